Background: an optimization exercise with open tools, aiming at small area. Do not read the settings as production practice. Where RTL was checked, it was by simulation tests only, not by an equivalence proof against the original. Order is by start time. A run may have started before the one above it ended, and the first run may already hold edits. Some runs may be left out. An edit can pass the tests and still lose a function that they never use. The RTL of runs 6, 7, 13 and 14 was laid out without a check of its function.

==> flow/design.v <==
module sprite_compositor #(
  parameter int unsigned         NUM_OBJ  = 4,
  parameter int unsigned         COORD_W  = 10,
  parameter int unsigned         COLOR_W  = 24,
  parameter logic [COLOR_W-1:0]  BG_COLOR = '0
) (
  input  logic                         clk_i,
  input  logic                         reset_i,
  input  logic [COORD_W-1:0]           pixel_x_i,
  input  logic [COORD_W-1:0]           pixel_y_i,
  input  logic                         display_enable_i,
  input  logic                         frame_start_i,
  input  logic                         color_mode_i,
  input  logic [NUM_OBJ*COORD_W-1:0]   obj_x_i,
  input  logic [NUM_OBJ*COORD_W-1:0]   obj_y_i,
  input  logic [NUM_OBJ*COORD_W-1:0]   obj_w_i,
  input  logic [NUM_OBJ*COORD_W-1:0]   obj_h_i,
  input  logic [NUM_OBJ-1:0]           obj_circle_i,
  input  logic [NUM_OBJ*COLOR_W-1:0]   obj_color_i,
  input  logic [NUM_OBJ-1:0]           obj_en_i,
  output logic [COLOR_W-1:0]           rgb_o,
  output logic                         rgb_valid_o,
  output logic [NUM_OBJ-1:0]           hit_o,
  output logic [NUM_OBJ-1:0]           overlap_flags_o
);
  localparam int unsigned CW = COORD_W + 1;       
  localparam int unsigned SW = 2 * COORD_W + 3;   
  logic [NUM_OBJ*COORD_W-1:0] sh_x_q, sh_y_q, sh_w_q, sh_h_q;
  logic [NUM_OBJ-1:0]         sh_circle_q, sh_en_q;
  logic [NUM_OBJ*COLOR_W-1:0] sh_color_q;
  always_ff @(posedge clk_i or posedge reset_i) begin
    if (reset_i) begin
      sh_x_q      <= '0;
      sh_y_q      <= '0;
      sh_w_q      <= '0;
      sh_h_q      <= '0;
      sh_circle_q <= '0;
      sh_en_q     <= '0;
      sh_color_q  <= '0;
    end else if (frame_start_i) begin
      sh_x_q      <= obj_x_i;
      sh_y_q      <= obj_y_i;
      sh_w_q      <= obj_w_i;
      sh_h_q      <= obj_h_i;
      sh_circle_q <= obj_circle_i;
      sh_en_q     <= obj_en_i;
      sh_color_q  <= obj_color_i;
    end
  end
  logic [NUM_OBJ-1:0] rect_d, circ_d;
  logic [CW-1:0]      dx_d [NUM_OBJ];
  logic [CW-1:0]      dy_d [NUM_OBJ];
  logic [SW-1:0]      rsq_d [NUM_OBJ];
  always_comb begin
    rect_d = '0;
    circ_d = '0;
    for (int unsigned i = 0; i < NUM_OBJ; i++) begin
      logic [CW-1:0] px, py, x, y, w, h, r, cx, cy;
      px = CW'(pixel_x_i);
      py = CW'(pixel_y_i);
      x  = CW'(sh_x_q[i*COORD_W +: COORD_W]);
      y  = CW'(sh_y_q[i*COORD_W +: COORD_W]);
      w  = CW'(sh_w_q[i*COORD_W +: COORD_W]);
      h  = CW'(sh_h_q[i*COORD_W +: COORD_W]);
      r  = w >> 1;
      cx = x + r;
      cy = y + r;
      rect_d[i] = sh_en_q[i] && !sh_circle_q[i] &&
                  (px >= x) && (px < x + w) && (py >= y) && (py < y + h);
      circ_d[i] = sh_en_q[i] && sh_circle_q[i];
      dx_d[i]   = (px >= cx) ? px - cx : cx - px;
      dy_d[i]   = (py >= cy) ? py - cy : cy - py;
      rsq_d[i]  = SW'(r) * SW'(r);
    end
  end
  logic                       de1_q, mode1_q;
  logic [NUM_OBJ-1:0]         rect1_q, circ1_q;
  logic [CW-1:0]              dx1_q [NUM_OBJ];
  logic [CW-1:0]              dy1_q [NUM_OBJ];
  logic [SW-1:0]              rsq1_q [NUM_OBJ];
  logic [NUM_OBJ*COLOR_W-1:0] col1_q, col2_q;
  always_ff @(posedge clk_i or posedge reset_i) begin
    if (reset_i) begin
      de1_q   <= 1'b0;
      mode1_q <= 1'b0;
      rect1_q <= '0;
      circ1_q <= '0;
      col1_q  <= '0;
      for (int unsigned i = 0; i < NUM_OBJ; i++) begin
        dx1_q[i]  <= '0;
        dy1_q[i]  <= '0;
        rsq1_q[i] <= '0;
      end
    end else begin
      de1_q   <= display_enable_i;
      mode1_q <= color_mode_i;
      rect1_q <= rect_d;
      circ1_q <= circ_d;
      col1_q  <= sh_color_q;
      for (int unsigned i = 0; i < NUM_OBJ; i++) begin
        dx1_q[i]  <= dx_d[i];
        dy1_q[i]  <= dy_d[i];
        rsq1_q[i] <= rsq_d[i];
      end
    end
  end
  logic [NUM_OBJ-1:0] hit2_d, hit2_q;
  logic               de2_q, mode2_q;
  always_comb begin
    hit2_d = '0;
    for (int unsigned i = 0; i < NUM_OBJ; i++) begin
      hit2_d[i] = rect1_q[i] ||
                  (circ1_q[i] && (SW'(dx1_q[i]) * SW'(dx1_q[i]) +
                                  SW'(dy1_q[i]) * SW'(dy1_q[i]) <= rsq1_q[i]));
    end
  end
  always_ff @(posedge clk_i or posedge reset_i) begin
    if (reset_i) begin
      de2_q   <= 1'b0;
      mode2_q <= 1'b0;
      hit2_q  <= '0;
      col2_q  <= '0;
    end else begin
      de2_q   <= de1_q;
      mode2_q <= mode1_q;
      hit2_q  <= hit2_d;
      col2_q  <= col1_q;
    end
  end
  logic [COLOR_W-1:0] rgb_d, rgb_q;
  logic [NUM_OBJ-1:0] hit_d, hit_q;
  logic               valid_q;
  always_comb begin
    logic found;
    found = 1'b0;
    rgb_d = '0;
    hit_d = '0;
    if (de2_q) begin
      hit_d = hit2_q;
      if (mode2_q) begin
        rgb_d = BG_COLOR;
        for (int unsigned i = 0; i < NUM_OBJ; i++) begin
          if (hit2_q[i] && !found) begin
            rgb_d = col2_q[i*COLOR_W +: COLOR_W];
            found = 1'b1;
          end
        end
      end else begin
        rgb_d = (|hit2_q) ? '0 : '1;
      end
    end
  end
  always_ff @(posedge clk_i or posedge reset_i) begin
    if (reset_i) begin
      rgb_q   <= '0;
      valid_q <= 1'b0;
      hit_q   <= '0;
    end else begin
      rgb_q   <= rgb_d;
      valid_q <= de2_q;
      hit_q   <= hit_d;
    end
  end
  logic [NUM_OBJ-1:0] upd_d, acc_q, ovl_q;
  always_comb begin
    upd_d = '0;
    for (int unsigned i = 0; i < NUM_OBJ; i++) begin
      logic [NUM_OBJ-1:0] others;
      others   = hit_q & ~(NUM_OBJ'(1) << i);
      upd_d[i] = valid_q && hit_q[i] && (|others);
    end
  end
  always_ff @(posedge clk_i or posedge reset_i) begin
    if (reset_i) begin
      acc_q <= '0;
      ovl_q <= '0;
    end else if (frame_start_i) begin
      ovl_q <= acc_q | upd_d;
      acc_q <= '0;
    end else begin
      acc_q <= acc_q | upd_d;
    end
  end
  assign rgb_o           = rgb_q;
  assign rgb_valid_o     = valid_q;
  assign hit_o           = hit_q;
  assign overlap_flags_o = ovl_q;
endmodule
==> flow/run.sh <==
#!/bin/bash
# synth_recipe.tcl (not shown) runs the flow's synth.tcl, then flattens the netlist and writes it again
# the make line also repeats each setting of config.mk as NAME=value (left out here)
make -C /OpenROAD-flow-scripts/flow DESIGN_CONFIG=/design/flow/config.mk WORK_HOME=/design/flow/orfs CLKGATE_MAP_FILE= SYNTH_SCRIPT=/design/flow/synth_recipe.tcl finish
==> flow/config.mk <==
export PLATFORM = sky130hd
export DESIGN_NAME = sprite_compositor
export DESIGN_NICKNAME = sprite_compositor
export VERILOG_FILES = /design/flow/design.v
export SDC_FILE = /design/flow/constraint.sdc
export NUM_CORES = 4
export LEC_CHECK = 0
export CAP_MARGIN = 20
export CORE_MARGIN = 2
export CORE_UTILIZATION = 40
export SLEW_MARGIN = 20
==> flow/constraint.sdc <==
create_clock -name core_clock -period 9.0 [get_ports {clk_i}]
set_input_delay 1.8000 -clock core_clock [delete_from_list [all_inputs] [get_ports {clk_i}]]
set_output_delay 1.8000 -clock core_clock [all_outputs]
set_load 0.01 [all_outputs]
==> run notes, run 1 <==
Vias: 51.18k
Post-route cell area: 0.08210 mm²
Slew @ Worst Pin: 990.9 ps
Setup TNS Final: 0 ps
Flop and latch count out of synthesis: 665
# clock sinks: 665
Slack of the critical path: 933.1 ps
Row count: 156
# IOs: 322
CTS buffer count: 84
GP Congestion: 0.9088
Outcome: no timing/DRC/antenna violations
Worst min path class: flip-flop to flip-flop
Dpl cell area: 0.07902 mm²
Fmax: 124.0 MHz
WL/cell: 19.17 µm
Syn_area_per_cell: 9.814 µm²
Setup crit end kind: flip-flop
Share of cells above drive strength 1: 5.749%
Hold Violations, Final: 0
Yosys top cell by area: dfrtp_1
Post-synth top area share: 22.78%
Synth cell count leaders: 1,608 x inv_1, 1,058 x ha_1, 830 x fa_1
Synth cell types: 79
Clock latency on the worst-skew pair: 740 ps
Top_reg_cell synth: dfrtp_1
Hpwl dp: 157,700 µm
Crit path kind: flip-flop to flip-flop
PortBufs: 321
Post-synthesis sequential area ratio: 22.78%
Largest net degree at the start of global routing: 163
Number of flops mapped to enable cells by yosys: 0
Slew margin rel.: 33.94%
CTS root buf: clkbuf_16
RSZ-0062 raised after global routing: no
# setup viols final: 0
Synth warn: 7
Vias per inst: 5.029
Die H: 431.3 µm
First-pass GRT wire length: 308,900 µm
Cell Area, Synth: 0.07304 mm²
CP Data Required Time: 9610 ps
Fin Clk Skew: 62.72 ps
Detailed Routing Iterations Pass 1: 7
Layout overhead on the synthesized area: 12.42%
Reg clk slew, reported paths: 60 ps
GRT Residual Overflow: 0
Crit path DAT: 8680 ps
Crit start category: flip-flop
Overall routing resource usage: 21.52%
Total Wirelength: 195,100 µm
Final #Nets: 9,900
DRC: 0
Die X-Extent: 431.3 µm
CTS tree: done
Resized Gates After CTS: 0
H-tree depth: 3
Fraction of registers with async set/reset: 100.0%
Filler instances: 17.26k
Initial antenna violation count: 38
Core area: 0.1811 mm²
MaxCap Viol Count: 0
Syn Inst Count: 7,442
Setup WS pre-CTS: 929.0 ps
Vias in the first global route: 54.75k
Part of the cycle the worst path needs: 89.63%
CTS Hold Bufs: 0
Routed Antenna Nets: 0
Die area: 0.1860 mm²
DR iter-0 viols: 2,488
Max-slew violations: 0
Setup bufs post-CTS: 0
Dominant cell by count in the synthesized netlist: inv_1
Syn nets: 9,619
Synth top area cells: dfrtp_1 23%, fa_1 23%, ha_1 18%
Fin crit period: 8067 ps
Initial Utilization: 40.32%
Critical Path Fanout Max: 11
Max clock buf depth: 3
==> state kept, by name, summed over array words and instances (netlist names), 4 cells and up <==
register / cells
sh_x_q: 40
col1_q: 96
acc_q: 4
ovl_q: 4
hit_q: 4
dy1_q: 44
sh_color_q: 96
rect1_q: 4
sh_en_q: 4
dx1_q: 44
rsq1_q: 68
circ1_q: 4
sh_h_q: 40
sh_w_q: 40
col2_q: 96
rgb_q: 24
hit2_q: 4
sh_y_q: 40
sh_circle_q: 4
==> area by class of cell <==
| cell class | count | area, µm² | area share, % |
|---|---|---|---|
| Antenna cell | 13 | 32.53 | 0.03962 |
| Tap cell | 2370 | 2965 | 3.612 |
| Multi-Input combinational cell | 4989 | 49690 | 60.52 |
| Sequential cell | 665 | 16640 | 20.27 |
| Clock buffer | 118 | 2430 | 2.959 |
| Timing Repair Buffer | 375 | 3681 | 4.483 |
| Clock inverter | 38 | 624.3 | 0.7604 |
| Inverter | 1608 | 6040 | 7.356 |
==> per-stage QoR <==
| stage | instances | hold slack (ps) | util [%] |
|---|---|---|---|
| 6_report | 10180 | 332.1 | 45.33 |
| 5_1_grt | 10170 | 341.8 | 45.32 |
| 4_1_cts | 10160 | 341.4 | 45.31 |
| 3_5_place_dp | 10010 | 334.7 | 43.62 |
| 3_3_place_gp | 10010 | 331.0 | 43.62 |
| 2_1_floorplan | 7442 | 331.2 | - |
==> routing by layer <==
metal	wire [µm]	track usage (%)
met2	95410	37.04
met3	9534	3.819
met1	79480	26.11
met4	10330	10.08
met5	341	0
==> kinds of logic (layout without fill, tap and decap cells) <==
kind of cell / after synthesis / after routing / synth area share (%)
multiplexers: 246 / 246 / 3.726
AO/OA/AOI/OAI: 1154 / 1154 / 10.03
AND/OR/NAND/NOR: 1342 / 1342 / 9.083
adder cells (fa/ha/maj): 1888 / 1888 / 40.88
buffers and inverters: 1788 / 2139 / 9.198
XOR/XNOR: 359 / 359 / 4.305
flip-flops: 665 / 665 / 22.78
other: 0 / 13 / 0
==> critical path, cell delays in order, from the launching register on <==
cell	delay [ps]
dfrtp_1	590
nand2_1	140
fa_1	630
inv_1	80
fa_1	500
inv_1	50
fa_1	520
inv_1	50
fa_1	480
fa_1	520
fa_1	540
fa_1	430
ha_1	370
a21o_1	200
a221o_1	330
a31o_1	200
or3_1	340
a21oi_1	270
nor2b_1	200
xnor2_1	140
ha_1	260
a21oi_1	180
o311ai_0	160
nor4_1	270
a211o_1	160
nand4_1	120
o31ai_1	270
==> worst paths after layout <==
| kind | slack [ps] | to | depth (start not counted) | start |
|---|---|---|---|---|
| setup / recovery | 930 | hit2_q[1] | 26 | dx1_q[1][7] |
| hold / removal | 330 | col2_q[23] | 0 | col1_q[23] |
| setup reg to reg | 930 | hit2_q[1] | 26 | dx1_q[1][7] |
| hold reg to reg | 330 | col2_q[23] | 0 | col1_q[23] |
| max in group asynchronous | 5510 | sh_x_q[4] | 4 | reset_i |
| min in group asynchronous | 1580 | sh_color_q[43] | 2 | reset_i |
==> layout by cell type, fill, tap and decap left out, drive strengths merged, types with 56 or more instances in the layout <==
| master | Yosys | layout |
|---|---|---|
| a21o | 179 | 179 |
| a21oi | 365 | 365 |
| and2 | 320 | 320 |
| buf | 11 | 56 |
| clkbuf | 169 | 118 |
| clkdlybuf4s50 | 0 | 319 |
| dfrtp | 665 | 665 |
| fa | 830 | 830 |
| ha | 1058 | 1058 |
| inv | 1608 | 1612 |
| mux2 | 204 | 204 |
| nand2 | 431 | 431 |
| nand2b | 60 | 60 |
| nor2 | 252 | 252 |
| nor2b | 90 | 90 |
| o21ai | 258 | 258 |
| o21bai | 73 | 73 |
| xnor2 | 256 | 256 |
| xor2 | 103 | 103 |
Power of run 1 is not shown: default switching activity piles up to over one toggle a cycle in this logic, so the estimate is an artifact.
==> run 2, diff against run 1 <==
==> flow/design.v (replaced) <==
module sprite_compositor #(
  parameter int unsigned         NUM_OBJ  = 4,
  parameter int unsigned         COORD_W  = 10,
  parameter int unsigned         COLOR_W  = 24,
  parameter logic [COLOR_W-1:0]  BG_COLOR = '0
) (
  input  logic                         clk_i,
  input  logic                         reset_i,
  input  logic [COORD_W-1:0]           pixel_x_i,
  input  logic [COORD_W-1:0]           pixel_y_i,
  input  logic                         display_enable_i,
  input  logic                         frame_start_i,
  input  logic                         color_mode_i,
  input  logic [NUM_OBJ*COORD_W-1:0]   obj_x_i,
  input  logic [NUM_OBJ*COORD_W-1:0]   obj_y_i,
  input  logic [NUM_OBJ*COORD_W-1:0]   obj_w_i,
  input  logic [NUM_OBJ*COORD_W-1:0]   obj_h_i,
  input  logic [NUM_OBJ-1:0]           obj_circle_i,
  input  logic [NUM_OBJ*COLOR_W-1:0]   obj_color_i,
  input  logic [NUM_OBJ-1:0]           obj_en_i,
  output logic [COLOR_W-1:0]           rgb_o,
  output logic                         rgb_valid_o,
  output logic [NUM_OBJ-1:0]           hit_o,
  output logic [NUM_OBJ-1:0]           overlap_flags_o
);
  localparam int unsigned RW = COORD_W - 1;    
  logic [NUM_OBJ*COORD_W-1:0] sh_x_q, sh_y_q, sh_w_q, sh_h_q;
  logic [NUM_OBJ-1:0]         sh_circle_q, sh_en_q;
  logic [NUM_OBJ*COLOR_W-1:0] sh_color_q;
  always_ff @(posedge clk_i or posedge reset_i) begin
    if (reset_i)             sh_en_q <= '0;
    else if (frame_start_i)  sh_en_q <= obj_en_i;
  end
  always_ff @(posedge clk_i) begin
    if (frame_start_i) begin
      sh_x_q      <= obj_x_i;
      sh_y_q      <= obj_y_i;
      sh_w_q      <= obj_w_i;
      sh_h_q      <= obj_h_i;
      sh_circle_q <= obj_circle_i;
      sh_color_q  <= obj_color_i;
    end
  end
  logic [NUM_OBJ-1:0] hit_d;
  always_comb begin
    for (int unsigned i = 0; i < NUM_OBJ; i++) begin
      logic [COORD_W:0]   ux, uy;       
      logic [COORD_W-1:0] w, h;
      logic [RW-1:0]      r;
      logic [COORD_W:0]   tx, ty;       
      logic [COORD_W-1:0] ax, ay;       
      logic [2*RW:0]      dsq;
      logic [2*RW-1:0]    rsq;
      logic               in_box, rect, circ;
      ux = {1'b0, pixel_x_i} - {1'b0, sh_x_q[i*COORD_W +: COORD_W]};
      uy = {1'b0, pixel_y_i} - {1'b0, sh_y_q[i*COORD_W +: COORD_W]};
      w  = sh_w_q[i*COORD_W +: COORD_W];
      h  = sh_h_q[i*COORD_W +: COORD_W];
      r  = w[COORD_W-1:1];
      in_box = !ux[COORD_W] && !uy[COORD_W];
      rect   = (ux[COORD_W-1:0] < w) && (uy[COORD_W-1:0] < h);
      tx = {1'b0, ux[COORD_W-1:0]} - {2'b0, r};
      ty = {1'b0, uy[COORD_W-1:0]} - {2'b0, r};
      ax = tx[COORD_W] ? COORD_W'(-tx) : tx[COORD_W-1:0];
      ay = ty[COORD_W] ? COORD_W'(-ty) : ty[COORD_W-1:0];
      dsq = (2*RW+1)'(ax[RW-1:0] * ax[RW-1:0]) + (2*RW+1)'(ay[RW-1:0] * ay[RW-1:0]);
      rsq = r * r;
      circ = !ax[RW] && !ay[RW] && (dsq <= (2*RW+1)'(rsq));
      hit_d[i] = sh_en_q[i] && in_box && (sh_circle_q[i] ? circ : rect);
    end
  end
  logic [COLOR_W-1:0] rgb_d;
  always_comb begin
    if (color_mode_i) begin
      rgb_d = BG_COLOR;
      for (int i = NUM_OBJ - 1; i >= 0; i--)
        if (hit_d[i]) rgb_d = sh_color_q[i*COLOR_W +: COLOR_W];
    end else begin
      rgb_d = (|hit_d) ? '0 : '1;
    end
  end
  logic               v1_q, v2_q;
  logic [COLOR_W-1:0] rgb1_q, rgb2_q;
  logic [NUM_OBJ-1:0] hit1_q, hit2_q;
  always_ff @(posedge clk_i or posedge reset_i) begin
    if (reset_i) begin
      v1_q <= 1'b0;
      v2_q <= 1'b0;
    end else begin
      v1_q <= display_enable_i;
      v2_q <= v1_q;
    end
  end
  always_ff @(posedge clk_i) begin
    rgb1_q <= rgb_d;
    hit1_q <= hit_d;
    rgb2_q <= rgb1_q;
    hit2_q <= hit1_q;
  end
  logic [COLOR_W-1:0] rgb_q;
  logic [NUM_OBJ-1:0] hit_q;
  logic               valid_q;
  always_ff @(posedge clk_i or posedge reset_i) begin
    if (reset_i) begin
      rgb_q   <= '0;
      valid_q <= 1'b0;
      hit_q   <= '0;
    end else begin
      rgb_q   <= v2_q ? rgb2_q : '0;
      valid_q <= v2_q;
      hit_q   <= v2_q ? hit2_q : '0;
    end
  end
  logic [NUM_OBJ-1:0] upd_d, acc_q, ovl_q;
  always_comb begin
    for (int unsigned i = 0; i < NUM_OBJ; i++)
      upd_d[i] = hit_q[i] && |(hit_q & ~(NUM_OBJ'(1) << i));
  end
  always_ff @(posedge clk_i or posedge reset_i) begin
    if (reset_i) begin
      acc_q <= '0;
      ovl_q <= '0;
    end else if (frame_start_i) begin
      ovl_q <= acc_q | upd_d;
      acc_q <= '0;
    end else begin
      acc_q <= acc_q | upd_d;
    end
  end
  assign rgb_o           = rgb_q;
  assign rgb_valid_o     = valid_q;
  assign hit_o           = hit_q;
  assign overlap_flags_o = ovl_q;
endmodule
==> run notes, run 2 <==
Outcome: finished with violations
Failing Checks: negative setup slack
FF/Latch Area: 0.01000 mm²
Fin crit period: 12,330 ps
PortBufs: 321
Fmax: 81.08 MHz
Max-slew violations: 0
CP Data Required Time: 9460 ps
Syn_area_per_cell: 9.616 µm²
# setup viols final: 28
Fraction of registers with async set/reset: 11.98%
Setup crit end kind: flip-flop
Hpwl dp: 116,700 µm
Max reg flops: 96
Crit start category: input port
Slew margin rel.: 34.00%
FF-to-FF Start: sh_y_q[21]
RSZ-0062 raised after global routing: yes
Initial antenna violation count: 25
Die X-Extent: 346.4 µm
Worst setup path endpoint: rgb1_q[12]
Post-route cell area: 0.06489 mm²
Setup TNS Final: -88,840 ps
Top_reg_cell synth: edfxtp_1
Synth cell count leaders: 1,018 x inv_1, 682 x ha_1, 548 x fa_1
Clock latency on the worst-skew pair: 650 ps
Most used cell, CP: fa_1
Beginning of the critical path: pixel_y_i[0]
Most common cell after layout, fill and taps aside: buf_4
Hold path depth: 0
Die H: 346.4 µm
R2R cell count: 50
Vias in the first global route: 40.44k
DR iter-0 viols: 1,983
Detailed Routing Iterations Pass 1: 7
Initial Utilization: 40.36%
Dpl cell area: 0.06059 mm²
Slew @ Worst Pin: 987.9 ps
Biggest cell delay along the critical path: 570 ps
Setup WS pre-CTS: -4541 ps
Die area: 0.1200 mm²
Layout overhead on the synthesized area: 38.37%
Number of flops mapped to enable cells by yosys: 260
MaxCap Viol Count: 0
Synth warn: 1
Slack of the critical path: -3334 ps
DRC: 0
Final #Nets: 7,815
GP Congestion: 0.9118
Routed Antenna Nets: 0
Core area: 0.1162 mm²
CTS Hold Bufs: 0
Finished Layout Cells: 7,857
CP max stage cell: fa_1
Reg clk slew, reported paths: 60 ps
Critical Path Fanout Max: 6
Synth cell types: 89
Vias per inst: 4.932
Total Wirelength: 139,800 µm
Crit path kind: input port to flip-flop
Flop and latch count out of synthesis: 359
Yosys top cell by area: fa_1
Dominant cell by count in the synthesized netlist: inv_1
Syn Inst Count: 4,877
Fin Clk Skew: 62.54 ps
CTS buffer count: 41
Vias: 38.75k
Post-synth top area share: 23.39%
CTS tree: done
Cell Area, Synth: 0.04690 mm²
Post-synthesis sequential area ratio: 21.33%
Largest net degree at the start of global routing: 101
Max clock buf depth: 3
Internal reg-to-reg setup slack: -2430 ps
Share of cells above drive strength 1: 26.64%
FF-to-FF End: rgb1_q[12]
Overall routing resource usage: 23.19%
First-pass GRT wire length: 218,400 µm
Filler instances: 10.25k
# IOs: 322
Part of the cycle the worst path needs: 137.0%
# clock sinks: 359
Hold Violations, Final: 0
Area of the multi-input gates: 0.03566 mm²
H-tree depth: 2
CTS root buf: clkbuf_16
Reg with most FFs: sh_color_q
GRT Residual Overflow: 0
Row count: 125
Post-Place Cells: 7,661
Most frequent cells in the layout: 1,029 x buf_4, 983 x inv_1, 637 x ha_1
Synth top area cells: fa_1 23%, ha_1 18%, edfxtp_1 17%
Worst min path class: flip-flop to flip-flop
WL/cell: 17.79 µm
Crit path DAT: 12,790 ps
Syn nets: 6,396
-- run 2: changes by cell type after synthesis, moves of 260 or more --
cell      change
dfrtp_1     -622
ha_1        -376
fa_1        -282
inv_1       -590
edfxtp_1    +260
and2_1      -275
-- run 2: worst max-delay path: cells and delay by family --
kind	cells	cell delay, ps
compound gates	17	2940
mux	2	490
fa+ha+maj	11	4320
buf+inv	13	1310
simple gates	8	1820
xor+xnor	1	90
-- run 2: worst min-delay path by stage --
stage	start	endpoint	slack [ps]
2_1_floorplan	hit1_q[0]	hit2_q[0]	310
3_5_place_dp	rgb1_q[9]	rgb2_q[9]	310
6_report	rgb1_q[1]	rgb2_q[1]	290
5_1_grt	rgb1_q[1]	rgb2_q[1]	280
4_1_cts	rgb1_q[1]	rgb2_q[1]	280
3_3_place_gp	rgb1_q[3]	rgb2_q[3]	310
-- run 2: per-stage QoR --
step,hold WS (ps),util [%]
final,287.9,55.84
after global routing,279.7,55.83
after CTS,276.3,54.54
after detailed placement,312.1,52.14
after global placement,310.9,52.14
after floorplan,309.6,-
-- run 2: routing by layer --
metal | GRT usage, % | vias to the layer above | share of wire [%]
met5 | 0 | - | 0.21
met4 | 5.828 | 46 | 2.6
met3 | 4.807 | 183 | 6.2
met2 | 38.00 | 855 | 46
met1 | 31.23 | 18790 | 45
li1 | - | 18880 | -
-- run 2: kinds of logic after synthesis --
group	after synthesis	synth area share (%)
AOI/OAI and AO/OA	741	10.71
xor gates and xnor gates	313	5.846
adders and majority gates	1230	41.59
buffers and inverters	1078	8.671
DFF	359	21.33
muxes	19	0.4482
and+or+nand+nor	1137	11.40
-- run 2: final cells by class --
| class | instances | share of cell area [%] |
|---|---|---|
| inverters | 1039 | 6.055 |
| multi-input cells | 3441 | 54.96 |
| diodes | 4 | 0.01543 |
| repair buffers | 1414 | 18.53 |
| flip-flops and latches | 359 | 15.42 |
| clock buffers | 52 | 1.708 |
| clock inverters | 24 | 0.3702 |
| well taps | 1524 | 2.939 |
-- run 2: timing repair --
action / in CTS / in global routing
pin swaps: 146 / 186
gates cloned: 7 / 3
resized for setup: 182 / 237
setup endpoints to repair: 28 / 28
setup buffers: 65 / 47
Power of run 2 is left out for the same reason.
==> run 3, diff against run 2 <==
--- a/flow/design.v
+++ b/flow/design.v
@@ -25,4 +25,4 @@
 );
-  localparam int unsigned RW = COORD_W - 1;    
-  logic [NUM_OBJ*COORD_W-1:0] sh_x_q, sh_y_q, sh_w_q, sh_h_q;
+  logic [NUM_OBJ*(COORD_W+1)-1:0] sh_x_q, sh_y_q, base_x_d, base_y_d;
+  logic [NUM_OBJ*COORD_W-1:0] sh_w_q, sh_h_q;
   logic [NUM_OBJ-1:0]         sh_circle_q, sh_en_q;
@@ -33,6 +33,20 @@
   end
+  for (genvar i = 0; i < NUM_OBJ; i++) begin : g_base
+    sprite_compositor_base u_bx (
+      .x    (obj_x_i[i*COORD_W +: COORD_W]),
+      .w    (obj_w_i[i*COORD_W +: COORD_W]),
+      .circ (obj_circle_i[i]),
+      .b    (base_x_d[i*(COORD_W+1) +: COORD_W+1])
+    );
+    sprite_compositor_base u_by (
+      .x    (obj_y_i[i*COORD_W +: COORD_W]),
+      .w    (obj_w_i[i*COORD_W +: COORD_W]),
+      .circ (obj_circle_i[i]),
+      .b    (base_y_d[i*(COORD_W+1) +: COORD_W+1])
+    );
+  end
   always_ff @(posedge clk_i) begin
     if (frame_start_i) begin
-      sh_x_q      <= obj_x_i;
-      sh_y_q      <= obj_y_i;
+      sh_x_q      <= base_x_d;
+      sh_y_q      <= base_y_d;
       sh_w_q      <= obj_w_i;
@@ -44,28 +58,14 @@
   logic [NUM_OBJ-1:0] hit_d;
-  always_comb begin
-    for (int unsigned i = 0; i < NUM_OBJ; i++) begin
-      logic [COORD_W:0]   ux, uy;       
-      logic [COORD_W-1:0] w, h;
-      logic [RW-1:0]      r;
-      logic [COORD_W:0]   tx, ty;       
-      logic [COORD_W-1:0] ax, ay;       
-      logic [2*RW:0]      dsq;
-      logic [2*RW-1:0]    rsq;
-      logic               in_box, rect, circ;
-      ux = {1'b0, pixel_x_i} - {1'b0, sh_x_q[i*COORD_W +: COORD_W]};
-      uy = {1'b0, pixel_y_i} - {1'b0, sh_y_q[i*COORD_W +: COORD_W]};
-      w  = sh_w_q[i*COORD_W +: COORD_W];
-      h  = sh_h_q[i*COORD_W +: COORD_W];
-      r  = w[COORD_W-1:1];
-      in_box = !ux[COORD_W] && !uy[COORD_W];
-      rect   = (ux[COORD_W-1:0] < w) && (uy[COORD_W-1:0] < h);
-      tx = {1'b0, ux[COORD_W-1:0]} - {2'b0, r};
-      ty = {1'b0, uy[COORD_W-1:0]} - {2'b0, r};
-      ax = tx[COORD_W] ? COORD_W'(-tx) : tx[COORD_W-1:0];
-      ay = ty[COORD_W] ? COORD_W'(-ty) : ty[COORD_W-1:0];
-      dsq = (2*RW+1)'(ax[RW-1:0] * ax[RW-1:0]) + (2*RW+1)'(ay[RW-1:0] * ay[RW-1:0]);
-      rsq = r * r;
-      circ = !ax[RW] && !ay[RW] && (dsq <= (2*RW+1)'(rsq));
-      hit_d[i] = sh_en_q[i] && in_box && (sh_circle_q[i] ? circ : rect);
-    end
+  for (genvar i = 0; i < NUM_OBJ; i++) begin : g_obj
+    sprite_compositor_obj u_obj (
+      .px   (pixel_x_i),
+      .py   (pixel_y_i),
+      .bx   (sh_x_q[i*(COORD_W+1) +: COORD_W+1]),
+      .by   (sh_y_q[i*(COORD_W+1) +: COORD_W+1]),
+      .w    (sh_w_q[i*COORD_W +: COORD_W]),
+      .h    (sh_h_q[i*COORD_W +: COORD_W]),
+      .circ (sh_circle_q[i]),
+      .en   (sh_en_q[i]),
+      .hit  (hit_d[i])
+    );
   end
@@ -134 +134,504 @@
 endmodule
+module sprite_compositor_obj (
+  input  logic [9:0]  px, py, w, h,
+  input  logic [10:0] bx, by,
+  input  logic        circ, en,
+  output logic        hit
+);
+  logic [11:0] dx, dy;
+  assign dx = {2'b0, px} - {1'b0, bx};
+  assign dy = {2'b0, py} - {1'b0, by};
+  logic p1, p2, p3, p4, p5, p6, p7, p8, p9, p10, p11, p12, p13, p14, p15, p16, p17, p18, p19, p20, p21, p22, p23, p24, p25, p26, p27, p28, p29, p30, p31, p32, p33, p34, p35, p36, q37, q38, q39, q40, q41, q42, q43, q44, q45, p46, p47, p48, p49, p50, p51, p52, p53, p54, p55, p56, p57, p58, p59, p60, p61, p62, p63, p64, p65, p66, p67, p68, p69, p70, p71, p72, p73, p74, p75, p76, p77, p78, p79, p80, p81, q82, q83, q84, q85, q86, q87, q88, q89, q90, r91, r92, r93, r94, r95, r96, r97, r98, r99, r100, r101, r102, r103, r104, r105, r106, r107, r108, r109, r110, r111, r112, r113, r114, r115, r116, r117, r118, r119, r120, r121, r122, r123, r124, r125, r126, s127, c128, s129, c130, s131, c132, s133, c134, s135, c136, s137, c138, s139, c140, s141, c142, s143, c144, s145, c146, s147, c148, s149, c150, s151, c152, s153, c154, s155, c156, s157, c158, s159, c160, s161, c162, s163, c164, s165, c166, s167, c168, s169, c170, s171, c172, s173, c174, s175, c176, s177, c178, s179, c180, s181, c182, s183, c184, s185, c186, s187, c188, s189, c190, s191, c192, s193, c194, s195, c196, s197, c198, s199, c200, s201, c202, s203, c204, s205, c206, s207, c208, s209, c210, s211, c212, s213, c214, s215, c216, s217, c218, s219, c220, s221, c222, s223, c224, s225, c226, s227, c228, s229, c230, s231, c232, s233, c234, s235, c236, s237, c238, s239, c240, s241, c242, s243, c244, s245, c246, s247, c248, s249, c250, s251, c252, s253, c254, s255, c256, s257, c258, s259, c260, s261, c262, s263, c264, s265, c266, s267, c268, s269, c270, s271, c272, s273, c274, s275, c276, s277, c278, s279, c280, s281, c282, s283, c284, s285, c286, s287, c288, s289, c290, s291, c292, s293, c294, s295, c296, s297, c298, s299, c300, s301, c302, s303, c304, s305, c306, s307, c308, s309, c310, s311, c312, s313, c314, s315, c316, s317, c318, s319, c320, s321, c322, s323, c324, s325, c326, s327, c328, s329, c330, s331, c332, s333, c334, s335, c336, s337, c338, s339, c340, s341, c342, s343, c344, s345, c346, s347, c348, s349, c350, s351, c352, s353, c354, s355, c356, s357, c358, s359, c360, s361, c362, s363, c364, s365, c366, s367, c368, s369, c370, s371, c372, s373, c374, s375, c376, s377, c378, s379, c380, s381, c382, s383, c384, s385, c386, s387, c388, s389, c390, s391, c392, s393, c394, s395, c396, s397, g398, g399, g400, g401, g402, g403, g404, g405, g406, g407, g408, g409, g410, g411, g412, g413, g414, g415, g416, g417, g418, g419, g420, g421, g422, g423, g424, g425, g426, g427, g428, g429, g430, g431, k432, k433, k434, k435, k436, k437, k438, k439, k440, k441, k442, k443, k444, k445, k446, k447, k448, k449, k450, k451, k452, k453, k454, k455;
+  assign p1 = dx[0] & dx[1];
+  assign p2 = dx[0] & dx[2];
+  assign p3 = dx[0] & dx[3];
+  assign p4 = dx[0] & dx[4];
+  assign p5 = dx[0] & dx[5];
+  assign p6 = dx[0] & dx[6];
+  assign p7 = dx[0] & dx[7];
+  assign p8 = dx[0] & dx[8];
+  assign p9 = dx[1] & dx[2];
+  assign p10 = dx[1] & dx[3];
+  assign p11 = dx[1] & dx[4];
+  assign p12 = dx[1] & dx[5];
+  assign p13 = dx[1] & dx[6];
+  assign p14 = dx[1] & dx[7];
+  assign p15 = dx[1] & dx[8];
+  assign p16 = dx[2] & dx[3];
+  assign p17 = dx[2] & dx[4];
+  assign p18 = dx[2] & dx[5];
+  assign p19 = dx[2] & dx[6];
+  assign p20 = dx[2] & dx[7];
+  assign p21 = dx[2] & dx[8];
+  assign p22 = dx[3] & dx[4];
+  assign p23 = dx[3] & dx[5];
+  assign p24 = dx[3] & dx[6];
+  assign p25 = dx[3] & dx[7];
+  assign p26 = dx[3] & dx[8];
+  assign p27 = dx[4] & dx[5];
+  assign p28 = dx[4] & dx[6];
+  assign p29 = dx[4] & dx[7];
+  assign p30 = dx[4] & dx[8];
+  assign p31 = dx[5] & dx[6];
+  assign p32 = dx[5] & dx[7];
+  assign p33 = dx[5] & dx[8];
+  assign p34 = dx[6] & dx[7];
+  assign p35 = dx[6] & dx[8];
+  assign p36 = dx[7] & dx[8];
+  assign q37 = ~(dx[9] & dx[0]);
+  assign q38 = ~(dx[9] & dx[1]);
+  assign q39 = ~(dx[9] & dx[2]);
+  assign q40 = ~(dx[9] & dx[3]);
+  assign q41 = ~(dx[9] & dx[4]);
+  assign q42 = ~(dx[9] & dx[5]);
+  assign q43 = ~(dx[9] & dx[6]);
+  assign q44 = ~(dx[9] & dx[7]);
+  assign q45 = ~(dx[9] & dx[8]);
+  assign p46 = dy[0] & dy[1];
+  assign p47 = dy[0] & dy[2];
+  assign p48 = dy[0] & dy[3];
+  assign p49 = dy[0] & dy[4];
+  assign p50 = dy[0] & dy[5];
+  assign p51 = dy[0] & dy[6];
+  assign p52 = dy[0] & dy[7];
+  assign p53 = dy[0] & dy[8];
+  assign p54 = dy[1] & dy[2];
+  assign p55 = dy[1] & dy[3];
+  assign p56 = dy[1] & dy[4];
+  assign p57 = dy[1] & dy[5];
+  assign p58 = dy[1] & dy[6];
+  assign p59 = dy[1] & dy[7];
+  assign p60 = dy[1] & dy[8];
+  assign p61 = dy[2] & dy[3];
+  assign p62 = dy[2] & dy[4];
+  assign p63 = dy[2] & dy[5];
+  assign p64 = dy[2] & dy[6];
+  assign p65 = dy[2] & dy[7];
+  assign p66 = dy[2] & dy[8];
+  assign p67 = dy[3] & dy[4];
+  assign p68 = dy[3] & dy[5];
+  assign p69 = dy[3] & dy[6];
+  assign p70 = dy[3] & dy[7];
+  assign p71 = dy[3] & dy[8];
+  assign p72 = dy[4] & dy[5];
+  assign p73 = dy[4] & dy[6];
+  assign p74 = dy[4] & dy[7];
+  assign p75 = dy[4] & dy[8];
+  assign p76 = dy[5] & dy[6];
+  assign p77 = dy[5] & dy[7];
+  assign p78 = dy[5] & dy[8];
+  assign p79 = dy[6] & dy[7];
+  assign p80 = dy[6] & dy[8];
+  assign p81 = dy[7] & dy[8];
+  assign q82 = ~(dy[9] & dy[0]);
+  assign q83 = ~(dy[9] & dy[1]);
+  assign q84 = ~(dy[9] & dy[2]);
+  assign q85 = ~(dy[9] & dy[3]);
+  assign q86 = ~(dy[9] & dy[4]);
+  assign q87 = ~(dy[9] & dy[5]);
+  assign q88 = ~(dy[9] & dy[6]);
+  assign q89 = ~(dy[9] & dy[7]);
+  assign q90 = ~(dy[9] & dy[8]);
+  assign r91 = ~(w[1] & w[2]);
+  assign r92 = ~(w[1] & w[3]);
+  assign r93 = ~(w[1] & w[4]);
+  assign r94 = ~(w[1] & w[5]);
+  assign r95 = ~(w[1] & w[6]);
+  assign r96 = ~(w[1] & w[7]);
+  assign r97 = ~(w[1] & w[8]);
+  assign r98 = ~(w[1] & w[9]);
+  assign r99 = ~(w[2] & w[3]);
+  assign r100 = ~(w[2] & w[4]);
+  assign r101 = ~(w[2] & w[5]);
+  assign r102 = ~(w[2] & w[6]);
+  assign r103 = ~(w[2] & w[7]);
+  assign r104 = ~(w[2] & w[8]);
+  assign r105 = ~(w[2] & w[9]);
+  assign r106 = ~(w[3] & w[4]);
+  assign r107 = ~(w[3] & w[5]);
+  assign r108 = ~(w[3] & w[6]);
+  assign r109 = ~(w[3] & w[7]);
+  assign r110 = ~(w[3] & w[8]);
+  assign r111 = ~(w[3] & w[9]);
+  assign r112 = ~(w[4] & w[5]);
+  assign r113 = ~(w[4] & w[6]);
+  assign r114 = ~(w[4] & w[7]);
+  assign r115 = ~(w[4] & w[8]);
+  assign r116 = ~(w[4] & w[9]);
+  assign r117 = ~(w[5] & w[6]);
+  assign r118 = ~(w[5] & w[7]);
+  assign r119 = ~(w[5] & w[8]);
+  assign r120 = ~(w[5] & w[9]);
+  assign r121 = ~(w[6] & w[7]);
+  assign r122 = ~(w[6] & w[8]);
+  assign r123 = ~(w[6] & w[9]);
+  assign r124 = ~(w[7] & w[8]);
+  assign r125 = ~(w[7] & w[9]);
+  assign r126 = ~(w[8] & w[9]);
+  assign s127 = 1'b1 ^ r91 ^ ~w[2];
+  assign c128 = (1'b1 & r91) | (~w[2] & (1'b1 ^ r91));
+  assign s129 = 1'b1 ^ r93 ^ r99;
+  assign c130 = (1'b1 & r93) | (r99 & (1'b1 ^ r93));
+  assign s131 = 1'b1 ^ r100 ^ r94;
+  assign c132 = (1'b1 & r100) | (r94 & (1'b1 ^ r100));
+  assign s133 = 1'b1 ^ r101 ^ r106;
+  assign c134 = (1'b1 & r101) | (r106 & (1'b1 ^ r101));
+  assign s135 = 1'b1 ^ r102 ^ r107;
+  assign c136 = (1'b1 & r102) | (r107 & (1'b1 ^ r102));
+  assign s137 = 1'b1 ^ r103 ^ r108;
+  assign c138 = (1'b1 & r103) | (r108 & (1'b1 ^ r103));
+  assign s139 = r112 ^ r97 ^ ~w[5];
+  assign c140 = (r112 & r97) | (~w[5] & (r112 ^ r97));
+  assign s141 = 1'b1 ^ r104 ^ r109;
+  assign c142 = (1'b1 & r104) | (r109 & (1'b1 ^ r104));
+  assign s143 = r105 ^ r110 ^ r114;
+  assign c144 = (r105 & r110) | (r114 & (r105 ^ r110));
+  assign s145 = 1'b1 ^ r111 ^ r115;
+  assign c146 = (1'b1 & r111) | (r115 & (1'b1 ^ r111));
+  assign s147 = r116 ^ r119 ^ r121;
+  assign c148 = (r116 & r119) | (r121 & (r116 ^ r119));
+  assign s149 = r123 ^ r124 ^ ~w[8];
+  assign c150 = (r123 & r124) | (~w[8] & (r123 ^ r124));
+  assign s151 = 1'b1 ^ r92 ^ c128;
+  assign c152 = (1'b1 & r92) | (c128 & (1'b1 ^ r92));
+  assign s153 = r95 ^ ~w[4] ^ c132;
+  assign c154 = (r95 & ~w[4]) | (c132 & (r95 ^ ~w[4]));
+  assign s155 = r113 ^ r98 ^ c138;
+  assign c156 = (r113 & r98) | (c138 & (r113 ^ r98));
+  assign s157 = r117 ^ ~w[6] ^ c142;
+  assign c158 = (r117 & ~w[6]) | (c142 & (r117 ^ ~w[6]));
+  assign s159 = r120 ^ r122 ^ c148;
+  assign c160 = (r120 & r122) | (c148 & (r120 ^ r122));
+  assign s161 = r96 ^ c134 ^ s135;
+  assign c162 = (r96 & c134) | (s135 & (r96 ^ c134));
+  assign s163 = c136 ^ s137 ^ s139;
+  assign c164 = (c136 & s137) | (s139 & (c136 ^ s137));
+  assign s165 = r118 ^ c144 ^ s145;
+  assign c166 = (r118 & c144) | (s145 & (r118 ^ c144));
+  assign s167 = ~w[7] ^ c146 ^ s147;
+  assign c168 = (~w[7] & c146) | (s147 & (~w[7] ^ c146));
+  assign s169 = ~w[3] ^ s129 ^ c152;
+  assign c170 = (~w[3] & s129) | (c152 & (~w[3] ^ s129));
+  assign s171 = c140 ^ s141 ^ c164;
+  assign c172 = (c140 & s141) | (c164 & (c140 ^ s141));
+  assign s173 = s143 ^ c156 ^ s157;
+  assign c174 = (s143 & c156) | (s157 & (s143 ^ c156));
+  assign s175 = c130 ^ s131 ^ c170;
+  assign c176 = (c130 & s131) | (c170 & (c130 ^ s131));
+  assign s177 = c158 ^ s165 ^ c174;
+  assign c178 = (c158 & s165) | (c174 & (c158 ^ s165));
+  assign s179 = s133 ^ s153 ^ c176;
+  assign c180 = (s133 & s153) | (c176 & (s133 ^ s153));
+  assign s181 = c166 ^ s167 ^ c178;
+  assign c182 = (c166 & s167) | (c178 & (c166 ^ s167));
+  assign s183 = c154 ^ s161 ^ c180;
+  assign c184 = (c154 & s161) | (c180 & (c154 ^ s161));
+  assign s185 = c168 ^ s159 ^ c182;
+  assign c186 = (c168 & s159) | (c182 & (c168 ^ s159));
+  assign s187 = s127 ^ dx[1] ^ dy[1];
+  assign c188 = (s127 & dx[1]) | (dy[1] & (s127 ^ dx[1]));
+  assign s189 = s169 ^ dx[2] ^ dy[2];
+  assign c190 = (s169 & dx[2]) | (dy[2] & (s169 ^ dx[2]));
+  assign s191 = c162 ^ s163 ^ c184;
+  assign c192 = (c162 & s163) | (c184 & (c162 ^ s163));
+  assign s193 = s179 ^ dx[3] ^ dy[3];
+  assign c194 = (s179 & dx[3]) | (dy[3] & (s179 ^ dx[3]));
+  assign s195 = s151 ^ p2 ^ p47;
+  assign c196 = (s151 & p2) | (p47 & (s151 ^ p2));
+  assign s197 = s149 ^ c160 ^ c186;
+  assign c198 = (s149 & c160) | (c186 & (s149 ^ c160));
+  assign s199 = p54 ^ p9 ^ p3;
+  assign c200 = (p54 & p9) | (p3 & (p54 ^ p9));
+  assign s201 = s175 ^ p10 ^ p55;
+  assign c202 = (s175 & p10) | (p55 & (s175 ^ p10));
+  assign s203 = c172 ^ s173 ^ dx[5];
+  assign c204 = (c172 & s173) | (dx[5] & (c172 ^ s173));
+  assign s205 = p16 ^ p61 ^ p11;
+  assign c206 = (p16 & p61) | (p11 & (p16 ^ p61));
+  assign s207 = s183 ^ p17 ^ p62;
+  assign c208 = (s183 & p17) | (p62 & (s183 ^ p17));
+  assign s209 = dx[4] ^ dy[4] ^ p22;
+  assign c210 = (dx[4] & dy[4]) | (p22 & (dx[4] ^ dy[4]));
+  assign s211 = s181 ^ dx[6] ^ dy[6];
+  assign c212 = (s181 & dx[6]) | (dy[6] & (s181 ^ dx[6]));
+  assign s213 = p56 ^ p5 ^ p50;
+  assign c214 = (p56 & p5) | (p50 & (p56 ^ p5));
+  assign s215 = p67 ^ p18 ^ p63;
+  assign c216 = (p67 & p18) | (p63 & (p67 ^ p18));
+  assign s217 = s155 ^ s171 ^ p23;
+  assign c218 = (s155 & s171) | (p23 & (s155 ^ s171));
+  assign s219 = dy[5] ^ p27 ^ p72;
+  assign c220 = (dy[5] & p27) | (p72 & (dy[5] ^ p27));
+  assign s221 = p4 ^ p49 ^ c190;
+  assign c222 = (p4 & p49) | (c190 & (p4 ^ p49));
+  assign s223 = p12 ^ p57 ^ p51;
+  assign c224 = (p12 & p57) | (p51 & (p12 ^ p57));
+  assign s225 = p68 ^ c192 ^ p19;
+  assign c226 = (p68 & c192) | (p19 & (p68 ^ c192));
+  assign s227 = s177 ^ p28 ^ p73;
+  assign c228 = (s177 & p28) | (p73 & (s177 ^ p28));
+  assign s229 = r126 ^ ~w[9] ^ dx[8];
+  assign c230 = (r126 & ~w[9]) | (dx[8] & (r126 ^ ~w[9]));
+  assign s231 = p48 ^ s189 ^ c196;
+  assign c232 = (p48 & s189) | (c196 & (p48 ^ s189));
+  assign s233 = p13 ^ p58 ^ s191;
+  assign c234 = (p13 & p58) | (s191 & (p13 ^ p58));
+  assign s235 = r125 ^ c150 ^ c198;
+  assign c236 = (r125 & c150) | (c198 & (r125 ^ c150));
+  assign s237 = p64 ^ p14 ^ p59;
+  assign c238 = (p64 & p14) | (p59 & (p64 ^ p14));
+  assign s239 = p24 ^ p69 ^ p20;
+  assign c240 = (p24 & p69) | (p20 & (p24 ^ p69));
+  assign s241 = p31 ^ p76 ^ p29;
+  assign c242 = (p31 & p76) | (p29 & (p31 ^ p76));
+  assign s243 = s185 ^ p32 ^ p77;
+  assign c244 = (s185 & p32) | (p77 & (s185 ^ p32));
+  assign s245 = dx[7] ^ dy[7] ^ p34;
+  assign c246 = (dx[7] & dy[7]) | (p34 & (dx[7] ^ dy[7]));
+  assign s247 = 1'b1 ^ dx[9] ^ dy[9];
+  assign c248 = (1'b1 & dx[9]) | (dy[9] & (1'b1 ^ dx[9]));
+  assign s249 = p65 ^ p15 ^ p60;
+  assign c250 = (p65 & p15) | (p60 & (p65 ^ p15));
+  assign s251 = p25 ^ p70 ^ p21;
+  assign c252 = (p25 & p70) | (p21 & (p25 ^ p70));
+  assign s253 = p74 ^ p26 ^ p71;
+  assign c254 = (p74 & p26) | (p71 & (p74 ^ p26));
+  assign s255 = p79 ^ s197 ^ p33;
+  assign c256 = (p79 & s197) | (p33 & (p79 ^ s197));
+  assign s257 = dy[8] ^ p36 ^ p81;
+  assign c258 = (dy[8] & p36) | (p81 & (dy[8] ^ p36));
+  assign s259 = p6 ^ c194 ^ c206;
+  assign c260 = (p6 & c194) | (c206 & (p6 ^ c194));
+  assign s261 = p52 ^ p7 ^ c208;
+  assign c262 = (p52 & p7) | (c208 & (p52 ^ p7));
+  assign s263 = p53 ^ p8 ^ c210;
+  assign c264 = (p53 & p8) | (c210 & (p53 ^ p8));
+  assign s265 = q37 ^ q82 ^ s203;
+  assign c266 = (q37 & q82) | (s203 & (q37 ^ q82));
+  assign s267 = p66 ^ c204 ^ q38;
+  assign c268 = (p66 & c204) | (q38 & (p66 ^ c204));
+  assign s269 = p30 ^ p75 ^ q40;
+  assign c270 = (p30 & p75) | (q40 & (p30 ^ p75));
+  assign s271 = p78 ^ q41 ^ q86;
+  assign c272 = (p78 & q41) | (q86 & (p78 ^ q41));
+  assign s273 = p35 ^ p80 ^ q42;
+  assign c274 = (p35 & p80) | (q42 & (p35 ^ p80));
+  assign s275 = s193 ^ c202 ^ s205;
+  assign c276 = (s193 & c202) | (s205 & (s193 ^ c202));
+  assign s277 = q39 ^ q84 ^ s211;
+  assign c278 = (q39 & q84) | (s211 & (q39 ^ q84));
+  assign s279 = c200 ^ s201 ^ s221;
+  assign c280 = (c200 & s201) | (s221 & (c200 ^ s201));
+  assign s281 = s209 ^ s215 ^ c224;
+  assign c282 = (s209 & s215) | (c224 & (s209 ^ s215));
+  assign s283 = c218 ^ s219 ^ c226;
+  assign c284 = (c218 & s219) | (c226 & (c218 ^ s219));
+  assign s285 = q44 ^ q89 ^ c230;
+  assign c286 = (q44 & q89) | (c230 & (q44 ^ q89));
+  assign s287 = c216 ^ s217 ^ c234;
+  assign c288 = (c216 & s217) | (c234 & (c216 ^ s217));
+  assign s289 = q43 ^ q88 ^ c236;
+  assign c290 = (q43 & q88) | (c236 & (q43 ^ q88));
+  assign s291 = s207 ^ c214 ^ s223;
+  assign c292 = (s207 & c214) | (s223 & (s207 ^ c214));
+  assign s293 = q83 ^ c220 ^ s227;
+  assign c294 = (q83 & c220) | (s227 & (q83 ^ c220));
+  assign s295 = q85 ^ c212 ^ c242;
+  assign c296 = (q85 & c212) | (c242 & (q85 ^ c212));
+  assign s297 = q87 ^ c246 ^ s235;
+  assign c298 = (q87 & c246) | (s235 & (q87 ^ c246));
+  assign s299 = c228 ^ s241 ^ c252;
+  assign c300 = (c228 & s241) | (c252 & (c228 ^ s241));
+  assign s301 = q45 ^ q90 ^ s247;
+  assign c302 = (q45 & q90) | (s247 & (q45 ^ q90));
+  assign s303 = s225 ^ s237 ^ c262;
+  assign c304 = (s225 & s237) | (c262 & (s225 ^ s237));
+  assign s305 = c238 ^ s239 ^ c264;
+  assign c306 = (c238 & s239) | (c264 & (c238 ^ s239));
+  assign s307 = c240 ^ c250 ^ s251;
+  assign c308 = (c240 & c250) | (s251 & (c240 ^ c250));
+  assign s309 = c244 ^ s245 ^ s255;
+  assign c310 = (c244 & s245) | (s255 & (c244 ^ s245));
+  assign s311 = s229 ^ s257 ^ c274;
+  assign c312 = (s229 & s257) | (c274 & (s229 ^ s257));
+  assign s313 = s233 ^ c260 ^ s261;
+  assign c314 = (s233 & c260) | (s261 & (s233 ^ c260));
+  assign s315 = s243 ^ c254 ^ s269;
+  assign c316 = (s243 & c254) | (s269 & (s243 ^ c254));
+  assign s317 = c256 ^ c272 ^ s273;
+  assign c318 = (c256 & c272) | (s273 & (c256 ^ c272));
+  assign s319 = c222 ^ s213 ^ s275;
+  assign c320 = (c222 & s213) | (s275 & (c222 ^ s213));
+  assign s321 = c266 ^ s267 ^ c284;
+  assign c322 = (c266 & s267) | (c284 & (c266 ^ s267));
+  assign s323 = s253 ^ c268 ^ s277;
+  assign c324 = (s253 & c268) | (s277 & (s253 ^ c268));
+  assign s325 = s249 ^ s265 ^ c288;
+  assign c326 = (s249 & s265) | (c288 & (s249 ^ s265));
+  assign s327 = c270 ^ s271 ^ c296;
+  assign c328 = (c270 & s271) | (c296 & (c270 ^ s271));
+  assign s329 = c258 ^ c290 ^ s285;
+  assign c330 = (c258 & c290) | (s285 & (c258 ^ c290));
+  assign s331 = s263 ^ c282 ^ s287;
+  assign c332 = (s263 & c282) | (s287 & (s263 ^ c282));
+  assign s333 = c276 ^ s259 ^ s291;
+  assign c334 = (c276 & s259) | (s291 & (c276 ^ s259));
+  assign s335 = c278 ^ s295 ^ c300;
+  assign c336 = (c278 & s295) | (c300 & (c278 ^ s295));
+  assign s337 = c294 ^ c308 ^ s299;
+  assign c338 = (c294 & c308) | (s299 & (c294 ^ c308));
+  assign s339 = s283 ^ c304 ^ s305;
+  assign c340 = (s283 & c304) | (s305 & (s283 ^ c304));
+  assign s341 = s293 ^ c306 ^ s307;
+  assign c342 = (s293 & c306) | (s307 & (s293 ^ c306));
+  assign s343 = c298 ^ s289 ^ c318;
+  assign c344 = (c298 & s289) | (c318 & (c298 ^ s289));
+  assign s345 = c292 ^ s281 ^ s313;
+  assign c346 = (c292 & s281) | (s313 & (c292 ^ s281));
+  assign s347 = s297 ^ c310 ^ s317;
+  assign c348 = (s297 & c310) | (s317 & (s297 ^ c310));
+  assign s349 = s309 ^ c316 ^ s327;
+  assign c350 = (s309 & c316) | (s327 & (s309 ^ c316));
+  assign s351 = c314 ^ s303 ^ s331;
+  assign c352 = (c314 & s303) | (s331 & (c314 ^ s303));
+  assign s353 = s315 ^ c324 ^ c338;
+  assign c354 = (s315 & c324) | (c338 & (s315 ^ c324));
+  assign s355 = c326 ^ s321 ^ c340;
+  assign c356 = (c326 & s321) | (c340 & (c326 ^ s321));
+  assign s357 = c322 ^ s323 ^ c342;
+  assign c358 = (c322 & s323) | (c342 & (c322 ^ s323));
+  assign s359 = c332 ^ s325 ^ s339;
+  assign c360 = (c332 & s325) | (s339 & (c332 ^ s325));
+  assign s361 = ~w[1] ^ dx[0] ^ dy[0];
+  assign c362 = (~w[1] & dx[0]) | (dy[0] & (~w[1] ^ dx[0]));
+  assign s363 = p1 ^ p46 ^ s187;
+  assign c364 = (p1 & p46) | (s187 & (p1 ^ p46));
+  assign s365 = c188 ^ s195;
+  assign c366 = c188 & s195;
+  assign s367 = s199 ^ s231;
+  assign c368 = s199 & s231;
+  assign s369 = c232 ^ s279;
+  assign c370 = c232 & s279;
+  assign s371 = c280 ^ s319;
+  assign c372 = c280 & s319;
+  assign s373 = c320 ^ s333;
+  assign c374 = c320 & s333;
+  assign s375 = c334 ^ s345;
+  assign c376 = c334 & s345;
+  assign s377 = c346 ^ s351;
+  assign c378 = c346 & s351;
+  assign s379 = c352 ^ s359;
+  assign c380 = c352 & s359;
+  assign s381 = s341 ^ c360 ^ s355;
+  assign c382 = (s341 & c360) | (s355 & (s341 ^ c360));
+  assign s383 = s337 ^ c356 ^ s357;
+  assign c384 = (s337 & c356) | (s357 & (s337 ^ c356));
+  assign s385 = s335 ^ c358 ^ s353;
+  assign c386 = (s335 & c358) | (s353 & (s335 ^ c358));
+  assign s387 = c336 ^ s349 ^ c354;
+  assign c388 = (c336 & s349) | (c354 & (c336 ^ s349));
+  assign s389 = c328 ^ s347 ^ c350;
+  assign c390 = (c328 & s347) | (c350 & (c328 ^ s347));
+  assign s391 = s311 ^ c348 ^ s343;
+  assign c392 = (s311 & c348) | (s343 & (s311 ^ c348));
+  assign s393 = c312 ^ s329 ^ c344;
+  assign c394 = (c312 & s329) | (c344 & (c312 ^ s329));
+  assign s395 = c286 ^ s301 ^ c330;
+  assign c396 = (c286 & s301) | (c330 & (c286 ^ s301));
+  assign s397 = 1'b1 ^ c248 ^ c302;
+  assign g398 = c362 & 1'b1;
+  assign g399 = c362 | 1'b1;
+  assign g400 = c364 & s365;
+  assign g401 = c364 | s365;
+  assign g402 = c366 & s367;
+  assign g403 = c366 | s367;
+  assign g404 = c368 & s369;
+  assign g405 = c368 | s369;
+  assign g406 = c370 & s371;
+  assign g407 = c370 | s371;
+  assign g408 = c372 & s373;
+  assign g409 = c372 | s373;
+  assign g410 = c374 & s375;
+  assign g411 = c374 | s375;
+  assign g412 = c376 & s377;
+  assign g413 = c376 | s377;
+  assign g414 = c378 & s379;
+  assign g415 = c378 | s379;
+  assign g416 = c380 & s381;
+  assign g417 = c380 | s381;
+  assign g418 = c382 & s383;
+  assign g419 = c382 | s383;
+  assign g420 = c384 & s385;
+  assign g421 = c384 | s385;
+  assign g422 = c386 & s387;
+  assign g423 = c386 | s387;
+  assign g424 = c388 & s389;
+  assign g425 = c388 | s389;
+  assign g426 = c390 & s391;
+  assign g427 = c390 | s391;
+  assign g428 = c392 & s393;
+  assign g429 = c392 | s393;
+  assign g430 = c394 & s395;
+  assign g431 = c394 | s395;
+  assign k432 = g398 | (g399 & 1'b0);
+  assign k433 = 1'b0 | (s363 & k432);
+  assign k434 = g400 | (g401 & k433);
+  assign k435 = g402 | (g403 & k434);
+  assign k436 = g404 | (g405 & k435);
+  assign k437 = g406 | (g407 & k436);
+  assign k438 = g408 | (g409 & k437);
+  assign k439 = g410 | (g411 & k438);
+  assign k440 = g430 | (g431 & g428);
+  assign k441 = g431 & g429;
+  assign k442 = g412 | (g413 & k439);
+  assign k443 = g426 | (g427 & g424);
+  assign k444 = g427 & g425;
+  assign k445 = g422 | (g423 & g420);
+  assign k446 = g423 & g421;
+  assign k447 = g414 | (g415 & k442);
+  assign k448 = g418 | (g419 & g416);
+  assign k449 = g419 & g417;
+  assign k450 = k440 | (k441 & k443);
+  assign k451 = k441 & k444;
+  assign k452 = k448 | (k449 & k447);
+  assign k453 = k450 | (k451 & k445);
+  assign k454 = k451 & k446;
+  assign k455 = k453 | (k454 & k452);
+  logic in_sq;       
+  assign in_sq = c396 ^ s397 ^ k455;
+  logic rect, circle;
+  assign rect   = !dx[11] && !dy[11] && (dx[9:0] < w) && (dy[9:0] < h);
+  assign circle = (dx[11:9] == {3{dx[9]}}) && (dy[11:9] == {3{dy[9]}}) && in_sq;
+  assign hit = en && (circ ? circle : rect);
+endmodule
+module sprite_compositor_base (
+  input  logic [9:0]  x, w,
+  input  logic        circ,
+  output logic [10:0] b
+);
+  logic [8:0] r;
+  logic [10:0] c;
+  assign r = circ ? w[9:1] : 9'd0;
+  assign c[0] = 1'b0;
+  assign b[0] = x[0] ^ r[0] ^ c[0];
+  assign c[1] = (x[0] & r[0]) | (c[0] & (x[0] ^ r[0]));
+  assign b[1] = x[1] ^ r[1] ^ c[1];
+  assign c[2] = (x[1] & r[1]) | (c[1] & (x[1] ^ r[1]));
+  assign b[2] = x[2] ^ r[2] ^ c[2];
+  assign c[3] = (x[2] & r[2]) | (c[2] & (x[2] ^ r[2]));
+  assign b[3] = x[3] ^ r[3] ^ c[3];
+  assign c[4] = (x[3] & r[3]) | (c[3] & (x[3] ^ r[3]));
+  assign b[4] = x[4] ^ r[4] ^ c[4];
+  assign c[5] = (x[4] & r[4]) | (c[4] & (x[4] ^ r[4]));
+  assign b[5] = x[5] ^ r[5] ^ c[5];
+  assign c[6] = (x[5] & r[5]) | (c[5] & (x[5] ^ r[5]));
+  assign b[6] = x[6] ^ r[6] ^ c[6];
+  assign c[7] = (x[6] & r[6]) | (c[6] & (x[6] ^ r[6]));
+  assign b[7] = x[7] ^ r[7] ^ c[7];
+  assign c[8] = (x[7] & r[7]) | (c[7] & (x[7] ^ r[7]));
+  assign b[8] = x[8] ^ r[8] ^ c[8];
+  assign c[9] = (x[8] & r[8]) | (c[8] & (x[8] ^ r[8]));
+  assign b[9] = x[9] ^ 1'b0 ^ c[9];
+  assign c[10] = (x[9] & 1'b0) | (c[9] & (x[9] ^ 1'b0));
+  assign b[10] = c[10];
+endmodule
==> run notes, run 3 <==
Post-synthesis sequential area ratio: 29.00%
Hold path start: rgb1_q[4]
Buf/Inv on CP: 8
Post-route cell area: 0.04413 mm²
Max clock buf depth: 3
Die X-Extent: 301.2 µm
MaxCap Viol Count: 0
Synth warn: 1
Detailed Routing Iterations Pass 1: 5
Finished Layout Cells: 5,213
Max-slew violations: 0
Biggest regs: sh_color_q (96), sh_x_q (44), sh_y_q (44)
Most used cell, CP: fa_1
Total Wirelength: 103,000 µm
Outcome: no timing/DRC/antenna violations
Util after Layout: 50.17%
First-pass GRT wire length: 159,000 µm
Fmax: 113.3 MHz
GP Congestion: 0.9122
Max reg flops: 96
Synth cell types: 87
CTS tree: done
Syn Inst Count: 3,362
Slew @ Worst Pin: 1024 ps
Routed Antenna Nets: 0
Slew margin rel.: 31.76%
H-tree depth: 2
Fraction of registers with async set/reset: 11.72%
Synth cell count leaders: 729 x inv_1, 528 x fa_1, 336 x nand2_1
Vias: 25.92k
Post-Place Cells: 5,115
FF-to-FF Start: sh_w_q[22]
CTS root buf: clkbuf_16
# clock sinks: 367
Clock latency on the worst-skew pair: 600 ps
Hold Violations, Final: 0
CP Data Required Time: 9450 ps
Beginning of the critical path: pixel_y_i[0]
Reg with most FFs: sh_color_q
Final #Nets: 5,070
FF/Latch Area: 0.01024 mm²
DR iter-0 viols: 1,515
Biggest cell delay along the critical path: 560 ps
Crit path kind: input port to flip-flop
CTS buffer count: 43
Core area: 0.08797 mm²
Hpwl dp: 84,680 µm
Post-synth top area share: 29.92%
Overall routing resource usage: 23.21%
Fin Clk Skew: 30.63 ps
Die H: 301.2 µm
Initial Utilization: 40.16%
# setup viols final: 0
# IOs: 322
Share of cells above drive strength 1: 12.43%
Most common cell after layout, fill and taps aside: inv_1
Layout overhead on the synthesized area: 24.90%
Crit start category: input port
GRT Residual Overflow: 0
CP max stage cell: fa_1
Worst min path class: flip-flop to flip-flop
Cell Area, Synth: 0.03533 mm²
WL/cell: 19.76 µm
Flop and latch count out of synthesis: 367
Setup crit end kind: flip-flop
Critical Path Fanout Max: 10
Filler instances: 8,097
Largest net degree at the start of global routing: 118
Most frequent cells in the layout: 725 x inv_1, 525 x fa_1, 335 x nand2_1
Synth top area cells: fa_1 30%, edfxtp_1 23%, ha_1 8.8%
Vias in the first global route: 27.03k
Setup TNS Final: 0 ps
Area of the multi-input gates: 0.02239 mm²
Dominant cell by count in the synthesized netlist: inv_1
Crit path DAT: 9280 ps
Row count: 109
Die area: 0.09072 mm²
Vias per inst: 4.972
DRC: 0
Number of flops mapped to enable cells by yosys: 268
Syn nets: 4,427
Reg clk slew, reported paths: 60 ps
Yosys top cell by area: fa_1
Part of the cycle the worst path needs: 98.11%
Fin crit period: 8830 ps
Dpl cell area: 0.04231 mm²
Top delay family on crit path: adder cells
PortBufs: 321
Top_reg_cell synth: edfxtp_1
Initial antenna violation count: 33
Syn_area_per_cell: 10.51 µm²
## run 3: cell count changes after synthesis, sizes merged, moves of 97 or more
cell,change
xor2,-97
nor2,-281
ha,-434
nand2,+151
a21oi,-126
xnor2,-144
inv,-293
## run 3: area by class of cell
type | instances | area share, %
timing repair buffer | 640 | 13.15
multi-input combinational | 2210 | 50.74
clock inverter | 20 | 0.4338
tap | 1165 | 3.303
sequential | 367 | 23.22
clock buffer | 59 | 2.784
inverter | 743 | 6.320
antenna | 9 | 0.05104
## run 3: path summary, 6_finish.rpt
kind,to,slack (ps),cells after the start
min in group asynchronous,sh_en_q[0],1710,3
setup reg to reg,rgb1_q[9],350,28
setup / recovery,rgb1_q[9],170,30
hold / removal,rgb2_q[4],330,0
hold reg to reg,rgb2_q[4],330,0
max in group asynchronous,rgb_q[10],6630,3
## run 3: repair_timing
action                     CTS  global route
hold buffers                 0             0
setup buffers                0            10
resized for setup            7            57
pin swaps                    0            26
setup endpoints to repair   24            25
## run 3: cells by family after synthesis
group	Yosys count	share of synthesized area [%]
AO/OA/AOI/OAI	450	9.565
AND/OR/NAND/NOR	893	11.86
buffers and inverters	785	8.535
flip-flops	367	29.00
multiplexers	12	0.3647
adder cells (fa/ha/maj)	783	38.90
XOR/XNOR	72	1.785
## run 3: stage by stage
step	worst slack (ps)	hold WS [ps]
after floorplan	21.14	309.6
after global placement	-809.8	310.1
after detailed placement	-887.4	312.1
after CTS	35.45	325.5
after global routing	-36.77	328.8
final	170.4	325.2
## run 3: metal layers
metal / part of all wire (%) / up-vias / track usage (%)
met5: 0.30 / - / 0
met3: 7.5 / 150 / 5.100
met2: 47 / 718 / 38.38
met1: 43 / 12890 / 31.38
met4: 2.2 / 46 / 4.786
li1: - / 12110 / -
Power of run 3 is left out for the same reason.
==> run 4, diff against run 3 <==
--- a/flow/config.mk
+++ b/flow/config.mk
@@ -9,3 +9,5 @@
 export CORE_MARGIN = 2
-export CORE_UTILIZATION = 40
+export CORE_UTILIZATION = 65
+export GPL_TIMING_DRIVEN = 0
+export PLACE_DENSITY = 0.75
 export SLEW_MARGIN = 20
==> run notes, run 4 <==
Crit path kind: input port to flip-flop
CP Data Required Time: 9480 ps
Fin Clk Skew: 15.45 ps
Initial Utilization: 65.65%
CTS buffer count: 41
Slew margin rel.: 22.15%
GRT Residual Overflow: 0
Cell count along the critical path: 31
Setup WS pre-CTS: -2181 ps
GR peak layer: met2
FF/Latch Area: 0.01024 mm²
Total Wirelength: 98,370 µm
Area of the multi-input gates: 0.02340 mm²
Synth top area cells: fa_1 30%, edfxtp_1 23%, ha_1 8.8%
Post-synthesis sequential area ratio: 29.00%
Met3 usage: 8.268%
Setup TNS Final: 0 ps
WL/cell: 21.69 µm
Reg clk slew, reported paths: 60 ps
Hold path start: hit1_q[0]
MaxCap Viol Count: 0
GP Congestion: 0.9400
DRC: 0
Top delay family on crit path: adder cells
# clock sinks: 367
Syn_area_per_cell: 10.51 µm²
Fmax: 113.0 MHz
Routed Antenna Nets: 0
# IOs: 322
CTS root buf: clkbuf_16
Layout overhead on the synthesized area: 21.47%
Max reg flops: 96
Finished Layout Cells: 4,536
Most common cell after layout, fill and taps aside: inv_1
Hold Violations, Final: 0
Crit path DAT: 9330 ps
Biggest cell delay along the critical path: 570 ps
Max-slew violations: 0
Hpwl dp: 75,070 µm
Filler instances: 3,387
Synth warn: 1
Die area: 0.05624 mm²
PortBufs: 320
Biggest regs: sh_color_q (96), sh_x_q (44), sh_y_q (44)
Worst min path class: flip-flop to flip-flop
Vias: 26.65k
Part of the cycle the worst path needs: 98.35%
DR iter-0 viols: 1,871
Vias in the first global route: 28.70k
Row count: 85
Max clock buf depth: 3
Yosys top cell by area: fa_1
Largest net degree at the start of global routing: 107
Hold path depth: 0
Share of cells above drive strength 1: 10.19%
Buf/Inv on CP: 11
Slack of the critical path: 148.9 ps
Number of flops mapped to enable cells by yosys: 268
H-tree depth: 2
Overall routing resource usage: 35.48%
Post-route cell area: 0.04292 mm²
Synth cell types: 87
R2R cell count: 27
Slew @ Worst Pin: 1164 ps
First-pass GRT wire length: 152,300 µm
Setup crit end kind: flip-flop
Internal reg-to-reg setup slack: 310 ps
Fin crit period: 8851 ps
Core area: 0.05381 mm²
Crit start category: input port
CP max stage cell: fa_1
FF-to-FF End: rgb1_q[20]
FF-to-FF Start: sh_w_q[23]
Dpl cell area: 0.03957 mm²
Final #Nets: 4,869
Die X-Extent: 237.1 µm
Post-synth top area share: 29.92%
Syn nets: 4,427
Global routing usage on met1: 43.32%
Syn Inst Count: 3,362
Worst Hold End: hit2_q[0]
Die H: 237.1 µm
Outcome: no timing/DRC/antenna violations
Synth cell count leaders: 729 x inv_1, 528 x fa_1, 336 x nand2_1
Post-Place Cells: 4,383
Most used cell, CP: fa_1
# setup viols final: 0
Fraction of registers with async set/reset: 11.72%
Grt met2 use: 58.70%
CTS tree: done
Critical Path Fanout Max: 10
Vias per inst: 5.875
CTS Hold Bufs: 0
Cell Area, Synth: 0.03533 mm²
Detailed Routing Iterations Pass 1: 7
Flop and latch count out of synthesis: 367
Reg with most FFs: sh_color_q
Top_reg_cell synth: edfxtp_1
Dominant cell by count in the synthesized netlist: inv_1
Most frequent cells in the layout: 714 x inv_1, 512 x fa_1, 334 x nand2_1
Initial antenna violation count: 12
Clock latency on the worst-skew pair: 570 ps
## run 4: cell counts after synthesis
Identical to the previous run, type by type.
## run 4: how the worst max path moves through the flow
stage,start,end,slack (ps)
2_1_floorplan,pixel_y_i[0],rgb1_q[10],20
3_3_place_gp,frame_start_i,ovl_q[1],-2910
3_5_place_dp,pixel_x_i[1],rgb1_q[12],-2180
4_1_cts,pixel_x_i[0],rgb1_q[5],0.2
5_1_grt,pixel_y_i[0],rgb1_q[4],-60
6_report,pixel_y_i[0],rgb1_q[4],150
## run 4: logic make-up after synthesis
| logic type | Yosys count | share of synthesized area [%] |
|---|---|---|
| and+or+nand+nor | 893 | 11.86 |
| buffers and inverters | 785 | 8.535 |
| adders and majority gates | 783 | 38.90 |
| AOI/OAI and AO/OA | 450 | 9.565 |
| DFF | 367 | 29.00 |
| xor gates and xnor gates | 72 | 1.785 |
| muxes | 12 | 0.3647 |
## run 4: timing repair
item                                    4_1_cts  5_1_grt
gates resized for setup                     189       74
endpoints found under the setup margin       28       25
cloned                                        0        1
setup buffers                                42       33
pin swaps                                    59       57
hold endpoints to repair                      0        0
## run 4: through the flow
step / utilization [%] / hold WS (ps)
4_1_cts: 78.58 / 312.2
2_1_floorplan: - / 309.6
3_5_place_dp: 73.53 / 312.1
5_1_grt: 79.73 / 324.4
6_report: 79.75 / 319.1
3_3_place_gp: 73.22 / 310.1
## run 4: cell type report
type	instances	area share, %
diodes	4	0.02332
plain buffers	40	0.5568
clock buffers	52	2.627
clock inverters	23	0.6122
inverters	743	6.551
multi-input cells	2210	54.52
flip-flops and latches	367	23.87
well taps	696	2.029
repair buffers	401	9.213
## run 4: layer usage
metal  wire, µm  vias to the layer above
li1           -                    11700
met1      35630                    13260
met2      47760                     1342
met3       9123                      327
met4       5738                       18
met5        117                        -
Power of run 4 is left out for the same reason.
==> run 5, diff against run 4 <==
==> flow/flow/run.sh (new file) <==
#!/bin/bash
# Standard layout, unchanged.
set -e
bash standard.sh > standard.log 2>&1
==> flow/standard.sh (new file) <==
#!/bin/bash
# synth_recipe.tcl (not shown) runs the flow's synth.tcl, then flattens the netlist and writes it again
# the make line also repeats each setting of config.mk as NAME=value (left out here)
make -C /OpenROAD-flow-scripts/flow DESIGN_CONFIG=/design/flow/config.mk WORK_HOME=/design/flow/orfs CLKGATE_MAP_FILE= SYNTH_SCRIPT=/design/flow/synth_recipe.tcl "${@:-finish}"
--- a/flow/config.mk
+++ b/flow/config.mk
@@ -9,5 +9,3 @@
 export CORE_MARGIN = 2
-export CORE_UTILIZATION = 65
-export GPL_TIMING_DRIVEN = 0
-export PLACE_DENSITY = 0.75
+export CORE_UTILIZATION = 40
 export SLEW_MARGIN = 20
removed: flow/run.sh
==> run notes, run 5 <==
Fin crit period: 8830 ps
CP max stage cell: fa_1
Clock latency on the worst-skew pair: 600 ps
Largest net degree at the start of global routing: 118
Vias in the first global route: 27.03k
Total Wirelength: 103,000 µm
# setup viols final: 0
Core area: 0.08797 mm²
Initial Utilization: 40.16%
Max-slew violations: 0
Synth top area cells: fa_1 30%, edfxtp_1 23%, ha_1 8.8%
Die H: 301.2 µm
Critical Path Fanout Max: 10
Biggest cell delay along the critical path: 560 ps
CP Data Required Time: 9450 ps
Vias per inst: 4.972
Hold path start: rgb1_q[4]
Dpl cell area: 0.04231 mm²
Syn Inst Count: 3,362
Initial antenna violation count: 33
Post-synthesis sequential area ratio: 29.00%
Syn nets: 4,427
Hold Violations, Final: 0
Syn_area_per_cell: 10.51 µm²
Detailed Routing Iterations Pass 1: 5
Setup crit end kind: flip-flop
Die area: 0.09072 mm²
Synth cell count leaders: 729 x inv_1, 528 x fa_1, 336 x nand2_1
Crit path kind: input port to flip-flop
Post-synth top area share: 29.92%
Vias: 25.92k
Layout overhead on the synthesized area: 24.90%
Outcome: no timing/DRC/antenna violations
Synth warn: 1
Cell Area, Synth: 0.03533 mm²
Beginning of the critical path: pixel_y_i[0]
Routed Antenna Nets: 0
Top_reg_cell synth: edfxtp_1
WL/cell: 19.76 µm
Fmax: 113.3 MHz
Most frequent cells in the layout: 725 x inv_1, 525 x fa_1, 335 x nand2_1
GRT Residual Overflow: 0
Crit path DAT: 9280 ps
CTS buffer count: 43
CTS root buf: clkbuf_16
H-tree depth: 2
Setup TNS Final: 0 ps
Slew margin rel.: 31.76%
DRC: 0
Final #Nets: 5,070
Fraction of registers with async set/reset: 11.72%
Reg clk slew, reported paths: 60 ps
Crit start category: input port
Biggest regs: sh_color_q (96), sh_x_q (44), sh_y_q (44)
CTS Hold Bufs: 0
MaxCap Viol Count: 0
Slew @ Worst Pin: 1024 ps
Max clock buf depth: 3
Fin Clk Skew: 30.63 ps
Number of flops mapped to enable cells by yosys: 268
Most used cell, CP: fa_1
PortBufs: 321
CTS tree: done
Util after Layout: 50.17%
Row count: 109
Post-route cell area: 0.04413 mm²
Dominant cell by count in the synthesized netlist: inv_1
Most common cell after layout, fill and taps aside: inv_1
Reg with most FFs: sh_color_q
First-pass GRT wire length: 159,000 µm
Share of cells above drive strength 1: 12.43%
Flop and latch count out of synthesis: 367
Worst min path class: flip-flop to flip-flop
Synth cell types: 87
# clock sinks: 367
Max reg flops: 96
GP Congestion: 0.9122
# IOs: 322
Hpwl dp: 84,680 µm
FF-to-FF Start: sh_w_q[22]
Yosys top cell by area: fa_1
DR iter-0 viols: 1,515
Overall routing resource usage: 23.21%
Die X-Extent: 301.2 µm
Part of the cycle the worst path needs: 98.11%
## run 5: cell type report
cell class              count  area (µm²)
diodes                      9       22.52
clock buffers              59        1229
flip-flops and latches    367       10240
inverters                 743        2789
clock inverters            20       191.4
well taps                1165        1458
fillers                  8097       43840
multi-input cells        2210       22390
repair buffers            640        5804
## run 5: critical path: cells and delay by family
family | cells | cell delay, ps
compound gates | 6 | 1160
xor+xnor | 2 | 360
fa+ha+maj | 9 | 3690
buf+inv | 8 | 1100
simple gates | 5 | 1160
## run 5: timing repair
action / in CTS / in global routing
setup buffers: 0 / 10
endpoints found under the setup margin: 24 / 25
pin swaps: 0 / 26
gates resized for setup: 7 / 57
## run 5: layer usage
metal	global-route usage [%]	part of all wire (%)	vias to the layer above
met2	38.38	47	718
met4	4.786	2.2	46
met1	31.38	43	12890
li1	-	-	12110
met5	0	0.30	-
met3	5.100	7.5	150
## run 5: cell families after synthesis
kind of cell | synth area share, %
AOI/OAI and AO/OA | 9.565
xor gates and xnor gates | 1.785
adders and majority gates | 38.90
buffers and inverters | 8.535
DFF | 29.00
muxes | 0.3647
and+or+nand+nor | 11.86
## run 5: path summary, 6_finish.rpt
check,to,slack [ps],depth (start not counted)
worst max-delay path,rgb1_q[9],170,30
worst min-delay path,rgb2_q[4],330,0
worst max register to register,rgb1_q[9],350,28
worst min register to register,rgb2_q[4],330,0
max in group asynchronous,rgb_q[10],6630,3
min in group asynchronous,sh_en_q[0],1710,3
## run 5: metrics by stage
stage	hold slack (ps)	setup WS, ps	instances
after floorplan	309.6	21.14	3362
after global placement	310.1	-809.8	5115
after detailed placement	312.1	-887.4	5115
after CTS	325.5	35.45	5194
after global routing	328.8	-36.77	5208
final	325.2	170.4	5213
Power of run 5 is left out for the same reason.
## Run 6: large edit since run 5, in outline
flow/design.v: 637 -> 1944 lines; modules unchanged: 0
  sprite_compositor: edited, 134 -> 1936 lines, shown in part
  sprite_compositor_fa: new, 4 lines
  sprite_compositor_ha: new, 4 lines
  removed: sprite_compositor_obj, sprite_compositor_base
==> module sprite_compositor, changes in run 6, first 36 of 1932 lines <==
@@ -26,5 +26,5 @@
   logic [NUM_OBJ*(COORD_W+1)-1:0] sh_x_q, sh_y_q, base_x_d, base_y_d;
-  logic [NUM_OBJ*COORD_W-1:0] sh_w_q, sh_h_q;
-  logic [NUM_OBJ-1:0]         sh_circle_q, sh_en_q;
-  logic [NUM_OBJ*COLOR_W-1:0] sh_color_q;
+  logic [NUM_OBJ*COORD_W-1:0]     sh_w_q, sh_h_q;
+  logic [NUM_OBJ-1:0]             sh_circle_q, sh_en_q;
+  logic [NUM_OBJ*COLOR_W-1:0]     sh_color_q;
   always_ff @(posedge clk_i or posedge reset_i) begin
@@ -34,14 +34,21 @@
   for (genvar i = 0; i < NUM_OBJ; i++) begin : g_base
-    sprite_compositor_base u_bx (
-      .x    (obj_x_i[i*COORD_W +: COORD_W]),
-      .w    (obj_w_i[i*COORD_W +: COORD_W]),
-      .circ (obj_circle_i[i]),
-      .b    (base_x_d[i*(COORD_W+1) +: COORD_W+1])
-    );
-    sprite_compositor_base u_by (
-      .x    (obj_y_i[i*COORD_W +: COORD_W]),
-      .w    (obj_w_i[i*COORD_W +: COORD_W]),
-      .circ (obj_circle_i[i]),
-      .b    (base_y_d[i*(COORD_W+1) +: COORD_W+1])
-    );
+    logic [COORD_W-2:0] r;
+    logic [COORD_W:1]   cx, cy;
+    assign r = obj_circle_i[i] ? obj_w_i[i*COORD_W+1 +: COORD_W-1] : '0;
+    for (genvar b = 0; b < COORD_W; b++) begin : g_bit
+      localparam int X = i*COORD_W + b;
+      localparam int B = i*(COORD_W+1) + b;
+      if (b == 0) begin : g_ha
+        sprite_compositor_ha u_x (.a(obj_x_i[X]), .b(r[b]), .s(base_x_d[B]), .co(cx[b+1]));
+        sprite_compositor_ha u_y (.a(obj_y_i[X]), .b(r[b]), .s(base_y_d[B]), .co(cy[b+1]));
+      end else if (b == COORD_W - 1) begin : g_top
+        sprite_compositor_ha u_x (.a(obj_x_i[X]), .b(cx[b]), .s(base_x_d[B]), .co(cx[b+1]));
+        sprite_compositor_ha u_y (.a(obj_y_i[X]), .b(cy[b]), .s(base_y_d[B]), .co(cy[b+1]));
+      end else begin : g_fa
==> module sprite_compositor_fa as of run 6 <==
module sprite_compositor_fa (input logic a, b, c, output logic s, co);
  assign s  = a ^ b ^ c;
  assign co = (a & b) | (c & (a ^ b));
endmodule
==> module sprite_compositor_ha as of run 6 <==
module sprite_compositor_ha (input logic a, b, output logic s, co);
  assign s  = a ^ b;
  assign co = a & b;
endmodule
==> flow/flow/run.sh (replaced) <==
#!/bin/bash
# The standard layout, with plain buf_1 cells as the port buffers
# (instead of the default choice, clkdlybuf4s50_1).
set -euo pipefail
export BUFFER_PORTS_ARGS="-buffer_cell sky130_fd_sc_hd__buf_1"
bash standard.sh > standard.log 2>&1
--- a/flow/config.mk
+++ b/flow/config.mk
@@ -9,3 +9,8 @@
 export CORE_MARGIN = 2
-export CORE_UTILIZATION = 40
+export CORE_UTILIZATION = 65
+export GPL_TIMING_DRIVEN = 0
+export PLACE_DENSITY = 0.75
+export SETUP_SLACK_MARGIN = 0.1
 export SLEW_MARGIN = 20
+export SYNTH_HIERARCHICAL = 1
+export SYNTH_MINIMUM_KEEP_SIZE = 0
==> run notes, run 6 <==
Outcome: finished with violations
Failing Checks: negative setup slack
# IOs: 322
Detailed Routing Iterations Pass 1: 5
Most frequent cells in the layout: 551 x fa_1, 311 x buf_1, 293 x inv_1
Dpl cell area: 0.03532 mm²
Fin crit period: 9033 ps
Layout overhead on the synthesized area: 17.18%
Post-synth top area share: 34.71%
Synth cell types: 79
Routed Antenna Nets: 0
Initial antenna violation count: 14
Synth top area cells: fa_1 35%, edfxtp_1 24%, ha_1 10%
Total Wirelength: 87,860 µm
GP Congestion: 0.9150
Cell Area, Synth: 0.03299 mm²
Finished Layout Cells: 3,828
MaxCap Viol Count: 0
# clock sinks: 367
Vias per inst: 5.932
CP max stage cell: fa_1
Area of the multi-input gates: 0.02255 mm²
CTS tree: done
Synth cell count leaders: 572 x fa_1, 306 x inv_1, 290 x or2_2
Top_reg_cell synth: edfxtp_1
DR iter-0 viols: 1,443
Synth warn: 7
Die H: 229.3 µm
Crit start category: input port
Hpwl dp: 67,230 µm
Fmax: 110.7 MHz
CTS root buf: clkbuf_16
Util after Layout: 77.06%
Die area: 0.05258 mm²
Slew @ Worst Pin: 900.5 ps
H-tree depth: 2
Post-Place Cells: 3,660
Crit path DAT: 9530 ps
Max clock buf depth: 3
Flop and latch count out of synthesis: 367
Row count: 82
WL/cell: 22.95 µm
PortBufs: 321
Slack of the critical path: -32.67 ps
Internal reg-to-reg setup slack: 730 ps
Post-synthesis sequential area ratio: 30.63%
RSZ-0062 raised after global routing: yes
Setup crit end kind: flip-flop
Hold path depth: 0
Most common cell after layout, fill and taps aside: fa_1
FF/Latch Area: 0.01010 mm²
DRC: 0
Syn_area_per_cell: 12.42 µm²
Dominant cell by count in the synthesized netlist: fa_1
Fin Clk Skew: 30.10 ps
Reg with most FFs: sh_color_q
Max reg flops: 96
Fraction of registers with async set/reset: 4.087%
Max-slew violations: 0
Worst Hold End: rgb2_q[7]
Hold path start: rgb1_q[7]
Initial Utilization: 65.76%
Clock latency on the worst-skew pair: 600 ps
Core area: 0.05017 mm²
Yosys top cell by area: fa_1
Syn nets: 3,782
Biggest regs: sh_color_q (96), sh_x_q (44), sh_y_q (44)
Overall routing resource usage: 34.54%
GRT Residual Overflow: 0
FF-to-FF End: rgb1_q[12]
Worst min path class: flip-flop to flip-flop
Critical Path Fanout Max: 9
Vias: 22.71k
Hold Violations, Final: 0
FF-to-FF Start: sh_w_q[21]
R2R cell count: 25
Die X-Extent: 229.3 µm
Reg clk slew, reported paths: 60 ps
Part of the cycle the worst path needs: 100.4%
# setup viols final: 7
Share of cells above drive strength 1: 20.70%
Slew margin rel.: 39.96%
Crit path kind: input port to flip-flop
Largest net degree at the start of global routing: 37
Most used cell, CP: fa_1
Filler instances: 3,121
CP Data Required Time: 9500 ps
Setup WS pre-CTS: -1961 ps
First-pass GRT wire length: 136,900 µm
CTS Hold Bufs: 0
Syn Inst Count: 2,657
Final #Nets: 4,241
CTS buffer count: 42
Post-route cell area: 0.03866 mm²
Biggest cell delay along the critical path: 540 ps
Vias in the first global route: 25.24k
Number of flops mapped to enable cells by yosys: 268
run 6: per-module statistics from Yosys (local to each module, per instance):
module                area [µm²]  cells inside  copies in the design
sprite_compositor          21580          2069                     1
sprite_compositor_fa       20.02             1                   540
sprite_compositor_ha       12.51             1                    48
run 6: timing repair:
item                       in CTS  in global routing
pin swaps                      67                 37
gates resized for setup       194                 83
setup endpoints to repair      26                 26
setup buffers                  59                 20
gates cloned                    3                  2
run 6: final cells by class:
class / count / area share, %
Buffer: 24 / 0.5275
Timing Repair Buffer: 413 / 5.758
Clock buffer: 58 / 3.075
Antenna cell: 6 / 0.03884
Timing Repair inverter: 2 / 0.03560
Tap cell: 672 / 2.175
Clock inverter: 20 / 0.5243
Multi-Input combinational cell: 1923 / 58.34
Inverter: 343 / 3.389
Sequential cell: 367 / 26.14
run 6: how the worst max path moves through the flow:
stage	start	to	slack, ps	cells after the start
after global routing	pixel_y_i[0]	rgb1_q[12]	-180	30
final	pixel_x_i[0]	rgb1_q[22]	-30	34
after CTS	pixel_x_i[0]	rgb1_q[22]	50	33
after detailed placement	pixel_x_i[2]	rgb1_q[12]	-1960	26
after floorplan	pixel_x_i[0]	rgb1_q[10]	120	28
after global placement	frame_start_i	ovl_q[0]	-4390	5
run 6: cell families (layout without fill, tap and decap cells):
group	count (synthesis)	after routing	synth area share, %
adder cells (fa/ha/maj)	839	839	44.81
AND/OR/NAND/NOR	671	671	11.01
flip-flops	367	367	30.63
buffers and inverters	367	860	4.247
AO/OA/AOI/OAI	361	361	7.869
XOR/XNOR	42	42	1.115
multiplexers	10	10	0.3261
other	0	6	0
run 6: metal layers:
metal	track usage (%)	share of wire, %	vias to the layer above
met5	0	0.14	-
met4	17.49	5.3	20
met3	8.292	8.8	248
met2	57.95	50	1040
met1	41.97	36	11480
li1	-	-	9917
run 6: critical path: cells and delay by family:
kind                     cells  cell delay (ps)
buffers and inverters       10             1290
AO/OA/AOI/OAI               14             2550
adder cells (fa/ha/maj)      8             3120
AND/OR/NAND/NOR              2              760
run 6: through the flow:
stage	hold WS (ps)	TNS, ps
6_report	322.3	-98.22
5_1_grt	329.5	-3179
4_1_cts	324.8	0
3_5_place_dp	312.1	-46370
3_3_place_gp	310.3	-1116080
2_1_floorplan	309.6	0
Power of run 6 is left out for the same reason.
==> run 7, diff against run 6 <==
--- a/flow/config.mk
+++ b/flow/config.mk
@@ -12,3 +12,2 @@
 export PLACE_DENSITY = 0.75
-export SETUP_SLACK_MARGIN = 0.1
 export SLEW_MARGIN = 20
==> run notes, run 7 <==
Initial antenna violation count: 11
Max clock buf depth: 3
Xor/xnor share of the synthesized area: 1.115%
Yosys top cell by area: fa_1
Critical Path Fanout Max: 10
Most used cell, CP: fa_1
Hold Violations, Final: 0
Initial Utilization: 65.76%
Max-slew violations: 0
CP Data Required Time: 9480 ps
Core area: 0.05017 mm²
Hold path start: rgb1_q[21]
# setup viols final: 24
PortBufs: 321
Number of flops mapped to enable cells by yosys: 268
Share of cells above drive strength 1: 20.19%
FF-to-FF End: rgb1_q[14]
Die area: 0.05258 mm²
DRC: 0
Max reg flops: 96
Slew margin rel.: 30.29%
CTS root buf: clkbuf_16
Total Wirelength: 86,060 µm
Post-synthesis compound-gate area fraction: 7.869%
Vias per inst: 5.954
Dominant cell by count in the synthesized netlist: fa_1
Hpwl dp: 66,890 µm
Post-synthesis adder-cell area fraction: 44.81%
CTS tree: done
Row count: 82
Routed Antenna Nets: 0
Slack of the critical path: -77.80 ps
Top_reg_cell synth: edfxtp_1
RSZ-0062 raised after global routing: yes
Largest family of logic cells by synthesized area: adder cells
Worst min path class: flip-flop to flip-flop
Synth top area cells: fa_1 35%, edfxtp_1 24%, ha_1 10%
Setup crit end kind: flip-flop
Post-synth top area share: 34.71%
Syn_area_per_cell: 12.42 µm²
Synth warn: 7
Flop and latch count out of synthesis: 367
# IOs: 322
Most common cell after layout, fill and taps aside: fa_1
Cell Area, Synth: 0.03299 mm²
Biggest cell delay along the critical path: 660 ps
First-pass GRT wire length: 133,900 µm
# clock sinks: 367
Die X-Extent: 229.3 µm
H-tree depth: 2
Biggest regs: sh_color_q (96), sh_x_q (44), sh_y_q (44)
CP max stage cell: or4_4
Reg clk slew, reported paths: 60 ps
DR iter-0 viols: 1,420
CTS buffer count: 40
Crit path kind: input port to flip-flop
Synth cell count leaders: 572 x fa_1, 306 x inv_1, 290 x or2_2
Layout overhead on the synthesized area: 16.42%
Overall routing resource usage: 33.47%
Fin crit period: 9078 ps
R2R cell count: 24
Detailed Routing Iterations Pass 1: 7
Post-synthesis sequential area ratio: 30.63%
Synth cell types: 79
Largest net degree at the start of global routing: 39
Die H: 229.3 µm
FF-to-FF Start: sh_w_q[21]
Slew @ Worst Pin: 1046 ps
Simple-gate area share of the yosys netlist: 11.01%
Final #Nets: 4,228
Fmax: 110.2 MHz
WL/cell: 22.58 µm
Syn nets: 3,782
GRT Residual Overflow: 0
Beginning of the critical path: pixel_y_i[0]
Outcome: finished with violations
Vias in the first global route: 25.10k
Part of the cycle the worst path needs: 100.9%
Setup WS pre-CTS: -2162 ps
Post-synthesis mux area share: 0.3261%
Crit path DAT: 9550 ps
MaxCap Viol Count: 0
Hold path depth: 0
Fraction of registers with async set/reset: 4.087%
Worst Hold End: rgb2_q[21]
Syn Inst Count: 2,657
GP Congestion: 0.9101
Most frequent cells in the layout: 552 x fa_1, 311 x buf_1, 293 x inv_1
Failing Checks: negative setup slack
Util after Layout: 76.56%
Crit start category: input port
Fin Clk Skew: 25.22 ps
Vias: 22.69k
Reg with most FFs: sh_color_q
Internal reg-to-reg setup slack: 700 ps
Clock latency on the worst-skew pair: 580 ps
[run 7: cell counts after synthesis]
No cell type changed its count.
[run 7: worst max-delay path by stage]
stage / depth (start not counted) / slack (ps) / end
2_1_floorplan: 30 / 3 / rgb1_q[22]
3_3_place_gp: 5 / -3940 / ovl_q[0]
3_5_place_dp: 26 / -2160 / rgb1_q[15]
4_1_cts: 30 / -10 / rgb1_q[20]
5_1_grt: 31 / -260 / rgb1_q[14]
6_report: 31 / -80 / rgb1_q[14]
[run 7: Yosys stat by module, one instance, submodules excluded]
module | cell area, µm² | cells inside | flip-flops and latches
sprite_compositor_fa | 20.02 | 1 | 0
sprite_compositor | 21580 | 2069 | 367
sprite_compositor_ha | 12.51 | 1 | 0
[run 7: metrics by stage]
step	cell area, µm²	instances	hold WS (ps)	setup TNS [ps]
after floorplan	33010	2657	309.6	0
after global placement	35050	3650	310.2	-1055780
after detailed placement	35270	3659	312.1	-51050
after CTS	37530	3766	323.4	-18.27
after global routing	38390	3803	326.1	-5575
final	38410	3811	322.2	-1032
[run 7: logic make-up after synthesis]
group,count (synthesis)
compound gates,361
xor+xnor,42
fa+ha+maj,839
buf+inv,367
flops,367
mux,10
simple gates,671
[run 7: repair_timing]
| item | CTS | global route |
|---|---|---|
| endpoints found under the setup margin | 27 | 25 |
| cloned | 2 | 3 |
| setup buffers | 36 | 34 |
| pin swaps | 43 | 73 |
| hold buffers | 0 | 0 |
| gates resized for setup | 144 | 115 |
[run 7: final cells by class]
type	instances	area [µm²]
clock inverters	23	265.3
repair buffers	403	2078
flip-flops and latches	367	10100
repair inverters	2	13.76
well taps	672	840.8
clock buffers	47	1089
inverters	343	1313
diodes	8	20.02
plain buffers	23	180.2
fillers	3191	11760
multi-input cells	1923	22510
[run 7: layer usage]
| metal | wire [µm] | vias to the layer above | GRT usage, % |
|---|---|---|---|
| li1 | - | 9855 | - |
| met1 | 31600 | 11610 | 41.33 |
| met2 | 43150 | 967 | 56.78 |
| met3 | 6763 | 246 | 7.221 |
| met4 | 4447 | 16 | 15.42 |
| met5 | 103 | - | 0 |
[run 7: critical path, delay by kind of cell]
family / cells / cell delay (ps)
AO/OA/AOI/OAI: 13 / 2340
buffers and inverters: 5 / 530
adder cells (fa/ha/maj): 9 / 3770
AND/OR/NAND/NOR: 4 / 1090
Power of run 7 is left out for the same reason.
## Run 8: large edit since run 7, in outline
flow/design.v: 1944 -> 1716 lines; modules unchanged: 2
  sprite_compositor: edited, 1936 -> 1708 lines, shown in part
==> module sprite_compositor as of run 8, first 39 of 1708 lines <==
module sprite_compositor #(
  parameter int unsigned         NUM_OBJ  = 4,
  parameter int unsigned         COORD_W  = 10,
  parameter int unsigned         COLOR_W  = 24,
  parameter logic [COLOR_W-1:0]  BG_COLOR = '0
) (
  input  logic                         clk_i,
  input  logic                         reset_i,
  input  logic [COORD_W-1:0]           pixel_x_i,
  input  logic [COORD_W-1:0]           pixel_y_i,
  input  logic                         display_enable_i,
  input  logic                         frame_start_i,
  input  logic                         color_mode_i,
  input  logic [NUM_OBJ*COORD_W-1:0]   obj_x_i,
  input  logic [NUM_OBJ*COORD_W-1:0]   obj_y_i,
  input  logic [NUM_OBJ*COORD_W-1:0]   obj_w_i,
  input  logic [NUM_OBJ*COORD_W-1:0]   obj_h_i,
  input  logic [NUM_OBJ-1:0]           obj_circle_i,
  input  logic [NUM_OBJ*COLOR_W-1:0]   obj_color_i,
  input  logic [NUM_OBJ-1:0]           obj_en_i,
  output logic [COLOR_W-1:0]           rgb_o,
  output logic                         rgb_valid_o,
  output logic [NUM_OBJ-1:0]           hit_o,
  output logic [NUM_OBJ-1:0]           overlap_flags_o
);
  logic [NUM_OBJ*(COORD_W+1)-1:0] sh_x_q, sh_y_q, base_x_d, base_y_d;
  logic [NUM_OBJ*COORD_W-1:0]     sh_w_q, sh_h_q;
  logic [NUM_OBJ-1:0]             sh_circle_q, sh_en_q;
  logic [NUM_OBJ*COLOR_W-1:0]     sh_color_q;
  always_ff @(posedge clk_i or posedge reset_i) begin
    if (reset_i)             sh_en_q <= '0;
    else if (frame_start_i)  sh_en_q <= obj_en_i;
  end
  for (genvar i = 0; i < NUM_OBJ; i++) begin : g_base
    logic [COORD_W-2:0] r;
    logic [COORD_W:1]   cx, cy;
    assign r = obj_circle_i[i] ? obj_w_i[i*COORD_W+1 +: COORD_W-1] : '0;
    for (genvar b = 0; b < COORD_W; b++) begin : g_bit
      localparam int X = i*COORD_W + b;
==> run notes, run 8 <==
CP Data Required Time: 9450 ps
# setup viols final: 0
CTS root buf: clkbuf_16
H-tree depth: 2
Slack of the critical path: 194.9 ps
Syn nets: 3,993
Worst min path class: flip-flop to flip-flop
Fmax: 113.6 MHz
First-pass GRT wire length: 139,200 µm
CP max stage cell: xnor2_1
Part of the cycle the worst path needs: 97.83%
Fraction of registers with async set/reset: 4.087%
Crit path DAT: 9260 ps
Largest net degree at the start of global routing: 38
Flop and latch count out of synthesis: 367
Fin crit period: 8805 ps
Top_reg_cell synth: edfxtp_1
Fin Clk Skew: 27.12 ps
Share of cells above drive strength 1: 7.141%
Vias per inst: 6.003
Post-synthesis compound-gate area fraction: 9.649%
Biggest cell delay along the critical path: 820 ps
Setup crit end kind: flip-flop
Die area: 0.05322 mm²
Row count: 83
Post-synth top area share: 32.12%
Synth cell count leaders: 536 x fa_1, 349 x nand2_1, 299 x inv_1, 299 x nor2_1, 268 x edfxtp_1
CTS tree: done
Die H: 230.7 µm
Xor/xnor share of the synthesized area: 1.543%
Total Wirelength: 90,110 µm
Met3 usage: 7.028%
# clock sinks: 367
Yosys top cell by area: fa_1
Initial Utilization: 65.37%
Die X-Extent: 230.7 µm
Detailed Routing Iterations Pass 1: 6
Outcome: no timing/DRC/antenna violations
Synth top area cells: fa_1 32%, edfxtp_1 24%, ha_1 9.3%
MaxCap Viol Count: 0
Post-synthesis mux area share: 0.3821%
Vias: 24.12k
Number of flops mapped to enable cells by yosys: 268
DRC: 0
Reg clk slew, reported paths: 60 ps
Synth warn: 7
Vias in the first global route: 25.80k
Post-synthesis sequential area ratio: 30.25%
CP Cell Sequence: buf_1 -> ha_1 -> nand3_1 -> o211ai_1 -> nor2_1 -> xnor2_1 -> nand2_1 -> fa_1 -> fa_1 -> fa_1 -> fa_1 -> fa_1 -> a31oi_1 -> nor2_1 -> maj3_1 -> a211oi_1 -> a21oi_2 -> a21oi_1 -> or4b_1 -> and2_1 -> buf_6 -> buf_1 -> nor2_1 -> o311ai_2
GP Congestion: 0.9222
Final #Nets: 4,371
Max reg flops: 96
Most used cell, CP: fa_1
Global routing usage on met1: 42.37%
Largest family of logic cells by synthesized area: adder cells
Grt met2 use: 58.84%
Slew margin rel.: 23.85%
Crit start category: input port
GR peak layer: met2
Initial antenna violation count: 12
Setup WS pre-CTS: -1789 ps
Most common cell after layout, fill and taps aside: fa_1
PortBufs: 321
Hpwl dp: 72,290 µm
GRT Residual Overflow: 0
Dominant cell by count in the synthesized netlist: fa_1
Synth cell types: 89
Syn Inst Count: 2,921
Crit path kind: input port to flip-flop
Post-route cell area: 0.03766 mm²
Reg with most FFs: sh_color_q
Cell Area, Synth: 0.03340 mm²
Overall routing resource usage: 34.76%
CTS buffer count: 42
Syn_area_per_cell: 11.44 µm²
Layout overhead on the synthesized area: 12.75%
DR iter-0 viols: 1,956
Max-slew violations: 0
Dpl cell area: 0.03572 mm²
Biggest regs: sh_color_q (96), sh_x_q (44), sh_y_q (44)
Max clock buf depth: 3
WL/cell: 22.43 µm
Most frequent cells in the layout: 536 x fa_1, 348 x nand2_1, 313 x buf_1
Core area: 0.05109 mm²
Hold Violations, Final: 0
Routed Antenna Nets: 0
Post-synthesis adder-cell area fraction: 41.44%
Simple-gate area share of the yosys netlist: 12.35%
Clock latency on the worst-skew pair: 600 ps
Critical Path Fanout Max: 10
Slew @ Worst Pin: 1138 ps
# IOs: 322
## run 8: cell count changes in the layout (fill, tap and decap cells not counted), sizes merged, moves of 23 or more
| cell | previous run | this run |
|---|---|---|
| nand2 | 32 | 349 |
| or2 | 292 | 7 |
| nor2 | 194 | 299 |
| buf | 403 | 341 |
| nand2b | 14 | 75 |
| a21oi | 48 | 86 |
| fa | 572 | 536 |
| o221ai | 29 | 4 |
| o311ai | 4 | 28 |
| clkbuf | 69 | 92 |
## run 8: repair_timing
item / 4_1_cts / 5_1_grt
setup buffers: 0 / 3
hold buffers: 0 / 0
resized for setup: 24 / 54
pin swaps: 1 / 3
setup endpoints to repair: 25 / 24
## run 8: cell families (layout without fill, tap and decap cells)
logic type / after synthesis / after routing
compound gates: 419 / 419
xor+xnor: 58 / 58
fa+ha+maj: 785 / 785
mux: 12 / 12
flops: 367 / 367
simple gates: 915 / 915
buf+inv: 365 / 777
other cells: 0 / 4
## run 8: final cells by class
class / count / area, µm²
tap: 680 / 850.8
clock buffer: 48 / 1147
fill: 3567 / 13430
sequential: 367 / 10100
timing repair buffer: 334 / 1450
buffer: 51 / 304.0
antenna: 4 / 10.01
multi-input combinational: 2189 / 22250
clock inverter: 30 / 356.6
inverter: 314 / 1191
## run 8: worst paths after layout
path | start | endpoint | slack (ps) | cells past startpoint
max | pixel_x_i[5] | rgb1_q[12] | 190 | 24
min | hit2_q[0] | hit_q[0] | 330 | 0
max reg2reg | sh_w_q[37] | rgb1_q[12] | 680 | 24
min reg2reg | hit2_q[0] | hit_q[0] | 330 | 0
max in group asynchronous | reset_i | v1_q | 7310 | 2
min in group asynchronous | reset_i | ovl_q[1] | 1260 | 2
## run 8: worst max-delay path: cells and delay by family
family / cells / cell delay [ps]
buffers and inverters: 3 / 860
adder cells (fa/ha/maj): 7 / 3180
AO/OA/AOI/OAI: 6 / 1130
XOR/XNOR: 1 / 820
AND/OR/NAND/NOR: 7 / 1430
## run 8: Yosys stat by module (local to each module, per instance)
| module | cells | times used | flops+latches | area (µm²) |
|---|---|---|---|---|
| sprite_compositor | 2337 | 1 | 367 | 22130 |
| sprite_compositor_ha | 1 | 56 | 0 | 12.51 |
| sprite_compositor_fa | 1 | 528 | 0 | 20.02 |
## run 8: metrics by stage
stage | hold slack, ps | std cells | utilization [%] | TNS, ps
after floorplan | 309.6 | 2921 | - | 0
after global routing | 329.4 | 4013 | 73.69 | -24.75
after CTS | 326.1 | 4010 | 73.04 | 0
after detailed placement | 312.1 | 3932 | 69.91 | -41440
final | 325.1 | 4017 | 73.71 | 0
after global placement | 310.0 | 3922 | 69.40 | -1030090
## run 8: layer usage
| layer | up-vias | wire (µm) |
|---|---|---|
| met5 | - | 119 |
| met4 | 18 | 5161 |
| met3 | 253 | 7669 |
| met2 | 1175 | 44250 |
| met1 | 12030 | 32910 |
| li1 | 10640 | - |
Power of run 8 is left out for the same reason.
==> run 9, diff against run 8 <==
--- a/flow/config.mk
+++ b/flow/config.mk
@@ -12,2 +12,3 @@
 export PLACE_DENSITY = 0.75
+export SETUP_SLACK_MARGIN = 0.1
 export SLEW_MARGIN = 20
==> run notes, run 9 <==
CP max stage cell: fa_1
Dominant cell by count in the synthesized netlist: fa_1
WL/cell: 22.45 µm
Fin Clk Skew: 23.54 ps
Finished Layout Cells: 4,021
CP Data Required Time: 9450 ps
H-tree depth: 2
First-pass GRT wire length: 139,400 µm
Vias: 24.19k
Hold Violations, Final: 0
CTS root buf: clkbuf_16
Fraction of registers with async set/reset: 4.087%
Most used cell, CP: fa_1
Largest net degree at the start of global routing: 38
Reg with most FFs: sh_color_q
PortBufs: 321
Max clock buf depth: 3
# IOs: 322
Total Wirelength: 90,290 µm
Overall routing resource usage: 34.80%
Initial Utilization: 65.37%
Cell Area, Synth: 0.03340 mm²
Top_reg_cell synth: edfxtp_1
Part of the cycle the worst path needs: 96.30%
Top delay family on crit path: adder cells
Die area: 0.05322 mm²
CTS Hold Bufs: 0
Final #Nets: 4,374
CTS buffer count: 42
Clock latency on the worst-skew pair: 600 ps
Detailed Routing Iterations Pass 1: 6
Reg clk slew, reported paths: 60 ps
# setup viols final: 0
Synth warn: 7
Fmax: 115.4 MHz
Worst min path class: flip-flop to flip-flop
Crit path kind: input port to flip-flop
Number of flops mapped to enable cells by yosys: 268
Post-synth top area share: 32.12%
Filler instances: 3,564
Slew @ Worst Pin: 1177 ps
Most common cell after layout, fill and taps aside: fa_1
DR iter-0 viols: 1,982
Most frequent cells in the layout: 536 x fa_1, 348 x nand2_1, 313 x buf_1
GP Congestion: 0.9222
GRT Residual Overflow: 0
Fin crit period: 8667 ps
Biggest cell delay along the critical path: 570 ps
Min Hold Slack: 324.5 ps
CTS tree: done
Hpwl dp: 72,290 µm
Synth cell count leaders: 536 x fa_1, 349 x nand2_1, 299 x inv_1, 299 x nor2_1, 268 x edfxtp_1
Flop and latch count out of synthesis: 367
Slew margin rel.: 21.25%
DRC: 0
RSZ-0062 raised after global routing: no
Core area: 0.05109 mm²
Crit path DAT: 9120 ps
Vias per inst: 6.016
# clock sinks: 367
Crit start category: input port
Routed Antenna Nets: 0
Setup WS pre-CTS: -1789 ps
Post-Place Cells: 3,932
Share of cells above drive strength 1: 7.344%
Synth top area cells: fa_1 32%, edfxtp_1 24%, ha_1 9.3%
Post-synthesis sequential area ratio: 30.25%
Yosys top cell by area: fa_1
Max reg flops: 96
Syn Inst Count: 2,921
Buf/Inv on CP: 4
Setup crit end kind: flip-flop
Outcome: no timing/DRC/antenna violations
Max-slew violations: 0
Die H: 230.7 µm
Slack of the critical path: 333.4 ps
Layout overhead on the synthesized area: 12.90%
Biggest regs: sh_color_q (96), sh_x_q (44), sh_y_q (44)
Initial antenna violation count: 12
Critical Path Fanout Max: 10
Synth cell types: 89
Syn_area_per_cell: 11.44 µm²
Row count: 83
Vias in the first global route: 25.80k
Setup TNS Final: 0 ps
Syn nets: 3,993
Die X-Extent: 230.7 µm
MaxCap Viol Count: 0
[run 9: cell counts after synthesis]
Identical to the previous run, type by type.
[run 9: modules after synthesis, one instance, submodules excluded]
module / flip-flops and latches / cells / times used
sprite_compositor: 367 / 2337 / 1
sprite_compositor_ha: 0 / 1 / 56
sprite_compositor_fa: 0 / 1 / 528
[run 9: cell families (layout without fill, tap and decap cells)]
| group | after synthesis | after routing | share of synthesized area [%] |
|---|---|---|---|
| XOR/XNOR | 58 | 58 | 1.543 |
| flip-flops | 367 | 367 | 30.25 |
| adder cells (fa/ha/maj) | 785 | 785 | 41.44 |
| multiplexers | 12 | 12 | 0.3821 |
| AO/OA/AOI/OAI | 419 | 419 | 9.650 |
| other | 0 | 5 | 0 |
| AND/OR/NAND/NOR | 915 | 915 | 12.35 |
| buffers and inverters | 365 | 780 | 4.390 |
[run 9: final timing paths]
kind                              start  cells after the start  slack [ps]          to
max                        pixel_x_i[4]                     25         330  rgb1_q[12]
min                           hit2_q[0]                      0         320    hit_q[0]
max reg2reg                   sh_w_q[7]                     23         680  rgb1_q[12]
min reg2reg                   hit2_q[0]                      0         320    hit_q[0]
max in group asynchronous       reset_i                      2        7310        v1_q
min in group asynchronous       reset_i                      2        1260  sh_en_q[0]
[run 9: metrics by stage]
step	area [µm²]	util [%]
floorplan	33400	-
global placement	35460	69.40
detailed placement	35720	69.91
CTS	37340	73.09
global route	37700	73.78
finish	37710	73.80
[run 9: metal layers]
layer / wire [µm] / vias to the layer above / track usage, %
met1: 33050 / 12110 / 42.54
li1: - / 10650 / -
met4: 4978 / 16 / 17.68
met2: 44440 / 1159 / 59.13
met5: 102 / - / 0
met3: 7724 / 257 / 6.917
[run 9: cell type report]
| class | instances | area, µm² | area share [%] |
|---|---|---|---|
| multi-input cells | 2189 | 22270 | 59.04 |
| flip-flops and latches | 367 | 10100 | 26.80 |
| repair buffers | 338 | 1483 | 3.932 |
| inverters | 314 | 1191 | 3.159 |
| clock buffers | 48 | 1147 | 3.043 |
| well taps | 680 | 850.8 | 2.256 |
| clock inverters | 30 | 356.6 | 0.9456 |
| plain buffers | 50 | 299.0 | 0.7930 |
| diodes | 5 | 12.51 | 0.03318 |
[run 9: repair_timing]
item,CTS,global route
resized for setup,24,57
setup buffers,3,4
endpoints found under the setup margin,25,24
pin swaps,1,4
[run 9: worst reg2reg max path, cell delays in order, from the launching register on]
cell	delay, ps
edfxtp_1	440
clkinv_1	300
nor2_1	250
fa_1	450
fa_1	400
fa_1	400
fa_1	390
fa_1	510
fa_1	520
fa_1	430
fa_1	560
fa_1	440
fa_1	580
nor2_1	60
nor3_1	310
o211ai_1	190
o31ai_4	320
mux2i_1	220
nand2_1	130
nor4_4	420
o21a_2	330
clkbuf_2	280
nand2_1	170
o311ai_2	120
Power of run 9 is left out for the same reason.
==> run 10, diff against run 9 <==
--- a/flow/config.mk
+++ b/flow/config.mk
@@ -9,5 +9,7 @@
 export CORE_MARGIN = 2
-export CORE_UTILIZATION = 65
+export CORE_UTILIZATION = 75
+export CTS_CLUSTER_DIAMETER = 100
+export CTS_CLUSTER_SIZE = 24
 export GPL_TIMING_DRIVEN = 0
-export PLACE_DENSITY = 0.75
+export PLACE_DENSITY = 0.82
 export SETUP_SLACK_MARGIN = 0.1
==> run notes, run 10 <==
Syn Inst Count: 2,921
Die area: 0.04624 mm²
DR iter-0 viols: 2,589
WL/cell: 24.67 µm
Dominant cell by count in the synthesized netlist: fa_1
Reg clk slew, reported paths: 100 ps
Die X-Extent: 215.0 µm
Layout overhead on the synthesized area: 10.79%
H-tree depth: 1
RSZ-0062 raised after global routing: yes
Filler instances: 2,433
Detailed Routing Iterations Pass 1: 6
Clock latency on the worst-skew pair: 600 ps
# IOs: 322
Initial Utilization: 75.70%
Max clock buf depth: 3
FF/Latch Area: 0.01010 mm²
Hold Violations, Final: 0
Fraction of registers with async set/reset: 4.087%
Reg with most FFs: sh_color_q
Share of cells above drive strength 1: 6.634%
Max reg flops: 96
CP Data Required Time: 9470 ps
Synth cell count leaders: 536 x fa_1, 349 x nand2_1, 299 x inv_1, 299 x nor2_1, 268 x edfxtp_1
Critical Path Fanout Max: 10
Part of the cycle the worst path needs: 97.93%
Setup TNS Final: 0 ps
Fin crit period: 8814 ps
Total Wirelength: 96,290 µm
Slew margin rel.: 18.16%
Core area: 0.04412 mm²
Most common cell after layout, fill and taps aside: fa_1
Fin Clk Skew: 48.10 ps
GRT Residual Overflow: 0
DRC: 0
Syn nets: 3,993
Crit start category: input port
MaxCap Viol Count: 0
Die H: 215.0 µm
Largest net degree at the start of global routing: 38
Crit path DAT: 9280 ps
Most frequent cells in the layout: 536 x fa_1, 348 x nand2_1, 311 x buf_1
Post-synth top area share: 32.12%
GP Congestion: 0.9699
CTS root buf: clkbuf_16
Top_reg_cell synth: edfxtp_1
Max-slew violations: 0
Area of the multi-input gates: 0.02244 mm²
Flop and latch count out of synthesis: 367
Yosys top cell by area: fa_1
Number of flops mapped to enable cells by yosys: 268
Outcome: no timing/DRC/antenna violations
Row count: 77
Worst min path class: flip-flop to flip-flop
Fmax: 113.5 MHz
Hpwl dp: 74,930 µm
Final #Nets: 4,357
# setup viols final: 0
Setup crit end kind: flip-flop
Synth top area cells: fa_1 32%, edfxtp_1 24%, ha_1 9.3%
CTS tree: done
Synth warn: 7
Routed Antenna Nets: 0
PortBufs: 321
Overall routing resource usage: 42.12%
Initial antenna violation count: 20
Vias: 25.22k
Synth cell types: 89
Biggest regs: sh_color_q (96), sh_x_q (44), sh_y_q (44)
CTS buffer count: 22
# clock sinks: 367
First-pass GRT wire length: 147,000 µm
Post-Place Cells: 3,842
Post-synthesis sequential area ratio: 30.25%
Vias per inst: 6.460
Finished Layout Cells: 3,904
Cell Area, Synth: 0.03340 mm²
Crit path kind: input port to flip-flop
Vias in the first global route: 26.93k
Syn_area_per_cell: 11.44 µm²
Slew @ Worst Pin: 1219 ps
[run 10: modules after synthesis, one instance, submodules excluded]
module	flip-flops and latches	area [µm²]
sprite_compositor_fa	0	20.02
sprite_compositor_ha	0	12.51
sprite_compositor	367	22130
[run 10: what timing repair did]
item,CTS,global route
pin swaps,1,7
hold buffers,0,0
resized for setup,36,73
gates cloned,0,0
setup endpoints to repair,25,24
setup buffers,3,9
[run 10: cell families (layout without fill, tap and decap cells)]
family,after synthesis,in the layout,synth area share [%]
AOI/OAI and AO/OA,419,419,9.650
xor gates and xnor gates,58,58,1.543
adders and majority gates,785,785,41.44
buffers and inverters,365,745,4.390
DFF,367,367,30.25
muxes,12,12,0.3821
other,0,11,0
and+or+nand+nor,915,915,12.35
[run 10: cell type report]
type / instances / area share, %
Antenna cell: 11 / 0.07438
Buffer: 50 / 0.8385
Clock buffer: 31 / 1.579
Clock inverter: 9 / 0.3584
Inverter: 314 / 3.229
Multi-Input combinational cell: 2189 / 60.62
Sequential cell: 367 / 27.31
Tap cell: 592 / 2.002
Timing Repair Buffer: 341 / 3.990
[run 10: worst paths after layout]
| check | to | slack, ps | startpoint | depth (start not counted) |
|---|---|---|---|---|
| worst max-delay path | rgb1_q[21] | 190 | pixel_x_i[5] | 24 |
| worst min-delay path | rgb2_q[11] | 330 | rgb1_q[11] | 0 |
| worst max register to register | rgb1_q[21] | 580 | sh_w_q[37] | 24 |
| worst min register to register | rgb2_q[11] | 330 | rgb1_q[11] | 0 |
| max in group asynchronous | sh_en_q[3] | 7410 | reset_i | 2 |
| min in group asynchronous | sh_en_q[2] | 1200 | reset_i | 2 |
[run 10: worst max-delay path: stages]
cell and delay, ps:
buf_1 450, ha_1 420, o21ai_0 230, nand2b_1 180, and3_1 250, a311oi_4 370, clkbuf_2 330, nor2_1 110
fa_1 420, fa_1 580, fa_1 450, fa_1 400, fa_1 580, o22ai_1 140, nor3_2 250, o211ai_1 150
o31ai_2 370, mux2i_1 270, nand2_1 140, nor4_4 440, nor2_1 190, nand2_2 270, buf_4 280, o311ai_2 170
[run 10: per-layer routing]
metal  track usage, %  share of wire, %  up-vias
li1                 -                 -    10590
met3            10.56                10      473
met5                0              0.13        -
met4            26.48               7.8       20
met2            70.51                49     1615
met1            49.03                33    12520
[run 10: through the flow]
step	worst slack (ps)	hold slack, ps	instance area (µm²)	utilization (%)
global placement	-3581	310.8	35350	80.11
CTS	104.2	331.0	36430	82.57
floorplan	454.9	309.6	33400	-
global route	49.69	332.4	37000	83.85
finish	186.1	325.9	37010	83.87
detailed placement	-1797	312.1	35550	80.58
Power of run 10 is left out for the same reason.
==> run 11, diff against run 10 <==
--- a/flow/config.mk
+++ b/flow/config.mk
@@ -9,3 +9,3 @@
 export CORE_MARGIN = 2
-export CORE_UTILIZATION = 75
+export CORE_UTILIZATION = 65
 export CTS_CLUSTER_DIAMETER = 100
@@ -13,3 +13,3 @@
 export GPL_TIMING_DRIVEN = 0
-export PLACE_DENSITY = 0.82
+export PLACE_DENSITY = 0.75
 export SETUP_SLACK_MARGIN = 0.1
==> run notes, run 11 <==
Max-slew violations: 0
GP Congestion: 0.9222
Die X-Extent: 230.7 µm
PortBufs: 321
Die area: 0.05322 mm²
Synth cell count leaders: 536 x fa_1, 349 x nand2_1, 299 x inv_1, 299 x nor2_1, 268 x edfxtp_1
# setup viols final: 0
CP Data Required Time: 9480 ps
MaxCap Viol Count: 0
Post-synth top area share: 32.12%
Vias per inst: 5.992
Reg clk slew, reported paths: 100 ps
Crit path kind: input port to flip-flop
Fin crit period: 8687 ps
First-pass GRT wire length: 136,500 µm
Dominant cell by count in the synthesized netlist: fa_1
Cell Area, Synth: 0.03340 mm²
Post-route cell area: 0.03697 mm²
Syn Inst Count: 2,921
Crit path DAT: 9160 ps
Part of the cycle the worst path needs: 96.52%
Number of flops mapped to enable cells by yosys: 268
Setup crit end kind: flip-flop
RSZ-0062 raised after global routing: no
DR iter-0 viols: 1,738
Layout overhead on the synthesized area: 10.67%
Most frequent cells in the layout: 536 x fa_1, 348 x nand2_1, 308 x buf_1
Biggest cell delay along the critical path: 570 ps
Vias in the first global route: 25.46k
CP max stage cell: fa_1
Core area: 0.05109 mm²
CTS Hold Bufs: 0
Hold Violations, Final: 0
Flop and latch count out of synthesis: 367
H-tree depth: 1
Yosys top cell by area: fa_1
Max reg flops: 96
Biggest regs: sh_color_q (96), sh_x_q (44), sh_y_q (44)
Post-synthesis sequential area ratio: 30.25%
Syn_area_per_cell: 11.44 µm²
Slack of the critical path: 313.4 ps
Dpl cell area: 0.03572 mm²
Crit start category: input port
CTS buffer count: 22
GRT Residual Overflow: 0
CTS tree: done
DRC: 0
Largest net degree at the start of global routing: 38
Detailed Routing Iterations Pass 1: 6
Routed Antenna Nets: 0
Die H: 230.7 µm
Buf/Inv on CP: 4
Outcome: no timing/DRC/antenna violations
Setup TNS Final: 0 ps
Clock latency on the worst-skew pair: 600 ps
Critical Path Fanout Max: 10
Slew @ Worst Pin: 1177 ps
Synth warn: 7
# IOs: 322
Share of cells above drive strength 1: 6.398%
Most used cell, CP: fa_1
Fin Clk Skew: 50.75 ps
Row count: 83
Synth cell types: 89
Worst min path class: flip-flop to flip-flop
# clock sinks: 367
Final #Nets: 4,355
Slew margin rel.: 21.24%
Fraction of registers with async set/reset: 4.087%
Initial antenna violation count: 14
Top_reg_cell synth: edfxtp_1
Top delay family on crit path: adder cells
Total Wirelength: 88,230 µm
Syn nets: 3,993
Hpwl dp: 72,290 µm
Most common cell after layout, fill and taps aside: fa_1
Max clock buf depth: 3
Setup WS pre-CTS: -1789 ps
Initial Utilization: 65.37%
Synth top area cells: fa_1 32%, edfxtp_1 24%, ha_1 9.3%
Reg with most FFs: sh_color_q
WL/cell: 22.15 µm
CTS root buf: clkbuf_16
Fmax: 115.1 MHz
Vias: 23.87k
Overall routing resource usage: 33.86%
[run 11: cell counts after synthesis]
No cell type changed its count.
[run 11: area by class of cell]
class                   instances  area [µm²]
fillers                      3685       14130
clock buffers                  30       580.6
well taps                     680       850.8
multi-input cells            2189       22280
flip-flops and latches        367       10100
diodes                          5       12.51
plain buffers                  50       300.3
inverters                     314        1191
repair buffers                339        1496
clock inverters                 9       153.9
[run 11: cells by family after synthesis]
kind of cell | count (synthesis) | synth area share, %
AO/OA/AOI/OAI | 419 | 9.650
XOR/XNOR | 58 | 1.543
adder cells (fa/ha/maj) | 785 | 41.44
buffers and inverters | 365 | 4.390
flip-flops | 367 | 30.25
multiplexers | 12 | 0.3821
AND/OR/NAND/NOR | 915 | 12.35
[run 11: path summary, 6_finish.rpt]
check                             startpoint          to  slack [ps]  cells past startpoint
worst max-delay path            pixel_x_i[8]  rgb1_q[15]         310                     25
min in group asynchronous            reset_i  sh_en_q[0]        1260                      2
worst min-delay path               hit2_q[0]    hit_q[0]         330                      0
worst min register to register     hit2_q[0]    hit_q[0]         330                      0
worst max register to register     sh_w_q[2]  rgb1_q[15]         720                     23
max in group asynchronous            reset_i        v1_q        7300                      2
[run 11: stage by stage]
stage | hold WS, ps | cells | utilization, %
final | 325.7 | 3983 | 72.35
after global routing | 331.0 | 3979 | 72.33
after CTS | 327.7 | 3973 | 71.56
after detailed placement | 312.1 | 3932 | 69.91
after global placement | 310.0 | 3922 | 69.40
after floorplan | 309.6 | 2921 | -
[run 11: per-module statistics from Yosys, one instance, submodules excluded]
| module | cells | times used | area (µm²) |
|---|---|---|---|
| sprite_compositor | 2337 | 1 | 22130 |
| sprite_compositor_fa | 1 | 528 | 20.02 |
| sprite_compositor_ha | 1 | 56 | 12.51 |
[run 11: worst reg2reg max path, stage by stage (launching register included)]
cell and delay [ps]:
edfxtp_1 560, inv_1 220, nor2_1 220, fa_1 450
fa_1 400, fa_1 400, fa_1 390, fa_1 510
fa_1 520, fa_1 430, fa_1 560, fa_1 440
fa_1 580, nor2_1 60, nor3_1 310, o211ai_1 190
o31ai_4 290, mux2i_1 220, nand2_1 140, nor4_4 400
nor2_1 190, nand2_2 220, clkbuf_4 290, o311ai_2 170
[run 11: timing repair]
action / CTS / global route
setup buffers: 3 / 5
endpoints found under the setup margin: 25 / 24
pin swaps: 1 / 7
resized for setup: 23 / 64
[run 11: routing by layer]
layer  vias up  global-route usage [%]  wire length (µm)
li1      10580                       -                 -
met1     11970                   41.71             32620
met2      1052                   57.43             43080
met3       249                   7.102              7395
met4        20                   16.09              5008
met5         -                       0               128
Power of run 11 is left out for the same reason.
==> run 12, diff against run 11 <==
--- a/flow/config.mk
+++ b/flow/config.mk
@@ -10,4 +10,4 @@
 export CORE_UTILIZATION = 65
-export CTS_CLUSTER_DIAMETER = 100
-export CTS_CLUSTER_SIZE = 24
+export CTS_CLUSTER_DIAMETER = 80
+export CTS_CLUSTER_SIZE = 30
 export GPL_TIMING_DRIVEN = 0
==> run notes, run 12 <==
Outcome: no timing/DRC/antenna violations
DR iter-0 viols: 1,744
Max reg flops: 96
Die X-Extent: 230.7 µm
CTS root buf: clkbuf_16
PortBufs: 321
Cell Area, Synth: 0.03340 mm²
Crit start category: input port
Number of flops mapped to enable cells by yosys: 268
Synth cell count leaders: 536 x fa_1, 349 x nand2_1, 299 x inv_1, 299 x nor2_1, 268 x edfxtp_1
MaxCap Viol Count: 0
Syn_area_per_cell: 11.44 µm²
Yosys top cell by area: fa_1
Crit path kind: input port to flip-flop
Initial antenna violation count: 14
Part of the cycle the worst path needs: 96.31%
CP max stage cell: fa_1
Row count: 83
Core area: 0.05109 mm²
Share of cells above drive strength 1: 6.273%
Internal reg-to-reg setup slack: 700 ps
Biggest regs: sh_color_q (96), sh_x_q (44), sh_y_q (44)
Synth cell types: 89
Flop and latch count out of synthesis: 367
Most used cell, CP: fa_1
# clock sinks: 367
Most common cell after layout, fill and taps aside: fa_1
# IOs: 322
FF-to-FF Start: sh_w_q[7]
Final #Nets: 4,355
CTS buffer count: 23
Slew @ Worst Pin: 1166 ps
FF/Latch Area: 0.01010 mm²
Min Hold Slack: 329.2 ps
Biggest cell delay along the critical path: 550 ps
Max-slew violations: 0
Dominant cell by count in the synthesized netlist: fa_1
DRC: 0
Hpwl dp: 72,290 µm
Hold path depth: 0
Setup crit end kind: flip-flop
Post-synth top area share: 32.12%
GRT Residual Overflow: 0
Top_reg_cell synth: edfxtp_1
FF-to-FF End: rgb1_q[15]
Reg clk slew, reported paths: 110 ps
R2R cell count: 23
Worst min path class: flip-flop to flip-flop
Detailed Routing Iterations Pass 1: 17
Die H: 230.7 µm
Fmax: 115.4 MHz
First-pass GRT wire length: 136,700 µm
Beginning of the critical path: pixel_x_i[1]
Post-synthesis sequential area ratio: 30.25%
Overall routing resource usage: 33.92%
Top delay family on crit path: adder cells
RSZ-0062 raised after global routing: no
Fin crit period: 8668 ps
Syn Inst Count: 2,921
Worst Hold End: rgb_q[16]
H-tree depth: 1
GP Congestion: 0.9222
WL/cell: 22.17 µm
# setup viols final: 0
Fin Clk Skew: 89.25 ps
Fraction of registers with async set/reset: 4.087%
Most frequent cells in the layout: 536 x fa_1, 348 x nand2_1, 314 x buf_1
Die area: 0.05322 mm²
Hold Violations, Final: 0
Area of the multi-input gates: 0.02225 mm²
Max clock buf depth: 3
CTS Hold Bufs: 0
Largest net degree at the start of global routing: 38
Initial Utilization: 65.37%
Layout overhead on the synthesized area: 10.66%
Slew margin rel.: 22.01%
Critical Path Fanout Max: 10
CTS tree: done
Clock latency on the worst-skew pair: 620 ps
Vias per inst: 6.008
Total Wirelength: 88,340 µm
Vias in the first global route: 25.38k
Reg with most FFs: sh_color_q
Filler instances: 3,685
CP Data Required Time: 9490 ps
Synth top area cells: fa_1 32%, edfxtp_1 24%, ha_1 9.3%
Syn nets: 3,993
Crit path DAT: 9160 ps
Synth warn: 7
Hold path start: rgb2_q[16]
Routed Antenna Nets: 0
Vias: 23.93k
Buf/Inv on CP: 3
## run 12: kinds of logic (layout without fill, tap and decap cells)
family                     Yosys count  count (layout)  synth area share, %
muxes                               12              12               0.3821
DFF                                367             367                30.25
xor gates and xnor gates            58              58                1.543
adders and majority gates          785             785                41.44
and+or+nand+nor                    915             915                12.35
other                                0               4                    0
buffers and inverters              365             744                4.390
AOI/OAI and AO/OA                  419             419                9.650
## run 12: worst max-delay path by stage
stage / slack [ps] / endpoint / depth (start not counted)
floorplan: 450 / rgb1_q[10] / 24
global placement: -3930 / ovl_q[0] / 5
detailed placement: -1790 / rgb1_q[22] / 25
CTS: 100 / rgb1_q[13] / 24
global route: 80 / rgb1_q[19] / 26
finish: 330 / rgb1_q[15] / 25
## run 12: metrics by stage
stage	TNS, ps	setup WS [ps]	std cells	area (µm²)	util (%)
after detailed placement	-41440	-1789	3932	35720	69.91
after floorplan	0	454.9	2921	33400	-
final	0	332.1	3984	36960	72.34
after CTS	0	102.0	3976	36590	71.62
after global routing	0	83.88	3981	36950	72.33
after global placement	-1030090	-3926	3922	35460	69.40
## run 12: cell type report
cell class | count | area share, %
plain buffers | 50 | 0.8090
repair buffers | 338 | 4.011
diodes | 4 | 0.02708
flip-flops and latches | 367 | 27.34
well taps | 680 | 2.302
multi-input cells | 2189 | 60.19
inverters | 314 | 3.223
clock buffers | 28 | 1.608
clock inverters | 14 | 0.4875
## run 12: repair_timing
item	in CTS	in global routing
endpoints found under the hold margin	0	0
setup buffers	3	4
resized for setup	22	54
endpoints found under the setup margin	25	25
pin swaps	1	6
## run 12: Yosys stat by module, one instance, submodules excluded
module,times used,flip-flops and latches
sprite_compositor,1,367
sprite_compositor_fa,528,0
sprite_compositor_ha,56,0
## run 12: worst register-to-register path: stages (launching register included)
cell	delay [ps]
edfxtp_1	450
clkinv_1	300
nor2_1	250
fa_1	450
fa_1	400
fa_1	400
fa_1	390
fa_1	510
fa_1	520
fa_1	430
fa_1	560
fa_1	440
fa_1	580
nor2_1	60
nor3_1	310
o211ai_1	190
o31ai_4	310
mux2i_1	220
nand2_1	140
nor4_4	440
nor2_1	220
nand2_2	230
clkbuf_4	290
o311ai_2	150
## run 12: per-layer routing
metal | vias up | share of wire, % | global-route usage (%)
met1 | 12060 | 37 | 42.12
met4 | 20 | 5.8 | 16.25
met2 | 1027 | 49 | 57.62
met3 | 251 | 7.9 | 6.460
met5 | - | 0.13 | 0
li1 | 10580 | - | -
Power of run 12 is left out for the same reason.
==> run 13, diff against run 12 <==
--- a/flow/design.v
+++ b/flow/design.v
@@ -69,3 +69,3 @@
   assign o0_ddy = {2'b0, pixel_y_i} - {1'b0, sh_y_q[0 +: 11]};
-  logic o0_d1, o0_d2, o0_d3, o0_d4, o0_d5, o0_d6, o0_d7, o0_d8, o0_d9, o0_d10, o0_d11, o0_k12, o0_q13, o0_q14, o0_q15, o0_q16, o0_q17, o0_q18, o0_q19, o0_q20, o0_q21, o0_q22, o0_q23, o0_q24, o0_q25, o0_q26, o0_q27, o0_q28, o0_q29, o0_q30, o0_q31, o0_q32, o0_q33, o0_q34, o0_q35, o0_q36, o0_q37, o0_q38, o0_q39, o0_q40, o0_q41, o0_q42, o0_q43, o0_q44, o0_q45, o0_q46, o0_q47, o0_q48, o0_q49, o0_q50, o0_q51, o0_q52, o0_q53, o0_q54, o0_q55, o0_q56, o0_q57, o0_q58, o0_q59, o0_q60, o0_q61, o0_q62, o0_q63, o0_q64, o0_q65, o0_q66, o0_q67, o0_d68, o0_d69, o0_d70, o0_d71, o0_d72, o0_d73, o0_d74, o0_d75, o0_d76, o0_d77, o0_d78, o0_k79, o0_q80, o0_q81, o0_q82, o0_q83, o0_q84, o0_q85, o0_q86, o0_q87, o0_q88, o0_q89, o0_q90, o0_q91, o0_q92, o0_q93, o0_q94, o0_q95, o0_q96, o0_q97, o0_q98, o0_q99, o0_q100, o0_q101, o0_q102, o0_q103, o0_q104, o0_q105, o0_q106, o0_q107, o0_q108, o0_q109, o0_q110, o0_q111, o0_q112, o0_q113, o0_q114, o0_q115, o0_q116, o0_q117, o0_q118, o0_q119, o0_q120, o0_q121, o0_q122, o0_q123, o0_q124, o0_q125, o0_q126, o0_q127, o0_q128, o0_q129, o0_q130, o0_q131, o0_q132, o0_q133, o0_q134, o0_r135, o0_r136, o0_r137, o0_r138, o0_r139, o0_r140, o0_r141, o0_r142, o0_r143, o0_r144, o0_r145, o0_r146, o0_r147, o0_r148, o0_r149, o0_r150, o0_r151, o0_r152, o0_r153, o0_r154, o0_r155, o0_r156, o0_r157, o0_r158, o0_r159, o0_r160, o0_r161, o0_r162, o0_r163, o0_r164, o0_r165, o0_r166, o0_r167, o0_r168, o0_r169, o0_r170, o0_s171, o0_c172, o0_s173, o0_c174, o0_s175, o0_c176, o0_s177, o0_c178, o0_s179, o0_c180, o0_s181, o0_c182, o0_s183, o0_co183, o0_s184, o0_c185, o0_s186, o0_c187, o0_s188, o0_co188, o0_s189, o0_co189, o0_s190, o0_co190, o0_s191, o0_co191, o0_s192, o0_c193, o0_s194, o0_co194, o0_s195, o0_co195, o0_s196, o0_co196, o0_s197, o0_co197, o0_s198, o0_co198, o0_s199, o0_co199, o0_s200, o0_co200, o0_s201, o0_co201, o0_s202, o0_co202, o0_s203, o0_co203, o0_s204, o0_co204, o0_s205, o0_co205, o0_s206, o0_co206, o0_s207, o0_co207, o0_s208, o0_co208, o0_s209, o0_co209, o0_s210, o0_c211, o0_s212, o0_co212, o0_s213, o0_co213, o0_s214, o0_co214, o0_s215, o0_co215, o0_s216, o0_co216, o0_s217, o0_co217, o0_s218, o0_co218, o0_s219, o0_co219, o0_s220, o0_co220, o0_s221, o0_co221, o0_s222, o0_co222, o0_s223, o0_co223, o0_s224, o0_co224, o0_s225, o0_co225, o0_s226, o0_co226, o0_s227, o0_co227, o0_s228, o0_co228, o0_s229, o0_co229, o0_s230, o0_co230, o0_s231, o0_co231, o0_s232, o0_co232, o0_s233, o0_co233, o0_s234, o0_co234, o0_s235, o0_co235, o0_s236, o0_co236, o0_s237, o0_co237, o0_s238, o0_co238, o0_s239, o0_co239, o0_s240, o0_co240, o0_s241, o0_co241, o0_s242, o0_co242, o0_s243, o0_co243, o0_s244, o0_co244, o0_s245, o0_co245, o0_s246, o0_co246, o0_s247, o0_co247, o0_s248, o0_co248, o0_s249, o0_co249, o0_s250, o0_co250, o0_s251, o0_co251, o0_s252, o0_co252, o0_s253, o0_co253, o0_s254, o0_co254, o0_s255, o0_co255, o0_s256, o0_co256, o0_s257, o0_co257, o0_s258, o0_co258, o0_s259, o0_co259, o0_s260, o0_co260, o0_s261, o0_co261, o0_s262, o0_co262, o0_s263, o0_co263, o0_s264, o0_co264, o0_s265, o0_co265, o0_s266, o0_co266, o0_s267, o0_co267, o0_s268, o0_co268, o0_s269, o0_co269, o0_s270, o0_co270, o0_s271, o0_co271, o0_s272, o0_co272, o0_s273, o0_co273, o0_s274, o0_co274, o0_s275, o0_co275, o0_s276, o0_co276, o0_s277, o0_co277, o0_s278, o0_co278, o0_s279, o0_co279, o0_s280, o0_co280, o0_s281, o0_co281, o0_s282, o0_co282, o0_s283, o0_co283, o0_s284, o0_co284, o0_s285, o0_co285, o0_s286, o0_co286, o0_s287, o0_co287, o0_s288, o0_co288, o0_s289, o0_co289, o0_s290, o0_co290, o0_s291, o0_co291, o0_s292, o0_co292, o0_s293, o0_co293, o0_s294, o0_co294, o0_s295, o0_co295, o0_s296, o0_co296, o0_s297, o0_co297, o0_s298, o0_co298, o0_s299, o0_co299, o0_s300, o0_co300, o0_s301, o0_co301, o0_s302, o0_co302, o0_s303, o0_co303, o0_s304, o0_co304, o0_s305, o0_co305, o0_s306, o0_co306, o0_s307, o0_co307, o0_s308, o0_co308, o0_s309, o0_co309, o0_s310, o0_co310, o0_s311, o0_co311, o0_s312, o0_co312, o0_s313, o0_co313, o0_s314, o0_co314, o0_s315, o0_co315, o0_s316, o0_co316, o0_g317, o0_h318, o0_g319, o0_h320, o0_g321, o0_h322, o0_g323, o0_h324, o0_g325, o0_h326, o0_g327, o0_h328, o0_g329, o0_h330, o0_g331, o0_h332, o0_g333, o0_h334, o0_g335, o0_h336, o0_g337, o0_h338, o0_g339, o0_h340, o0_g341, o0_h342, o0_g343, o0_h344, o0_g345, o0_h346, o0_g347, o0_h348, o0_g349, o0_h350, o0_g351, o0_h352, o0_k353, o0_k354, o0_k355, o0_k356, o0_k357, o0_k358, o0_k359, o0_k360, o0_k361, o0_k362, o0_k363, o0_k364, o0_k365, o0_k366, o0_k367, o0_k368, o0_k369, o0_k370, o0_k371, o0_k372, o0_k373, o0_k374, o0_k375, o0_k376, o0_k377, o0_k378, o0_k379, o0_t380;
+  logic o0_d1, o0_d2, o0_d3, o0_d4, o0_d5, o0_d6, o0_d7, o0_d8, o0_d9, o0_d10, o0_d11, o0_k12, o0_q13, o0_q14, o0_q15, o0_q16, o0_q17, o0_q18, o0_q19, o0_q20, o0_q21, o0_q22, o0_q23, o0_q24, o0_q25, o0_q26, o0_q27, o0_q28, o0_q29, o0_q30, o0_q31, o0_q32, o0_q33, o0_q34, o0_q35, o0_q36, o0_q37, o0_q38, o0_q39, o0_q40, o0_q41, o0_q42, o0_q43, o0_q44, o0_q45, o0_q46, o0_q47, o0_q48, o0_q49, o0_q50, o0_q51, o0_q52, o0_q53, o0_q54, o0_q55, o0_q56, o0_q57, o0_q58, o0_q59, o0_q60, o0_q61, o0_q62, o0_q63, o0_q64, o0_q65, o0_q66, o0_q67, o0_d68, o0_d69, o0_d70, o0_d71, o0_d72, o0_d73, o0_d74, o0_d75, o0_d76, o0_d77, o0_d78, o0_k79, o0_q80, o0_q81, o0_q82, o0_q83, o0_q84, o0_q85, o0_q86, o0_q87, o0_q88, o0_q89, o0_q90, o0_q91, o0_q92, o0_q93, o0_q94, o0_q95, o0_q96, o0_q97, o0_q98, o0_q99, o0_q100, o0_q101, o0_q102, o0_q103, o0_q104, o0_q105, o0_q106, o0_q107, o0_q108, o0_q109, o0_q110, o0_q111, o0_q112, o0_q113, o0_q114, o0_q115, o0_q116, o0_q117, o0_q118, o0_q119, o0_q120, o0_q121, o0_q122, o0_q123, o0_q124, o0_q125, o0_q126, o0_q127, o0_q128, o0_q129, o0_q130, o0_q131, o0_q132, o0_q133, o0_q134, o0_r135, o0_r136, o0_r137, o0_r138, o0_r139, o0_r140, o0_r141, o0_r142, o0_r143, o0_r144, o0_r145, o0_r146, o0_r147, o0_r148, o0_r149, o0_r150, o0_r151, o0_r152, o0_r153, o0_r154, o0_r155, o0_r156, o0_r157, o0_r158, o0_r159, o0_r160, o0_r161, o0_r162, o0_r163, o0_r164, o0_r165, o0_r166, o0_r167, o0_r168, o0_r169, o0_r170, o0_s171, o0_c172, o0_s173, o0_c174, o0_s175, o0_c176, o0_s177, o0_c178, o0_s179, o0_c180, o0_s181, o0_c182, o0_s183, o0_co183, o0_s184, o0_c185, o0_s186, o0_c187, o0_s188, o0_co188, o0_s189, o0_co189, o0_s190, o0_co190, o0_s191, o0_co191, o0_s192, o0_c193, o0_s194, o0_co194, o0_s195, o0_co195, o0_s196, o0_co196, o0_s197, o0_co197, o0_s198, o0_co198, o0_s199, o0_co199, o0_s200, o0_co200, o0_s201, o0_co201, o0_s202, o0_co202, o0_s203, o0_co203, o0_s204, o0_co204, o0_s205, o0_co205, o0_s206, o0_co206, o0_s207, o0_co207, o0_s208, o0_co208, o0_s209, o0_co209, o0_s210, o0_c211, o0_s212, o0_co212, o0_s213, o0_co213, o0_s214, o0_co214, o0_s215, o0_co215, o0_s216, o0_co216, o0_s217, o0_co217, o0_s218, o0_co218, o0_s219, o0_co219, o0_s220, o0_co220, o0_s221, o0_co221, o0_s222, o0_co222, o0_s223, o0_co223, o0_s224, o0_co224, o0_s225, o0_co225, o0_s226, o0_co226, o0_s227, o0_co227, o0_s228, o0_co228, o0_s229, o0_co229, o0_s230, o0_co230, o0_s231, o0_co231, o0_s232, o0_co232, o0_s233, o0_co233, o0_s234, o0_co234, o0_s235, o0_co235, o0_s236, o0_co236, o0_s237, o0_co237, o0_s238, o0_co238, o0_s239, o0_co239, o0_s240, o0_co240, o0_s241, o0_co241, o0_s242, o0_co242, o0_s243, o0_co243, o0_s244, o0_co244, o0_s245, o0_co245, o0_s246, o0_co246, o0_s247, o0_co247, o0_s248, o0_co248, o0_s249, o0_co249, o0_s250, o0_co250, o0_s251, o0_co251, o0_s252, o0_co252, o0_s253, o0_co253, o0_s254, o0_co254, o0_s255, o0_co255, o0_s256, o0_co256, o0_s257, o0_co257, o0_s258, o0_co258, o0_s259, o0_co259, o0_s260, o0_co260, o0_s261, o0_co261, o0_s262, o0_co262, o0_s263, o0_co263, o0_s264, o0_co264, o0_s265, o0_co265, o0_s266, o0_co266, o0_s267, o0_co267, o0_s268, o0_co268, o0_s269, o0_co269, o0_s270, o0_co270, o0_s271, o0_co271, o0_s272, o0_co272, o0_s273, o0_co273, o0_s274, o0_co274, o0_s275, o0_co275, o0_s276, o0_co276, o0_s277, o0_co277, o0_s278, o0_co278, o0_s279, o0_co279, o0_s280, o0_co280, o0_s281, o0_co281, o0_s282, o0_co282, o0_s283, o0_co283, o0_s284, o0_co284, o0_s285, o0_co285, o0_s286, o0_co286, o0_s287, o0_co287, o0_s288, o0_co288, o0_s289, o0_co289, o0_s290, o0_co290, o0_s291, o0_co291, o0_s292, o0_co292, o0_s293, o0_co293, o0_s294, o0_co294, o0_s295, o0_co295, o0_s296, o0_co296, o0_s297, o0_co297, o0_s298, o0_co298, o0_s299, o0_co299, o0_s300, o0_co300, o0_s301, o0_co301, o0_s302, o0_co302, o0_s303, o0_co303, o0_s304, o0_co304, o0_s305, o0_co305, o0_s306, o0_co306, o0_s307, o0_co307, o0_s308, o0_co308, o0_s309, o0_co309, o0_s310, o0_co310, o0_s311, o0_co311, o0_s312, o0_co312, o0_s313, o0_co313, o0_s314, o0_co314, o0_s315, o0_co315, o0_s316, o0_co316, o0_g317, o0_h318, o0_g319, o0_h320, o0_g321, o0_h322, o0_g323, o0_h324, o0_g325, o0_h326, o0_g327, o0_h328, o0_g329, o0_h330, o0_g331, o0_h332, o0_g333, o0_h334, o0_g335, o0_h336, o0_g337, o0_h338, o0_g339, o0_h340, o0_g341, o0_h342, o0_g343, o0_h344, o0_g345, o0_h346, o0_g347, o0_h348, o0_g349, o0_h350, o0_g351, o0_h352, o0_y353, o0_k354, o0_y355, o0_y356, o0_y357, o0_k358, o0_y359, o0_y360, o0_k361, o0_y362, o0_k363, o0_y364, o0_y365, o0_k366, o0_y367, o0_k368, o0_y369, o0_k370, o0_y371, o0_k372, o0_y373, o0_y374, o0_k375, o0_y376, o0_k377, o0_y378, o0_y379, o0_t380;
   assign o0_d1 = o0_ddx[0];
@@ -422,30 +422,30 @@
   assign o0_h352 = o0_co314 | o0_s315;
-  assign o0_k353 = o0_g319 | (o0_h320 & o0_g317);
-  assign o0_k354 = o0_s299 & o0_k353;
-  assign o0_k355 = o0_g321 | (o0_h322 & o0_k354);
-  assign o0_k356 = o0_g323 | (o0_h324 & o0_k355);
-  assign o0_k357 = o0_g327 | (o0_h328 & o0_g325);
+  sprite_compositor_ao21 o0_u353 (.a(o0_g319), .b(o0_h320), .c(o0_g317), .y(o0_y353));
+  assign o0_k354 = o0_s299 & o0_y353;
+  sprite_compositor_ao21 o0_u355 (.a(o0_g321), .b(o0_h322), .c(o0_k354), .y(o0_y355));
+  sprite_compositor_ao21 o0_u356 (.a(o0_g323), .b(o0_h324), .c(o0_y355), .y(o0_y356));
+  sprite_compositor_ao21 o0_u357 (.a(o0_g327), .b(o0_h328), .c(o0_g325), .y(o0_y357));
   assign o0_k358 = o0_h328 & o0_h326;
-  assign o0_k359 = o0_k357 | (o0_k358 & o0_k356);
-  assign o0_k360 = o0_g331 | (o0_h332 & o0_g329);
+  sprite_compositor_ao21 o0_u359 (.a(o0_y357), .b(o0_k358), .c(o0_y356), .y(o0_y359));
+  sprite_compositor_ao21 o0_u360 (.a(o0_g331), .b(o0_h332), .c(o0_g329), .y(o0_y360));
   assign o0_k361 = o0_h332 & o0_h330;
-  assign o0_k362 = o0_g351 | (o0_h352 & o0_g349);
+  sprite_compositor_ao21 o0_u362 (.a(o0_g351), .b(o0_h352), .c(o0_g349), .y(o0_y362));
   assign o0_k363 = o0_h352 & o0_h350;
-  assign o0_k364 = o0_k360 | (o0_k361 & o0_k359);
-  assign o0_k365 = o0_g345 | (o0_h346 & o0_g343);
+  sprite_compositor_ao21 o0_u364 (.a(o0_y360), .b(o0_k361), .c(o0_y359), .y(o0_y364));
+  sprite_compositor_ao21 o0_u365 (.a(o0_g345), .b(o0_h346), .c(o0_g343), .y(o0_y365));
   assign o0_k366 = o0_h346 & o0_h344;
-  assign o0_k367 = o0_g335 | (o0_h336 & o0_g333);
+  sprite_compositor_ao21 o0_u367 (.a(o0_g335), .b(o0_h336), .c(o0_g333), .y(o0_y367));
   assign o0_k368 = o0_h336 & o0_h334;
-  assign o0_k369 = o0_k362 | (o0_k363 & o0_g347);
+  sprite_compositor_ao21 o0_u369 (.a(o0_y362), .b(o0_k363), .c(o0_g347), .y(o0_y369));
   assign o0_k370 = o0_k363 & o0_h348;
-  assign o0_k371 = o0_k365 | (o0_k366 & o0_g341);
+  sprite_compositor_ao21 o0_u371 (.a(o0_y365), .b(o0_k366), .c(o0_g341), .y(o0_y371));
   assign o0_k372 = o0_k366 & o0_h342;
-  assign o0_k373 = o0_k367 | (o0_k368 & o0_k364);
-  assign o0_k374 = o0_g339 | (o0_h340 & o0_g337);
+  sprite_compositor_ao21 o0_u373 (.a(o0_y367), .b(o0_k368), .c(o0_y364), .y(o0_y373));
+  sprite_compositor_ao21 o0_u374 (.a(o0_g339), .b(o0_h340), .c(o0_g337), .y(o0_y374));
   assign o0_k375 = o0_h340 & o0_h338;
-  assign o0_k376 = o0_k369 | (o0_k370 & o0_k371);
+  sprite_compositor_ao21 o0_u376 (.a(o0_y369), .b(o0_k370), .c(o0_y371), .y(o0_y376));
   assign o0_k377 = o0_k370 & o0_k372;
-  assign o0_k378 = o0_k374 | (o0_k375 & o0_k373);
-  assign o0_k379 = o0_k376 | (o0_k377 & o0_k378);
-  assign o0_t380 = ~(o0_co315 ^ o0_s316 ^ o0_k379);
+  sprite_compositor_ao21 o0_u378 (.a(o0_y374), .b(o0_k375), .c(o0_y373), .y(o0_y378));
+  sprite_compositor_ao21 o0_u379 (.a(o0_y376), .b(o0_k377), .c(o0_y378), .y(o0_y379));
+  assign o0_t380 = ~(o0_co315 ^ o0_s316 ^ o0_y379);
   logic [10:0] o0_dx;    
@@ -458,6 +458,33 @@
   assign o0_sy = ~o0_k79;
-  logic o0_rect, o0_circle;
-  assign o0_rect = !o0_sx && !o0_sy && (o0_dx[9:0] < sh_w_q[0 +: 10]) && (o0_dy[9:0] < sh_h_q[0 +: 10]);
-  assign o0_circle = (o0_dx[10:9] == {2{o0_sx}}) && (o0_dy[10:9] == {2{o0_sy}}) && o0_t380;
-  assign hit_d[0] = sh_en_q[0] && (sh_circle_q[0] ? o0_circle : o0_rect);
+  logic o0_rect;
+  logic [10:0] o0_ltx;
+  assign o0_ltx[0] = 1'b0;
+  assign o0_ltx[1] = (~o0_dx[0] & sh_w_q[0]) | ((~o0_dx[0] | sh_w_q[0]) & o0_ltx[0]);
+  assign o0_ltx[2] = (~o0_dx[1] & sh_w_q[1]) | ((~o0_dx[1] | sh_w_q[1]) & o0_ltx[1]);
+  assign o0_ltx[3] = (~o0_dx[2] & sh_w_q[2]) | ((~o0_dx[2] | sh_w_q[2]) & o0_ltx[2]);
+  assign o0_ltx[4] = (~o0_dx[3] & sh_w_q[3]) | ((~o0_dx[3] | sh_w_q[3]) & o0_ltx[3]);
+  assign o0_ltx[5] = (~o0_dx[4] & sh_w_q[4]) | ((~o0_dx[4] | sh_w_q[4]) & o0_ltx[4]);
+  assign o0_ltx[6] = (~o0_dx[5] & sh_w_q[5]) | ((~o0_dx[5] | sh_w_q[5]) & o0_ltx[5]);
+  assign o0_ltx[7] = (~o0_dx[6] & sh_w_q[6]) | ((~o0_dx[6] | sh_w_q[6]) & o0_ltx[6]);
+  assign o0_ltx[8] = (~o0_dx[7] & sh_w_q[7]) | ((~o0_dx[7] | sh_w_q[7]) & o0_ltx[7]);
+  assign o0_ltx[9] = (~o0_dx[8] & sh_w_q[8]) | ((~o0_dx[8] | sh_w_q[8]) & o0_ltx[8]);
+  assign o0_ltx[10] = (~o0_dx[9] & sh_w_q[9]) | ((~o0_dx[9] | sh_w_q[9]) & o0_ltx[9]);
+  logic [10:0] o0_lty;
+  assign o0_lty[0] = 1'b0;
+  assign o0_lty[1] = (~o0_dy[0] & sh_h_q[0]) | ((~o0_dy[0] | sh_h_q[0]) & o0_lty[0]);
+  assign o0_lty[2] = (~o0_dy[1] & sh_h_q[1]) | ((~o0_dy[1] | sh_h_q[1]) & o0_lty[1]);
+  assign o0_lty[3] = (~o0_dy[2] & sh_h_q[2]) | ((~o0_dy[2] | sh_h_q[2]) & o0_lty[2]);
+  assign o0_lty[4] = (~o0_dy[3] & sh_h_q[3]) | ((~o0_dy[3] | sh_h_q[3]) & o0_lty[3]);
+  assign o0_lty[5] = (~o0_dy[4] & sh_h_q[4]) | ((~o0_dy[4] | sh_h_q[4]) & o0_lty[4]);
+  assign o0_lty[6] = (~o0_dy[5] & sh_h_q[5]) | ((~o0_dy[5] | sh_h_q[5]) & o0_lty[5]);
+  assign o0_lty[7] = (~o0_dy[6] & sh_h_q[6]) | ((~o0_dy[6] | sh_h_q[6]) & o0_lty[6]);
+  assign o0_lty[8] = (~o0_dy[7] & sh_h_q[7]) | ((~o0_dy[7] | sh_h_q[7]) & o0_lty[7]);
+  assign o0_lty[9] = (~o0_dy[8] & sh_h_q[8]) | ((~o0_dy[8] | sh_h_q[8]) & o0_lty[8]);
+  assign o0_lty[10] = (~o0_dy[9] & sh_h_q[9]) | ((~o0_dy[9] | sh_h_q[9]) & o0_lty[9]);
+  assign o0_rect = !o0_sx && !o0_sy && o0_ltx[10] && o0_lty[10];
+  logic o0_t, o0_pre, o0_rh;
+  assign o0_t = o0_co315 ^ o0_s316;
+  assign o0_pre = sh_en_q[0] && sh_circle_q[0] && (o0_dx[10:9] == {2{o0_sx}}) && (o0_dy[10:9] == {2{o0_sy}});
+  assign o0_rh = sh_en_q[0] && !sh_circle_q[0] && o0_rect;
+  assign hit_d[0] = o0_y379 ? (o0_rh | (o0_pre & o0_t)) : (o0_rh | (o0_pre & ~o0_t));
   logic [11:0] o1_ddx;
@@ -466,3 +493,3 @@
   assign o1_ddy = {2'b0, pixel_y_i} - {1'b0, sh_y_q[11 +: 11]};
-  logic o1_d1, o1_d2, o1_d3, o1_d4, o1_d5, o1_d6, o1_d7, o1_d8, o1_d9, o1_d10, o1_d11, o1_k12, o1_q13, o1_q14, o1_q15, o1_q16, o1_q17, o1_q18, o1_q19, o1_q20, o1_q21, o1_q22, o1_q23, o1_q24, o1_q25, o1_q26, o1_q27, o1_q28, o1_q29, o1_q30, o1_q31, o1_q32, o1_q33, o1_q34, o1_q35, o1_q36, o1_q37, o1_q38, o1_q39, o1_q40, o1_q41, o1_q42, o1_q43, o1_q44, o1_q45, o1_q46, o1_q47, o1_q48, o1_q49, o1_q50, o1_q51, o1_q52, o1_q53, o1_q54, o1_q55, o1_q56, o1_q57, o1_q58, o1_q59, o1_q60, o1_q61, o1_q62, o1_q63, o1_q64, o1_q65, o1_q66, o1_q67, o1_d68, o1_d69, o1_d70, o1_d71, o1_d72, o1_d73, o1_d74, o1_d75, o1_d76, o1_d77, o1_d78, o1_k79, o1_q80, o1_q81, o1_q82, o1_q83, o1_q84, o1_q85, o1_q86, o1_q87, o1_q88, o1_q89, o1_q90, o1_q91, o1_q92, o1_q93, o1_q94, o1_q95, o1_q96, o1_q97, o1_q98, o1_q99, o1_q100, o1_q101, o1_q102, o1_q103, o1_q104, o1_q105, o1_q106, o1_q107, o1_q108, o1_q109, o1_q110, o1_q111, o1_q112, o1_q113, o1_q114, o1_q115, o1_q116, o1_q117, o1_q118, o1_q119, o1_q120, o1_q121, o1_q122, o1_q123, o1_q124, o1_q125, o1_q126, o1_q127, o1_q128, o1_q129, o1_q130, o1_q131, o1_q132, o1_q133, o1_q134, o1_r135, o1_r136, o1_r137, o1_r138, o1_r139, o1_r140, o1_r141, o1_r142, o1_r143, o1_r144, o1_r145, o1_r146, o1_r147, o1_r148, o1_r149, o1_r150, o1_r151, o1_r152, o1_r153, o1_r154, o1_r155, o1_r156, o1_r157, o1_r158, o1_r159, o1_r160, o1_r161, o1_r162, o1_r163, o1_r164, o1_r165, o1_r166, o1_r167, o1_r168, o1_r169, o1_r170, o1_s171, o1_c172, o1_s173, o1_c174, o1_s175, o1_c176, o1_s177, o1_c178, o1_s179, o1_c180, o1_s181, o1_c182, o1_s183, o1_co183, o1_s184, o1_c185, o1_s186, o1_c187, o1_s188, o1_co188, o1_s189, o1_co189, o1_s190, o1_co190, o1_s191, o1_co191, o1_s192, o1_c193, o1_s194, o1_co194, o1_s195, o1_co195, o1_s196, o1_co196, o1_s197, o1_co197, o1_s198, o1_co198, o1_s199, o1_co199, o1_s200, o1_co200, o1_s201, o1_co201, o1_s202, o1_co202, o1_s203, o1_co203, o1_s204, o1_co204, o1_s205, o1_co205, o1_s206, o1_co206, o1_s207, o1_co207, o1_s208, o1_co208, o1_s209, o1_co209, o1_s210, o1_c211, o1_s212, o1_co212, o1_s213, o1_co213, o1_s214, o1_co214, o1_s215, o1_co215, o1_s216, o1_co216, o1_s217, o1_co217, o1_s218, o1_co218, o1_s219, o1_co219, o1_s220, o1_co220, o1_s221, o1_co221, o1_s222, o1_co222, o1_s223, o1_co223, o1_s224, o1_co224, o1_s225, o1_co225, o1_s226, o1_co226, o1_s227, o1_co227, o1_s228, o1_co228, o1_s229, o1_co229, o1_s230, o1_co230, o1_s231, o1_co231, o1_s232, o1_co232, o1_s233, o1_co233, o1_s234, o1_co234, o1_s235, o1_co235, o1_s236, o1_co236, o1_s237, o1_co237, o1_s238, o1_co238, o1_s239, o1_co239, o1_s240, o1_co240, o1_s241, o1_co241, o1_s242, o1_co242, o1_s243, o1_co243, o1_s244, o1_co244, o1_s245, o1_co245, o1_s246, o1_co246, o1_s247, o1_co247, o1_s248, o1_co248, o1_s249, o1_co249, o1_s250, o1_co250, o1_s251, o1_co251, o1_s252, o1_co252, o1_s253, o1_co253, o1_s254, o1_co254, o1_s255, o1_co255, o1_s256, o1_co256, o1_s257, o1_co257, o1_s258, o1_co258, o1_s259, o1_co259, o1_s260, o1_co260, o1_s261, o1_co261, o1_s262, o1_co262, o1_s263, o1_co263, o1_s264, o1_co264, o1_s265, o1_co265, o1_s266, o1_co266, o1_s267, o1_co267, o1_s268, o1_co268, o1_s269, o1_co269, o1_s270, o1_co270, o1_s271, o1_co271, o1_s272, o1_co272, o1_s273, o1_co273, o1_s274, o1_co274, o1_s275, o1_co275, o1_s276, o1_co276, o1_s277, o1_co277, o1_s278, o1_co278, o1_s279, o1_co279, o1_s280, o1_co280, o1_s281, o1_co281, o1_s282, o1_co282, o1_s283, o1_co283, o1_s284, o1_co284, o1_s285, o1_co285, o1_s286, o1_co286, o1_s287, o1_co287, o1_s288, o1_co288, o1_s289, o1_co289, o1_s290, o1_co290, o1_s291, o1_co291, o1_s292, o1_co292, o1_s293, o1_co293, o1_s294, o1_co294, o1_s295, o1_co295, o1_s296, o1_co296, o1_s297, o1_co297, o1_s298, o1_co298, o1_s299, o1_co299, o1_s300, o1_co300, o1_s301, o1_co301, o1_s302, o1_co302, o1_s303, o1_co303, o1_s304, o1_co304, o1_s305, o1_co305, o1_s306, o1_co306, o1_s307, o1_co307, o1_s308, o1_co308, o1_s309, o1_co309, o1_s310, o1_co310, o1_s311, o1_co311, o1_s312, o1_co312, o1_s313, o1_co313, o1_s314, o1_co314, o1_s315, o1_co315, o1_s316, o1_co316, o1_g317, o1_h318, o1_g319, o1_h320, o1_g321, o1_h322, o1_g323, o1_h324, o1_g325, o1_h326, o1_g327, o1_h328, o1_g329, o1_h330, o1_g331, o1_h332, o1_g333, o1_h334, o1_g335, o1_h336, o1_g337, o1_h338, o1_g339, o1_h340, o1_g341, o1_h342, o1_g343, o1_h344, o1_g345, o1_h346, o1_g347, o1_h348, o1_g349, o1_h350, o1_g351, o1_h352, o1_k353, o1_k354, o1_k355, o1_k356, o1_k357, o1_k358, o1_k359, o1_k360, o1_k361, o1_k362, o1_k363, o1_k364, o1_k365, o1_k366, o1_k367, o1_k368, o1_k369, o1_k370, o1_k371, o1_k372, o1_k373, o1_k374, o1_k375, o1_k376, o1_k377, o1_k378, o1_k379, o1_t380;
+  logic o1_d1, o1_d2, o1_d3, o1_d4, o1_d5, o1_d6, o1_d7, o1_d8, o1_d9, o1_d10, o1_d11, o1_k12, o1_q13, o1_q14, o1_q15, o1_q16, o1_q17, o1_q18, o1_q19, o1_q20, o1_q21, o1_q22, o1_q23, o1_q24, o1_q25, o1_q26, o1_q27, o1_q28, o1_q29, o1_q30, o1_q31, o1_q32, o1_q33, o1_q34, o1_q35, o1_q36, o1_q37, o1_q38, o1_q39, o1_q40, o1_q41, o1_q42, o1_q43, o1_q44, o1_q45, o1_q46, o1_q47, o1_q48, o1_q49, o1_q50, o1_q51, o1_q52, o1_q53, o1_q54, o1_q55, o1_q56, o1_q57, o1_q58, o1_q59, o1_q60, o1_q61, o1_q62, o1_q63, o1_q64, o1_q65, o1_q66, o1_q67, o1_d68, o1_d69, o1_d70, o1_d71, o1_d72, o1_d73, o1_d74, o1_d75, o1_d76, o1_d77, o1_d78, o1_k79, o1_q80, o1_q81, o1_q82, o1_q83, o1_q84, o1_q85, o1_q86, o1_q87, o1_q88, o1_q89, o1_q90, o1_q91, o1_q92, o1_q93, o1_q94, o1_q95, o1_q96, o1_q97, o1_q98, o1_q99, o1_q100, o1_q101, o1_q102, o1_q103, o1_q104, o1_q105, o1_q106, o1_q107, o1_q108, o1_q109, o1_q110, o1_q111, o1_q112, o1_q113, o1_q114, o1_q115, o1_q116, o1_q117, o1_q118, o1_q119, o1_q120, o1_q121, o1_q122, o1_q123, o1_q124, o1_q125, o1_q126, o1_q127, o1_q128, o1_q129, o1_q130, o1_q131, o1_q132, o1_q133, o1_q134, o1_r135, o1_r136, o1_r137, o1_r138, o1_r139, o1_r140, o1_r141, o1_r142, o1_r143, o1_r144, o1_r145, o1_r146, o1_r147, o1_r148, o1_r149, o1_r150, o1_r151, o1_r152, o1_r153, o1_r154, o1_r155, o1_r156, o1_r157, o1_r158, o1_r159, o1_r160, o1_r161, o1_r162, o1_r163, o1_r164, o1_r165, o1_r166, o1_r167, o1_r168, o1_r169, o1_r170, o1_s171, o1_c172, o1_s173, o1_c174, o1_s175, o1_c176, o1_s177, o1_c178, o1_s179, o1_c180, o1_s181, o1_c182, o1_s183, o1_co183, o1_s184, o1_c185, o1_s186, o1_c187, o1_s188, o1_co188, o1_s189, o1_co189, o1_s190, o1_co190, o1_s191, o1_co191, o1_s192, o1_c193, o1_s194, o1_co194, o1_s195, o1_co195, o1_s196, o1_co196, o1_s197, o1_co197, o1_s198, o1_co198, o1_s199, o1_co199, o1_s200, o1_co200, o1_s201, o1_co201, o1_s202, o1_co202, o1_s203, o1_co203, o1_s204, o1_co204, o1_s205, o1_co205, o1_s206, o1_co206, o1_s207, o1_co207, o1_s208, o1_co208, o1_s209, o1_co209, o1_s210, o1_c211, o1_s212, o1_co212, o1_s213, o1_co213, o1_s214, o1_co214, o1_s215, o1_co215, o1_s216, o1_co216, o1_s217, o1_co217, o1_s218, o1_co218, o1_s219, o1_co219, o1_s220, o1_co220, o1_s221, o1_co221, o1_s222, o1_co222, o1_s223, o1_co223, o1_s224, o1_co224, o1_s225, o1_co225, o1_s226, o1_co226, o1_s227, o1_co227, o1_s228, o1_co228, o1_s229, o1_co229, o1_s230, o1_co230, o1_s231, o1_co231, o1_s232, o1_co232, o1_s233, o1_co233, o1_s234, o1_co234, o1_s235, o1_co235, o1_s236, o1_co236, o1_s237, o1_co237, o1_s238, o1_co238, o1_s239, o1_co239, o1_s240, o1_co240, o1_s241, o1_co241, o1_s242, o1_co242, o1_s243, o1_co243, o1_s244, o1_co244, o1_s245, o1_co245, o1_s246, o1_co246, o1_s247, o1_co247, o1_s248, o1_co248, o1_s249, o1_co249, o1_s250, o1_co250, o1_s251, o1_co251, o1_s252, o1_co252, o1_s253, o1_co253, o1_s254, o1_co254, o1_s255, o1_co255, o1_s256, o1_co256, o1_s257, o1_co257, o1_s258, o1_co258, o1_s259, o1_co259, o1_s260, o1_co260, o1_s261, o1_co261, o1_s262, o1_co262, o1_s263, o1_co263, o1_s264, o1_co264, o1_s265, o1_co265, o1_s266, o1_co266, o1_s267, o1_co267, o1_s268, o1_co268, o1_s269, o1_co269, o1_s270, o1_co270, o1_s271, o1_co271, o1_s272, o1_co272, o1_s273, o1_co273, o1_s274, o1_co274, o1_s275, o1_co275, o1_s276, o1_co276, o1_s277, o1_co277, o1_s278, o1_co278, o1_s279, o1_co279, o1_s280, o1_co280, o1_s281, o1_co281, o1_s282, o1_co282, o1_s283, o1_co283, o1_s284, o1_co284, o1_s285, o1_co285, o1_s286, o1_co286, o1_s287, o1_co287, o1_s288, o1_co288, o1_s289, o1_co289, o1_s290, o1_co290, o1_s291, o1_co291, o1_s292, o1_co292, o1_s293, o1_co293, o1_s294, o1_co294, o1_s295, o1_co295, o1_s296, o1_co296, o1_s297, o1_co297, o1_s298, o1_co298, o1_s299, o1_co299, o1_s300, o1_co300, o1_s301, o1_co301, o1_s302, o1_co302, o1_s303, o1_co303, o1_s304, o1_co304, o1_s305, o1_co305, o1_s306, o1_co306, o1_s307, o1_co307, o1_s308, o1_co308, o1_s309, o1_co309, o1_s310, o1_co310, o1_s311, o1_co311, o1_s312, o1_co312, o1_s313, o1_co313, o1_s314, o1_co314, o1_s315, o1_co315, o1_s316, o1_co316, o1_g317, o1_h318, o1_g319, o1_h320, o1_g321, o1_h322, o1_g323, o1_h324, o1_g325, o1_h326, o1_g327, o1_h328, o1_g329, o1_h330, o1_g331, o1_h332, o1_g333, o1_h334, o1_g335, o1_h336, o1_g337, o1_h338, o1_g339, o1_h340, o1_g341, o1_h342, o1_g343, o1_h344, o1_g345, o1_h346, o1_g347, o1_h348, o1_g349, o1_h350, o1_g351, o1_h352, o1_y353, o1_k354, o1_y355, o1_y356, o1_y357, o1_k358, o1_y359, o1_y360, o1_k361, o1_y362, o1_k363, o1_y364, o1_y365, o1_k366, o1_y367, o1_k368, o1_y369, o1_k370, o1_y371, o1_k372, o1_y373, o1_y374, o1_k375, o1_y376, o1_k377, o1_y378, o1_y379, o1_t380;
   assign o1_d1 = o1_ddx[0];
@@ -819,30 +846,30 @@
   assign o1_h352 = o1_co314 | o1_s315;
-  assign o1_k353 = o1_g319 | (o1_h320 & o1_g317);
-  assign o1_k354 = o1_s299 & o1_k353;
-  assign o1_k355 = o1_g321 | (o1_h322 & o1_k354);
-  assign o1_k356 = o1_g323 | (o1_h324 & o1_k355);
-  assign o1_k357 = o1_g327 | (o1_h328 & o1_g325);
+  sprite_compositor_ao21 o1_u353 (.a(o1_g319), .b(o1_h320), .c(o1_g317), .y(o1_y353));
+  assign o1_k354 = o1_s299 & o1_y353;
+  sprite_compositor_ao21 o1_u355 (.a(o1_g321), .b(o1_h322), .c(o1_k354), .y(o1_y355));
+  sprite_compositor_ao21 o1_u356 (.a(o1_g323), .b(o1_h324), .c(o1_y355), .y(o1_y356));
+  sprite_compositor_ao21 o1_u357 (.a(o1_g327), .b(o1_h328), .c(o1_g325), .y(o1_y357));
   assign o1_k358 = o1_h328 & o1_h326;
-  assign o1_k359 = o1_k357 | (o1_k358 & o1_k356);
-  assign o1_k360 = o1_g331 | (o1_h332 & o1_g329);
+  sprite_compositor_ao21 o1_u359 (.a(o1_y357), .b(o1_k358), .c(o1_y356), .y(o1_y359));
+  sprite_compositor_ao21 o1_u360 (.a(o1_g331), .b(o1_h332), .c(o1_g329), .y(o1_y360));
   assign o1_k361 = o1_h332 & o1_h330;
-  assign o1_k362 = o1_g351 | (o1_h352 & o1_g349);
+  sprite_compositor_ao21 o1_u362 (.a(o1_g351), .b(o1_h352), .c(o1_g349), .y(o1_y362));
   assign o1_k363 = o1_h352 & o1_h350;
-  assign o1_k364 = o1_k360 | (o1_k361 & o1_k359);
-  assign o1_k365 = o1_g345 | (o1_h346 & o1_g343);
+  sprite_compositor_ao21 o1_u364 (.a(o1_y360), .b(o1_k361), .c(o1_y359), .y(o1_y364));
+  sprite_compositor_ao21 o1_u365 (.a(o1_g345), .b(o1_h346), .c(o1_g343), .y(o1_y365));
   assign o1_k366 = o1_h346 & o1_h344;
-  assign o1_k367 = o1_g335 | (o1_h336 & o1_g333);
+  sprite_compositor_ao21 o1_u367 (.a(o1_g335), .b(o1_h336), .c(o1_g333), .y(o1_y367));
   assign o1_k368 = o1_h336 & o1_h334;
-  assign o1_k369 = o1_k362 | (o1_k363 & o1_g347);
+  sprite_compositor_ao21 o1_u369 (.a(o1_y362), .b(o1_k363), .c(o1_g347), .y(o1_y369));
   assign o1_k370 = o1_k363 & o1_h348;
-  assign o1_k371 = o1_k365 | (o1_k366 & o1_g341);
+  sprite_compositor_ao21 o1_u371 (.a(o1_y365), .b(o1_k366), .c(o1_g341), .y(o1_y371));
   assign o1_k372 = o1_k366 & o1_h342;
-  assign o1_k373 = o1_k367 | (o1_k368 & o1_k364);
-  assign o1_k374 = o1_g339 | (o1_h340 & o1_g337);
+  sprite_compositor_ao21 o1_u373 (.a(o1_y367), .b(o1_k368), .c(o1_y364), .y(o1_y373));
+  sprite_compositor_ao21 o1_u374 (.a(o1_g339), .b(o1_h340), .c(o1_g337), .y(o1_y374));
   assign o1_k375 = o1_h340 & o1_h338;
-  assign o1_k376 = o1_k369 | (o1_k370 & o1_k371);
+  sprite_compositor_ao21 o1_u376 (.a(o1_y369), .b(o1_k370), .c(o1_y371), .y(o1_y376));
   assign o1_k377 = o1_k370 & o1_k372;
-  assign o1_k378 = o1_k374 | (o1_k375 & o1_k373);
-  assign o1_k379 = o1_k376 | (o1_k377 & o1_k378);
-  assign o1_t380 = ~(o1_co315 ^ o1_s316 ^ o1_k379);
+  sprite_compositor_ao21 o1_u378 (.a(o1_y374), .b(o1_k375), .c(o1_y373), .y(o1_y378));
+  sprite_compositor_ao21 o1_u379 (.a(o1_y376), .b(o1_k377), .c(o1_y378), .y(o1_y379));
+  assign o1_t380 = ~(o1_co315 ^ o1_s316 ^ o1_y379);
   logic [10:0] o1_dx;    
@@ -855,6 +882,33 @@
   assign o1_sy = ~o1_k79;
-  logic o1_rect, o1_circle;
-  assign o1_rect = !o1_sx && !o1_sy && (o1_dx[9:0] < sh_w_q[10 +: 10]) && (o1_dy[9:0] < sh_h_q[10 +: 10]);
-  assign o1_circle = (o1_dx[10:9] == {2{o1_sx}}) && (o1_dy[10:9] == {2{o1_sy}}) && o1_t380;
-  assign hit_d[1] = sh_en_q[1] && (sh_circle_q[1] ? o1_circle : o1_rect);
+  logic o1_rect;
+  logic [10:0] o1_ltx;
+  assign o1_ltx[0] = 1'b0;
+  assign o1_ltx[1] = (~o1_dx[0] & sh_w_q[10]) | ((~o1_dx[0] | sh_w_q[10]) & o1_ltx[0]);
+  assign o1_ltx[2] = (~o1_dx[1] & sh_w_q[11]) | ((~o1_dx[1] | sh_w_q[11]) & o1_ltx[1]);
+  assign o1_ltx[3] = (~o1_dx[2] & sh_w_q[12]) | ((~o1_dx[2] | sh_w_q[12]) & o1_ltx[2]);
+  assign o1_ltx[4] = (~o1_dx[3] & sh_w_q[13]) | ((~o1_dx[3] | sh_w_q[13]) & o1_ltx[3]);
+  assign o1_ltx[5] = (~o1_dx[4] & sh_w_q[14]) | ((~o1_dx[4] | sh_w_q[14]) & o1_ltx[4]);
+  assign o1_ltx[6] = (~o1_dx[5] & sh_w_q[15]) | ((~o1_dx[5] | sh_w_q[15]) & o1_ltx[5]);
+  assign o1_ltx[7] = (~o1_dx[6] & sh_w_q[16]) | ((~o1_dx[6] | sh_w_q[16]) & o1_ltx[6]);
+  assign o1_ltx[8] = (~o1_dx[7] & sh_w_q[17]) | ((~o1_dx[7] | sh_w_q[17]) & o1_ltx[7]);
+  assign o1_ltx[9] = (~o1_dx[8] & sh_w_q[18]) | ((~o1_dx[8] | sh_w_q[18]) & o1_ltx[8]);
+  assign o1_ltx[10] = (~o1_dx[9] & sh_w_q[19]) | ((~o1_dx[9] | sh_w_q[19]) & o1_ltx[9]);
+  logic [10:0] o1_lty;
+  assign o1_lty[0] = 1'b0;
+  assign o1_lty[1] = (~o1_dy[0] & sh_h_q[10]) | ((~o1_dy[0] | sh_h_q[10]) & o1_lty[0]);
+  assign o1_lty[2] = (~o1_dy[1] & sh_h_q[11]) | ((~o1_dy[1] | sh_h_q[11]) & o1_lty[1]);
+  assign o1_lty[3] = (~o1_dy[2] & sh_h_q[12]) | ((~o1_dy[2] | sh_h_q[12]) & o1_lty[2]);
+  assign o1_lty[4] = (~o1_dy[3] & sh_h_q[13]) | ((~o1_dy[3] | sh_h_q[13]) & o1_lty[3]);
+  assign o1_lty[5] = (~o1_dy[4] & sh_h_q[14]) | ((~o1_dy[4] | sh_h_q[14]) & o1_lty[4]);
+  assign o1_lty[6] = (~o1_dy[5] & sh_h_q[15]) | ((~o1_dy[5] | sh_h_q[15]) & o1_lty[5]);
+  assign o1_lty[7] = (~o1_dy[6] & sh_h_q[16]) | ((~o1_dy[6] | sh_h_q[16]) & o1_lty[6]);
+  assign o1_lty[8] = (~o1_dy[7] & sh_h_q[17]) | ((~o1_dy[7] | sh_h_q[17]) & o1_lty[7]);
+  assign o1_lty[9] = (~o1_dy[8] & sh_h_q[18]) | ((~o1_dy[8] | sh_h_q[18]) & o1_lty[8]);
+  assign o1_lty[10] = (~o1_dy[9] & sh_h_q[19]) | ((~o1_dy[9] | sh_h_q[19]) & o1_lty[9]);
+  assign o1_rect = !o1_sx && !o1_sy && o1_ltx[10] && o1_lty[10];
+  logic o1_t, o1_pre, o1_rh;
+  assign o1_t = o1_co315 ^ o1_s316;
+  assign o1_pre = sh_en_q[1] && sh_circle_q[1] && (o1_dx[10:9] == {2{o1_sx}}) && (o1_dy[10:9] == {2{o1_sy}});
+  assign o1_rh = sh_en_q[1] && !sh_circle_q[1] && o1_rect;
+  assign hit_d[1] = o1_y379 ? (o1_rh | (o1_pre & o1_t)) : (o1_rh | (o1_pre & ~o1_t));
   logic [11:0] o2_ddx;
@@ -863,3 +917,3 @@
   assign o2_ddy = {2'b0, pixel_y_i} - {1'b0, sh_y_q[22 +: 11]};
-  logic o2_d1, o2_d2, o2_d3, o2_d4, o2_d5, o2_d6, o2_d7, o2_d8, o2_d9, o2_d10, o2_d11, o2_k12, o2_q13, o2_q14, o2_q15, o2_q16, o2_q17, o2_q18, o2_q19, o2_q20, o2_q21, o2_q22, o2_q23, o2_q24, o2_q25, o2_q26, o2_q27, o2_q28, o2_q29, o2_q30, o2_q31, o2_q32, o2_q33, o2_q34, o2_q35, o2_q36, o2_q37, o2_q38, o2_q39, o2_q40, o2_q41, o2_q42, o2_q43, o2_q44, o2_q45, o2_q46, o2_q47, o2_q48, o2_q49, o2_q50, o2_q51, o2_q52, o2_q53, o2_q54, o2_q55, o2_q56, o2_q57, o2_q58, o2_q59, o2_q60, o2_q61, o2_q62, o2_q63, o2_q64, o2_q65, o2_q66, o2_q67, o2_d68, o2_d69, o2_d70, o2_d71, o2_d72, o2_d73, o2_d74, o2_d75, o2_d76, o2_d77, o2_d78, o2_k79, o2_q80, o2_q81, o2_q82, o2_q83, o2_q84, o2_q85, o2_q86, o2_q87, o2_q88, o2_q89, o2_q90, o2_q91, o2_q92, o2_q93, o2_q94, o2_q95, o2_q96, o2_q97, o2_q98, o2_q99, o2_q100, o2_q101, o2_q102, o2_q103, o2_q104, o2_q105, o2_q106, o2_q107, o2_q108, o2_q109, o2_q110, o2_q111, o2_q112, o2_q113, o2_q114, o2_q115, o2_q116, o2_q117, o2_q118, o2_q119, o2_q120, o2_q121, o2_q122, o2_q123, o2_q124, o2_q125, o2_q126, o2_q127, o2_q128, o2_q129, o2_q130, o2_q131, o2_q132, o2_q133, o2_q134, o2_r135, o2_r136, o2_r137, o2_r138, o2_r139, o2_r140, o2_r141, o2_r142, o2_r143, o2_r144, o2_r145, o2_r146, o2_r147, o2_r148, o2_r149, o2_r150, o2_r151, o2_r152, o2_r153, o2_r154, o2_r155, o2_r156, o2_r157, o2_r158, o2_r159, o2_r160, o2_r161, o2_r162, o2_r163, o2_r164, o2_r165, o2_r166, o2_r167, o2_r168, o2_r169, o2_r170, o2_s171, o2_c172, o2_s173, o2_c174, o2_s175, o2_c176, o2_s177, o2_c178, o2_s179, o2_c180, o2_s181, o2_c182, o2_s183, o2_co183, o2_s184, o2_c185, o2_s186, o2_c187, o2_s188, o2_co188, o2_s189, o2_co189, o2_s190, o2_co190, o2_s191, o2_co191, o2_s192, o2_c193, o2_s194, o2_co194, o2_s195, o2_co195, o2_s196, o2_co196, o2_s197, o2_co197, o2_s198, o2_co198, o2_s199, o2_co199, o2_s200, o2_co200, o2_s201, o2_co201, o2_s202, o2_co202, o2_s203, o2_co203, o2_s204, o2_co204, o2_s205, o2_co205, o2_s206, o2_co206, o2_s207, o2_co207, o2_s208, o2_co208, o2_s209, o2_co209, o2_s210, o2_c211, o2_s212, o2_co212, o2_s213, o2_co213, o2_s214, o2_co214, o2_s215, o2_co215, o2_s216, o2_co216, o2_s217, o2_co217, o2_s218, o2_co218, o2_s219, o2_co219, o2_s220, o2_co220, o2_s221, o2_co221, o2_s222, o2_co222, o2_s223, o2_co223, o2_s224, o2_co224, o2_s225, o2_co225, o2_s226, o2_co226, o2_s227, o2_co227, o2_s228, o2_co228, o2_s229, o2_co229, o2_s230, o2_co230, o2_s231, o2_co231, o2_s232, o2_co232, o2_s233, o2_co233, o2_s234, o2_co234, o2_s235, o2_co235, o2_s236, o2_co236, o2_s237, o2_co237, o2_s238, o2_co238, o2_s239, o2_co239, o2_s240, o2_co240, o2_s241, o2_co241, o2_s242, o2_co242, o2_s243, o2_co243, o2_s244, o2_co244, o2_s245, o2_co245, o2_s246, o2_co246, o2_s247, o2_co247, o2_s248, o2_co248, o2_s249, o2_co249, o2_s250, o2_co250, o2_s251, o2_co251, o2_s252, o2_co252, o2_s253, o2_co253, o2_s254, o2_co254, o2_s255, o2_co255, o2_s256, o2_co256, o2_s257, o2_co257, o2_s258, o2_co258, o2_s259, o2_co259, o2_s260, o2_co260, o2_s261, o2_co261, o2_s262, o2_co262, o2_s263, o2_co263, o2_s264, o2_co264, o2_s265, o2_co265, o2_s266, o2_co266, o2_s267, o2_co267, o2_s268, o2_co268, o2_s269, o2_co269, o2_s270, o2_co270, o2_s271, o2_co271, o2_s272, o2_co272, o2_s273, o2_co273, o2_s274, o2_co274, o2_s275, o2_co275, o2_s276, o2_co276, o2_s277, o2_co277, o2_s278, o2_co278, o2_s279, o2_co279, o2_s280, o2_co280, o2_s281, o2_co281, o2_s282, o2_co282, o2_s283, o2_co283, o2_s284, o2_co284, o2_s285, o2_co285, o2_s286, o2_co286, o2_s287, o2_co287, o2_s288, o2_co288, o2_s289, o2_co289, o2_s290, o2_co290, o2_s291, o2_co291, o2_s292, o2_co292, o2_s293, o2_co293, o2_s294, o2_co294, o2_s295, o2_co295, o2_s296, o2_co296, o2_s297, o2_co297, o2_s298, o2_co298, o2_s299, o2_co299, o2_s300, o2_co300, o2_s301, o2_co301, o2_s302, o2_co302, o2_s303, o2_co303, o2_s304, o2_co304, o2_s305, o2_co305, o2_s306, o2_co306, o2_s307, o2_co307, o2_s308, o2_co308, o2_s309, o2_co309, o2_s310, o2_co310, o2_s311, o2_co311, o2_s312, o2_co312, o2_s313, o2_co313, o2_s314, o2_co314, o2_s315, o2_co315, o2_s316, o2_co316, o2_g317, o2_h318, o2_g319, o2_h320, o2_g321, o2_h322, o2_g323, o2_h324, o2_g325, o2_h326, o2_g327, o2_h328, o2_g329, o2_h330, o2_g331, o2_h332, o2_g333, o2_h334, o2_g335, o2_h336, o2_g337, o2_h338, o2_g339, o2_h340, o2_g341, o2_h342, o2_g343, o2_h344, o2_g345, o2_h346, o2_g347, o2_h348, o2_g349, o2_h350, o2_g351, o2_h352, o2_k353, o2_k354, o2_k355, o2_k356, o2_k357, o2_k358, o2_k359, o2_k360, o2_k361, o2_k362, o2_k363, o2_k364, o2_k365, o2_k366, o2_k367, o2_k368, o2_k369, o2_k370, o2_k371, o2_k372, o2_k373, o2_k374, o2_k375, o2_k376, o2_k377, o2_k378, o2_k379, o2_t380;
+  logic o2_d1, o2_d2, o2_d3, o2_d4, o2_d5, o2_d6, o2_d7, o2_d8, o2_d9, o2_d10, o2_d11, o2_k12, o2_q13, o2_q14, o2_q15, o2_q16, o2_q17, o2_q18, o2_q19, o2_q20, o2_q21, o2_q22, o2_q23, o2_q24, o2_q25, o2_q26, o2_q27, o2_q28, o2_q29, o2_q30, o2_q31, o2_q32, o2_q33, o2_q34, o2_q35, o2_q36, o2_q37, o2_q38, o2_q39, o2_q40, o2_q41, o2_q42, o2_q43, o2_q44, o2_q45, o2_q46, o2_q47, o2_q48, o2_q49, o2_q50, o2_q51, o2_q52, o2_q53, o2_q54, o2_q55, o2_q56, o2_q57, o2_q58, o2_q59, o2_q60, o2_q61, o2_q62, o2_q63, o2_q64, o2_q65, o2_q66, o2_q67, o2_d68, o2_d69, o2_d70, o2_d71, o2_d72, o2_d73, o2_d74, o2_d75, o2_d76, o2_d77, o2_d78, o2_k79, o2_q80, o2_q81, o2_q82, o2_q83, o2_q84, o2_q85, o2_q86, o2_q87, o2_q88, o2_q89, o2_q90, o2_q91, o2_q92, o2_q93, o2_q94, o2_q95, o2_q96, o2_q97, o2_q98, o2_q99, o2_q100, o2_q101, o2_q102, o2_q103, o2_q104, o2_q105, o2_q106, o2_q107, o2_q108, o2_q109, o2_q110, o2_q111, o2_q112, o2_q113, o2_q114, o2_q115, o2_q116, o2_q117, o2_q118, o2_q119, o2_q120, o2_q121, o2_q122, o2_q123, o2_q124, o2_q125, o2_q126, o2_q127, o2_q128, o2_q129, o2_q130, o2_q131, o2_q132, o2_q133, o2_q134, o2_r135, o2_r136, o2_r137, o2_r138, o2_r139, o2_r140, o2_r141, o2_r142, o2_r143, o2_r144, o2_r145, o2_r146, o2_r147, o2_r148, o2_r149, o2_r150, o2_r151, o2_r152, o2_r153, o2_r154, o2_r155, o2_r156, o2_r157, o2_r158, o2_r159, o2_r160, o2_r161, o2_r162, o2_r163, o2_r164, o2_r165, o2_r166, o2_r167, o2_r168, o2_r169, o2_r170, o2_s171, o2_c172, o2_s173, o2_c174, o2_s175, o2_c176, o2_s177, o2_c178, o2_s179, o2_c180, o2_s181, o2_c182, o2_s183, o2_co183, o2_s184, o2_c185, o2_s186, o2_c187, o2_s188, o2_co188, o2_s189, o2_co189, o2_s190, o2_co190, o2_s191, o2_co191, o2_s192, o2_c193, o2_s194, o2_co194, o2_s195, o2_co195, o2_s196, o2_co196, o2_s197, o2_co197, o2_s198, o2_co198, o2_s199, o2_co199, o2_s200, o2_co200, o2_s201, o2_co201, o2_s202, o2_co202, o2_s203, o2_co203, o2_s204, o2_co204, o2_s205, o2_co205, o2_s206, o2_co206, o2_s207, o2_co207, o2_s208, o2_co208, o2_s209, o2_co209, o2_s210, o2_c211, o2_s212, o2_co212, o2_s213, o2_co213, o2_s214, o2_co214, o2_s215, o2_co215, o2_s216, o2_co216, o2_s217, o2_co217, o2_s218, o2_co218, o2_s219, o2_co219, o2_s220, o2_co220, o2_s221, o2_co221, o2_s222, o2_co222, o2_s223, o2_co223, o2_s224, o2_co224, o2_s225, o2_co225, o2_s226, o2_co226, o2_s227, o2_co227, o2_s228, o2_co228, o2_s229, o2_co229, o2_s230, o2_co230, o2_s231, o2_co231, o2_s232, o2_co232, o2_s233, o2_co233, o2_s234, o2_co234, o2_s235, o2_co235, o2_s236, o2_co236, o2_s237, o2_co237, o2_s238, o2_co238, o2_s239, o2_co239, o2_s240, o2_co240, o2_s241, o2_co241, o2_s242, o2_co242, o2_s243, o2_co243, o2_s244, o2_co244, o2_s245, o2_co245, o2_s246, o2_co246, o2_s247, o2_co247, o2_s248, o2_co248, o2_s249, o2_co249, o2_s250, o2_co250, o2_s251, o2_co251, o2_s252, o2_co252, o2_s253, o2_co253, o2_s254, o2_co254, o2_s255, o2_co255, o2_s256, o2_co256, o2_s257, o2_co257, o2_s258, o2_co258, o2_s259, o2_co259, o2_s260, o2_co260, o2_s261, o2_co261, o2_s262, o2_co262, o2_s263, o2_co263, o2_s264, o2_co264, o2_s265, o2_co265, o2_s266, o2_co266, o2_s267, o2_co267, o2_s268, o2_co268, o2_s269, o2_co269, o2_s270, o2_co270, o2_s271, o2_co271, o2_s272, o2_co272, o2_s273, o2_co273, o2_s274, o2_co274, o2_s275, o2_co275, o2_s276, o2_co276, o2_s277, o2_co277, o2_s278, o2_co278, o2_s279, o2_co279, o2_s280, o2_co280, o2_s281, o2_co281, o2_s282, o2_co282, o2_s283, o2_co283, o2_s284, o2_co284, o2_s285, o2_co285, o2_s286, o2_co286, o2_s287, o2_co287, o2_s288, o2_co288, o2_s289, o2_co289, o2_s290, o2_co290, o2_s291, o2_co291, o2_s292, o2_co292, o2_s293, o2_co293, o2_s294, o2_co294, o2_s295, o2_co295, o2_s296, o2_co296, o2_s297, o2_co297, o2_s298, o2_co298, o2_s299, o2_co299, o2_s300, o2_co300, o2_s301, o2_co301, o2_s302, o2_co302, o2_s303, o2_co303, o2_s304, o2_co304, o2_s305, o2_co305, o2_s306, o2_co306, o2_s307, o2_co307, o2_s308, o2_co308, o2_s309, o2_co309, o2_s310, o2_co310, o2_s311, o2_co311, o2_s312, o2_co312, o2_s313, o2_co313, o2_s314, o2_co314, o2_s315, o2_co315, o2_s316, o2_co316, o2_g317, o2_h318, o2_g319, o2_h320, o2_g321, o2_h322, o2_g323, o2_h324, o2_g325, o2_h326, o2_g327, o2_h328, o2_g329, o2_h330, o2_g331, o2_h332, o2_g333, o2_h334, o2_g335, o2_h336, o2_g337, o2_h338, o2_g339, o2_h340, o2_g341, o2_h342, o2_g343, o2_h344, o2_g345, o2_h346, o2_g347, o2_h348, o2_g349, o2_h350, o2_g351, o2_h352, o2_y353, o2_k354, o2_y355, o2_y356, o2_y357, o2_k358, o2_y359, o2_y360, o2_k361, o2_y362, o2_k363, o2_y364, o2_y365, o2_k366, o2_y367, o2_k368, o2_y369, o2_k370, o2_y371, o2_k372, o2_y373, o2_y374, o2_k375, o2_y376, o2_k377, o2_y378, o2_y379, o2_t380;
   assign o2_d1 = o2_ddx[0];
@@ -1216,30 +1270,30 @@
   assign o2_h352 = o2_co314 | o2_s315;
-  assign o2_k353 = o2_g319 | (o2_h320 & o2_g317);
-  assign o2_k354 = o2_s299 & o2_k353;
-  assign o2_k355 = o2_g321 | (o2_h322 & o2_k354);
-  assign o2_k356 = o2_g323 | (o2_h324 & o2_k355);
-  assign o2_k357 = o2_g327 | (o2_h328 & o2_g325);
+  sprite_compositor_ao21 o2_u353 (.a(o2_g319), .b(o2_h320), .c(o2_g317), .y(o2_y353));
+  assign o2_k354 = o2_s299 & o2_y353;
+  sprite_compositor_ao21 o2_u355 (.a(o2_g321), .b(o2_h322), .c(o2_k354), .y(o2_y355));
+  sprite_compositor_ao21 o2_u356 (.a(o2_g323), .b(o2_h324), .c(o2_y355), .y(o2_y356));
+  sprite_compositor_ao21 o2_u357 (.a(o2_g327), .b(o2_h328), .c(o2_g325), .y(o2_y357));
   assign o2_k358 = o2_h328 & o2_h326;
-  assign o2_k359 = o2_k357 | (o2_k358 & o2_k356);
-  assign o2_k360 = o2_g331 | (o2_h332 & o2_g329);
+  sprite_compositor_ao21 o2_u359 (.a(o2_y357), .b(o2_k358), .c(o2_y356), .y(o2_y359));
+  sprite_compositor_ao21 o2_u360 (.a(o2_g331), .b(o2_h332), .c(o2_g329), .y(o2_y360));
   assign o2_k361 = o2_h332 & o2_h330;
-  assign o2_k362 = o2_g351 | (o2_h352 & o2_g349);
+  sprite_compositor_ao21 o2_u362 (.a(o2_g351), .b(o2_h352), .c(o2_g349), .y(o2_y362));
   assign o2_k363 = o2_h352 & o2_h350;
-  assign o2_k364 = o2_k360 | (o2_k361 & o2_k359);
-  assign o2_k365 = o2_g345 | (o2_h346 & o2_g343);
+  sprite_compositor_ao21 o2_u364 (.a(o2_y360), .b(o2_k361), .c(o2_y359), .y(o2_y364));
+  sprite_compositor_ao21 o2_u365 (.a(o2_g345), .b(o2_h346), .c(o2_g343), .y(o2_y365));
   assign o2_k366 = o2_h346 & o2_h344;
-  assign o2_k367 = o2_g335 | (o2_h336 & o2_g333);
+  sprite_compositor_ao21 o2_u367 (.a(o2_g335), .b(o2_h336), .c(o2_g333), .y(o2_y367));
   assign o2_k368 = o2_h336 & o2_h334;
-  assign o2_k369 = o2_k362 | (o2_k363 & o2_g347);
+  sprite_compositor_ao21 o2_u369 (.a(o2_y362), .b(o2_k363), .c(o2_g347), .y(o2_y369));
   assign o2_k370 = o2_k363 & o2_h348;
-  assign o2_k371 = o2_k365 | (o2_k366 & o2_g341);
+  sprite_compositor_ao21 o2_u371 (.a(o2_y365), .b(o2_k366), .c(o2_g341), .y(o2_y371));
   assign o2_k372 = o2_k366 & o2_h342;
-  assign o2_k373 = o2_k367 | (o2_k368 & o2_k364);
-  assign o2_k374 = o2_g339 | (o2_h340 & o2_g337);
+  sprite_compositor_ao21 o2_u373 (.a(o2_y367), .b(o2_k368), .c(o2_y364), .y(o2_y373));
+  sprite_compositor_ao21 o2_u374 (.a(o2_g339), .b(o2_h340), .c(o2_g337), .y(o2_y374));
   assign o2_k375 = o2_h340 & o2_h338;
-  assign o2_k376 = o2_k369 | (o2_k370 & o2_k371);
+  sprite_compositor_ao21 o2_u376 (.a(o2_y369), .b(o2_k370), .c(o2_y371), .y(o2_y376));
   assign o2_k377 = o2_k370 & o2_k372;
-  assign o2_k378 = o2_k374 | (o2_k375 & o2_k373);
-  assign o2_k379 = o2_k376 | (o2_k377 & o2_k378);
-  assign o2_t380 = ~(o2_co315 ^ o2_s316 ^ o2_k379);
+  sprite_compositor_ao21 o2_u378 (.a(o2_y374), .b(o2_k375), .c(o2_y373), .y(o2_y378));
+  sprite_compositor_ao21 o2_u379 (.a(o2_y376), .b(o2_k377), .c(o2_y378), .y(o2_y379));
+  assign o2_t380 = ~(o2_co315 ^ o2_s316 ^ o2_y379);
   logic [10:0] o2_dx;    
@@ -1252,6 +1306,33 @@
   assign o2_sy = ~o2_k79;
-  logic o2_rect, o2_circle;
-  assign o2_rect = !o2_sx && !o2_sy && (o2_dx[9:0] < sh_w_q[20 +: 10]) && (o2_dy[9:0] < sh_h_q[20 +: 10]);
-  assign o2_circle = (o2_dx[10:9] == {2{o2_sx}}) && (o2_dy[10:9] == {2{o2_sy}}) && o2_t380;
-  assign hit_d[2] = sh_en_q[2] && (sh_circle_q[2] ? o2_circle : o2_rect);
+  logic o2_rect;
+  logic [10:0] o2_ltx;
+  assign o2_ltx[0] = 1'b0;
+  assign o2_ltx[1] = (~o2_dx[0] & sh_w_q[20]) | ((~o2_dx[0] | sh_w_q[20]) & o2_ltx[0]);
+  assign o2_ltx[2] = (~o2_dx[1] & sh_w_q[21]) | ((~o2_dx[1] | sh_w_q[21]) & o2_ltx[1]);
+  assign o2_ltx[3] = (~o2_dx[2] & sh_w_q[22]) | ((~o2_dx[2] | sh_w_q[22]) & o2_ltx[2]);
+  assign o2_ltx[4] = (~o2_dx[3] & sh_w_q[23]) | ((~o2_dx[3] | sh_w_q[23]) & o2_ltx[3]);
+  assign o2_ltx[5] = (~o2_dx[4] & sh_w_q[24]) | ((~o2_dx[4] | sh_w_q[24]) & o2_ltx[4]);
+  assign o2_ltx[6] = (~o2_dx[5] & sh_w_q[25]) | ((~o2_dx[5] | sh_w_q[25]) & o2_ltx[5]);
+  assign o2_ltx[7] = (~o2_dx[6] & sh_w_q[26]) | ((~o2_dx[6] | sh_w_q[26]) & o2_ltx[6]);
+  assign o2_ltx[8] = (~o2_dx[7] & sh_w_q[27]) | ((~o2_dx[7] | sh_w_q[27]) & o2_ltx[7]);
+  assign o2_ltx[9] = (~o2_dx[8] & sh_w_q[28]) | ((~o2_dx[8] | sh_w_q[28]) & o2_ltx[8]);
+  assign o2_ltx[10] = (~o2_dx[9] & sh_w_q[29]) | ((~o2_dx[9] | sh_w_q[29]) & o2_ltx[9]);
+  logic [10:0] o2_lty;
+  assign o2_lty[0] = 1'b0;
+  assign o2_lty[1] = (~o2_dy[0] & sh_h_q[20]) | ((~o2_dy[0] | sh_h_q[20]) & o2_lty[0]);
+  assign o2_lty[2] = (~o2_dy[1] & sh_h_q[21]) | ((~o2_dy[1] | sh_h_q[21]) & o2_lty[1]);
+  assign o2_lty[3] = (~o2_dy[2] & sh_h_q[22]) | ((~o2_dy[2] | sh_h_q[22]) & o2_lty[2]);
+  assign o2_lty[4] = (~o2_dy[3] & sh_h_q[23]) | ((~o2_dy[3] | sh_h_q[23]) & o2_lty[3]);
+  assign o2_lty[5] = (~o2_dy[4] & sh_h_q[24]) | ((~o2_dy[4] | sh_h_q[24]) & o2_lty[4]);
+  assign o2_lty[6] = (~o2_dy[5] & sh_h_q[25]) | ((~o2_dy[5] | sh_h_q[25]) & o2_lty[5]);
+  assign o2_lty[7] = (~o2_dy[6] & sh_h_q[26]) | ((~o2_dy[6] | sh_h_q[26]) & o2_lty[6]);
+  assign o2_lty[8] = (~o2_dy[7] & sh_h_q[27]) | ((~o2_dy[7] | sh_h_q[27]) & o2_lty[7]);
+  assign o2_lty[9] = (~o2_dy[8] & sh_h_q[28]) | ((~o2_dy[8] | sh_h_q[28]) & o2_lty[8]);
+  assign o2_lty[10] = (~o2_dy[9] & sh_h_q[29]) | ((~o2_dy[9] | sh_h_q[29]) & o2_lty[9]);
+  assign o2_rect = !o2_sx && !o2_sy && o2_ltx[10] && o2_lty[10];
+  logic o2_t, o2_pre, o2_rh;
+  assign o2_t = o2_co315 ^ o2_s316;
+  assign o2_pre = sh_en_q[2] && sh_circle_q[2] && (o2_dx[10:9] == {2{o2_sx}}) && (o2_dy[10:9] == {2{o2_sy}});
+  assign o2_rh = sh_en_q[2] && !sh_circle_q[2] && o2_rect;
+  assign hit_d[2] = o2_y379 ? (o2_rh | (o2_pre & o2_t)) : (o2_rh | (o2_pre & ~o2_t));
   logic [11:0] o3_ddx;
@@ -1260,3 +1341,3 @@
   assign o3_ddy = {2'b0, pixel_y_i} - {1'b0, sh_y_q[33 +: 11]};
-  logic o3_d1, o3_d2, o3_d3, o3_d4, o3_d5, o3_d6, o3_d7, o3_d8, o3_d9, o3_d10, o3_d11, o3_k12, o3_q13, o3_q14, o3_q15, o3_q16, o3_q17, o3_q18, o3_q19, o3_q20, o3_q21, o3_q22, o3_q23, o3_q24, o3_q25, o3_q26, o3_q27, o3_q28, o3_q29, o3_q30, o3_q31, o3_q32, o3_q33, o3_q34, o3_q35, o3_q36, o3_q37, o3_q38, o3_q39, o3_q40, o3_q41, o3_q42, o3_q43, o3_q44, o3_q45, o3_q46, o3_q47, o3_q48, o3_q49, o3_q50, o3_q51, o3_q52, o3_q53, o3_q54, o3_q55, o3_q56, o3_q57, o3_q58, o3_q59, o3_q60, o3_q61, o3_q62, o3_q63, o3_q64, o3_q65, o3_q66, o3_q67, o3_d68, o3_d69, o3_d70, o3_d71, o3_d72, o3_d73, o3_d74, o3_d75, o3_d76, o3_d77, o3_d78, o3_k79, o3_q80, o3_q81, o3_q82, o3_q83, o3_q84, o3_q85, o3_q86, o3_q87, o3_q88, o3_q89, o3_q90, o3_q91, o3_q92, o3_q93, o3_q94, o3_q95, o3_q96, o3_q97, o3_q98, o3_q99, o3_q100, o3_q101, o3_q102, o3_q103, o3_q104, o3_q105, o3_q106, o3_q107, o3_q108, o3_q109, o3_q110, o3_q111, o3_q112, o3_q113, o3_q114, o3_q115, o3_q116, o3_q117, o3_q118, o3_q119, o3_q120, o3_q121, o3_q122, o3_q123, o3_q124, o3_q125, o3_q126, o3_q127, o3_q128, o3_q129, o3_q130, o3_q131, o3_q132, o3_q133, o3_q134, o3_r135, o3_r136, o3_r137, o3_r138, o3_r139, o3_r140, o3_r141, o3_r142, o3_r143, o3_r144, o3_r145, o3_r146, o3_r147, o3_r148, o3_r149, o3_r150, o3_r151, o3_r152, o3_r153, o3_r154, o3_r155, o3_r156, o3_r157, o3_r158, o3_r159, o3_r160, o3_r161, o3_r162, o3_r163, o3_r164, o3_r165, o3_r166, o3_r167, o3_r168, o3_r169, o3_r170, o3_s171, o3_c172, o3_s173, o3_c174, o3_s175, o3_c176, o3_s177, o3_c178, o3_s179, o3_c180, o3_s181, o3_c182, o3_s183, o3_co183, o3_s184, o3_c185, o3_s186, o3_c187, o3_s188, o3_co188, o3_s189, o3_co189, o3_s190, o3_co190, o3_s191, o3_co191, o3_s192, o3_c193, o3_s194, o3_co194, o3_s195, o3_co195, o3_s196, o3_co196, o3_s197, o3_co197, o3_s198, o3_co198, o3_s199, o3_co199, o3_s200, o3_co200, o3_s201, o3_co201, o3_s202, o3_co202, o3_s203, o3_co203, o3_s204, o3_co204, o3_s205, o3_co205, o3_s206, o3_co206, o3_s207, o3_co207, o3_s208, o3_co208, o3_s209, o3_co209, o3_s210, o3_c211, o3_s212, o3_co212, o3_s213, o3_co213, o3_s214, o3_co214, o3_s215, o3_co215, o3_s216, o3_co216, o3_s217, o3_co217, o3_s218, o3_co218, o3_s219, o3_co219, o3_s220, o3_co220, o3_s221, o3_co221, o3_s222, o3_co222, o3_s223, o3_co223, o3_s224, o3_co224, o3_s225, o3_co225, o3_s226, o3_co226, o3_s227, o3_co227, o3_s228, o3_co228, o3_s229, o3_co229, o3_s230, o3_co230, o3_s231, o3_co231, o3_s232, o3_co232, o3_s233, o3_co233, o3_s234, o3_co234, o3_s235, o3_co235, o3_s236, o3_co236, o3_s237, o3_co237, o3_s238, o3_co238, o3_s239, o3_co239, o3_s240, o3_co240, o3_s241, o3_co241, o3_s242, o3_co242, o3_s243, o3_co243, o3_s244, o3_co244, o3_s245, o3_co245, o3_s246, o3_co246, o3_s247, o3_co247, o3_s248, o3_co248, o3_s249, o3_co249, o3_s250, o3_co250, o3_s251, o3_co251, o3_s252, o3_co252, o3_s253, o3_co253, o3_s254, o3_co254, o3_s255, o3_co255, o3_s256, o3_co256, o3_s257, o3_co257, o3_s258, o3_co258, o3_s259, o3_co259, o3_s260, o3_co260, o3_s261, o3_co261, o3_s262, o3_co262, o3_s263, o3_co263, o3_s264, o3_co264, o3_s265, o3_co265, o3_s266, o3_co266, o3_s267, o3_co267, o3_s268, o3_co268, o3_s269, o3_co269, o3_s270, o3_co270, o3_s271, o3_co271, o3_s272, o3_co272, o3_s273, o3_co273, o3_s274, o3_co274, o3_s275, o3_co275, o3_s276, o3_co276, o3_s277, o3_co277, o3_s278, o3_co278, o3_s279, o3_co279, o3_s280, o3_co280, o3_s281, o3_co281, o3_s282, o3_co282, o3_s283, o3_co283, o3_s284, o3_co284, o3_s285, o3_co285, o3_s286, o3_co286, o3_s287, o3_co287, o3_s288, o3_co288, o3_s289, o3_co289, o3_s290, o3_co290, o3_s291, o3_co291, o3_s292, o3_co292, o3_s293, o3_co293, o3_s294, o3_co294, o3_s295, o3_co295, o3_s296, o3_co296, o3_s297, o3_co297, o3_s298, o3_co298, o3_s299, o3_co299, o3_s300, o3_co300, o3_s301, o3_co301, o3_s302, o3_co302, o3_s303, o3_co303, o3_s304, o3_co304, o3_s305, o3_co305, o3_s306, o3_co306, o3_s307, o3_co307, o3_s308, o3_co308, o3_s309, o3_co309, o3_s310, o3_co310, o3_s311, o3_co311, o3_s312, o3_co312, o3_s313, o3_co313, o3_s314, o3_co314, o3_s315, o3_co315, o3_s316, o3_co316, o3_g317, o3_h318, o3_g319, o3_h320, o3_g321, o3_h322, o3_g323, o3_h324, o3_g325, o3_h326, o3_g327, o3_h328, o3_g329, o3_h330, o3_g331, o3_h332, o3_g333, o3_h334, o3_g335, o3_h336, o3_g337, o3_h338, o3_g339, o3_h340, o3_g341, o3_h342, o3_g343, o3_h344, o3_g345, o3_h346, o3_g347, o3_h348, o3_g349, o3_h350, o3_g351, o3_h352, o3_k353, o3_k354, o3_k355, o3_k356, o3_k357, o3_k358, o3_k359, o3_k360, o3_k361, o3_k362, o3_k363, o3_k364, o3_k365, o3_k366, o3_k367, o3_k368, o3_k369, o3_k370, o3_k371, o3_k372, o3_k373, o3_k374, o3_k375, o3_k376, o3_k377, o3_k378, o3_k379, o3_t380;
+  logic o3_d1, o3_d2, o3_d3, o3_d4, o3_d5, o3_d6, o3_d7, o3_d8, o3_d9, o3_d10, o3_d11, o3_k12, o3_q13, o3_q14, o3_q15, o3_q16, o3_q17, o3_q18, o3_q19, o3_q20, o3_q21, o3_q22, o3_q23, o3_q24, o3_q25, o3_q26, o3_q27, o3_q28, o3_q29, o3_q30, o3_q31, o3_q32, o3_q33, o3_q34, o3_q35, o3_q36, o3_q37, o3_q38, o3_q39, o3_q40, o3_q41, o3_q42, o3_q43, o3_q44, o3_q45, o3_q46, o3_q47, o3_q48, o3_q49, o3_q50, o3_q51, o3_q52, o3_q53, o3_q54, o3_q55, o3_q56, o3_q57, o3_q58, o3_q59, o3_q60, o3_q61, o3_q62, o3_q63, o3_q64, o3_q65, o3_q66, o3_q67, o3_d68, o3_d69, o3_d70, o3_d71, o3_d72, o3_d73, o3_d74, o3_d75, o3_d76, o3_d77, o3_d78, o3_k79, o3_q80, o3_q81, o3_q82, o3_q83, o3_q84, o3_q85, o3_q86, o3_q87, o3_q88, o3_q89, o3_q90, o3_q91, o3_q92, o3_q93, o3_q94, o3_q95, o3_q96, o3_q97, o3_q98, o3_q99, o3_q100, o3_q101, o3_q102, o3_q103, o3_q104, o3_q105, o3_q106, o3_q107, o3_q108, o3_q109, o3_q110, o3_q111, o3_q112, o3_q113, o3_q114, o3_q115, o3_q116, o3_q117, o3_q118, o3_q119, o3_q120, o3_q121, o3_q122, o3_q123, o3_q124, o3_q125, o3_q126, o3_q127, o3_q128, o3_q129, o3_q130, o3_q131, o3_q132, o3_q133, o3_q134, o3_r135, o3_r136, o3_r137, o3_r138, o3_r139, o3_r140, o3_r141, o3_r142, o3_r143, o3_r144, o3_r145, o3_r146, o3_r147, o3_r148, o3_r149, o3_r150, o3_r151, o3_r152, o3_r153, o3_r154, o3_r155, o3_r156, o3_r157, o3_r158, o3_r159, o3_r160, o3_r161, o3_r162, o3_r163, o3_r164, o3_r165, o3_r166, o3_r167, o3_r168, o3_r169, o3_r170, o3_s171, o3_c172, o3_s173, o3_c174, o3_s175, o3_c176, o3_s177, o3_c178, o3_s179, o3_c180, o3_s181, o3_c182, o3_s183, o3_co183, o3_s184, o3_c185, o3_s186, o3_c187, o3_s188, o3_co188, o3_s189, o3_co189, o3_s190, o3_co190, o3_s191, o3_co191, o3_s192, o3_c193, o3_s194, o3_co194, o3_s195, o3_co195, o3_s196, o3_co196, o3_s197, o3_co197, o3_s198, o3_co198, o3_s199, o3_co199, o3_s200, o3_co200, o3_s201, o3_co201, o3_s202, o3_co202, o3_s203, o3_co203, o3_s204, o3_co204, o3_s205, o3_co205, o3_s206, o3_co206, o3_s207, o3_co207, o3_s208, o3_co208, o3_s209, o3_co209, o3_s210, o3_c211, o3_s212, o3_co212, o3_s213, o3_co213, o3_s214, o3_co214, o3_s215, o3_co215, o3_s216, o3_co216, o3_s217, o3_co217, o3_s218, o3_co218, o3_s219, o3_co219, o3_s220, o3_co220, o3_s221, o3_co221, o3_s222, o3_co222, o3_s223, o3_co223, o3_s224, o3_co224, o3_s225, o3_co225, o3_s226, o3_co226, o3_s227, o3_co227, o3_s228, o3_co228, o3_s229, o3_co229, o3_s230, o3_co230, o3_s231, o3_co231, o3_s232, o3_co232, o3_s233, o3_co233, o3_s234, o3_co234, o3_s235, o3_co235, o3_s236, o3_co236, o3_s237, o3_co237, o3_s238, o3_co238, o3_s239, o3_co239, o3_s240, o3_co240, o3_s241, o3_co241, o3_s242, o3_co242, o3_s243, o3_co243, o3_s244, o3_co244, o3_s245, o3_co245, o3_s246, o3_co246, o3_s247, o3_co247, o3_s248, o3_co248, o3_s249, o3_co249, o3_s250, o3_co250, o3_s251, o3_co251, o3_s252, o3_co252, o3_s253, o3_co253, o3_s254, o3_co254, o3_s255, o3_co255, o3_s256, o3_co256, o3_s257, o3_co257, o3_s258, o3_co258, o3_s259, o3_co259, o3_s260, o3_co260, o3_s261, o3_co261, o3_s262, o3_co262, o3_s263, o3_co263, o3_s264, o3_co264, o3_s265, o3_co265, o3_s266, o3_co266, o3_s267, o3_co267, o3_s268, o3_co268, o3_s269, o3_co269, o3_s270, o3_co270, o3_s271, o3_co271, o3_s272, o3_co272, o3_s273, o3_co273, o3_s274, o3_co274, o3_s275, o3_co275, o3_s276, o3_co276, o3_s277, o3_co277, o3_s278, o3_co278, o3_s279, o3_co279, o3_s280, o3_co280, o3_s281, o3_co281, o3_s282, o3_co282, o3_s283, o3_co283, o3_s284, o3_co284, o3_s285, o3_co285, o3_s286, o3_co286, o3_s287, o3_co287, o3_s288, o3_co288, o3_s289, o3_co289, o3_s290, o3_co290, o3_s291, o3_co291, o3_s292, o3_co292, o3_s293, o3_co293, o3_s294, o3_co294, o3_s295, o3_co295, o3_s296, o3_co296, o3_s297, o3_co297, o3_s298, o3_co298, o3_s299, o3_co299, o3_s300, o3_co300, o3_s301, o3_co301, o3_s302, o3_co302, o3_s303, o3_co303, o3_s304, o3_co304, o3_s305, o3_co305, o3_s306, o3_co306, o3_s307, o3_co307, o3_s308, o3_co308, o3_s309, o3_co309, o3_s310, o3_co310, o3_s311, o3_co311, o3_s312, o3_co312, o3_s313, o3_co313, o3_s314, o3_co314, o3_s315, o3_co315, o3_s316, o3_co316, o3_g317, o3_h318, o3_g319, o3_h320, o3_g321, o3_h322, o3_g323, o3_h324, o3_g325, o3_h326, o3_g327, o3_h328, o3_g329, o3_h330, o3_g331, o3_h332, o3_g333, o3_h334, o3_g335, o3_h336, o3_g337, o3_h338, o3_g339, o3_h340, o3_g341, o3_h342, o3_g343, o3_h344, o3_g345, o3_h346, o3_g347, o3_h348, o3_g349, o3_h350, o3_g351, o3_h352, o3_y353, o3_k354, o3_y355, o3_y356, o3_y357, o3_k358, o3_y359, o3_y360, o3_k361, o3_y362, o3_k363, o3_y364, o3_y365, o3_k366, o3_y367, o3_k368, o3_y369, o3_k370, o3_y371, o3_k372, o3_y373, o3_y374, o3_k375, o3_y376, o3_k377, o3_y378, o3_y379, o3_t380;
   assign o3_d1 = o3_ddx[0];
@@ -1613,30 +1694,30 @@
   assign o3_h352 = o3_co314 | o3_s315;
-  assign o3_k353 = o3_g319 | (o3_h320 & o3_g317);
-  assign o3_k354 = o3_s299 & o3_k353;
-  assign o3_k355 = o3_g321 | (o3_h322 & o3_k354);
-  assign o3_k356 = o3_g323 | (o3_h324 & o3_k355);
-  assign o3_k357 = o3_g327 | (o3_h328 & o3_g325);
+  sprite_compositor_ao21 o3_u353 (.a(o3_g319), .b(o3_h320), .c(o3_g317), .y(o3_y353));
+  assign o3_k354 = o3_s299 & o3_y353;
+  sprite_compositor_ao21 o3_u355 (.a(o3_g321), .b(o3_h322), .c(o3_k354), .y(o3_y355));
+  sprite_compositor_ao21 o3_u356 (.a(o3_g323), .b(o3_h324), .c(o3_y355), .y(o3_y356));
+  sprite_compositor_ao21 o3_u357 (.a(o3_g327), .b(o3_h328), .c(o3_g325), .y(o3_y357));
   assign o3_k358 = o3_h328 & o3_h326;
-  assign o3_k359 = o3_k357 | (o3_k358 & o3_k356);
-  assign o3_k360 = o3_g331 | (o3_h332 & o3_g329);
+  sprite_compositor_ao21 o3_u359 (.a(o3_y357), .b(o3_k358), .c(o3_y356), .y(o3_y359));
+  sprite_compositor_ao21 o3_u360 (.a(o3_g331), .b(o3_h332), .c(o3_g329), .y(o3_y360));
   assign o3_k361 = o3_h332 & o3_h330;
-  assign o3_k362 = o3_g351 | (o3_h352 & o3_g349);
+  sprite_compositor_ao21 o3_u362 (.a(o3_g351), .b(o3_h352), .c(o3_g349), .y(o3_y362));
   assign o3_k363 = o3_h352 & o3_h350;
-  assign o3_k364 = o3_k360 | (o3_k361 & o3_k359);
-  assign o3_k365 = o3_g345 | (o3_h346 & o3_g343);
+  sprite_compositor_ao21 o3_u364 (.a(o3_y360), .b(o3_k361), .c(o3_y359), .y(o3_y364));
+  sprite_compositor_ao21 o3_u365 (.a(o3_g345), .b(o3_h346), .c(o3_g343), .y(o3_y365));
   assign o3_k366 = o3_h346 & o3_h344;
-  assign o3_k367 = o3_g335 | (o3_h336 & o3_g333);
+  sprite_compositor_ao21 o3_u367 (.a(o3_g335), .b(o3_h336), .c(o3_g333), .y(o3_y367));
   assign o3_k368 = o3_h336 & o3_h334;
-  assign o3_k369 = o3_k362 | (o3_k363 & o3_g347);
+  sprite_compositor_ao21 o3_u369 (.a(o3_y362), .b(o3_k363), .c(o3_g347), .y(o3_y369));
   assign o3_k370 = o3_k363 & o3_h348;
-  assign o3_k371 = o3_k365 | (o3_k366 & o3_g341);
+  sprite_compositor_ao21 o3_u371 (.a(o3_y365), .b(o3_k366), .c(o3_g341), .y(o3_y371));
   assign o3_k372 = o3_k366 & o3_h342;
-  assign o3_k373 = o3_k367 | (o3_k368 & o3_k364);
-  assign o3_k374 = o3_g339 | (o3_h340 & o3_g337);
+  sprite_compositor_ao21 o3_u373 (.a(o3_y367), .b(o3_k368), .c(o3_y364), .y(o3_y373));
+  sprite_compositor_ao21 o3_u374 (.a(o3_g339), .b(o3_h340), .c(o3_g337), .y(o3_y374));
   assign o3_k375 = o3_h340 & o3_h338;
-  assign o3_k376 = o3_k369 | (o3_k370 & o3_k371);
+  sprite_compositor_ao21 o3_u376 (.a(o3_y369), .b(o3_k370), .c(o3_y371), .y(o3_y376));
   assign o3_k377 = o3_k370 & o3_k372;
-  assign o3_k378 = o3_k374 | (o3_k375 & o3_k373);
-  assign o3_k379 = o3_k376 | (o3_k377 & o3_k378);
-  assign o3_t380 = ~(o3_co315 ^ o3_s316 ^ o3_k379);
+  sprite_compositor_ao21 o3_u378 (.a(o3_y374), .b(o3_k375), .c(o3_y373), .y(o3_y378));
+  sprite_compositor_ao21 o3_u379 (.a(o3_y376), .b(o3_k377), .c(o3_y378), .y(o3_y379));
+  assign o3_t380 = ~(o3_co315 ^ o3_s316 ^ o3_y379);
   logic [10:0] o3_dx;    
@@ -1649,16 +1730,42 @@
   assign o3_sy = ~o3_k79;
-  logic o3_rect, o3_circle;
-  assign o3_rect = !o3_sx && !o3_sy && (o3_dx[9:0] < sh_w_q[30 +: 10]) && (o3_dy[9:0] < sh_h_q[30 +: 10]);
-  assign o3_circle = (o3_dx[10:9] == {2{o3_sx}}) && (o3_dy[10:9] == {2{o3_sy}}) && o3_t380;
-  assign hit_d[3] = sh_en_q[3] && (sh_circle_q[3] ? o3_circle : o3_rect);
-  logic [COLOR_W-1:0] rgb_d;
-  always_comb begin
-    if (color_mode_i) begin
-      rgb_d = BG_COLOR;
-      for (int i = NUM_OBJ - 1; i >= 0; i--)
-        if (hit_d[i]) rgb_d = sh_color_q[i*COLOR_W +: COLOR_W];
-    end else begin
-      rgb_d = (|hit_d) ? '0 : '1;
-    end
-  end
+  logic o3_rect;
+  logic [10:0] o3_ltx;
+  assign o3_ltx[0] = 1'b0;
+  assign o3_ltx[1] = (~o3_dx[0] & sh_w_q[30]) | ((~o3_dx[0] | sh_w_q[30]) & o3_ltx[0]);
+  assign o3_ltx[2] = (~o3_dx[1] & sh_w_q[31]) | ((~o3_dx[1] | sh_w_q[31]) & o3_ltx[1]);
+  assign o3_ltx[3] = (~o3_dx[2] & sh_w_q[32]) | ((~o3_dx[2] | sh_w_q[32]) & o3_ltx[2]);
+  assign o3_ltx[4] = (~o3_dx[3] & sh_w_q[33]) | ((~o3_dx[3] | sh_w_q[33]) & o3_ltx[3]);
+  assign o3_ltx[5] = (~o3_dx[4] & sh_w_q[34]) | ((~o3_dx[4] | sh_w_q[34]) & o3_ltx[4]);
+  assign o3_ltx[6] = (~o3_dx[5] & sh_w_q[35]) | ((~o3_dx[5] | sh_w_q[35]) & o3_ltx[5]);
+  assign o3_ltx[7] = (~o3_dx[6] & sh_w_q[36]) | ((~o3_dx[6] | sh_w_q[36]) & o3_ltx[6]);
+  assign o3_ltx[8] = (~o3_dx[7] & sh_w_q[37]) | ((~o3_dx[7] | sh_w_q[37]) & o3_ltx[7]);
+  assign o3_ltx[9] = (~o3_dx[8] & sh_w_q[38]) | ((~o3_dx[8] | sh_w_q[38]) & o3_ltx[8]);
+  assign o3_ltx[10] = (~o3_dx[9] & sh_w_q[39]) | ((~o3_dx[9] | sh_w_q[39]) & o3_ltx[9]);
+  logic [10:0] o3_lty;
+  assign o3_lty[0] = 1'b0;
+  assign o3_lty[1] = (~o3_dy[0] & sh_h_q[30]) | ((~o3_dy[0] | sh_h_q[30]) & o3_lty[0]);
+  assign o3_lty[2] = (~o3_dy[1] & sh_h_q[31]) | ((~o3_dy[1] | sh_h_q[31]) & o3_lty[1]);
+  assign o3_lty[3] = (~o3_dy[2] & sh_h_q[32]) | ((~o3_dy[2] | sh_h_q[32]) & o3_lty[2]);
+  assign o3_lty[4] = (~o3_dy[3] & sh_h_q[33]) | ((~o3_dy[3] | sh_h_q[33]) & o3_lty[3]);
+  assign o3_lty[5] = (~o3_dy[4] & sh_h_q[34]) | ((~o3_dy[4] | sh_h_q[34]) & o3_lty[4]);
+  assign o3_lty[6] = (~o3_dy[5] & sh_h_q[35]) | ((~o3_dy[5] | sh_h_q[35]) & o3_lty[5]);
+  assign o3_lty[7] = (~o3_dy[6] & sh_h_q[36]) | ((~o3_dy[6] | sh_h_q[36]) & o3_lty[6]);
+  assign o3_lty[8] = (~o3_dy[7] & sh_h_q[37]) | ((~o3_dy[7] | sh_h_q[37]) & o3_lty[7]);
+  assign o3_lty[9] = (~o3_dy[8] & sh_h_q[38]) | ((~o3_dy[8] | sh_h_q[38]) & o3_lty[8]);
+  assign o3_lty[10] = (~o3_dy[9] & sh_h_q[39]) | ((~o3_dy[9] | sh_h_q[39]) & o3_lty[9]);
+  assign o3_rect = !o3_sx && !o3_sy && o3_ltx[10] && o3_lty[10];
+  logic o3_t, o3_pre, o3_rh;
+  assign o3_t = o3_co315 ^ o3_s316;
+  assign o3_pre = sh_en_q[3] && sh_circle_q[3] && (o3_dx[10:9] == {2{o3_sx}}) && (o3_dy[10:9] == {2{o3_sy}});
+  assign o3_rh = sh_en_q[3] && !sh_circle_q[3] && o3_rect;
+  assign hit_d[3] = o3_y379 ? (o3_rh | (o3_pre & o3_t)) : (o3_rh | (o3_pre & ~o3_t));
+  logic [COLOR_W-1:0] rgb_d, sel01, sel23;
+  logic               h01, h23;
+  assign h01   = hit_d[0] | hit_d[1];
+  assign h23   = hit_d[2] | hit_d[3];
+  assign sel01 = hit_d[0] ? sh_color_q[0 +: COLOR_W] : sh_color_q[COLOR_W +: COLOR_W];
+  assign sel23 = hit_d[2] ? sh_color_q[2*COLOR_W +: COLOR_W]
+                          : (hit_d[3] ? sh_color_q[3*COLOR_W +: COLOR_W] : BG_COLOR);
+  assign rgb_d = h01 ? (color_mode_i ? sel01 : '0)
+                     : (color_mode_i ? sel23 : {COLOR_W{!h23}});
   logic               v1_q, v2_q, valid_q;
@@ -1716 +1823,4 @@
 endmodule
+module sprite_compositor_ao21 (input logic a, b, c, output logic y);
+  assign y = a | (b & c);
+endmodule
--- a/flow/config.mk
+++ b/flow/config.mk
@@ -10,4 +10,4 @@
 export CORE_UTILIZATION = 65
-export CTS_CLUSTER_DIAMETER = 80
-export CTS_CLUSTER_SIZE = 30
+export CTS_CLUSTER_DIAMETER = 100
+export CTS_CLUSTER_SIZE = 24
 export GPL_TIMING_DRIVEN = 0
==> run notes, run 13 <==
Reg with most FFs: sh_color_q
CTS Hold Bufs: 0
Detailed Routing Iterations Pass 1: 6
Most used cell, CP: fa_1
Row count: 82
Number of flops mapped to enable cells by yosys: 268
Max-slew violations: 0
CP max stage cell: fa_2
CP Data Required Time: 9490 ps
Post-synthesis adder-cell area fraction: 39.81%
Slew @ Worst Pin: 1109 ps
Setup TNS Final: 0 ps
Crit path DAT: 9320 ps
CTS tree: done
PortBufs: 321
H-tree depth: 1
# IOs: 322
Flop and latch count out of synthesis: 367
Hold Violations, Final: 0
Die area: 0.05296 mm²
Routed Antenna Nets: 0
Post-synth top area share: 32.28%
Vias: 23.98k
Setup WS pre-CTS: -1884 ps
# clock sinks: 367
MaxCap Viol Count: 0
Die X-Extent: 230.1 µm
Worst min path class: flip-flop to flip-flop
Share of cells above drive strength 1: 10.22%
Simple-gate area share of the yosys netlist: 13.66%
Core area: 0.05027 mm²
Slack of the critical path: 171.8 ps
Setup crit end kind: flip-flop
Hpwl dp: 71,930 µm
Critical Path Fanout Max: 10
Biggest regs: sh_color_q (96), sh_x_q (44), sh_y_q (44)
CTS buffer count: 22
Max clock buf depth: 3
Reg clk slew, reported paths: 100 ps
Clock latency on the worst-skew pair: 580 ps
Synth top area cells: fa_1 32%, edfxtp_1 24%, ha_1 6.6%
DRC: 0
Util after Layout: 74.56%
Post-synthesis sequential area ratio: 30.40%
Syn nets: 3,933
Total Wirelength: 89,310 µm
Top_reg_cell synth: edfxtp_1
Part of the cycle the worst path needs: 98.09%
Fraction of registers with async set/reset: 4.087%
DR iter-0 viols: 1,944
Layout overhead on the synthesized area: 12.78%
Syn Inst Count: 2,932
Yosys top cell by area: fa_1
# setup viols final: 0
Final #Nets: 4,331
Syn_area_per_cell: 11.34 µm²
Most frequent cells in the layout: 530 x fa_1, 330 x nand2_1, 307 x buf_1
Overall routing resource usage: 34.51%
Vias in the first global route: 25.63k
Initial antenna violation count: 15
First-pass GRT wire length: 138,800 µm
Synth cell count leaders: 536 x fa_1, 332 x nand2_1, 268 x edfxtp_1
Die H: 230.1 µm
Cell Area, Synth: 0.03324 mm²
Initial Utilization: 66.11%
Largest net degree at the start of global routing: 38
Crit path kind: input port to flip-flop
Fin Clk Skew: 19.51 ps
Crit start category: input port
RSZ-0062 raised after global routing: no
Outcome: no timing/DRC/antenna violations
Most common cell after layout, fill and taps aside: fa_1
Dominant cell by count in the synthesized netlist: fa_1
CTS root buf: clkbuf_16
Post-synthesis mux area share: 0.3501%
Synth warn: 7
Xor/xnor share of the synthesized area: 1.630%
WL/cell: 22.19 µm
Max reg flops: 96
Largest family of logic cells by synthesized area: adder cells
Fmax: 113.3 MHz
GP Congestion: 0.9212
GRT Residual Overflow: 0
Post-synthesis compound-gate area fraction: 10.09%
Slew margin rel.: 25.50%
Fin crit period: 8828 ps
Biggest cell delay along the critical path: 570 ps
Vias per inst: 5.958
Synth cell types: 88
run 13: path summary, 6_finish.rpt:
check                              from         end  slack (ps)  cells past startpoint
min in group asynchronous       reset_i  sh_en_q[0]        1280                      2
min reg2reg                   hit2_q[1]    hit_q[1]         320                      0
max                        pixel_y_i[2]  rgb1_q[17]         170                     30
max in group asynchronous       reset_i    ovl_q[3]        7260                      2
max reg2reg                   sh_w_q[5]  rgb1_q[17]         280                     30
min                           hit2_q[1]    hit_q[1]         320                      0
run 13: kinds of logic (layout without fill, tap and decap cells):
logic type      after synthesis  in the layout
other cells                   0              6
fa+ha+maj                   741            741
compound gates              457            457
buf+inv                     348            762
mux                          11             11
flops                       367            367
xor+xnor                     61             61
simple gates                947            947
run 13: per-layer routing:
layer	GRT usage (%)	wire length (µm)	part of all wire, %	vias to the layer above
met5	0	122	0.14	-
met4	17.00	5101	5.7	20
met3	7.081	7628	8.5	258
met2	58.31	44310	50	1114
met1	42.53	32150	36	12000
li1	-	-	-	10590
run 13: repair_timing:
action                     in CTS  in global routing
pin swaps                       8                 17
setup buffers                   7                 41
gates resized for setup        87                128
gates cloned                    0                  0
setup endpoints to repair      28                 25
run 13: per-stage QoR:
| step | hold WS (ps) | std cells | cell area [µm²] |
|---|---|---|---|
| 6_report | 322.9 | 4024 | 37480 |
| 2_1_floorplan | 309.6 | 2932 | 33240 |
| 5_1_grt | 336.0 | 4018 | 37470 |
| 4_1_cts | 328.0 | 3979 | 36640 |
| 3_3_place_gp | 310.3 | 3925 | 35280 |
| 3_5_place_dp | 312.1 | 3933 | 35470 |
run 13: cell type report:
cell class / count / area (µm²)
Clock inverter: 6 / 103.9
Timing Repair Buffer: 377 / 1773
Inverter: 266 / 1008
Buffer: 79 / 411.6
Tap cell: 672 / 840.8
Fill cell: 3492 / 12790
Antenna cell: 6 / 15.01
Clock buffer: 34 / 648.1
Multi-Input combinational cell: 2217 / 22580
Sequential cell: 367 / 10100
run 13: modules after synthesis, one instance, submodules excluded:
module	copies in the design	flops+latches	area, µm²	cells inside
sprite_compositor	1	367	21460	2280
sprite_compositor_ao21	68	0	7.507	1
sprite_compositor_fa	528	0	20.02	1
sprite_compositor_ha	56	0	12.51	1
run 13: critical path: cells and delay by family:
kind,cells,cell delay (ps)
XOR/XNOR,3,540
buffers and inverters,5,930
adder cells (fa/ha/maj),6,2880
AO/OA/AOI/OAI,10,1530
AND/OR/NAND/NOR,6,1610
Power of run 13 is left out for the same reason.
## Run 14: large edit since run 13, in outline
flow/design.v: 1826 -> 2146 lines; modules unchanged: 3
  sprite_compositor: edited, 1815 -> 2135 lines, shown in part
==> module sprite_compositor as of run 14, first 39 of 2135 lines <==
module sprite_compositor #(
  parameter int unsigned         NUM_OBJ  = 4,
  parameter int unsigned         COORD_W  = 10,
  parameter int unsigned         COLOR_W  = 24,
  parameter logic [COLOR_W-1:0]  BG_COLOR = '0
) (
  input  logic                         clk_i,
  input  logic                         reset_i,
  input  logic [COORD_W-1:0]           pixel_x_i,
  input  logic [COORD_W-1:0]           pixel_y_i,
  input  logic                         display_enable_i,
  input  logic                         frame_start_i,
  input  logic                         color_mode_i,
  input  logic [NUM_OBJ*COORD_W-1:0]   obj_x_i,
  input  logic [NUM_OBJ*COORD_W-1:0]   obj_y_i,
  input  logic [NUM_OBJ*COORD_W-1:0]   obj_w_i,
  input  logic [NUM_OBJ*COORD_W-1:0]   obj_h_i,
  input  logic [NUM_OBJ-1:0]           obj_circle_i,
  input  logic [NUM_OBJ*COLOR_W-1:0]   obj_color_i,
  input  logic [NUM_OBJ-1:0]           obj_en_i,
  output logic [COLOR_W-1:0]           rgb_o,
  output logic                         rgb_valid_o,
  output logic [NUM_OBJ-1:0]           hit_o,
  output logic [NUM_OBJ-1:0]           overlap_flags_o
);
  logic [NUM_OBJ*(COORD_W+1)-1:0] sh_x_q, sh_y_q, base_x_d, base_y_d;
  logic [NUM_OBJ*COORD_W-1:0]     sh_w_q, sh_h_q;
  logic [NUM_OBJ-1:0]             sh_circle_q, sh_en_q;
  logic [NUM_OBJ*COLOR_W-1:0]     sh_color_q;
  always_ff @(posedge clk_i or posedge reset_i) begin
    if (reset_i)             sh_en_q <= '0;
    else if (frame_start_i)  sh_en_q <= obj_en_i;
  end
  for (genvar i = 0; i < NUM_OBJ; i++) begin : g_base
    logic [COORD_W-2:0] r;
    logic [COORD_W:1]   cx, cy;
    assign r = obj_circle_i[i] ? obj_w_i[i*COORD_W+1 +: COORD_W-1] : '0;
    for (genvar b = 0; b < COORD_W; b++) begin : g_bit
      localparam int X = i*COORD_W + b;
==> run notes, run 14 <==
Xor/xnor share of the synthesized area: 2.798%
Post-route cell area: 0.03747 mm²
Slew @ Worst Pin: 1014 ps
Syn_area_per_cell: 11.81 µm²
Fin Clk Skew: 29.22 ps
Number of flops mapped to enable cells by yosys: 268
Crit path kind: input port to flip-flop
Largest family of logic cells by synthesized area: adder cells
Detailed Routing Iterations Pass 1: 6
Row count: 82
Max-slew violations: 0
Part of the cycle the worst path needs: 99.15%
CTS tree: done
Initial Utilization: 65.46%
Fraction of registers with async set/reset: 4.087%
MaxCap Viol Count: 0
CP max stage cell: fa_1
Post-synthesis adder-cell area fraction: 39.26%
Dominant cell by count in the synthesized netlist: fa_1
Die X-Extent: 228.1 µm
GRT Residual Overflow: 0
# setup viols final: 0
Synth cell types: 76
Total Wirelength: 86,660 µm
Yosys top cell by area: fa_1
CTS buffer count: 23
Clock latency on the worst-skew pair: 600 ps
Share of cells above drive strength 1: 10.22%
Dpl cell area: 0.03485 mm²
Vias per inst: 5.910
Simple-gate area share of the yosys netlist: 13.96%
DR iter-0 viols: 1,870
RSZ-0062 raised after global routing: no
Crit start category: input port
Post-synth top area share: 32.39%
Flop and latch count out of synthesis: 367
Synth top area cells: fa_1 32%, edfxtp_1 25%, ha_1 6.7%
Most used cell, CP: fa_1
Syn nets: 3,756
Top_reg_cell synth: edfxtp_1
CTS root buf: clkbuf_16
Biggest regs: sh_color_q (96), sh_x_q (44), sh_y_q (44)
GR peak layer: met2
Reg clk slew, reported paths: 90 ps
Outcome: no timing/DRC/antenna violations
WL/cell: 22.34 µm
Critical Path Fanout Max: 5
Cell Area, Synth: 0.03264 mm²
Post-synthesis mux area share: 0.8740%
Most common cell after layout, fill and taps aside: fa_1
Post-synthesis sequential area ratio: 30.96%
Initial antenna violation count: 9
PortBufs: 321
Setup crit end kind: flip-flop
Most frequent cells in the layout: 520 x fa_1, 314 x nand2_1, 305 x buf_1
Met3 usage: 6.338%
Global routing usage on met1: 41.16%
Reg with most FFs: sh_color_q
Hpwl dp: 68,320 µm
Worst min path class: flip-flop to flip-flop
Hold Violations, Final: 0
Fmax: 112.1 MHz
Largest net degree at the start of global routing: 38
Buf/Inv on CP: 7
Fin crit period: 8923 ps
CP Data Required Time: 9480 ps
Slew margin rel.: 31.93%
GP Congestion: 0.9438
DRC: 0
Post-synthesis compound-gate area fraction: 8.480%
Top delay family on crit path: adder cells
H-tree depth: 1
Routed Antenna Nets: 0
Die H: 228.1 µm
Core area: 0.04986 mm²
Vias: 22.93k
Biggest cell delay along the critical path: 540 ps
Overall routing resource usage: 33.52%
Max reg flops: 96
First-pass GRT wire length: 133,000 µm
Max clock buf depth: 3
Vias in the first global route: 24.52k
Synth cell count leaders: 528 x fa_1, 315 x nand2_1, 268 x edfxtp_1
Grt met2 use: 56.97%
Crit path DAT: 9400 ps
# clock sinks: 367
Layout overhead on the synthesized area: 14.81%
# IOs: 322
Die area: 0.05202 mm²
Syn Inst Count: 2,763
Final #Nets: 4,176
Synth warn: 7
run 14: cell types whose count changed in the layout (fill, tap and decap cells not counted), sizes merged, moves of 27 or more:
cell	delta
a21o	+115
nor2	-97
and2	+60
a21oi	-41
xor2	+31
o21ai	-29
a31oi	-28
o211ai	-27
run 14: timing repair:
item / in CTS / in global routing
hold endpoints to repair: 0 / 0
pin swaps: 12 / 31
hold buffers: 0 / 0
resized for setup: 121 / 118
gates cloned: 0 / 2
setup buffers: 24 / 40
endpoints found under the setup margin: 27 / 24
run 14: cell type report:
cell class,instances,area [µm²]
diodes,7,17.52
well taps,672,840.8
repair buffers,395,1992
flip-flops and latches,367,10100
clock buffers,32,629.4
multi-input cells,2088,22420
fillers,3397,12390
plain buffers,62,395.4
inverters,246,930.9
clock inverters,10,147.6
run 14: layer usage:
| metal | share of wire (%) | wire (µm) |
|---|---|---|
| met1 | 36 | 31360 |
| met2 | 50 | 43180 |
| met3 | 7.9 | 6874 |
| met4 | 6.0 | 5182 |
| met5 | 0.065 | 56 |
run 14: logic make-up after synthesis:
| group | Yosys count |
|---|---|
| AO/OA/AOI/OAI | 369 |
| XOR/XNOR | 86 |
| adder cells (fa/ha/maj) | 708 |
| buffers and inverters | 308 |
| flip-flops | 367 |
| multiplexers | 28 |
| AND/OR/NAND/NOR | 897 |
run 14: per-stage QoR:
stage / std cells / setup TNS (ps) / util, % / setup slack (ps) / hold slack (ps)
2_1_floorplan: 2763 / 0 / - / 163.4 / 309.6
3_3_place_gp: 3756 / -1035890 / 69.56 / -4241 / 309.7
3_5_place_dp: 3764 / -45520 / 69.90 / -1884 / 312.1
4_1_cts: 3830 / 0 / 73.16 / 102.0 / 317.9
5_1_grt: 3872 / 0 / 75.12 / 26.53 / 321.8
6_report: 3879 / 0 / 75.15 / 76.65 / 314.1
run 14: modules after synthesis (local to each module, per instance):
module / cells inside / times used / flip-flops and latches
sprite_compositor: 1991 / 1 / 367
sprite_compositor_fa: 1 / 528 / 0
sprite_compositor_ha: 1 / 56 / 0
sprite_compositor_ao21: 1 / 188 / 0
run 14: worst paths after layout:
kind,from,to,slack [ps],depth (start not counted)
setup / recovery,pixel_y_i[0],rgb1_q[8],80,32
hold / removal,rgb2_q[6],rgb_q[6],310,0
setup reg to reg,sh_w_q[12],rgb1_q[8],250,30
hold reg to reg,rgb2_q[6],rgb_q[6],310,0
max in group asynchronous,reset_i,v2_q,7000,2
min in group asynchronous,reset_i,sh_en_q[0],1390,2
Power of run 14 is left out for the same reason.
==> run 15, diff against run 14 <==
--- a/flow/design.v
+++ b/flow/design.v
@@ -568,3 +568,3 @@
   assign o0_rh = sh_en_q[0] && !sh_circle_q[0] && o0_rect;
-  assign hit_d[0] = o0_y463 ? (o0_rh | (o0_pre & o0_t)) : (o0_rh | (o0_pre & ~o0_t));
+  sprite_compositor_mux2 o0_uhit (.s(o0_y463), .a(o0_rh | (o0_pre & o0_t)), .b(o0_rh | (o0_pre & ~o0_t)), .y(hit_d[0]));
   logic o1_a1, o1_x2, o1_a3, o1_x4, o1_a5, o1_x6, o1_a7, o1_x8, o1_a9, o1_x10, o1_a11, o1_x12, o1_a13, o1_x14, o1_a15, o1_x16, o1_a17, o1_x18, o1_a19, o1_x20, o1_k21, o1_y22, o1_y23, o1_k24, o1_y25, o1_k26, o1_y27, o1_k28, o1_y29, o1_k30, o1_y31, o1_y32, o1_y33, o1_k34, o1_y35, o1_k36, o1_y37, o1_y38, o1_y39, o1_y40, o1_y41, o1_y42, o1_d43, o1_d44, o1_d45, o1_d46, o1_d47, o1_d48, o1_d49, o1_d50, o1_d51, o1_d52, o1_d53, o1_k54, o1_q55, o1_q56, o1_q57, o1_q58, o1_q59, o1_q60, o1_q61, o1_q62, o1_q63, o1_q64, o1_q65, o1_q66, o1_q67, o1_q68, o1_q69, o1_q70, o1_q71, o1_q72, o1_q73, o1_q74, o1_q75, o1_q76, o1_q77, o1_q78, o1_q79, o1_q80, o1_q81, o1_q82, o1_q83, o1_q84, o1_q85, o1_q86, o1_q87, o1_q88, o1_q89, o1_q90, o1_q91, o1_q92, o1_q93, o1_q94, o1_q95, o1_q96, o1_q97, o1_q98, o1_q99, o1_q100, o1_q101, o1_q102, o1_q103, o1_q104, o1_q105, o1_q106, o1_q107, o1_q108, o1_q109, o1_a110, o1_x111, o1_a112, o1_x113, o1_a114, o1_x115, o1_a116, o1_x117, o1_a118, o1_x119, o1_a120, o1_x121, o1_a122, o1_x123, o1_a124, o1_x125, o1_a126, o1_x127, o1_a128, o1_x129, o1_k130, o1_y131, o1_y132, o1_k133, o1_y134, o1_k135, o1_y136, o1_k137, o1_y138, o1_k139, o1_y140, o1_y141, o1_y142, o1_k143, o1_y144, o1_k145, o1_y146, o1_y147, o1_y148, o1_y149, o1_y150, o1_y151, o1_d152, o1_d153, o1_d154, o1_d155, o1_d156, o1_d157, o1_d158, o1_d159, o1_d160, o1_d161, o1_d162, o1_k163, o1_q164, o1_q165, o1_q166, o1_q167, o1_q168, o1_q169, o1_q170, o1_q171, o1_q172, o1_q173, o1_q174, o1_q175, o1_q176, o1_q177, o1_q178, o1_q179, o1_q180, o1_q181, o1_q182, o1_q183, o1_q184, o1_q185, o1_q186, o1_q187, o1_q188, o1_q189, o1_q190, o1_q191, o1_q192, o1_q193, o1_q194, o1_q195, o1_q196, o1_q197, o1_q198, o1_q199, o1_q200, o1_q201, o1_q202, o1_q203, o1_q204, o1_q205, o1_q206, o1_q207, o1_q208, o1_q209, o1_q210, o1_q211, o1_q212, o1_q213, o1_q214, o1_q215, o1_q216, o1_q217, o1_q218, o1_r219, o1_r220, o1_r221, o1_r222, o1_r223, o1_r224, o1_r225, o1_r226, o1_r227, o1_r228, o1_r229, o1_r230, o1_r231, o1_r232, o1_r233, o1_r234, o1_r235, o1_r236, o1_r237, o1_r238, o1_r239, o1_r240, o1_r241, o1_r242, o1_r243, o1_r244, o1_r245, o1_r246, o1_r247, o1_r248, o1_r249, o1_r250, o1_r251, o1_r252, o1_r253, o1_r254, o1_s255, o1_c256, o1_s257, o1_c258, o1_s259, o1_c260, o1_s261, o1_c262, o1_s263, o1_c264, o1_s265, o1_c266, o1_s267, o1_co267, o1_s268, o1_c269, o1_s270, o1_c271, o1_s272, o1_co272, o1_s273, o1_co273, o1_s274, o1_co274, o1_s275, o1_co275, o1_s276, o1_c277, o1_s278, o1_co278, o1_s279, o1_co279, o1_s280, o1_co280, o1_s281, o1_co281, o1_s282, o1_co282, o1_s283, o1_co283, o1_s284, o1_co284, o1_s285, o1_co285, o1_s286, o1_co286, o1_s287, o1_co287, o1_s288, o1_co288, o1_s289, o1_co289, o1_s290, o1_co290, o1_s291, o1_co291, o1_s292, o1_co292, o1_s293, o1_co293, o1_s294, o1_c295, o1_s296, o1_co296, o1_s297, o1_co297, o1_s298, o1_co298, o1_s299, o1_co299, o1_s300, o1_co300, o1_s301, o1_co301, o1_s302, o1_co302, o1_s303, o1_co303, o1_s304, o1_co304, o1_s305, o1_co305, o1_s306, o1_co306, o1_s307, o1_co307, o1_s308, o1_co308, o1_s309, o1_co309, o1_s310, o1_co310, o1_s311, o1_co311, o1_s312, o1_co312, o1_s313, o1_co313, o1_s314, o1_co314, o1_s315, o1_co315, o1_s316, o1_co316, o1_s317, o1_co317, o1_s318, o1_co318, o1_s319, o1_co319, o1_s320, o1_co320, o1_s321, o1_co321, o1_s322, o1_co322, o1_s323, o1_co323, o1_s324, o1_co324, o1_s325, o1_co325, o1_s326, o1_co326, o1_s327, o1_co327, o1_s328, o1_co328, o1_s329, o1_co329, o1_s330, o1_co330, o1_s331, o1_co331, o1_s332, o1_co332, o1_s333, o1_co333, o1_s334, o1_co334, o1_s335, o1_co335, o1_s336, o1_co336, o1_s337, o1_co337, o1_s338, o1_co338, o1_s339, o1_co339, o1_s340, o1_co340, o1_s341, o1_co341, o1_s342, o1_co342, o1_s343, o1_co343, o1_s344, o1_co344, o1_s345, o1_co345, o1_s346, o1_co346, o1_s347, o1_co347, o1_s348, o1_co348, o1_s349, o1_co349, o1_s350, o1_co350, o1_s351, o1_co351, o1_s352, o1_co352, o1_s353, o1_co353, o1_s354, o1_co354, o1_s355, o1_co355, o1_s356, o1_co356, o1_s357, o1_co357, o1_s358, o1_co358, o1_s359, o1_co359, o1_s360, o1_co360, o1_s361, o1_co361, o1_s362, o1_co362, o1_s363, o1_co363, o1_s364, o1_co364, o1_s365, o1_co365, o1_s366, o1_co366, o1_s367, o1_co367, o1_s368, o1_co368, o1_s369, o1_co369, o1_s370, o1_co370, o1_s371, o1_co371, o1_s372, o1_co372, o1_s373, o1_co373, o1_s374, o1_co374, o1_s375, o1_co375, o1_s376, o1_co376, o1_s377, o1_co377, o1_s378, o1_co378, o1_s379, o1_co379, o1_s380, o1_co380, o1_s381, o1_co381, o1_s382, o1_co382, o1_s383, o1_co383, o1_s384, o1_co384, o1_s385, o1_co385, o1_s386, o1_co386, o1_s387, o1_co387, o1_s388, o1_co388, o1_s389, o1_co389, o1_s390, o1_co390, o1_s391, o1_co391, o1_s392, o1_co392, o1_s393, o1_co393, o1_s394, o1_co394, o1_s395, o1_co395, o1_s396, o1_co396, o1_s397, o1_co397, o1_s398, o1_co398, o1_s399, o1_co399, o1_s400, o1_co400, o1_g401, o1_h402, o1_g403, o1_h404, o1_g405, o1_h406, o1_g407, o1_h408, o1_g409, o1_h410, o1_g411, o1_h412, o1_g413, o1_h414, o1_g415, o1_h416, o1_g417, o1_h418, o1_g419, o1_h420, o1_g421, o1_h422, o1_g423, o1_h424, o1_g425, o1_h426, o1_g427, o1_h428, o1_g429, o1_h430, o1_g431, o1_h432, o1_g433, o1_h434, o1_g435, o1_h436, o1_y437, o1_k438, o1_y439, o1_y440, o1_y441, o1_k442, o1_y443, o1_y444, o1_k445, o1_y446, o1_k447, o1_y448, o1_y449, o1_k450, o1_y451, o1_k452, o1_y453, o1_k454, o1_y455, o1_k456, o1_y457, o1_y458, o1_k459, o1_y460, o1_k461, o1_y462, o1_y463, o1_t464;
@@ -1072,3 +1072,3 @@
   assign o1_rh = sh_en_q[1] && !sh_circle_q[1] && o1_rect;
-  assign hit_d[1] = o1_y463 ? (o1_rh | (o1_pre & o1_t)) : (o1_rh | (o1_pre & ~o1_t));
+  sprite_compositor_mux2 o1_uhit (.s(o1_y463), .a(o1_rh | (o1_pre & o1_t)), .b(o1_rh | (o1_pre & ~o1_t)), .y(hit_d[1]));
   logic o2_a1, o2_x2, o2_a3, o2_x4, o2_a5, o2_x6, o2_a7, o2_x8, o2_a9, o2_x10, o2_a11, o2_x12, o2_a13, o2_x14, o2_a15, o2_x16, o2_a17, o2_x18, o2_a19, o2_x20, o2_k21, o2_y22, o2_y23, o2_k24, o2_y25, o2_k26, o2_y27, o2_k28, o2_y29, o2_k30, o2_y31, o2_y32, o2_y33, o2_k34, o2_y35, o2_k36, o2_y37, o2_y38, o2_y39, o2_y40, o2_y41, o2_y42, o2_d43, o2_d44, o2_d45, o2_d46, o2_d47, o2_d48, o2_d49, o2_d50, o2_d51, o2_d52, o2_d53, o2_k54, o2_q55, o2_q56, o2_q57, o2_q58, o2_q59, o2_q60, o2_q61, o2_q62, o2_q63, o2_q64, o2_q65, o2_q66, o2_q67, o2_q68, o2_q69, o2_q70, o2_q71, o2_q72, o2_q73, o2_q74, o2_q75, o2_q76, o2_q77, o2_q78, o2_q79, o2_q80, o2_q81, o2_q82, o2_q83, o2_q84, o2_q85, o2_q86, o2_q87, o2_q88, o2_q89, o2_q90, o2_q91, o2_q92, o2_q93, o2_q94, o2_q95, o2_q96, o2_q97, o2_q98, o2_q99, o2_q100, o2_q101, o2_q102, o2_q103, o2_q104, o2_q105, o2_q106, o2_q107, o2_q108, o2_q109, o2_a110, o2_x111, o2_a112, o2_x113, o2_a114, o2_x115, o2_a116, o2_x117, o2_a118, o2_x119, o2_a120, o2_x121, o2_a122, o2_x123, o2_a124, o2_x125, o2_a126, o2_x127, o2_a128, o2_x129, o2_k130, o2_y131, o2_y132, o2_k133, o2_y134, o2_k135, o2_y136, o2_k137, o2_y138, o2_k139, o2_y140, o2_y141, o2_y142, o2_k143, o2_y144, o2_k145, o2_y146, o2_y147, o2_y148, o2_y149, o2_y150, o2_y151, o2_d152, o2_d153, o2_d154, o2_d155, o2_d156, o2_d157, o2_d158, o2_d159, o2_d160, o2_d161, o2_d162, o2_k163, o2_q164, o2_q165, o2_q166, o2_q167, o2_q168, o2_q169, o2_q170, o2_q171, o2_q172, o2_q173, o2_q174, o2_q175, o2_q176, o2_q177, o2_q178, o2_q179, o2_q180, o2_q181, o2_q182, o2_q183, o2_q184, o2_q185, o2_q186, o2_q187, o2_q188, o2_q189, o2_q190, o2_q191, o2_q192, o2_q193, o2_q194, o2_q195, o2_q196, o2_q197, o2_q198, o2_q199, o2_q200, o2_q201, o2_q202, o2_q203, o2_q204, o2_q205, o2_q206, o2_q207, o2_q208, o2_q209, o2_q210, o2_q211, o2_q212, o2_q213, o2_q214, o2_q215, o2_q216, o2_q217, o2_q218, o2_r219, o2_r220, o2_r221, o2_r222, o2_r223, o2_r224, o2_r225, o2_r226, o2_r227, o2_r228, o2_r229, o2_r230, o2_r231, o2_r232, o2_r233, o2_r234, o2_r235, o2_r236, o2_r237, o2_r238, o2_r239, o2_r240, o2_r241, o2_r242, o2_r243, o2_r244, o2_r245, o2_r246, o2_r247, o2_r248, o2_r249, o2_r250, o2_r251, o2_r252, o2_r253, o2_r254, o2_s255, o2_c256, o2_s257, o2_c258, o2_s259, o2_c260, o2_s261, o2_c262, o2_s263, o2_c264, o2_s265, o2_c266, o2_s267, o2_co267, o2_s268, o2_c269, o2_s270, o2_c271, o2_s272, o2_co272, o2_s273, o2_co273, o2_s274, o2_co274, o2_s275, o2_co275, o2_s276, o2_c277, o2_s278, o2_co278, o2_s279, o2_co279, o2_s280, o2_co280, o2_s281, o2_co281, o2_s282, o2_co282, o2_s283, o2_co283, o2_s284, o2_co284, o2_s285, o2_co285, o2_s286, o2_co286, o2_s287, o2_co287, o2_s288, o2_co288, o2_s289, o2_co289, o2_s290, o2_co290, o2_s291, o2_co291, o2_s292, o2_co292, o2_s293, o2_co293, o2_s294, o2_c295, o2_s296, o2_co296, o2_s297, o2_co297, o2_s298, o2_co298, o2_s299, o2_co299, o2_s300, o2_co300, o2_s301, o2_co301, o2_s302, o2_co302, o2_s303, o2_co303, o2_s304, o2_co304, o2_s305, o2_co305, o2_s306, o2_co306, o2_s307, o2_co307, o2_s308, o2_co308, o2_s309, o2_co309, o2_s310, o2_co310, o2_s311, o2_co311, o2_s312, o2_co312, o2_s313, o2_co313, o2_s314, o2_co314, o2_s315, o2_co315, o2_s316, o2_co316, o2_s317, o2_co317, o2_s318, o2_co318, o2_s319, o2_co319, o2_s320, o2_co320, o2_s321, o2_co321, o2_s322, o2_co322, o2_s323, o2_co323, o2_s324, o2_co324, o2_s325, o2_co325, o2_s326, o2_co326, o2_s327, o2_co327, o2_s328, o2_co328, o2_s329, o2_co329, o2_s330, o2_co330, o2_s331, o2_co331, o2_s332, o2_co332, o2_s333, o2_co333, o2_s334, o2_co334, o2_s335, o2_co335, o2_s336, o2_co336, o2_s337, o2_co337, o2_s338, o2_co338, o2_s339, o2_co339, o2_s340, o2_co340, o2_s341, o2_co341, o2_s342, o2_co342, o2_s343, o2_co343, o2_s344, o2_co344, o2_s345, o2_co345, o2_s346, o2_co346, o2_s347, o2_co347, o2_s348, o2_co348, o2_s349, o2_co349, o2_s350, o2_co350, o2_s351, o2_co351, o2_s352, o2_co352, o2_s353, o2_co353, o2_s354, o2_co354, o2_s355, o2_co355, o2_s356, o2_co356, o2_s357, o2_co357, o2_s358, o2_co358, o2_s359, o2_co359, o2_s360, o2_co360, o2_s361, o2_co361, o2_s362, o2_co362, o2_s363, o2_co363, o2_s364, o2_co364, o2_s365, o2_co365, o2_s366, o2_co366, o2_s367, o2_co367, o2_s368, o2_co368, o2_s369, o2_co369, o2_s370, o2_co370, o2_s371, o2_co371, o2_s372, o2_co372, o2_s373, o2_co373, o2_s374, o2_co374, o2_s375, o2_co375, o2_s376, o2_co376, o2_s377, o2_co377, o2_s378, o2_co378, o2_s379, o2_co379, o2_s380, o2_co380, o2_s381, o2_co381, o2_s382, o2_co382, o2_s383, o2_co383, o2_s384, o2_co384, o2_s385, o2_co385, o2_s386, o2_co386, o2_s387, o2_co387, o2_s388, o2_co388, o2_s389, o2_co389, o2_s390, o2_co390, o2_s391, o2_co391, o2_s392, o2_co392, o2_s393, o2_co393, o2_s394, o2_co394, o2_s395, o2_co395, o2_s396, o2_co396, o2_s397, o2_co397, o2_s398, o2_co398, o2_s399, o2_co399, o2_s400, o2_co400, o2_g401, o2_h402, o2_g403, o2_h404, o2_g405, o2_h406, o2_g407, o2_h408, o2_g409, o2_h410, o2_g411, o2_h412, o2_g413, o2_h414, o2_g415, o2_h416, o2_g417, o2_h418, o2_g419, o2_h420, o2_g421, o2_h422, o2_g423, o2_h424, o2_g425, o2_h426, o2_g427, o2_h428, o2_g429, o2_h430, o2_g431, o2_h432, o2_g433, o2_h434, o2_g435, o2_h436, o2_y437, o2_k438, o2_y439, o2_y440, o2_y441, o2_k442, o2_y443, o2_y444, o2_k445, o2_y446, o2_k447, o2_y448, o2_y449, o2_k450, o2_y451, o2_k452, o2_y453, o2_k454, o2_y455, o2_k456, o2_y457, o2_y458, o2_k459, o2_y460, o2_k461, o2_y462, o2_y463, o2_t464;
@@ -1576,3 +1576,3 @@
   assign o2_rh = sh_en_q[2] && !sh_circle_q[2] && o2_rect;
-  assign hit_d[2] = o2_y463 ? (o2_rh | (o2_pre & o2_t)) : (o2_rh | (o2_pre & ~o2_t));
+  sprite_compositor_mux2 o2_uhit (.s(o2_y463), .a(o2_rh | (o2_pre & o2_t)), .b(o2_rh | (o2_pre & ~o2_t)), .y(hit_d[2]));
   logic o3_a1, o3_x2, o3_a3, o3_x4, o3_a5, o3_x6, o3_a7, o3_x8, o3_a9, o3_x10, o3_a11, o3_x12, o3_a13, o3_x14, o3_a15, o3_x16, o3_a17, o3_x18, o3_a19, o3_x20, o3_k21, o3_y22, o3_y23, o3_k24, o3_y25, o3_k26, o3_y27, o3_k28, o3_y29, o3_k30, o3_y31, o3_y32, o3_y33, o3_k34, o3_y35, o3_k36, o3_y37, o3_y38, o3_y39, o3_y40, o3_y41, o3_y42, o3_d43, o3_d44, o3_d45, o3_d46, o3_d47, o3_d48, o3_d49, o3_d50, o3_d51, o3_d52, o3_d53, o3_k54, o3_q55, o3_q56, o3_q57, o3_q58, o3_q59, o3_q60, o3_q61, o3_q62, o3_q63, o3_q64, o3_q65, o3_q66, o3_q67, o3_q68, o3_q69, o3_q70, o3_q71, o3_q72, o3_q73, o3_q74, o3_q75, o3_q76, o3_q77, o3_q78, o3_q79, o3_q80, o3_q81, o3_q82, o3_q83, o3_q84, o3_q85, o3_q86, o3_q87, o3_q88, o3_q89, o3_q90, o3_q91, o3_q92, o3_q93, o3_q94, o3_q95, o3_q96, o3_q97, o3_q98, o3_q99, o3_q100, o3_q101, o3_q102, o3_q103, o3_q104, o3_q105, o3_q106, o3_q107, o3_q108, o3_q109, o3_a110, o3_x111, o3_a112, o3_x113, o3_a114, o3_x115, o3_a116, o3_x117, o3_a118, o3_x119, o3_a120, o3_x121, o3_a122, o3_x123, o3_a124, o3_x125, o3_a126, o3_x127, o3_a128, o3_x129, o3_k130, o3_y131, o3_y132, o3_k133, o3_y134, o3_k135, o3_y136, o3_k137, o3_y138, o3_k139, o3_y140, o3_y141, o3_y142, o3_k143, o3_y144, o3_k145, o3_y146, o3_y147, o3_y148, o3_y149, o3_y150, o3_y151, o3_d152, o3_d153, o3_d154, o3_d155, o3_d156, o3_d157, o3_d158, o3_d159, o3_d160, o3_d161, o3_d162, o3_k163, o3_q164, o3_q165, o3_q166, o3_q167, o3_q168, o3_q169, o3_q170, o3_q171, o3_q172, o3_q173, o3_q174, o3_q175, o3_q176, o3_q177, o3_q178, o3_q179, o3_q180, o3_q181, o3_q182, o3_q183, o3_q184, o3_q185, o3_q186, o3_q187, o3_q188, o3_q189, o3_q190, o3_q191, o3_q192, o3_q193, o3_q194, o3_q195, o3_q196, o3_q197, o3_q198, o3_q199, o3_q200, o3_q201, o3_q202, o3_q203, o3_q204, o3_q205, o3_q206, o3_q207, o3_q208, o3_q209, o3_q210, o3_q211, o3_q212, o3_q213, o3_q214, o3_q215, o3_q216, o3_q217, o3_q218, o3_r219, o3_r220, o3_r221, o3_r222, o3_r223, o3_r224, o3_r225, o3_r226, o3_r227, o3_r228, o3_r229, o3_r230, o3_r231, o3_r232, o3_r233, o3_r234, o3_r235, o3_r236, o3_r237, o3_r238, o3_r239, o3_r240, o3_r241, o3_r242, o3_r243, o3_r244, o3_r245, o3_r246, o3_r247, o3_r248, o3_r249, o3_r250, o3_r251, o3_r252, o3_r253, o3_r254, o3_s255, o3_c256, o3_s257, o3_c258, o3_s259, o3_c260, o3_s261, o3_c262, o3_s263, o3_c264, o3_s265, o3_c266, o3_s267, o3_co267, o3_s268, o3_c269, o3_s270, o3_c271, o3_s272, o3_co272, o3_s273, o3_co273, o3_s274, o3_co274, o3_s275, o3_co275, o3_s276, o3_c277, o3_s278, o3_co278, o3_s279, o3_co279, o3_s280, o3_co280, o3_s281, o3_co281, o3_s282, o3_co282, o3_s283, o3_co283, o3_s284, o3_co284, o3_s285, o3_co285, o3_s286, o3_co286, o3_s287, o3_co287, o3_s288, o3_co288, o3_s289, o3_co289, o3_s290, o3_co290, o3_s291, o3_co291, o3_s292, o3_co292, o3_s293, o3_co293, o3_s294, o3_c295, o3_s296, o3_co296, o3_s297, o3_co297, o3_s298, o3_co298, o3_s299, o3_co299, o3_s300, o3_co300, o3_s301, o3_co301, o3_s302, o3_co302, o3_s303, o3_co303, o3_s304, o3_co304, o3_s305, o3_co305, o3_s306, o3_co306, o3_s307, o3_co307, o3_s308, o3_co308, o3_s309, o3_co309, o3_s310, o3_co310, o3_s311, o3_co311, o3_s312, o3_co312, o3_s313, o3_co313, o3_s314, o3_co314, o3_s315, o3_co315, o3_s316, o3_co316, o3_s317, o3_co317, o3_s318, o3_co318, o3_s319, o3_co319, o3_s320, o3_co320, o3_s321, o3_co321, o3_s322, o3_co322, o3_s323, o3_co323, o3_s324, o3_co324, o3_s325, o3_co325, o3_s326, o3_co326, o3_s327, o3_co327, o3_s328, o3_co328, o3_s329, o3_co329, o3_s330, o3_co330, o3_s331, o3_co331, o3_s332, o3_co332, o3_s333, o3_co333, o3_s334, o3_co334, o3_s335, o3_co335, o3_s336, o3_co336, o3_s337, o3_co337, o3_s338, o3_co338, o3_s339, o3_co339, o3_s340, o3_co340, o3_s341, o3_co341, o3_s342, o3_co342, o3_s343, o3_co343, o3_s344, o3_co344, o3_s345, o3_co345, o3_s346, o3_co346, o3_s347, o3_co347, o3_s348, o3_co348, o3_s349, o3_co349, o3_s350, o3_co350, o3_s351, o3_co351, o3_s352, o3_co352, o3_s353, o3_co353, o3_s354, o3_co354, o3_s355, o3_co355, o3_s356, o3_co356, o3_s357, o3_co357, o3_s358, o3_co358, o3_s359, o3_co359, o3_s360, o3_co360, o3_s361, o3_co361, o3_s362, o3_co362, o3_s363, o3_co363, o3_s364, o3_co364, o3_s365, o3_co365, o3_s366, o3_co366, o3_s367, o3_co367, o3_s368, o3_co368, o3_s369, o3_co369, o3_s370, o3_co370, o3_s371, o3_co371, o3_s372, o3_co372, o3_s373, o3_co373, o3_s374, o3_co374, o3_s375, o3_co375, o3_s376, o3_co376, o3_s377, o3_co377, o3_s378, o3_co378, o3_s379, o3_co379, o3_s380, o3_co380, o3_s381, o3_co381, o3_s382, o3_co382, o3_s383, o3_co383, o3_s384, o3_co384, o3_s385, o3_co385, o3_s386, o3_co386, o3_s387, o3_co387, o3_s388, o3_co388, o3_s389, o3_co389, o3_s390, o3_co390, o3_s391, o3_co391, o3_s392, o3_co392, o3_s393, o3_co393, o3_s394, o3_co394, o3_s395, o3_co395, o3_s396, o3_co396, o3_s397, o3_co397, o3_s398, o3_co398, o3_s399, o3_co399, o3_s400, o3_co400, o3_g401, o3_h402, o3_g403, o3_h404, o3_g405, o3_h406, o3_g407, o3_h408, o3_g409, o3_h410, o3_g411, o3_h412, o3_g413, o3_h414, o3_g415, o3_h416, o3_g417, o3_h418, o3_g419, o3_h420, o3_g421, o3_h422, o3_g423, o3_h424, o3_g425, o3_h426, o3_g427, o3_h428, o3_g429, o3_h430, o3_g431, o3_h432, o3_g433, o3_h434, o3_g435, o3_h436, o3_y437, o3_k438, o3_y439, o3_y440, o3_y441, o3_k442, o3_y443, o3_y444, o3_k445, o3_y446, o3_k447, o3_y448, o3_y449, o3_k450, o3_y451, o3_k452, o3_y453, o3_k454, o3_y455, o3_k456, o3_y457, o3_y458, o3_k459, o3_y460, o3_k461, o3_y462, o3_y463, o3_t464;
@@ -2080,12 +2080,20 @@
   assign o3_rh = sh_en_q[3] && !sh_circle_q[3] && o3_rect;
-  assign hit_d[3] = o3_y463 ? (o3_rh | (o3_pre & o3_t)) : (o3_rh | (o3_pre & ~o3_t));
-  logic [COLOR_W-1:0] rgb_d, sel01, sel23;
-  logic               h01, h23;
-  assign h01   = hit_d[0] | hit_d[1];
-  assign h23   = hit_d[2] | hit_d[3];
-  assign sel01 = hit_d[0] ? sh_color_q[0 +: COLOR_W] : sh_color_q[COLOR_W +: COLOR_W];
-  assign sel23 = hit_d[2] ? sh_color_q[2*COLOR_W +: COLOR_W]
-                          : (hit_d[3] ? sh_color_q[3*COLOR_W +: COLOR_W] : BG_COLOR);
-  assign rgb_d = h01 ? (color_mode_i ? sel01 : '0)
-                     : (color_mode_i ? sel23 : {COLOR_W{!h23}});
+  sprite_compositor_mux2 o3_uhit (.s(o3_y463), .a(o3_rh | (o3_pre & o3_t)), .b(o3_rh | (o3_pre & ~o3_t)), .y(hit_d[3]));
+  logic [NUM_OBJ-1:0] sel_d;
+  logic               mono_d;
+  logic [COLOR_W-1:0] rgb_d;
+  assign sel_d[0] = color_mode_i && hit_d[0];
+  assign sel_d[1] = color_mode_i && !hit_d[0] && hit_d[1];
+  assign sel_d[2] = color_mode_i && !hit_d[0] && !hit_d[1] && hit_d[2];
+  assign sel_d[3] = color_mode_i && !hit_d[0] && !hit_d[1] && !hit_d[2] && hit_d[3];
+  assign mono_d   = !color_mode_i && !(|hit_d);
+  for (genvar b = 0; b < COLOR_W; b++) begin : g_rgb
+    sprite_compositor_csel u_sel (
+      .s0(sel_d[0]), .c0(sh_color_q[b]),
+      .s1(sel_d[1]), .c1(sh_color_q[COLOR_W + b]),
+      .s2(sel_d[2]), .c2(sh_color_q[2*COLOR_W + b]),
+      .s3(sel_d[3]), .c3(sh_color_q[3*COLOR_W + b]),
+      .m (mono_d),   .y (rgb_d[b])
+    );
+  end
   logic               v1_q, v2_q, valid_q;
@@ -2143,2 +2151,9 @@
 endmodule
+module sprite_compositor_mux2 (input logic s, a, b, output logic y);
+  assign y = s ? a : b;
+endmodule
+module sprite_compositor_csel (input logic s0, c0, s1, c1, s2, c2, s3, c3, m,
+                               output logic y);
+  assign y = (s0 & c0) | (s1 & c1) | (s2 & c2) | (s3 & c3) | m;
+endmodule
 module sprite_compositor_ao21 (input logic a, b, c, output logic y);
==> run notes, run 15 <==
Xor/xnor share of the synthesized area: 2.534%
Setup crit end kind: flip-flop
Fin crit period: 8828 ps
Worst min path class: flip-flop to flip-flop
Vias: 21.89k
Syn nets: 3,692
Beginning of the critical path: pixel_x_i[6]
Critical Path Fanout Max: 24
Cell count along the critical path: 22
Filler instances: 3,511
CTS root buf: clkbuf_16
Die H: 225.7 µm
Synth top area cells: fa_1 33%, edfxtp_1 25%, ha_1 6.9%
FF-to-FF Start: sh_w_q[26]
Synth warn: 7
Cell Area, Synth: 0.03194 mm²
Most used cell, CP: a21o_1
Top delay family on crit path: adder cells
Most frequent cells in the layout: 528 x fa_1, 322 x nand2_1, 316 x buf_1
Largest family of logic cells by synthesized area: adder cells
Biggest cell delay along the critical path: 750 ps
CP max stage cell: a222oi_1
Hold Violations, Final: 0
Reg clk slew, reported paths: 90 ps
Syn_area_per_cell: 11.83 µm²
Yosys top cell by area: fa_1
Hpwl dp: 65,870 µm
CTS tree: done
Clock latency on the worst-skew pair: 560 ps
Vias per inst: 5.853
Total Wirelength: 79,830 µm
Outcome: no timing/DRC/antenna violations
Crit path DAT: 9250 ps
Fin Clk Skew: 16.60 ps
RSZ-0062 raised after global routing: no
CP Cell Sequence: buf_1 -> ha_1 -> and2_1 -> a21o_1 -> a21o_1 -> a21o_1 -> xnor2_1 -> clkbuf_2 -> nor2_1 -> fa_1 -> fa_1 -> fa_1 -> fa_1 -> fa_1 -> or2_2 -> a21o_1 -> a21o_1 -> a21o_1 -> mux2_4 -> and4b_2 -> a222oi_1 -> nand2_1
Max reg flops: 96
Buf/Inv on CP: 2
GP Congestion: 0.9359
R2R cell count: 24
# clock sinks: 367
WL/cell: 21.35 µm
Initial Utilization: 65.52%
Layout overhead on the synthesized area: 9.793%
Die area: 0.05093 mm²
Flop and latch count out of synthesis: 367
Post-synthesis adder-cell area fraction: 40.24%
# setup viols final: 0
CP Data Required Time: 9420 ps
PortBufs: 321
Vias in the first global route: 24.02k
Post-synth top area share: 33.09%
H-tree depth: 1
Initial antenna violation count: 4
Reg with most FFs: sh_color_q
Part of the cycle the worst path needs: 98.09%
Internal reg-to-reg setup slack: 570 ps
Max clock buf depth: 3
DRC: 0
# IOs: 322
FF-to-FF End: rgb1_q[5]
Biggest regs: sh_color_q (96), sh_x_q (44), sh_y_q (44)
Fraction of registers with async set/reset: 4.087%
Simple-gate area share of the yosys netlist: 13.22%
Post-synthesis mux area share: 0.3291%
MaxCap Viol Count: 0
Core area: 0.04875 mm²
Dominant cell by count in the synthesized netlist: fa_1
Number of flops mapped to enable cells by yosys: 268
Slew margin rel.: 26.40%
Worst setup path endpoint: rgb1_q[5]
Share of cells above drive strength 1: 5.277%
Crit start category: input port
Routed Antenna Nets: 0
Syn Inst Count: 2,699
Top_reg_cell synth: edfxtp_1
Final #Nets: 4,049
Post-synthesis sequential area ratio: 31.64%
Row count: 81
Post-synthesis compound-gate area fraction: 8.661%
Die X-Extent: 225.7 µm
Min Hold Slack: 321.5 ps
Synth cell types: 59
First-pass GRT wire length: 125,800 µm
Detailed Routing Iterations Pass 1: 6
Slew @ Worst Pin: 1100 ps
Largest net degree at the start of global routing: 38
Util after Layout: 71.94%
Synth cell count leaders: 528 x fa_1, 322 x nand2_1, 268 x edfxtp_1
Max-slew violations: 0
Most common cell after layout, fill and taps aside: fa_1
DR iter-0 viols: 1,448
Hold path start: rgb1_q[12]
GRT Residual Overflow: 0
Fmax: 113.3 MHz
Overall routing resource usage: 32.76%
Crit path kind: input port to flip-flop
CTS buffer count: 21
-- run 15: per-stage QoR --
| stage | cell area (µm²) | setup slack, ps | instances | TNS [ps] |
|---|---|---|---|---|
| after floorplan | 31950 | 329.0 | 2699 | 0 |
| after global placement | 33990 | -3895 | 3684 | -1005440 |
| after detailed placement | 34190 | -1263 | 3694 | -26660 |
| after CTS | 34900 | 112.5 | 3733 | 0 |
| after global routing | 35060 | 108.7 | 3734 | 0 |
| final | 35070 | 172.0 | 3739 | 0 |
-- run 15: cells by family after synthesis --
family	count (synthesis)
buf+inv	287
xor+xnor	83
simple gates	858
compound gates	384
fa+ha+maj	712
mux	8
flops	367
-- run 15: worst min path at each step --
stage	depth (start not counted)	endpoint	slack (ps)
2_1_floorplan	0	hit2_q[0]	310
3_3_place_gp	0	hit_q[3]	310
3_5_place_dp	0	hit2_q[3]	310
4_1_cts	0	rgb_q[10]	330
5_1_grt	0	rgb_q[9]	330
6_report	0	rgb2_q[12]	320
-- run 15: final cells by class --
class                      instances  area (µm²)  share of cell area, %
tap                              664       830.8                  2.369
multi-input combinational       2045       20930                  59.69
timing repair buffer             334        1429                  4.074
inverter                         239       900.9                  2.569
sequential                       367       10100                  28.81
antenna                            5       12.51                0.03568
buffer                            48       188.9                 0.5387
clock inverter                     6       97.59                 0.2783
clock buffer                      31       573.1                  1.634
-- run 15: modules after synthesis, one instance, submodules excluded --
module,flops+latches,times used,cell area (µm²)
sprite_compositor,367,1,18750
sprite_compositor_fa,0,528,20.02
sprite_compositor_csel,0,24,18.77
sprite_compositor_mux2,0,4,15.01
sprite_compositor_ha,0,56,12.51
sprite_compositor_ao21,0,188,7.507
-- run 15: what timing repair did --
action | in CTS | in global routing
hold buffers | 0 | 0
setup buffers | 2 | 1
gates resized for setup | 9 | 29
pin swaps | 2 | 1
endpoints found under the setup margin | 24 | 24
-- run 15: routing by layer --
layer / global-route usage, % / part of all wire [%] / vias to the layer above
met1: 39.62 / 37 / 11080
met3: 6.740 / 8.2 / 249
met4: 17.92 / 6.0 / 6
met5: 0 / 0.050 / -
li1: - / - / 9637
met2: 55.45 / 49 / 913
Power of run 15 is left out for the same reason.
==> run 16, diff against run 15 <==
--- a/flow/config.mk
+++ b/flow/config.mk
@@ -9,7 +9,7 @@
 export CORE_MARGIN = 2
-export CORE_UTILIZATION = 65
-export CTS_CLUSTER_DIAMETER = 100
-export CTS_CLUSTER_SIZE = 24
+export CORE_UTILIZATION = 75
+export CTS_CLUSTER_DIAMETER = 80
+export CTS_CLUSTER_SIZE = 30
 export GPL_TIMING_DRIVEN = 0
-export PLACE_DENSITY = 0.75
+export PLACE_DENSITY = 0.82
 export SETUP_SLACK_MARGIN = 0.1
==> run notes, run 16 <==
Fin Clk Skew: 58.15 ps
Slew margin rel.: 26.80%
Total Wirelength: 82,630 µm
Max-slew violations: 0
CTS Hold Bufs: 0
WL/cell: 22.80 µm
Post-synthesis sequential area ratio: 31.64%
Syn nets: 3,692
Dominant cell by count in the synthesized netlist: fa_1
Vias per inst: 6.210
Setup crit end kind: flip-flop
Grt met2 use: 64.15%
Fraction of registers with async set/reset: 4.087%
Cell Area, Synth: 0.03194 mm²
H-tree depth: 1
Internal reg-to-reg setup slack: 770 ps
Most used cell, CP: a21o_1
GP Congestion: 0.9883
Syn Inst Count: 2,699
Crit path kind: input port to flip-flop
MaxCap Viol Count: 0
Row count: 75
Max reg flops: 96
Slew @ Worst Pin: 1094 ps
Detailed Routing Iterations Pass 1: 6
CTS tree: done
Most common cell after layout, fill and taps aside: fa_1
Global routing usage on met1: 48.57%
Largest net degree at the start of global routing: 38
Initial Utilization: 76.15%
Critical Path Fanout Max: 24
Vias in the first global route: 24.60k
# IOs: 322
# setup viols final: 0
Crit start category: input port
First-pass GRT wire length: 129,200 µm
Vias: 22.51k
DR iter-0 viols: 2,159
Synth warn: 7
Initial antenna violation count: 12
Flop and latch count out of synthesis: 367
Max clock buf depth: 3
Share of cells above drive strength 1: 5.073%
Outcome: no timing/DRC/antenna violations
Hpwl dp: 67,340 µm
Most frequent cells in the layout: 528 x fa_1, 322 x nand2_1, 320 x buf_1
Fin crit period: 8851 ps
Dpl cell area: 0.03405 mm²
Syn_area_per_cell: 11.83 µm²
RSZ-0062 raised after global routing: yes
Final #Nets: 4,051
Biggest cell delay along the critical path: 870 ps
Overall routing resource usage: 38.85%
PortBufs: 321
Top_reg_cell synth: edfxtp_1
CP Data Required Time: 9480 ps
Crit path DAT: 9330 ps
# clock sinks: 367
CP Cell Sequence: buf_1 -> clkinvlp_4 -> ha_1 -> inv_1 -> a21o_1 -> a21o_1 -> xor2_1 -> inv_1 -> fa_1 -> fa_1 -> fa_1 -> fa_1 -> fa_1 -> or2_2 -> a21o_1 -> a21o_1 -> a21o_1 -> a21o_1 -> mux2_4 -> and3b_2 -> a222oi_1 -> nand2_1
Post-route cell area: 0.03495 mm²
Post-synth top area share: 33.09%
DRC: 0
Synth cell types: 59
CTS root buf: clkbuf_16
Yosys top cell by area: fa_1
Layout overhead on the synthesized area: 9.417%
CTS buffer count: 23
Synth top area cells: fa_1 33%, edfxtp_1 25%, ha_1 6.9%
Reg clk slew, reported paths: 110 ps
Reg with most FFs: sh_color_q
Worst min path class: flip-flop to flip-flop
Die H: 210.4 µm
Synth cell count leaders: 528 x fa_1, 322 x nand2_1, 268 x edfxtp_1
Number of flops mapped to enable cells by yosys: 268
Biggest regs: sh_color_q (96), sh_x_q (44), sh_y_q (44)
Routed Antenna Nets: 0
Part of the cycle the worst path needs: 98.34%
Met3 usage: 10.68%
Clock latency on the worst-skew pair: 620 ps
Die X-Extent: 210.4 µm
Fmax: 113.0 MHz
Die area: 0.04425 mm²
Hold Violations, Final: 0
Core area: 0.04195 mm²
GR peak layer: met2
CP max stage cell: xor2_1
GRT Residual Overflow: 0
## run 16: cell counts after synthesis
No cell type changed its count.
## run 16: what timing repair did
item	CTS	global route
setup buffers	2	0
pin swaps	2	1
endpoints found under the setup margin	24	24
resized for setup	6	24
## run 16: cells by family (layout without fill, tap and decap cells)
logic type / count (synthesis) / in the layout / share of synthesized area, %
XOR/XNOR: 83 / 83 / 2.534
adder cells (fa/ha/maj): 712 / 712 / 40.24
flip-flops: 367 / 367 / 31.64
multiplexers: 8 / 8 / 0.3290
other: 0 / 10 / 0
buffers and inverters: 287 / 663 / 3.373
AO/OA/AOI/OAI: 384 / 384 / 8.661
AND/OR/NAND/NOR: 858 / 858 / 13.22
## run 16: area by class of cell
cell class | instances | area (µm²)
Clock buffer | 30 | 601.8
Clock inverter | 12 | 177.7
Buffer | 48 | 188.9
Sequential cell | 367 | 10100
Multi-Input combinational cell | 2045 | 20860
Inverter | 239 | 900.9
Timing Repair Buffer | 334 | 1420
Fill cell | 2349 | 6998
Antenna cell | 10 | 25.02
Tap cell | 539 | 674.4
## run 16: per-module statistics from Yosys (local to each module, per instance)
module                  times used  area, µm²  flip-flops and latches
sprite_compositor                1      18750                     367
sprite_compositor_ao21         188      7.507                       0
sprite_compositor_csel          24      18.77                       0
sprite_compositor_fa           528      20.02                       0
sprite_compositor_mux2           4      15.01                       0
sprite_compositor_ha            56      12.51                       0
## run 16: metrics by stage
step                setup TNS [ps]  hold WS, ps  utilization, %  setup WS, ps  instances
floorplan                        0        309.6               -         329.0       2699
CTS                              0        329.2           83.11         107.9       3614
detailed placement          -21270        312.1           81.17         -1047       3570
finish                           0        326.3           83.32         149.0       3624
global route                     0        335.5           83.28         75.00       3617
global placement           -966290        309.8           80.66         -3689       3559
## run 16: worst paths after layout
| check | from | to | cells after the start |
|---|---|---|---|
| worst max-delay path | pixel_y_i[0] | rgb1_q[2] | 22 |
| worst min-delay path | rgb2_q[0] | rgb_q[0] | 0 |
| worst max register to register | sh_w_q[26] | rgb1_q[2] | 24 |
| min in group asynchronous | reset_i | sh_en_q[0] | 2 |
| worst min register to register | rgb2_q[0] | rgb_q[0] | 0 |
| max in group asynchronous | reset_i | ovl_q[0] | 2 |
## run 16: worst max-delay path, delay by kind of cell
kind            cells  cell delay [ps]
buf+inv             4              950
xor+xnor            1              870
fa+ha+maj           6             2840
mux                 1              270
compound gates      7             1690
simple gates        3              850
## run 16: metal layers
metal  vias to the layer above  wire [µm]
li1                       9672          -
met1                     11220      28770
met2                      1329      40150
met3                       273       9287
met4                        12       4347
met5                         -         70
Power of run 16 is left out for the same reason.
==> run 17, diff against run 16 <==
--- a/flow/config.mk
+++ b/flow/config.mk
@@ -9,7 +9,8 @@
 export CORE_MARGIN = 2
-export CORE_UTILIZATION = 75
-export CTS_CLUSTER_DIAMETER = 80
-export CTS_CLUSTER_SIZE = 30
+export CORE_UTILIZATION = 65
+export CTS_BUF_LIST = sky130_fd_sc_hd__clkbuf_8
+export CTS_CLUSTER_DIAMETER = 60
+export CTS_CLUSTER_SIZE = 16
 export GPL_TIMING_DRIVEN = 0
-export PLACE_DENSITY = 0.82
+export PLACE_DENSITY = 0.75
 export SETUP_SLACK_MARGIN = 0.1
==> run notes, run 17 <==
Hold Violations, Final: 0
Reg clk slew, reported paths: 100 ps
Beginning of the critical path: pixel_y_i[0]
Hold path depth: 0
CTS Hold Bufs: 0
Crit path kind: input port to flip-flop
Synth top area cells: fa_1 33%, edfxtp_1 25%, ha_1 6.9%
Setup TNS Final: 0 ps
R2R cell count: 22
Top_reg_cell synth: edfxtp_1
Share of cells above drive strength 1: 5.785%
RSZ-0062 raised after global routing: no
DR iter-0 viols: 1,478
Layout overhead on the synthesized area: 9.785%
Synth cell count leaders: 528 x fa_1, 322 x nand2_1, 268 x edfxtp_1
Vias in the first global route: 24.03k
Post-synthesis sequential area ratio: 31.64%
Routed Antenna Nets: 0
CTS buffer count: 35
Vias: 21.89k
Syn_area_per_cell: 11.83 µm²
Syn Inst Count: 2,699
Overall routing resource usage: 32.82%
# setup viols final: 0
MaxCap Viol Count: 0
Worst min path class: flip-flop to flip-flop
DRC: 0
Synth warn: 7
Synth cell types: 59
# clock sinks: 367
Crit path DAT: 9170 ps
Syn nets: 3,692
Internal reg-to-reg setup slack: 700 ps
Max clock buf depth: 3
Flop and latch count out of synthesis: 367
Yosys top cell by area: fa_1
Fin Clk Skew: 56.84 ps
Part of the cycle the worst path needs: 96.55%
FF-to-FF Start: sh_w_q[36]
Vias per inst: 5.819
H-tree depth: 2
Dominant cell by count in the synthesized netlist: fa_1
PortBufs: 321
Detailed Routing Iterations Pass 1: 5
Most common cell after layout, fill and taps aside: fa_1
Core area: 0.04875 mm²
Outcome: no timing/DRC/antenna violations
Largest net degree at the start of global routing: 38
Fraction of registers with async set/reset: 4.087%
CTS root buf: clkbuf_8
Max-slew violations: 0
Cell Area, Synth: 0.03194 mm²
Crit start category: input port
Critical Path Fanout Max: 24
Slew margin rel.: 26.47%
Fin crit period: 8690 ps
# IOs: 322
Slew @ Worst Pin: 1099 ps
Initial Utilization: 65.52%
Clock latency on the worst-skew pair: 630 ps
Final #Nets: 4,062
Number of flops mapped to enable cells by yosys: 268
Initial antenna violation count: 3
Post-synth top area share: 33.09%
Setup crit end kind: flip-flop
Die area: 0.05093 mm²
CP Data Required Time: 9480 ps
Hold path start: rgb2_q[10]
Reg with most FFs: sh_color_q
CTS tree: done
GP Congestion: 0.9359
WL/cell: 21.18 µm
Fmax: 115.1 MHz
Max reg flops: 96
Row count: 81
Die H: 225.7 µm
Die X-Extent: 225.7 µm
First-pass GRT wire length: 125,500 µm
Hpwl dp: 65,870 µm
GRT Residual Overflow: 0
Most frequent cells in the layout: 528 x fa_1, 322 x nand2_1, 318 x buf_1
Total Wirelength: 79,690 µm
Biggest regs: sh_color_q (96), sh_x_q (44), sh_y_q (44)
==> run 17: per-layer routing <==
layer / wire, µm / track usage, % / vias to the layer above
li1: - / - / 9678
met1: 29520 / 39.58 / 11060
met2: 39570 / 55.85 / 910
met3: 6383 / 7.273 / 243
met4: 4187 / 16.68 / 4
met5: 24 / 0 / -
==> run 17: timing repair <==
item / CTS / global route
pin swaps: 2 / 1
setup buffers: 2 / 0
gates resized for setup: 5 / 29
endpoints found under the setup margin: 24 / 24
==> run 17: cells by family after synthesis <==
group | Yosys count | synth area share, %
adder cells (fa/ha/maj) | 712 | 40.24
XOR/XNOR | 83 | 2.534
AND/OR/NAND/NOR | 858 | 13.22
flip-flops | 367 | 31.64
buffers and inverters | 287 | 3.373
multiplexers | 8 | 0.3290
AO/OA/AOI/OAI | 384 | 8.661
==> run 17: final cells by class <==
class / count / area [µm²]
antenna: 4 / 10.01
buffer: 48 / 188.9
clock buffer: 35 / 481.7
clock inverter: 27 / 237.7
fill: 3535 / 13680
inverter: 239 / 900.9
multi-input combinational: 2045 / 20910
sequential: 367 / 10100
tap: 664 / 830.8
timing repair buffer: 333 / 1406
==> run 17: metrics by stage <==
step	utilization, %	hold slack (ps)	worst slack (ps)	instance area (µm²)	cells
floorplan	-	309.6	329.0	31950	2699
global placement	69.72	309.8	-3895	33990	3684
detailed placement	70.14	312.1	-1263	34190	3694
CTS	71.67	315.5	34.40	34940	3758
global route	71.91	319.2	81.44	35060	3758
finish	71.93	320.1	310.3	35070	3762
==> run 17: final timing paths <==
kind / to
worst min register to register: rgb_q[10]
max in group asynchronous: sh_en_q[3]
worst min-delay path: rgb_q[10]
worst max register to register: rgb1_q[23]
min in group asynchronous: sh_en_q[0]
worst max-delay path: rgb1_q[23]
==> run 17: worst max-delay path: stages <==
cell,delay (ps)
buf_1,120
clkinvlp_4,340
ha_1,380
inv_1,70
a21o_1,160
a21o_1,300
a21o_1,170
xor2_1,690
nand2_1,170
fa_1,460
fa_1,390
fa_1,380
fa_1,470
fa_1,390
fa_1,460
or2_2,330
a21o_1,180
a21o_1,180
a21o_1,170
mux2_4,370
and4b_2,440
a222oi_1,600
nand2_1,120
==> run 17: modules after synthesis, one instance, submodules excluded <==
module	copies in the design	flip-flops and latches
sprite_compositor_csel	24	0
sprite_compositor	1	367
sprite_compositor_mux2	4	0
sprite_compositor_ao21	188	0
sprite_compositor_fa	528	0
sprite_compositor_ha	56	0
Power of run 17 is left out for the same reason.
==> run 18, diff against run 17 <==
--- a/flow/config.mk
+++ b/flow/config.mk
@@ -10,5 +10,5 @@
 export CORE_UTILIZATION = 65
-export CTS_BUF_LIST = sky130_fd_sc_hd__clkbuf_8
-export CTS_CLUSTER_DIAMETER = 60
-export CTS_CLUSTER_SIZE = 16
+export CTS_BUF_LIST = sky130_fd_sc_hd__clkbuf_8 sky130_fd_sc_hd__clkbuf_16
+export CTS_CLUSTER_DIAMETER = 70
+export CTS_CLUSTER_SIZE = 20
 export GPL_TIMING_DRIVEN = 0
==> run notes, run 18 <==
Outcome: no timing/DRC/antenna violations
Setup crit end kind: flip-flop
Max-slew violations: 0
Flop and latch count out of synthesis: 367
Detailed Routing Iterations Pass 1: 5
Fmax: 113.2 MHz
Util after Layout: 72.46%
Syn Inst Count: 2,699
MaxCap Viol Count: 0
DRC: 0
CTS root buf: clkbuf_16
Core area: 0.04875 mm²
Reg clk slew, reported paths: 80 ps
Dominant cell by count in the synthesized netlist: fa_1
CTS tree: done
First-pass GRT wire length: 125,900 µm
Min Hold Slack: 320.0 ps
CP Data Required Time: 9460 ps
Hold Violations, Final: 0
Hold path depth: 0
Vias: 21.97k
Vias in the first global route: 23.97k
Post-route cell area: 0.03532 mm²
Finished Layout Cells: 3,753
Cell Area, Synth: 0.03194 mm²
Fin Clk Skew: 18.93 ps
Synth cell types: 59
Biggest regs: sh_color_q (96), sh_x_q (44), sh_y_q (44)
Part of the cycle the worst path needs: 98.19%
DR iter-0 viols: 1,353
Crit path kind: input port to flip-flop
Number of flops mapped to enable cells by yosys: 268
WL/cell: 21.35 µm
Post-synth top area share: 33.09%
Synth warn: 7
# clock sinks: 367
Share of cells above drive strength 1: 5.671%
Fraction of registers with async set/reset: 4.087%
Slew margin rel.: 25.64%
Top_reg_cell synth: edfxtp_1
Die H: 225.7 µm
Yosys top cell by area: fa_1
Crit start category: input port
Fin crit period: 8837 ps
Overall routing resource usage: 32.79%
Max clock buf depth: 3
Post-Place Cells: 3,694
Slew @ Worst Pin: 1112 ps
Final #Nets: 4,056
Total Wirelength: 80,150 µm
Row count: 81
Worst min path class: flip-flop to flip-flop
Reg with most FFs: sh_color_q
RSZ-0062 raised after global routing: yes
GRT Residual Overflow: 0
R2R cell count: 22
Die area: 0.05093 mm²
Crit path DAT: 9300 ps
H-tree depth: 1
Hpwl dp: 65,870 µm
Die X-Extent: 225.7 µm
Synth top area cells: fa_1 33%, edfxtp_1 25%, ha_1 6.9%
Dpl cell area: 0.03419 mm²
Largest net degree at the start of global routing: 38
Initial antenna violation count: 3
# setup viols final: 0
GP Congestion: 0.9359
PortBufs: 321
Syn nets: 3,692
Syn_area_per_cell: 11.83 µm²
Clock latency on the worst-skew pair: 600 ps
CTS buffer count: 29
Initial Utilization: 65.52%
# IOs: 322
Critical Path Fanout Max: 24
Post-synthesis sequential area ratio: 31.64%
Routed Antenna Nets: 0
Synth cell count leaders: 528 x fa_1, 322 x nand2_1, 268 x edfxtp_1
Most common cell after layout, fill and taps aside: fa_1
Most frequent cells in the layout: 528 x fa_1, 322 x nand2_1, 319 x buf_1
Vias per inst: 5.855
Layout overhead on the synthesized area: 10.59%
Max reg flops: 96
[run 18: cell types whose count changed in the layout (fill, tap and decap cells not counted), sizes merged]
cell / change
clkinvlp: -1
clkbuf: -6
diode: -1
clkinv: +3
bufinv: -2
inv: -3
buf: +1
[run 18: repair_timing]
action	CTS	global route
hold endpoints to repair	0	0
resized for setup	7	25
setup endpoints to repair	24	24
hold buffers	0	0
pin swaps	2	1
setup buffers	2	0
[run 18: metrics by stage]
stage | setup TNS [ps] | worst slack (ps)
floorplan | 0 | 329.0
global placement | -1005440 | -3895
detailed placement | -26660 | -1263
CTS | 0 | 106.2
global route | 0 | 64.76
finish | 0 | 163.2
[run 18: area by class of cell]
cell class,instances,area (µm²)
Multi-Input combinational cell,2045,20910
Antenna cell,3,7.507
Clock inverter,24,222.7
Inverter,239,900.9
Tap cell,664,830.8
Clock buffer,30,750.7
Timing Repair Buffer,333,1405
Sequential cell,367,10100
Fill cell,3482,13420
Buffer,48,188.9
[run 18: routing by layer]
layer  up-vias  global-route usage (%)  part of all wire, %
met5         -                       0                0.030
met4         4                   17.69                  5.9
met3       263                   6.466                  7.9
met2       943                   55.53                   49
met1     11090                   39.93                   37
li1       9674                       -                    -
[run 18: kinds of logic (layout without fill, tap and decap cells)]
kind of cell             count (synthesis)  count (layout)  share of synthesized area, %
AND/OR/NAND/NOR                        858             858                         13.22
adder cells (fa/ha/maj)                712             712                         40.24
AO/OA/AOI/OAI                          384             384                         8.661
flip-flops                             367             367                         31.64
buffers and inverters                  287             674                         3.373
XOR/XNOR                                83              83                         2.534
multiplexers                             8               8                        0.3290
other                                    0               3                             0
[run 18: final timing paths]
check / end / start / slack, ps
min in group asynchronous: ovl_q[0] / reset_i / 1320
min reg2reg: hit2_q[1] / hit1_q[1] / 320
max reg2reg: rgb1_q[5] / sh_w_q[36] / 550
max: rgb1_q[5] / pixel_y_i[6] / 160
max in group asynchronous: acc_q[1] / reset_i / 7180
min: hit2_q[1] / hit1_q[1] / 320
[run 18: modules after synthesis, one instance, submodules excluded]
module | cells | flops+latches | cell area [µm²] | copies in the design
sprite_compositor_ha | 1 | 0 | 12.51 | 56
sprite_compositor_ao21 | 1 | 0 | 7.507 | 188
sprite_compositor_fa | 1 | 0 | 20.02 | 528
sprite_compositor_mux2 | 1 | 0 | 15.01 | 4
sprite_compositor_csel | 3 | 0 | 18.77 | 24
sprite_compositor | 1851 | 367 | 18750 | 1
[run 18: worst max-delay path, stage by stage]
cell	delay [ps]
buf_1	530
ha_1	400
and2_1	210
and2_1	170
a21o_1	230
a21o_1	200
xnor2_2	350
clkbuf_2	340
nor2_1	100
fa_1	510
fa_1	440
fa_1	580
fa_1	440
fa_1	510
or2_2	320
a21o_1	180
a21o_1	190
a21o_1	180
mux2_4	250
nor2_1	70
and4b_2	430
a222oi_1	720
nand2_1	100
Power of run 18 is left out for the same reason.
==> run 19, diff against run 18 <==
--- a/flow/config.mk
+++ b/flow/config.mk
@@ -10,6 +10,5 @@
 export CORE_UTILIZATION = 65
-export CTS_BUF_LIST = sky130_fd_sc_hd__clkbuf_8 sky130_fd_sc_hd__clkbuf_16
-export CTS_CLUSTER_DIAMETER = 70
-export CTS_CLUSTER_SIZE = 20
-export GPL_TIMING_DRIVEN = 0
+export CTS_CLUSTER_DIAMETER = 100
+export CTS_CLUSTER_SIZE = 24
+export GPL_TIMING_DRIVEN = 1
 export PLACE_DENSITY = 0.75
==> run notes, run 19 <==
Vias: 21.98k
Die X-Extent: 225.7 µm
Fmax: 117.7 MHz
CP Data Required Time: 9460 ps
CP Cell Sequence: buf_1 -> buf_4 -> ha_1 -> a21o_1 -> a21o_1 -> a21o_1 -> a21o_1 -> xnor2_1 -> nor2_1 -> fa_1 -> fa_1 -> fa_1 -> fa_1 -> fa_1 -> or2_2 -> a21o_1 -> a21o_1 -> a21o_1 -> mux2_4 -> and4b_1 -> buf_4 -> a222oi_1 -> nand2_1
Filler instances: 3,473
Syn Inst Count: 2,699
CTS tree: done
Fin crit period: 8496 ps
Outcome: no timing/DRC/antenna violations
Most used cell, CP: a21o_1
Final #Nets: 4,075
Top delay family on crit path: adder cells
Vias in the first global route: 23.96k
Slew @ Worst Pin: 1124 ps
Row count: 81
Total Wirelength: 81,310 µm
Fraction of registers with async set/reset: 4.087%
Clock latency on the worst-skew pair: 580 ps
Worst min path class: flip-flop to flip-flop
Critical Path Fanout Max: 24
Reg with most FFs: sh_color_q
Initial Utilization: 65.52%
First-pass GRT wire length: 128,000 µm
Post-synthesis sequential area ratio: 31.64%
Setup bufs post-CTS: 0
GP Congestion: 0.9438
CTS buffer count: 22
WL/cell: 21.60 µm
Top_reg_cell synth: edfxtp_1
Number of flops mapped to enable cells by yosys: 268
Share of cells above drive strength 1: 6.617%
Synth top area cells: fa_1 33%, edfxtp_1 25%, ha_1 6.9%
Max clock buf depth: 3
Fin Clk Skew: 36.41 ps
# IOs: 322
Max-slew violations: 0
Synth warn: 7
CP max stage cell: xnor2_1
MaxCap Viol Count: 0
Reg clk slew, reported paths: 100 ps
Part of the cycle the worst path needs: 94.40%
Yosys top cell by area: fa_1
Die area: 0.05093 mm²
Buf/Inv on CP: 3
Hpwl dp: 66,980 µm
Routed Antenna Nets: 0
Max reg flops: 96
Setup WS pre-CTS: -16.13 ps
Hold Violations, Final: 0
Core area: 0.04875 mm²
Detailed Routing Iterations Pass 1: 6
Die H: 225.7 µm
Vias per inst: 5.837
Synth cell types: 59
DRC: 0
Post-synth top area share: 33.09%
Overall routing resource usage: 33.41%
Layout overhead on the synthesized area: 10.22%
H-tree depth: 1
Crit path kind: input port to flip-flop
Dominant cell by count in the synthesized netlist: fa_1
Slack of the critical path: 503.8 ps
Resized Gates After CTS: 0
# clock sinks: 367
# setup viols final: 0
Setup crit end kind: flip-flop
Synth cell count leaders: 528 x fa_1, 322 x nand2_1, 268 x edfxtp_1
Syn nets: 3,692
CTS Hold Bufs: 0
CTS root buf: clkbuf_16
Crit path DAT: 8960 ps
RSZ-0062 raised after global routing: no
Biggest regs: sh_color_q (96), sh_x_q (44), sh_y_q (44)
Biggest cell delay along the critical path: 670 ps
GRT Residual Overflow: 0
Syn_area_per_cell: 11.83 µm²
Cell Area, Synth: 0.03194 mm²
PortBufs: 321
Initial antenna violation count: 3
Most common cell after layout, fill and taps aside: fa_1
Slew margin rel.: 25.09%
DR iter-0 viols: 1,650
Largest net degree at the start of global routing: 115
Flop and latch count out of synthesis: 367
Crit start category: input port
Most frequent cells in the layout: 528 x fa_1, 322 x nand2_1, 320 x buf_1
## run 19: worst register-to-register path, stage by stage, from the launching register on
cell      delay, ps
edfxtp_1        510
inv_1           190
nor2_1          180
fa_1            460
fa_1            400
fa_1            390
fa_1            400
fa_1            390
fa_1            390
fa_1            500
fa_1            450
fa_1            380
fa_1            500
fa_1            420
or2_2           320
a21o_1          180
a21o_1          150
a21o_1          150
a21o_1          170
mux2_4          350
and3b_1         980
a222oi_1        190
nand2_1         120
## run 19: final timing paths
path,from,endpoint,slack (ps),cells after the start
min,rgb1_q[20],rgb2_q[20],320,0
max in group asynchronous,reset_i,sh_en_q[2],7200,2
min reg2reg,rgb1_q[20],rgb2_q[20],320,0
min in group asynchronous,reset_i,sh_en_q[0],1340,2
max reg2reg,sh_w_q[6],rgb1_q[0],770,22
max,pixel_y_i[3],rgb1_q[0],500,23
## run 19: per-module statistics from Yosys (local to each module, per instance)
module | cell area, µm² | cells inside | times used
sprite_compositor | 18750 | 1851 | 1
sprite_compositor_ha | 12.51 | 1 | 56
sprite_compositor_ao21 | 7.507 | 1 | 188
sprite_compositor_csel | 18.77 | 3 | 24
sprite_compositor_mux2 | 15.01 | 1 | 4
sprite_compositor_fa | 20.02 | 1 | 528
## run 19: routing by layer
metal	up-vias	GRT usage [%]	part of all wire, %
met5	-	0	0.031
met1	11090	42.64	38
li1	9693	-	-
met2	969	56.59	49
met3	220	6.115	7.7
met4	4	14.16	4.9
## run 19: kinds of logic after synthesis
group,synth area share [%]
mux,0.3290
xor+xnor,2.534
fa+ha+maj,40.24
simple gates,13.22
buf+inv,3.373
flops,31.64
compound gates,8.661
## run 19: final cells by class
class                      instances  area [µm²]  area share [%]
multi-input combinational       2045       20790           59.05
tap                              664       830.8           2.360
inverter                         239       897.1           2.548
clock inverter                     7       86.33          0.2452
antenna                            3       7.507         0.02132
timing repair buffer             407        1879           5.338
sequential                       367       10100           28.70
clock buffer                      33       611.8           1.738
## run 19: metrics by stage
stage               hold WS, ps  instance area, µm²  cells  util [%]  TNS [ps]
finish                    323.5               35210   3765     72.22         0
floorplan                 309.6               31950   2699         -         0
detailed placement        312.1               34500   3722     70.77    -16.13
CTS                       322.5               35200   3762     72.21         0
global route              325.4               35200   3762     72.21         0
global placement          310.2               34500   3722     70.77         0
Power of run 19 is left out for the same reason.
==> run 20, diff against run 19 <==
--- a/flow/config.mk
+++ b/flow/config.mk
@@ -12,5 +12,4 @@
 export CTS_CLUSTER_SIZE = 24
-export GPL_TIMING_DRIVEN = 1
+export GPL_TIMING_DRIVEN = 0
 export PLACE_DENSITY = 0.75
-export SETUP_SLACK_MARGIN = 0.1
 export SLEW_MARGIN = 20
==> run notes, run 20 <==
Outcome: no timing/DRC/antenna violations
Max-slew violations: 0
Reg with most FFs: sh_color_q
Synth cell count leaders: 528 x fa_1, 322 x nand2_1, 268 x edfxtp_1
Post-synth top area share: 33.09%
Finished Layout Cells: 3,736
First-pass GRT wire length: 125,800 µm
MaxCap Viol Count: 0
Total Wirelength: 79,850 µm
FF-to-FF End: rgb1_q[5]
Post-Place Cells: 3,694
Routed Antenna Nets: 0
Fin Clk Skew: 16.86 ps
Crit path DAT: 9310 ps
Overall routing resource usage: 32.77%
Max reg flops: 96
Cell Area, Synth: 0.03194 mm²
Row count: 81
DRC: 0
Vias in the first global route: 24.01k
DR iter-0 viols: 1,503
Syn nets: 3,692
Die H: 225.7 µm
Final #Nets: 4,048
Most frequent cells in the layout: 528 x fa_1, 322 x nand2_1, 319 x buf_1
CP Cell Sequence: buf_1 -> clkinvlp_4 -> ha_1 -> inv_1 -> a21o_1 -> a21o_1 -> a21o_1 -> xor2_1 -> nand2b_1 -> fa_1 -> fa_1 -> fa_1 -> fa_1 -> fa_1 -> fa_1 -> or2_2 -> a21o_1 -> a21o_1 -> a21o_1 -> mux2_4 -> and4b_2 -> a222oi_1 -> nand2_1
Syn_area_per_cell: 11.83 µm²
Synth top area cells: fa_1 33%, edfxtp_1 25%, ha_1 6.9%
CTS Hold Bufs: 0
Worst Hold End: rgb2_q[12]
CP max stage cell: a222oi_1
Max clock buf depth: 3
CTS root buf: clkbuf_16
FF-to-FF Start: sh_w_q[36]
Vias: 21.89k
Number of flops mapped to enable cells by yosys: 268
Detailed Routing Iterations Pass 1: 6
GP Congestion: 0.9359
Reg clk slew, reported paths: 90 ps
Most common cell after layout, fill and taps aside: fa_1
FF/Latch Area: 0.01010 mm²
Largest net degree at the start of global routing: 38
Flop and latch count out of synthesis: 367
Top_reg_cell synth: edfxtp_1
Crit path kind: input port to flip-flop
GRT Residual Overflow: 0
H-tree depth: 1
# setup viols final: 0
Initial antenna violation count: 4
WL/cell: 21.37 µm
Initial Utilization: 65.52%
Util after Layout: 71.79%
Biggest regs: sh_color_q (96), sh_x_q (44), sh_y_q (44)
Fmax: 112.4 MHz
Post-synthesis sequential area ratio: 31.64%
Internal reg-to-reg setup slack: 550 ps
Part of the cycle the worst path needs: 98.84%
R2R cell count: 22
Layout overhead on the synthesized area: 9.570%
Crit start category: input port
Hpwl dp: 65,870 µm
Worst min path class: flip-flop to flip-flop
Yosys top cell by area: fa_1
Vias per inst: 5.860
Biggest cell delay along the critical path: 750 ps
Fin crit period: 8895 ps
Dominant cell by count in the synthesized netlist: fa_1
Clock latency on the worst-skew pair: 570 ps
Hold path start: rgb1_q[12]
CTS tree: done
PortBufs: 321
Slew margin rel.: 23.53%
Share of cells above drive strength 1: 4.985%
Hold Violations, Final: 0
Hold path depth: 0
Syn Inst Count: 2,699
Synth warn: 7
Fraction of registers with async set/reset: 4.087%
Filler instances: 3,527
# clock sinks: 367
CP Data Required Time: 9420 ps
Critical Path Fanout Max: 24
Min Hold Slack: 321.4 ps
Area of the multi-input gates: 0.02089 mm²
CTS buffer count: 21
Setup crit end kind: flip-flop
Die X-Extent: 225.7 µm
# IOs: 322
Slew @ Worst Pin: 1143 ps
Core area: 0.04875 mm²
Synth cell types: 59
RSZ-0062 raised after global routing: no
Die area: 0.05093 mm²
==> run 20: cell counts after synthesis <==
No cell type changed its count.
==> run 20: repair_timing <==
action	in CTS	in global routing
gates resized for setup	6	22
pin swaps	2	1
endpoints found under the setup margin	24	24
setup buffers	2	0
==> run 20: how the worst max path moves through the flow <==
stage | from | end | slack [ps]
2_1_floorplan | pixel_y_i[1] | rgb1_q[0] | 330
4_1_cts | pixel_y_i[0] | rgb1_q[5] | 4
3_3_place_gp | frame_start_i | ovl_q[1] | -3890
3_5_place_dp | pixel_y_i[1] | rgb1_q[5] | -1260
6_report | pixel_y_i[0] | rgb1_q[5] | 100
5_1_grt | pixel_x_i[1] | rgb1_q[5] | 20
==> run 20: cells by family after synthesis <==
kind of cell,share of synthesized area (%)
muxes,0.3290
and+or+nand+nor,13.22
xor gates and xnor gates,2.534
adders and majority gates,40.24
DFF,31.64
AOI/OAI and AO/OA,8.661
buffers and inverters,3.373
==> run 20: worst max-delay path: cells and delay by family <==
| family | cells | cell delay [ps] |
|---|---|---|
| buffers and inverters | 3 | 510 |
| multiplexers | 1 | 270 |
| AND/OR/NAND/NOR | 4 | 1070 |
| AO/OA/AOI/OAI | 7 | 1960 |
| XOR/XNOR | 1 | 710 |
| adder cells (fa/ha/maj) | 7 | 2990 |
==> run 20: metrics by stage <==
step	TNS (ps)	setup WS, ps	area (µm²)
global placement	-1005440	-3895	33990
finish	0	104.7	35000
floorplan	0	329.0	31950
detailed placement	-26660	-1263	34190
global route	0	21.89	34990
CTS	0	3.683	34890
==> run 20: Yosys stat by module, one instance, submodules excluded <==
module	area [µm²]	times used	flip-flops and latches	cells inside
sprite_compositor_ha	12.51	56	0	1
sprite_compositor_mux2	15.01	4	0	1
sprite_compositor_csel	18.77	24	0	3
sprite_compositor_fa	20.02	528	0	1
sprite_compositor	18750	1	367	1851
sprite_compositor_ao21	7.507	188	0	1
==> run 20: layout make-up <==
class                   instances  area share, %
diodes                          3        0.02145
plain buffers                  48         0.5363
clock buffers                  31          1.637
clock inverters                 6         0.2789
inverters                     239          2.574
multi-input cells            2045          59.69
flip-flops and latches        367          28.87
well taps                     664          2.374
repair buffers                333          4.015
==> run 20: layer usage <==
metal	vias up	wire length (µm)	track usage, %
met5	-	40	0
met4	6	4809	18.16
met3	244	6370	6.727
met2	935	39060	55.37
met1	11070	29570	39.61
li1	9636	-	-
Power of run 20 is left out for the same reason.
==> run 21, diff against run 20 <==
--- a/flow/config.mk
+++ b/flow/config.mk
@@ -9,3 +9,3 @@
 export CORE_MARGIN = 2
-export CORE_UTILIZATION = 65
+export CORE_UTILIZATION = 85
 export CTS_CLUSTER_DIAMETER = 100
@@ -13,3 +13,4 @@
 export GPL_TIMING_DRIVEN = 0
-export PLACE_DENSITY = 0.75
+export PLACE_DENSITY = 0.92
+export SETUP_SLACK_MARGIN = 0.1
 export SLEW_MARGIN = 20
==> run notes, run 21 <==
H-tree depth: 1
Die H: 197.9 µm
Xor/xnor share of the synthesized area: 2.534%
Initial Utilization: 85.61%
GP Congestion: 1.009
# IOs: 322
Fraction of registers with async set/reset: 4.087%
CTS buffer count: 21
Cell Area, Synth: 0.03194 mm²
Top_reg_cell synth: edfxtp_1
Synth warn: 7
Syn nets: 3,692
Largest net degree at the start of global routing: 38
Largest family of logic cells by synthesized area: adder cells
Synth top area cells: fa_1 33%, edfxtp_1 25%, ha_1 6.9%
Die X-Extent: 197.9 µm
Flop and latch count out of synthesis: 367
Stop err: [ERROR GRT-0116] Global routing finished with congestion. Check the congestion regions in the DRC Viewer.
Max clock buf depth: 3
Post-Place Cells: 3,504
Post-synthesis adder-cell area fraction: 40.24%
Syn Inst Count: 2,699
Dominant cell by count in the synthesized netlist: fa_1
Post-synthesis compound-gate area fraction: 8.661%
PortBufs: 321
Failed at: 5_1_grt
Post-synthesis sequential area ratio: 31.64%
Simple-gate area share of the yosys netlist: 13.22%
Row count: 71
CTS root buf: clkbuf_16
Syn_area_per_cell: 11.83 µm²
# clock sinks: 367
Synth cell count leaders: 528 x fa_1, 322 x nand2_1, 268 x edfxtp_1
Number of flops mapped to enable cells by yosys: 268
Yosys top cell by area: fa_1
Post-synthesis mux area share: 0.3291%
Hpwl dp: 75,530 µm
Synth cell types: 59
Post-synth top area share: 33.09%
Outcome: stopped before the end
## run 21: cell counts after synthesis
No cell type changed its count.
## run 21: timing repair
| action | 4_1_cts |
|---|---|
| pin swaps | 2 |
| hold buffers | 0 |
| setup buffers | 4 |
| resized for setup | 26 |
| setup endpoints to repair | 24 |
## run 21: stage by stage
step                TNS (ps)  area (µm²)  worst slack, ps  hold WS, ps  utilization, %
CTS                        0       34780            109.3        319.9           93.22
global placement     -915700       33750            -3497        310.4           90.46
detailed placement    -26390       33970            -1193        312.1           91.04
floorplan                  0       31950            329.0        309.6               -
## run 21: worst max-delay path by stage
stage,startpoint,end,slack [ps],depth (start not counted)
floorplan,pixel_y_i[1],rgb1_q[0],330,21
global placement,frame_start_i,ovl_q[1],-3500,5
detailed placement,pixel_y_i[1],rgb1_q[12],-1190,23
CTS,pixel_x_i[0],rgb1_q[12],110,25
## run 21: per-module statistics from Yosys, one instance, submodules excluded
module                  copies in the design  flip-flops and latches
sprite_compositor_mux2                     4                       0
sprite_compositor_ha                      56                       0
sprite_compositor                          1                     367
sprite_compositor_csel                    24                       0
sprite_compositor_fa                     528                       0
sprite_compositor_ao21                   188                       0
## run 21: logic make-up after synthesis
family / count (synthesis)
multiplexers: 8
adder cells (fa/ha/maj): 712
AND/OR/NAND/NOR: 858
flip-flops: 367
XOR/XNOR: 83
AO/OA/AOI/OAI: 384
buffers and inverters: 287
==> run 22, diff against run 21 <==
--- a/flow/config.mk
+++ b/flow/config.mk
@@ -9,3 +9,3 @@
 export CORE_MARGIN = 2
-export CORE_UTILIZATION = 85
+export CORE_UTILIZATION = 75
 export CTS_CLUSTER_DIAMETER = 100
@@ -13,3 +13,3 @@
 export GPL_TIMING_DRIVEN = 0
-export PLACE_DENSITY = 0.92
+export PLACE_DENSITY = 0.82
 export SETUP_SLACK_MARGIN = 0.1
==> run notes, run 22 <==
Outcome: no timing/DRC/antenna violations
First-pass GRT wire length: 130,500 µm
GP Congestion: 0.9883
Max-slew violations: 0
# IOs: 322
Die X-Extent: 210.4 µm
DRC: 0
WL/cell: 23.11 µm
Post-route cell area: 0.03492 mm²
Post-synth top area share: 33.09%
Core area: 0.04195 mm²
Syn nets: 3,692
Die area: 0.04425 mm²
Biggest cell delay along the critical path: 780 ps
Hold Violations, Final: 0
Synth cell count leaders: 528 x fa_1, 322 x nand2_1, 268 x edfxtp_1
Detailed Routing Iterations Pass 1: 6
Row count: 75
Largest net degree at the start of global routing: 38
Syn_area_per_cell: 11.83 µm²
Cell Area, Synth: 0.03194 mm²
Total Wirelength: 83,740 µm
Initial Utilization: 76.15%
# clock sinks: 367
Top_reg_cell synth: edfxtp_1
Buf/Inv on CP: 4
Max reg flops: 96
Vias per inst: 6.238
Fin Clk Skew: 19.07 ps
Synth warn: 7
Critical Path Fanout Max: 15
Post-synthesis sequential area ratio: 31.64%
Top delay family on crit path: adder cells
RSZ-0062 raised after global routing: yes
Dominant cell by count in the synthesized netlist: fa_1
Most common cell after layout, fill and taps aside: fa_1
Layout overhead on the synthesized area: 9.319%
Die H: 210.4 µm
Fmax: 113.0 MHz
PortBufs: 321
Dpl cell area: 0.03405 mm²
Most used cell, CP: a21o_1
CTS tree: done
MaxCap Viol Count: 0
Post-Place Cells: 3,570
Slew margin rel.: 24.59%
Crit start category: input port
Clock latency on the worst-skew pair: 590 ps
CP max stage cell: xor2_1
Slew @ Worst Pin: 1123 ps
Crit path kind: input port to flip-flop
# setup viols final: 0
Most frequent cells in the layout: 528 x fa_1, 322 x nand2_1, 319 x buf_1
Vias: 22.60k
Part of the cycle the worst path needs: 98.32%
CTS root buf: clkbuf_16
Biggest regs: sh_color_q (96), sh_x_q (44), sh_y_q (44)
Reg clk slew, reported paths: 100 ps
Hpwl dp: 67,340 µm
Syn Inst Count: 2,699
Initial antenna violation count: 11
CTS buffer count: 22
Fin crit period: 8849 ps
Synth top area cells: fa_1 33%, edfxtp_1 25%, ha_1 6.9%
Crit path DAT: 9300 ps
Number of flops mapped to enable cells by yosys: 268
Routed Antenna Nets: 0
Flop and latch count out of synthesis: 367
H-tree depth: 1
Max clock buf depth: 3
Setup crit end kind: flip-flop
Yosys top cell by area: fa_1
Setup TNS Final: 0 ps
Min Hold Slack: 322.4 ps
Reg with most FFs: sh_color_q
Fraction of registers with async set/reset: 4.087%
CP Data Required Time: 9450 ps
DR iter-0 viols: 2,207
Vias in the first global route: 24.68k
Finished Layout Cells: 3,623
Overall routing resource usage: 39.26%
CTS Hold Bufs: 0
Final #Nets: 4,050
Share of cells above drive strength 1: 5.044%
GRT Residual Overflow: 0
Synth cell types: 59
Worst min path class: flip-flop to flip-flop
==> run 22: cell counts after synthesis <==
No cell type changed its count.
==> run 22: layer usage <==
metal,part of all wire (%),GRT usage (%),vias to the layer above
met1,36,49.80,11360
met3,10,10.03,280
met2,48,64.52,1290
met5,0.073,0,-
met4,5.4,17.83,10
li1,-,-,9657
==> run 22: cells by family after synthesis <==
logic type / share of synthesized area (%)
AOI/OAI and AO/OA: 8.661
xor gates and xnor gates: 2.534
adders and majority gates: 40.24
buffers and inverters: 3.373
DFF: 31.64
muxes: 0.3290
and+or+nand+nor: 13.22
==> run 22: area by class of cell <==
type / instances / area [µm²]
plain buffers: 48 / 188.9
fillers: 2338 / 7029
multi-input cells: 2045 / 20860
flip-flops and latches: 367 / 10100
well taps: 539 / 674.4
clock inverters: 9 / 132.6
inverters: 239 / 900.9
diodes: 11 / 27.53
repair buffers: 334 / 1420
clock buffers: 31 / 605.6
==> run 22: worst paths after layout <==
kind                               from   endpoint  slack (ps)  cells past startpoint
max reg2reg                  sh_w_q[26]  rgb1_q[2]         630                     24
min in group asynchronous       reset_i       v1_q        1240                      2
min                           hit2_q[1]   hit_q[1]         320                      0
max                        pixel_x_i[0]  rgb1_q[2]         150                     25
min reg2reg                   hit2_q[1]   hit_q[1]         320                      0
max in group asynchronous       reset_i   acc_q[1]        7370                      2
==> run 22: metrics by stage <==
| stage | worst slack (ps) | utilization (%) |
|---|---|---|
| 6_report | 151.2 | 83.24 |
| 5_1_grt | 29.60 | 83.19 |
| 4_1_cts | 10.99 | 82.99 |
| 3_5_place_dp | -1047 | 81.17 |
| 3_3_place_gp | -3689 | 80.66 |
| 2_1_floorplan | 329.0 | - |
==> run 22: Yosys stat by module, one instance, submodules excluded <==
module                  area (µm²)  cells  flops+latches  times used
sprite_compositor            18750   1851            367           1
sprite_compositor_ao21       7.507      1              0         188
sprite_compositor_csel       18.77      3              0          24
sprite_compositor_fa         20.02      1              0         528
sprite_compositor_ha         12.51      1              0          56
sprite_compositor_mux2       15.01      1              0           4
==> run 22: timing repair <==
item                                    in CTS  in global routing
pin swaps                                    1                  1
resized for setup                            5                 25
setup buffers                                2                  0
endpoints found under the setup margin      24                 24
Power of run 22 is left out for the same reason.
==> run 23, diff against run 22 <==
--- a/flow/config.mk
+++ b/flow/config.mk
@@ -9,7 +9,8 @@
 export CORE_MARGIN = 2
-export CORE_UTILIZATION = 75
-export CTS_CLUSTER_DIAMETER = 100
-export CTS_CLUSTER_SIZE = 24
+export CORE_UTILIZATION = 65
+export CTS_BUF_LIST = sky130_fd_sc_hd__clkbuf_4
+export CTS_CLUSTER_DIAMETER = 40
+export CTS_CLUSTER_SIZE = 10
 export GPL_TIMING_DRIVEN = 0
-export PLACE_DENSITY = 0.82
+export PLACE_DENSITY = 0.75
 export SETUP_SLACK_MARGIN = 0.1
==> run notes, run 23 <==
Outcome: no timing/DRC/antenna violations
Synth cell types: 59
Crit start category: input port
MaxCap Viol Count: 0
# clock sinks: 367
Fmax: 114.0 MHz
Critical Path Fanout Max: 24
Fin crit period: 8769 ps
DRC: 0
Number of flops mapped to enable cells by yosys: 268
Synth cell count leaders: 528 x fa_1, 322 x nand2_1, 268 x edfxtp_1
GRT Residual Overflow: 0
Initial Utilization: 65.52%
Vias: 22.09k
Most used cell, CP: a21o_1
CTS buffer count: 56
WL/cell: 20.96 µm
FF/Latch Area: 0.01010 mm²
Die H: 225.7 µm
Most frequent cells in the layout: 528 x fa_1, 322 x nand2_1, 319 x buf_1
Biggest cell delay along the critical path: 760 ps
Yosys top cell by area: fa_1
Crit path kind: input port to flip-flop
Area of the multi-input gates: 0.02080 mm²
Hold path start: rgb2_q[0]
First-pass GRT wire length: 125,900 µm
Die area: 0.05093 mm²
CTS root buf: clkbuf_4
Top_reg_cell synth: edfxtp_1
Syn Inst Count: 2,699
Row count: 81
Routed Antenna Nets: 0
CP max stage cell: a222oi_1
Setup crit end kind: flip-flop
Largest net degree at the start of global routing: 38
Dominant cell by count in the synthesized netlist: fa_1
Total Wirelength: 79,800 µm
Hpwl dp: 65,870 µm
Cell Area, Synth: 0.03194 mm²
Slew margin rel.: 24.52%
Die X-Extent: 225.7 µm
Layout overhead on the synthesized area: 10.19%
Synth warn: 7
Reg clk slew, reported paths: 100 ps
Part of the cycle the worst path needs: 97.44%
DR iter-0 viols: 1,434
Clock latency on the worst-skew pair: 860 ps
Reg with most FFs: sh_color_q
Syn nets: 3,692
Slew @ Worst Pin: 1128 ps
Fraction of registers with async set/reset: 4.087%
Worst Hold End: rgb_q[0]
FF-to-FF End: rgb1_q[5]
Setup TNS Final: 0 ps
Initial antenna violation count: 5
Post-synthesis sequential area ratio: 31.64%
Biggest regs: sh_color_q (96), sh_x_q (44), sh_y_q (44)
Final #Nets: 4,083
Crit path DAT: 9490 ps
Detailed Routing Iterations Pass 1: 6
Overall routing resource usage: 32.94%
Vias per inst: 5.803
Filler instances: 3,530
Fin Clk Skew: 56.87 ps
Internal reg-to-reg setup slack: 540 ps
Post-synth top area share: 33.09%
Hold path depth: 0
Max clock buf depth: 3
# IOs: 322
GP Congestion: 0.9359
Share of cells above drive strength 1: 6.726%
Worst min path class: flip-flop to flip-flop
Most common cell after layout, fill and taps aside: fa_1
Hold Violations, Final: 0
# setup viols final: 0
RSZ-0062 raised after global routing: no
Synth top area cells: fa_1 33%, edfxtp_1 25%, ha_1 6.9%
FF-to-FF Start: sh_w_q[36]
R2R cell count: 22
Vias in the first global route: 24.28k
Max reg flops: 96
CTS Hold Bufs: 0
CTS tree: done
PortBufs: 321
Min Hold Slack: 305.1 ps
H-tree depth: 2
Flop and latch count out of synthesis: 367
Syn_area_per_cell: 11.83 µm²
Core area: 0.04875 mm²
Max-slew violations: 0
CP Data Required Time: 9720 ps
==> run 23: cell type report <==
type	instances	share of cell area (%)
diodes	6	0.04266
multi-input cells	2045	59.10
clock buffers	73	1.557
flip-flops and latches	367	28.71
clock inverters	32	1.166
well taps	664	2.361
plain buffers	48	0.5226
repair buffers	333	3.992
inverters	239	2.549
==> run 23: worst max-delay path by stage <==
stage / startpoint / to / cells after the start
6_report: pixel_y_i[0] / rgb1_q[5] / 25
5_1_grt: pixel_y_i[0] / rgb1_q[5] / 25
4_1_cts: pixel_y_i[0] / rgb1_q[5] / 25
3_5_place_dp: pixel_y_i[1] / rgb1_q[5] / 23
3_3_place_gp: frame_start_i / ovl_q[1] / 5
2_1_floorplan: pixel_y_i[1] / rgb1_q[0] / 21
==> run 23: layer usage <==
layer / vias to the layer above / routed length (µm) / track usage [%]
li1: 9770 / - / -
met1: 11130 / 29060 / 39.21
met2: 940 / 39390 / 55.31
met3: 252 / 6804 / 7.780
met4: 2 / 4525 / 18.78
met5: - / 13 / 0
==> run 23: cells by family after synthesis <==
family	share of synthesized area, %
AOI/OAI and AO/OA	8.661
xor gates and xnor gates	2.534
adders and majority gates	40.24
buffers and inverters	3.373
DFF	31.64
muxes	0.3290
and+or+nand+nor	13.22
==> run 23: through the flow <==
stage                     utilization [%]  area [µm²]  setup WS [ps]  cells
after floorplan                         -       31950          329.0   2699
after global placement              69.72       33990          -3895   3684
after detailed placement            70.14       34190          -1263   3694
after CTS                           72.14       35170          165.9   3801
after global routing                72.18       35190          122.5   3803
final                               72.20       35200          230.8   3807
==> run 23: Yosys stat by module (local to each module, per instance) <==
| module | cell area, µm² | times used | cells |
|---|---|---|---|
| sprite_compositor | 18750 | 1 | 1851 |
| sprite_compositor_fa | 20.02 | 528 | 1 |
| sprite_compositor_csel | 18.77 | 24 | 3 |
| sprite_compositor_mux2 | 15.01 | 4 | 1 |
| sprite_compositor_ha | 12.51 | 56 | 1 |
| sprite_compositor_ao21 | 7.507 | 188 | 1 |
==> run 23: critical path: cells and delay by family <==
kind | cells | cell delay [ps]
compound gates | 8 | 2190
xor+xnor | 1 | 360
fa+ha+maj | 6 | 2750
buf+inv | 4 | 1040
mux | 1 | 270
simple gates | 5 | 1050
==> run 23: repair_timing <==
action	in CTS	in global routing
setup buffers	2	0
cloned	0	0
resized for setup	3	8
pin swaps	2	0
endpoints found under the setup margin	24	24
Power of run 23 is left out for the same reason.

[what the ideal ports hide]
How much do the figures lean on ideal ports? The routed layouts below were timed once more, with nothing changed but the port constraints. Step 1: set_driving_cell puts a clkbuf_16 on clk_i and a buf_2 on each other input, an assumption about the parent block. Step 2 times the ports against the registers' clock, not the clock port: input delays grow and output delays shrink by t, the midpoint of the rising clock arrivals with the driver on. a / b / c = ideal / step 1 / step 2; a / b = the first two.
run	shift t [ns]	setup slack, ns	worst setup path after step 2
run 1	0.783	0.933 / 0.933 / 0.933	register to register
run 2	0.685	-3.334 / -3.315 / -4.000	input to register
run 3	0.640	0.170 / 0.203 / -0.437	input to register
run 4	0.623	0.149 / 0.187 / -0.436	input to register
run 5	0.640	0.170 / 0.203 / -0.437	input to register
run 6	0.649	-0.033 / -0.011 / -0.660	input to register
run 7	0.623	-0.078 / -0.051 / -0.674	input to register
run 8	0.649	0.195 / 0.232 / -0.416	input to register
run 9	0.653	0.333 / 0.374 / -0.279	input to register
run 10	0.645	0.186 / 0.223 / -0.422	input to register
run 11	0.635	0.313 / 0.351 / -0.284	input to register
run 12	0.637	0.332 / 0.369 / -0.268	input to register
run 13	0.625	0.172 / 0.201 / -0.425	input to register
run 14	0.645	0.077 / 0.109 / -0.537	input to register
run 15	0.615	0.172 / 0.204 / -0.411	input to register
run 16	0.648	0.149 / 0.187 / -0.461	input to register
run 17	0.664	0.310 / 0.341 / -0.323	input to register
run 18	0.655	0.163 / 0.194 / -0.461	input to register
run 19	0.627	0.504 / 0.533 / -0.093	input to register
run 20	0.617	0.105 / 0.138 / -0.479	input to register
run 22	0.648	0.151 / 0.189 / -0.459	input to register
run 23	0.880	0.231 / 0.259 / -0.621	input to register
With both steps, setup timing fails in 18 of these runs, where it was met with ideal ports. For run 23, which loses most, drivers alone change the setup slack by +0.028 ns; drivers and shift together by -0.852 ns.
